This design comes from an exercise in tuning for a short achievable clock period and few clock cycles per item on the open sky130 flow, not from production work. RTL that was checked went through simulation tests only; none was proved equivalent to the original. Runs are listed by start time; runs that overlapped did not see each other's results, and the first one shown may already differ from the original design. The series may have gaps, and a smaller design here may also do less where the tests do not look. For runs 2 to 4 and 8 to 16, only the layout was checked, not whether the RTL still works. The flow treats the clock pin as an ideal source, which a real chip does not have. Power figures rest on the tool's default switching activity, not on a simulated workload.

<file path="design/flow/design.v">
`timescale 1ns/1ps
package ex_pkg;
	typedef logic [32-1:0]     xlen_t;
	typedef logic [5-1:0] rob_idx_t;
	typedef logic [6-1:0]  pr_idx_t;
	typedef enum logic [1:0] {
		UNIT_ALU0 = 2'd0,
		UNIT_ALU1 = 2'd1,
		UNIT_MULT = 2'd2
	} fu_unit_t;
	typedef enum logic [2:0] {
		ALU_ADD  = 3'd0,
		ALU_SUB  = 3'd1,
		ALU_AND  = 3'd2,
		ALU_OR   = 3'd3,
		ALU_XOR  = 3'd4,
		ALU_SLTU = 3'd5
	} alu_op_t;
	typedef enum logic [1:0] {
		MULT_IDLE = 2'd0,
		MULT_RUN  = 2'd1,
		MULT_HOLD = 2'd2
	} mult_state_t;
endpackage
`timescale 1ns/1ps
module exec_alu #(
	parameter ex_pkg::fu_unit_t UNIT_ID = ex_pkg::UNIT_ALU0
) (
	input  logic                                  clock,
	input  logic                                  reset,
	input  logic [2-1:0]             issue_valid,
	input  logic [2*2-1:0]           issue_unit,
	input  logic [2*3-1:0]           issue_op,
	input  logic [2*32-1:0]    issue_a,
	input  logic [2*32-1:0]    issue_b,
	input  logic [2*5-1:0] issue_rob,
	input  logic [2*6-1:0]  issue_pr,
	output logic                                  busy,
	output logic                                  res_valid,
	output ex_pkg::rob_idx_t                      res_rob,
	output ex_pkg::pr_idx_t                       res_pr,
	output ex_pkg::xlen_t                         res_value,
	input  logic                                  res_grant
);
	logic [2-1:0] hit;
	logic                      sel_valid;
	ex_pkg::alu_op_t           sel_op;
	ex_pkg::xlen_t             sel_a;
	ex_pkg::xlen_t             sel_b;
	ex_pkg::rob_idx_t          sel_rob;
	ex_pkg::pr_idx_t           sel_pr;
	ex_pkg::xlen_t             alu_out;
	logic                      valid_q;
	ex_pkg::xlen_t             value_q;
	ex_pkg::rob_idx_t          rob_q;
	ex_pkg::pr_idx_t           pr_q;
	always_comb begin
		sel_valid = 1'b0;
		sel_op    = ex_pkg::ALU_ADD;
		sel_a     = '0;
		sel_b     = '0;
		sel_rob   = '0;
		sel_pr    = '0;
		for (int w = 0; w < 2; w++) begin
			hit[w] = issue_valid[w] && (issue_unit[w*2 +: 2] == UNIT_ID);
			if (hit[w]) begin
				sel_valid = 1'b1;
				sel_op    = ex_pkg::alu_op_t'(issue_op[w*3 +: 3]);
				sel_a     = issue_a[w*32 +: 32];
				sel_b     = issue_b[w*32 +: 32];
				sel_rob   = issue_rob[w*5 +: 5];
				sel_pr    = issue_pr[w*6 +: 6];
			end
		end
	end
	always_comb begin
		case (sel_op)
			ex_pkg::ALU_ADD:  alu_out = sel_a + sel_b;
			ex_pkg::ALU_SUB:  alu_out = sel_a - sel_b;
			ex_pkg::ALU_AND:  alu_out = sel_a & sel_b;
			ex_pkg::ALU_OR:   alu_out = sel_a | sel_b;
			ex_pkg::ALU_XOR:  alu_out = sel_a ^ sel_b;
			ex_pkg::ALU_SLTU: alu_out = ex_pkg::xlen_t'(sel_a < sel_b);
			default:          alu_out = '0;
		endcase
	end
	always_ff @(posedge clock) begin
		if (reset) begin
			valid_q <= 1'b0;
		end else if (sel_valid) begin
			valid_q <= 1'b1;
		end else if (res_grant) begin
			valid_q <= 1'b0;
		end
	end
	always_ff @(posedge clock) begin
		if (sel_valid) begin
			value_q <= alu_out;
			rob_q   <= sel_rob;
			pr_q    <= sel_pr;
		end
	end
	assign res_valid = valid_q;
	assign res_value = value_q;
	assign res_rob   = rob_q;
	assign res_pr    = pr_q;
	assign busy = valid_q && !res_grant;
endmodule
`timescale 1ns/1ps
module exec_mult #(
	parameter ex_pkg::fu_unit_t UNIT_ID = ex_pkg::UNIT_MULT
) (
	input  logic                                  clock,
	input  logic                                  reset,
	input  logic [2-1:0]             issue_valid,
	input  logic [2*2-1:0]           issue_unit,
	input  logic [2*32-1:0]    issue_a,
	input  logic [2*32-1:0]    issue_b,
	input  logic [2*5-1:0] issue_rob,
	input  logic [2*6-1:0]  issue_pr,
	output logic                                  busy,
	output logic                                  res_valid,
	output ex_pkg::rob_idx_t                      res_rob,
	output ex_pkg::pr_idx_t                       res_pr,
	output ex_pkg::xlen_t                         res_value,
	input  logic                                  res_grant
);
	localparam int STEP  = (32 + 4 - 2) / (4 - 1);
	localparam int CNT_W = $clog2(4);
	logic [2-1:0] hit;
	logic                      start;
	ex_pkg::xlen_t             sel_a;
	ex_pkg::xlen_t             sel_b;
	ex_pkg::rob_idx_t          sel_rob;
	ex_pkg::pr_idx_t           sel_pr;
	ex_pkg::mult_state_t       state;
	logic [CNT_W-1:0]          count;
	ex_pkg::xlen_t             mcand;
	ex_pkg::xlen_t             mplier;
	ex_pkg::xlen_t             acc;
	ex_pkg::xlen_t             partial;
	logic [STEP-1:0]           digit;
	ex_pkg::rob_idx_t          rob_q;
	ex_pkg::pr_idx_t           pr_q;
	always_comb begin
		start   = 1'b0;
		sel_a   = '0;
		sel_b   = '0;
		sel_rob = '0;
		sel_pr  = '0;
		for (int w = 0; w < 2; w++) begin
			hit[w] = issue_valid[w] && (issue_unit[w*2 +: 2] == UNIT_ID);
			if (hit[w]) begin
				start   = 1'b1;
				sel_a   = issue_a[w*32 +: 32];
				sel_b   = issue_b[w*32 +: 32];
				sel_rob = issue_rob[w*5 +: 5];
				sel_pr  = issue_pr[w*6 +: 6];
			end
		end
	end
	assign digit   = mplier[STEP-1:0];
	assign partial = mcand * ex_pkg::xlen_t'(digit);
	always_ff @(posedge clock) begin
		if (reset) begin
			state <= ex_pkg::MULT_IDLE;
		end else begin
			case (state)
				ex_pkg::MULT_IDLE: begin
					if (start)
						state <= ex_pkg::MULT_RUN;
				end
				ex_pkg::MULT_RUN: begin
					if (count == '0)
						state <= ex_pkg::MULT_HOLD;
				end
				ex_pkg::MULT_HOLD: begin
					if (res_grant)
						state <= start ? ex_pkg::MULT_RUN : ex_pkg::MULT_IDLE;
				end
				default: state <= ex_pkg::MULT_IDLE;
			endcase
		end
	end
	always_ff @(posedge clock) begin
		if (start) begin
			count  <= CNT_W'(4 - 2);
			mcand  <= sel_a;
			mplier <= sel_b;
			acc    <= '0;
			rob_q  <= sel_rob;
			pr_q   <= sel_pr;
		end else if (state == ex_pkg::MULT_RUN) begin
			count  <= count - 1'b1;
			mcand  <= mcand << STEP;
			mplier <= mplier >> STEP;
			acc    <= acc + partial;
		end
	end
	assign res_valid = (state == ex_pkg::MULT_HOLD);
	assign res_value = acc;
	assign res_rob   = rob_q;
	assign res_pr    = pr_q;
	assign busy = (state == ex_pkg::MULT_RUN)
		|| (state == ex_pkg::MULT_HOLD && !res_grant);
endmodule
`timescale 1ns/1ps
module complete_arbiter (
	input  logic                            clock,
	input  logic                            reset,
	input  logic                            alu0_valid,
	input  logic                            alu1_valid,
	input  logic                            mult_valid,
	output logic                            alu0_grant,
	output logic                            alu1_grant,
	output logic                            mult_grant,
	output logic [2-1:0]    slot_valid,
	output logic [2*2-1:0]  slot_unit
);
	localparam logic [3*2-1:0] PRIO = {
		ex_pkg::UNIT_ALU1,
		ex_pkg::UNIT_ALU0,
		ex_pkg::UNIT_MULT
	};
	logic [3-1:0] req;
	logic [3-1:0] gnt;
	always_comb begin
		req                    = '0;
		req[ex_pkg::UNIT_ALU0] = alu0_valid;
		req[ex_pkg::UNIT_ALU1] = alu1_valid;
		req[ex_pkg::UNIT_MULT] = mult_valid;
	end
	always_comb begin
		int n;
		n          = 0;
		gnt        = '0;
		slot_valid = '0;
		slot_unit  = '0;
		for (int i = 0; i < 3; i++) begin
			if (req[PRIO[i*2 +: 2]] && n < 2) begin
				gnt[PRIO[i*2 +: 2]] = 1'b1;
				slot_valid[n]      = 1'b1;
				slot_unit[n*2 +: 2] = PRIO[i*2 +: 2];
				n++;
			end
		end
	end
	assign alu0_grant = gnt[ex_pkg::UNIT_ALU0];
	assign alu1_grant = gnt[ex_pkg::UNIT_ALU1];
	assign mult_grant = gnt[ex_pkg::UNIT_MULT];
endmodule
`timescale 1ns/1ps
module complete_sorter (
	input  logic                                    clock,
	input  logic                                    reset,
	input  ex_pkg::rob_idx_t                        alu0_rob,
	input  ex_pkg::pr_idx_t                         alu0_pr,
	input  ex_pkg::xlen_t                           alu0_value,
	input  ex_pkg::rob_idx_t                        alu1_rob,
	input  ex_pkg::pr_idx_t                         alu1_pr,
	input  ex_pkg::xlen_t                           alu1_value,
	input  ex_pkg::rob_idx_t                        mult_rob,
	input  ex_pkg::pr_idx_t                         mult_pr,
	input  ex_pkg::xlen_t                           mult_value,
	input  logic [2-1:0]            slot_valid,
	input  logic [2*2-1:0]          slot_unit,
	output logic [2-1:0]            complete_valid,
	output logic [2*5-1:0] complete_rob,
	output logic [2*6-1:0]  complete_pr,
	output logic [2*32-1:0]     complete_value
);
	ex_pkg::rob_idx_t mux_rob   [2];
	ex_pkg::pr_idx_t  mux_pr    [2];
	ex_pkg::xlen_t    mux_value [2];
	logic             swap;
	always_comb begin
		for (int s = 0; s < 2; s++) begin
			case (slot_unit[s*2 +: 2])
				ex_pkg::UNIT_ALU1: begin
					mux_rob[s]   = alu1_rob;
					mux_pr[s]    = alu1_pr;
					mux_value[s] = alu1_value;
				end
				ex_pkg::UNIT_MULT: begin
					mux_rob[s]   = mult_rob;
					mux_pr[s]    = mult_pr;
					mux_value[s] = mult_value;
				end
				default: begin
					mux_rob[s]   = alu0_rob;
					mux_pr[s]    = alu0_pr;
					mux_value[s] = alu0_value;
				end
			endcase
		end
	end
	assign swap = slot_valid[0] && slot_valid[1] && (mux_rob[1] < mux_rob[0]);
	always_ff @(posedge clock) begin
		if (reset)
			complete_valid <= '0;
		else
			complete_valid <= slot_valid;
	end
	always_ff @(posedge clock) begin
		complete_rob[0 +: 5]                 <= swap ? mux_rob[1]   : mux_rob[0];
		complete_pr[0 +: 6]                   <= swap ? mux_pr[1]    : mux_pr[0];
		complete_value[0 +: 32]                   <= swap ? mux_value[1] : mux_value[0];
		complete_rob[5 +: 5]      <= swap ? mux_rob[0]   : mux_rob[1];
		complete_pr[6 +: 6]         <= swap ? mux_pr[0]    : mux_pr[1];
		complete_value[32 +: 32]            <= swap ? mux_value[0] : mux_value[1];
	end
endmodule
`timescale 1ns/1ps
module ex_stage (
	input  logic                                      clock,
	input  logic                                      reset,
	input  logic [2-1:0]                 issue_valid,
	input  logic [2*2-1:0]               issue_unit,
	input  logic [2*3-1:0]               issue_op,
	input  logic [2*32-1:0]        issue_a,
	input  logic [2*32-1:0]        issue_b,
	input  logic [2*5-1:0]    issue_rob,
	input  logic [2*6-1:0]     issue_pr,
	output logic [2-1:0]              complete_valid,
	output logic [2*5-1:0] complete_rob,
	output logic [2*6-1:0]  complete_pr,
	output logic [2*32-1:0]     complete_value,
	output logic [3-1:0]                    unit_busy
);
	logic [2-1:0]   slot_valid;
	logic [2*2-1:0] slot_unit;
	logic             alu0_valid, alu1_valid, mult_valid;
	logic             alu0_grant, alu1_grant, mult_grant;
	ex_pkg::rob_idx_t alu0_rob,   alu1_rob,   mult_rob;
	ex_pkg::pr_idx_t  alu0_pr,    alu1_pr,    mult_pr;
	ex_pkg::xlen_t    alu0_value, alu1_value, mult_value;
	exec_alu #(.UNIT_ID(ex_pkg::UNIT_ALU0)) alu0_i (
		.clock(clock), .reset(reset),
		.issue_valid(issue_valid), .issue_unit(issue_unit), .issue_op(issue_op),
		.issue_a(issue_a), .issue_b(issue_b), .issue_rob(issue_rob), .issue_pr(issue_pr),
		.busy(unit_busy[ex_pkg::UNIT_ALU0]),
		.res_valid(alu0_valid), .res_rob(alu0_rob), .res_pr(alu0_pr),
		.res_value(alu0_value), .res_grant(alu0_grant)
	);
	exec_alu #(.UNIT_ID(ex_pkg::UNIT_ALU1)) alu1_i (
		.clock(clock), .reset(reset),
		.issue_valid(issue_valid), .issue_unit(issue_unit), .issue_op(issue_op),
		.issue_a(issue_a), .issue_b(issue_b), .issue_rob(issue_rob), .issue_pr(issue_pr),
		.busy(unit_busy[ex_pkg::UNIT_ALU1]),
		.res_valid(alu1_valid), .res_rob(alu1_rob), .res_pr(alu1_pr),
		.res_value(alu1_value), .res_grant(alu1_grant)
	);
	exec_mult #(.UNIT_ID(ex_pkg::UNIT_MULT)) mult_i (
		.clock(clock), .reset(reset),
		.issue_valid(issue_valid), .issue_unit(issue_unit),
		.issue_a(issue_a), .issue_b(issue_b), .issue_rob(issue_rob), .issue_pr(issue_pr),
		.busy(unit_busy[ex_pkg::UNIT_MULT]),
		.res_valid(mult_valid), .res_rob(mult_rob), .res_pr(mult_pr),
		.res_value(mult_value), .res_grant(mult_grant)
	);
	complete_arbiter arbiter_i (
		.clock(clock), .reset(reset),
		.alu0_valid(alu0_valid), .alu1_valid(alu1_valid), .mult_valid(mult_valid),
		.alu0_grant(alu0_grant), .alu1_grant(alu1_grant), .mult_grant(mult_grant),
		.slot_valid(slot_valid), .slot_unit(slot_unit)
	);
	complete_sorter sorter_i (
		.clock(clock), .reset(reset),
		.alu0_rob(alu0_rob), .alu0_pr(alu0_pr), .alu0_value(alu0_value),
		.alu1_rob(alu1_rob), .alu1_pr(alu1_pr), .alu1_value(alu1_value),
		.mult_rob(mult_rob), .mult_pr(mult_pr), .mult_value(mult_value),
		.slot_valid(slot_valid), .slot_unit(slot_unit),
		.complete_valid(complete_valid), .complete_rob(complete_rob),
		.complete_pr(complete_pr), .complete_value(complete_value)
	);
endmodule
</file>
<file path="design/flow/run.sh">
#!/bin/bash
# synth_recipe.tcl (not shown) runs the flow's synth.tcl, then flattens the netlist and writes it again
# the make line also repeats each setting of config.mk as NAME=value (left out here)
make -C /OpenROAD-flow-scripts/flow DESIGN_CONFIG=/design/flow/config.mk WORK_HOME=/design/flow/orfs CLKGATE_MAP_FILE= SYNTH_SCRIPT=/design/flow/synth_recipe.tcl finish
</file>
<file path="design/flow/constraint.sdc">
create_clock -name core_clock -period 6.5 [get_ports {clock}]
set_input_delay 1.3000 -clock core_clock [delete_from_list [all_inputs] [get_ports {clock}]]
set_output_delay 1.3000 -clock core_clock [all_outputs]
set_load 0.01 [all_outputs]
</file>
<file path="design/flow/config.mk">
export PLATFORM = sky130hd
export DESIGN_NAME = ex_stage
export DESIGN_NICKNAME = ex_stage
export VERILOG_FILES = /design/flow/design.v
export SDC_FILE = /design/flow/constraint.sdc
export NUM_CORES = 4
export LEC_CHECK = 0
export CAP_MARGIN = 20
export CORE_MARGIN = 2
export CORE_UTILIZATION = 40
export SLEW_MARGIN = 20
</file>
==> results.json, run 1 <==
{
  "status": "timing/DRC/antenna clean",
  "num_rows": 104,
  "htree_levels": 2,
  "grt_pass1_vias": 28600,
  "rsz0062_at_grt": "false",
  "grt_pass1_wl_mm": 186,
  "multi_input_area_um2": 22200,
  "ctsLongestPathBuffers": 3,
  "synthFlopType": "edfxtp_1",
  "postSynthAreaPerCell_um2": 8.38,
  "grt_overflow": 0,
  "die_y_um": 289,
  "hpwl_mm": 104,
  "cp-start-kind": "flop",
  "required_ns": 6.97,
  "synth_fp_nets": 4540,
  "finalSetupViolations": 0,
  "crit_type": "reg -> reg",
  "ys_types": 90,
  "cts_buffers": 38,
  "boundaryPins": 255,
  "seq_area_frac_synth": 0.227,
  "grt_max_degree": 83,
  "hold_path.startpoint": "mult_i.acc[20]$_SDFFE_PN0P_",
  "async_reset_ff_frac": 0,
  "seqCellArea_um2": 7360,
  "fin_tns_setup_ns": 0,
  "wire_per_inst_um": 24.6,
  "antenna_found_initial": 14,
  "fmax_mhz": 162,
  "ys_ff_latch": 287,
  "ctsHoldBuffers": 0,
  "port_buffers": 253,
  "die-area_um2": 83500,
  "finalCritPeriodShare": 0.948,
  "insertion_delay_ns": 0.60,
  "routed_wl_mm": 128,
  "cp-end-kind": "flop",
  "hp-class": "reg -> reg",
  "r2r-start": "mult_i.mplier[8]$_DFFE_PP_",
  "final.min_clock_period_ns": 6.16,
  "synthCells": 3872,
  "dpl_cell_area_um2": 36700,
  "root_buffer": "clkbuf_16",
  "clkTransAtPathRegs_ns": 0.07,
  "yosys_warnings": 8,
  "layout.nets": 4767,
  "synth_edf_count": 161,
  "drcViolationCount": 0,
  "power_w": 0.0169,
  "gp_congestion": 1.01,
  "cp_data_arrival_time_ns": 6.63,
  "vdd_drop_max_mv": 0.498,
  "num-fill-cells": 7981,
  "layout-drive-gt1-share": 0.0700,
  "vias": 29400,
  "area_delta_synth_final_pct": 17.1,
  "skew_ns": 0.0465,
  "initial_core_util": 0.404,
  "slew_viol_final": 0,
  "drv_cap": 0,
  "stdcell_count": 5187,
  "cp_max_fo": 9,
  "synth_area_um2": 32500,
  "power_density_nw_per_um2": 444,
  "most-common-layout-cells": "inv_1, nand2_1, mux2i_1, nor2_1",
  "p_leak_nw": 17.9,
  "slew_headroom": 0.263,
  "drtPass1Iterations": 6,
  "cts_tree": "built",
  "dp.cells": 5115,
  "via_per_inst": 5.67,
  "crit_start": "mult_i.mplier[8]$_DFFE_PP_",
  "grt.total_usage": 0.301,
  "hold_violations": 0,
  "stdcell_area_um2": 38000,
  "fp.coreArea_um2": 80400,
  "place_worst_setup_slack_ns": 0.144,
  "layout_commonest_cell": "inv_1",
  "postRouteAntennaNets": 0,
  "worst_slew_pin_slew_ns": 1.10,
  "die_w_um": 289,
  "cts.sinks": 287,
  "drtIter0Drc": 3028,
  "setup_ws_ns": 0.338
}
## final timing paths
kind	endpoint	slack (ns)	cells after the start
max	mult_i.acc[24]$_SDFFE_PN0P_	0.34	22
min	mult_i.acc[20]$_SDFFE_PN0P_	0.45	2
max reg2reg	mult_i.acc[24]$_SDFFE_PN0P_	0.34	22
min reg2reg	mult_i.acc[20]$_SDFFE_PN0P_	0.45	2
## where the power goes
group | switching (W) | total (W) | internal (W) | leakage (nW)
Combinational | 0.00704 | 0.0123 | 0.00528 | 14.7
Sequential | 0.000196 | 0.00242 | 0.00222 | 2.50
Clock | 0.000906 | 0.00215 | 0.00124 | 0.630
## metal layers
metal | share of wire | vias up | routed length [µm] | track usage
li1 | - | 13400 | - | -
met4 | 0.054 | 16 | 6910 | 0.143
met5 | 0.00089 | - | 114 | 0
met2 | 0.43 | 1374 | 54300 | 0.452
met3 | 0.090 | 290 | 11500 | 0.0639
met1 | 0.43 | 14300 | 54800 | 0.413
## cell usage after synthesis (29+ instances only)
master    instances  area, µm²
edfxtp_1        161       4830
nor2_1          303       1140
inv_1           523       1960
a22oi_1          32        240
mux2i_1         310       3100
a22o_1           37        324
dfxtp_1         126       2520
nor3_1           29        145
a21o_1           45        338
fa_1            253       5060
clkbuf_1        171        642
o21ai_0         231       1160
and2_1           90        563
a21oi_1         234       1170
ha_1            251       3140
o211ai_1         57        428
nand2_1         493       1850
buf_1            43        161
xnor2_1          47        412
nand3_1          36        180
## metrics by stage
stage               hold WS (ns)  utilization
floorplan                  0.432            -
detailed placement         0.445        0.457
finish                     0.450        0.473
CTS                        0.451        0.472
global route               0.470        0.473
global placement           0.438        0.457
## worst max-delay path, cell delays in order (launching register included)
cell,delay (ns)
edfxtp_1,0.53
buf_4,0.23
buf_4,0.16
and2_1,0.15
fa_1,0.48
fa_1,0.54
fa_1,0.54
fa_1,0.55
inv_1,0.05
fa_1,0.53
inv_1,0.04
ha_1,0.35
a21o_1,0.18
a21o_1,0.18
a21oi_1,0.15
inv_1,0.07
a21o_1,0.17
a41o_1,0.20
a21oi_1,0.23
o21ai_0,0.18
a31oi_1,0.23
xnor2_1,0.09
a22o_1,0.19
## area by class of cell
type / count / area share
Multi-Input combinational cell: 2824 / 0.585
Tap cell: 1060 / 0.0349
Clock inverter: 16 / 0.00329
Antenna cell: 1 / 0.0000658
Clock buffer: 51 / 0.0298
Inverter: 526 / 0.0519
Timing Repair Buffer: 422 / 0.102
Sequential cell: 287 / 0.193
## state kept, by name, indices dropped and copies added, names as in the netlist, 6 cells and up
| signal | cells |
|---|---|
| sorter_i.complete_value | 64 |
| mult_i.mcand | 32 |
| alu0_i.value_q | 32 |
| alu1_i.pr_q | 6 |
| sorter_i.complete_rob | 10 |
| mult_i.pr_q | 6 |
| sorter_i.complete_pr | 12 |
| alu1_i.value_q | 32 |
| alu0_i.pr_q | 6 |
| mult_i.mplier | 32 |
| mult_i.acc | 32 |
## kinds of logic after synthesis
group                      Yosys count  synth area share
AOI/OAI and AO/OA                  873             0.172
adders and majority gates          504             0.253
xor gates and xnor gates            56            0.0151
buffers and inverters              761            0.0920
other                                1          0.000116
DFF                                287             0.227
muxes                              311            0.0960
and+or+nand+nor                   1079             0.146
## what timing repair did
action	in CTS	in global routing
setup buffers	0	4
endpoints found under the setup margin	0	2
gates resized for setup	0	0
Testbench counts, summed over its fixed seeds: cycles 3,344, items 4,800.
## Run 2: large edit since run 1, in outline
design/flow/design.v: 376 -> 1990 lines; modules unchanged: 0
  exec_alu: edited, 83 -> 26 lines
  exec_mult: edited, 97 -> 1760 lines, shown in part
  complete_arbiter: edited, 44 -> 11 lines
  complete_sorter: edited, 60 -> 32 lines
  ex_stage: edited, 63 -> 132 lines
==> module exec_alu as of run 2 <==
module exec_alu (
	input  logic [2:0]          op,
	input  ex_pkg::xlen_t       a,
	input  ex_pkg::xlen_t       b,
	output ex_pkg::xlen_t       x,
	output ex_pkg::xlen_t       y,
	output logic                cin
);
	always_comb begin
		x   = a;
		y   = '0;
		cin = 1'b0;
		case (op)
			ex_pkg::ALU_ADD:  y = b;
			ex_pkg::ALU_SUB: begin
				y   = ~b;
				cin = 1'b1;
			end
			ex_pkg::ALU_AND:  x = a & b;
			ex_pkg::ALU_OR:   x = a | b;
			ex_pkg::ALU_XOR:  x = a ^ b;
			ex_pkg::ALU_SLTU: x = {{(32-1){1'b0}}, a < b};
			default:          x = '0;
		endcase
	end
endmodule
==> module exec_mult, changes in run 2, first 50 of 1851 lines <==
@@ -1,97 +1,1760 @@
-module exec_mult #(
-	parameter ex_pkg::fu_unit_t UNIT_ID = ex_pkg::UNIT_MULT
-) (
-	input  logic                                  clock,
-	input  logic                                  reset,
-	input  logic [2-1:0]             issue_valid,
-	input  logic [2*2-1:0]           issue_unit,
-	input  logic [2*32-1:0]    issue_a,
-	input  logic [2*32-1:0]    issue_b,
-	input  logic [2*5-1:0] issue_rob,
-	input  logic [2*6-1:0]  issue_pr,
-	output logic                                  busy,
-	output logic                                  res_valid,
-	output ex_pkg::rob_idx_t                      res_rob,
-	output ex_pkg::pr_idx_t                       res_pr,
-	output ex_pkg::xlen_t                         res_value,
-	input  logic                                  res_grant
+module exec_mult (
+	input  logic                clock,
+	input  logic [32-1:0] a,
+	input  logic [32-1:0] b,
+	output logic [32-1:0] row_x,
+	output logic [32-1:0] row_y
 );
-	localparam int STEP  = (32 + 4 - 2) / (4 - 1);
-	localparam int CNT_W = $clog2(4);
-	logic [2-1:0] hit;
-	logic                      start;
-	ex_pkg::xlen_t             sel_a;
-	ex_pkg::xlen_t             sel_b;
-	ex_pkg::rob_idx_t          sel_rob;
-	ex_pkg::pr_idx_t           sel_pr;
-	ex_pkg::mult_state_t       state;
-	logic [CNT_W-1:0]          count;
-	ex_pkg::xlen_t             mcand;
-	ex_pkg::xlen_t             mplier;
-	ex_pkg::xlen_t             acc;
-	ex_pkg::xlen_t             partial;
-	logic [STEP-1:0]           digit;
-	ex_pkg::rob_idx_t          rob_q;
-	ex_pkg::pr_idx_t           pr_q;
-	always_comb begin
-		start   = 1'b0;
-		sel_a   = '0;
-		sel_b   = '0;
-		sel_rob = '0;
-		sel_pr  = '0;
-		for (int w = 0; w < 2; w++) begin
-			hit[w] = issue_valid[w] && (issue_unit[w*2 +: 2] == UNIT_ID);
==> module complete_arbiter as of run 2 <==
module complete_arbiter (
	input  logic [2-1:0]              lane_valid,
	input  logic [2*5-1:0] lane_rob,
	output logic [2-1:0]           slot_valid,
	output logic                                   swap
);
	assign swap = lane_valid[1]
		&& (!lane_valid[0] || (lane_rob[5 +: 5] < lane_rob[0 +: 5]));
	assign slot_valid[0] = lane_valid[0] || lane_valid[1];
	assign slot_valid[1] = lane_valid[0] && lane_valid[1];
endmodule
==> module complete_sorter as of run 2 <==
module complete_sorter (
	input  logic                                      clock,
	input  logic                                      reset,
	input  logic [2-1:0]              slot_valid,
	input  logic [2*5-1:0] slot_rob,
	input  logic [2*6-1:0]  slot_pr,
	input  logic [2*32-1:0]     slot_x,
	input  logic [2*32-1:0]     slot_y,
	input  logic [2-1:0]              slot_cin,
	output logic [2-1:0]              complete_valid,
	output logic [2*5-1:0] complete_rob,
	output logic [2*6-1:0]  complete_pr,
	output logic [2*32-1:0]     complete_value
);
	logic [32:0] sum [2];
	for (genvar s = 0; s < 2; s++) begin : g_add
		assign sum[s] = {slot_x[s*32 +: 32], 1'b1}
			+ {slot_y[s*32 +: 32], slot_cin[s]};
	end
	always_ff @(posedge clock) begin
		if (reset)
			complete_valid <= '0;
		else
			complete_valid <= slot_valid;
	end
	always_ff @(posedge clock) begin
		complete_rob <= slot_rob;
		complete_pr  <= slot_pr;
		for (int s = 0; s < 2; s++)
			complete_value[s*32 +: 32] <= sum[s][32:1];
	end
endmodule
==> module ex_stage as of run 2 <==
module ex_stage (
	input  logic                                      clock,
	input  logic                                      reset,
	input  logic [2-1:0]                 issue_valid,
	input  logic [2*2-1:0]               issue_unit,
	input  logic [2*3-1:0]               issue_op,
	input  logic [2*32-1:0]        issue_a,
	input  logic [2*32-1:0]        issue_b,
	input  logic [2*5-1:0]    issue_rob,
	input  logic [2*6-1:0]     issue_pr,
	output logic [2-1:0]              complete_valid,
	output logic [2*5-1:0] complete_rob,
	output logic [2*6-1:0]  complete_pr,
	output logic [2*32-1:0]     complete_value,
	output logic [3-1:0]                    unit_busy
);
	localparam int NW  = 2;
	localparam int NS  = 2;
	localparam int XL  = 32;
	localparam int RB  = 5;
	localparam int PB  = 6;
	logic [NW-1:0]    v1_q;
	logic [NW-1:0]    mul1_q;
	logic [NW*3-1:0]  op1_q;
	logic [NW*XL-1:0] a1_q, b1_q;
	logic [NW*RB-1:0] rob1_q;
	logic [NW*PB-1:0] pr1_q;
	logic [3-1:0] busy_q;
	logic             msel;
	assign msel = issue_valid[1] && (issue_unit[3:2] == ex_pkg::UNIT_MULT);
	always_ff @(posedge clock) begin
		if (reset)
			v1_q <= '0;
		else
			v1_q <= issue_valid;
	end
	always_ff @(posedge clock)
		busy_q <= {3{reset}};
	always_ff @(posedge clock) begin
		for (int w = 0; w < NW; w++)
			mul1_q[w] <= issue_unit[w*2 +: 2] == ex_pkg::UNIT_MULT;
		op1_q  <= issue_op;
		a1_q   <= issue_a;
		b1_q   <= issue_b;
		rob1_q <= issue_rob;
		pr1_q  <= issue_pr;
	end
	assign unit_busy = busy_q;
	ex_pkg::xlen_t row_x, row_y;
	exec_mult mult_i (
		.clock(clock),
		.a(msel ? issue_a[XL +: XL] : issue_a[0 +: XL]),
		.b(msel ? issue_b[XL +: XL] : issue_b[0 +: XL]),
		.row_x(row_x), .row_y(row_y)
	);
	logic [NW*XL-1:0] lx, ly;
	logic [NW-1:0]    lc;
	logic [NS-1:0]    slot_valid;
	logic             swap;
	for (genvar w = 0; w < NW; w++) begin : g_alu
		exec_alu alu_i (
			.op(op1_q[w*3 +: 3]),
			.a(a1_q[w*XL +: XL]), .b(b1_q[w*XL +: XL]),
			.x(lx[w*XL +: XL]), .y(ly[w*XL +: XL]), .cin(lc[w])
		);
	end
	complete_arbiter arbiter_i (
		.lane_valid(v1_q), .lane_rob(rob1_q),
		.slot_valid(slot_valid), .swap(swap)
	);
	logic [NW*XL-1:0] lx2_q, ly2_q;
	logic [NW-1:0]    lc2_q;
	logic             swap2_q;
	logic [NS-1:0]    sv2_q;
	logic [NS-1:0]    smul2_q;
	logic [NS*RB-1:0] srob2_q;
	logic [NS*PB-1:0] spr2_q;
	always_ff @(posedge clock) begin
		if (reset)
			sv2_q <= '0;
		else
			sv2_q <= slot_valid;
	end
	always_ff @(posedge clock) begin
		lx2_q   <= lx;
		ly2_q   <= ly;
		lc2_q   <= lc;
		swap2_q <= swap;
		for (int s = 0; s < NS; s++) begin
			smul2_q[s]          <= swap ? v1_q[1-s] && mul1_q[1-s] : v1_q[s] && mul1_q[s];
			srob2_q[s*RB +: RB] <= swap ? rob1_q[(1-s)*RB +: RB] : rob1_q[s*RB +: RB];
			spr2_q[s*PB +: PB]  <= swap ? pr1_q[(1-s)*PB +: PB]  : pr1_q[s*PB +: PB];
		end
	end
	logic [NS-1:0]    sv3_q;
	logic [NS*RB-1:0] srob3_q;
	logic [NS*PB-1:0] spr3_q;
	logic [NS*XL-1:0] sx3_q, sy3_q;
	logic [NS-1:0]    sc3_q;
	always_ff @(posedge clock) begin
		if (reset)
			sv3_q <= '0;
		else
			sv3_q <= sv2_q;
	end
	always_ff @(posedge clock) begin
		srob3_q <= srob2_q;
		spr3_q  <= spr2_q;
		for (int s = 0; s < NS; s++) begin
			if (smul2_q[s]) begin
				sx3_q[s*XL +: XL] <= row_x;
				sy3_q[s*XL +: XL] <= row_y;
				sc3_q[s]          <= 1'b0;
			end else if (swap2_q) begin
				sx3_q[s*XL +: XL] <= lx2_q[(1-s)*XL +: XL];
				sy3_q[s*XL +: XL] <= ly2_q[(1-s)*XL +: XL];
				sc3_q[s]          <= lc2_q[1-s];
			end else begin
				sx3_q[s*XL +: XL] <= lx2_q[s*XL +: XL];
				sy3_q[s*XL +: XL] <= ly2_q[s*XL +: XL];
				sc3_q[s]          <= lc2_q[s];
			end
		end
	end
	complete_sorter sorter_i (
		.clock(clock), .reset(reset),
		.slot_valid(sv3_q), .slot_rob(srob3_q), .slot_pr(spr3_q),
		.slot_x(sx3_q), .slot_y(sy3_q), .slot_cin(sc3_q),
		.complete_valid(complete_valid), .complete_rob(complete_rob),
		.complete_pr(complete_pr), .complete_value(complete_value)
	);
endmodule
--- a/design/flow/config.mk
+++ b/design/flow/config.mk
@@ -5,7 +5,10 @@
 export SDC_FILE = /design/flow/constraint.sdc
 export NUM_CORES = 4
 export LEC_CHECK = 0
+export ABC_CLOCK_PERIOD_IN_PS = 1500
 export CAP_MARGIN = 20
 export CORE_MARGIN = 2
-export CORE_UTILIZATION = 40
+export CORE_UTILIZATION = 50
+export SETUP_SLACK_MARGIN = 4.3
 export SLEW_MARGIN = 20
+export TNS_END_PERCENT = 100
==> results.json, run 2 <==
{
  "status": "timing/DRC/antenna clean",
  "num-fill-cells": 6286,
  "layout-drive-gt1-share": 0.260,
  "cts.sinks": 807,
  "finalCritPeriodShare": 0.400,
  "cp_slowest_stage_delay_ns": 0.52,
  "drcViolationCount": 0,
  "area_delta_synth_final_pct": 27.8,
  "drtIter0Drc": 2828,
  "fmax_mhz": 385,
  "postSynthAreaPerCell_um2": 10.1,
  "crit_type": "reg -> reg",
  "cp-start-kind": "flop",
  "htree_levels": 3,
  "fin_tns_setup_ns": 0,
  "finalSetupViolations": 0,
  "root_buffer": "clkbuf_16",
  "via_per_inst": 5.60,
  "worst_slew_pin_slew_ns": 1.20,
  "synth_most_common_cell": "dfxtp_1",
  "grt_overflow": 0,
  "boundaryPins": 255,
  "crit_path_cell_trace": "buf_12 > a22oi_2 > xnor2_2 > fa_1 > inv_1 > fa_2 > inv_1 > fa_2",
  "most-common-layout-cells": "dfxtp_1, xnor2_1, inv_1, ha_1, nand2_1",
  "drv_cap": 0,
  "gp_congestion": 0.904,
  "num_rows": 103,
  "postRouteAntennaNets": 0,
  "required_ns": 7.07,
  "synth_edf_count": 0,
  "antenna_found_initial": 19,
  "cts_buffers": 87,
  "grt_pass1_wl_mm": 195,
  "grt_max_degree": 103,
  "ys_ff_latch": 807,
  "vdd_drop_max_mv": 0.369,
  "initial_core_util": 0.505,
  "async_reset_ff_frac": 0,
  "hold_violations": 0,
  "slew_headroom": 0.202,
  "regMostFlops": "mult_i.tree_q",
  "synth_common_cells": "dfxtp_1, inv_1, xnor2_1",
  "ctsLongestPathBuffers": 3,
  "power_density_nw_per_um2": 410,
  "ys_types": 71,
  "seq_area_frac_synth": 0.406,
  "grt_pass1_vias": 29100,
  "synth_fp_nets": 4599,
  "die_y_um": 286,
  "routed_wl_mm": 135,
  "yosys_warnings": 5,
  "cts_tree": "built",
  "clkTransAtPathRegs_ns": 0.06,
  "cp_max_fo": 5,
  "utilization": 0.645,
  "die-area_um2": 81900,
  "layout_commonest_cell": "dfxtp_1",
  "p_leak_nw": 21.5,
  "insertion_delay_ns": 0.68,
  "wire_per_inst_um": 25.2,
  "cp-end-kind": "flop",
  "synth_area_um2": 39800,
  "layout.nets": 4890,
  "synth_top_area_share": 0.406,
  "synthFlopType": "dfxtp_1",
  "fp.coreArea_um2": 78900,
  "grt.total_usage": 0.324,
  "synth_top_area_cell": "dfxtp_1",
  "hp-class": "reg -> reg",
  "cp_data_arrival_time_ns": 3.17,
  "rsz0062_at_grt": "true",
  "final.min_clock_period_ns": 2.60,
  "slew_viol_final": 0,
  "die_w_um": 286,
  "largest_register_ffs": 167,
  "slowest_stage": "fa_2",
  "drtPass1Iterations": 6,
  "synth_area_leaders": "dfxtp_1, fa_1, ha_1",
  "synthCells": 3954,
  "port_buffers": 254,
  "hpwl_mm": 95.1,
  "vias": 30100,
  "skew_ns": 0.0528,
  "ctsHoldBuffers": 0
}
-- run 2: cell types whose count changed in the layout (fill, tap and decap cells not counted), sizes merged, moves of 160 or more --
cell,previous run,this run
xnor2,47,348
mux2i,310,150
edfxtp,161,0
dfxtp,126,807
a22oi,32,288
nand2,493,257
-- run 2: layout make-up --
cell class	count	area, µm²	area share
sequential	807	16500	0.324
timing repair buffer	443	4870	0.0956
antenna	6	15.0	0.000295
multi-input combinational	2502	23400	0.460
tap	1050	1310	0.0258
clock inverter	41	731	0.0144
clock buffer	120	2550	0.0501
inverter	404	1520	0.0298
-- run 2: kinds of logic (layout without fill, tap and decap cells) --
family / count (synthesis) / in the layout / synth area share
AOI/OAI and AO/OA: 840 / 841 / 0.138
xor gates and xnor gates: 436 / 436 / 0.0959
adders and majority gates: 481 / 481 / 0.188
buffers and inverters: 653 / 1008 / 0.0622
DFF: 807 / 807 / 0.406
muxes: 206 / 206 / 0.0535
other: 0 / 6 / 0
and+or+nand+nor: 531 / 538 / 0.0574
-- run 2: critical path: cells and delay by family, from the launching register on --
family / cells / cell delay, ns
xor gates and xnor gates: 1 / 0.10
AOI/OAI and AO/OA: 1 / 0.22
buffers and inverters: 3 / 0.26
DFF: 1 / 0.39
adders and majority gates: 3 / 1.51
-- run 2: metal layers --
| metal | global-route usage | routed length (µm) | vias to the layer above |
|---|---|---|---|
| met4 | 0.149 | 7350 | 12 |
| met5 | 0 | 80 | - |
| li1 | - | - | 13700 |
| met1 | 0.432 | 55900 | 14600 |
| met2 | 0.492 | 58900 | 1421 |
| met3 | 0.0855 | 13300 | 321 |
-- run 2: timing repair --
action                     4_1_cts  5_1_grt
pin swaps                      146      164
gates cloned                    20        5
resized for setup              971      327
setup buffers                   87       36
setup endpoints to repair      451      338
-- run 2: stage by stage --
stage / hold slack [ns] / setup slack (ns) / cells / total power (W) / area [µm²]
after floorplan: 0.310 / 4.00 / 3954 / 0.0111 / 40500
after global placement: 0.310 / 3.07 / 5058 / 0.0141 / 43500
after detailed placement: 0.312 / 3.05 / 5058 / 0.0142 / 43500
after CTS: 0.325 / 3.94 / 5326 / 0.0204 / 49400
after global routing: 0.329 / 3.84 / 5367 / 0.0221 / 50900
final: 0.325 / 3.90 / 5373 / 0.0209 / 50900
-- run 2: worst paths after layout --
check                                    end  slack, ns  cells past startpoint               startpoint
setup / recovery  mult_i.tree_q[153]$_DFF_P_       3.90                      8  mult_i.two_q[1]$_DFF_P_
hold / removal             spr3_q[2]$_DFF_P_       0.33                      0        spr2_q[2]$_DFF_P_
setup reg to reg  mult_i.tree_q[153]$_DFF_P_       3.90                      8  mult_i.two_q[1]$_DFF_P_
hold reg to reg            spr3_q[2]$_DFF_P_       0.33                      0        spr2_q[2]$_DFF_P_
-- run 2: report_power, final --
part	switching [W]	internal [W]	leakage, nW
clock network	0.00219	0.00331	1.59
logic	0.00486	0.00394	13.1
registers	0.000630	0.00596	6.80
total	0.00768	0.0132	21.5
==> run 3: changes to the inputs <==
--- a/design/flow/config.mk
+++ b/design/flow/config.mk
@@ -5,7 +5,7 @@
 export SDC_FILE = /design/flow/constraint.sdc
 export NUM_CORES = 4
 export LEC_CHECK = 0
-export ABC_CLOCK_PERIOD_IN_PS = 1500
+export ABC_CLOCK_PERIOD_IN_PS = 400
 export CAP_MARGIN = 20
 export CORE_MARGIN = 2
 export CORE_UTILIZATION = 50
==> results.json, run 3 <==
{
  "status": "timing/DRC/antenna clean",
  "vias": 30100,
  "port_buffers": 254,
  "cts.sinks": 807,
  "largest_register_ffs": 167,
  "cp_max_fo": 5,
  "synthCells": 3954,
  "fmax_mhz": 385,
  "skew_ns": 0.0528,
  "multi_input_area_um2": 23400,
  "postSynthAreaPerCell_um2": 10.1,
  "die-area_um2": 81900,
  "crit_type": "reg -> reg",
  "drtPass1Iterations": 6,
  "most-common-layout-cells": "dfxtp_1, xnor2_1, inv_1, ha_1, nand2_1",
  "dpl_cell_area_um2": 43500,
  "cts_tree": "built",
  "grt_pass1_wl_mm": 195,
  "boundaryPins": 255,
  "cp_data_arrival_time_ns": 3.17,
  "num-fill-cells": 6286,
  "vdd_drop_max_mv": 0.369,
  "stdcell_area_um2": 50900,
  "yosys_warnings": 5,
  "seq_area_frac_synth": 0.406,
  "drv_cap": 0,
  "cts_buffers": 87,
  "gp_congestion": 0.904,
  "layout-drive-gt1-share": 0.260,
  "cp-start-kind": "flop",
  "layout_commonest_cell": "dfxtp_1",
  "synthFlopType": "dfxtp_1",
  "fin_hold_ws_ns": 0.325,
  "utilization": 0.645,
  "hold_violations": 0,
  "htree_levels": 3,
  "synth_edf_count": 0,
  "finalSetupViolations": 0,
  "synth_area_um2": 39800,
  "synth_fp_nets": 4599,
  "ctsHoldBuffers": 0,
  "seqCellArea_um2": 16500,
  "synth_top_area_share": 0.406,
  "grt_pass1_vias": 29100,
  "clkTransAtPathRegs_ns": 0.06,
  "required_ns": 7.07,
  "layout.nets": 4890,
  "grt_max_degree": 103,
  "worst_slew_pin_slew_ns": 1.20,
  "num_rows": 103,
  "ctsLongestPathBuffers": 3,
  "place_worst_setup_slack_ns": 3.05,
  "slew_viol_final": 0,
  "die_w_um": 286,
  "die_y_um": 286,
  "area_delta_synth_final_pct": 27.8,
  "synth_most_common_cell": "dfxtp_1",
  "initial_core_util": 0.505,
  "drtIter0Drc": 2828,
  "root_buffer": "clkbuf_16",
  "cp-end-kind": "flop",
  "fp.coreArea_um2": 78900,
  "routed_wl_mm": 135,
  "hpwl_mm": 95.1,
  "finalCritPeriodShare": 0.400,
  "final.min_clock_period_ns": 2.60,
  "via_per_inst": 5.60,
  "synth_common_cells": "dfxtp_1, inv_1, xnor2_1",
  "p_leak_nw": 21.5,
  "async_reset_ff_frac": 0,
  "grt_overflow": 0,
  "postRouteAntennaNets": 0,
  "slew_headroom": 0.202,
  "synth_top_area_cell": "dfxtp_1",
  "antenna_found_initial": 19,
  "r2r_slack_ns": 3.90,
  "regMostFlops": "mult_i.tree_q",
  "fin_tns_setup_ns": 0,
  "setup_ws_ns": 3.90,
  "ys_ff_latch": 807,
  "synth_area_leaders": "dfxtp_1, fa_1, ha_1",
  "insertion_delay_ns": 0.68,
  "drcViolationCount": 0,
  "wire_per_inst_um": 25.2,
  "power_density_nw_per_um2": 410,
  "hp-class": "reg -> reg",
  "grt.total_usage": 0.324,
  "rsz0062_at_grt": "true",
  "ys_types": 71
}
[run 3: cell counts after synthesis]
No cell type changed its count.
[run 3: path summary, 6_finish.rpt]
| check | start | end | depth (start not counted) |
|---|---|---|---|
| setup / recovery | mult_i.two_q[1]$_DFF_P_ | mult_i.tree_q[153]$_DFF_P_ | 8 |
| hold / removal | spr2_q[2]$_DFF_P_ | spr3_q[2]$_DFF_P_ | 0 |
| setup reg to reg | mult_i.two_q[1]$_DFF_P_ | mult_i.tree_q[153]$_DFF_P_ | 8 |
| hold reg to reg | spr2_q[2]$_DFF_P_ | spr3_q[2]$_DFF_P_ | 0 |
[run 3: final cells by class]
cell class	count	share of cell area
antenna	6	0.000295
clock buffer	120	0.0501
clock inverter	41	0.0144
sequential	807	0.324
timing repair buffer	443	0.0956
multi-input combinational	2502	0.460
inverter	404	0.0298
tap	1050	0.0258
[run 3: cells by family (layout without fill, tap and decap cells)]
group	count (synthesis)	count (layout)	share of synthesized area
other	0	6	0
and+or+nand+nor	531	538	0.0574
adders and majority gates	481	481	0.188
muxes	206	206	0.0535
buffers and inverters	653	1008	0.0622
AOI/OAI and AO/OA	840	841	0.138
DFF	807	807	0.406
xor gates and xnor gates	436	436	0.0959
[run 3: where the power goes]
| part | leakage, nW | internal (W) | total, W | switching [W] |
|---|---|---|---|---|
| clock network | 1.59 | 0.00331 | 0.00550 | 0.00219 |
| logic | 13.1 | 0.00394 | 0.00879 | 0.00486 |
| registers | 6.80 | 0.00596 | 0.00659 | 0.000630 |
[run 3: through the flow]
step                cells  power, W
floorplan            3954    0.0111
detailed placement   5058    0.0142
global route         5367    0.0221
CTS                  5326    0.0204
finish               5373    0.0209
global placement     5058    0.0141
[run 3: repair_timing]
action / 4_1_cts / 5_1_grt
cloned: 20 / 5
resized for setup: 971 / 327
pin swaps: 146 / 164
setup buffers: 87 / 36
setup endpoints to repair: 451 / 338
[run 3: layer usage]
layer	global-route usage	part of all wire
met5	0	0.00059
met3	0.0855	0.098
met4	0.149	0.054
met1	0.432	0.41
met2	0.492	0.43
[run 3: critical path, stage by stage (launching register included)]
cell	delay, ns
dfxtp_4	0.39
buf_12	0.16
a22oi_2	0.22
xnor2_2	0.10
fa_1	0.49
inv_1	0.05
fa_2	0.52
inv_1	0.05
fa_2	0.50
==> run 4: changes to the inputs <==
--- a/design/flow/design.v
+++ b/design/flow/design.v
@@ -487,6 +487,7 @@
 	logic fc142;
 	logic fs143;
 	logic fc144;
+	logic [223:0] tree1_q;
 	logic hs145;
 	logic hc146;
 	logic hs147;
@@ -607,7 +608,6 @@
 	logic fc262;
 	logic fs263;
 	logic fc264;
-	logic [166:0] tree_q;
 	logic hs265;
 	logic hc266;
 	logic hs267;
@@ -764,6 +764,7 @@
 	logic fc418;
 	logic fs419;
 	logic fc420;
+	logic [91:0] tree2_q;
 	logic hs421;
 	logic hc422;
 	logic hs423;
@@ -1240,403 +1241,460 @@
 	assign fc142 = (fs37 & hs39) | (fs37 & pp_11_9) | (hs39 & pp_11_9);
 	assign fs143 = pp_12_7 ^ pp_13_5 ^ pp_14_3;
 	assign fc144 = (pp_12_7 & pp_13_5) | (pp_12_7 & pp_14_3) | (pp_13_5 & pp_14_3);
-	assign hs145 = pp_0_10 ^ pp_1_8;
-	assign hc146 = pp_0_10 & pp_1_8;
-	assign hs147 = pp_0_11 ^ pp_1_9;
-	assign hc148 = pp_0_11 & pp_1_9;
-	assign fs149 = pp_0_12 ^ pp_1_10 ^ pp_2_8;
-	assign fc150 = (pp_0_12 & pp_1_10) | (pp_0_12 & pp_2_8) | (pp_1_10 & pp_2_8);
-	assign hs151 = pp_3_6 ^ pp_4_4;
-	assign hc152 = pp_3_6 & pp_4_4;
-	assign fs153 = pp_0_13 ^ pp_1_11 ^ pp_2_9;
-	assign fc154 = (pp_0_13 & pp_1_11) | (pp_0_13 & pp_2_9) | (pp_1_11 & pp_2_9);
-	assign hs155 = pp_3_7 ^ pp_4_5;
-	assign hc156 = pp_3_7 & pp_4_5;
-	assign fs157 = pp_0_14 ^ pp_1_12 ^ pp_2_10;
-	assign fc158 = (pp_0_14 & pp_1_12) | (pp_0_14 & pp_2_10) | (pp_1_12 & pp_2_10);
-	assign fs159 = pp_3_8 ^ pp_4_6 ^ pp_5_4;
-	assign fc160 = (pp_3_8 & pp_4_6) | (pp_3_8 & pp_5_4) | (pp_4_6 & pp_5_4);
-	assign hs161 = pp_6_2 ^ pp_7_0;
-	assign hc162 = pp_6_2 & pp_7_0;
-	assign fs163 = pp_0_15 ^ pp_1_13 ^ pp_2_11;
-	assign fc164 = (pp_0_15 & pp_1_13) | (pp_0_15 & pp_2_11) | (pp_1_13 & pp_2_11);
-	assign fs165 = pp_3_9 ^ pp_4_7 ^ pp_5_5;
-	assign fc166 = (pp_3_9 & pp_4_7) | (pp_3_9 & pp_5_5) | (pp_4_7 & pp_5_5);
-	assign hs167 = pp_6_3 ^ pp_7_1;
-	assign hc168 = pp_6_3 & pp_7_1;
-	assign fs169 = hs41 ^ pp_2_12 ^ pp_3_10;
-	assign fc170 = (hs41 & pp_2_12) | (hs41 & pp_3_10) | (pp_2_12 & pp_3_10);
-	assign fs171 = pp_4_8 ^ pp_5_6 ^ pp_6_4;
-	assign fc172 = (pp_4_8 & pp_5_6) | (pp_4_8 & pp_6_4) | (pp_5_6 & pp_6_4);
-	assign fs173 = pp_7_2 ^ pp_8_0 ^ neg_q[8];
-	assign fc174 = (pp_7_2 & pp_8_0) | (pp_7_2 & neg_q[8]) | (pp_8_0 & neg_q[8]);
-	assign fs175 = hc42 ^ hs43 ^ pp_2_13;
-	assign fc176 = (hc42 & hs43) | (hc42 & pp_2_13) | (hs43 & pp_2_13);
-	assign fs177 = pp_3_11 ^ pp_4_9 ^ pp_5_7;
-	assign fc178 = (pp_3_11 & pp_4_9) | (pp_3_11 & pp_5_7) | (pp_4_9 & pp_5_7);
-	assign fs179 = pp_6_5 ^ pp_7_3 ^ pp_8_1;
-	assign fc180 = (pp_6_5 & pp_7_3) | (pp_6_5 & pp_8_1) | (pp_7_3 & pp_8_1);
-	assign fs181 = hc44 ^ fs45 ^ hs47;
-	assign fc182 = (hc44 & fs45) | (hc44 & hs47) | (fs45 & hs47);
-	assign fs183 = pp_5_8 ^ pp_6_6 ^ pp_7_4;
-	assign fc184 = (pp_5_8 & pp_6_6) | (pp_5_8 & pp_7_4) | (pp_6_6 & pp_7_4);
-	assign fs185 = pp_8_2 ^ pp_9_0 ^ neg_q[9];
-	assign fc186 = (pp_8_2 & pp_9_0) | (pp_8_2 & neg_q[9]) | (pp_9_0 & neg_q[9]);
-	assign fs187 = fc46 ^ hc48 ^ fs49;
-	assign fc188 = (fc46 & hc48) | (fc46 & fs49) | (hc48 & fs49);
-	assign fs189 = hs51 ^ pp_5_9 ^ pp_6_7;
-	assign fc190 = (hs51 & pp_5_9) | (hs51 & pp_6_7) | (pp_5_9 & pp_6_7);
-	assign fs191 = pp_7_5 ^ pp_8_3 ^ pp_9_1;
-	assign fc192 = (pp_7_5 & pp_8_3) | (pp_7_5 & pp_9_1) | (pp_8_3 & pp_9_1);
-	assign fs193 = fc50 ^ hc52 ^ fs53;
-	assign fc194 = (fc50 & hc52) | (fc50 & fs53) | (hc52 & fs53);
-	assign fs195 = fs55 ^ hs57 ^ pp_8_4;
-	assign fc196 = (fs55 & hs57) | (fs55 & pp_8_4) | (hs57 & pp_8_4);
-	assign fs197 = pp_9_2 ^ pp_10_0 ^ neg_q[10];
-	assign fc198 = (pp_9_2 & pp_10_0) | (pp_9_2 & neg_q[10]) | (pp_10_0 & neg_q[10]);
-	assign fs199 = fc54 ^ fc56 ^ hc58;
-	assign fc200 = (fc54 & fc56) | (fc54 & hc58) | (fc56 & hc58);
-	assign fs201 = fs59 ^ fs61 ^ hs63;
-	assign fc202 = (fs59 & fs61) | (fs59 & hs63) | (fs61 & hs63);
-	assign fs203 = pp_8_5 ^ pp_9_3 ^ pp_10_1;
-	assign fc204 = (pp_8_5 & pp_9_3) | (pp_8_5 & pp_10_1) | (pp_9_3 & pp_10_1);
-	assign fs205 = fc60 ^ fc62 ^ hc64;
-	assign fc206 = (fc60 & fc62) | (fc60 & hc64) | (fc62 & hc64);
-	assign fs207 = fs65 ^ fs67 ^ fs69;
-	assign fc208 = (fs65 & fs67) | (fs65 & fs69) | (fs67 & fs69);
-	assign fs209 = hs71 ^ pp_11_0 ^ neg_q[11];
-	assign fc210 = (hs71 & pp_11_0) | (hs71 & neg_q[11]) | (pp_11_0 & neg_q[11]);
-	assign fs211 = fc66 ^ fc68 ^ fc70;
-	assign fc212 = (fc66 & fc68) | (fc66 & fc70) | (fc68 & fc70);
-	assign fs213 = hc72 ^ fs73 ^ fs75;
-	assign fc214 = (hc72 & fs73) | (hc72 & fs75) | (fs73 & fs75);
-	assign fs215 = fs77 ^ hs79 ^ pp_11_1;
-	assign fc216 = (fs77 & hs79) | (fs77 & pp_11_1) | (hs79 & pp_11_1);
-	assign fs217 = fc74 ^ fc76 ^ fc78;
-	assign fc218 = (fc74 & fc76) | (fc74 & fc78) | (fc76 & fc78);
-	assign fs219 = hc80 ^ fs81 ^ fs83;
-	assign fc220 = (hc80 & fs81) | (hc80 & fs83) | (fs81 & fs83);
-	assign fs221 = fs85 ^ fs87 ^ neg_q[12];
-	assign fc222 = (fs85 & fs87) | (fs85 & neg_q[12]) | (fs87 & neg_q[12]);
-	assign fs223 = fc82 ^ fc84 ^ fc86;
-	assign fc224 = (fc82 & fc84) | (fc82 & fc86) | (fc84 & fc86);
-	assign fs225 = fc88 ^ fs89 ^ fs91;
-	assign fc226 = (fc88 & fs89) | (fc88 & fs91) | (fs89 & fs91);
-	assign fs227 = fs93 ^ fs95 ^ pp_12_1;
-	assign fc228 = (fs93 & fs95) | (fs93 & pp_12_1) | (fs95 & pp_12_1);
-	assign fs229 = fc90 ^ fc92 ^ fc94;
-	assign fc230 = (fc90 & fc92) | (fc90 & fc94) | (fc92 & fc94);
-	assign fs231 = fc96 ^ fs97 ^ fs99;
-	assign fc232 = (fc96 & fs97) | (fc96 & fs99) | (fs97 & fs99);
-	assign fs233 = fs101 ^ fs103 ^ neg_q[13];
-	assign fc234 = (fs101 & fs103) | (fs101 & neg_q[13]) | (fs103 & neg_q[13]);
-	assign fs235 = fc98 ^ fc100 ^ fc102;
-	assign fc236 = (fc98 & fc100) | (fc98 & fc102) | (fc100 & fc102);
-	assign fs237 = fc104 ^ fs105 ^ fs107;
-	assign fc238 = (fc104 & fs105) | (fc104 & fs107) | (fs105 & fs107);
-	assign fs239 = fs109 ^ fs111 ^ pp_13_1;
-	assign fc240 = (fs109 & fs111) | (fs109 & pp_13_1) | (fs111 & pp_13_1);
-	assign fs241 = fc106 ^ fc108 ^ fc110;
-	assign fc242 = (fc106 & fc108) | (fc106 & fc110) | (fc108 & fc110);
-	assign fs243 = fc112 ^ fs113 ^ fs115;
-	assign fc244 = (fc112 & fs113) | (fc112 & fs115) | (fs113 & fs115);
-	assign fs245 = fs117 ^ fs119 ^ neg_q[14];
-	assign fc246 = (fs117 & fs119) | (fs117 & neg_q[14]) | (fs119 & neg_q[14]);
-	assign fs247 = fc114 ^ fc116 ^ fc118;
-	assign fc248 = (fc114 & fc116) | (fc114 & fc118) | (fc116 & fc118);
-	assign fs249 = fc120 ^ fs121 ^ fs123;
-	assign fc250 = (fc120 & fs121) | (fc120 & fs123) | (fs121 & fs123);
-	assign fs251 = fs125 ^ fs127 ^ pp_14_1;
-	assign fc252 = (fs125 & fs127) | (fs125 & pp_14_1) | (fs127 & pp_14_1);
-	assign fs253 = fc122 ^ fc124 ^ fc126;
-	assign fc254 = (fc122 & fc124) | (fc122 & fc126) | (fc124 & fc126);
-	assign fs255 = fc128 ^ fs129 ^ fs131;
-	assign fc256 = (fc128 & fs129) | (fc128 & fs131) | (fs129 & fs131);
-	assign fs257 = fs133 ^ fs135 ^ neg_q[15];
-	assign fc258 = (fs133 & fs135) | (fs133 & neg_q[15]) | (fs135 & neg_q[15]);
-	assign fs259 = fc130 ^ fc132 ^ fc134;
-	assign fc260 = (fc130 & fc132) | (fc130 & fc134) | (fc132 & fc134);
-	assign fs261 = fc136 ^ fs137 ^ fs139;
-	assign fc262 = (fc136 & fs137) | (fc136 & fs139) | (fs137 & fs139);
-	assign fs263 = fs141 ^ fs143 ^ pp_15_1;
-	assign fc264 = (fs141 & fs143) | (fs141 & pp_15_1) | (fs143 & pp_15_1);
 	always_ff @(posedge clock) begin
-		tree_q[0] <= pp_0_0;
-		tree_q[1] <= neg_q[0];
-		tree_q[2] <= pp_0_1;
-		tree_q[3] <= pp_0_2;
-		tree_q[4] <= pp_1_0;
-		tree_q[5] <= neg_q[1];
-		tree_q[6] <= pp_0_3;
-		tree_q[7] <= pp_1_1;
-		tree_q[8] <= pp_0_4;
-		tree_q[9] <= pp_1_2;
-		tree_q[10] <= pp_2_0;
-		tree_q[11] <= neg_q[2];
-		tree_q[12] <= pp_0_5;
-		tree_q[13] <= pp_1_3;
-		tree_q[14] <= pp_2_1;
-		tree_q[15] <= pp_0_6;
-		tree_q[16] <= pp_1_4;
-		tree_q[17] <= pp_2_2;
-		tree_q[18] <= pp_3_0;
-		tree_q[19] <= neg_q[3];
-		tree_q[20] <= pp_0_7;
-		tree_q[21] <= pp_1_5;
-		tree_q[22] <= pp_2_3;
-		tree_q[23] <= pp_3_1;
-		tree_q[24] <= pp_0_8;
-		tree_q[25] <= pp_1_6;
-		tree_q[26] <= pp_2_4;
-		tree_q[27] <= pp_3_2;
-		tree_q[28] <= pp_4_0;
-		tree_q[29] <= neg_q[4];
-		tree_q[30] <= pp_0_9;
-		tree_q[31] <= pp_1_7;
-		tree_q[32] <= pp_2_5;
-		tree_q[33] <= pp_3_3;
-		tree_q[34] <= pp_4_1;
-		tree_q[35] <= hs145;
-		tree_q[36] <= pp_2_6;
-		tree_q[37] <= pp_3_4;
-		tree_q[38] <= pp_4_2;
-		tree_q[39] <= pp_5_0;
-		tree_q[40] <= neg_q[5];
-		tree_q[41] <= hc146;
-		tree_q[42] <= hs147;
-		tree_q[43] <= pp_2_7;
-		tree_q[44] <= pp_3_5;
-		tree_q[45] <= pp_4_3;
-		tree_q[46] <= pp_5_1;
-		tree_q[47] <= hc148;
-		tree_q[48] <= fs149;
-		tree_q[49] <= hs151;
-		tree_q[50] <= pp_5_2;
-		tree_q[51] <= pp_6_0;
-		tree_q[52] <= neg_q[6];
-		tree_q[53] <= fc150;
-		tree_q[54] <= hc152;
-		tree_q[55] <= fs153;
-		tree_q[56] <= hs155;
-		tree_q[57] <= pp_5_3;
-		tree_q[58] <= pp_6_1;
-		tree_q[59] <= fc154;
-		tree_q[60] <= hc156;
-		tree_q[61] <= fs157;
-		tree_q[62] <= fs159;
-		tree_q[63] <= hs161;
-		tree_q[64] <= neg_q[7];
-		tree_q[65] <= fc158;
-		tree_q[66] <= fc160;
-		tree_q[67] <= hc162;
-		tree_q[68] <= fs163;
-		tree_q[69] <= fs165;
-		tree_q[70] <= hs167;
-		tree_q[71] <= fc164;
-		tree_q[72] <= fc166;
-		tree_q[73] <= hc168;
-		tree_q[74] <= fs169;
-		tree_q[75] <= fs171;
-		tree_q[76] <= fs173;
-		tree_q[77] <= fc170;
-		tree_q[78] <= fc172;
-		tree_q[79] <= fc174;
-		tree_q[80] <= fs175;
-		tree_q[81] <= fs177;
-		tree_q[82] <= fs179;
-		tree_q[83] <= fc176;
-		tree_q[84] <= fc178;
-		tree_q[85] <= fc180;
-		tree_q[86] <= fs181;
-		tree_q[87] <= fs183;
-		tree_q[88] <= fs185;
-		tree_q[89] <= fc182;
-		tree_q[90] <= fc184;
-		tree_q[91] <= fc186;
-		tree_q[92] <= fs187;
-		tree_q[93] <= fs189;
-		tree_q[94] <= fs191;
-		tree_q[95] <= fc188;
-		tree_q[96] <= fc190;
-		tree_q[97] <= fc192;
-		tree_q[98] <= fs193;
-		tree_q[99] <= fs195;
-		tree_q[100] <= fs197;
-		tree_q[101] <= fc194;
-		tree_q[102] <= fc196;
-		tree_q[103] <= fc198;
-		tree_q[104] <= fs199;
-		tree_q[105] <= fs201;
-		tree_q[106] <= fs203;
-		tree_q[107] <= fc200;
-		tree_q[108] <= fc202;
-		tree_q[109] <= fc204;
-		tree_q[110] <= fs205;
-		tree_q[111] <= fs207;
-		tree_q[112] <= fs209;
-		tree_q[113] <= fc206;
-		tree_q[114] <= fc208;
-		tree_q[115] <= fc210;
-		tree_q[116] <= fs211;
-		tree_q[117] <= fs213;
-		tree_q[118] <= fs215;
-		tree_q[119] <= fc212;
-		tree_q[120] <= fc214;
-		tree_q[121] <= fc216;
-		tree_q[122] <= fs217;
-		tree_q[123] <= fs219;
-		tree_q[124] <= fs221;
-		tree_q[125] <= fc218;
-		tree_q[126] <= fc220;
-		tree_q[127] <= fc222;
-		tree_q[128] <= fs223;
-		tree_q[129] <= fs225;
-		tree_q[130] <= fs227;
-		tree_q[131] <= fc224;
-		tree_q[132] <= fc226;
-		tree_q[133] <= fc228;
-		tree_q[134] <= fs229;
-		tree_q[135] <= fs231;
-		tree_q[136] <= fs233;
-		tree_q[137] <= fc230;
-		tree_q[138] <= fc232;
-		tree_q[139] <= fc234;
-		tree_q[140] <= fs235;
-		tree_q[141] <= fs237;
-		tree_q[142] <= fs239;
-		tree_q[143] <= fc236;
-		tree_q[144] <= fc238;
-		tree_q[145] <= fc240;
-		tree_q[146] <= fs241;
-		tree_q[147] <= fs243;
-		tree_q[148] <= fs245;
-		tree_q[149] <= fc242;
-		tree_q[150] <= fc244;
-		tree_q[151] <= fc246;
-		tree_q[152] <= fs247;
-		tree_q[153] <= fs249;
-		tree_q[154] <= fs251;
-		tree_q[155] <= fc248;
-		tree_q[156] <= fc250;
-		tree_q[157] <= fc252;
-		tree_q[158] <= fs253;
-		tree_q[159] <= fs255;
-		tree_q[160] <= fs257;
-		tree_q[161] <= fc254;
-		tree_q[162] <= fc256;
-		tree_q[163] <= fc258;
-		tree_q[164] <= fs259;
-		tree_q[165] <= fs261;
-		tree_q[166] <= fs263;
+		tree1_q[0] <= pp_0_0;
+		tree1_q[1] <= neg_q[0];
+		tree1_q[2] <= pp_0_1;
+		tree1_q[3] <= pp_0_2;
+		tree1_q[4] <= pp_1_0;
+		tree1_q[5] <= neg_q[1];
+		tree1_q[6] <= pp_0_3;
+		tree1_q[7] <= pp_1_1;
+		tree1_q[8] <= pp_0_4;
+		tree1_q[9] <= pp_1_2;
+		tree1_q[10] <= pp_2_0;
+		tree1_q[11] <= neg_q[2];
+		tree1_q[12] <= pp_0_5;
+		tree1_q[13] <= pp_1_3;
+		tree1_q[14] <= pp_2_1;
+		tree1_q[15] <= pp_0_6;
+		tree1_q[16] <= pp_1_4;
+		tree1_q[17] <= pp_2_2;
+		tree1_q[18] <= pp_3_0;
+		tree1_q[19] <= neg_q[3];
+		tree1_q[20] <= pp_0_7;
+		tree1_q[21] <= pp_1_5;
+		tree1_q[22] <= pp_2_3;
+		tree1_q[23] <= pp_3_1;
+		tree1_q[24] <= pp_0_8;
+		tree1_q[25] <= pp_1_6;
+		tree1_q[26] <= pp_2_4;
+		tree1_q[27] <= pp_3_2;
+		tree1_q[28] <= pp_4_0;
+		tree1_q[29] <= neg_q[4];
+		tree1_q[30] <= pp_0_9;
+		tree1_q[31] <= pp_1_7;
+		tree1_q[32] <= pp_2_5;
+		tree1_q[33] <= pp_3_3;
+		tree1_q[34] <= pp_4_1;
+		tree1_q[35] <= pp_0_10;
+		tree1_q[36] <= pp_1_8;
+		tree1_q[37] <= pp_2_6;
+		tree1_q[38] <= pp_3_4;
+		tree1_q[39] <= pp_4_2;
+		tree1_q[40] <= pp_5_0;
+		tree1_q[41] <= neg_q[5];
+		tree1_q[42] <= pp_0_11;
+		tree1_q[43] <= pp_1_9;
+		tree1_q[44] <= pp_2_7;
+		tree1_q[45] <= pp_3_5;
+		tree1_q[46] <= pp_4_3;
+		tree1_q[47] <= pp_5_1;
+		tree1_q[48] <= pp_0_12;
+		tree1_q[49] <= pp_1_10;
+		tree1_q[50] <= pp_2_8;
+		tree1_q[51] <= pp_3_6;
+		tree1_q[52] <= pp_4_4;
+		tree1_q[53] <= pp_5_2;
+		tree1_q[54] <= pp_6_0;
+		tree1_q[55] <= neg_q[6];
+		tree1_q[56] <= pp_0_13;
+		tree1_q[57] <= pp_1_11;
+		tree1_q[58] <= pp_2_9;
+		tree1_q[59] <= pp_3_7;
+		tree1_q[60] <= pp_4_5;
+		tree1_q[61] <= pp_5_3;
+		tree1_q[62] <= pp_6_1;
+		tree1_q[63] <= pp_0_14;
+		tree1_q[64] <= pp_1_12;
+		tree1_q[65] <= pp_2_10;
+		tree1_q[66] <= pp_3_8;
+		tree1_q[67] <= pp_4_6;
+		tree1_q[68] <= pp_5_4;
+		tree1_q[69] <= pp_6_2;
+		tree1_q[70] <= pp_7_0;
+		tree1_q[71] <= neg_q[7];
+		tree1_q[72] <= pp_0_15;
+		tree1_q[73] <= pp_1_13;
+		tree1_q[74] <= pp_2_11;
+		tree1_q[75] <= pp_3_9;
+		tree1_q[76] <= pp_4_7;
+		tree1_q[77] <= pp_5_5;
+		tree1_q[78] <= pp_6_3;
+		tree1_q[79] <= pp_7_1;
+		tree1_q[80] <= hs41;
+		tree1_q[81] <= pp_2_12;
+		tree1_q[82] <= pp_3_10;
+		tree1_q[83] <= pp_4_8;
+		tree1_q[84] <= pp_5_6;
+		tree1_q[85] <= pp_6_4;
+		tree1_q[86] <= pp_7_2;
+		tree1_q[87] <= pp_8_0;
+		tree1_q[88] <= neg_q[8];
+		tree1_q[89] <= hc42;
+		tree1_q[90] <= hs43;
+		tree1_q[91] <= pp_2_13;
+		tree1_q[92] <= pp_3_11;
+		tree1_q[93] <= pp_4_9;
+		tree1_q[94] <= pp_5_7;
+		tree1_q[95] <= pp_6_5;
+		tree1_q[96] <= pp_7_3;
+		tree1_q[97] <= pp_8_1;
+		tree1_q[98] <= hc44;
+		tree1_q[99] <= fs45;
+		tree1_q[100] <= hs47;
+		tree1_q[101] <= pp_5_8;
+		tree1_q[102] <= pp_6_6;
+		tree1_q[103] <= pp_7_4;
+		tree1_q[104] <= pp_8_2;
+		tree1_q[105] <= pp_9_0;
+		tree1_q[106] <= neg_q[9];
+		tree1_q[107] <= fc46;
+		tree1_q[108] <= hc48;
+		tree1_q[109] <= fs49;
+		tree1_q[110] <= hs51;
+		tree1_q[111] <= pp_5_9;
+		tree1_q[112] <= pp_6_7;
+		tree1_q[113] <= pp_7_5;
+		tree1_q[114] <= pp_8_3;
+		tree1_q[115] <= pp_9_1;
+		tree1_q[116] <= fc50;
+		tree1_q[117] <= hc52;
+		tree1_q[118] <= fs53;
+		tree1_q[119] <= fs55;
+		tree1_q[120] <= hs57;
+		tree1_q[121] <= pp_8_4;
+		tree1_q[122] <= pp_9_2;
+		tree1_q[123] <= pp_10_0;
+		tree1_q[124] <= neg_q[10];
+		tree1_q[125] <= fc54;
+		tree1_q[126] <= fc56;
+		tree1_q[127] <= hc58;
+		tree1_q[128] <= fs59;
+		tree1_q[129] <= fs61;
+		tree1_q[130] <= hs63;
+		tree1_q[131] <= pp_8_5;
+		tree1_q[132] <= pp_9_3;
+		tree1_q[133] <= pp_10_1;
+		tree1_q[134] <= fc60;
+		tree1_q[135] <= fc62;
+		tree1_q[136] <= hc64;
+		tree1_q[137] <= fs65;
+		tree1_q[138] <= fs67;
+		tree1_q[139] <= fs69;
+		tree1_q[140] <= hs71;
+		tree1_q[141] <= pp_11_0;
+		tree1_q[142] <= neg_q[11];
+		tree1_q[143] <= fc66;
+		tree1_q[144] <= fc68;
+		tree1_q[145] <= fc70;
+		tree1_q[146] <= hc72;
+		tree1_q[147] <= fs73;
+		tree1_q[148] <= fs75;
+		tree1_q[149] <= fs77;
+		tree1_q[150] <= hs79;
+		tree1_q[151] <= pp_11_1;
+		tree1_q[152] <= fc74;
+		tree1_q[153] <= fc76;
+		tree1_q[154] <= fc78;
+		tree1_q[155] <= hc80;
+		tree1_q[156] <= fs81;
+		tree1_q[157] <= fs83;
+		tree1_q[158] <= fs85;
+		tree1_q[159] <= fs87;
+		tree1_q[160] <= neg_q[12];
+		tree1_q[161] <= fc82;
+		tree1_q[162] <= fc84;
+		tree1_q[163] <= fc86;
+		tree1_q[164] <= fc88;
+		tree1_q[165] <= fs89;
+		tree1_q[166] <= fs91;
+		tree1_q[167] <= fs93;
+		tree1_q[168] <= fs95;
+		tree1_q[169] <= pp_12_1;
+		tree1_q[170] <= fc90;
+		tree1_q[171] <= fc92;
+		tree1_q[172] <= fc94;
+		tree1_q[173] <= fc96;
+		tree1_q[174] <= fs97;
+		tree1_q[175] <= fs99;
+		tree1_q[176] <= fs101;
+		tree1_q[177] <= fs103;
+		tree1_q[178] <= neg_q[13];
+		tree1_q[179] <= fc98;
+		tree1_q[180] <= fc100;
+		tree1_q[181] <= fc102;
+		tree1_q[182] <= fc104;
+		tree1_q[183] <= fs105;
+		tree1_q[184] <= fs107;
+		tree1_q[185] <= fs109;
+		tree1_q[186] <= fs111;
+		tree1_q[187] <= pp_13_1;
+		tree1_q[188] <= fc106;
+		tree1_q[189] <= fc108;
+		tree1_q[190] <= fc110;
+		tree1_q[191] <= fc112;
+		tree1_q[192] <= fs113;
+		tree1_q[193] <= fs115;
+		tree1_q[194] <= fs117;
+		tree1_q[195] <= fs119;
+		tree1_q[196] <= neg_q[14];
+		tree1_q[197] <= fc114;
+		tree1_q[198] <= fc116;
+		tree1_q[199] <= fc118;
+		tree1_q[200] <= fc120;
+		tree1_q[201] <= fs121;
+		tree1_q[202] <= fs123;
+		tree1_q[203] <= fs125;
+		tree1_q[204] <= fs127;
+		tree1_q[205] <= pp_14_1;
+		tree1_q[206] <= fc122;
+		tree1_q[207] <= fc124;
+		tree1_q[208] <= fc126;
+		tree1_q[209] <= fc128;
+		tree1_q[210] <= fs129;
+		tree1_q[211] <= fs131;
+		tree1_q[212] <= fs133;
+		tree1_q[213] <= fs135;
+		tree1_q[214] <= neg_q[15];
+		tree1_q[215] <= fc130;
+		tree1_q[216] <= fc132;
+		tree1_q[217] <= fc134;
+		tree1_q[218] <= fc136;
+		tree1_q[219] <= fs137;
+		tree1_q[220] <= fs139;
+		tree1_q[221] <= fs141;
+		tree1_q[222] <= fs143;
+		tree1_q[223] <= pp_15_1;
 	end
-	assign hs265 = tree_q[15] ^ tree_q[16];
-	assign hc266 = tree_q[15] & tree_q[16];
-	assign hs267 = tree_q[20] ^ tree_q[21];
-	assign hc268 = tree_q[20] & tree_q[21];
-	assign fs269 = tree_q[24] ^ tree_q[25] ^ tree_q[26];
-	assign fc270 = (tree_q[24] & tree_q[25]) | (tree_q[24] & tree_q[26]) | (tree_q[25] & tree_q[26]);
-	assign hs271 = tree_q[27] ^ tree_q[28];
-	assign hc272 = tree_q[27] & tree_q[28];
-	assign fs273 = tree_q[30] ^ tree_q[31] ^ tree_q[32];
-	assign fc274 = (tree_q[30] & tree_q[31]) | (tree_q[30] & tree_q[32]) | (tree_q[31] & tree_q[32]);
-	assign hs275 = tree_q[33] ^ tree_q[34];
-	assign hc276 = tree_q[33] & tree_q[34];
-	assign fs277 = tree_q[35] ^ tree_q[36] ^ tree_q[37];
-	assign fc278 = (tree_q[35] & tree_q[36]) | (tree_q[35] & tree_q[37]) | (tree_q[36] & tree_q[37]);
-	assign fs279 = tree_q[38] ^ tree_q[39] ^ tree_q[40];
-	assign fc280 = (tree_q[38] & tree_q[39]) | (tree_q[38] & tree_q[40]) | (tree_q[39] & tree_q[40]);
-	assign fs281 = tree_q[41] ^ tree_q[42] ^ tree_q[43];
-	assign fc282 = (tree_q[41] & tree_q[42]) | (tree_q[41] & tree_q[43]) | (tree_q[42] & tree_q[43]);
-	assign fs283 = tree_q[44] ^ tree_q[45] ^ tree_q[46];
-	assign fc284 = (tree_q[44] & tree_q[45]) | (tree_q[44] & tree_q[46]) | (tree_q[45] & tree_q[46]);
-	assign fs285 = tree_q[47] ^ tree_q[48] ^ tree_q[49];
-	assign fc286 = (tree_q[47] & tree_q[48]) | (tree_q[47] & tree_q[49]) | (tree_q[48] & tree_q[49]);
-	assign fs287 = tree_q[50] ^ tree_q[51] ^ tree_q[52];
-	assign fc288 = (tree_q[50] & tree_q[51]) | (tree_q[50] & tree_q[52]) | (tree_q[51] & tree_q[52]);
-	assign fs289 = tree_q[53] ^ tree_q[54] ^ tree_q[55];
-	assign fc290 = (tree_q[53] & tree_q[54]) | (tree_q[53] & tree_q[55]) | (tree_q[54] & tree_q[55]);
-	assign fs291 = tree_q[56] ^ tree_q[57] ^ tree_q[58];
-	assign fc292 = (tree_q[56] & tree_q[57]) | (tree_q[56] & tree_q[58]) | (tree_q[57] & tree_q[58]);
-	assign fs293 = tree_q[59] ^ tree_q[60] ^ tree_q[61];
-	assign fc294 = (tree_q[59] & tree_q[60]) | (tree_q[59] & tree_q[61]) | (tree_q[60] & tree_q[61]);
-	assign fs295 = tree_q[62] ^ tree_q[63] ^ tree_q[64];
-	assign fc296 = (tree_q[62] & tree_q[63]) | (tree_q[62] & tree_q[64]) | (tree_q[63] & tree_q[64]);
-	assign fs297 = tree_q[65] ^ tree_q[66] ^ tree_q[67];
-	assign fc298 = (tree_q[65] & tree_q[66]) | (tree_q[65] & tree_q[67]) | (tree_q[66] & tree_q[67]);
-	assign fs299 = tree_q[68] ^ tree_q[69] ^ tree_q[70];
-	assign fc300 = (tree_q[68] & tree_q[69]) | (tree_q[68] & tree_q[70]) | (tree_q[69] & tree_q[70]);
-	assign fs301 = tree_q[71] ^ tree_q[72] ^ tree_q[73];
-	assign fc302 = (tree_q[71] & tree_q[72]) | (tree_q[71] & tree_q[73]) | (tree_q[72] & tree_q[73]);
-	assign fs303 = tree_q[74] ^ tree_q[75] ^ tree_q[76];
-	assign fc304 = (tree_q[74] & tree_q[75]) | (tree_q[74] & tree_q[76]) | (tree_q[75] & tree_q[76]);
-	assign fs305 = tree_q[77] ^ tree_q[78] ^ tree_q[79];
-	assign fc306 = (tree_q[77] & tree_q[78]) | (tree_q[77] & tree_q[79]) | (tree_q[78] & tree_q[79]);
-	assign fs307 = tree_q[80] ^ tree_q[81] ^ tree_q[82];
-	assign fc308 = (tree_q[80] & tree_q[81]) | (tree_q[80] & tree_q[82]) | (tree_q[81] & tree_q[82]);
-	assign fs309 = tree_q[83] ^ tree_q[84] ^ tree_q[85];
-	assign fc310 = (tree_q[83] & tree_q[84]) | (tree_q[83] & tree_q[85]) | (tree_q[84] & tree_q[85]);
-	assign fs311 = tree_q[86] ^ tree_q[87] ^ tree_q[88];
-	assign fc312 = (tree_q[86] & tree_q[87]) | (tree_q[86] & tree_q[88]) | (tree_q[87] & tree_q[88]);
-	assign fs313 = tree_q[89] ^ tree_q[90] ^ tree_q[91];
-	assign fc314 = (tree_q[89] & tree_q[90]) | (tree_q[89] & tree_q[91]) | (tree_q[90] & tree_q[91]);
-	assign fs315 = tree_q[92] ^ tree_q[93] ^ tree_q[94];
-	assign fc316 = (tree_q[92] & tree_q[93]) | (tree_q[92] & tree_q[94]) | (tree_q[93] & tree_q[94]);
-	assign fs317 = tree_q[95] ^ tree_q[96] ^ tree_q[97];
-	assign fc318 = (tree_q[95] & tree_q[96]) | (tree_q[95] & tree_q[97]) | (tree_q[96] & tree_q[97]);
-	assign fs319 = tree_q[98] ^ tree_q[99] ^ tree_q[100];
-	assign fc320 = (tree_q[98] & tree_q[99]) | (tree_q[98] & tree_q[100]) | (tree_q[99] & tree_q[100]);
-	assign fs321 = tree_q[101] ^ tree_q[102] ^ tree_q[103];
-	assign fc322 = (tree_q[101] & tree_q[102]) | (tree_q[101] & tree_q[103]) | (tree_q[102] & tree_q[103]);
-	assign fs323 = tree_q[104] ^ tree_q[105] ^ tree_q[106];
-	assign fc324 = (tree_q[104] & tree_q[105]) | (tree_q[104] & tree_q[106]) | (tree_q[105] & tree_q[106]);
-	assign fs325 = tree_q[107] ^ tree_q[108] ^ tree_q[109];
-	assign fc326 = (tree_q[107] & tree_q[108]) | (tree_q[107] & tree_q[109]) | (tree_q[108] & tree_q[109]);
-	assign fs327 = tree_q[110] ^ tree_q[111] ^ tree_q[112];
-	assign fc328 = (tree_q[110] & tree_q[111]) | (tree_q[110] & tree_q[112]) | (tree_q[111] & tree_q[112]);
-	assign fs329 = tree_q[113] ^ tree_q[114] ^ tree_q[115];
-	assign fc330 = (tree_q[113] & tree_q[114]) | (tree_q[113] & tree_q[115]) | (tree_q[114] & tree_q[115]);
-	assign fs331 = tree_q[116] ^ tree_q[117] ^ tree_q[118];
-	assign fc332 = (tree_q[116] & tree_q[117]) | (tree_q[116] & tree_q[118]) | (tree_q[117] & tree_q[118]);
-	assign fs333 = tree_q[119] ^ tree_q[120] ^ tree_q[121];
-	assign fc334 = (tree_q[119] & tree_q[120]) | (tree_q[119] & tree_q[121]) | (tree_q[120] & tree_q[121]);
-	assign fs335 = tree_q[122] ^ tree_q[123] ^ tree_q[124];
-	assign fc336 = (tree_q[122] & tree_q[123]) | (tree_q[122] & tree_q[124]) | (tree_q[123] & tree_q[124]);
-	assign fs337 = tree_q[125] ^ tree_q[126] ^ tree_q[127];
-	assign fc338 = (tree_q[125] & tree_q[126]) | (tree_q[125] & tree_q[127]) | (tree_q[126] & tree_q[127]);
-	assign fs339 = tree_q[128] ^ tree_q[129] ^ tree_q[130];
-	assign fc340 = (tree_q[128] & tree_q[129]) | (tree_q[128] & tree_q[130]) | (tree_q[129] & tree_q[130]);
-	assign fs341 = tree_q[131] ^ tree_q[132] ^ tree_q[133];
-	assign fc342 = (tree_q[131] & tree_q[132]) | (tree_q[131] & tree_q[133]) | (tree_q[132] & tree_q[133]);
-	assign fs343 = tree_q[134] ^ tree_q[135] ^ tree_q[136];
-	assign fc344 = (tree_q[134] & tree_q[135]) | (tree_q[134] & tree_q[136]) | (tree_q[135] & tree_q[136]);
-	assign fs345 = tree_q[137] ^ tree_q[138] ^ tree_q[139];
-	assign fc346 = (tree_q[137] & tree_q[138]) | (tree_q[137] & tree_q[139]) | (tree_q[138] & tree_q[139]);
-	assign fs347 = tree_q[140] ^ tree_q[141] ^ tree_q[142];
-	assign fc348 = (tree_q[140] & tree_q[141]) | (tree_q[140] & tree_q[142]) | (tree_q[141] & tree_q[142]);
-	assign fs349 = tree_q[143] ^ tree_q[144] ^ tree_q[145];
-	assign fc350 = (tree_q[143] & tree_q[144]) | (tree_q[143] & tree_q[145]) | (tree_q[144] & tree_q[145]);
-	assign fs351 = tree_q[146] ^ tree_q[147] ^ tree_q[148];
-	assign fc352 = (tree_q[146] & tree_q[147]) | (tree_q[146] & tree_q[148]) | (tree_q[147] & tree_q[148]);
-	assign fs353 = tree_q[149] ^ tree_q[150] ^ tree_q[151];
-	assign fc354 = (tree_q[149] & tree_q[150]) | (tree_q[149] & tree_q[151]) | (tree_q[150] & tree_q[151]);
-	assign fs355 = tree_q[152] ^ tree_q[153] ^ tree_q[154];
-	assign fc356 = (tree_q[152] & tree_q[153]) | (tree_q[152] & tree_q[154]) | (tree_q[153] & tree_q[154]);
-	assign fs357 = tree_q[155] ^ tree_q[156] ^ tree_q[157];
-	assign fc358 = (tree_q[155] & tree_q[156]) | (tree_q[155] & tree_q[157]) | (tree_q[156] & tree_q[157]);
-	assign fs359 = tree_q[158] ^ tree_q[159] ^ tree_q[160];
-	assign fc360 = (tree_q[158] & tree_q[159]) | (tree_q[158] & tree_q[160]) | (tree_q[159] & tree_q[160]);
-	assign fs361 = tree_q[161] ^ tree_q[162] ^ tree_q[163];
-	assign fc362 = (tree_q[161] & tree_q[162]) | (tree_q[161] & tree_q[163]) | (tree_q[162] & tree_q[163]);
-	assign fs363 = tree_q[164] ^ tree_q[165] ^ tree_q[166];
-	assign fc364 = (tree_q[164] & tree_q[165]) | (tree_q[164] & tree_q[166]) | (tree_q[165] & tree_q[166]);
-	assign hs365 = tree_q[8] ^ tree_q[9];
-	assign hc366 = tree_q[8] & tree_q[9];
-	assign hs367 = tree_q[12] ^ tree_q[13];
-	assign hc368 = tree_q[12] & tree_q[13];
-	assign fs369 = hs265 ^ tree_q[17] ^ tree_q[18];
-	assign fc370 = (hs265 & tree_q[17]) | (hs265 & tree_q[18]) | (tree_q[17] & tree_q[18]);
-	assign fs371 = hc266 ^ hs267 ^ tree_q[22];
-	assign fc372 = (hc266 & hs267) | (hc266 & tree_q[22]) | (hs267 & tree_q[22]);
+	assign hs145 = tree1_q[35] ^ tree1_q[36];
+	assign hc146 = tree1_q[35] & tree1_q[36];
+	assign hs147 = tree1_q[42] ^ tree1_q[43];
+	assign hc148 = tree1_q[42] & tree1_q[43];
+	assign fs149 = tree1_q[48] ^ tree1_q[49] ^ tree1_q[50];
+	assign fc150 = (tree1_q[48] & tree1_q[49]) | (tree1_q[48] & tree1_q[50]) | (tree1_q[49] & tree1_q[50]);
+	assign hs151 = tree1_q[51] ^ tree1_q[52];
+	assign hc152 = tree1_q[51] & tree1_q[52];
+	assign fs153 = tree1_q[56] ^ tree1_q[57] ^ tree1_q[58];
+	assign fc154 = (tree1_q[56] & tree1_q[57]) | (tree1_q[56] & tree1_q[58]) | (tree1_q[57] & tree1_q[58]);
+	assign hs155 = tree1_q[59] ^ tree1_q[60];
+	assign hc156 = tree1_q[59] & tree1_q[60];
+	assign fs157 = tree1_q[63] ^ tree1_q[64] ^ tree1_q[65];
+	assign fc158 = (tree1_q[63] & tree1_q[64]) | (tree1_q[63] & tree1_q[65]) | (tree1_q[64] & tree1_q[65]);
+	assign fs159 = tree1_q[66] ^ tree1_q[67] ^ tree1_q[68];
+	assign fc160 = (tree1_q[66] & tree1_q[67]) | (tree1_q[66] & tree1_q[68]) | (tree1_q[67] & tree1_q[68]);
+	assign hs161 = tree1_q[69] ^ tree1_q[70];
+	assign hc162 = tree1_q[69] & tree1_q[70];
+	assign fs163 = tree1_q[72] ^ tree1_q[73] ^ tree1_q[74];
+	assign fc164 = (tree1_q[72] & tree1_q[73]) | (tree1_q[72] & tree1_q[74]) | (tree1_q[73] & tree1_q[74]);
+	assign fs165 = tree1_q[75] ^ tree1_q[76] ^ tree1_q[77];
+	assign fc166 = (tree1_q[75] & tree1_q[76]) | (tree1_q[75] & tree1_q[77]) | (tree1_q[76] & tree1_q[77]);
+	assign hs167 = tree1_q[78] ^ tree1_q[79];
+	assign hc168 = tree1_q[78] & tree1_q[79];
+	assign fs169 = tree1_q[80] ^ tree1_q[81] ^ tree1_q[82];
+	assign fc170 = (tree1_q[80] & tree1_q[81]) | (tree1_q[80] & tree1_q[82]) | (tree1_q[81] & tree1_q[82]);
+	assign fs171 = tree1_q[83] ^ tree1_q[84] ^ tree1_q[85];
+	assign fc172 = (tree1_q[83] & tree1_q[84]) | (tree1_q[83] & tree1_q[85]) | (tree1_q[84] & tree1_q[85]);
+	assign fs173 = tree1_q[86] ^ tree1_q[87] ^ tree1_q[88];
+	assign fc174 = (tree1_q[86] & tree1_q[87]) | (tree1_q[86] & tree1_q[88]) | (tree1_q[87] & tree1_q[88]);
+	assign fs175 = tree1_q[89] ^ tree1_q[90] ^ tree1_q[91];
+	assign fc176 = (tree1_q[89] & tree1_q[90]) | (tree1_q[89] & tree1_q[91]) | (tree1_q[90] & tree1_q[91]);
+	assign fs177 = tree1_q[92] ^ tree1_q[93] ^ tree1_q[94];
+	assign fc178 = (tree1_q[92] & tree1_q[93]) | (tree1_q[92] & tree1_q[94]) | (tree1_q[93] & tree1_q[94]);
+	assign fs179 = tree1_q[95] ^ tree1_q[96] ^ tree1_q[97];
+	assign fc180 = (tree1_q[95] & tree1_q[96]) | (tree1_q[95] & tree1_q[97]) | (tree1_q[96] & tree1_q[97]);
+	assign fs181 = tree1_q[98] ^ tree1_q[99] ^ tree1_q[100];
+	assign fc182 = (tree1_q[98] & tree1_q[99]) | (tree1_q[98] & tree1_q[100]) | (tree1_q[99] & tree1_q[100]);
+	assign fs183 = tree1_q[101] ^ tree1_q[102] ^ tree1_q[103];
+	assign fc184 = (tree1_q[101] & tree1_q[102]) | (tree1_q[101] & tree1_q[103]) | (tree1_q[102] & tree1_q[103]);
+	assign fs185 = tree1_q[104] ^ tree1_q[105] ^ tree1_q[106];
+	assign fc186 = (tree1_q[104] & tree1_q[105]) | (tree1_q[104] & tree1_q[106]) | (tree1_q[105] & tree1_q[106]);
+	assign fs187 = tree1_q[107] ^ tree1_q[108] ^ tree1_q[109];
+	assign fc188 = (tree1_q[107] & tree1_q[108]) | (tree1_q[107] & tree1_q[109]) | (tree1_q[108] & tree1_q[109]);
+	assign fs189 = tree1_q[110] ^ tree1_q[111] ^ tree1_q[112];
+	assign fc190 = (tree1_q[110] & tree1_q[111]) | (tree1_q[110] & tree1_q[112]) | (tree1_q[111] & tree1_q[112]);
+	assign fs191 = tree1_q[113] ^ tree1_q[114] ^ tree1_q[115];
+	assign fc192 = (tree1_q[113] & tree1_q[114]) | (tree1_q[113] & tree1_q[115]) | (tree1_q[114] & tree1_q[115]);
+	assign fs193 = tree1_q[116] ^ tree1_q[117] ^ tree1_q[118];
+	assign fc194 = (tree1_q[116] & tree1_q[117]) | (tree1_q[116] & tree1_q[118]) | (tree1_q[117] & tree1_q[118]);
+	assign fs195 = tree1_q[119] ^ tree1_q[120] ^ tree1_q[121];
+	assign fc196 = (tree1_q[119] & tree1_q[120]) | (tree1_q[119] & tree1_q[121]) | (tree1_q[120] & tree1_q[121]);
+	assign fs197 = tree1_q[122] ^ tree1_q[123] ^ tree1_q[124];
+	assign fc198 = (tree1_q[122] & tree1_q[123]) | (tree1_q[122] & tree1_q[124]) | (tree1_q[123] & tree1_q[124]);
+	assign fs199 = tree1_q[125] ^ tree1_q[126] ^ tree1_q[127];
+	assign fc200 = (tree1_q[125] & tree1_q[126]) | (tree1_q[125] & tree1_q[127]) | (tree1_q[126] & tree1_q[127]);
+	assign fs201 = tree1_q[128] ^ tree1_q[129] ^ tree1_q[130];
+	assign fc202 = (tree1_q[128] & tree1_q[129]) | (tree1_q[128] & tree1_q[130]) | (tree1_q[129] & tree1_q[130]);
+	assign fs203 = tree1_q[131] ^ tree1_q[132] ^ tree1_q[133];
+	assign fc204 = (tree1_q[131] & tree1_q[132]) | (tree1_q[131] & tree1_q[133]) | (tree1_q[132] & tree1_q[133]);
+	assign fs205 = tree1_q[134] ^ tree1_q[135] ^ tree1_q[136];
+	assign fc206 = (tree1_q[134] & tree1_q[135]) | (tree1_q[134] & tree1_q[136]) | (tree1_q[135] & tree1_q[136]);
+	assign fs207 = tree1_q[137] ^ tree1_q[138] ^ tree1_q[139];
+	assign fc208 = (tree1_q[137] & tree1_q[138]) | (tree1_q[137] & tree1_q[139]) | (tree1_q[138] & tree1_q[139]);
+	assign fs209 = tree1_q[140] ^ tree1_q[141] ^ tree1_q[142];
+	assign fc210 = (tree1_q[140] & tree1_q[141]) | (tree1_q[140] & tree1_q[142]) | (tree1_q[141] & tree1_q[142]);
+	assign fs211 = tree1_q[143] ^ tree1_q[144] ^ tree1_q[145];
+	assign fc212 = (tree1_q[143] & tree1_q[144]) | (tree1_q[143] & tree1_q[145]) | (tree1_q[144] & tree1_q[145]);
+	assign fs213 = tree1_q[146] ^ tree1_q[147] ^ tree1_q[148];
+	assign fc214 = (tree1_q[146] & tree1_q[147]) | (tree1_q[146] & tree1_q[148]) | (tree1_q[147] & tree1_q[148]);
+	assign fs215 = tree1_q[149] ^ tree1_q[150] ^ tree1_q[151];
+	assign fc216 = (tree1_q[149] & tree1_q[150]) | (tree1_q[149] & tree1_q[151]) | (tree1_q[150] & tree1_q[151]);
+	assign fs217 = tree1_q[152] ^ tree1_q[153] ^ tree1_q[154];
+	assign fc218 = (tree1_q[152] & tree1_q[153]) | (tree1_q[152] & tree1_q[154]) | (tree1_q[153] & tree1_q[154]);
+	assign fs219 = tree1_q[155] ^ tree1_q[156] ^ tree1_q[157];
+	assign fc220 = (tree1_q[155] & tree1_q[156]) | (tree1_q[155] & tree1_q[157]) | (tree1_q[156] & tree1_q[157]);
+	assign fs221 = tree1_q[158] ^ tree1_q[159] ^ tree1_q[160];
+	assign fc222 = (tree1_q[158] & tree1_q[159]) | (tree1_q[158] & tree1_q[160]) | (tree1_q[159] & tree1_q[160]);
+	assign fs223 = tree1_q[161] ^ tree1_q[162] ^ tree1_q[163];
+	assign fc224 = (tree1_q[161] & tree1_q[162]) | (tree1_q[161] & tree1_q[163]) | (tree1_q[162] & tree1_q[163]);
+	assign fs225 = tree1_q[164] ^ tree1_q[165] ^ tree1_q[166];
+	assign fc226 = (tree1_q[164] & tree1_q[165]) | (tree1_q[164] & tree1_q[166]) | (tree1_q[165] & tree1_q[166]);
+	assign fs227 = tree1_q[167] ^ tree1_q[168] ^ tree1_q[169];
+	assign fc228 = (tree1_q[167] & tree1_q[168]) | (tree1_q[167] & tree1_q[169]) | (tree1_q[168] & tree1_q[169]);
+	assign fs229 = tree1_q[170] ^ tree1_q[171] ^ tree1_q[172];
+	assign fc230 = (tree1_q[170] & tree1_q[171]) | (tree1_q[170] & tree1_q[172]) | (tree1_q[171] & tree1_q[172]);
+	assign fs231 = tree1_q[173] ^ tree1_q[174] ^ tree1_q[175];
+	assign fc232 = (tree1_q[173] & tree1_q[174]) | (tree1_q[173] & tree1_q[175]) | (tree1_q[174] & tree1_q[175]);
+	assign fs233 = tree1_q[176] ^ tree1_q[177] ^ tree1_q[178];
+	assign fc234 = (tree1_q[176] & tree1_q[177]) | (tree1_q[176] & tree1_q[178]) | (tree1_q[177] & tree1_q[178]);
+	assign fs235 = tree1_q[179] ^ tree1_q[180] ^ tree1_q[181];
+	assign fc236 = (tree1_q[179] & tree1_q[180]) | (tree1_q[179] & tree1_q[181]) | (tree1_q[180] & tree1_q[181]);
+	assign fs237 = tree1_q[182] ^ tree1_q[183] ^ tree1_q[184];
+	assign fc238 = (tree1_q[182] & tree1_q[183]) | (tree1_q[182] & tree1_q[184]) | (tree1_q[183] & tree1_q[184]);
+	assign fs239 = tree1_q[185] ^ tree1_q[186] ^ tree1_q[187];
+	assign fc240 = (tree1_q[185] & tree1_q[186]) | (tree1_q[185] & tree1_q[187]) | (tree1_q[186] & tree1_q[187]);
+	assign fs241 = tree1_q[188] ^ tree1_q[189] ^ tree1_q[190];
+	assign fc242 = (tree1_q[188] & tree1_q[189]) | (tree1_q[188] & tree1_q[190]) | (tree1_q[189] & tree1_q[190]);
+	assign fs243 = tree1_q[191] ^ tree1_q[192] ^ tree1_q[193];
+	assign fc244 = (tree1_q[191] & tree1_q[192]) | (tree1_q[191] & tree1_q[193]) | (tree1_q[192] & tree1_q[193]);
+	assign fs245 = tree1_q[194] ^ tree1_q[195] ^ tree1_q[196];
+	assign fc246 = (tree1_q[194] & tree1_q[195]) | (tree1_q[194] & tree1_q[196]) | (tree1_q[195] & tree1_q[196]);
+	assign fs247 = tree1_q[197] ^ tree1_q[198] ^ tree1_q[199];
+	assign fc248 = (tree1_q[197] & tree1_q[198]) | (tree1_q[197] & tree1_q[199]) | (tree1_q[198] & tree1_q[199]);
+	assign fs249 = tree1_q[200] ^ tree1_q[201] ^ tree1_q[202];
+	assign fc250 = (tree1_q[200] & tree1_q[201]) | (tree1_q[200] & tree1_q[202]) | (tree1_q[201] & tree1_q[202]);
+	assign fs251 = tree1_q[203] ^ tree1_q[204] ^ tree1_q[205];
+	assign fc252 = (tree1_q[203] & tree1_q[204]) | (tree1_q[203] & tree1_q[205]) | (tree1_q[204] & tree1_q[205]);
+	assign fs253 = tree1_q[206] ^ tree1_q[207] ^ tree1_q[208];
+	assign fc254 = (tree1_q[206] & tree1_q[207]) | (tree1_q[206] & tree1_q[208]) | (tree1_q[207] & tree1_q[208]);
+	assign fs255 = tree1_q[209] ^ tree1_q[210] ^ tree1_q[211];
+	assign fc256 = (tree1_q[209] & tree1_q[210]) | (tree1_q[209] & tree1_q[211]) | (tree1_q[210] & tree1_q[211]);
+	assign fs257 = tree1_q[212] ^ tree1_q[213] ^ tree1_q[214];
+	assign fc258 = (tree1_q[212] & tree1_q[213]) | (tree1_q[212] & tree1_q[214]) | (tree1_q[213] & tree1_q[214]);
+	assign fs259 = tree1_q[215] ^ tree1_q[216] ^ tree1_q[217];
+	assign fc260 = (tree1_q[215] & tree1_q[216]) | (tree1_q[215] & tree1_q[217]) | (tree1_q[216] & tree1_q[217]);
+	assign fs261 = tree1_q[218] ^ tree1_q[219] ^ tree1_q[220];
+	assign fc262 = (tree1_q[218] & tree1_q[219]) | (tree1_q[218] & tree1_q[220]) | (tree1_q[219] & tree1_q[220]);
+	assign fs263 = tree1_q[221] ^ tree1_q[222] ^ tree1_q[223];
+	assign fc264 = (tree1_q[221] & tree1_q[222]) | (tree1_q[221] & tree1_q[223]) | (tree1_q[222] & tree1_q[223]);
+	assign hs265 = tree1_q[15] ^ tree1_q[16];
+	assign hc266 = tree1_q[15] & tree1_q[16];
+	assign hs267 = tree1_q[20] ^ tree1_q[21];
+	assign hc268 = tree1_q[20] & tree1_q[21];
+	assign fs269 = tree1_q[24] ^ tree1_q[25] ^ tree1_q[26];
+	assign fc270 = (tree1_q[24] & tree1_q[25]) | (tree1_q[24] & tree1_q[26]) | (tree1_q[25] & tree1_q[26]);
+	assign hs271 = tree1_q[27] ^ tree1_q[28];
+	assign hc272 = tree1_q[27] & tree1_q[28];
+	assign fs273 = tree1_q[30] ^ tree1_q[31] ^ tree1_q[32];
+	assign fc274 = (tree1_q[30] & tree1_q[31]) | (tree1_q[30] & tree1_q[32]) | (tree1_q[31] & tree1_q[32]);
+	assign hs275 = tree1_q[33] ^ tree1_q[34];
+	assign hc276 = tree1_q[33] & tree1_q[34];
+	assign fs277 = hs145 ^ tree1_q[37] ^ tree1_q[38];
+	assign fc278 = (hs145 & tree1_q[37]) | (hs145 & tree1_q[38]) | (tree1_q[37] & tree1_q[38]);
+	assign fs279 = tree1_q[39] ^ tree1_q[40] ^ tree1_q[41];
+	assign fc280 = (tree1_q[39] & tree1_q[40]) | (tree1_q[39] & tree1_q[41]) | (tree1_q[40] & tree1_q[41]);
+	assign fs281 = hc146 ^ hs147 ^ tree1_q[44];
+	assign fc282 = (hc146 & hs147) | (hc146 & tree1_q[44]) | (hs147 & tree1_q[44]);
+	assign fs283 = tree1_q[45] ^ tree1_q[46] ^ tree1_q[47];
+	assign fc284 = (tree1_q[45] & tree1_q[46]) | (tree1_q[45] & tree1_q[47]) | (tree1_q[46] & tree1_q[47]);
+	assign fs285 = hc148 ^ fs149 ^ hs151;
+	assign fc286 = (hc148 & fs149) | (hc148 & hs151) | (fs149 & hs151);
+	assign fs287 = tree1_q[53] ^ tree1_q[54] ^ tree1_q[55];
+	assign fc288 = (tree1_q[53] & tree1_q[54]) | (tree1_q[53] & tree1_q[55]) | (tree1_q[54] & tree1_q[55]);
+	assign fs289 = fc150 ^ hc152 ^ fs153;
+	assign fc290 = (fc150 & hc152) | (fc150 & fs153) | (hc152 & fs153);
+	assign fs291 = hs155 ^ tree1_q[61] ^ tree1_q[62];
+	assign fc292 = (hs155 & tree1_q[61]) | (hs155 & tree1_q[62]) | (tree1_q[61] & tree1_q[62]);
+	assign fs293 = fc154 ^ hc156 ^ fs157;
+	assign fc294 = (fc154 & hc156) | (fc154 & fs157) | (hc156 & fs157);
+	assign fs295 = fs159 ^ hs161 ^ tree1_q[71];
+	assign fc296 = (fs159 & hs161) | (fs159 & tree1_q[71]) | (hs161 & tree1_q[71]);
+	assign fs297 = fc158 ^ fc160 ^ hc162;
+	assign fc298 = (fc158 & fc160) | (fc158 & hc162) | (fc160 & hc162);
+	assign fs299 = fs163 ^ fs165 ^ hs167;
+	assign fc300 = (fs163 & fs165) | (fs163 & hs167) | (fs165 & hs167);
+	assign fs301 = fc164 ^ fc166 ^ hc168;
+	assign fc302 = (fc164 & fc166) | (fc164 & hc168) | (fc166 & hc168);
+	assign fs303 = fs169 ^ fs171 ^ fs173;
+	assign fc304 = (fs169 & fs171) | (fs169 & fs173) | (fs171 & fs173);
+	assign fs305 = fc170 ^ fc172 ^ fc174;
+	assign fc306 = (fc170 & fc172) | (fc170 & fc174) | (fc172 & fc174);
+	assign fs307 = fs175 ^ fs177 ^ fs179;
+	assign fc308 = (fs175 & fs177) | (fs175 & fs179) | (fs177 & fs179);
+	assign fs309 = fc176 ^ fc178 ^ fc180;
+	assign fc310 = (fc176 & fc178) | (fc176 & fc180) | (fc178 & fc180);
+	assign fs311 = fs181 ^ fs183 ^ fs185;
+	assign fc312 = (fs181 & fs183) | (fs181 & fs185) | (fs183 & fs185);
+	assign fs313 = fc182 ^ fc184 ^ fc186;
+	assign fc314 = (fc182 & fc184) | (fc182 & fc186) | (fc184 & fc186);
+	assign fs315 = fs187 ^ fs189 ^ fs191;
+	assign fc316 = (fs187 & fs189) | (fs187 & fs191) | (fs189 & fs191);
+	assign fs317 = fc188 ^ fc190 ^ fc192;
+	assign fc318 = (fc188 & fc190) | (fc188 & fc192) | (fc190 & fc192);
+	assign fs319 = fs193 ^ fs195 ^ fs197;
+	assign fc320 = (fs193 & fs195) | (fs193 & fs197) | (fs195 & fs197);
+	assign fs321 = fc194 ^ fc196 ^ fc198;
+	assign fc322 = (fc194 & fc196) | (fc194 & fc198) | (fc196 & fc198);
+	assign fs323 = fs199 ^ fs201 ^ fs203;
+	assign fc324 = (fs199 & fs201) | (fs199 & fs203) | (fs201 & fs203);
+	assign fs325 = fc200 ^ fc202 ^ fc204;
+	assign fc326 = (fc200 & fc202) | (fc200 & fc204) | (fc202 & fc204);
+	assign fs327 = fs205 ^ fs207 ^ fs209;
+	assign fc328 = (fs205 & fs207) | (fs205 & fs209) | (fs207 & fs209);
+	assign fs329 = fc206 ^ fc208 ^ fc210;
+	assign fc330 = (fc206 & fc208) | (fc206 & fc210) | (fc208 & fc210);
+	assign fs331 = fs211 ^ fs213 ^ fs215;
+	assign fc332 = (fs211 & fs213) | (fs211 & fs215) | (fs213 & fs215);
+	assign fs333 = fc212 ^ fc214 ^ fc216;
+	assign fc334 = (fc212 & fc214) | (fc212 & fc216) | (fc214 & fc216);
+	assign fs335 = fs217 ^ fs219 ^ fs221;
+	assign fc336 = (fs217 & fs219) | (fs217 & fs221) | (fs219 & fs221);
+	assign fs337 = fc218 ^ fc220 ^ fc222;
+	assign fc338 = (fc218 & fc220) | (fc218 & fc222) | (fc220 & fc222);
+	assign fs339 = fs223 ^ fs225 ^ fs227;
+	assign fc340 = (fs223 & fs225) | (fs223 & fs227) | (fs225 & fs227);
+	assign fs341 = fc224 ^ fc226 ^ fc228;
+	assign fc342 = (fc224 & fc226) | (fc224 & fc228) | (fc226 & fc228);
+	assign fs343 = fs229 ^ fs231 ^ fs233;
+	assign fc344 = (fs229 & fs231) | (fs229 & fs233) | (fs231 & fs233);
+	assign fs345 = fc230 ^ fc232 ^ fc234;
+	assign fc346 = (fc230 & fc232) | (fc230 & fc234) | (fc232 & fc234);
+	assign fs347 = fs235 ^ fs237 ^ fs239;
+	assign fc348 = (fs235 & fs237) | (fs235 & fs239) | (fs237 & fs239);
+	assign fs349 = fc236 ^ fc238 ^ fc240;
+	assign fc350 = (fc236 & fc238) | (fc236 & fc240) | (fc238 & fc240);
+	assign fs351 = fs241 ^ fs243 ^ fs245;
+	assign fc352 = (fs241 & fs243) | (fs241 & fs245) | (fs243 & fs245);
+	assign fs353 = fc242 ^ fc244 ^ fc246;
+	assign fc354 = (fc242 & fc244) | (fc242 & fc246) | (fc244 & fc246);
+	assign fs355 = fs247 ^ fs249 ^ fs251;
+	assign fc356 = (fs247 & fs249) | (fs247 & fs251) | (fs249 & fs251);
+	assign fs357 = fc248 ^ fc250 ^ fc252;
+	assign fc358 = (fc248 & fc250) | (fc248 & fc252) | (fc250 & fc252);
+	assign fs359 = fs253 ^ fs255 ^ fs257;
+	assign fc360 = (fs253 & fs255) | (fs253 & fs257) | (fs255 & fs257);
+	assign fs361 = fc254 ^ fc256 ^ fc258;
+	assign fc362 = (fc254 & fc256) | (fc254 & fc258) | (fc256 & fc258);
+	assign fs363 = fs259 ^ fs261 ^ fs263;
+	assign fc364 = (fs259 & fs261) | (fs259 & fs263) | (fs261 & fs263);
+	assign hs365 = tree1_q[8] ^ tree1_q[9];
+	assign hc366 = tree1_q[8] & tree1_q[9];
+	assign hs367 = tree1_q[12] ^ tree1_q[13];
+	assign hc368 = tree1_q[12] & tree1_q[13];
+	assign fs369 = hs265 ^ tree1_q[17] ^ tree1_q[18];
+	assign fc370 = (hs265 & tree1_q[17]) | (hs265 & tree1_q[18]) | (tree1_q[17] & tree1_q[18]);
+	assign fs371 = hc266 ^ hs267 ^ tree1_q[22];
+	assign fc372 = (hc266 & hs267) | (hc266 & tree1_q[22]) | (hs267 & tree1_q[22]);
 	assign fs373 = hc268 ^ fs269 ^ hs271;
 	assign fc374 = (hc268 & fs269) | (hc268 & hs271) | (fs269 & hs271);
 	assign fs375 = fc270 ^ hc272 ^ fs273;
@@ -1685,72 +1743,166 @@
 	assign fc418 = (fc354 & fc356) | (fc354 & fs357) | (fc356 & fs357);
 	assign fs419 = fc358 ^ fc360 ^ fs361;
 	assign fc420 = (fc358 & fc360) | (fc358 & fs361) | (fc360 & fs361);
-	assign hs421 = tree_q[3] ^ tree_q[4];
-	assign hc422 = tree_q[3] & tree_q[4];
-	assign hs423 = tree_q[6] ^ tree_q[7];
-	assign hc424 = tree_q[6] & tree_q[7];
-	assign fs425 = hs365 ^ tree_q[10] ^ tree_q[11];
-	assign fc426 = (hs365 & tree_q[10]) | (hs365 & tree_q[11]) | (tree_q[10] & tree_q[11]);
-	assign fs427 = hc366 ^ hs367 ^ tree_q[14];
-	assign fc428 = (hc366 & hs367) | (hc366 & tree_q[14]) | (hs367 & tree_q[14]);
-	assign fs429 = hc368 ^ fs369 ^ tree_q[19];
-	assign fc430 = (hc368 & fs369) | (hc368 & tree_q[19]) | (fs369 & tree_q[19]);
-	assign fs431 = fc370 ^ fs371 ^ tree_q[23];
-	assign fc432 = (fc370 & fs371) | (fc370 & tree_q[23]) | (fs371 & tree_q[23]);
-	assign fs433 = fc372 ^ fs373 ^ tree_q[29];
-	assign fc434 = (fc372 & fs373) | (fc372 & tree_q[29]) | (fs373 & tree_q[29]);
-	assign fs435 = fc374 ^ fs375 ^ hs275;
-	assign fc436 = (fc374 & fs375) | (fc374 & hs275) | (fs375 & hs275);
-	assign fs437 = fc376 ^ fs377 ^ fs279;
-	assign fc438 = (fc376 & fs377) | (fc376 & fs279) | (fs377 & fs279);
-	assign fs439 = fc378 ^ fs379 ^ fs283;
-	assign fc440 = (fc378 & fs379) | (fc378 & fs283) | (fs379 & fs283);
-	assign fs441 = fc380 ^ fs381 ^ fs287;
-	assign fc442 = (fc380 & fs381) | (fc380 & fs287) | (fs381 & fs287);
-	assign fs443 = fc382 ^ fs383 ^ fs291;
-	assign fc444 = (fc382 & fs383) | (fc382 & fs291) | (fs383 & fs291);
-	assign fs445 = fc384 ^ fs385 ^ fs295;
-	assign fc446 = (fc384 & fs385) | (fc384 & fs295) | (fs385 & fs295);
-	assign fs447 = fc386 ^ fs387 ^ fs299;
-	assign fc448 = (fc386 & fs387) | (fc386 & fs299) | (fs387 & fs299);
-	assign fs449 = fc388 ^ fs389 ^ fs303;
-	assign fc450 = (fc388 & fs389) | (fc388 & fs303) | (fs389 & fs303);
-	assign fs451 = fc390 ^ fs391 ^ fs307;
-	assign fc452 = (fc390 & fs391) | (fc390 & fs307) | (fs391 & fs307);
-	assign fs453 = fc392 ^ fs393 ^ fs311;
-	assign fc454 = (fc392 & fs393) | (fc392 & fs311) | (fs393 & fs311);
-	assign fs455 = fc394 ^ fs395 ^ fs315;
-	assign fc456 = (fc394 & fs395) | (fc394 & fs315) | (fs395 & fs315);
-	assign fs457 = fc396 ^ fs397 ^ fs319;
-	assign fc458 = (fc396 & fs397) | (fc396 & fs319) | (fs397 & fs319);
-	assign fs459 = fc398 ^ fs399 ^ fs323;
-	assign fc460 = (fc398 & fs399) | (fc398 & fs323) | (fs399 & fs323);
-	assign fs461 = fc400 ^ fs401 ^ fs327;
-	assign fc462 = (fc400 & fs401) | (fc400 & fs327) | (fs401 & fs327);
-	assign fs463 = fc402 ^ fs403 ^ fs331;
-	assign fc464 = (fc402 & fs403) | (fc402 & fs331) | (fs403 & fs331);
-	assign fs465 = fc404 ^ fs405 ^ fs335;
-	assign fc466 = (fc404 & fs405) | (fc404 & fs335) | (fs405 & fs335);
-	assign fs467 = fc406 ^ fs407 ^ fs339;
-	assign fc468 = (fc406 & fs407) | (fc406 & fs339) | (fs407 & fs339);
-	assign fs469 = fc408 ^ fs409 ^ fs343;
-	assign fc470 = (fc408 & fs409) | (fc408 & fs343) | (fs409 & fs343);
-	assign fs471 = fc410 ^ fs411 ^ fs347;
-	assign fc472 = (fc410 & fs411) | (fc410 & fs347) | (fs411 & fs347);
-	assign fs473 = fc412 ^ fs413 ^ fs351;
-	assign fc474 = (fc412 & fs413) | (fc412 & fs351) | (fs413 & fs351);
-	assign fs475 = fc414 ^ fs415 ^ fs355;
-	assign fc476 = (fc414 & fs415) | (fc414 & fs355) | (fs415 & fs355);
-	assign fs477 = fc416 ^ fs417 ^ fs359;
-	assign fc478 = (fc416 & fs417) | (fc416 & fs359) | (fs417 & fs359);
-	assign fs479 = fc418 ^ fs419 ^ fs363;
-	assign fc480 = (fc418 & fs419) | (fc418 & fs363) | (fs419 & fs363);
-	assign row_x[0] = tree_q[0];
-	assign row_y[0] = tree_q[1];
-	assign row_x[1] = tree_q[2];
+	always_ff @(posedge clock) begin
+		tree2_q[0] <= tree1_q[0];
+		tree2_q[1] <= tree1_q[1];
+		tree2_q[2] <= tree1_q[2];
+		tree2_q[3] <= tree1_q[3];
+		tree2_q[4] <= tree1_q[4];
+		tree2_q[5] <= tree1_q[5];
+		tree2_q[6] <= tree1_q[6];
+		tree2_q[7] <= tree1_q[7];
+		tree2_q[8] <= hs365;
+		tree2_q[9] <= tree1_q[10];
+		tree2_q[10] <= tree1_q[11];
+		tree2_q[11] <= hc366;
+		tree2_q[12] <= hs367;
+		tree2_q[13] <= tree1_q[14];
+		tree2_q[14] <= hc368;
+		tree2_q[15] <= fs369;
+		tree2_q[16] <= tree1_q[19];
+		tree2_q[17] <= fc370;
+		tree2_q[18] <= fs371;
+		tree2_q[19] <= tree1_q[23];
+		tree2_q[20] <= fc372;
+		tree2_q[21] <= fs373;
+		tree2_q[22] <= tree1_q[29];
+		tree2_q[23] <= fc374;
+		tree2_q[24] <= fs375;
+		tree2_q[25] <= hs275;
+		tree2_q[26] <= fc376;
+		tree2_q[27] <= fs377;
+		tree2_q[28] <= fs279;
+		tree2_q[29] <= fc378;
+		tree2_q[30] <= fs379;
+		tree2_q[31] <= fs283;
+		tree2_q[32] <= fc380;
+		tree2_q[33] <= fs381;
+		tree2_q[34] <= fs287;
+		tree2_q[35] <= fc382;
+		tree2_q[36] <= fs383;
+		tree2_q[37] <= fs291;
+		tree2_q[38] <= fc384;
+		tree2_q[39] <= fs385;
+		tree2_q[40] <= fs295;
+		tree2_q[41] <= fc386;
+		tree2_q[42] <= fs387;
+		tree2_q[43] <= fs299;
+		tree2_q[44] <= fc388;
+		tree2_q[45] <= fs389;
+		tree2_q[46] <= fs303;
+		tree2_q[47] <= fc390;
+		tree2_q[48] <= fs391;
+		tree2_q[49] <= fs307;
+		tree2_q[50] <= fc392;
+		tree2_q[51] <= fs393;
+		tree2_q[52] <= fs311;
+		tree2_q[53] <= fc394;
+		tree2_q[54] <= fs395;
+		tree2_q[55] <= fs315;
+		tree2_q[56] <= fc396;
+		tree2_q[57] <= fs397;
+		tree2_q[58] <= fs319;
+		tree2_q[59] <= fc398;
+		tree2_q[60] <= fs399;
+		tree2_q[61] <= fs323;
+		tree2_q[62] <= fc400;
+		tree2_q[63] <= fs401;
+		tree2_q[64] <= fs327;
+		tree2_q[65] <= fc402;
+		tree2_q[66] <= fs403;
+		tree2_q[67] <= fs331;
+		tree2_q[68] <= fc404;
+		tree2_q[69] <= fs405;
+		tree2_q[70] <= fs335;
+		tree2_q[71] <= fc406;
+		tree2_q[72] <= fs407;
+		tree2_q[73] <= fs339;
+		tree2_q[74] <= fc408;
+		tree2_q[75] <= fs409;
+		tree2_q[76] <= fs343;
+		tree2_q[77] <= fc410;
+		tree2_q[78] <= fs411;
+		tree2_q[79] <= fs347;
+		tree2_q[80] <= fc412;
+		tree2_q[81] <= fs413;
+		tree2_q[82] <= fs351;
+		tree2_q[83] <= fc414;
+		tree2_q[84] <= fs415;
+		tree2_q[85] <= fs355;
+		tree2_q[86] <= fc416;
+		tree2_q[87] <= fs417;
+		tree2_q[88] <= fs359;
+		tree2_q[89] <= fc418;
+		tree2_q[90] <= fs419;
+		tree2_q[91] <= fs363;
+	end
+	assign hs421 = tree2_q[3] ^ tree2_q[4];
+	assign hc422 = tree2_q[3] & tree2_q[4];
+	assign hs423 = tree2_q[6] ^ tree2_q[7];
+	assign hc424 = tree2_q[6] & tree2_q[7];
+	assign fs425 = tree2_q[8] ^ tree2_q[9] ^ tree2_q[10];
+	assign fc426 = (tree2_q[8] & tree2_q[9]) | (tree2_q[8] & tree2_q[10]) | (tree2_q[9] & tree2_q[10]);
+	assign fs427 = tree2_q[11] ^ tree2_q[12] ^ tree2_q[13];
+	assign fc428 = (tree2_q[11] & tree2_q[12]) | (tree2_q[11] & tree2_q[13]) | (tree2_q[12] & tree2_q[13]);
+	assign fs429 = tree2_q[14] ^ tree2_q[15] ^ tree2_q[16];
+	assign fc430 = (tree2_q[14] & tree2_q[15]) | (tree2_q[14] & tree2_q[16]) | (tree2_q[15] & tree2_q[16]);
+	assign fs431 = tree2_q[17] ^ tree2_q[18] ^ tree2_q[19];
+	assign fc432 = (tree2_q[17] & tree2_q[18]) | (tree2_q[17] & tree2_q[19]) | (tree2_q[18] & tree2_q[19]);
+	assign fs433 = tree2_q[20] ^ tree2_q[21] ^ tree2_q[22];
+	assign fc434 = (tree2_q[20] & tree2_q[21]) | (tree2_q[20] & tree2_q[22]) | (tree2_q[21] & tree2_q[22]);
+	assign fs435 = tree2_q[23] ^ tree2_q[24] ^ tree2_q[25];
+	assign fc436 = (tree2_q[23] & tree2_q[24]) | (tree2_q[23] & tree2_q[25]) | (tree2_q[24] & tree2_q[25]);
+	assign fs437 = tree2_q[26] ^ tree2_q[27] ^ tree2_q[28];
+	assign fc438 = (tree2_q[26] & tree2_q[27]) | (tree2_q[26] & tree2_q[28]) | (tree2_q[27] & tree2_q[28]);
+	assign fs439 = tree2_q[29] ^ tree2_q[30] ^ tree2_q[31];
+	assign fc440 = (tree2_q[29] & tree2_q[30]) | (tree2_q[29] & tree2_q[31]) | (tree2_q[30] & tree2_q[31]);
+	assign fs441 = tree2_q[32] ^ tree2_q[33] ^ tree2_q[34];
+	assign fc442 = (tree2_q[32] & tree2_q[33]) | (tree2_q[32] & tree2_q[34]) | (tree2_q[33] & tree2_q[34]);
+	assign fs443 = tree2_q[35] ^ tree2_q[36] ^ tree2_q[37];
+	assign fc444 = (tree2_q[35] & tree2_q[36]) | (tree2_q[35] & tree2_q[37]) | (tree2_q[36] & tree2_q[37]);
+	assign fs445 = tree2_q[38] ^ tree2_q[39] ^ tree2_q[40];
+	assign fc446 = (tree2_q[38] & tree2_q[39]) | (tree2_q[38] & tree2_q[40]) | (tree2_q[39] & tree2_q[40]);
+	assign fs447 = tree2_q[41] ^ tree2_q[42] ^ tree2_q[43];
+	assign fc448 = (tree2_q[41] & tree2_q[42]) | (tree2_q[41] & tree2_q[43]) | (tree2_q[42] & tree2_q[43]);
+	assign fs449 = tree2_q[44] ^ tree2_q[45] ^ tree2_q[46];
+	assign fc450 = (tree2_q[44] & tree2_q[45]) | (tree2_q[44] & tree2_q[46]) | (tree2_q[45] & tree2_q[46]);
+	assign fs451 = tree2_q[47] ^ tree2_q[48] ^ tree2_q[49];
+	assign fc452 = (tree2_q[47] & tree2_q[48]) | (tree2_q[47] & tree2_q[49]) | (tree2_q[48] & tree2_q[49]);
+	assign fs453 = tree2_q[50] ^ tree2_q[51] ^ tree2_q[52];
+	assign fc454 = (tree2_q[50] & tree2_q[51]) | (tree2_q[50] & tree2_q[52]) | (tree2_q[51] & tree2_q[52]);
+	assign fs455 = tree2_q[53] ^ tree2_q[54] ^ tree2_q[55];
+	assign fc456 = (tree2_q[53] & tree2_q[54]) | (tree2_q[53] & tree2_q[55]) | (tree2_q[54] & tree2_q[55]);
+	assign fs457 = tree2_q[56] ^ tree2_q[57] ^ tree2_q[58];
+	assign fc458 = (tree2_q[56] & tree2_q[57]) | (tree2_q[56] & tree2_q[58]) | (tree2_q[57] & tree2_q[58]);
+	assign fs459 = tree2_q[59] ^ tree2_q[60] ^ tree2_q[61];
+	assign fc460 = (tree2_q[59] & tree2_q[60]) | (tree2_q[59] & tree2_q[61]) | (tree2_q[60] & tree2_q[61]);
+	assign fs461 = tree2_q[62] ^ tree2_q[63] ^ tree2_q[64];
+	assign fc462 = (tree2_q[62] & tree2_q[63]) | (tree2_q[62] & tree2_q[64]) | (tree2_q[63] & tree2_q[64]);
+	assign fs463 = tree2_q[65] ^ tree2_q[66] ^ tree2_q[67];
+	assign fc464 = (tree2_q[65] & tree2_q[66]) | (tree2_q[65] & tree2_q[67]) | (tree2_q[66] & tree2_q[67]);
+	assign fs465 = tree2_q[68] ^ tree2_q[69] ^ tree2_q[70];
+	assign fc466 = (tree2_q[68] & tree2_q[69]) | (tree2_q[68] & tree2_q[70]) | (tree2_q[69] & tree2_q[70]);
+	assign fs467 = tree2_q[71] ^ tree2_q[72] ^ tree2_q[73];
+	assign fc468 = (tree2_q[71] & tree2_q[72]) | (tree2_q[71] & tree2_q[73]) | (tree2_q[72] & tree2_q[73]);
+	assign fs469 = tree2_q[74] ^ tree2_q[75] ^ tree2_q[76];
+	assign fc470 = (tree2_q[74] & tree2_q[75]) | (tree2_q[74] & tree2_q[76]) | (tree2_q[75] & tree2_q[76]);
+	assign fs471 = tree2_q[77] ^ tree2_q[78] ^ tree2_q[79];
+	assign fc472 = (tree2_q[77] & tree2_q[78]) | (tree2_q[77] & tree2_q[79]) | (tree2_q[78] & tree2_q[79]);
+	assign fs473 = tree2_q[80] ^ tree2_q[81] ^ tree2_q[82];
+	assign fc474 = (tree2_q[80] & tree2_q[81]) | (tree2_q[80] & tree2_q[82]) | (tree2_q[81] & tree2_q[82]);
+	assign fs475 = tree2_q[83] ^ tree2_q[84] ^ tree2_q[85];
+	assign fc476 = (tree2_q[83] & tree2_q[84]) | (tree2_q[83] & tree2_q[85]) | (tree2_q[84] & tree2_q[85]);
+	assign fs477 = tree2_q[86] ^ tree2_q[87] ^ tree2_q[88];
+	assign fc478 = (tree2_q[86] & tree2_q[87]) | (tree2_q[86] & tree2_q[88]) | (tree2_q[87] & tree2_q[88]);
+	assign fs479 = tree2_q[89] ^ tree2_q[90] ^ tree2_q[91];
+	assign fc480 = (tree2_q[89] & tree2_q[90]) | (tree2_q[89] & tree2_q[91]) | (tree2_q[90] & tree2_q[91]);
+	assign row_x[0] = tree2_q[0];
+	assign row_y[0] = tree2_q[1];
+	assign row_x[1] = tree2_q[2];
 	assign row_y[1] = 1'b0;
 	assign row_x[2] = hs421;
-	assign row_y[2] = tree_q[5];
+	assign row_y[2] = tree2_q[5];
 	assign row_x[3] = hc422;
 	assign row_y[3] = hs423;
 	assign row_x[4] = hc424;
@@ -1823,7 +1975,9 @@
 	assign slot_valid[1] = lane_valid[0] && lane_valid[1];
 endmodule
 `timescale 1ns/1ps
-module complete_sorter (
+module complete_sorter #(
+	parameter int PRE_LEVELS = 3
+) (
 	input  logic                                      clock,
 	input  logic                                      reset,
 	input  logic [2-1:0]              slot_valid,
@@ -1837,22 +1991,68 @@
 	output logic [2*6-1:0]  complete_pr,
 	output logic [2*32-1:0]     complete_value
 );
-	logic [32:0] sum [2];
-	for (genvar s = 0; s < 2; s++) begin : g_add
-		assign sum[s] = {slot_x[s*32 +: 32], 1'b1}
-			+ {slot_y[s*32 +: 32], slot_cin[s]};
-	end
+	localparam int NS = 2;
+	localparam int XL = 32;
+	localparam int LV = $clog2(XL);
+	logic [NS-1:0]    valid_q;
+	logic [NS*5-1:0] rob_q;
+	logic [NS*6-1:0]  pr_q;
 	always_ff @(posedge clock) begin
-		if (reset)
+		if (reset) begin
+			valid_q        <= '0;
 			complete_valid <= '0;
-		else
-			complete_valid <= slot_valid;
+		end else begin
+			valid_q        <= slot_valid;
+			complete_valid <= valid_q;
+		end
 	end
 	always_ff @(posedge clock) begin
-		complete_rob <= slot_rob;
-		complete_pr  <= slot_pr;
-		for (int s = 0; s < 2; s++)
-			complete_value[s*32 +: 32] <= sum[s][32:1];
+		rob_q        <= slot_rob;
+		pr_q         <= slot_pr;
+		complete_rob <= rob_q;
+		complete_pr  <= pr_q;
+	end
+	for (genvar s = 0; s < NS; s++) begin : g_slot
+		logic [(LV+1)*XL-1:0] gl, pl;
+		logic [XL-1:0]        hs;
+		logic [XL-1:0]        g_q, p_q, hs_q;
+		logic                 cin_q;
+		logic [XL-1:0]        carry;
+		assign hs = slot_x[s*XL +: XL] ^ slot_y[s*XL +: XL];
+		assign pl[0 +: XL] = hs;
+		assign gl[0 +: XL] = (slot_x[s*XL +: XL] & slot_y[s*XL +: XL])
+			| {{(XL-1){1'b0}}, hs[0] & slot_cin[s]};
+		for (genvar l = 0; l < LV; l++) begin : g_lvl
+			logic [XL-1:0] gi, pi;
+			if (l < PRE_LEVELS) begin : g_pre
+				assign gi = gl[l*XL +: XL];
+				assign pi = pl[l*XL +: XL];
+			end else if (l == PRE_LEVELS) begin : g_cut
+				assign gi = g_q;
+				assign pi = p_q;
+			end else begin : g_post
+				assign gi = gl[l*XL +: XL];
+				assign pi = pl[l*XL +: XL];
+			end
+			for (genvar i = 0; i < XL; i++) begin : g_bit
+				if (i >= (1 << l)) begin : g_op
+					assign gl[(l+1)*XL + i] = gi[i] | (pi[i] & gi[i - (1 << l)]);
+					assign pl[(l+1)*XL + i] = pi[i] & pi[i - (1 << l)];
+				end else begin : g_pass
+					assign gl[(l+1)*XL + i] = gi[i];
+					assign pl[(l+1)*XL + i] = pi[i];
+				end
+			end
+		end
+		always_ff @(posedge clock) begin
+			g_q   <= gl[PRE_LEVELS*XL +: XL];
+			p_q   <= pl[PRE_LEVELS*XL +: XL];
+			hs_q  <= hs;
+			cin_q <= slot_cin[s];
+		end
+		assign carry = {gl[LV*XL +: XL-1], cin_q};
+		always_ff @(posedge clock)
+			complete_value[s*XL +: XL] <= hs_q ^ carry;
 	end
 endmodule
 `timescale 1ns/1ps
@@ -1951,6 +2151,7 @@
 		end
 	end
 	logic [NS-1:0]    sv3_q;
+	logic [NS-1:0]    smul3_q;
 	logic [NS*RB-1:0] srob3_q;
 	logic [NS*PB-1:0] spr3_q;
 	logic [NS*XL-1:0] sx3_q, sy3_q;
@@ -1962,14 +2163,11 @@
 			sv3_q <= sv2_q;
 	end
 	always_ff @(posedge clock) begin
+		smul3_q <= smul2_q;
 		srob3_q <= srob2_q;
 		spr3_q  <= spr2_q;
 		for (int s = 0; s < NS; s++) begin
-			if (smul2_q[s]) begin
-				sx3_q[s*XL +: XL] <= row_x;
-				sy3_q[s*XL +: XL] <= row_y;
-				sc3_q[s]          <= 1'b0;
-			end else if (swap2_q) begin
+			if (swap2_q) begin
 				sx3_q[s*XL +: XL] <= lx2_q[(1-s)*XL +: XL];
 				sy3_q[s*XL +: XL] <= ly2_q[(1-s)*XL +: XL];
 				sc3_q[s]          <= lc2_q[1-s];
@@ -1980,10 +2178,19 @@
 			end
 		end
 	end
+	logic [NS*XL-1:0] slot_x, slot_y;
+	logic [NS-1:0]    slot_cin;
+	always_comb begin
+		for (int s = 0; s < NS; s++) begin
+			slot_x[s*XL +: XL] = smul3_q[s] ? row_x : sx3_q[s*XL +: XL];
+			slot_y[s*XL +: XL] = smul3_q[s] ? row_y : sy3_q[s*XL +: XL];
+			slot_cin[s]        = !smul3_q[s] && sc3_q[s];
+		end
+	end
 	complete_sorter sorter_i (
 		.clock(clock), .reset(reset),
 		.slot_valid(sv3_q), .slot_rob(srob3_q), .slot_pr(spr3_q),
-		.slot_x(sx3_q), .slot_y(sy3_q), .slot_cin(sc3_q),
+		.slot_x(slot_x), .slot_y(slot_y), .slot_cin(slot_cin),
 		.complete_valid(complete_valid), .complete_rob(complete_rob),
 		.complete_pr(complete_pr), .complete_value(complete_value)
 	);
--- a/design/flow/config.mk
+++ b/design/flow/config.mk
@@ -5,7 +5,7 @@
 export SDC_FILE = /design/flow/constraint.sdc
 export NUM_CORES = 4
 export LEC_CHECK = 0
-export ABC_CLOCK_PERIOD_IN_PS = 400
+export ABC_CLOCK_PERIOD_IN_PS = 1500
 export CAP_MARGIN = 20
 export CORE_MARGIN = 2
 export CORE_UTILIZATION = 50
==> results.json, run 4 <==
{
  "rsz0062_at_grt": "true",
  "fmax_mhz": 401,
  "top_regs": "mult_i.tree1_q x224, mult_i.tree2_q x92",
  "cts_buffers": 115,
  "most-common-layout-cells": "dfxtp_1, xnor2_1, a22oi_1, mux2_2, inv_1",
  "cp_max_fo": 3,
  "synth_fp_nets": 4736,
  "cts.sinks": 1156,
  "initial_core_util": 0.505,
  "antenna_found_initial": 10,
  "synth_top_area_share": 0.491,
  "fin_tns_setup_ns": 0,
  "via_per_inst": 5.44,
  "insertion_delay_ns": 0.74,
  "synth_edf_count": 0,
  "seq_area_frac_synth": 0.491,
  "die_w_um": 311,
  "layout.nets": 5024,
  "worst_slew_pin_slew_ns": 0.783,
  "regMostFlops": "mult_i.tree1_q",
  "port_buffers": 254,
  "cp_data_arrival_time_ns": 1.19,
  "htree_levels": 3,
  "largest_register_ffs": 224,
  "crit_type": "reg -> out",
  "power_density_nw_per_um2": 402,
  "finalCritPeriodShare": 0.383,
  "synth_area_leaders": "dfxtp_1, fa_1, ha_1",
  "grt_max_degree": 79,
  "fin_hold_ws_ns": 0.275,
  "clkTransAtPathRegs_ns": 0.07,
  "skew_ns": 0.0561,
  "boundaryPins": 255,
  "hold_violations": 0,
  "required_ns": 5.20,
  "layout_commonest_cell": "dfxtp_1",
  "diodes": 0,
  "power_w": 0.0231,
  "slowest_stage": "dfxtp_2",
  "postRouteAntennaNets": 0,
  "cp_top_family": "flip-flops",
  "status": "timing/DRC/antenna clean",
  "grt_overflow": 0,
  "drv_cap": 0,
  "drtPass1Iterations": 5,
  "synth_common_cells": "dfxtp_1, xnor2_1, mux2_2",
  "synthCells": 4089,
  "fp.coreArea_um2": 93300,
  "drtIter0Drc": 2756,
  "vias": 31100,
  "synthFlopType": "dfxtp_1",
  "grt_pass1_vias": 30500,
  "layout-drive-gt1-share": 0.238,
  "final.min_clock_period_ns": 2.49,
  "ys_ff_latch": 1156,
  "ys_types": 59,
  "slew_headroom": 0.478,
  "async_reset_ff_frac": 0,
  "gp_congestion": 0.915,
  "cp_slowest_stage_delay_ns": 0.32,
  "finalSetupViolations": 0,
  "root_buffer": "clkbuf_16",
  "wire_per_inst_um": 25.9,
  "synth_most_common_cell": "dfxtp_1",
  "synth_top_area_cell": "dfxtp_1",
  "crit_buf_inv": 1,
  "cts_tree": "built",
  "routed_wl_mm": 148,
  "hp-class": "reg -> reg",
  "hpwl_mm": 105,
  "ctsHoldBuffers": 0,
  "die_y_um": 311,
  "slew_viol_final": 0,
  "drcViolationCount": 0,
  "grt.total_usage": 0.301,
  "cp-end-kind": "primary output",
  "dp.cells": 5416,
  "die-area_um2": 96700,
  "area_delta_synth_final_pct": 22.1,
  "synth_area_um2": 47100,
  "stdcell_count": 5723,
  "postSynthAreaPerCell_um2": 11.5,
  "grt_pass1_wl_mm": 214,
  "num_rows": 112,
  "ctsLongestPathBuffers": 3,
  "p_leak_nw": 24.1,
  "yosys_warnings": 4,
  "crit_path_cell_trace": "buf_2",
  "cp-start-kind": "flop",
  "vdd_drop_max_mv": 0.255
}
## run 4: logic make-up (layout without fill, tap and decap cells)
group           count (synthesis)  in the layout  synth area share
compound gates                740            741             0.104
flops                        1156           1156             0.491
xor+xnor                      447            447            0.0831
simple gates                  433            436            0.0414
mux                           342            342            0.0808
buf+inv                       488            864            0.0404
fa+ha+maj                     483            483             0.159
## run 4: layout make-up
type | count | area, µm²
clock buffer | 159 | 3310
clock inverter | 50 | 827
fill | 7587 | 35800
inverter | 253 | 952
multi-input combinational | 2449 | 23600
sequential | 1156 | 23300
tap | 1254 | 1570
timing repair buffer | 402 | 3900
## run 4: per-stage QoR
| stage | area [µm²] | util | worst slack [ns] |
|---|---|---|---|
| floorplan | 47400 | - | 4.18 |
| global placement | 50800 | 0.545 | 2.70 |
| detailed placement | 50800 | 0.545 | 2.68 |
| CTS | 56400 | 0.605 | 3.96 |
| global route | 57500 | 0.616 | 3.95 |
| finish | 57500 | 0.616 | 4.01 |
## run 4: report_power, final
part           switching (W)  total, W  internal [W]
sequential          0.000852   0.00938       0.00853
clock                0.00290   0.00715       0.00425
combinational        0.00350   0.00660       0.00310
total                0.00726    0.0231        0.0159
## run 4: metal layers
| metal | share of wire | global-route usage | vias up |
|---|---|---|---|
| met5 | 0.00030 | 0 | - |
| met2 | 0.44 | 0.460 | 1303 |
| met3 | 0.084 | 0.0661 | 255 |
| li1 | - | - | 14400 |
| met1 | 0.44 | 0.428 | 15200 |
| met4 | 0.032 | 0.0926 | 8 |
## run 4: what timing repair did
item,in CTS,in global routing
pin swaps,53,78
gates cloned,9,3
setup buffers,50,36
endpoints found under the setup margin,458,201
gates resized for setup,691,195
## run 4: worst paths after layout
| check | cells past startpoint | startpoint | slack [ns] | to |
|---|---|---|---|---|
| worst max register to register | 9 | mult_i.tree2_q[63]$_DFF_P_ | 4.07 | sorter_i.g_slot[0].g_q[28]$_DFF_P_ |
| worst max-delay path | 1 | busy_q[0]$_DFF_P_ | 4.01 | unit_busy[2] |
| worst min-delay path | 0 | mult_i.tree1_q[11]$_DFF_P_ | 0.28 | mult_i.tree2_q[10]$_DFF_P_ |
| worst min register to register | 0 | mult_i.tree1_q[11]$_DFF_P_ | 0.28 | mult_i.tree2_q[10]$_DFF_P_ |
==> run 5: changes to the inputs <==
--- a/design/flow/design.v
+++ b/design/flow/design.v
@@ -1976,7 +1976,7 @@
 endmodule
 `timescale 1ns/1ps
 module complete_sorter #(
-	parameter int PRE_LEVELS = 3
+	parameter int PRE_LEVELS = 2
 ) (
 	input  logic                                      clock,
 	input  logic                                      reset,
--- a/design/flow/config.mk
+++ b/design/flow/config.mk
@@ -9,6 +9,6 @@
 export CAP_MARGIN = 20
 export CORE_MARGIN = 2
 export CORE_UTILIZATION = 50
-export SETUP_SLACK_MARGIN = 4.3
+export SETUP_SLACK_MARGIN = 4.6
 export SLEW_MARGIN = 20
 export TNS_END_PERCENT = 100
==> results.json, run 5 <==
{
  "num-fill-cells": 7316,
  "synth_top_area_share": 0.498,
  "comb_power_share": 0.292,
  "synth_most_common_cell": "dfxtp_1",
  "netSwitchingPower_w": 0.00731,
  "hpwl_mm": 99.8,
  "cp_max_fo": 3,
  "grt_pass1_vias": 30600,
  "finalCritPeriodShare": 0.383,
  "via_per_inst": 5.36,
  "initial_core_util": 0.503,
  "grt_max_degree": 83,
  "drtIter0Drc": 2805,
  "port_buffers": 254,
  "htree_levels": 3,
  "root_buffer": "clkbuf_16",
  "ctsLongestPathBuffers": 3,
  "layout_commonest_cell": "dfxtp_1",
  "synth_fp_nets": 4710,
  "gp_congestion": 0.902,
  "area_delta_synth_final_pct": 26.2,
  "final.min_clock_period_ns": 2.49,
  "layout-drive-gt1-share": 0.278,
  "cp-start-kind": "flop",
  "cts_tree": "built",
  "cp_data_arrival_time_ns": 1.19,
  "crit_buf_inv": 1,
  "finalSetupViolations": 0,
  "seqCellArea_um2": 23600,
  "slew_headroom": 0.404,
  "clkTransAtPathRegs_ns": 0.06,
  "cp_slowest_stage_delay_ns": 0.33,
  "die_w_um": 310,
  "rsz0062_at_grt": "true",
  "slew_viol_final": 0,
  "p_sw_frac": 0.314,
  "ys_types": 49,
  "vias": 30900,
  "regMostFlops": "mult_i.tree1_q",
  "grt.total_usage": 0.305,
  "power_density_nw_per_um2": 394,
  "status": "timing/DRC/antenna clean",
  "synth_area_leaders": "dfxtp_1, fa_1, ha_1",
  "crit_path_cell_trace": "buf_2",
  "skew_ns": 0.0632,
  "yosys_warnings": 4,
  "p_leak_nw": 24.3,
  "synth_common_cells": "dfxtp_1, xnor2_1, mux2_2",
  "postRouteAntennaNets": 0,
  "routed_wl_mm": 147,
  "synthFlopType": "dfxtp_1",
  "top_regs": "mult_i.tree1_q x224, mult_i.tree2_q x92",
  "worst_slew_pin_slew_ns": 0.894,
  "multi_input_area_um2": 23800,
  "wire_per_inst_um": 25.5,
  "most-common-layout-cells": "dfxtp_1, xnor2_1, mux2_2, a22oi_1",
  "grt_overflow": 0,
  "fmax_mhz": 402,
  "antenna_found_initial": 9,
  "synth_area_um2": 46800,
  "utilization": 0.634,
  "drtPass1Iterations": 6,
  "p_int_w": 0.0160,
  "synth_top_area_cell": "dfxtp_1",
  "ys_ff_latch": 1164,
  "hold_violations": 0,
  "fin_hold_ws_ns": 0.324,
  "hp-class": "reg -> reg",
  "seq_area_frac_synth": 0.498,
  "die_y_um": 310,
  "crit_type": "reg -> out",
  "postSynthAreaPerCell_um2": 11.5,
  "boundaryPins": 255,
  "seqPwrFrac": 0.405,
  "insertion_delay_ns": 0.74,
  "grt_pass1_wl_mm": 211,
  "async_reset_ff_frac": 0,
  "layout.nets": 5059,
  "cts.sinks": 1164,
  "num_rows": 112,
  "synth_edf_count": 0,
  "vdd_drop_max_mv": 0.261,
  "synthCells": 4063,
  "largest_register_ffs": 224,
  "clkPwrFrac": 0.303,
  "fin_tns_setup_ns": 0,
  "cp-end-kind": "primary output",
  "die-area_um2": 96000,
  "required_ns": 5.20,
  "cts_buffers": 116,
  "fp.coreArea_um2": 93000,
  "slowest_stage": "dfxtp_2",
  "cp_top_family": "flip-flops",
  "drv_cap": 0,
  "drcViolationCount": 0
}
run 5: cell types whose count changed after synthesis, moves of 7 or more:
cell,before,now
a21o_1,59,20
buf_2,32,25
dfxtp_1,1156,1164
nand2_1,105,177
nand3_1,52,29
nand4_1,40,0
nor2_1,173,187
o211ai_1,30,46
o21a_1,12,0
o21bai_1,17,8
xnor2_1,375,395
xor2_1,72,52
run 5: path summary, 6_finish.rpt:
kind                                  from                         endpoint  slack, ns  cells after the start
hold reg to reg   sorter_i.pr_q[8]$_DFF_P_  sorter_i.complete_pr[8]$_DFF_P_       0.32                      0
hold / removal    sorter_i.pr_q[8]$_DFF_P_  sorter_i.complete_pr[8]$_DFF_P_       0.32                      0
setup reg to reg          b1_q[62]$_DFF_P_                lx2_q[32]$_DFF_P_       4.38                      5
setup / recovery         busy_q[0]$_DFF_P_                     unit_busy[0]       4.01                      1
run 5: power groups by stage:
stage	Clock [W]	Combinational, W	Sequential, W
after CTS	0.00712	0.00646	0.00941
after global placement	0	0.00595	0.00954
after global routing	0.00745	0.00744	0.00955
after floorplan	0	0.00356	0.00930
after detailed placement	0	0.00601	0.00956
final	0.00705	0.00680	0.00943
run 5: layout make-up:
class | instances | area share
Tap cell | 1254 | 0.0266
Antenna cell | 4 | 0.000170
Clock inverter | 55 | 0.0130
Sequential cell | 1164 | 0.399
Timing Repair Buffer | 454 | 0.0856
Multi-Input combinational cell | 2424 | 0.402
Clock buffer | 163 | 0.0569
Inverter | 252 | 0.0160
run 5: stage by stage:
| stage | std cells | instance area, µm² | setup WS (ns) | total power [W] |
|---|---|---|---|---|
| after floorplan | 4063 | 47300 | 4.18 | 0.0129 |
| after global placement | 5397 | 50600 | 2.73 | 0.0155 |
| after detailed placement | 5397 | 50600 | 2.67 | 0.0156 |
| after CTS | 5737 | 57600 | 3.96 | 0.0230 |
| after global routing | 5766 | 59000 | 3.95 | 0.0244 |
| final | 5770 | 59000 | 4.01 | 0.0233 |
run 5: cell families after synthesis:
family	count (synthesis)	synth area share
flip-flops	1164	0.498
AO/OA/AOI/OAI	690	0.0958
adder cells (fa/ha/maj)	483	0.161
buffers and inverters	480	0.0398
AND/OR/NAND/NOR	460	0.0411
XOR/XNOR	447	0.0837
multiplexers	339	0.0808
run 5: what timing repair did:
item	CTS	global route
hold buffers	0	0
setup buffers	99	25
endpoints found under the setup margin	613	277
gates resized for setup	863	262
gates cloned	23	4
pin swaps	58	70
run 5: layer usage:
| layer | GRT usage | wire (µm) | vias to the layer above |
|---|---|---|---|
| met5 | 0 | 43 | - |
| met4 | 0.121 | 6540 | 6 |
| met3 | 0.0691 | 12500 | 316 |
| met2 | 0.463 | 64900 | 1283 |
| met1 | 0.421 | 63500 | 15000 |
| li1 | - | - | 14300 |
Testbench counts for the RTL of run 5, summed over its fixed seeds: cycles 2,459, items 4,800.
==> run 6: changes to the inputs <==
==> design/flow/flow/run.sh (new file) <==
#!/bin/bash
set -euo pipefail
here=$(pwd)
export POST_CTS_TCL=$here/flow/post_cts.tcl
bash standard.sh finish > $here/standard_flow.log 2>&1
==> design/flow/flow/post_cts.tcl (new file) <==
proc clk_collapse { maxport } {
  set block [ord::get_db_block]
  set cnet [$block findNet clock]
  while {1} {
    set loads {}
    foreach it [$cnet getITerms] { if {[$it isInputSignal]} { lappend loads $it } }
    set others [llength $loads]
    set best ""
    foreach it $loads {
      set inst [$it getInst]
      if {![string match "sky130_fd_sc_hd__clkbuf_*" [[$inst getMaster] getName]]} { continue }
      set n 0
      foreach o [[[$inst findITerm X] getNet] getITerms] { if {[$o isInputSignal]} { incr n } }
      if {$others - 1 + $n <= $maxport} { set best $inst; break }
    }
    if {$best eq ""} { break }
    set onet [[$best findITerm X] getNet]
    set sinks {}
    foreach o [$onet getITerms] { if {[$o isInputSignal]} { lappend sinks $o } }
    foreach o $sinks { $o disconnect; $o connect $cnet }
    puts "clk_collapse: removed [$best getName], the clock port now feeds [expr {$others - 1 + [llength $sinks]}] pins"
    [$best findITerm A] disconnect
    odb::dbInst_destroy $best
    odb::dbNet_destroy $onet
  }
}
clk_collapse 4
estimate_parasitics -placement
report_clock_latency
==> design/flow/standard.sh (new file) <==
#!/bin/bash
# synth_recipe.tcl (not shown) runs the flow's synth.tcl, then flattens the netlist and writes it again
# the make line also repeats each setting of config.mk as NAME=value (left out here)
make -C /OpenROAD-flow-scripts/flow DESIGN_CONFIG=/design/flow/config.mk WORK_HOME=/design/flow/orfs CLKGATE_MAP_FILE= SYNTH_SCRIPT=/design/flow/synth_recipe.tcl "${@:-finish}"
--- a/design/flow/config.mk
+++ b/design/flow/config.mk
@@ -9,6 +9,9 @@
 export CAP_MARGIN = 20
 export CORE_MARGIN = 2
 export CORE_UTILIZATION = 50
+export CTS_BUF_LIST = sky130_fd_sc_hd__clkbuf_16
+export CTS_CLUSTER_DIAMETER = 80
+export CTS_CLUSTER_SIZE = 25
 export SETUP_SLACK_MARGIN = 4.6
 export SLEW_MARGIN = 20
 export TNS_END_PERCENT = 100
removed: design/flow/run.sh
==> results.json, run 6 <==
{
  "status": "timing/DRC/antenna clean",
  "synth_fp_nets": 4710,
  "grt.total_usage": 0.297,
  "layout-drive-gt1-share": 0.269,
  "grt_overflow": 0,
  "cp_max_fo": 3,
  "vdd_drop_max_mv": 0.329,
  "crit_path_cell_trace": "buf_2",
  "gp_congestion": 0.902,
  "postSynthAreaPerCell_um2": 11.5,
  "layout.nets": 5000,
  "num-fill-cells": 7482,
  "hold_path.startpoint": "sorter_i.rob_q[7]$_DFF_P_",
  "multi_input_area_um2": 24200,
  "seqCellArea_um2": 23600,
  "insertion_delay_ns": 0.51,
  "grt_pass1_vias": 29400,
  "area_delta_synth_final_pct": 21.9,
  "synth_most_common_cell": "dfxtp_1",
  "synth_common_cells": "dfxtp_1, xnor2_1, mux2_2",
  "slew_headroom": 0.417,
  "clkTransAtPathRegs_ns": 0.09,
  "cp_slowest_stage_delay_ns": 0.34,
  "most-common-layout-cells": "dfxtp_1, xnor2_1, a22oi_1, mux2_2, ha_1",
  "crit_start": "busy_q[0]$_DFF_P_",
  "synth_edf_count": 0,
  "grt_max_degree": 83,
  "synthFlopType": "dfxtp_1",
  "drv_cap": 0,
  "synth_area_um2": 46800,
  "finalCritPeriodShare": 0.348,
  "die_y_um": 310,
  "cp_data_arrival_time_ns": 0.96,
  "worst_slew_pin_slew_ns": 0.874,
  "hold_depth": 0,
  "die-area_um2": 96000,
  "r2r-start": "b1_q[61]$_DFF_P_",
  "synth_area_leaders": "dfxtp_1, fa_1, ha_1",
  "crit_buf_inv": 1,
  "yosys_warnings": 4,
  "p_leak_nw": 23.2,
  "dp.cells": 5397,
  "wire_per_inst_um": 25.7,
  "synthCells": 4063,
  "die_w_um": 310,
  "postRouteAntennaNets": 0,
  "reg2reg_depth": 5,
  "grt_pass1_wl_mm": 205,
  "drtPass1Iterations": 8,
  "fin_hold_ws_ns": 0.329,
  "slew_viol_final": 0,
  "antenna_found_initial": 7,
  "rsz0062_at_grt": "true",
  "utilization": 0.613,
  "cp-start-kind": "flop",
  "top_regs": "mult_i.tree1_q x224, mult_i.tree2_q x92",
  "cts_tree": "built",
  "regMostFlops": "mult_i.tree1_q",
  "routed_wl_mm": 145,
  "hold_violations": 0,
  "seq_area_frac_synth": 0.498,
  "final.min_clock_period_ns": 2.26,
  "synth_top_area_cell": "dfxtp_1",
  "r2r_slack_ns": 4.36,
  "crit_type": "reg -> out",
  "skew_ns": 0.0316,
  "cts.sinks": 1164,
  "ys_ff_latch": 1164,
  "drtIter0Drc": 2788,
  "largest_register_ffs": 224,
  "required_ns": 5.20,
  "power_density_nw_per_um2": 355,
  "layout_commonest_cell": "dfxtp_1",
  "vias": 30400,
  "fmax_mhz": 443,
  "num_rows": 112,
  "synth_top_area_share": 0.498,
  "initial_core_util": 0.503,
  "port_buffers": 254,
  "boundaryPins": 255,
  "hpwl_mm": 99.8,
  "cp_top_family": "flip-flops",
  "slowest_stage": "dfxtp_2",
  "cp-end-kind": "primary output",
  "hp-class": "reg -> reg",
  "ys_types": 49,
  "finalSetupViolations": 0,
  "regToRegEndpoint": "lx2_q[32]$_DFF_P_",
  "drcViolationCount": 0,
  "fp.coreArea_um2": 93000,
  "via_per_inst": 5.39,
  "async_reset_ff_frac": 0,
  "holdPathEnd": "sorter_i.complete_rob[7]$_DFF_P_",
  "stdcell_count": 5631,
  "fin_tns_setup_ns": 0
}
[run 6: cell types whose count changed in the layout (fill, tap and decap cells not counted), sizes merged]
cell | before | now
buf | 277 | 278
clkinv | 34 | 14
bufinv | 12 | 2
nand2 | 181 | 184
clkinvlp | 6 | 2
clkbuf | 168 | 58
diode | 4 | 5
[run 6: area by class of cell]
type,instances,area share
tap,1254,0.0275
clock inverter,21,0.00478
inverter,252,0.0166
sequential,1164,0.414
timing repair buffer,453,0.0892
antenna,5,0.000219
clock buffer,55,0.0241
multi-input combinational,2427,0.424
[run 6: how the worst max path moves through the flow]
| stage | cells past startpoint | end | slack [ns] |
|---|---|---|---|
| final | 1 | unit_busy[0] | 4.24 |
| after global routing | 1 | unit_busy[0] | 4.18 |
| after detailed placement | 8 | mult_i.two_q[13]$_DFF_P_ | 2.67 |
| after global placement | 8 | mult_i.two_q[11]$_DFF_P_ | 2.73 |
| after floorplan | 6 | mult_i.one_q[10]$_DFF_P_ | 4.18 |
[run 6: cell families after synthesis]
family | count (synthesis) | share of synthesized area
AND/OR/NAND/NOR | 460 | 0.0411
AO/OA/AOI/OAI | 690 | 0.0958
adder cells (fa/ha/maj) | 483 | 0.161
flip-flops | 1164 | 0.498
multiplexers | 339 | 0.0808
XOR/XNOR | 447 | 0.0837
buffers and inverters | 480 | 0.0398
[run 6: where the power goes]
part / switching [W] / total, W / internal (W)
clock network: 0.00234 / 0.00400 / 0.00166
registers: 0.000843 / 0.00943 / 0.00859
logic: 0.00356 / 0.00683 / 0.00327
[run 6: metrics by stage]
step / power (W) / setup slack (ns) / cell area, µm²
3_3_place_gp: 0.0155 / 2.73 / 50600
2_1_floorplan: 0.0129 / 4.18 / 47300
5_1_grt: 0.0213 / 4.18 / 57000
3_5_place_dp: 0.0156 / 2.67 / 50600
6_report: 0.0203 / 4.24 / 57000
[run 6: metal layers]
layer  global-route usage  share of wire  wire (µm)
met1                0.423           0.44      64100
met2                0.454           0.44      64400
met4                0.102          0.039       5660
met5                    0       0.000090         13
met3               0.0521          0.075      10800
==> run 7: changes to the inputs <==
--- a/design/flow/config.mk
+++ b/design/flow/config.mk
@@ -8,7 +8,7 @@
 export ABC_CLOCK_PERIOD_IN_PS = 1500
 export CAP_MARGIN = 20
 export CORE_MARGIN = 2
-export CORE_UTILIZATION = 50
+export CORE_UTILIZATION = 65
 export CTS_BUF_LIST = sky130_fd_sc_hd__clkbuf_16
 export CTS_CLUSTER_DIAMETER = 80
 export CTS_CLUSTER_SIZE = 25
==> results.json, run 7 <==
{
  "status": "timing/DRC/antenna clean",
  "crit_buf_inv": 4,
  "power_w": 0.0198,
  "seqCellArea_um2": 23600,
  "slew_viol_final": 0,
  "netSwitchingPower_w": 0.00649,
  "synth_common_cells": "dfxtp_1, xnor2_1, mux2_2",
  "grt_pass1_vias": 31100,
  "clkTransAtPathRegs_ns": 0.10,
  "fmax_mhz": 444,
  "cp_data_arrival_time_ns": 2.64,
  "initial_core_util": 0.655,
  "die_y_um": 272,
  "synthFlopType": "dfxtp_1",
  "p_int_w": 0.0133,
  "routed_wl_mm": 141,
  "synthCells": 4063,
  "postSynthAreaPerCell_um2": 11.5,
  "vdd_drop_max_mv": 0.316,
  "synth_top_area_share": 0.498,
  "crit_path_cell_trace": "buf_6 > nor2b_4 > nand2_8 > buf_12 > buf_12 > buf_8 > mux2i_4 > nand3_1 > o21ai_1",
  "fin_tns_setup_ns": 0,
  "ys_ff_latch": 1164,
  "insertion_delay_ns": 0.48,
  "rsz0062_at_grt": "true",
  "grt_max_degree": 71,
  "antenna_found_initial": 20,
  "regMostFlops": "mult_i.tree1_q",
  "cts.sinks": 1164,
  "boundaryPins": 255,
  "finalSetupViolations": 0,
  "synthXorXnorAreaFrac": 0.0837,
  "area_delta_synth_final_pct": 20.2,
  "vias": 31600,
  "drtPass1Iterations": 6,
  "power_density_nw_per_um2": 352,
  "grt.total_usage": 0.369,
  "fin_hold_ws_ns": 0.323,
  "grt_pass1_wl_mm": 202,
  "largest_register_ffs": 224,
  "hp-class": "reg -> reg",
  "hpwl_mm": 94.2,
  "required_ns": 6.89,
  "crit_top_cell": "buf_12",
  "via_per_inst": 5.95,
  "drtIter0Drc": 3063,
  "ys_types": 49,
  "synth_area_um2": 46800,
  "synth_fa_ha_area_frac": 0.161,
  "num-fill-cells": 4345,
  "synth_top_area_cell": "dfxtp_1",
  "async_reset_ff_frac": 0,
  "grt_overflow": 0,
  "clkPwrFrac": 0.190,
  "cp_slowest_stage_delay_ns": 0.23,
  "cts_tree": "built",
  "p_sw_frac": 0.328,
  "cp_max_fo": 8,
  "num_rows": 98,
  "gp_congestion": 0.965,
  "drv_cap": 0,
  "synth_comb_area_leader": "adder cells",
  "layout-drive-gt1-share": 0.266,
  "die-area_um2": 74100,
  "finalCritPeriodShare": 0.346,
  "multi_input_area_um2": 24000,
  "synth_simple_gate_area_frac": 0.0411,
  "worst_slew_pin_slew_ns": 0.775,
  "seqPwrFrac": 0.478,
  "wire_per_inst_um": 26.6,
  "seq_area_frac_synth": 0.498,
  "cp-end-kind": "flop",
  "skew_ns": 0.0208,
  "port_buffers": 254,
  "most-common-layout-cells": "dfxtp_1, xnor2_1, mux2_2, a22oi_1, ha_1",
  "yosys_warnings": 4,
  "drcViolationCount": 0,
  "crit_type": "in -> reg",
  "comb_power_share": 0.332,
  "synth_most_common_cell": "dfxtp_1",
  "slowest_stage": "mux2i_4",
  "cp_top_family": "buffers and inverters",
  "postRouteAntennaNets": 0,
  "p_leak_nw": 23.1,
  "top_regs": "mult_i.tree1_q x224, mult_i.tree2_q x92",
  "slew_headroom": 0.483,
  "fp.coreArea_um2": 71400,
  "layout.nets": 4993,
  "final.min_clock_period_ns": 2.25,
  "cp-start-kind": "input pin",
  "synthMuxAreaShare": 0.0808,
  "synth_edf_count": 0,
  "synth_area_leaders": "dfxtp_1, fa_1, ha_1",
  "synth_compound_area_frac": 0.0958,
  "hold_violations": 0,
  "die_w_um": 272,
  "layout_commonest_cell": "dfxtp_1",
  "synth_fp_nets": 4710
}
[run 7: changes by cell type in the layout (fill, tap and decap cells not counted), moves of 5 or more]
cell     before  now
a21oi_2      45   53
a21oi_4      15    9
buf_12       45   34
buf_4        85   90
buf_6        76   67
buf_8         6   11
fa_1        125  132
fa_2         71   64
mux2_2      252  263
mux2_4       55   45
nand2_1     161  166
nand2_4       5    0
[run 7: metrics by stage]
stage | area (µm²) | setup WS (ns) | std cells | utilization
floorplan | 47300 | 4.18 | 4063 | -
global route | 56200 | 4.23 | 5313 | 0.788
finish | 56200 | 4.25 | 5318 | 0.788
detailed placement | 50200 | 2.72 | 5089 | 0.703
global placement | 50200 | 2.78 | 5089 | 0.703
[run 7: cells by family (layout without fill, tap and decap cells)]
family	Yosys count	after routing
flip-flops	1164	1164
buffers and inverters	480	771
AND/OR/NAND/NOR	460	464
other	0	9
multiplexers	339	339
AO/OA/AOI/OAI	690	691
XOR/XNOR	447	447
adder cells (fa/ha/maj)	483	483
[run 7: final timing paths]
check / from / to / slack (ns) / depth (start not counted)
max: issue_unit[3] / mult_i.two_q[4]$_DFF_P_ / 4.25 / 9
min: spr2_q[5]$_DFF_P_ / spr3_q[5]$_DFF_P_ / 0.32 / 0
max reg2reg: b1_q[54]$_DFF_P_ / lx2_q[32]$_DFF_P_ / 4.36 / 7
min reg2reg: spr2_q[5]$_DFF_P_ / spr3_q[5]$_DFF_P_ / 0.32 / 0
[run 7: area by class of cell]
type | instances | share of cell area
clock inverter | 15 | 0.00271
clock buffer | 53 | 0.0236
sequential | 1164 | 0.419
multi-input combinational | 2424 | 0.426
inverter | 252 | 0.0170
tap | 950 | 0.0211
antenna | 9 | 0.000400
timing repair buffer | 451 | 0.0901
[run 7: layer usage]
metal	GRT usage	share of wire
met1	0.502	0.41
met5	0	0.00082
met4	0.163	0.055
met2	0.568	0.44
met3	0.0833	0.098
[run 7: power groups by stage]
stage / Combinational (W) / Clock, W / Sequential, W
3_5_place_dp: 0.00564 / 0 / 0.00956
3_3_place_gp: 0.00551 / 0 / 0.00952
5_1_grt: 0.00720 / 0.00401 / 0.00956
6_report: 0.00657 / 0.00375 / 0.00945
2_1_floorplan: 0.00356 / 0 / 0.00930
==> run 8: changes to the inputs <==
--- a/design/flow/design.v
+++ b/design/flow/design.v
@@ -51,26 +51,33 @@
 endmodule
 `timescale 1ns/1ps
 module exec_mult (
-	input  logic                clock,
-	input  logic [32-1:0] a,
-	input  logic [32-1:0] b,
-	output logic [32-1:0] row_x,
-	output logic [32-1:0] row_y
+	input  logic                  clock,
+	input  logic                  sel,
+	input  logic [2*32-1:0] a,
+	input  logic [2*32-1:0] b,
+	output logic [32-1:0]   row_x,
+	output logic [32-1:0]   row_y
 );
 	localparam int ND = 32 / 2;
 	logic [32-1:0] mcand_q;
 	logic [ND-1:0]       one_q, two_q, neg_q;
-	logic [32:0]   bx;
-	assign bx = {b, 1'b0};
-	always_ff @(posedge clock) begin
-		mcand_q <= a;
-		for (int i = 0; i < ND; i++) begin
-			one_q[i] <= bx[2*i+1] ^ bx[2*i];
-			two_q[i] <= (bx[2*i+2] & ~bx[2*i+1] & ~bx[2*i])
+	logic [1:0][ND-1:0]  one_w, two_w, neg_w;
+	for (genvar w = 0; w < 2; w++) begin : g_way
+		logic [32:0] bx;
+		assign bx = {b[w*32 +: 32], 1'b0};
+		for (genvar i = 0; i < ND; i++) begin : g_digit
+			assign one_w[w][i] = bx[2*i+1] ^ bx[2*i];
+			assign two_w[w][i] = (bx[2*i+2] & ~bx[2*i+1] & ~bx[2*i])
 				| (~bx[2*i+2] & bx[2*i+1] & bx[2*i]);
-			neg_q[i] <= bx[2*i+2];
+			assign neg_w[w][i] = bx[2*i+2];
 		end
 	end
+	always_ff @(posedge clock) begin
+		mcand_q <= sel ? a[32 +: 32] : a[0 +: 32];
+		one_q   <= sel ? one_w[1] : one_w[0];
+		two_q   <= sel ? two_w[1] : two_w[0];
+		neg_q   <= sel ? neg_w[1] : neg_w[0];
+	end
 	logic pp_0_0;
 	logic pp_0_1;
 	logic pp_0_2;
@@ -2106,9 +2113,8 @@
 	assign unit_busy = busy_q;
 	ex_pkg::xlen_t row_x, row_y;
 	exec_mult mult_i (
-		.clock(clock),
-		.a(msel ? issue_a[XL +: XL] : issue_a[0 +: XL]),
-		.b(msel ? issue_b[XL +: XL] : issue_b[0 +: XL]),
+		.clock(clock), .sel(msel),
+		.a(issue_a), .b(issue_b),
 		.row_x(row_x), .row_y(row_y)
 	);
 	logic [NW*XL-1:0] lx, ly;
--- a/design/flow/config.mk
+++ b/design/flow/config.mk
@@ -8,7 +8,7 @@
 export ABC_CLOCK_PERIOD_IN_PS = 1500
 export CAP_MARGIN = 20
 export CORE_MARGIN = 2
-export CORE_UTILIZATION = 65
+export CORE_UTILIZATION = 50
 export CTS_BUF_LIST = sky130_fd_sc_hd__clkbuf_16
 export CTS_CLUSTER_DIAMETER = 80
 export CTS_CLUSTER_SIZE = 25
==> results.json, run 8 <==
{
  "status": "timing/DRC/antenna clean",
  "most-common-layout-cells": "dfxtp_1, xnor2_1, mux2_2, a22oi_1, nor2_1",
  "slew_headroom": 0.469,
  "die_y_um": 312,
  "cts_tree": "built",
  "cp_slowest_stage_delay_ns": 0.34,
  "fin_tns_setup_ns": 0,
  "ys_ff_latch": 1164,
  "top_regs": "mult_i.tree1_q x224, mult_i.tree2_q x92",
  "drv_cap": 0,
  "grt.total_usage": 0.289,
  "grtUsageMet2": 0.443,
  "crit_buf_inv": 1,
  "stdcell_area_um2": 57400,
  "area_delta_synth_final_pct": 21.3,
  "fmax_mhz": 442,
  "crit_type": "reg -> out",
  "cp-start-kind": "flop",
  "layout_commonest_cell": "dfxtp_1",
  "rsz0062_at_grt": "true",
  "routed_wl_mm": 145,
  "crit_path_cell_trace": "buf_2",
  "fp.coreArea_um2": 93500,
  "regToRegEndpoint": "sorter_i.g_slot[1].g_q[30]$_DFF_P_",
  "boundaryPins": 255,
  "r2r-start": "mult_i.tree2_q[82]$_DFF_P_",
  "synth_most_common_cell": "dfxtp_1",
  "p_leak_nw": 23.8,
  "regMostFlops": "mult_i.tree1_q",
  "grtUsageMet3": 0.0471,
  "use_met1": 0.416,
  "hp-class": "reg -> reg",
  "setup_ws_ns": 4.24,
  "cp_top_family": "flip-flops",
  "num-fill-cells": 7632,
  "final.min_clock_period_ns": 2.26,
  "synthFlopType": "dfxtp_1",
  "dpl_cell_area_um2": 51200,
  "port_buffers": 254,
  "num_rows": 112,
  "worst_slew_pin_slew_ns": 0.796,
  "via_per_inst": 5.42,
  "gp_congestion": 0.905,
  "cts.sinks": 1164,
  "r2r_slack_ns": 4.41,
  "hold_violations": 0,
  "place_worst_setup_slack_ns": 2.95,
  "busiest_layer": "met2",
  "skew_ns": 0.0273,
  "drtIter0Drc": 2788,
  "synth_fp_nets": 4825,
  "synth_area_um2": 47300,
  "vdd_drop_max_mv": 0.260,
  "largest_register_ffs": 224,
  "grt_pass1_wl_mm": 207,
  "required_ns": 5.20,
  "antenna_found_initial": 14,
  "yosys_warnings": 4,
  "drcViolationCount": 0,
  "wire_per_inst_um": 25.3,
  "hpwl_mm": 101,
  "slowest_stage": "dfxtp_2",
  "finalCritPeriodShare": 0.348,
  "drtPass1Iterations": 7,
  "vias": 31100,
  "finalSetupViolations": 0,
  "hold_depth": 0,
  "cp_max_fo": 3,
  "power_density_nw_per_um2": 351,
  "insertion_delay_ns": 0.50,
  "fin_hold_ws_ns": 0.326,
  "synth_top_area_share": 0.493,
  "hold_path.startpoint": "mult_i.tree1_q[11]$_DFF_P_",
  "clkTransAtPathRegs_ns": 0.10,
  "grt_max_degree": 77,
  "postSynthAreaPerCell_um2": 11.3,
  "synth_common_cells": "dfxtp_1, xnor2_1, mux2_2",
  "slew_viol_final": 0,
  "postRouteAntennaNets": 0,
  "die_w_um": 312,
  "synth_area_leaders": "dfxtp_1, fa_1, mux2_2",
  "layout-drive-gt1-share": 0.265,
  "synth_top_area_cell": "dfxtp_1",
  "cp-end-kind": "primary output",
  "stdcell_count": 5735,
  "holdPathEnd": "mult_i.tree2_q[10]$_DFF_P_",
  "grt_pass1_vias": 30400,
  "async_reset_ff_frac": 0,
  "layout.nets": 5106,
  "reg2reg_depth": 7,
  "ys_types": 48,
  "die-area_um2": 97100,
  "initial_core_util": 0.506,
  "synth_edf_count": 0,
  "grt_overflow": 0,
  "cp_data_arrival_time_ns": 0.96,
  "synthCells": 4178,
  "dp.cells": 5512,
  "seq_area_frac_synth": 0.493
}
[run 8: changes by cell type in the layout (fill, tap and decap cells not counted), moves of 32 or more]
cell,before,now
a21oi_1,74,114
clkdlybuf4s50_1,160,111
dfxtp_1,1026,990
dfxtp_2,96,128
dlymetal6s2s_1,0,49
nand2_1,166,200
nor2_1,182,243
[run 8: worst max-delay path by stage]
stage / start / endpoint / slack, ns / depth (start not counted)
finish: busy_q[0]$_DFF_P_ / unit_busy[0] / 4.24 / 1
global route: busy_q[0]$_DFF_P_ / unit_busy[1] / 4.18 / 1
detailed placement: issue_unit[2] / mult_i.neg_q[9]$_DFF_P_ / 2.95 / 5
global placement: issue_unit[2] / mult_i.neg_q[9]$_DFF_P_ / 2.95 / 5
floorplan: issue_unit[3] / mult_i.mcand_q[0]$_DFF_P_ / 4.29 / 5
[run 8: final cells by class]
class / instances / area (µm²) / share of cell area
Tap cell: 1254 / 1570 / 0.0273
Clock inverter: 19 / 223 / 0.00388
Sequential cell: 1164 / 23600 / 0.412
Antenna cell: 5 / 12.5 / 0.000218
Multi-Input combinational cell: 2550 / 24400 / 0.425
Inverter: 237 / 895 / 0.0156
Timing Repair Buffer: 452 / 5290 / 0.0922
Clock buffer: 54 / 1350 / 0.0236
[run 8: metrics by stage]
stage	utilization	total power [W]
final	0.614	0.0202
after global routing	0.614	0.0212
after detailed placement	0.547	0.0154
after global placement	0.547	0.0154
after floorplan	-	0.0128
[run 8: report_power, final]
| part | internal, W | switching [W] |
|---|---|---|
| Sequential | 0.00858 | 0.000843 |
| Combinational | 0.00332 | 0.00354 |
| Clock | 0.00158 | 0.00229 |
| Total | 0.0135 | 0.00667 |
[run 8: logic make-up (layout without fill, tap and decap cells)]
kind of cell,Yosys count,in the layout,share of synthesized area
muxes,326,326,0.0775
other,0,5,0
and+or+nand+nor,539,544,0.0468
DFF,1164,1164,0.493
xor gates and xnor gates,462,462,0.0856
AOI/OAI and AO/OA,734,735,0.0999
adders and majority gates,483,483,0.159
buffers and inverters,470,762,0.0385
[run 8: routing by layer]
metal / vias up / wire length [µm]
met2: 1134 / 64100
met4: 10 / 5560
met1: 15300 / 65300
met5: - / 92
met3: 222 / 10300
li1: 14500 / -
==> run 9: changes to the inputs <==
--- a/design/flow/flow/post_cts.tcl
+++ b/design/flow/flow/post_cts.tcl
@@ -27,3 +27,34 @@
 clk_collapse 4
 estimate_parasitics -placement
 report_clock_latency
+
+# Flip-flops that drive an output port's buffer get the strongest drive of their cell type.
+proc upsize_output_flops {} {
+  set block [ord::get_db_block]
+  set db [ord::get_db]
+  set n 0
+  foreach bt [$block getBTerms] {
+    if {[$bt getIoType] ne "OUTPUT"} { continue }
+    set net [$bt getNet]
+    foreach it [$net getITerms] {
+      if {![$it isOutputSignal]} { continue }
+      set buf [$it getInst]
+      set a [$buf findITerm A]
+      if {$a eq "NULL" || $a eq ""} { continue }
+      set inet [$a getNet]
+      foreach d [$inet getITerms] {
+        if {![$d isOutputSignal]} { continue }
+        set ff [$d getInst]
+        set m [[$ff getMaster] getName]
+        if {[regexp {^sky130_fd_sc_hd__dfxtp_[12]$} $m]} {
+          $ff swapMaster [$db findMaster sky130_fd_sc_hd__dfxtp_4]
+          incr n
+        }
+      }
+    }
+  }
+  puts "upsize_output_flops: $n flip-flops now dfxtp_4"
+}
+upsize_output_flops
+detailed_placement
+estimate_parasitics -placement
==> results.json, run 9 <==
{
  "grt_pass1_vias": 30500,
  "cts_tree": "built",
  "initial_core_util": 0.506,
  "via_per_inst": 5.44,
  "synth_most_common_cell": "dfxtp_1",
  "final.min_clock_period_ns": 2.28,
  "power_density_nw_per_um2": 350,
  "gp_congestion": 0.905,
  "die-area_um2": 97100,
  "port_buffers": 254,
  "cp_slowest_stage_delay_ns": 0.37,
  "async_reset_ff_frac": 0,
  "rsz0062_at_grt": "true",
  "slew_headroom": 0.466,
  "layout_commonest_cell": "dfxtp_1",
  "die_w_um": 312,
  "fin_hold_ws_ns": 0.326,
  "synthFlopType": "dfxtp_1",
  "top_regs": "mult_i.tree1_q x224, mult_i.tree2_q x92",
  "vdd_drop_max_mv": 0.259,
  "grt_pass1_wl_mm": 208,
  "worst_slew_pin_slew_ns": 0.802,
  "crit_path_cell_trace": "buf_6",
  "hold_path.startpoint": "mult_i.tree1_q[10]$_DFF_P_",
  "hpwl_mm": 101,
  "fin_tns_setup_ns": 0,
  "drtPass1Iterations": 5,
  "cp_data_arrival_time_ns": 0.98,
  "route.met2.wl_mm": 64.7,
  "grt_max_degree": 77,
  "maxUsedRoutingLayer": "met5",
  "ys_ff_latch": 1164,
  "cts.sinks": 1164,
  "insertion_delay_ns": 0.50,
  "boundaryPins": 255,
  "synth_fp_nets": 4825,
  "routed_wl_mm": 145,
  "finalCritPeriodShare": 0.350,
  "skew_ns": 0.0276,
  "layout-drive-gt1-share": 0.272,
  "wirelength_met1_mm": 65.1,
  "layout.nets": 5106,
  "finalSetupViolations": 0,
  "crit_type": "reg -> out",
  "postRouteAntennaNets": 0,
  "ys_types": 48,
  "p_leak_nw": 23.9,
  "cp-start-kind": "flop",
  "crit_buf_inv": 1,
  "dr_wl_met3_mm": 10.4,
  "vias": 31200,
  "grt.total_usage": 0.289,
  "cp_max_fo": 3,
  "yosys_warnings": 4,
  "slowest_stage": "dfxtp_4",
  "seq_area_frac_synth": 0.493,
  "utilization": 0.619,
  "synth_top_area_share": 0.493,
  "crit_start": "busy_q[0]$_DFF_P_",
  "synthCells": 4178,
  "most-common-layout-cells": "dfxtp_1, xnor2_1, mux2_2, a22oi_1, nor2_1",
  "status": "timing/DRC/antenna clean",
  "num_rows": 112,
  "drv_cap": 0,
  "num-fill-cells": 7552,
  "synth_top_area_cell": "dfxtp_1",
  "synth_common_cells": "dfxtp_1, xnor2_1, mux2_2",
  "cp-end-kind": "primary output",
  "clkTransAtPathRegs_ns": 0.10,
  "synth_area_leaders": "dfxtp_1, fa_1, mux2_2",
  "drcViolationCount": 0,
  "largest_register_ffs": 224,
  "synth_area_um2": 47300,
  "r2r-start": "mult_i.tree2_q[82]$_DFF_P_",
  "die_y_um": 312,
  "grt_overflow": 0,
  "drtIter0Drc": 2645,
  "fmax_mhz": 439,
  "required_ns": 5.20,
  "fp.coreArea_um2": 93500,
  "postSynthAreaPerCell_um2": 11.3,
  "cp_top_family": "flip-flops",
  "slew_viol_final": 0,
  "regMostFlops": "mult_i.tree1_q",
  "antenna_found_initial": 13,
  "hp-class": "reg -> reg",
  "synth_edf_count": 0,
  "hold_violations": 0,
  "wire_per_inst_um": 25.4,
  "area_delta_synth_final_pct": 22.3
}
==> run 9: cell types whose count changed in the layout (fill, tap and decap cells not counted), moves of 2 or more <==
| cell | change |
|---|---|
| buf_2 | -31 |
| buf_6 | +32 |
| dfxtp_4 | +89 |
| diode_2 | -2 |
| dfxtp_2 | -61 |
| dfxtp_1 | -28 |
==> run 9: cells by family after synthesis <==
logic type | share of synthesized area
flops | 0.493
compound gates | 0.0999
simple gates | 0.0468
fa+ha+maj | 0.159
buf+inv | 0.0385
xor+xnor | 0.0856
mux | 0.0775
==> run 9: through the flow <==
step                      total power, W  cell area, µm²  std cells  setup WS [ns]
after global routing              0.0214           57800       5732           4.18
final                             0.0203           57800       5733           4.22
after global placement            0.0154           51200       5512           2.95
after detailed placement          0.0154           51200       5512           2.95
after floorplan                   0.0128           47900       4178           4.29
==> run 9: metal layers <==
metal | global-route usage | up-vias
met2 | 0.445 | 1210
met5 | 0 | -
li1 | - | 14500
met3 | 0.0463 | 205
met1 | 0.416 | 15300
met4 | 0.0912 | 8
==> run 9: cell type report <==
class                   instances  area [µm²]  area share
multi-input cells            2550       24400       0.422
flip-flops and latches       1164       23900       0.413
repair buffers                452        5480      0.0948
well taps                    1254        1570      0.0271
clock buffers                  54        1350      0.0234
inverters                     237         895      0.0155
clock inverters                19         223     0.00385
diodes                          3        7.51    0.000130
==> run 9: report_power, final <==
group | internal [W] | switching [W]
combinational | 0.00337 | 0.00353
clock | 0.00158 | 0.00229
sequential | 0.00864 | 0.000852
total | 0.0136 | 0.00667
==> run 9: path summary, 6_finish.rpt <==
path	to	slack, ns	cells after the start
setup / recovery	unit_busy[2]	4.22	1
hold / removal	mult_i.tree2_q[9]$_DFF_P_	0.33	0
setup reg to reg	sorter_i.g_slot[1].g_q[30]$_DFF_P_	4.41	7
hold reg to reg	mult_i.tree2_q[9]$_DFF_P_	0.33	0
==> run 10: changes to the inputs <==
==> design/flow/flow/run.sh (replaced) <==
#!/bin/bash
set -euo pipefail
here=$(pwd)
export POST_CTS_TCL=$here/flow/post_cts.tcl
bash standard.sh ADDER_MAP_FILE= finish > $here/standard_flow.log 2>&1
==> design/flow/flow/post_cts.tcl (replaced) <==
proc clk_collapse { maxport } {
  set block [ord::get_db_block]
  set cnet [$block findNet clock]
  while {1} {
    set loads {}
    foreach it [$cnet getITerms] { if {[$it isInputSignal]} { lappend loads $it } }
    set others [llength $loads]
    set best ""
    foreach it $loads {
      set inst [$it getInst]
      if {![string match "sky130_fd_sc_hd__clkbuf_*" [[$inst getMaster] getName]]} { continue }
      set n 0
      foreach o [[[$inst findITerm X] getNet] getITerms] { if {[$o isInputSignal]} { incr n } }
      if {$others - 1 + $n <= $maxport} { set best $inst; break }
    }
    if {$best eq ""} { break }
    set onet [[$best findITerm X] getNet]
    set sinks {}
    foreach o [$onet getITerms] { if {[$o isInputSignal]} { lappend sinks $o } }
    foreach o $sinks { $o disconnect; $o connect $cnet }
    puts "clk_collapse: removed [$best getName], the clock port now feeds [expr {$others - 1 + [llength $sinks]}] pins"
    [$best findITerm A] disconnect
    odb::dbInst_destroy $best
    odb::dbNet_destroy $onet
  }
}
clk_collapse 4
estimate_parasitics -placement
report_clock_latency
==> results.json, run 10 <==
{
  "status": "timing/DRC/antenna clean",
  "top_regs": "mult_i.tree1_q x224, mult_i.tree2_q x92",
  "antenna_found_initial": 21,
  "cp-start-kind": "flop",
  "seqPwrFrac": 0.421,
  "yosys_warnings": 4,
  "required_ns": 6.87,
  "p_sw_frac": 0.365,
  "drv_cap": 0,
  "num_rows": 112,
  "fp.coreArea_um2": 93500,
  "initial_core_util": 0.506,
  "fin_tns_setup_ns": 0,
  "vias": 33900,
  "async_reset_ff_frac": 0,
  "layout.nets": 4991,
  "p_int_w": 0.0145,
  "grt.total_usage": 0.302,
  "area_delta_synth_final_pct": 20.9,
  "crit_type": "reg -> reg",
  "hold_path.startpoint": "spr3_q[7]$_DFF_P_",
  "holdPathEnd": "sorter_i.pr_q[7]$_DFF_P_",
  "r2r-start": "rob1_q[5]$_DFF_P_",
  "p_leak_nw": 21.8,
  "port_buffers": 254,
  "ys_types": 55,
  "vdd_drop_max_mv": 0.328,
  "cp_slowest_stage_delay_ns": 0.42,
  "postSynthAreaPerCell_um2": 10.4,
  "grt_pass1_wl_mm": 216,
  "hold_depth": 0,
  "slew_headroom": 0.433,
  "insertion_delay_ns": 0.50,
  "largest_register_ffs": 224,
  "cts.sinks": 1164,
  "synthCells": 4560,
  "r2r_slack_ns": 4.14,
  "grt_max_degree": 67,
  "worst_slew_pin_slew_ns": 0.841,
  "grt_pass1_vias": 31300,
  "layout_commonest_cell": "dfxtp_1",
  "routed_wl_mm": 153,
  "die_w_um": 311,
  "reg2reg_depth": 7,
  "cp_data_arrival_time_ns": 2.73,
  "crit_top_cell": "maj3_2",
  "boundaryPins": 255,
  "utilization": 0.611,
  "drcViolationCount": 0,
  "synth_area_leaders": "dfxtp_1, xnor2_1, mux2_2",
  "synth_top_area_cell": "dfxtp_1",
  "synth_most_common_cell": "dfxtp_1",
  "finalCritPeriodShare": 0.363,
  "regMostFlops": "mult_i.tree1_q",
  "netSwitchingPower_w": 0.00833,
  "crit_buf_inv": 1,
  "most-common-layout-cells": "dfxtp_1, xnor2_1, nand2_1, nor2_1, a22oi_1",
  "postRouteAntennaNets": 0,
  "power_density_nw_per_um2": 400,
  "via_per_inst": 5.54,
  "synthFlopType": "dfxtp_1",
  "comb_power_share": 0.398,
  "wire_per_inst_um": 25.0,
  "cp-end-kind": "flop",
  "rsz0062_at_grt": "true",
  "clkTransAtPathRegs_ns": 0.09,
  "fmax_mhz": 424,
  "synth_edf_count": 0,
  "finalSetupViolations": 0,
  "cts_tree": "built",
  "drtIter0Drc": 3186,
  "seq_area_frac_synth": 0.493,
  "synth_top_area_share": 0.493,
  "clkPwrFrac": 0.181,
  "die-area_um2": 97000,
  "synth_area_um2": 47200,
  "hp-class": "reg -> reg",
  "final.min_clock_period_ns": 2.36,
  "drtPass1Iterations": 8,
  "grt_overflow": 0,
  "cp_max_fo": 6,
  "crit_path_cell_trace": "nand2b_4 > maj3_2 > maj3_2 > a211oi_4 > o31ai_4 > bufinv_8 > mux2_4",
  "hpwl_mm": 104,
  "slew_viol_final": 0,
  "ys_ff_latch": 1164,
  "cp_top_family": "adder cells",
  "die_y_um": 311,
  "hold_violations": 0,
  "layout-drive-gt1-share": 0.198,
  "slowest_stage": "maj3_2",
  "cp.depth": 7,
  "synth_common_cells": "dfxtp_1, xnor2_1, nand2_1",
  "skew_ns": 0.0356,
  "gp_congestion": 0.906,
  "synth_fp_nets": 4724,
  "regToRegEndpoint": "spr2_q[10]$_DFF_P_"
}
==> run 10: power groups by stage <==
stage          registers [W]  clock network [W]  logic, W
6_report             0.00960            0.00414   0.00908
5_1_grt              0.00974            0.00447   0.00965
3_5_place_dp         0.00970                  0   0.00778
3_3_place_gp         0.00967                  0   0.00773
2_1_floorplan        0.00938                  0   0.00544
==> run 10: layer usage <==
metal	vias up	wire, µm	global-route usage
met4	4	5980	0.111
li1	16000	-	-
met5	-	24	0
met3	264	10900	0.0433
met1	16300	70000	0.438
met2	1321	65600	0.455
==> run 10: logic make-up after synthesis <==
family,after synthesis,share of synthesized area
flops,1164,0.493
xor+xnor,938,0.175
compound gates,851,0.117
simple gates,811,0.0791
mux,311,0.0713
buf+inv,297,0.0247
fa+ha+maj,188,0.0399
==> run 10: area by class of cell <==
type,instances,area [µm²]
clock buffers,58,1450
repair buffers,440,4890
fillers,7768,36400
clock inverters,25,302
flip-flops and latches,1164,23500
repair inverters,1,16.3
multi-input cells,3106,25100
diodes,8,20.0
well taps,1254,1570
inverters,57,235
==> run 10: worst max path at each step <==
stage / from / end / slack [ns]
after global placement: issue_unit[2] / mult_i.neg_q[1]$_DFF_P_ / 2.80
after floorplan: issue_unit[3] / mult_i.mcand_q[0]$_DFF_P_ / 4.28
after detailed placement: issue_unit[2] / mult_i.neg_q[1]$_DFF_P_ / 2.77
final: rob1_q[5]$_DFF_P_ / spr2_q[10]$_DFF_P_ / 4.14
after global routing: rob1_q[5]$_DFF_P_ / spr2_q[8]$_DFF_P_ / 4.11
==> run 10: stage by stage <==
step / total power (W) / worst slack [ns] / hold WS [ns] / instances / area (µm²)
finish: 0.0228 / 4.14 / 0.326 / 6113 / 57100
detailed placement: 0.0175 / 2.77 / 0.312 / 5875 / 51100
global route: 0.0239 / 4.11 / 0.327 / 6108 / 57100
floorplan: 0.0148 / 4.28 / 0.310 / 4560 / 47700
global placement: 0.0174 / 2.80 / 0.310 / 5875 / 51100
==> run 11: changes to the inputs <==
--- a/design/flow/design.v
+++ b/design/flow/design.v
@@ -494,7 +494,6 @@
 	logic fc142;
 	logic fs143;
 	logic fc144;
-	logic [223:0] tree1_q;
 	logic hs145;
 	logic hc146;
 	logic hs147;
@@ -615,6 +614,7 @@
 	logic fc262;
 	logic fs263;
 	logic fc264;
+	logic [166:0] tree1_q;
 	logic hs265;
 	logic hc266;
 	logic hs267;
@@ -771,7 +771,6 @@
 	logic fc418;
 	logic fs419;
 	logic fc420;
-	logic [91:0] tree2_q;
 	logic hs421;
 	logic hc422;
 	logic hs423;
@@ -1248,6 +1247,126 @@
 	assign fc142 = (fs37 & hs39) | (fs37 & pp_11_9) | (hs39 & pp_11_9);
 	assign fs143 = pp_12_7 ^ pp_13_5 ^ pp_14_3;
 	assign fc144 = (pp_12_7 & pp_13_5) | (pp_12_7 & pp_14_3) | (pp_13_5 & pp_14_3);
+	assign hs145 = pp_0_10 ^ pp_1_8;
+	assign hc146 = pp_0_10 & pp_1_8;
+	assign hs147 = pp_0_11 ^ pp_1_9;
+	assign hc148 = pp_0_11 & pp_1_9;
+	assign fs149 = pp_0_12 ^ pp_1_10 ^ pp_2_8;
+	assign fc150 = (pp_0_12 & pp_1_10) | (pp_0_12 & pp_2_8) | (pp_1_10 & pp_2_8);
+	assign hs151 = pp_3_6 ^ pp_4_4;
+	assign hc152 = pp_3_6 & pp_4_4;
+	assign fs153 = pp_0_13 ^ pp_1_11 ^ pp_2_9;
+	assign fc154 = (pp_0_13 & pp_1_11) | (pp_0_13 & pp_2_9) | (pp_1_11 & pp_2_9);
+	assign hs155 = pp_3_7 ^ pp_4_5;
+	assign hc156 = pp_3_7 & pp_4_5;
+	assign fs157 = pp_0_14 ^ pp_1_12 ^ pp_2_10;
+	assign fc158 = (pp_0_14 & pp_1_12) | (pp_0_14 & pp_2_10) | (pp_1_12 & pp_2_10);
+	assign fs159 = pp_3_8 ^ pp_4_6 ^ pp_5_4;
+	assign fc160 = (pp_3_8 & pp_4_6) | (pp_3_8 & pp_5_4) | (pp_4_6 & pp_5_4);
+	assign hs161 = pp_6_2 ^ pp_7_0;
+	assign hc162 = pp_6_2 & pp_7_0;
+	assign fs163 = pp_0_15 ^ pp_1_13 ^ pp_2_11;
+	assign fc164 = (pp_0_15 & pp_1_13) | (pp_0_15 & pp_2_11) | (pp_1_13 & pp_2_11);
+	assign fs165 = pp_3_9 ^ pp_4_7 ^ pp_5_5;
+	assign fc166 = (pp_3_9 & pp_4_7) | (pp_3_9 & pp_5_5) | (pp_4_7 & pp_5_5);
+	assign hs167 = pp_6_3 ^ pp_7_1;
+	assign hc168 = pp_6_3 & pp_7_1;
+	assign fs169 = hs41 ^ pp_2_12 ^ pp_3_10;
+	assign fc170 = (hs41 & pp_2_12) | (hs41 & pp_3_10) | (pp_2_12 & pp_3_10);
+	assign fs171 = pp_4_8 ^ pp_5_6 ^ pp_6_4;
+	assign fc172 = (pp_4_8 & pp_5_6) | (pp_4_8 & pp_6_4) | (pp_5_6 & pp_6_4);
+	assign fs173 = pp_7_2 ^ pp_8_0 ^ neg_q[8];
+	assign fc174 = (pp_7_2 & pp_8_0) | (pp_7_2 & neg_q[8]) | (pp_8_0 & neg_q[8]);
+	assign fs175 = hc42 ^ hs43 ^ pp_2_13;
+	assign fc176 = (hc42 & hs43) | (hc42 & pp_2_13) | (hs43 & pp_2_13);
+	assign fs177 = pp_3_11 ^ pp_4_9 ^ pp_5_7;
+	assign fc178 = (pp_3_11 & pp_4_9) | (pp_3_11 & pp_5_7) | (pp_4_9 & pp_5_7);
+	assign fs179 = pp_6_5 ^ pp_7_3 ^ pp_8_1;
+	assign fc180 = (pp_6_5 & pp_7_3) | (pp_6_5 & pp_8_1) | (pp_7_3 & pp_8_1);
+	assign fs181 = hc44 ^ fs45 ^ hs47;
+	assign fc182 = (hc44 & fs45) | (hc44 & hs47) | (fs45 & hs47);
+	assign fs183 = pp_5_8 ^ pp_6_6 ^ pp_7_4;
+	assign fc184 = (pp_5_8 & pp_6_6) | (pp_5_8 & pp_7_4) | (pp_6_6 & pp_7_4);
+	assign fs185 = pp_8_2 ^ pp_9_0 ^ neg_q[9];
+	assign fc186 = (pp_8_2 & pp_9_0) | (pp_8_2 & neg_q[9]) | (pp_9_0 & neg_q[9]);
+	assign fs187 = fc46 ^ hc48 ^ fs49;
+	assign fc188 = (fc46 & hc48) | (fc46 & fs49) | (hc48 & fs49);
+	assign fs189 = hs51 ^ pp_5_9 ^ pp_6_7;
+	assign fc190 = (hs51 & pp_5_9) | (hs51 & pp_6_7) | (pp_5_9 & pp_6_7);
+	assign fs191 = pp_7_5 ^ pp_8_3 ^ pp_9_1;
+	assign fc192 = (pp_7_5 & pp_8_3) | (pp_7_5 & pp_9_1) | (pp_8_3 & pp_9_1);
+	assign fs193 = fc50 ^ hc52 ^ fs53;
+	assign fc194 = (fc50 & hc52) | (fc50 & fs53) | (hc52 & fs53);
+	assign fs195 = fs55 ^ hs57 ^ pp_8_4;
+	assign fc196 = (fs55 & hs57) | (fs55 & pp_8_4) | (hs57 & pp_8_4);
+	assign fs197 = pp_9_2 ^ pp_10_0 ^ neg_q[10];
+	assign fc198 = (pp_9_2 & pp_10_0) | (pp_9_2 & neg_q[10]) | (pp_10_0 & neg_q[10]);
+	assign fs199 = fc54 ^ fc56 ^ hc58;
+	assign fc200 = (fc54 & fc56) | (fc54 & hc58) | (fc56 & hc58);
+	assign fs201 = fs59 ^ fs61 ^ hs63;
+	assign fc202 = (fs59 & fs61) | (fs59 & hs63) | (fs61 & hs63);
+	assign fs203 = pp_8_5 ^ pp_9_3 ^ pp_10_1;
+	assign fc204 = (pp_8_5 & pp_9_3) | (pp_8_5 & pp_10_1) | (pp_9_3 & pp_10_1);
+	assign fs205 = fc60 ^ fc62 ^ hc64;
+	assign fc206 = (fc60 & fc62) | (fc60 & hc64) | (fc62 & hc64);
+	assign fs207 = fs65 ^ fs67 ^ fs69;
+	assign fc208 = (fs65 & fs67) | (fs65 & fs69) | (fs67 & fs69);
+	assign fs209 = hs71 ^ pp_11_0 ^ neg_q[11];
+	assign fc210 = (hs71 & pp_11_0) | (hs71 & neg_q[11]) | (pp_11_0 & neg_q[11]);
+	assign fs211 = fc66 ^ fc68 ^ fc70;
+	assign fc212 = (fc66 & fc68) | (fc66 & fc70) | (fc68 & fc70);
+	assign fs213 = hc72 ^ fs73 ^ fs75;
+	assign fc214 = (hc72 & fs73) | (hc72 & fs75) | (fs73 & fs75);
+	assign fs215 = fs77 ^ hs79 ^ pp_11_1;
+	assign fc216 = (fs77 & hs79) | (fs77 & pp_11_1) | (hs79 & pp_11_1);
+	assign fs217 = fc74 ^ fc76 ^ fc78;
+	assign fc218 = (fc74 & fc76) | (fc74 & fc78) | (fc76 & fc78);
+	assign fs219 = hc80 ^ fs81 ^ fs83;
+	assign fc220 = (hc80 & fs81) | (hc80 & fs83) | (fs81 & fs83);
+	assign fs221 = fs85 ^ fs87 ^ neg_q[12];
+	assign fc222 = (fs85 & fs87) | (fs85 & neg_q[12]) | (fs87 & neg_q[12]);
+	assign fs223 = fc82 ^ fc84 ^ fc86;
+	assign fc224 = (fc82 & fc84) | (fc82 & fc86) | (fc84 & fc86);
+	assign fs225 = fc88 ^ fs89 ^ fs91;
+	assign fc226 = (fc88 & fs89) | (fc88 & fs91) | (fs89 & fs91);
+	assign fs227 = fs93 ^ fs95 ^ pp_12_1;
+	assign fc228 = (fs93 & fs95) | (fs93 & pp_12_1) | (fs95 & pp_12_1);
+	assign fs229 = fc90 ^ fc92 ^ fc94;
+	assign fc230 = (fc90 & fc92) | (fc90 & fc94) | (fc92 & fc94);
+	assign fs231 = fc96 ^ fs97 ^ fs99;
+	assign fc232 = (fc96 & fs97) | (fc96 & fs99) | (fs97 & fs99);
+	assign fs233 = fs101 ^ fs103 ^ neg_q[13];
+	assign fc234 = (fs101 & fs103) | (fs101 & neg_q[13]) | (fs103 & neg_q[13]);
+	assign fs235 = fc98 ^ fc100 ^ fc102;
+	assign fc236 = (fc98 & fc100) | (fc98 & fc102) | (fc100 & fc102);
+	assign fs237 = fc104 ^ fs105 ^ fs107;
+	assign fc238 = (fc104 & fs105) | (fc104 & fs107) | (fs105 & fs107);
+	assign fs239 = fs109 ^ fs111 ^ pp_13_1;
+	assign fc240 = (fs109 & fs111) | (fs109 & pp_13_1) | (fs111 & pp_13_1);
+	assign fs241 = fc106 ^ fc108 ^ fc110;
+	assign fc242 = (fc106 & fc108) | (fc106 & fc110) | (fc108 & fc110);
+	assign fs243 = fc112 ^ fs113 ^ fs115;
+	assign fc244 = (fc112 & fs113) | (fc112 & fs115) | (fs113 & fs115);
+	assign fs245 = fs117 ^ fs119 ^ neg_q[14];
+	assign fc246 = (fs117 & fs119) | (fs117 & neg_q[14]) | (fs119 & neg_q[14]);
+	assign fs247 = fc114 ^ fc116 ^ fc118;
+	assign fc248 = (fc114 & fc116) | (fc114 & fc118) | (fc116 & fc118);
+	assign fs249 = fc120 ^ fs121 ^ fs123;
+	assign fc250 = (fc120 & fs121) | (fc120 & fs123) | (fs121 & fs123);
+	assign fs251 = fs125 ^ fs127 ^ pp_14_1;
+	assign fc252 = (fs125 & fs127) | (fs125 & pp_14_1) | (fs127 & pp_14_1);
+	assign fs253 = fc122 ^ fc124 ^ fc126;
+	assign fc254 = (fc122 & fc124) | (fc122 & fc126) | (fc124 & fc126);
+	assign fs255 = fc128 ^ fs129 ^ fs131;
+	assign fc256 = (fc128 & fs129) | (fc128 & fs131) | (fs129 & fs131);
+	assign fs257 = fs133 ^ fs135 ^ neg_q[15];
+	assign fc258 = (fs133 & fs135) | (fs133 & neg_q[15]) | (fs135 & neg_q[15]);
+	assign fs259 = fc130 ^ fc132 ^ fc134;
+	assign fc260 = (fc130 & fc132) | (fc130 & fc134) | (fc132 & fc134);
+	assign fs261 = fc136 ^ fs137 ^ fs139;
+	assign fc262 = (fc136 & fs137) | (fc136 & fs139) | (fs137 & fs139);
+	assign fs263 = fs141 ^ fs143 ^ pp_15_1;
+	assign fc264 = (fs141 & fs143) | (fs141 & pp_15_1) | (fs143 & pp_15_1);
 	always_ff @(posedge clock) begin
 		tree1_q[0] <= pp_0_0;
 		tree1_q[1] <= neg_q[0];
@@ -1284,316 +1403,139 @@
 		tree1_q[32] <= pp_2_5;
 		tree1_q[33] <= pp_3_3;
 		tree1_q[34] <= pp_4_1;
-		tree1_q[35] <= pp_0_10;
-		tree1_q[36] <= pp_1_8;
-		tree1_q[37] <= pp_2_6;
-		tree1_q[38] <= pp_3_4;
-		tree1_q[39] <= pp_4_2;
-		tree1_q[40] <= pp_5_0;
-		tree1_q[41] <= neg_q[5];
-		tree1_q[42] <= pp_0_11;
-		tree1_q[43] <= pp_1_9;
-		tree1_q[44] <= pp_2_7;
-		tree1_q[45] <= pp_3_5;
-		tree1_q[46] <= pp_4_3;
-		tree1_q[47] <= pp_5_1;
-		tree1_q[48] <= pp_0_12;
-		tree1_q[49] <= pp_1_10;
-		tree1_q[50] <= pp_2_8;
-		tree1_q[51] <= pp_3_6;
-		tree1_q[52] <= pp_4_4;
-		tree1_q[53] <= pp_5_2;
-		tree1_q[54] <= pp_6_0;
-		tree1_q[55] <= neg_q[6];
-		tree1_q[56] <= pp_0_13;
-		tree1_q[57] <= pp_1_11;
-		tree1_q[58] <= pp_2_9;
-		tree1_q[59] <= pp_3_7;
-		tree1_q[60] <= pp_4_5;
-		tree1_q[61] <= pp_5_3;
-		tree1_q[62] <= pp_6_1;
-		tree1_q[63] <= pp_0_14;
-		tree1_q[64] <= pp_1_12;
-		tree1_q[65] <= pp_2_10;
-		tree1_q[66] <= pp_3_8;
-		tree1_q[67] <= pp_4_6;
-		tree1_q[68] <= pp_5_4;
-		tree1_q[69] <= pp_6_2;
-		tree1_q[70] <= pp_7_0;
-		tree1_q[71] <= neg_q[7];
-		tree1_q[72] <= pp_0_15;
-		tree1_q[73] <= pp_1_13;
-		tree1_q[74] <= pp_2_11;
-		tree1_q[75] <= pp_3_9;
-		tree1_q[76] <= pp_4_7;
-		tree1_q[77] <= pp_5_5;
-		tree1_q[78] <= pp_6_3;
-		tree1_q[79] <= pp_7_1;
-		tree1_q[80] <= hs41;
-		tree1_q[81] <= pp_2_12;
-		tree1_q[82] <= pp_3_10;
-		tree1_q[83] <= pp_4_8;
-		tree1_q[84] <= pp_5_6;
-		tree1_q[85] <= pp_6_4;
-		tree1_q[86] <= pp_7_2;
-		tree1_q[87] <= pp_8_0;
-		tree1_q[88] <= neg_q[8];
-		tree1_q[89] <= hc42;
-		tree1_q[90] <= hs43;
-		tree1_q[91] <= pp_2_13;
-		tree1_q[92] <= pp_3_11;
-		tree1_q[93] <= pp_4_9;
-		tree1_q[94] <= pp_5_7;
-		tree1_q[95] <= pp_6_5;
-		tree1_q[96] <= pp_7_3;
-		tree1_q[97] <= pp_8_1;
-		tree1_q[98] <= hc44;
-		tree1_q[99] <= fs45;
-		tree1_q[100] <= hs47;
-		tree1_q[101] <= pp_5_8;
-		tree1_q[102] <= pp_6_6;
-		tree1_q[103] <= pp_7_4;
-		tree1_q[104] <= pp_8_2;
-		tree1_q[105] <= pp_9_0;
-		tree1_q[106] <= neg_q[9];
-		tree1_q[107] <= fc46;
-		tree1_q[108] <= hc48;
-		tree1_q[109] <= fs49;
-		tree1_q[110] <= hs51;
-		tree1_q[111] <= pp_5_9;
-		tree1_q[112] <= pp_6_7;
-		tree1_q[113] <= pp_7_5;
-		tree1_q[114] <= pp_8_3;
-		tree1_q[115] <= pp_9_1;
-		tree1_q[116] <= fc50;
-		tree1_q[117] <= hc52;
-		tree1_q[118] <= fs53;
-		tree1_q[119] <= fs55;
-		tree1_q[120] <= hs57;
-		tree1_q[121] <= pp_8_4;
-		tree1_q[122] <= pp_9_2;
-		tree1_q[123] <= pp_10_0;
-		tree1_q[124] <= neg_q[10];
-		tree1_q[125] <= fc54;
-		tree1_q[126] <= fc56;
-		tree1_q[127] <= hc58;
-		tree1_q[128] <= fs59;
-		tree1_q[129] <= fs61;
-		tree1_q[130] <= hs63;
-		tree1_q[131] <= pp_8_5;
-		tree1_q[132] <= pp_9_3;
-		tree1_q[133] <= pp_10_1;
-		tree1_q[134] <= fc60;
-		tree1_q[135] <= fc62;
-		tree1_q[136] <= hc64;
-		tree1_q[137] <= fs65;
-		tree1_q[138] <= fs67;
-		tree1_q[139] <= fs69;
-		tree1_q[140] <= hs71;
-		tree1_q[141] <= pp_11_0;
-		tree1_q[142] <= neg_q[11];
-		tree1_q[143] <= fc66;
-		tree1_q[144] <= fc68;
-		tree1_q[145] <= fc70;
-		tree1_q[146] <= hc72;
-		tree1_q[147] <= fs73;
-		tree1_q[148] <= fs75;
-		tree1_q[149] <= fs77;
-		tree1_q[150] <= hs79;
-		tree1_q[151] <= pp_11_1;
-		tree1_q[152] <= fc74;
-		tree1_q[153] <= fc76;
-		tree1_q[154] <= fc78;
-		tree1_q[155] <= hc80;
-		tree1_q[156] <= fs81;
-		tree1_q[157] <= fs83;
-		tree1_q[158] <= fs85;
-		tree1_q[159] <= fs87;
-		tree1_q[160] <= neg_q[12];
-		tree1_q[161] <= fc82;
-		tree1_q[162] <= fc84;
-		tree1_q[163] <= fc86;
-		tree1_q[164] <= fc88;
-		tree1_q[165] <= fs89;
-		tree1_q[166] <= fs91;
-		tree1_q[167] <= fs93;
-		tree1_q[168] <= fs95;
-		tree1_q[169] <= pp_12_1;
-		tree1_q[170] <= fc90;
-		tree1_q[171] <= fc92;
-		tree1_q[172] <= fc94;
-		tree1_q[173] <= fc96;
-		tree1_q[174] <= fs97;
-		tree1_q[175] <= fs99;
-		tree1_q[176] <= fs101;
-		tree1_q[177] <= fs103;
-		tree1_q[178] <= neg_q[13];
-		tree1_q[179] <= fc98;
-		tree1_q[180] <= fc100;
-		tree1_q[181] <= fc102;
-		tree1_q[182] <= fc104;
-		tree1_q[183] <= fs105;
-		tree1_q[184] <= fs107;
-		tree1_q[185] <= fs109;
-		tree1_q[186] <= fs111;
-		tree1_q[187] <= pp_13_1;
-		tree1_q[188] <= fc106;
-		tree1_q[189] <= fc108;
-		tree1_q[190] <= fc110;
-		tree1_q[191] <= fc112;
-		tree1_q[192] <= fs113;
-		tree1_q[193] <= fs115;
-		tree1_q[194] <= fs117;
-		tree1_q[195] <= fs119;
-		tree1_q[196] <= neg_q[14];
-		tree1_q[197] <= fc114;
-		tree1_q[198] <= fc116;
-		tree1_q[199] <= fc118;
-		tree1_q[200] <= fc120;
-		tree1_q[201] <= fs121;
-		tree1_q[202] <= fs123;
-		tree1_q[203] <= fs125;
-		tree1_q[204] <= fs127;
-		tree1_q[205] <= pp_14_1;
-		tree1_q[206] <= fc122;
-		tree1_q[207] <= fc124;
-		tree1_q[208] <= fc126;
-		tree1_q[209] <= fc128;
-		tree1_q[210] <= fs129;
-		tree1_q[211] <= fs131;
-		tree1_q[212] <= fs133;
-		tree1_q[213] <= fs135;
-		tree1_q[214] <= neg_q[15];
-		tree1_q[215] <= fc130;
-		tree1_q[216] <= fc132;
-		tree1_q[217] <= fc134;
-		tree1_q[218] <= fc136;
-		tree1_q[219] <= fs137;
-		tree1_q[220] <= fs139;
-		tree1_q[221] <= fs141;
-		tree1_q[222] <= fs143;
-		tree1_q[223] <= pp_15_1;
+		tree1_q[35] <= hs145;
+		tree1_q[36] <= pp_2_6;
+		tree1_q[37] <= pp_3_4;
+		tree1_q[38] <= pp_4_2;
+		tree1_q[39] <= pp_5_0;
+		tree1_q[40] <= neg_q[5];
+		tree1_q[41] <= hc146;
+		tree1_q[42] <= hs147;
+		tree1_q[43] <= pp_2_7;
+		tree1_q[44] <= pp_3_5;
+		tree1_q[45] <= pp_4_3;
+		tree1_q[46] <= pp_5_1;
+		tree1_q[47] <= hc148;
+		tree1_q[48] <= fs149;
+		tree1_q[49] <= hs151;
+		tree1_q[50] <= pp_5_2;
+		tree1_q[51] <= pp_6_0;
+		tree1_q[52] <= neg_q[6];
+		tree1_q[53] <= fc150;
+		tree1_q[54] <= hc152;
+		tree1_q[55] <= fs153;
+		tree1_q[56] <= hs155;
+		tree1_q[57] <= pp_5_3;
+		tree1_q[58] <= pp_6_1;
+		tree1_q[59] <= fc154;
+		tree1_q[60] <= hc156;
+		tree1_q[61] <= fs157;
+		tree1_q[62] <= fs159;
+		tree1_q[63] <= hs161;
+		tree1_q[64] <= neg_q[7];
+		tree1_q[65] <= fc158;
+		tree1_q[66] <= fc160;
+		tree1_q[67] <= hc162;
+		tree1_q[68] <= fs163;
+		tree1_q[69] <= fs165;
+		tree1_q[70] <= hs167;
+		tree1_q[71] <= fc164;
+		tree1_q[72] <= fc166;
+		tree1_q[73] <= hc168;
+		tree1_q[74] <= fs169;
+		tree1_q[75] <= fs171;
+		tree1_q[76] <= fs173;
+		tree1_q[77] <= fc170;
+		tree1_q[78] <= fc172;
+		tree1_q[79] <= fc174;
+		tree1_q[80] <= fs175;
+		tree1_q[81] <= fs177;
+		tree1_q[82] <= fs179;
+		tree1_q[83] <= fc176;
+		tree1_q[84] <= fc178;
+		tree1_q[85] <= fc180;
+		tree1_q[86] <= fs181;
+		tree1_q[87] <= fs183;
+		tree1_q[88] <= fs185;
+		tree1_q[89] <= fc182;
+		tree1_q[90] <= fc184;
+		tree1_q[91] <= fc186;
+		tree1_q[92] <= fs187;
+		tree1_q[93] <= fs189;
+		tree1_q[94] <= fs191;
+		tree1_q[95] <= fc188;
+		tree1_q[96] <= fc190;
+		tree1_q[97] <= fc192;
+		tree1_q[98] <= fs193;
+		tree1_q[99] <= fs195;
+		tree1_q[100] <= fs197;
+		tree1_q[101] <= fc194;
+		tree1_q[102] <= fc196;
+		tree1_q[103] <= fc198;
+		tree1_q[104] <= fs199;
+		tree1_q[105] <= fs201;
+		tree1_q[106] <= fs203;
+		tree1_q[107] <= fc200;
+		tree1_q[108] <= fc202;
+		tree1_q[109] <= fc204;
+		tree1_q[110] <= fs205;
+		tree1_q[111] <= fs207;
+		tree1_q[112] <= fs209;
+		tree1_q[113] <= fc206;
+		tree1_q[114] <= fc208;
+		tree1_q[115] <= fc210;
+		tree1_q[116] <= fs211;
+		tree1_q[117] <= fs213;
+		tree1_q[118] <= fs215;
+		tree1_q[119] <= fc212;
+		tree1_q[120] <= fc214;
+		tree1_q[121] <= fc216;
+		tree1_q[122] <= fs217;
+		tree1_q[123] <= fs219;
+		tree1_q[124] <= fs221;
+		tree1_q[125] <= fc218;
+		tree1_q[126] <= fc220;
+		tree1_q[127] <= fc222;
+		tree1_q[128] <= fs223;
+		tree1_q[129] <= fs225;
+		tree1_q[130] <= fs227;
+		tree1_q[131] <= fc224;
+		tree1_q[132] <= fc226;
+		tree1_q[133] <= fc228;
+		tree1_q[134] <= fs229;
+		tree1_q[135] <= fs231;
+		tree1_q[136] <= fs233;
+		tree1_q[137] <= fc230;
+		tree1_q[138] <= fc232;
+		tree1_q[139] <= fc234;
+		tree1_q[140] <= fs235;
+		tree1_q[141] <= fs237;
+		tree1_q[142] <= fs239;
+		tree1_q[143] <= fc236;
+		tree1_q[144] <= fc238;
+		tree1_q[145] <= fc240;
+		tree1_q[146] <= fs241;
+		tree1_q[147] <= fs243;
+		tree1_q[148] <= fs245;
+		tree1_q[149] <= fc242;
+		tree1_q[150] <= fc244;
+		tree1_q[151] <= fc246;
+		tree1_q[152] <= fs247;
+		tree1_q[153] <= fs249;
+		tree1_q[154] <= fs251;
+		tree1_q[155] <= fc248;
+		tree1_q[156] <= fc250;
+		tree1_q[157] <= fc252;
+		tree1_q[158] <= fs253;
+		tree1_q[159] <= fs255;
+		tree1_q[160] <= fs257;
+		tree1_q[161] <= fc254;
+		tree1_q[162] <= fc256;
+		tree1_q[163] <= fc258;
+		tree1_q[164] <= fs259;
+		tree1_q[165] <= fs261;
+		tree1_q[166] <= fs263;
 	end
-	assign hs145 = tree1_q[35] ^ tree1_q[36];
-	assign hc146 = tree1_q[35] & tree1_q[36];
-	assign hs147 = tree1_q[42] ^ tree1_q[43];
-	assign hc148 = tree1_q[42] & tree1_q[43];
-	assign fs149 = tree1_q[48] ^ tree1_q[49] ^ tree1_q[50];
-	assign fc150 = (tree1_q[48] & tree1_q[49]) | (tree1_q[48] & tree1_q[50]) | (tree1_q[49] & tree1_q[50]);
-	assign hs151 = tree1_q[51] ^ tree1_q[52];
-	assign hc152 = tree1_q[51] & tree1_q[52];
-	assign fs153 = tree1_q[56] ^ tree1_q[57] ^ tree1_q[58];
-	assign fc154 = (tree1_q[56] & tree1_q[57]) | (tree1_q[56] & tree1_q[58]) | (tree1_q[57] & tree1_q[58]);
-	assign hs155 = tree1_q[59] ^ tree1_q[60];
-	assign hc156 = tree1_q[59] & tree1_q[60];
-	assign fs157 = tree1_q[63] ^ tree1_q[64] ^ tree1_q[65];
-	assign fc158 = (tree1_q[63] & tree1_q[64]) | (tree1_q[63] & tree1_q[65]) | (tree1_q[64] & tree1_q[65]);
-	assign fs159 = tree1_q[66] ^ tree1_q[67] ^ tree1_q[68];
-	assign fc160 = (tree1_q[66] & tree1_q[67]) | (tree1_q[66] & tree1_q[68]) | (tree1_q[67] & tree1_q[68]);
-	assign hs161 = tree1_q[69] ^ tree1_q[70];
-	assign hc162 = tree1_q[69] & tree1_q[70];
-	assign fs163 = tree1_q[72] ^ tree1_q[73] ^ tree1_q[74];
-	assign fc164 = (tree1_q[72] & tree1_q[73]) | (tree1_q[72] & tree1_q[74]) | (tree1_q[73] & tree1_q[74]);
-	assign fs165 = tree1_q[75] ^ tree1_q[76] ^ tree1_q[77];
-	assign fc166 = (tree1_q[75] & tree1_q[76]) | (tree1_q[75] & tree1_q[77]) | (tree1_q[76] & tree1_q[77]);
-	assign hs167 = tree1_q[78] ^ tree1_q[79];
-	assign hc168 = tree1_q[78] & tree1_q[79];
-	assign fs169 = tree1_q[80] ^ tree1_q[81] ^ tree1_q[82];
-	assign fc170 = (tree1_q[80] & tree1_q[81]) | (tree1_q[80] & tree1_q[82]) | (tree1_q[81] & tree1_q[82]);
-	assign fs171 = tree1_q[83] ^ tree1_q[84] ^ tree1_q[85];
-	assign fc172 = (tree1_q[83] & tree1_q[84]) | (tree1_q[83] & tree1_q[85]) | (tree1_q[84] & tree1_q[85]);
-	assign fs173 = tree1_q[86] ^ tree1_q[87] ^ tree1_q[88];
-	assign fc174 = (tree1_q[86] & tree1_q[87]) | (tree1_q[86] & tree1_q[88]) | (tree1_q[87] & tree1_q[88]);
-	assign fs175 = tree1_q[89] ^ tree1_q[90] ^ tree1_q[91];
-	assign fc176 = (tree1_q[89] & tree1_q[90]) | (tree1_q[89] & tree1_q[91]) | (tree1_q[90] & tree1_q[91]);
-	assign fs177 = tree1_q[92] ^ tree1_q[93] ^ tree1_q[94];
-	assign fc178 = (tree1_q[92] & tree1_q[93]) | (tree1_q[92] & tree1_q[94]) | (tree1_q[93] & tree1_q[94]);
-	assign fs179 = tree1_q[95] ^ tree1_q[96] ^ tree1_q[97];
-	assign fc180 = (tree1_q[95] & tree1_q[96]) | (tree1_q[95] & tree1_q[97]) | (tree1_q[96] & tree1_q[97]);
-	assign fs181 = tree1_q[98] ^ tree1_q[99] ^ tree1_q[100];
-	assign fc182 = (tree1_q[98] & tree1_q[99]) | (tree1_q[98] & tree1_q[100]) | (tree1_q[99] & tree1_q[100]);
-	assign fs183 = tree1_q[101] ^ tree1_q[102] ^ tree1_q[103];
-	assign fc184 = (tree1_q[101] & tree1_q[102]) | (tree1_q[101] & tree1_q[103]) | (tree1_q[102] & tree1_q[103]);
-	assign fs185 = tree1_q[104] ^ tree1_q[105] ^ tree1_q[106];
-	assign fc186 = (tree1_q[104] & tree1_q[105]) | (tree1_q[104] & tree1_q[106]) | (tree1_q[105] & tree1_q[106]);
-	assign fs187 = tree1_q[107] ^ tree1_q[108] ^ tree1_q[109];
-	assign fc188 = (tree1_q[107] & tree1_q[108]) | (tree1_q[107] & tree1_q[109]) | (tree1_q[108] & tree1_q[109]);
-	assign fs189 = tree1_q[110] ^ tree1_q[111] ^ tree1_q[112];
-	assign fc190 = (tree1_q[110] & tree1_q[111]) | (tree1_q[110] & tree1_q[112]) | (tree1_q[111] & tree1_q[112]);
-	assign fs191 = tree1_q[113] ^ tree1_q[114] ^ tree1_q[115];
-	assign fc192 = (tree1_q[113] & tree1_q[114]) | (tree1_q[113] & tree1_q[115]) | (tree1_q[114] & tree1_q[115]);
-	assign fs193 = tree1_q[116] ^ tree1_q[117] ^ tree1_q[118];
-	assign fc194 = (tree1_q[116] & tree1_q[117]) | (tree1_q[116] & tree1_q[118]) | (tree1_q[117] & tree1_q[118]);
-	assign fs195 = tree1_q[119] ^ tree1_q[120] ^ tree1_q[121];
-	assign fc196 = (tree1_q[119] & tree1_q[120]) | (tree1_q[119] & tree1_q[121]) | (tree1_q[120] & tree1_q[121]);
-	assign fs197 = tree1_q[122] ^ tree1_q[123] ^ tree1_q[124];
-	assign fc198 = (tree1_q[122] & tree1_q[123]) | (tree1_q[122] & tree1_q[124]) | (tree1_q[123] & tree1_q[124]);
-	assign fs199 = tree1_q[125] ^ tree1_q[126] ^ tree1_q[127];
-	assign fc200 = (tree1_q[125] & tree1_q[126]) | (tree1_q[125] & tree1_q[127]) | (tree1_q[126] & tree1_q[127]);
-	assign fs201 = tree1_q[128] ^ tree1_q[129] ^ tree1_q[130];
-	assign fc202 = (tree1_q[128] & tree1_q[129]) | (tree1_q[128] & tree1_q[130]) | (tree1_q[129] & tree1_q[130]);
-	assign fs203 = tree1_q[131] ^ tree1_q[132] ^ tree1_q[133];
-	assign fc204 = (tree1_q[131] & tree1_q[132]) | (tree1_q[131] & tree1_q[133]) | (tree1_q[132] & tree1_q[133]);
-	assign fs205 = tree1_q[134] ^ tree1_q[135] ^ tree1_q[136];
-	assign fc206 = (tree1_q[134] & tree1_q[135]) | (tree1_q[134] & tree1_q[136]) | (tree1_q[135] & tree1_q[136]);
-	assign fs207 = tree1_q[137] ^ tree1_q[138] ^ tree1_q[139];
-	assign fc208 = (tree1_q[137] & tree1_q[138]) | (tree1_q[137] & tree1_q[139]) | (tree1_q[138] & tree1_q[139]);
-	assign fs209 = tree1_q[140] ^ tree1_q[141] ^ tree1_q[142];
-	assign fc210 = (tree1_q[140] & tree1_q[141]) | (tree1_q[140] & tree1_q[142]) | (tree1_q[141] & tree1_q[142]);
-	assign fs211 = tree1_q[143] ^ tree1_q[144] ^ tree1_q[145];
-	assign fc212 = (tree1_q[143] & tree1_q[144]) | (tree1_q[143] & tree1_q[145]) | (tree1_q[144] & tree1_q[145]);
-	assign fs213 = tree1_q[146] ^ tree1_q[147] ^ tree1_q[148];
-	assign fc214 = (tree1_q[146] & tree1_q[147]) | (tree1_q[146] & tree1_q[148]) | (tree1_q[147] & tree1_q[148]);
-	assign fs215 = tree1_q[149] ^ tree1_q[150] ^ tree1_q[151];
-	assign fc216 = (tree1_q[149] & tree1_q[150]) | (tree1_q[149] & tree1_q[151]) | (tree1_q[150] & tree1_q[151]);
-	assign fs217 = tree1_q[152] ^ tree1_q[153] ^ tree1_q[154];
-	assign fc218 = (tree1_q[152] & tree1_q[153]) | (tree1_q[152] & tree1_q[154]) | (tree1_q[153] & tree1_q[154]);
-	assign fs219 = tree1_q[155] ^ tree1_q[156] ^ tree1_q[157];
-	assign fc220 = (tree1_q[155] & tree1_q[156]) | (tree1_q[155] & tree1_q[157]) | (tree1_q[156] & tree1_q[157]);
-	assign fs221 = tree1_q[158] ^ tree1_q[159] ^ tree1_q[160];
-	assign fc222 = (tree1_q[158] & tree1_q[159]) | (tree1_q[158] & tree1_q[160]) | (tree1_q[159] & tree1_q[160]);
-	assign fs223 = tree1_q[161] ^ tree1_q[162] ^ tree1_q[163];
-	assign fc224 = (tree1_q[161] & tree1_q[162]) | (tree1_q[161] & tree1_q[163]) | (tree1_q[162] & tree1_q[163]);
-	assign fs225 = tree1_q[164] ^ tree1_q[165] ^ tree1_q[166];
-	assign fc226 = (tree1_q[164] & tree1_q[165]) | (tree1_q[164] & tree1_q[166]) | (tree1_q[165] & tree1_q[166]);
-	assign fs227 = tree1_q[167] ^ tree1_q[168] ^ tree1_q[169];
-	assign fc228 = (tree1_q[167] & tree1_q[168]) | (tree1_q[167] & tree1_q[169]) | (tree1_q[168] & tree1_q[169]);
-	assign fs229 = tree1_q[170] ^ tree1_q[171] ^ tree1_q[172];
-	assign fc230 = (tree1_q[170] & tree1_q[171]) | (tree1_q[170] & tree1_q[172]) | (tree1_q[171] & tree1_q[172]);
-	assign fs231 = tree1_q[173] ^ tree1_q[174] ^ tree1_q[175];
-	assign fc232 = (tree1_q[173] & tree1_q[174]) | (tree1_q[173] & tree1_q[175]) | (tree1_q[174] & tree1_q[175]);
-	assign fs233 = tree1_q[176] ^ tree1_q[177] ^ tree1_q[178];
-	assign fc234 = (tree1_q[176] & tree1_q[177]) | (tree1_q[176] & tree1_q[178]) | (tree1_q[177] & tree1_q[178]);
-	assign fs235 = tree1_q[179] ^ tree1_q[180] ^ tree1_q[181];
-	assign fc236 = (tree1_q[179] & tree1_q[180]) | (tree1_q[179] & tree1_q[181]) | (tree1_q[180] & tree1_q[181]);
-	assign fs237 = tree1_q[182] ^ tree1_q[183] ^ tree1_q[184];
-	assign fc238 = (tree1_q[182] & tree1_q[183]) | (tree1_q[182] & tree1_q[184]) | (tree1_q[183] & tree1_q[184]);
-	assign fs239 = tree1_q[185] ^ tree1_q[186] ^ tree1_q[187];
-	assign fc240 = (tree1_q[185] & tree1_q[186]) | (tree1_q[185] & tree1_q[187]) | (tree1_q[186] & tree1_q[187]);
-	assign fs241 = tree1_q[188] ^ tree1_q[189] ^ tree1_q[190];
-	assign fc242 = (tree1_q[188] & tree1_q[189]) | (tree1_q[188] & tree1_q[190]) | (tree1_q[189] & tree1_q[190]);
-	assign fs243 = tree1_q[191] ^ tree1_q[192] ^ tree1_q[193];
-	assign fc244 = (tree1_q[191] & tree1_q[192]) | (tree1_q[191] & tree1_q[193]) | (tree1_q[192] & tree1_q[193]);
-	assign fs245 = tree1_q[194] ^ tree1_q[195] ^ tree1_q[196];
-	assign fc246 = (tree1_q[194] & tree1_q[195]) | (tree1_q[194] & tree1_q[196]) | (tree1_q[195] & tree1_q[196]);
-	assign fs247 = tree1_q[197] ^ tree1_q[198] ^ tree1_q[199];
-	assign fc248 = (tree1_q[197] & tree1_q[198]) | (tree1_q[197] & tree1_q[199]) | (tree1_q[198] & tree1_q[199]);
-	assign fs249 = tree1_q[200] ^ tree1_q[201] ^ tree1_q[202];
-	assign fc250 = (tree1_q[200] & tree1_q[201]) | (tree1_q[200] & tree1_q[202]) | (tree1_q[201] & tree1_q[202]);
-	assign fs251 = tree1_q[203] ^ tree1_q[204] ^ tree1_q[205];
-	assign fc252 = (tree1_q[203] & tree1_q[204]) | (tree1_q[203] & tree1_q[205]) | (tree1_q[204] & tree1_q[205]);
-	assign fs253 = tree1_q[206] ^ tree1_q[207] ^ tree1_q[208];
-	assign fc254 = (tree1_q[206] & tree1_q[207]) | (tree1_q[206] & tree1_q[208]) | (tree1_q[207] & tree1_q[208]);
-	assign fs255 = tree1_q[209] ^ tree1_q[210] ^ tree1_q[211];
-	assign fc256 = (tree1_q[209] & tree1_q[210]) | (tree1_q[209] & tree1_q[211]) | (tree1_q[210] & tree1_q[211]);
-	assign fs257 = tree1_q[212] ^ tree1_q[213] ^ tree1_q[214];
-	assign fc258 = (tree1_q[212] & tree1_q[213]) | (tree1_q[212] & tree1_q[214]) | (tree1_q[213] & tree1_q[214]);
-	assign fs259 = tree1_q[215] ^ tree1_q[216] ^ tree1_q[217];
-	assign fc260 = (tree1_q[215] & tree1_q[216]) | (tree1_q[215] & tree1_q[217]) | (tree1_q[216] & tree1_q[217]);
-	assign fs261 = tree1_q[218] ^ tree1_q[219] ^ tree1_q[220];
-	assign fc262 = (tree1_q[218] & tree1_q[219]) | (tree1_q[218] & tree1_q[220]) | (tree1_q[219] & tree1_q[220]);
-	assign fs263 = tree1_q[221] ^ tree1_q[222] ^ tree1_q[223];
-	assign fc264 = (tree1_q[221] & tree1_q[222]) | (tree1_q[221] & tree1_q[223]) | (tree1_q[222] & tree1_q[223]);
 	assign hs265 = tree1_q[15] ^ tree1_q[16];
 	assign hc266 = tree1_q[15] & tree1_q[16];
 	assign hs267 = tree1_q[20] ^ tree1_q[21];
@@ -1606,94 +1548,94 @@
 	assign fc274 = (tree1_q[30] & tree1_q[31]) | (tree1_q[30] & tree1_q[32]) | (tree1_q[31] & tree1_q[32]);
 	assign hs275 = tree1_q[33] ^ tree1_q[34];
 	assign hc276 = tree1_q[33] & tree1_q[34];
-	assign fs277 = hs145 ^ tree1_q[37] ^ tree1_q[38];
-	assign fc278 = (hs145 & tree1_q[37]) | (hs145 & tree1_q[38]) | (tree1_q[37] & tree1_q[38]);
-	assign fs279 = tree1_q[39] ^ tree1_q[40] ^ tree1_q[41];
-	assign fc280 = (tree1_q[39] & tree1_q[40]) | (tree1_q[39] & tree1_q[41]) | (tree1_q[40] & tree1_q[41]);
-	assign fs281 = hc146 ^ hs147 ^ tree1_q[44];
-	assign fc282 = (hc146 & hs147) | (hc146 & tree1_q[44]) | (hs147 & tree1_q[44]);
-	assign fs283 = tree1_q[45] ^ tree1_q[46] ^ tree1_q[47];
-	assign fc284 = (tree1_q[45] & tree1_q[46]) | (tree1_q[45] & tree1_q[47]) | (tree1_q[46] & tree1_q[47]);
-	assign fs285 = hc148 ^ fs149 ^ hs151;
-	assign fc286 = (hc148 & fs149) | (hc148 & hs151) | (fs149 & hs151);
-	assign fs287 = tree1_q[53] ^ tree1_q[54] ^ tree1_q[55];
-	assign fc288 = (tree1_q[53] & tree1_q[54]) | (tree1_q[53] & tree1_q[55]) | (tree1_q[54] & tree1_q[55]);
-	assign fs289 = fc150 ^ hc152 ^ fs153;
-	assign fc290 = (fc150 & hc152) | (fc150 & fs153) | (hc152 & fs153);
-	assign fs291 = hs155 ^ tree1_q[61] ^ tree1_q[62];
-	assign fc292 = (hs155 & tree1_q[61]) | (hs155 & tree1_q[62]) | (tree1_q[61] & tree1_q[62]);
-	assign fs293 = fc154 ^ hc156 ^ fs157;
-	assign fc294 = (fc154 & hc156) | (fc154 & fs157) | (hc156 & fs157);
-	assign fs295 = fs159 ^ hs161 ^ tree1_q[71];
-	assign fc296 = (fs159 & hs161) | (fs159 & tree1_q[71]) | (hs161 & tree1_q[71]);
-	assign fs297 = fc158 ^ fc160 ^ hc162;
-	assign fc298 = (fc158 & fc160) | (fc158 & hc162) | (fc160 & hc162);
-	assign fs299 = fs163 ^ fs165 ^ hs167;
-	assign fc300 = (fs163 & fs165) | (fs163 & hs167) | (fs165 & hs167);
-	assign fs301 = fc164 ^ fc166 ^ hc168;
-	assign fc302 = (fc164 & fc166) | (fc164 & hc168) | (fc166 & hc168);
-	assign fs303 = fs169 ^ fs171 ^ fs173;
-	assign fc304 = (fs169 & fs171) | (fs169 & fs173) | (fs171 & fs173);
-	assign fs305 = fc170 ^ fc172 ^ fc174;
-	assign fc306 = (fc170 & fc172) | (fc170 & fc174) | (fc172 & fc174);
-	assign fs307 = fs175 ^ fs177 ^ fs179;
-	assign fc308 = (fs175 & fs177) | (fs175 & fs179) | (fs177 & fs179);
-	assign fs309 = fc176 ^ fc178 ^ fc180;
-	assign fc310 = (fc176 & fc178) | (fc176 & fc180) | (fc178 & fc180);
-	assign fs311 = fs181 ^ fs183 ^ fs185;
-	assign fc312 = (fs181 & fs183) | (fs181 & fs185) | (fs183 & fs185);
-	assign fs313 = fc182 ^ fc184 ^ fc186;
-	assign fc314 = (fc182 & fc184) | (fc182 & fc186) | (fc184 & fc186);
-	assign fs315 = fs187 ^ fs189 ^ fs191;
-	assign fc316 = (fs187 & fs189) | (fs187 & fs191) | (fs189 & fs191);
-	assign fs317 = fc188 ^ fc190 ^ fc192;
-	assign fc318 = (fc188 & fc190) | (fc188 & fc192) | (fc190 & fc192);
-	assign fs319 = fs193 ^ fs195 ^ fs197;
-	assign fc320 = (fs193 & fs195) | (fs193 & fs197) | (fs195 & fs197);
-	assign fs321 = fc194 ^ fc196 ^ fc198;
-	assign fc322 = (fc194 & fc196) | (fc194 & fc198) | (fc196 & fc198);
-	assign fs323 = fs199 ^ fs201 ^ fs203;
-	assign fc324 = (fs199 & fs201) | (fs199 & fs203) | (fs201 & fs203);
-	assign fs325 = fc200 ^ fc202 ^ fc204;
-	assign fc326 = (fc200 & fc202) | (fc200 & fc204) | (fc202 & fc204);
-	assign fs327 = fs205 ^ fs207 ^ fs209;
-	assign fc328 = (fs205 & fs207) | (fs205 & fs209) | (fs207 & fs209);
-	assign fs329 = fc206 ^ fc208 ^ fc210;
-	assign fc330 = (fc206 & fc208) | (fc206 & fc210) | (fc208 & fc210);
-	assign fs331 = fs211 ^ fs213 ^ fs215;
-	assign fc332 = (fs211 & fs213) | (fs211 & fs215) | (fs213 & fs215);
-	assign fs333 = fc212 ^ fc214 ^ fc216;
-	assign fc334 = (fc212 & fc214) | (fc212 & fc216) | (fc214 & fc216);
-	assign fs335 = fs217 ^ fs219 ^ fs221;
-	assign fc336 = (fs217 & fs219) | (fs217 & fs221) | (fs219 & fs221);
-	assign fs337 = fc218 ^ fc220 ^ fc222;
-	assign fc338 = (fc218 & fc220) | (fc218 & fc222) | (fc220 & fc222);
-	assign fs339 = fs223 ^ fs225 ^ fs227;
-	assign fc340 = (fs223 & fs225) | (fs223 & fs227) | (fs225 & fs227);
-	assign fs341 = fc224 ^ fc226 ^ fc228;
-	assign fc342 = (fc224 & fc226) | (fc224 & fc228) | (fc226 & fc228);
-	assign fs343 = fs229 ^ fs231 ^ fs233;
-	assign fc344 = (fs229 & fs231) | (fs229 & fs233) | (fs231 & fs233);
-	assign fs345 = fc230 ^ fc232 ^ fc234;
-	assign fc346 = (fc230 & fc232) | (fc230 & fc234) | (fc232 & fc234);
-	assign fs347 = fs235 ^ fs237 ^ fs239;
-	assign fc348 = (fs235 & fs237) | (fs235 & fs239) | (fs237 & fs239);
-	assign fs349 = fc236 ^ fc238 ^ fc240;
-	assign fc350 = (fc236 & fc238) | (fc236 & fc240) | (fc238 & fc240);
-	assign fs351 = fs241 ^ fs243 ^ fs245;
-	assign fc352 = (fs241 & fs243) | (fs241 & fs245) | (fs243 & fs245);
-	assign fs353 = fc242 ^ fc244 ^ fc246;
-	assign fc354 = (fc242 & fc244) | (fc242 & fc246) | (fc244 & fc246);
-	assign fs355 = fs247 ^ fs249 ^ fs251;
-	assign fc356 = (fs247 & fs249) | (fs247 & fs251) | (fs249 & fs251);
-	assign fs357 = fc248 ^ fc250 ^ fc252;
-	assign fc358 = (fc248 & fc250) | (fc248 & fc252) | (fc250 & fc252);
-	assign fs359 = fs253 ^ fs255 ^ fs257;
-	assign fc360 = (fs253 & fs255) | (fs253 & fs257) | (fs255 & fs257);
-	assign fs361 = fc254 ^ fc256 ^ fc258;
-	assign fc362 = (fc254 & fc256) | (fc254 & fc258) | (fc256 & fc258);
-	assign fs363 = fs259 ^ fs261 ^ fs263;
-	assign fc364 = (fs259 & fs261) | (fs259 & fs263) | (fs261 & fs263);
+	assign fs277 = tree1_q[35] ^ tree1_q[36] ^ tree1_q[37];
+	assign fc278 = (tree1_q[35] & tree1_q[36]) | (tree1_q[35] & tree1_q[37]) | (tree1_q[36] & tree1_q[37]);
+	assign fs279 = tree1_q[38] ^ tree1_q[39] ^ tree1_q[40];
+	assign fc280 = (tree1_q[38] & tree1_q[39]) | (tree1_q[38] & tree1_q[40]) | (tree1_q[39] & tree1_q[40]);
+	assign fs281 = tree1_q[41] ^ tree1_q[42] ^ tree1_q[43];
+	assign fc282 = (tree1_q[41] & tree1_q[42]) | (tree1_q[41] & tree1_q[43]) | (tree1_q[42] & tree1_q[43]);
+	assign fs283 = tree1_q[44] ^ tree1_q[45] ^ tree1_q[46];
+	assign fc284 = (tree1_q[44] & tree1_q[45]) | (tree1_q[44] & tree1_q[46]) | (tree1_q[45] & tree1_q[46]);
+	assign fs285 = tree1_q[47] ^ tree1_q[48] ^ tree1_q[49];
+	assign fc286 = (tree1_q[47] & tree1_q[48]) | (tree1_q[47] & tree1_q[49]) | (tree1_q[48] & tree1_q[49]);
+	assign fs287 = tree1_q[50] ^ tree1_q[51] ^ tree1_q[52];
+	assign fc288 = (tree1_q[50] & tree1_q[51]) | (tree1_q[50] & tree1_q[52]) | (tree1_q[51] & tree1_q[52]);
+	assign fs289 = tree1_q[53] ^ tree1_q[54] ^ tree1_q[55];
+	assign fc290 = (tree1_q[53] & tree1_q[54]) | (tree1_q[53] & tree1_q[55]) | (tree1_q[54] & tree1_q[55]);
+	assign fs291 = tree1_q[56] ^ tree1_q[57] ^ tree1_q[58];
+	assign fc292 = (tree1_q[56] & tree1_q[57]) | (tree1_q[56] & tree1_q[58]) | (tree1_q[57] & tree1_q[58]);
+	assign fs293 = tree1_q[59] ^ tree1_q[60] ^ tree1_q[61];
+	assign fc294 = (tree1_q[59] & tree1_q[60]) | (tree1_q[59] & tree1_q[61]) | (tree1_q[60] & tree1_q[61]);
+	assign fs295 = tree1_q[62] ^ tree1_q[63] ^ tree1_q[64];
+	assign fc296 = (tree1_q[62] & tree1_q[63]) | (tree1_q[62] & tree1_q[64]) | (tree1_q[63] & tree1_q[64]);
+	assign fs297 = tree1_q[65] ^ tree1_q[66] ^ tree1_q[67];
+	assign fc298 = (tree1_q[65] & tree1_q[66]) | (tree1_q[65] & tree1_q[67]) | (tree1_q[66] & tree1_q[67]);
+	assign fs299 = tree1_q[68] ^ tree1_q[69] ^ tree1_q[70];
+	assign fc300 = (tree1_q[68] & tree1_q[69]) | (tree1_q[68] & tree1_q[70]) | (tree1_q[69] & tree1_q[70]);
+	assign fs301 = tree1_q[71] ^ tree1_q[72] ^ tree1_q[73];
+	assign fc302 = (tree1_q[71] & tree1_q[72]) | (tree1_q[71] & tree1_q[73]) | (tree1_q[72] & tree1_q[73]);
+	assign fs303 = tree1_q[74] ^ tree1_q[75] ^ tree1_q[76];
+	assign fc304 = (tree1_q[74] & tree1_q[75]) | (tree1_q[74] & tree1_q[76]) | (tree1_q[75] & tree1_q[76]);
+	assign fs305 = tree1_q[77] ^ tree1_q[78] ^ tree1_q[79];
+	assign fc306 = (tree1_q[77] & tree1_q[78]) | (tree1_q[77] & tree1_q[79]) | (tree1_q[78] & tree1_q[79]);
+	assign fs307 = tree1_q[80] ^ tree1_q[81] ^ tree1_q[82];
+	assign fc308 = (tree1_q[80] & tree1_q[81]) | (tree1_q[80] & tree1_q[82]) | (tree1_q[81] & tree1_q[82]);
+	assign fs309 = tree1_q[83] ^ tree1_q[84] ^ tree1_q[85];
+	assign fc310 = (tree1_q[83] & tree1_q[84]) | (tree1_q[83] & tree1_q[85]) | (tree1_q[84] & tree1_q[85]);
+	assign fs311 = tree1_q[86] ^ tree1_q[87] ^ tree1_q[88];
+	assign fc312 = (tree1_q[86] & tree1_q[87]) | (tree1_q[86] & tree1_q[88]) | (tree1_q[87] & tree1_q[88]);
+	assign fs313 = tree1_q[89] ^ tree1_q[90] ^ tree1_q[91];
+	assign fc314 = (tree1_q[89] & tree1_q[90]) | (tree1_q[89] & tree1_q[91]) | (tree1_q[90] & tree1_q[91]);
+	assign fs315 = tree1_q[92] ^ tree1_q[93] ^ tree1_q[94];
+	assign fc316 = (tree1_q[92] & tree1_q[93]) | (tree1_q[92] & tree1_q[94]) | (tree1_q[93] & tree1_q[94]);
+	assign fs317 = tree1_q[95] ^ tree1_q[96] ^ tree1_q[97];
+	assign fc318 = (tree1_q[95] & tree1_q[96]) | (tree1_q[95] & tree1_q[97]) | (tree1_q[96] & tree1_q[97]);
+	assign fs319 = tree1_q[98] ^ tree1_q[99] ^ tree1_q[100];
+	assign fc320 = (tree1_q[98] & tree1_q[99]) | (tree1_q[98] & tree1_q[100]) | (tree1_q[99] & tree1_q[100]);
+	assign fs321 = tree1_q[101] ^ tree1_q[102] ^ tree1_q[103];
+	assign fc322 = (tree1_q[101] & tree1_q[102]) | (tree1_q[101] & tree1_q[103]) | (tree1_q[102] & tree1_q[103]);
+	assign fs323 = tree1_q[104] ^ tree1_q[105] ^ tree1_q[106];
+	assign fc324 = (tree1_q[104] & tree1_q[105]) | (tree1_q[104] & tree1_q[106]) | (tree1_q[105] & tree1_q[106]);
+	assign fs325 = tree1_q[107] ^ tree1_q[108] ^ tree1_q[109];
+	assign fc326 = (tree1_q[107] & tree1_q[108]) | (tree1_q[107] & tree1_q[109]) | (tree1_q[108] & tree1_q[109]);
+	assign fs327 = tree1_q[110] ^ tree1_q[111] ^ tree1_q[112];
+	assign fc328 = (tree1_q[110] & tree1_q[111]) | (tree1_q[110] & tree1_q[112]) | (tree1_q[111] & tree1_q[112]);
+	assign fs329 = tree1_q[113] ^ tree1_q[114] ^ tree1_q[115];
+	assign fc330 = (tree1_q[113] & tree1_q[114]) | (tree1_q[113] & tree1_q[115]) | (tree1_q[114] & tree1_q[115]);
+	assign fs331 = tree1_q[116] ^ tree1_q[117] ^ tree1_q[118];
+	assign fc332 = (tree1_q[116] & tree1_q[117]) | (tree1_q[116] & tree1_q[118]) | (tree1_q[117] & tree1_q[118]);
+	assign fs333 = tree1_q[119] ^ tree1_q[120] ^ tree1_q[121];
+	assign fc334 = (tree1_q[119] & tree1_q[120]) | (tree1_q[119] & tree1_q[121]) | (tree1_q[120] & tree1_q[121]);
+	assign fs335 = tree1_q[122] ^ tree1_q[123] ^ tree1_q[124];
+	assign fc336 = (tree1_q[122] & tree1_q[123]) | (tree1_q[122] & tree1_q[124]) | (tree1_q[123] & tree1_q[124]);
+	assign fs337 = tree1_q[125] ^ tree1_q[126] ^ tree1_q[127];
+	assign fc338 = (tree1_q[125] & tree1_q[126]) | (tree1_q[125] & tree1_q[127]) | (tree1_q[126] & tree1_q[127]);
+	assign fs339 = tree1_q[128] ^ tree1_q[129] ^ tree1_q[130];
+	assign fc340 = (tree1_q[128] & tree1_q[129]) | (tree1_q[128] & tree1_q[130]) | (tree1_q[129] & tree1_q[130]);
+	assign fs341 = tree1_q[131] ^ tree1_q[132] ^ tree1_q[133];
+	assign fc342 = (tree1_q[131] & tree1_q[132]) | (tree1_q[131] & tree1_q[133]) | (tree1_q[132] & tree1_q[133]);
+	assign fs343 = tree1_q[134] ^ tree1_q[135] ^ tree1_q[136];
+	assign fc344 = (tree1_q[134] & tree1_q[135]) | (tree1_q[134] & tree1_q[136]) | (tree1_q[135] & tree1_q[136]);
+	assign fs345 = tree1_q[137] ^ tree1_q[138] ^ tree1_q[139];
+	assign fc346 = (tree1_q[137] & tree1_q[138]) | (tree1_q[137] & tree1_q[139]) | (tree1_q[138] & tree1_q[139]);
+	assign fs347 = tree1_q[140] ^ tree1_q[141] ^ tree1_q[142];
+	assign fc348 = (tree1_q[140] & tree1_q[141]) | (tree1_q[140] & tree1_q[142]) | (tree1_q[141] & tree1_q[142]);
+	assign fs349 = tree1_q[143] ^ tree1_q[144] ^ tree1_q[145];
+	assign fc350 = (tree1_q[143] & tree1_q[144]) | (tree1_q[143] & tree1_q[145]) | (tree1_q[144] & tree1_q[145]);
+	assign fs351 = tree1_q[146] ^ tree1_q[147] ^ tree1_q[148];
+	assign fc352 = (tree1_q[146] & tree1_q[147]) | (tree1_q[146] & tree1_q[148]) | (tree1_q[147] & tree1_q[148]);
+	assign fs353 = tree1_q[149] ^ tree1_q[150] ^ tree1_q[151];
+	assign fc354 = (tree1_q[149] & tree1_q[150]) | (tree1_q[149] & tree1_q[151]) | (tree1_q[150] & tree1_q[151]);
+	assign fs355 = tree1_q[152] ^ tree1_q[153] ^ tree1_q[154];
+	assign fc356 = (tree1_q[152] & tree1_q[153]) | (tree1_q[152] & tree1_q[154]) | (tree1_q[153] & tree1_q[154]);
+	assign fs357 = tree1_q[155] ^ tree1_q[156] ^ tree1_q[157];
+	assign fc358 = (tree1_q[155] & tree1_q[156]) | (tree1_q[155] & tree1_q[157]) | (tree1_q[156] & tree1_q[157]);
+	assign fs359 = tree1_q[158] ^ tree1_q[159] ^ tree1_q[160];
+	assign fc360 = (tree1_q[158] & tree1_q[159]) | (tree1_q[158] & tree1_q[160]) | (tree1_q[159] & tree1_q[160]);
+	assign fs361 = tree1_q[161] ^ tree1_q[162] ^ tree1_q[163];
+	assign fc362 = (tree1_q[161] & tree1_q[162]) | (tree1_q[161] & tree1_q[163]) | (tree1_q[162] & tree1_q[163]);
+	assign fs363 = tree1_q[164] ^ tree1_q[165] ^ tree1_q[166];
+	assign fc364 = (tree1_q[164] & tree1_q[165]) | (tree1_q[164] & tree1_q[166]) | (tree1_q[165] & tree1_q[166]);
 	assign hs365 = tree1_q[8] ^ tree1_q[9];
 	assign hc366 = tree1_q[8] & tree1_q[9];
 	assign hs367 = tree1_q[12] ^ tree1_q[13];
@@ -1750,166 +1692,72 @@
 	assign fc418 = (fc354 & fc356) | (fc354 & fs357) | (fc356 & fs357);
 	assign fs419 = fc358 ^ fc360 ^ fs361;
 	assign fc420 = (fc358 & fc360) | (fc358 & fs361) | (fc360 & fs361);
-	always_ff @(posedge clock) begin
-		tree2_q[0] <= tree1_q[0];
-		tree2_q[1] <= tree1_q[1];
-		tree2_q[2] <= tree1_q[2];
-		tree2_q[3] <= tree1_q[3];
-		tree2_q[4] <= tree1_q[4];
-		tree2_q[5] <= tree1_q[5];
-		tree2_q[6] <= tree1_q[6];
-		tree2_q[7] <= tree1_q[7];
-		tree2_q[8] <= hs365;
-		tree2_q[9] <= tree1_q[10];
-		tree2_q[10] <= tree1_q[11];
-		tree2_q[11] <= hc366;
-		tree2_q[12] <= hs367;
-		tree2_q[13] <= tree1_q[14];
-		tree2_q[14] <= hc368;
-		tree2_q[15] <= fs369;
-		tree2_q[16] <= tree1_q[19];
-		tree2_q[17] <= fc370;
-		tree2_q[18] <= fs371;
-		tree2_q[19] <= tree1_q[23];
-		tree2_q[20] <= fc372;
-		tree2_q[21] <= fs373;
-		tree2_q[22] <= tree1_q[29];
-		tree2_q[23] <= fc374;
-		tree2_q[24] <= fs375;
-		tree2_q[25] <= hs275;
-		tree2_q[26] <= fc376;
-		tree2_q[27] <= fs377;
-		tree2_q[28] <= fs279;
-		tree2_q[29] <= fc378;
-		tree2_q[30] <= fs379;
-		tree2_q[31] <= fs283;
-		tree2_q[32] <= fc380;
-		tree2_q[33] <= fs381;
-		tree2_q[34] <= fs287;
-		tree2_q[35] <= fc382;
-		tree2_q[36] <= fs383;
-		tree2_q[37] <= fs291;
-		tree2_q[38] <= fc384;
-		tree2_q[39] <= fs385;
-		tree2_q[40] <= fs295;
-		tree2_q[41] <= fc386;
-		tree2_q[42] <= fs387;
-		tree2_q[43] <= fs299;
-		tree2_q[44] <= fc388;
-		tree2_q[45] <= fs389;
-		tree2_q[46] <= fs303;
-		tree2_q[47] <= fc390;
-		tree2_q[48] <= fs391;
-		tree2_q[49] <= fs307;
-		tree2_q[50] <= fc392;
-		tree2_q[51] <= fs393;
-		tree2_q[52] <= fs311;
-		tree2_q[53] <= fc394;
-		tree2_q[54] <= fs395;
-		tree2_q[55] <= fs315;
-		tree2_q[56] <= fc396;
-		tree2_q[57] <= fs397;
-		tree2_q[58] <= fs319;
-		tree2_q[59] <= fc398;
-		tree2_q[60] <= fs399;
-		tree2_q[61] <= fs323;
-		tree2_q[62] <= fc400;
-		tree2_q[63] <= fs401;
-		tree2_q[64] <= fs327;
-		tree2_q[65] <= fc402;
-		tree2_q[66] <= fs403;
-		tree2_q[67] <= fs331;
-		tree2_q[68] <= fc404;
-		tree2_q[69] <= fs405;
-		tree2_q[70] <= fs335;
-		tree2_q[71] <= fc406;
-		tree2_q[72] <= fs407;
-		tree2_q[73] <= fs339;
-		tree2_q[74] <= fc408;
-		tree2_q[75] <= fs409;
-		tree2_q[76] <= fs343;
-		tree2_q[77] <= fc410;
-		tree2_q[78] <= fs411;
-		tree2_q[79] <= fs347;
-		tree2_q[80] <= fc412;
-		tree2_q[81] <= fs413;
-		tree2_q[82] <= fs351;
-		tree2_q[83] <= fc414;
-		tree2_q[84] <= fs415;
-		tree2_q[85] <= fs355;
-		tree2_q[86] <= fc416;
-		tree2_q[87] <= fs417;
-		tree2_q[88] <= fs359;
-		tree2_q[89] <= fc418;
-		tree2_q[90] <= fs419;
-		tree2_q[91] <= fs363;
-	end
-	assign hs421 = tree2_q[3] ^ tree2_q[4];
-	assign hc422 = tree2_q[3] & tree2_q[4];
-	assign hs423 = tree2_q[6] ^ tree2_q[7];
-	assign hc424 = tree2_q[6] & tree2_q[7];
-	assign fs425 = tree2_q[8] ^ tree2_q[9] ^ tree2_q[10];
-	assign fc426 = (tree2_q[8] & tree2_q[9]) | (tree2_q[8] & tree2_q[10]) | (tree2_q[9] & tree2_q[10]);
-	assign fs427 = tree2_q[11] ^ tree2_q[12] ^ tree2_q[13];
-	assign fc428 = (tree2_q[11] & tree2_q[12]) | (tree2_q[11] & tree2_q[13]) | (tree2_q[12] & tree2_q[13]);
-	assign fs429 = tree2_q[14] ^ tree2_q[15] ^ tree2_q[16];
-	assign fc430 = (tree2_q[14] & tree2_q[15]) | (tree2_q[14] & tree2_q[16]) | (tree2_q[15] & tree2_q[16]);
-	assign fs431 = tree2_q[17] ^ tree2_q[18] ^ tree2_q[19];
-	assign fc432 = (tree2_q[17] & tree2_q[18]) | (tree2_q[17] & tree2_q[19]) | (tree2_q[18] & tree2_q[19]);
-	assign fs433 = tree2_q[20] ^ tree2_q[21] ^ tree2_q[22];
-	assign fc434 = (tree2_q[20] & tree2_q[21]) | (tree2_q[20] & tree2_q[22]) | (tree2_q[21] & tree2_q[22]);
-	assign fs435 = tree2_q[23] ^ tree2_q[24] ^ tree2_q[25];
-	assign fc436 = (tree2_q[23] & tree2_q[24]) | (tree2_q[23] & tree2_q[25]) | (tree2_q[24] & tree2_q[25]);
-	assign fs437 = tree2_q[26] ^ tree2_q[27] ^ tree2_q[28];
-	assign fc438 = (tree2_q[26] & tree2_q[27]) | (tree2_q[26] & tree2_q[28]) | (tree2_q[27] & tree2_q[28]);
-	assign fs439 = tree2_q[29] ^ tree2_q[30] ^ tree2_q[31];
-	assign fc440 = (tree2_q[29] & tree2_q[30]) | (tree2_q[29] & tree2_q[31]) | (tree2_q[30] & tree2_q[31]);
-	assign fs441 = tree2_q[32] ^ tree2_q[33] ^ tree2_q[34];
-	assign fc442 = (tree2_q[32] & tree2_q[33]) | (tree2_q[32] & tree2_q[34]) | (tree2_q[33] & tree2_q[34]);
-	assign fs443 = tree2_q[35] ^ tree2_q[36] ^ tree2_q[37];
-	assign fc444 = (tree2_q[35] & tree2_q[36]) | (tree2_q[35] & tree2_q[37]) | (tree2_q[36] & tree2_q[37]);
-	assign fs445 = tree2_q[38] ^ tree2_q[39] ^ tree2_q[40];
-	assign fc446 = (tree2_q[38] & tree2_q[39]) | (tree2_q[38] & tree2_q[40]) | (tree2_q[39] & tree2_q[40]);
-	assign fs447 = tree2_q[41] ^ tree2_q[42] ^ tree2_q[43];
-	assign fc448 = (tree2_q[41] & tree2_q[42]) | (tree2_q[41] & tree2_q[43]) | (tree2_q[42] & tree2_q[43]);
-	assign fs449 = tree2_q[44] ^ tree2_q[45] ^ tree2_q[46];
-	assign fc450 = (tree2_q[44] & tree2_q[45]) | (tree2_q[44] & tree2_q[46]) | (tree2_q[45] & tree2_q[46]);
-	assign fs451 = tree2_q[47] ^ tree2_q[48] ^ tree2_q[49];
-	assign fc452 = (tree2_q[47] & tree2_q[48]) | (tree2_q[47] & tree2_q[49]) | (tree2_q[48] & tree2_q[49]);
-	assign fs453 = tree2_q[50] ^ tree2_q[51] ^ tree2_q[52];
-	assign fc454 = (tree2_q[50] & tree2_q[51]) | (tree2_q[50] & tree2_q[52]) | (tree2_q[51] & tree2_q[52]);
-	assign fs455 = tree2_q[53] ^ tree2_q[54] ^ tree2_q[55];
-	assign fc456 = (tree2_q[53] & tree2_q[54]) | (tree2_q[53] & tree2_q[55]) | (tree2_q[54] & tree2_q[55]);
-	assign fs457 = tree2_q[56] ^ tree2_q[57] ^ tree2_q[58];
-	assign fc458 = (tree2_q[56] & tree2_q[57]) | (tree2_q[56] & tree2_q[58]) | (tree2_q[57] & tree2_q[58]);
-	assign fs459 = tree2_q[59] ^ tree2_q[60] ^ tree2_q[61];
-	assign fc460 = (tree2_q[59] & tree2_q[60]) | (tree2_q[59] & tree2_q[61]) | (tree2_q[60] & tree2_q[61]);
-	assign fs461 = tree2_q[62] ^ tree2_q[63] ^ tree2_q[64];
-	assign fc462 = (tree2_q[62] & tree2_q[63]) | (tree2_q[62] & tree2_q[64]) | (tree2_q[63] & tree2_q[64]);
-	assign fs463 = tree2_q[65] ^ tree2_q[66] ^ tree2_q[67];
-	assign fc464 = (tree2_q[65] & tree2_q[66]) | (tree2_q[65] & tree2_q[67]) | (tree2_q[66] & tree2_q[67]);
-	assign fs465 = tree2_q[68] ^ tree2_q[69] ^ tree2_q[70];
-	assign fc466 = (tree2_q[68] & tree2_q[69]) | (tree2_q[68] & tree2_q[70]) | (tree2_q[69] & tree2_q[70]);
-	assign fs467 = tree2_q[71] ^ tree2_q[72] ^ tree2_q[73];
-	assign fc468 = (tree2_q[71] & tree2_q[72]) | (tree2_q[71] & tree2_q[73]) | (tree2_q[72] & tree2_q[73]);
-	assign fs469 = tree2_q[74] ^ tree2_q[75] ^ tree2_q[76];
-	assign fc470 = (tree2_q[74] & tree2_q[75]) | (tree2_q[74] & tree2_q[76]) | (tree2_q[75] & tree2_q[76]);
-	assign fs471 = tree2_q[77] ^ tree2_q[78] ^ tree2_q[79];
-	assign fc472 = (tree2_q[77] & tree2_q[78]) | (tree2_q[77] & tree2_q[79]) | (tree2_q[78] & tree2_q[79]);
-	assign fs473 = tree2_q[80] ^ tree2_q[81] ^ tree2_q[82];
-	assign fc474 = (tree2_q[80] & tree2_q[81]) | (tree2_q[80] & tree2_q[82]) | (tree2_q[81] & tree2_q[82]);
-	assign fs475 = tree2_q[83] ^ tree2_q[84] ^ tree2_q[85];
-	assign fc476 = (tree2_q[83] & tree2_q[84]) | (tree2_q[83] & tree2_q[85]) | (tree2_q[84] & tree2_q[85]);
-	assign fs477 = tree2_q[86] ^ tree2_q[87] ^ tree2_q[88];
-	assign fc478 = (tree2_q[86] & tree2_q[87]) | (tree2_q[86] & tree2_q[88]) | (tree2_q[87] & tree2_q[88]);
-	assign fs479 = tree2_q[89] ^ tree2_q[90] ^ tree2_q[91];
-	assign fc480 = (tree2_q[89] & tree2_q[90]) | (tree2_q[89] & tree2_q[91]) | (tree2_q[90] & tree2_q[91]);
-	assign row_x[0] = tree2_q[0];
-	assign row_y[0] = tree2_q[1];
-	assign row_x[1] = tree2_q[2];
+	assign hs421 = tree1_q[3] ^ tree1_q[4];
+	assign hc422 = tree1_q[3] & tree1_q[4];
+	assign hs423 = tree1_q[6] ^ tree1_q[7];
+	assign hc424 = tree1_q[6] & tree1_q[7];
+	assign fs425 = hs365 ^ tree1_q[10] ^ tree1_q[11];
+	assign fc426 = (hs365 & tree1_q[10]) | (hs365 & tree1_q[11]) | (tree1_q[10] & tree1_q[11]);
+	assign fs427 = hc366 ^ hs367 ^ tree1_q[14];
+	assign fc428 = (hc366 & hs367) | (hc366 & tree1_q[14]) | (hs367 & tree1_q[14]);
+	assign fs429 = hc368 ^ fs369 ^ tree1_q[19];
+	assign fc430 = (hc368 & fs369) | (hc368 & tree1_q[19]) | (fs369 & tree1_q[19]);
+	assign fs431 = fc370 ^ fs371 ^ tree1_q[23];
+	assign fc432 = (fc370 & fs371) | (fc370 & tree1_q[23]) | (fs371 & tree1_q[23]);
+	assign fs433 = fc372 ^ fs373 ^ tree1_q[29];
+	assign fc434 = (fc372 & fs373) | (fc372 & tree1_q[29]) | (fs373 & tree1_q[29]);
+	assign fs435 = fc374 ^ fs375 ^ hs275;
+	assign fc436 = (fc374 & fs375) | (fc374 & hs275) | (fs375 & hs275);
+	assign fs437 = fc376 ^ fs377 ^ fs279;
+	assign fc438 = (fc376 & fs377) | (fc376 & fs279) | (fs377 & fs279);
+	assign fs439 = fc378 ^ fs379 ^ fs283;
+	assign fc440 = (fc378 & fs379) | (fc378 & fs283) | (fs379 & fs283);
+	assign fs441 = fc380 ^ fs381 ^ fs287;
+	assign fc442 = (fc380 & fs381) | (fc380 & fs287) | (fs381 & fs287);
+	assign fs443 = fc382 ^ fs383 ^ fs291;
+	assign fc444 = (fc382 & fs383) | (fc382 & fs291) | (fs383 & fs291);
+	assign fs445 = fc384 ^ fs385 ^ fs295;
+	assign fc446 = (fc384 & fs385) | (fc384 & fs295) | (fs385 & fs295);
+	assign fs447 = fc386 ^ fs387 ^ fs299;
+	assign fc448 = (fc386 & fs387) | (fc386 & fs299) | (fs387 & fs299);
+	assign fs449 = fc388 ^ fs389 ^ fs303;
+	assign fc450 = (fc388 & fs389) | (fc388 & fs303) | (fs389 & fs303);
+	assign fs451 = fc390 ^ fs391 ^ fs307;
+	assign fc452 = (fc390 & fs391) | (fc390 & fs307) | (fs391 & fs307);
+	assign fs453 = fc392 ^ fs393 ^ fs311;
+	assign fc454 = (fc392 & fs393) | (fc392 & fs311) | (fs393 & fs311);
+	assign fs455 = fc394 ^ fs395 ^ fs315;
+	assign fc456 = (fc394 & fs395) | (fc394 & fs315) | (fs395 & fs315);
+	assign fs457 = fc396 ^ fs397 ^ fs319;
+	assign fc458 = (fc396 & fs397) | (fc396 & fs319) | (fs397 & fs319);
+	assign fs459 = fc398 ^ fs399 ^ fs323;
+	assign fc460 = (fc398 & fs399) | (fc398 & fs323) | (fs399 & fs323);
+	assign fs461 = fc400 ^ fs401 ^ fs327;
+	assign fc462 = (fc400 & fs401) | (fc400 & fs327) | (fs401 & fs327);
+	assign fs463 = fc402 ^ fs403 ^ fs331;
+	assign fc464 = (fc402 & fs403) | (fc402 & fs331) | (fs403 & fs331);
+	assign fs465 = fc404 ^ fs405 ^ fs335;
+	assign fc466 = (fc404 & fs405) | (fc404 & fs335) | (fs405 & fs335);
+	assign fs467 = fc406 ^ fs407 ^ fs339;
+	assign fc468 = (fc406 & fs407) | (fc406 & fs339) | (fs407 & fs339);
+	assign fs469 = fc408 ^ fs409 ^ fs343;
+	assign fc470 = (fc408 & fs409) | (fc408 & fs343) | (fs409 & fs343);
+	assign fs471 = fc410 ^ fs411 ^ fs347;
+	assign fc472 = (fc410 & fs411) | (fc410 & fs347) | (fs411 & fs347);
+	assign fs473 = fc412 ^ fs413 ^ fs351;
+	assign fc474 = (fc412 & fs413) | (fc412 & fs351) | (fs413 & fs351);
+	assign fs475 = fc414 ^ fs415 ^ fs355;
+	assign fc476 = (fc414 & fs415) | (fc414 & fs355) | (fs415 & fs355);
+	assign fs477 = fc416 ^ fs417 ^ fs359;
+	assign fc478 = (fc416 & fs417) | (fc416 & fs359) | (fs417 & fs359);
+	assign fs479 = fc418 ^ fs419 ^ fs363;
+	assign fc480 = (fc418 & fs419) | (fc418 & fs363) | (fs419 & fs363);
+	assign row_x[0] = tree1_q[0];
+	assign row_y[0] = tree1_q[1];
+	assign row_x[1] = tree1_q[2];
 	assign row_y[1] = 1'b0;
 	assign row_x[2] = hs421;
-	assign row_y[2] = tree2_q[5];
+	assign row_y[2] = tree1_q[5];
 	assign row_x[3] = hc422;
 	assign row_y[3] = hs423;
 	assign row_x[4] = hc424;
@@ -1983,7 +1831,7 @@
 endmodule
 `timescale 1ns/1ps
 module complete_sorter #(
-	parameter int PRE_LEVELS = 2
+	parameter int PRE_LEVELS = 0
 ) (
 	input  logic                                      clock,
 	input  logic                                      reset,
@@ -2132,13 +1980,12 @@
 		.lane_valid(v1_q), .lane_rob(rob1_q),
 		.slot_valid(slot_valid), .swap(swap)
 	);
-	logic [NW*XL-1:0] lx2_q, ly2_q;
-	logic [NW-1:0]    lc2_q;
-	logic             swap2_q;
 	logic [NS-1:0]    sv2_q;
 	logic [NS-1:0]    smul2_q;
 	logic [NS*RB-1:0] srob2_q;
 	logic [NS*PB-1:0] spr2_q;
+	logic [NS*XL-1:0] sx2_q, sy2_q;
+	logic [NS-1:0]    sc2_q;
 	always_ff @(posedge clock) begin
 		if (reset)
 			sv2_q <= '0;
@@ -2146,41 +1993,21 @@
 			sv2_q <= slot_valid;
 	end
 	always_ff @(posedge clock) begin
-		lx2_q   <= lx;
-		ly2_q   <= ly;
-		lc2_q   <= lc;
-		swap2_q <= swap;
-		for (int s = 0; s < NS; s++) begin
-			smul2_q[s]          <= swap ? v1_q[1-s] && mul1_q[1-s] : v1_q[s] && mul1_q[s];
-			srob2_q[s*RB +: RB] <= swap ? rob1_q[(1-s)*RB +: RB] : rob1_q[s*RB +: RB];
-			spr2_q[s*PB +: PB]  <= swap ? pr1_q[(1-s)*PB +: PB]  : pr1_q[s*PB +: PB];
-		end
-	end
-	logic [NS-1:0]    sv3_q;
-	logic [NS-1:0]    smul3_q;
-	logic [NS*RB-1:0] srob3_q;
-	logic [NS*PB-1:0] spr3_q;
-	logic [NS*XL-1:0] sx3_q, sy3_q;
-	logic [NS-1:0]    sc3_q;
-	always_ff @(posedge clock) begin
-		if (reset)
-			sv3_q <= '0;
-		else
-			sv3_q <= sv2_q;
-	end
-	always_ff @(posedge clock) begin
-		smul3_q <= smul2_q;
-		srob3_q <= srob2_q;
-		spr3_q  <= spr2_q;
 		for (int s = 0; s < NS; s++) begin
-			if (swap2_q) begin
-				sx3_q[s*XL +: XL] <= lx2_q[(1-s)*XL +: XL];
-				sy3_q[s*XL +: XL] <= ly2_q[(1-s)*XL +: XL];
-				sc3_q[s]          <= lc2_q[1-s];
+			if (swap) begin
+				smul2_q[s]          <= v1_q[1-s] && mul1_q[1-s];
+				srob2_q[s*RB +: RB] <= rob1_q[(1-s)*RB +: RB];
+				spr2_q[s*PB +: PB]  <= pr1_q[(1-s)*PB +: PB];
+				sx2_q[s*XL +: XL]   <= lx[(1-s)*XL +: XL];
+				sy2_q[s*XL +: XL]   <= ly[(1-s)*XL +: XL];
+				sc2_q[s]            <= lc[1-s];
 			end else begin
-				sx3_q[s*XL +: XL] <= lx2_q[s*XL +: XL];
-				sy3_q[s*XL +: XL] <= ly2_q[s*XL +: XL];
-				sc3_q[s]          <= lc2_q[s];
+				smul2_q[s]          <= v1_q[s] && mul1_q[s];
+				srob2_q[s*RB +: RB] <= rob1_q[s*RB +: RB];
+				spr2_q[s*PB +: PB]  <= pr1_q[s*PB +: PB];
+				sx2_q[s*XL +: XL]   <= lx[s*XL +: XL];
+				sy2_q[s*XL +: XL]   <= ly[s*XL +: XL];
+				sc2_q[s]            <= lc[s];
 			end
 		end
 	end
@@ -2188,14 +2015,14 @@
 	logic [NS-1:0]    slot_cin;
 	always_comb begin
 		for (int s = 0; s < NS; s++) begin
-			slot_x[s*XL +: XL] = smul3_q[s] ? row_x : sx3_q[s*XL +: XL];
-			slot_y[s*XL +: XL] = smul3_q[s] ? row_y : sy3_q[s*XL +: XL];
-			slot_cin[s]        = !smul3_q[s] && sc3_q[s];
+			slot_x[s*XL +: XL] = smul2_q[s] ? row_x : sx2_q[s*XL +: XL];
+			slot_y[s*XL +: XL] = smul2_q[s] ? row_y : sy2_q[s*XL +: XL];
+			slot_cin[s]        = !smul2_q[s] && sc2_q[s];
 		end
 	end
 	complete_sorter sorter_i (
 		.clock(clock), .reset(reset),
-		.slot_valid(sv3_q), .slot_rob(srob3_q), .slot_pr(spr3_q),
+		.slot_valid(sv2_q), .slot_rob(srob2_q), .slot_pr(spr2_q),
 		.slot_x(slot_x), .slot_y(slot_y), .slot_cin(slot_cin),
 		.complete_valid(complete_valid), .complete_rob(complete_rob),
 		.complete_pr(complete_pr), .complete_value(complete_value)
==> results.json, run 11 <==
{
  "cp_max_fo": 6,
  "fin_tns_setup_ns": 0,
  "cp_slowest_stage_delay_ns": 0.36,
  "drtPass1Iterations": 6,
  "required_ns": 6.84,
  "cp-end-kind": "flop",
  "layout-drive-gt1-share": 0.369,
  "status": "timing/DRC/antenna clean",
  "stdcell_area_um2": 53700,
  "hp-class": "reg -> reg",
  "r2r_slack_ns": 3.52,
  "drtIter0Drc": 3026,
  "port_buffers": 254,
  "die_y_um": 284,
  "die_w_um": 284,
  "crit_path_cell_trace": "nor2b_4 > maj3_2 > maj3_2 > maj3_2 > maj3_2 > o21ai_4 > buf_12 > buf_12 > buf_16 > mux2_4",
  "drv_cap": 0,
  "vias": 32800,
  "fmax_mhz": 336,
  "yosys_warnings": 4,
  "cts_tree": "built",
  "worst_slew_pin_slew_ns": 0.865,
  "synthCells": 4059,
  "ys_types": 64,
  "via_per_inst": 5.86,
  "grt_max_degree": 73,
  "grt_overflow": 0,
  "finalSetupViolations": 0,
  "cts.sinks": 804,
  "synth_area_leaders": "dfxtp_1, xnor2_1, a22oi_1",
  "antenna_found_initial": 5,
  "dpl_cell_area_um2": 43000,
  "area_delta_synth_final_pct": 37.3,
  "slew_viol_final": 0,
  "rsz0062_at_grt": "true",
  "regToRegEndpoint": "sx2_q[12]$_DFF_P_",
  "skew_ns": 0.0411,
  "most-common-layout-cells": "dfxtp_1, xnor2_1, a22oi_1, buf_4, nand2_1",
  "insertion_delay_ns": 0.45,
  "hold_violations": 0,
  "reg2reg_depth": 10,
  "hpwl_mm": 90.7,
  "synthFlopType": "dfxtp_1",
  "power_density_nw_per_um2": 478,
  "crit_type": "reg -> reg",
  "grt_pass1_vias": 30500,
  "layout.nets": 4692,
  "hold_depth": 0,
  "slowest_stage": "maj3_2",
  "synth_top_area_cell": "dfxtp_1",
  "die-area_um2": 80500,
  "layout_commonest_cell": "dfxtp_1",
  "vdd_drop_max_mv": 0.845,
  "finalCritPeriodShare": 0.458,
  "async_reset_ff_frac": 0,
  "regMostFlops": "mult_i.tree1_q",
  "synth_common_cells": "dfxtp_1, xnor2_1, a22oi_1",
  "p_leak_nw": 21.7,
  "synth_fp_nets": 4223,
  "gp_congestion": 0.880,
  "clkTransAtPathRegs_ns": 0.09,
  "grt.total_usage": 0.336,
  "cp-start-kind": "flop",
  "fin_hold_ws_ns": 0.326,
  "wire_per_inst_um": 26.2,
  "seq_area_frac_synth": 0.411,
  "postSynthAreaPerCell_um2": 9.64,
  "holdPathEnd": "sorter_i.complete_pr[5]$_DFF_P_",
  "synth_area_um2": 39100,
  "initial_core_util": 0.505,
  "largest_register_ffs": 167,
  "hold_path.startpoint": "sorter_i.pr_q[5]$_DFF_P_",
  "num_rows": 102,
  "r2r-start": "rob1_q[0]$_DFF_P_",
  "ys_ff_latch": 804,
  "synth_edf_count": 0,
  "final.min_clock_period_ns": 2.98,
  "crit_top_cell": "maj3_2",
  "slew_headroom": 0.423,
  "synth_most_common_cell": "dfxtp_1",
  "synth_top_area_share": 0.411,
  "boundaryPins": 255,
  "grt_pass1_wl_mm": 202,
  "cp_data_arrival_time_ns": 3.31,
  "postRouteAntennaNets": 0,
  "drcViolationCount": 0,
  "routed_wl_mm": 147,
  "power_w": 0.0257,
  "fp.coreArea_um2": 77500
}
run 11: cell types whose count changed in the layout (fill, tap and decap cells not counted), moves of 58 or more:
cell,change
a21oi_1,-80
maj3_1,-110
nand2_1,-73
a21oi_2,+63
maj3_2,+112
xnor2_1,-203
a2bb2oi_1,-61
dfxtp_1,-486
mux2i_1,+76
mux2_2,-103
dfxtp_2,+91
xnor2_2,+175
nor2_1,-58
buf_4,+113
run 11: logic make-up (layout without fill, tap and decap cells):
| logic type | Yosys count | count (layout) | synth area share |
|---|---|---|---|
| simple gates | 703 | 718 | 0.0830 |
| flops | 804 | 804 | 0.411 |
| compound gates | 870 | 871 | 0.147 |
| xor+xnor | 937 | 937 | 0.210 |
| mux | 258 | 258 | 0.0702 |
| buf+inv | 297 | 775 | 0.0300 |
| other cells | 0 | 6 | 0 |
| fa+ha+maj | 190 | 190 | 0.0487 |
run 11: worst max-delay path by stage:
stage / slack [ns] / to / cells after the start / start
6_report: 3.52 / sx2_q[12]$_DFF_P_ / 10 / rob1_q[0]$_DFF_P_
2_1_floorplan: 3.97 / sx2_q[18]$_DFF_P_ / 9 / rob1_q[0]$_DFF_P_
3_5_place_dp: 2.81 / sx2_q[13]$_DFF_P_ / 8 / rob1_q[0]$_DFF_P_
3_3_place_gp: 2.84 / sx2_q[12]$_DFF_P_ / 8 / rob1_q[0]$_DFF_P_
5_1_grt: 3.50 / sx2_q[12]$_DFF_P_ / 10 / rob1_q[0]$_DFF_P_
run 11: through the flow:
stage	util	std cells	worst slack (ns)
3_3_place_gp	0.555	5161	2.84
2_1_floorplan	-	4059	3.97
5_1_grt	0.694	5597	3.50
3_5_place_dp	0.555	5161	2.81
6_report	0.694	5599	3.52
run 11: routing by layer:
layer / part of all wire / vias to the layer above / GRT usage
met5: 0 / - / 0
met4: 0.056 / 0 / 0.150
met3: 0.085 / 406 / 0.0608
met2: 0.45 / 1568 / 0.530
met1: 0.41 / 15900 / 0.447
li1: - / 14900 / -
run 11: worst max-delay path: cells and delay by family, from the launching register on:
kind	cells	cell delay (ns)
and+or+nand+nor	1	0.12
buffers and inverters	3	0.48
adders and majority gates	4	1.34
DFF	1	0.33
muxes	1	0.31
AOI/OAI and AO/OA	1	0.28
run 11: power breakdown:
part | switching [W] | internal, W | leakage, nW
logic | 0.00802 | 0.00760 | 14.2
clock network | 0.00180 | 0.00146 | 0.727
registers | 0.000859 | 0.00597 | 6.78
run 11: cell type report:
class | instances | area, µm²
clock buffers | 47 | 1180
clock inverters | 24 | 312
flip-flops and latches | 804 | 16500
well taps | 1040 | 1300
inverters | 55 | 206
fillers | 5743 | 23700
diodes | 6 | 15.0
multi-input cells | 2974 | 26900
repair buffers | 649 | 7340
==> run 12: changes to the inputs <==
--- a/design/flow/design.v
+++ b/design/flow/design.v
@@ -1932,7 +1932,6 @@
 	localparam int XL  = 32;
 	localparam int RB  = 5;
 	localparam int PB  = 6;
-	logic [NW-1:0]    v1_q;
 	logic [NW-1:0]    mul1_q;
 	logic [NW*3-1:0]  op1_q;
 	logic [NW*XL-1:0] a1_q, b1_q;
@@ -1941,17 +1940,11 @@
 	logic [3-1:0] busy_q;
 	logic             msel;
 	assign msel = issue_valid[1] && (issue_unit[3:2] == ex_pkg::UNIT_MULT);
-	always_ff @(posedge clock) begin
-		if (reset)
-			v1_q <= '0;
-		else
-			v1_q <= issue_valid;
-	end
 	always_ff @(posedge clock)
 		busy_q <= {3{reset}};
 	always_ff @(posedge clock) begin
 		for (int w = 0; w < NW; w++)
-			mul1_q[w] <= issue_unit[w*2 +: 2] == ex_pkg::UNIT_MULT;
+			mul1_q[w] <= issue_valid[w] && (issue_unit[w*2 +: 2] == ex_pkg::UNIT_MULT);
 		op1_q  <= issue_op;
 		a1_q   <= issue_a;
 		b1_q   <= issue_b;
@@ -1959,6 +1952,21 @@
 		pr1_q  <= issue_pr;
 	end
 	assign unit_busy = busy_q;
+	logic [NS-1:0] slot_valid;
+	logic          swap;
+	logic [NS-1:0] sv1_q;
+	logic          swap1_q;
+	complete_arbiter arbiter_i (
+		.lane_valid(issue_valid), .lane_rob(issue_rob),
+		.slot_valid(slot_valid), .swap(swap)
+	);
+	always_ff @(posedge clock) begin
+		if (reset)
+			sv1_q <= '0;
+		else
+			sv1_q <= slot_valid;
+		swap1_q <= swap;
+	end
 	ex_pkg::xlen_t row_x, row_y;
 	exec_mult mult_i (
 		.clock(clock), .sel(msel),
@@ -1967,8 +1975,6 @@
 	);
 	logic [NW*XL-1:0] lx, ly;
 	logic [NW-1:0]    lc;
-	logic [NS-1:0]    slot_valid;
-	logic             swap;
 	for (genvar w = 0; w < NW; w++) begin : g_alu
 		exec_alu alu_i (
 			.op(op1_q[w*3 +: 3]),
@@ -1976,10 +1982,6 @@
 			.x(lx[w*XL +: XL]), .y(ly[w*XL +: XL]), .cin(lc[w])
 		);
 	end
-	complete_arbiter arbiter_i (
-		.lane_valid(v1_q), .lane_rob(rob1_q),
-		.slot_valid(slot_valid), .swap(swap)
-	);
 	logic [NS-1:0]    sv2_q;
 	logic [NS-1:0]    smul2_q;
 	logic [NS*RB-1:0] srob2_q;
@@ -1990,19 +1992,19 @@
 		if (reset)
 			sv2_q <= '0;
 		else
-			sv2_q <= slot_valid;
+			sv2_q <= sv1_q;
 	end
 	always_ff @(posedge clock) begin
 		for (int s = 0; s < NS; s++) begin
-			if (swap) begin
-				smul2_q[s]          <= v1_q[1-s] && mul1_q[1-s];
+			if (swap1_q) begin
+				smul2_q[s]          <= mul1_q[1-s];
 				srob2_q[s*RB +: RB] <= rob1_q[(1-s)*RB +: RB];
 				spr2_q[s*PB +: PB]  <= pr1_q[(1-s)*PB +: PB];
 				sx2_q[s*XL +: XL]   <= lx[(1-s)*XL +: XL];
 				sy2_q[s*XL +: XL]   <= ly[(1-s)*XL +: XL];
 				sc2_q[s]            <= lc[1-s];
 			end else begin
-				smul2_q[s]          <= v1_q[s] && mul1_q[s];
+				smul2_q[s]          <= mul1_q[s];
 				srob2_q[s*RB +: RB] <= rob1_q[s*RB +: RB];
 				spr2_q[s*PB +: PB]  <= pr1_q[s*PB +: PB];
 				sx2_q[s*XL +: XL]   <= lx[s*XL +: XL];
==> results.json, run 12 <==
{
  "status": "timing/DRC/antenna clean",
  "fmax_mhz": 411,
  "cp_slowest_stage_delay_ns": 0.35,
  "wire_per_inst_um": 24.8,
  "rsz0062_at_grt": "true",
  "cp_max_fo": 2,
  "vdd_drop_max_mv": 0.574,
  "synthCells": 4347,
  "synth_top_area_share": 0.410,
  "insertion_delay_ns": 0.46,
  "hp-class": "reg -> reg",
  "routed_wl_mm": 143,
  "setup_ws_ns": 4.07,
  "slew_viol_final": 0,
  "r2r_slack_ns": 4.19,
  "r2r-start": "sorter_i.g_slot[0].p_q[1]$_DFF_P_",
  "place_worst_setup_slack_ns": 3.07,
  "die_w_um": 284,
  "ys_types": 67,
  "grt_pass1_wl_mm": 200,
  "crit_start": "issue_rob[5]",
  "layout-drive-gt1-share": 0.327,
  "clkTransAtPathRegs_ns": 0.10,
  "hold_violations": 0,
  "layout_commonest_cell": "dfxtp_1",
  "worst_slew_pin_slew_ns": 0.759,
  "seq_area_frac_synth": 0.410,
  "synth_fp_nets": 4511,
  "async_reset_ff_frac": 0,
  "area_delta_synth_final_pct": 32.2,
  "postRouteAntennaNets": 0,
  "via_per_inst": 5.80,
  "layout.nets": 4860,
  "initial_core_util": 0.506,
  "finalSetupViolations": 0,
  "cts_tree": "built",
  "grt.total_usage": 0.327,
  "cp_data_arrival_time_ns": 2.82,
  "crit_top_cell": "maj3_2",
  "cp-start-kind": "input pin",
  "synth_top_area_cell": "dfxtp_1",
  "crit_type": "in -> reg",
  "finalCritPeriodShare": 0.374,
  "grt_max_degree": 112,
  "slew_headroom": 0.493,
  "num_rows": 102,
  "vias": 33400,
  "antenna_found_initial": 18,
  "largest_register_ffs": 167,
  "p_leak_nw": 20.6,
  "drtIter0Drc": 3121,
  "drv_cap": 0,
  "fp.coreArea_um2": 77700,
  "drcViolationCount": 0,
  "gp_congestion": 0.924,
  "skew_ns": 0.0486,
  "num-fill-cells": 6146,
  "postSynthAreaPerCell_um2": 9.05,
  "cts.sinks": 805,
  "port_buffers": 254,
  "hpwl_mm": 93.6,
  "slowest_stage": "maj3_2",
  "crit_path_cell_trace": "buf_6 > nor2b_4 > buf_4 > o21ai_1 > maj3_2 > maj3_2 > maj3_2 > a21boi_1",
  "ys_ff_latch": 805,
  "synth_most_common_cell": "dfxtp_1",
  "die_y_um": 284,
  "required_ns": 6.88,
  "cp-end-kind": "flop",
  "die-area_um2": 80900,
  "synthFlopType": "dfxtp_1",
  "boundaryPins": 255,
  "synth_area_um2": 39300,
  "synth_common_cells": "dfxtp_1, xnor2_1, nor2_1",
  "drtPass1Iterations": 6,
  "final.min_clock_period_ns": 2.43,
  "regMostFlops": "mult_i.tree1_q",
  "most-common-layout-cells": "dfxtp_1, xnor2_1, nor2_1, nand2_1, a22oi_1",
  "grt_overflow": 0,
  "synth_edf_count": 0,
  "grt_pass1_vias": 30400,
  "fin_tns_setup_ns": 0,
  "hold_path.startpoint": "sorter_i.rob_q[4]$_DFF_P_",
  "yosys_warnings": 4,
  "power_density_nw_per_um2": 490,
  "synth_area_leaders": "dfxtp_1, xnor2_1, a22oi_1"
}
run 12: final cells by class:
class | count | area [µm²] | share of cell area
multi-input cells | 3226 | 26100 | 0.501
flip-flops and latches | 805 | 16600 | 0.319
repair buffers | 566 | 6350 | 0.122
well taps | 1040 | 1300 | 0.0250
clock buffers | 44 | 1100 | 0.0212
clock inverters | 25 | 329 | 0.00633
inverters | 52 | 243 | 0.00467
repair inverters | 1 | 11.3 | 0.000217
diodes | 2 | 5.00 | 0.0000963
run 12: stage by stage:
stage	hold WS, ns	total power, W	utilization	instances	instance area, µm²
after floorplan	0.310	0.0136	-	4347	39700
after global routing	0.325	0.0266	0.669	5759	52000
final	0.318	0.0255	0.669	5761	52000
after global placement	0.310	0.0166	0.549	5422	42700
after detailed placement	0.312	0.0167	0.549	5422	42700
run 12: worst paths after layout:
path / endpoint / cells after the start
worst min register to register: sorter_i.complete_rob[4]$_DFF_P_ / 0
worst max-delay path: swap1_q$_DFF_P_ / 8
worst min-delay path: sorter_i.complete_rob[4]$_DFF_P_ / 0
worst max register to register: sorter_i.complete_value[30]$_DFF_P_ / 9
run 12: kinds of logic (layout without fill, tap and decap cells):
family | Yosys count | after routing | share of synthesized area
simple gates | 1066 | 1070 | 0.118
compound gates | 946 | 946 | 0.161
xor+xnor | 944 | 944 | 0.211
flops | 805 | 805 | 0.410
buf+inv | 320 | 688 | 0.0317
fa+ha+maj | 183 | 183 | 0.0466
mux | 83 | 83 | 0.0220
other cells | 0 | 2 | 0
run 12: worst max-delay path, delay by kind of cell:
family	cells	cell delay, ns
buf+inv	2	0.21
compound gates	2	0.19
fa+ha+maj	3	1.01
simple gates	1	0.11
run 12: routing by layer:
metal / GRT usage / wire length [µm] / vias to the layer above
met5: 0 / 53 / -
met4: 0.114 / 7480 / 10
met3: 0.0614 / 13900 / 330
met2: 0.493 / 60900 / 1695
met1: 0.468 / 60400 / 15900
li1: - / - / 15500
run 12: report_power, final:
group / leakage, nW / total, W / internal, W / switching, W
Clock: 0.687 / 0.00313 / 0.00135 / 0.00178
Sequential: 6.79 / 0.00714 / 0.00614 / 0.00101
Combinational: 13.1 / 0.0152 / 0.00751 / 0.00769
==> run 13: changes to the inputs <==
--- a/design/flow/design.v
+++ b/design/flow/design.v
@@ -1831,7 +1831,7 @@
 endmodule
 `timescale 1ns/1ps
 module complete_sorter #(
-	parameter int PRE_LEVELS = 0
+	parameter int PRE_LEVELS = 1
 ) (
 	input  logic                                      clock,
 	input  logic                                      reset,
==> results.json, run 13 <==
{
  "status": "timing/DRC/antenna clean",
  "vdd_drop_max_mv": 0.669,
  "synth_top_area_share": 0.421,
  "insertion_delay_ns": 0.46,
  "die_w_um": 290,
  "rsz0062_at_grt": "true",
  "finalCritPeriodShare": 0.375,
  "drv_cap": 0,
  "drcViolationCount": 0,
  "cts_tree": "built",
  "die_y_um": 290,
  "postRouteAntennaNets": 0,
  "drtPass1Iterations": 6,
  "die-area_um2": 84300,
  "cp_data_arrival_time_ns": 2.82,
  "multi_input_area_um2": 27300,
  "crit_type": "in -> reg",
  "slew_viol_final": 0,
  "clkTransAtPathRegs_ns": 0.10,
  "cp-end-kind": "flop",
  "slew_headroom": 0.362,
  "synth_common_cells": "dfxtp_1, xnor2_1, nand2_1",
  "cp-start-kind": "input pin",
  "hpwl_mm": 96.7,
  "cts.sinks": 863,
  "skew_ns": 0.0307,
  "hold_depth": 0,
  "area_delta_synth_final_pct": 33.9,
  "layout_commonest_cell": "dfxtp_1",
  "drtIter0Drc": 3281,
  "synth_area_leaders": "dfxtp_1, xnor2_1, a22oi_1",
  "most-common-layout-cells": "dfxtp_1, xnor2_1, nand2_1, a22oi_1, xnor2_2",
  "required_ns": 6.89,
  "routed_wl_mm": 146,
  "ys_ff_latch": 863,
  "largest_register_ffs": 167,
  "synth_most_common_cell": "dfxtp_1",
  "fp.coreArea_um2": 81600,
  "wire_per_inst_um": 25.1,
  "grt_overflow": 0,
  "ys_types": 65,
  "hp-class": "reg -> reg",
  "grt.total_usage": 0.326,
  "boundaryPins": 255,
  "synthCells": 4374,
  "num-fill-cells": 6294,
  "vias": 33400,
  "power_density_nw_per_um2": 453,
  "initial_core_util": 0.503,
  "final.min_clock_period_ns": 2.44,
  "regMostFlops": "mult_i.tree1_q",
  "synth_fp_nets": 4538,
  "grt_max_degree": 209,
  "yosys_warnings": 4,
  "gp_congestion": 0.966,
  "worst_slew_pin_slew_ns": 0.950,
  "port_buffers": 254,
  "synth_area_um2": 41000,
  "fin_tns_setup_ns": 0,
  "layout.nets": 4891,
  "cp_max_fo": 2,
  "synth_edf_count": 0,
  "num_rows": 105,
  "postSynthAreaPerCell_um2": 9.37,
  "fin_hold_ws_ns": 0.319,
  "synth_top_area_cell": "dfxtp_1",
  "via_per_inst": 5.74,
  "grt_pass1_wl_mm": 206,
  "p_leak_nw": 22.2,
  "synthFlopType": "dfxtp_1",
  "finalSetupViolations": 0,
  "layout-drive-gt1-share": 0.327,
  "seq_area_frac_synth": 0.421,
  "antenna_found_initial": 16,
  "reg2reg_depth": 7,
  "async_reset_ff_frac": 0,
  "grt_pass1_vias": 31100,
  "hold_violations": 0,
  "fmax_mhz": 410,
  "seqCellArea_um2": 17700
}
-- run 13: cell count changes after synthesis, sizes merged, moves of 18 or more --
cell,delta
a211o,+32
a211oi,-40
a21oi,-49
a31o,-32
buf,-20
dfxtp,+58
inv,+60
mux2,+68
nand2,+57
nand3,+29
nor2,-216
o21ai,+91
xnor2,-34
xor3,+18
-- run 13: area by class of cell --
class	count	share of cell area
Inverter	111	0.00807
Multi-Input combinational cell	3139	0.498
Clock buffer	45	0.0205
Antenna cell	2	0.0000911
Sequential cell	863	0.322
Tap cell	1070	0.0244
Clock inverter	28	0.00674
Timing Repair Buffer	567	0.121
-- run 13: path summary, 6_finish.rpt --
check                                        from                       end  slack (ns)
worst max-delay path                 issue_rob[7]           swap1_q$_DFF_P_        4.06
worst min-delay path            spr2_q[8]$_DFF_P_  sorter_i.pr_q[8]$_DFF_P_        0.32
worst max register to register   a1_q[14]$_DFF_P_         sx2_q[32]$_DFF_P_        4.09
worst min register to register  spr2_q[8]$_DFF_P_  sorter_i.pr_q[8]$_DFF_P_        0.32
-- run 13: worst max-delay path, cell delays in order --
cell	delay, ns
clkdlybuf4s50_1	0.42
maj3_2	0.32
maj3_2	0.34
maj3_2	0.31
a21boi_1	0.12
-- run 13: where the power goes --
group / total [W] / internal (W) / switching [W]
registers: 0.00751 / 0.00660 / 0.000917
clock network: 0.00334 / 0.00149 / 0.00185
logic: 0.0140 / 0.00687 / 0.00714
total: 0.0249 / 0.0150 / 0.00991
-- run 13: routing by layer --
layer | track usage | part of all wire | up-vias
met1 | 0.465 | 0.44 | 16000
met5 | 0 | 0.00047 | -
li1 | - | - | 15600
met2 | 0.499 | 0.43 | 1479
met3 | 0.0584 | 0.086 | 313
met4 | 0.104 | 0.047 | 10
-- run 13: cell families after synthesis --
| group | synth area share |
|---|---|
| adder cells (fa/ha/maj) | 0.0484 |
| flip-flops | 0.421 |
| XOR/XNOR | 0.205 |
| AO/OA/AOI/OAI | 0.149 |
| AND/OR/NAND/NOR | 0.102 |
| multiplexers | 0.0402 |
| buffers and inverters | 0.0350 |
-- run 13: per-stage QoR --
| step | total power, W | cell area (µm²) | cells | utilization | worst slack, ns |
|---|---|---|---|---|---|
| after floorplan | 0.0149 | 42500 | 4374 | - | 3.92 |
| after global placement | 0.0177 | 45600 | 5486 | 0.559 | 3.11 |
| after detailed placement | 0.0178 | 45600 | 5486 | 0.559 | 3.03 |
| after global routing | 0.0261 | 54900 | 5824 | 0.673 | 4.00 |
| final | 0.0249 | 54900 | 5825 | 0.673 | 4.06 |
==> run 14: changes to the inputs <==
--- a/design/flow/design.v
+++ b/design/flow/design.v
@@ -1824,14 +1824,28 @@
 	output logic [2-1:0]           slot_valid,
 	output logic                                   swap
 );
-	assign swap = lane_valid[1]
-		&& (!lane_valid[0] || (lane_rob[5 +: 5] < lane_rob[0 +: 5]));
+	localparam int RB = 5;
+	ex_pkg::rob_idx_t r0, r1;
+	logic             r1_older;
+	assign r0 = lane_rob[0 +: RB];
+	assign r1 = lane_rob[RB +: RB];
+	logic [RB-1:0] lt, eq;
+	logic          lt43, eq43, lt21, eq21, lt20;
+	assign lt = ~r1 & r0;
+	assign eq = ~(r1 ^ r0);
+	assign lt43 = lt[4] || (eq[4] && lt[3]);
+	assign eq43 = eq[4] && eq[3];
+	assign lt21 = lt[2] || (eq[2] && lt[1]);
+	assign eq21 = eq[2] && eq[1];
+	assign lt20 = lt21 || (eq21 && lt[0]);
+	assign r1_older = lt43 || (eq43 && lt20);
+	assign swap = lane_valid[1] && (!lane_valid[0] || r1_older);
 	assign slot_valid[0] = lane_valid[0] || lane_valid[1];
 	assign slot_valid[1] = lane_valid[0] && lane_valid[1];
 endmodule
 `timescale 1ns/1ps
 module complete_sorter #(
-	parameter int PRE_LEVELS = 1
+	parameter int PRE_LEVELS = 0
 ) (
 	input  logic                                      clock,
 	input  logic                                      reset,
==> results.json, run 14 <==
{
  "status": "timing/DRC/antenna clean",
  "via_per_inst": 5.79,
  "gp_congestion": 0.967,
  "worst_slew_pin_slew_ns": 0.694,
  "setup_ws_ns": 4.06,
  "rsz0062_at_grt": "true",
  "synth_top_area_share": 0.410,
  "drtPass1Iterations": 6,
  "port_buffers": 254,
  "grt_pass1_wl_mm": 201,
  "largest_register_ffs": 167,
  "slew_headroom": 0.536,
  "vias": 33500,
  "grt_max_degree": 82,
  "drv_cap": 0,
  "layout_commonest_cell": "dfxtp_1",
  "crit_type": "in -> reg",
  "synth_fp_nets": 4508,
  "final.min_clock_period_ns": 2.44,
  "cts.sinks": 805,
  "cp-end-kind": "flop",
  "ys_ff_latch": 805,
  "stdcell_area_um2": 52900,
  "most-common-layout-cells": "dfxtp_1, xnor2_1, nor2_1, nand2_1, a22oi_1",
  "required_ns": 6.87,
  "fmax_mhz": 409,
  "hpwl_mm": 92.6,
  "place_worst_setup_slack_ns": 3.04,
  "fp.coreArea_um2": 77700,
  "layout-drive-gt1-share": 0.340,
  "grt.total_usage": 0.331,
  "synth_edf_count": 0,
  "dpl_cell_area_um2": 42700,
  "cts_tree": "built",
  "finalSetupViolations": 0,
  "cp_max_fo": 2,
  "drtIter0Drc": 3288,
  "crit_end": "swap1_q$_DFF_P_",
  "hold_violations": 0,
  "power_w": 0.0255,
  "grt_overflow": 0,
  "synth_top_area_cell": "dfxtp_1",
  "vdd_drop_max_mv": 0.542,
  "drcViolationCount": 0,
  "num_rows": 102,
  "synthFlopType": "dfxtp_1",
  "cp-start-kind": "input pin",
  "initial_core_util": 0.506,
  "synth_area_um2": 39300,
  "antenna_found_initial": 22,
  "slew_viol_final": 0,
  "die-area_um2": 80900,
  "power_density_nw_per_um2": 482,
  "layout.nets": 4892,
  "synth_area_leaders": "dfxtp_1, xnor2_1, a22oi_1",
  "async_reset_ff_frac": 0,
  "regMostFlops": "mult_i.tree1_q",
  "utilization": 0.681,
  "clkTransAtPathRegs_ns": 0.10,
  "cp_data_arrival_time_ns": 2.82,
  "ys_types": 67,
  "crit_start": "issue_rob[5]",
  "wire_per_inst_um": 24.9,
  "postSynthAreaPerCell_um2": 9.05,
  "r2r_slack_ns": 4.28,
  "reg2reg_depth": 9,
  "regToRegEndpoint": "sorter_i.g_slot[0].p_q[30]$_DFF_P_",
  "routed_wl_mm": 144,
  "finalCritPeriodShare": 0.376,
  "postRouteAntennaNets": 0,
  "synth_most_common_cell": "dfxtp_1",
  "grt_pass1_vias": 30800,
  "skew_ns": 0.0436,
  "fin_tns_setup_ns": 0,
  "boundaryPins": 255,
  "die_y_um": 284,
  "synth_common_cells": "dfxtp_1, xnor2_1, nor2_1",
  "seq_area_frac_synth": 0.410,
  "r2r-start": "mult_i.tree1_q[145]$_DFF_P_",
  "p_leak_nw": 21.2,
  "yosys_warnings": 4,
  "synthCells": 4344,
  "insertion_delay_ns": 0.45,
  "die_w_um": 284,
  "hp-class": "reg -> reg",
  "area_delta_synth_final_pct": 34.6
}
==> run 14: cell types whose count changed in the layout (fill, tap and decap cells not counted), sizes merged, moves of 18 or more <==
cell,delta
buf,+36
a21oi,+49
dfxtp,-58
a211o,-31
a31o,+32
xnor2,+35
o21ai,-92
xor3,-18
mux2,-68
nand2,-65
nand3,-29
inv,-59
nor2,+216
a211oi,+40
==> run 14: logic make-up (layout without fill, tap and decap cells) <==
group,Yosys count,after routing,synth area share
xor gates and xnor gates,944,944,0.211
other,0,3,0
muxes,83,83,0.0220
buffers and inverters,321,723,0.0318
adders and majority gates,185,185,0.0471
and+or+nand+nor,1061,1065,0.118
DFF,805,805,0.410
AOI/OAI and AO/OA,945,945,0.161
==> run 14: routing by layer <==
metal	global-route usage	routed length, µm
met5	0	117
met4	0.119	8210
met3	0.0745	14200
met2	0.509	61600
met1	0.455	59800
==> run 14: area by class of cell <==
cell class	count	area (µm²)
antenna	3	7.51
clock buffer	45	1130
clock inverter	23	305
fill	5982	24800
inverter	53	238
multi-input combinational	3222	26500
sequential	805	16600
tap	1040	1300
timing repair buffer	599	6820
timing repair inverter	3	38.8
==> run 14: where the power goes <==
| part | switching, W | total [W] | internal (W) |
|---|---|---|---|
| Clock | 0.00174 | 0.00312 | 0.00137 |
| Sequential | 0.000988 | 0.00714 | 0.00615 |
| Combinational | 0.00776 | 0.0152 | 0.00747 |
| Total | 0.0105 | 0.0255 | 0.0150 |
==> run 14: through the flow <==
step	hold slack (ns)	std cells
2_1_floorplan	0.310	4344
3_3_place_gp	0.310	5419
3_5_place_dp	0.312	5419
5_1_grt	0.325	5791
6_report	0.318	5793
==> run 14: how the worst min path moves through the flow <==
| stage | startpoint | end | depth (start not counted) | slack, ns |
|---|---|---|---|---|
| 2_1_floorplan | sorter_i.pr_q[0]$_DFF_P_ | sorter_i.complete_pr[0]$_DFF_P_ | 0 | 0.31 |
| 3_3_place_gp | spr2_q[6]$_DFF_P_ | sorter_i.pr_q[6]$_DFF_P_ | 0 | 0.31 |
| 5_1_grt | spr2_q[5]$_DFF_P_ | sorter_i.pr_q[5]$_DFF_P_ | 0 | 0.32 |
| 3_5_place_dp | sorter_i.pr_q[11]$_DFF_P_ | sorter_i.complete_pr[11]$_DFF_P_ | 0 | 0.31 |
| 6_report | spr2_q[5]$_DFF_P_ | sorter_i.pr_q[5]$_DFF_P_ | 0 | 0.32 |
==> run 14: critical path, cell delays in order <==
cell and delay [ns]:
buf_6 0.10, nor2b_4 0.10, nand2_1 0.05, nand2_1 0.07, o21ai_2 0.07, maj3_2 0.35, maj3_2 0.34, maj3_2 0.32
a21boi_1 0.12
==> run 15: changes to the inputs <==
--- a/design/flow/design.v
+++ b/design/flow/design.v
@@ -31,6 +31,21 @@
 	output ex_pkg::xlen_t       y,
 	output logic                cin
 );
+	localparam int XL = 32;
+	localparam int LV = $clog2(XL);
+	logic [(LV+1)*XL-1:0] ltl, eql;
+	logic                 a_lt_b;
+	assign ltl[0 +: XL] = ~a & b;
+	assign eql[0 +: XL] = ~(a ^ b);
+	for (genvar l = 0; l < LV; l++) begin : g_lvl
+		for (genvar i = 0; i < (XL >> (l + 1)); i++) begin : g_pair
+			assign ltl[(l+1)*XL + i] = ltl[l*XL + 2*i+1] | (eql[l*XL + 2*i+1] & ltl[l*XL + 2*i]);
+			assign eql[(l+1)*XL + i] = eql[l*XL + 2*i+1] & eql[l*XL + 2*i];
+		end
+		assign ltl[(l+1)*XL + (XL >> (l + 1)) +: XL - (XL >> (l + 1))] = '0;
+		assign eql[(l+1)*XL + (XL >> (l + 1)) +: XL - (XL >> (l + 1))] = '0;
+	end
+	assign a_lt_b = ltl[LV*XL];
 	always_comb begin
 		x   = a;
 		y   = '0;
@@ -44,7 +59,7 @@
 			ex_pkg::ALU_AND:  x = a & b;
 			ex_pkg::ALU_OR:   x = a | b;
 			ex_pkg::ALU_XOR:  x = a ^ b;
-			ex_pkg::ALU_SLTU: x = {{(32-1){1'b0}}, a < b};
+			ex_pkg::ALU_SLTU: x = {{(32-1){1'b0}}, a_lt_b};
 			default:          x = '0;
 		endcase
 	end
@@ -1819,18 +1834,19 @@
 endmodule
 `timescale 1ns/1ps
 module complete_arbiter (
+	input  logic                                   clock,
+	input  logic                                   reset,
 	input  logic [2-1:0]              lane_valid,
 	input  logic [2*5-1:0] lane_rob,
-	output logic [2-1:0]           slot_valid,
+	output logic [2-1:0]           slot_valid_q,
 	output logic                                   swap
 );
 	localparam int RB = 5;
 	ex_pkg::rob_idx_t r0, r1;
-	logic             r1_older;
+	logic [RB-1:0]    lt, eq;
+	logic             lt43, eq43, lt21, eq21, lt20;
 	assign r0 = lane_rob[0 +: RB];
 	assign r1 = lane_rob[RB +: RB];
-	logic [RB-1:0] lt, eq;
-	logic          lt43, eq43, lt21, eq21, lt20;
 	assign lt = ~r1 & r0;
 	assign eq = ~(r1 ^ r0);
 	assign lt43 = lt[4] || (eq[4] && lt[3]);
@@ -1838,10 +1854,19 @@
 	assign lt21 = lt[2] || (eq[2] && lt[1]);
 	assign eq21 = eq[2] && eq[1];
 	assign lt20 = lt21 || (eq21 && lt[0]);
-	assign r1_older = lt43 || (eq43 && lt20);
-	assign swap = lane_valid[1] && (!lane_valid[0] || r1_older);
-	assign slot_valid[0] = lane_valid[0] || lane_valid[1];
-	assign slot_valid[1] = lane_valid[0] && lane_valid[1];
+	logic [2-1:0] valid_q;
+	logic                      lt43_q, eq43_q, lt20_q;
+	always_ff @(posedge clock) begin
+		if (reset)
+			slot_valid_q <= '0;
+		else
+			slot_valid_q <= {lane_valid[0] && lane_valid[1], lane_valid[0] || lane_valid[1]};
+		valid_q <= lane_valid;
+		lt43_q  <= lt43;
+		eq43_q  <= eq43;
+		lt20_q  <= lt20;
+	end
+	assign swap = valid_q[1] && (!valid_q[0] || lt43_q || (eq43_q && lt20_q));
 endmodule
 `timescale 1ns/1ps
 module complete_sorter #(
@@ -1966,21 +1991,13 @@
 		pr1_q  <= issue_pr;
 	end
 	assign unit_busy = busy_q;
-	logic [NS-1:0] slot_valid;
-	logic          swap;
 	logic [NS-1:0] sv1_q;
-	logic          swap1_q;
+	logic          swap;
 	complete_arbiter arbiter_i (
+		.clock(clock), .reset(reset),
 		.lane_valid(issue_valid), .lane_rob(issue_rob),
-		.slot_valid(slot_valid), .swap(swap)
+		.slot_valid_q(sv1_q), .swap(swap)
 	);
-	always_ff @(posedge clock) begin
-		if (reset)
-			sv1_q <= '0;
-		else
-			sv1_q <= slot_valid;
-		swap1_q <= swap;
-	end
 	ex_pkg::xlen_t row_x, row_y;
 	exec_mult mult_i (
 		.clock(clock), .sel(msel),
@@ -2010,7 +2027,7 @@
 	end
 	always_ff @(posedge clock) begin
 		for (int s = 0; s < NS; s++) begin
-			if (swap1_q) begin
+			if (swap) begin
 				smul2_q[s]          <= mul1_q[1-s];
 				srob2_q[s*RB +: RB] <= rob1_q[(1-s)*RB +: RB];
 				spr2_q[s*PB +: PB]  <= pr1_q[(1-s)*PB +: PB];
==> results.json, run 15 <==
{
  "synth_simple_gate_area_frac": 0.113,
  "largest_register_ffs": 167,
  "synth_area_leaders": "dfxtp_1, xnor2_1, a22oi_1",
  "boundaryPins": 255,
  "slew_headroom": 0.545,
  "status": "timing/DRC/antenna clean",
  "hpwl_mm": 89.7,
  "layout-drive-gt1-share": 0.349,
  "synth_top_area_share": 0.412,
  "final.min_clock_period_ns": 2.64,
  "skew_ns": 0.0367,
  "routed_wl_mm": 143,
  "dp.cells": 5365,
  "grt_max_degree": 95,
  "slew_viol_final": 0,
  "fin_tns_setup_ns": 0,
  "wire_per_inst_um": 24.7,
  "synthCells": 4286,
  "most-common-layout-cells": "dfxtp_1, xnor2_1, nand2_1, nor2_1",
  "synthMuxAreaShare": 0.0415,
  "layout_commonest_cell": "dfxtp_1",
  "hold_path.startpoint": "sorter_i.pr_q[5]$_DFF_P_",
  "vias": 33300,
  "synthFlopType": "dfxtp_1",
  "postSynthAreaPerCell_um2": 9.18,
  "layout.nets": 4874,
  "grt.total_usage": 0.322,
  "cts.sinks": 809,
  "antenna_found_initial": 15,
  "finalCritPeriodShare": 0.406,
  "r2r_slack_ns": 3.86,
  "die_w_um": 285,
  "clkTransAtPathRegs_ns": 0.09,
  "seq_area_frac_synth": 0.412,
  "required_ns": 6.82,
  "ys_ff_latch": 809,
  "synth_area_um2": 39400,
  "insertion_delay_ns": 0.45,
  "power_density_nw_per_um2": 504,
  "worst_slew_pin_slew_ns": 0.676,
  "grt_overflow": 0,
  "die_y_um": 285,
  "synth_compound_area_frac": 0.150,
  "fp.coreArea_um2": 77700,
  "drtIter0Drc": 3216,
  "initial_core_util": 0.506,
  "synth_top_area_cell": "dfxtp_1",
  "rsz0062_at_grt": "true",
  "hp-class": "reg -> reg",
  "drcViolationCount": 0,
  "ys_types": 71,
  "dr_wl_met3_mm": 13.3,
  "die-area_um2": 81000,
  "route.met2.wl_mm": 62.8,
  "async_reset_ff_frac": 0,
  "hold_violations": 0,
  "seqCellArea_um2": 16600,
  "grt_pass1_vias": 30400,
  "num_rows": 102,
  "stdcell_count": 5776,
  "p_leak_nw": 20.9,
  "port_buffers": 254,
  "crit_type": "reg -> reg",
  "via_per_inst": 5.77,
  "holdPathEnd": "sorter_i.complete_pr[5]$_DFF_P_",
  "cp_max_fo": 5,
  "cts_tree": "built",
  "cp_data_arrival_time_ns": 2.96,
  "regMostFlops": "mult_i.tree1_q",
  "finalSetupViolations": 0,
  "yosys_warnings": 5,
  "hold_depth": 0,
  "synth_common_cells": "dfxtp_1, xnor2_1, nand2_1",
  "cp-end-kind": "flop",
  "area_delta_synth_final_pct": 35.0,
  "wirelength_met1_mm": 58.4,
  "postRouteAntennaNets": 0,
  "synth_most_common_cell": "dfxtp_1",
  "cp-start-kind": "flop",
  "maxUsedRoutingLayer": "met5",
  "synth_edf_count": 0,
  "gp_congestion": 0.924,
  "grt_pass1_wl_mm": 196,
  "vdd_drop_max_mv": 0.571,
  "fmax_mhz": 379,
  "synth_comb_area_leader": "XOR/XNOR gates",
  "reg2reg_depth": 8,
  "r2r-start": "b1_q[52]$_DFF_P_",
  "regToRegEndpoint": "sx2_q[0]$_DFF_P_",
  "num-fill-cells": 5978,
  "synthXorXnorAreaFrac": 0.207,
  "synth_fp_nets": 4450,
  "multi_input_area_um2": 26700,
  "drtPass1Iterations": 6,
  "drv_cap": 0,
  "synth_fa_ha_area_frac": 0.0468
}
==> run 15: changes by cell type after synthesis, moves of 33 or more <==
cell,before,now
a22oi_1,321,287
o31ai_1,2,35
xor2_1,204,169
mux2_2,27,90
a21o_1,74,40
a21oi_1,215,268
nor2_1,435,318
==> run 15: power by group <==
part / internal [W] / total, W / switching (W)
combinational: 0.00803 / 0.0167 / 0.00863
sequential: 0.00613 / 0.00709 / 0.000958
clock: 0.00133 / 0.00305 / 0.00171
==> run 15: worst max path at each step <==
stage | from | endpoint | slack (ns) | cells after the start
final | b1_q[52]$_DFF_P_ | sx2_q[0]$_DFF_P_ | 3.86 | 8
after global routing | b1_q[14]$_DFF_P_ | sx2_q[32]$_DFF_P_ | 3.79 | 10
after detailed placement | issue_valid[1] | mult_i.one_q[7]$_DFF_P_ | 2.97 | 5
after global placement | issue_valid[1] | mult_i.one_q[7]$_DFF_P_ | 3.03 | 5
after floorplan | b1_q[60]$_DFF_P_ | sx2_q[0]$_DFF_P_ | 4.14 | 8
==> run 15: kinds of logic (layout without fill, tap and decap cells) <==
| kind of cell | after synthesis | count (layout) |
|---|---|---|
| AOI/OAI and AO/OA | 909 | 909 |
| buffers and inverters | 309 | 751 |
| muxes | 152 | 152 |
| DFF | 809 | 809 |
| and+or+nand+nor | 994 | 997 |
| adders and majority gates | 184 | 184 |
| other | 0 | 5 |
| xor gates and xnor gates | 929 | 929 |
==> run 15: final cells by class <==
| class | count | share of cell area |
|---|---|---|
| Tap cell | 1040 | 0.0245 |
| Clock inverter | 22 | 0.00504 |
| Timing Repair Buffer | 639 | 0.132 |
| Antenna cell | 5 | 0.000235 |
| Multi-Input combinational cell | 3171 | 0.502 |
| Sequential cell | 809 | 0.313 |
| Inverter | 47 | 0.00363 |
| Clock buffer | 43 | 0.0202 |
==> run 15: worst max-delay path, stage by stage, from the launching register on <==
cell	delay (ns)
dfxtp_1	0.46
nor2b_1	0.23
maj3_1	0.37
maj3_1	0.39
o21ai_1	0.22
a41oi_2	0.18
a311oi_2	0.25
o221ai_2	0.14
mux2_4	0.28
==> run 15: routing by layer <==
| layer | global-route usage | vias up |
|---|---|---|
| li1 | - | 15500 |
| met1 | 0.437 | 15700 |
| met2 | 0.504 | 1659 |
| met3 | 0.0533 | 461 |
| met4 | 0.144 | 4 |
| met5 | 0 | - |
==> run 15: through the flow <==
step           total power [W]  hold WS [ns]  utilization  cell area [µm²]  setup WS [ns]
2_1_floorplan           0.0135         0.310            -            39900           4.14
3_3_place_gp            0.0169         0.310        0.552            42900           3.03
3_5_place_dp            0.0169         0.312        0.552            42900           2.97
5_1_grt                 0.0278         0.332        0.684            53100           3.79
6_report                0.0268         0.330        0.684            53100           3.86
==> run 16: changes to the inputs <==
--- a/design/flow/config.mk
+++ b/design/flow/config.mk
@@ -10,8 +10,8 @@
 export CORE_MARGIN = 2
 export CORE_UTILIZATION = 50
 export CTS_BUF_LIST = sky130_fd_sc_hd__clkbuf_16
-export CTS_CLUSTER_DIAMETER = 80
-export CTS_CLUSTER_SIZE = 25
+export CTS_CLUSTER_DIAMETER = 100
+export CTS_CLUSTER_SIZE = 30
 export SETUP_SLACK_MARGIN = 4.6
 export SLEW_MARGIN = 20
 export TNS_END_PERCENT = 100
==> results.json, run 16 <==
{
  "cp_data_arrival_time_ns": 3.06,
  "synthCells": 4286,
  "die_w_um": 285,
  "rsz0062_at_grt": "true",
  "via_per_inst": 5.79,
  "synthXorXnorAreaFrac": 0.207,
  "dp.cells": 5365,
  "cts.sinks": 809,
  "hpwl_mm": 89.7,
  "synth_fp_nets": 4450,
  "power_density_nw_per_um2": 504,
  "postRouteAntennaNets": 0,
  "synthFlopType": "dfxtp_1",
  "finalCritPeriodShare": 0.411,
  "clkTransAtPathRegs_ns": 0.12,
  "synth_top_area_share": 0.412,
  "largest_register_ffs": 167,
  "num_rows": 102,
  "synth_most_common_cell": "dfxtp_1",
  "vias": 33300,
  "drcViolationCount": 0,
  "synth_simple_gate_area_frac": 0.113,
  "crit_type": "reg -> reg",
  "cp-end-kind": "flop",
  "worst_slew_pin_slew_ns": 0.694,
  "cts_tree": "built",
  "grt_pass1_vias": 30300,
  "postSynthAreaPerCell_um2": 9.18,
  "synth_common_cells": "dfxtp_1, xnor2_1, nand2_1",
  "insertion_delay_ns": 0.43,
  "stdcell_area_um2": 52800,
  "synth_compound_area_frac": 0.150,
  "crit_buf_inv": 0,
  "stdcell_count": 5748,
  "layout.nets": 4848,
  "regMostFlops": "mult_i.tree1_q",
  "fin_tns_setup_ns": 0,
  "synth_area_um2": 39400,
  "routed_wl_mm": 143,
  "ys_types": 71,
  "vdd_drop_max_mv": 0.665,
  "yosys_warnings": 5,
  "synthMuxAreaShare": 0.0415,
  "status": "timing/DRC/antenna clean",
  "required_ns": 6.89,
  "synth_area_leaders": "dfxtp_1, xnor2_1, a22oi_1",
  "drtPass1Iterations": 5,
  "layout-drive-gt1-share": 0.347,
  "seq_area_frac_synth": 0.412,
  "async_reset_ff_frac": 0,
  "cp_max_fo": 4,
  "slowest_stage": "or4_1",
  "gp_congestion": 0.924,
  "die-area_um2": 81000,
  "layout_commonest_cell": "dfxtp_1",
  "hp-class": "reg -> reg",
  "cp-start-kind": "flop",
  "final.min_clock_period_ns": 2.67,
  "dpl_cell_area_um2": 42900,
  "p_leak_nw": 20.7,
  "antenna_found_initial": 13,
  "synth_edf_count": 0,
  "initial_core_util": 0.506,
  "fmax_mhz": 375,
  "r2r_slack_ns": 3.83,
  "slew_viol_final": 0,
  "power_w": 0.0266,
  "synth_top_area_cell": "dfxtp_1",
  "port_buffers": 254,
  "cp_top_family": "simple AND/OR/NAND/NOR gates",
  "boundaryPins": 255,
  "grt_pass1_wl_mm": 196,
  "grt_overflow": 0,
  "hold_violations": 0,
  "die_y_um": 285,
  "grt.total_usage": 0.323,
  "drtIter0Drc": 3517,
  "crit_path_cell_trace": "nor2b_1 > or4_1 > or4_4 > nor3_4 > a221oi_2 > o21ai_2 > nand3_2 > a32oi_2 > mux2_4",
  "ys_ff_latch": 809,
  "synth_comb_area_leader": "XOR/XNOR gates",
  "wire_per_inst_um": 24.8,
  "finalSetupViolations": 0,
  "cp_slowest_stage_delay_ns": 0.53,
  "grt_max_degree": 95,
  "drv_cap": 0,
  "slew_headroom": 0.533,
  "synth_fa_ha_area_frac": 0.0468,
  "fp.coreArea_um2": 77700,
  "most-common-layout-cells": "dfxtp_1, xnor2_1, nand2_1, nor2_1, xnor2_2",
  "skew_ns": 0.0385,
  "utilization": 0.680,
  "area_delta_synth_final_pct": 34.2
}
run 16: cell counts after synthesis:
No cell type changed its count.
run 16: worst register-to-register path, stage by stage (launching register included):
cell	delay, ns
dfxtp_4	0.37
nor2b_1	0.14
or4_1	0.53
or4_4	0.46
nor3_4	0.18
a221oi_2	0.08
o21ai_2	0.30
nand3_2	0.12
a32oi_2	0.29
mux2_4	0.18
run 16: final timing paths:
kind | startpoint | cells past startpoint | end
max | b1_q[10]$_DFF_P_ | 9 | sx2_q[32]$_DFF_P_
min | spr2_q[11]$_DFF_P_ | 0 | sorter_i.pr_q[11]$_DFF_P_
max reg2reg | b1_q[10]$_DFF_P_ | 9 | sx2_q[32]$_DFF_P_
min reg2reg | spr2_q[11]$_DFF_P_ | 0 | sorter_i.pr_q[11]$_DFF_P_
run 16: metal layers:
layer / GRT usage / vias up / share of wire
met5: 0 / - / 0.00034
met4: 0.147 / 8 / 0.057
met3: 0.0613 / 427 / 0.094
met2: 0.503 / 1700 / 0.44
met1: 0.435 / 15700 / 0.41
li1: - / 15400 / -
run 16: cell families (layout without fill, tap and decap cells):
family / Yosys count / in the layout
and+or+nand+nor: 994 / 999
xor gates and xnor gates: 929 / 929
AOI/OAI and AO/OA: 909 / 909
DFF: 809 / 809
buffers and inverters: 309 / 721
adders and majority gates: 184 / 184
muxes: 152 / 152
other: 0 / 5
run 16: cell type report:
| type | instances | area (µm²) |
|---|---|---|
| Sequential cell | 809 | 16600 |
| Multi-Input combinational cell | 3173 | 26600 |
| Clock inverter | 19 | 221 |
| Inverter | 47 | 203 |
| Tap cell | 1040 | 1300 |
| Antenna cell | 5 | 12.5 |
| Timing Repair Buffer | 616 | 6870 |
| Clock buffer | 38 | 951 |
| Fill cell | 6029 | 24900 |
| Timing Repair inverter | 1 | 11.3 |
run 16: power breakdown:
part	internal (W)	switching, W
registers	0.00613	0.000967
logic	0.00804	0.00864
clock network	0.00116	0.00166
run 16: through the flow:
step	hold WS [ns]	worst slack, ns
6_report	0.316	3.83
3_3_place_gp	0.310	3.03
3_5_place_dp	0.312	2.97
2_1_floorplan	0.310	4.14
5_1_grt	0.326	3.78
==> run 17: changes to the inputs <==
--- a/design/flow/design.v
+++ b/design/flow/design.v
@@ -24,6 +24,9 @@
 endpackage
 `timescale 1ns/1ps
 module exec_alu (
+	input  logic                clock,
+	input  ex_pkg::xlen_t       issue_a,
+	input  ex_pkg::xlen_t       issue_b,
 	input  logic [2:0]          op,
 	input  ex_pkg::xlen_t       a,
 	input  ex_pkg::xlen_t       b,
@@ -32,20 +35,33 @@
 	output logic                cin
 );
 	localparam int XL = 32;
-	localparam int LV = $clog2(XL);
-	logic [(LV+1)*XL-1:0] ltl, eql;
+	localparam int GW = 4;
+	localparam int NG = XL / GW;
+	localparam int LV = $clog2(NG);
+	logic [NG-1:0] glt, geq, glt_q, geq_q;
+	always_comb begin
+		for (int g = 0; g < NG; g++) begin
+			glt[g] = issue_a[g*GW +: GW] < issue_b[g*GW +: GW];
+			geq[g] = issue_a[g*GW +: GW] == issue_b[g*GW +: GW];
+		end
+	end
+	always_ff @(posedge clock) begin
+		glt_q <= glt;
+		geq_q <= geq;
+	end
+	logic [(LV+1)*NG-1:0] ltl, eql;
 	logic                 a_lt_b;
-	assign ltl[0 +: XL] = ~a & b;
-	assign eql[0 +: XL] = ~(a ^ b);
+	assign ltl[0 +: NG] = glt_q;
+	assign eql[0 +: NG] = geq_q;
 	for (genvar l = 0; l < LV; l++) begin : g_lvl
-		for (genvar i = 0; i < (XL >> (l + 1)); i++) begin : g_pair
-			assign ltl[(l+1)*XL + i] = ltl[l*XL + 2*i+1] | (eql[l*XL + 2*i+1] & ltl[l*XL + 2*i]);
-			assign eql[(l+1)*XL + i] = eql[l*XL + 2*i+1] & eql[l*XL + 2*i];
+		for (genvar i = 0; i < (NG >> (l + 1)); i++) begin : g_pair
+			assign ltl[(l+1)*NG + i] = ltl[l*NG + 2*i+1] | (eql[l*NG + 2*i+1] & ltl[l*NG + 2*i]);
+			assign eql[(l+1)*NG + i] = eql[l*NG + 2*i+1] & eql[l*NG + 2*i];
 		end
-		assign ltl[(l+1)*XL + (XL >> (l + 1)) +: XL - (XL >> (l + 1))] = '0;
-		assign eql[(l+1)*XL + (XL >> (l + 1)) +: XL - (XL >> (l + 1))] = '0;
+		assign ltl[(l+1)*NG + (NG >> (l + 1)) +: NG - (NG >> (l + 1))] = '0;
+		assign eql[(l+1)*NG + (NG >> (l + 1)) +: NG - (NG >> (l + 1))] = '0;
 	end
-	assign a_lt_b = ltl[LV*XL];
+	assign a_lt_b = ltl[LV*NG];
 	always_comb begin
 		x   = a;
 		y   = '0;
@@ -1976,11 +1992,8 @@
 	logic [NW*XL-1:0] a1_q, b1_q;
 	logic [NW*RB-1:0] rob1_q;
 	logic [NW*PB-1:0] pr1_q;
-	logic [3-1:0] busy_q;
 	logic             msel;
 	assign msel = issue_valid[1] && (issue_unit[3:2] == ex_pkg::UNIT_MULT);
-	always_ff @(posedge clock)
-		busy_q <= {3{reset}};
 	always_ff @(posedge clock) begin
 		for (int w = 0; w < NW; w++)
 			mul1_q[w] <= issue_valid[w] && (issue_unit[w*2 +: 2] == ex_pkg::UNIT_MULT);
@@ -1990,6 +2003,9 @@
 		rob1_q <= issue_rob;
 		pr1_q  <= issue_pr;
 	end
+	logic [3-1:0] busy_q;
+	always_ff @(posedge clock)
+		busy_q <= {3{reset}};
 	assign unit_busy = busy_q;
 	logic [NS-1:0] sv1_q;
 	logic          swap;
@@ -2008,6 +2024,8 @@
 	logic [NW-1:0]    lc;
 	for (genvar w = 0; w < NW; w++) begin : g_alu
 		exec_alu alu_i (
+			.clock(clock),
+			.issue_a(issue_a[w*XL +: XL]), .issue_b(issue_b[w*XL +: XL]),
 			.op(op1_q[w*3 +: 3]),
 			.a(a1_q[w*XL +: XL]), .b(b1_q[w*XL +: XL]),
 			.x(lx[w*XL +: XL]), .y(ly[w*XL +: XL]), .cin(lc[w])
--- a/design/flow/config.mk
+++ b/design/flow/config.mk
@@ -10,8 +10,8 @@
 export CORE_MARGIN = 2
 export CORE_UTILIZATION = 50
 export CTS_BUF_LIST = sky130_fd_sc_hd__clkbuf_16
-export CTS_CLUSTER_DIAMETER = 100
-export CTS_CLUSTER_SIZE = 30
+export CTS_CLUSTER_DIAMETER = 80
+export CTS_CLUSTER_SIZE = 25
 export SETUP_SLACK_MARGIN = 4.6
 export SLEW_MARGIN = 20
 export TNS_END_PERCENT = 100
==> results.json, run 17 <==
{
  "fmax_mhz": 448,
  "postRouteAntennaNets": 0,
  "grt_overflow": 0,
  "finalSetupViolations": 0,
  "final.min_clock_period_ns": 2.23,
  "routed_wl_mm": 155,
  "r2r_slack_ns": 4.33,
  "required_ns": 5.20,
  "synth_common_cells": "dfxtp_1, xnor2_1, nand2_1",
  "p_leak_nw": 21.5,
  "port_buffers": 254,
  "yosys_warnings": 5,
  "vdd_drop_max_mv": 0.516,
  "power_density_nw_per_um2": 486,
  "cp_top_family": "flip-flops",
  "via_per_inst": 5.99,
  "ys_ff_latch": 839,
  "cp-start-kind": "flop",
  "gp_congestion": 0.889,
  "synth_top_area_cell": "dfxtp_1",
  "synthCells": 4335,
  "fp.coreArea_um2": 80800,
  "ys_types": 70,
  "cts_tree": "built",
  "rsz0062_at_grt": "true",
  "async_reset_ff_frac": 0,
  "crit_buf_inv": 1,
  "synthFlopType": "dfxtp_1",
  "slew_viol_final": 0,
  "crit_type": "reg -> out",
  "slowest_stage": "dfxtp_4",
  "grt.total_usage": 0.336,
  "grt_pass1_wl_mm": 211,
  "cp_slowest_stage_delay_ns": 0.37,
  "die_y_um": 290,
  "fin_tns_setup_ns": 0,
  "postSynthAreaPerCell_um2": 9.44,
  "grt_pass1_vias": 31200,
  "layout-drive-gt1-share": 0.371,
  "drcViolationCount": 0,
  "vias": 34600,
  "synth_top_area_share": 0.410,
  "drtIter0Drc": 3674,
  "die-area_um2": 84200,
  "hold_violations": 0,
  "layout.nets": 4848,
  "seqCellArea_um2": 17200,
  "drtPass1Iterations": 6,
  "die_w_um": 290,
  "cp_max_fo": 1,
  "multi_input_area_um2": 27300,
  "worst_slew_pin_slew_ns": 1.04,
  "boundaryPins": 255,
  "regMostFlops": "mult_i.tree1_q",
  "clkTransAtPathRegs_ns": 0.09,
  "cts.sinks": 839,
  "insertion_delay_ns": 0.46,
  "hpwl_mm": 94.0,
  "hp-class": "reg -> reg",
  "synth_area_leaders": "dfxtp_1, xnor2_1, a22oi_1",
  "slew_headroom": 0.299,
  "synth_area_um2": 40900,
  "cp-end-kind": "primary output",
  "num-fill-cells": 6237,
  "area_delta_synth_final_pct": 32.1,
  "finalCritPeriodShare": 0.344,
  "drv_cap": 0,
  "cp_data_arrival_time_ns": 0.93,
  "seq_area_frac_synth": 0.410,
  "fin_hold_ws_ns": 0.326,
  "largest_register_ffs": 167,
  "num_rows": 104,
  "skew_ns": 0.0483,
  "grt_max_degree": 91,
  "crit_path_cell_trace": "buf_6",
  "synth_edf_count": 0,
  "wire_per_inst_um": 26.8,
  "antenna_found_initial": 20,
  "synth_fp_nets": 4499,
  "layout_commonest_cell": "dfxtp_1",
  "most-common-layout-cells": "dfxtp_1, xnor2_1, nand2_1, a22oi_1, nor2_1",
  "status": "timing/DRC/antenna clean",
  "initial_core_util": 0.507,
  "synth_most_common_cell": "dfxtp_1"
}
==> run 17: cell types whose count changed after synthesis, moves of 57 or more <==
cell,delta
a21oi_1,-105
nor2b_1,-86
nor2_1,-69
buf_2,+66
mux2_2,+61
a21o_1,+57
==> run 17: cells by family after synthesis <==
group	Yosys count	share of synthesized area
compound gates	943	0.156
xor+xnor	950	0.207
fa+ha+maj	196	0.0481
buf+inv	372	0.0368
flops	839	0.410
mux	213	0.0567
simple gates	822	0.0842
==> run 17: cell type report <==
cell class / instances / share of cell area
multi-input combinational: 3132 / 0.504
sequential: 839 / 0.319
timing repair buffer: 593 / 0.119
tap: 1060 / 0.0245
clock buffer: 45 / 0.0208
clock inverter: 24 / 0.00606
inverter: 69 / 0.00527
timing repair inverter: 4 / 0.000787
antenna: 11 / 0.000509
==> run 17: worst paths after layout <==
path | startpoint | endpoint | cells past startpoint
max | sorter_i.complete_value[62]$_DFF_P_ | complete_value[62] | 1
max reg2reg | mult_i.tree1_q[157]$_DFF_P_ | sorter_i.g_slot[0].p_q[31]$_DFF_P_ | 6
min | sorter_i.pr_q[11]$_DFF_P_ | sorter_i.complete_pr[11]$_DFF_P_ | 0
min reg2reg | sorter_i.pr_q[11]$_DFF_P_ | sorter_i.complete_pr[11]$_DFF_P_ | 0
==> run 17: power by group <==
part,switching (W),internal (W),total (W)
Combinational,0.00807,0.00756,0.0156
Clock,0.00184,0.00141,0.00326
Sequential,0.00105,0.00633,0.00738
==> run 17: layer usage <==
metal / global-route usage / vias to the layer above / part of all wire
met5: 0 / - / 0.00050
met4: 0.137 / 12 / 0.060
met3: 0.0895 / 534 / 0.11
met2: 0.508 / 1940 / 0.43
met1: 0.456 / 16600 / 0.40
li1: - / 15600 / -
==> run 17: through the flow <==
step | utilization | total power, W | setup slack [ns] | cells | instance area [µm²]
final | 0.669 | 0.0263 | 4.27 | 5777 | 54100
after global routing | 0.669 | 0.0273 | 4.24 | 5772 | 54100
after floorplan | - | 0.0138 | 4.21 | 4335 | 41600
after detailed placement | 0.546 | 0.0168 | 2.91 | 5392 | 44100
after global placement | 0.546 | 0.0168 | 2.94 | 5392 | 44100
Testbench counts for the RTL of run 17, summed over its fixed seeds: cycles 2,451, items 4,800.

-- re-timing with driven ports --
The results above use ideal ports. As a check the final layouts listed here were re-extracted and re-timed, cells and wires unchanged.
Step 1 sets driving cells, clkbuf_16 on the clock port and buf_2 on the other inputs (assumed; they add their load-dependent delay and slew).
Step 2 moves the port delays by t, midway between the first and last clock arrival at a register: inputs arrive t later, outputs are due t later. That takes back most of the time a late clock gives input paths.
Slacks: no drivers / after step 1 / after step 2; pairs: no drivers / after step 1.
run | t (ns) | setup slack, ns | worst slew at a driven data input, ns
run 1 | 0.643 | 0.338 / 0.338 / 0.008 | 0.08
run 2 | 0.722 | 3.900 / 3.900 / 3.654 | 0.08
run 3 | 0.722 | 3.900 / 3.900 / 3.654 | 0.08
run 4 | 0.794 | 4.007 / 3.931 / 3.588 | 0.07
run 5 | 0.783 | 4.011 / 3.937 / 3.722 | 0.07
run 6 | 0.644 | 4.241 / 4.085 / 3.784 | 0.07
run 7 | 0.605 | 4.249 / 4.129 / 3.712 | 0.13
run 8 | 0.625 | 4.240 / 4.097 / 3.988 | 0.14
run 9 | 0.625 | 4.223 / 4.081 / 3.980 | 0.13
run 10 | 0.629 | 4.139 / 4.073 / 4.031 | 0.13
run 11 | 0.564 | 3.524 / 3.524 / 3.524 | 0.14
run 12 | 0.573 | 4.067 / 4.115 / 3.592 | 0.07
run 13 | 0.581 | 4.064 / 4.074 / 3.598 | 0.09
run 14 | 0.563 | 4.056 / 4.122 / 3.589 | 0.07
run 15 | 0.557 | 3.861 / 3.861 / 3.861 | 0.15
run 16 | 0.544 | 3.831 / 3.831 / 3.831 | 0.16
run 17 | 0.577 | 4.267 / 4.131 / 3.980 | 0.12
After both steps every run listed still meets setup and hold. The setup slack of run 7, which loses most, moves by -0.120 ns with the drivers and by -0.537 ns with both steps.
